This design comes from an exercise in tuning for small area, a short achievable clock period and few clock cycles per item on the open sky130 flow, not from production work.
Where RTL was checked, it was by simulation tests only, not by an equivalence proof against the original.
The runs stand in the order in which they began. Some may have run side by side, so a run need not build on the results above it, and the first need not be the original design.
The series may have gaps, and a smaller design here may also do less where the tests do not look.
Only the layout flow was run in runs 6 to 10, 13, 16 and 29; the RTL was not checked for function there.
The clock cells of runs 21 and 31 come from the design's own scripts or RTL, not from TritonCTS.
The flow treats the clock pin as an ideal source. Dropping or thinning the clock tree relies on that and would not hold on a real chip.

<file path="design/flow/design.v">
`timescale 1ns / 1ps
package fgdc_pkg;
	localparam logic [31:0] POLY32 = 32'h82F6_3B78;
	localparam logic [15:0] POLY16 = 16'hA001;
	localparam logic [15:0] CRC16_INIT = 16'hFFFF;
	localparam logic [1:0] MODE_NONE   = 2'd0;
	localparam logic [1:0] MODE_META   = 2'd1;
	localparam logic [1:0] MODE_LEGACY = 2'd2;
	localparam int REG_INDEX_W = 3;
	localparam logic [REG_INDEX_W-1:0] REG_MODE      = 3'd0;
	localparam logic [REG_INDEX_W-1:0] REG_SEED      = 3'd1;
	localparam logic [REG_INDEX_W-1:0] REG_VID_LOW   = 3'd2;
	localparam logic [REG_INDEX_W-1:0] REG_VID_HIGH  = 3'd3;
	localparam logic [REG_INDEX_W-1:0] REG_DESC_SIZE = 3'd4;
	localparam logic [REG_INDEX_W-1:0] REG_WIDE      = 3'd5;
	localparam logic [6:0] DESC_MIN_BYTES = 7'd32;
	localparam logic [6:0] MAX_DESC_BYTES = 7'd64;
	localparam logic [6:0] CSUM_LO        = 7'h1E;
	localparam logic [6:0] CSUM_HI        = 7'h1F;
	localparam logic [6:0] TAIL_START     = 7'h20;
	localparam logic [6:0] OFFSET_MAX     = 7'd127;
	localparam logic [6:0] DESC_SIZE_RST  = 7'd32;
	localparam int UUID_BYTES = 16;
	typedef struct packed {
		logic [31:0] grp;
		logic [7:0]  data;
		logic        first;
		logic        last;
	} stage_t;
	function automatic logic [31:0] crc32c_byte(input logic [31:0] c, input logic [7:0] b);
		logic [31:0] r;
		r = c ^ {24'h0, b};
		for (int k = 0; k < 8; k++) begin
			r = r[0] ? ((r >> 1) ^ POLY32) : (r >> 1);
		end
		crc32c_byte = r;
	endfunction
	function automatic logic [15:0] crc16_byte(input logic [15:0] c, input logic [7:0] b);
		logic [15:0] r;
		r = c ^ {8'h0, b};
		for (int k = 0; k < 8; k++) begin
			r = r[0] ? ((r >> 1) ^ POLY16) : (r >> 1);
		end
		crc16_byte = r;
	endfunction
	function automatic logic [31:0] prefix_step(input logic [1:0] mode, input logic [31:0] c,
			input logic [7:0] b);
		logic [31:0] r;
		case (mode)
			MODE_META: begin
				r = crc32c_byte(c, b);
			end
			MODE_LEGACY: begin
				r = {16'h0, crc16_byte(c[15:0], b)};
			end
			default: begin
				r = '0;
			end
		endcase
		prefix_step = r;
	endfunction
	function automatic logic [15:0] uuid_crc_zero();
		logic [15:0] c;
		c = CRC16_INIT;
		for (int i = 0; i < UUID_BYTES; i++) begin
			c = crc16_byte(c, 8'h00);
		end
		uuid_crc_zero = c;
	endfunction
	localparam logic [15:0] UUID_CRC_RESET = uuid_crc_zero();
endpackage
`timescale 1ns / 1ps
module fgdc_uuid_crc (
	input  logic         clk,
	input  logic         arst_n,
	input  logic         start,
	input  logic [127:0] volume_id,
	output logic         busy,
	output logic [15:0]  crc
);
	logic        busy_q;
	logic [3:0]  cnt_q;
	logic [15:0] crc_q;
	logic [7:0]  cur_byte;
	assign cur_byte = volume_id[{cnt_q, 3'b000} +: 8];
	always_ff @(posedge clk or negedge arst_n) begin
		if (!arst_n) begin
			busy_q <= 1'b0;
			cnt_q  <= '0;
			crc_q  <= fgdc_pkg::UUID_CRC_RESET;
		end else if (start) begin
			busy_q <= 1'b1;
			cnt_q  <= '0;
			crc_q  <= fgdc_pkg::CRC16_INIT;
		end else if (busy_q) begin
			crc_q <= fgdc_pkg::crc16_byte(crc_q, cur_byte);
			cnt_q <= cnt_q + 4'd1;
			if (cnt_q == 4'd15) begin
				busy_q <= 1'b0;
			end
		end
	end
	assign busy = busy_q;
	assign crc  = crc_q;
endmodule
`timescale 1ns / 1ps
module fs_group_descriptor_checksum_core #(
	parameter logic [6:0] MAX_DESC_BYTES = fgdc_pkg::MAX_DESC_BYTES
) (
	input  logic                               clk,
	input  logic                               arst_n,
	input  logic                               cfg_valid,
	output logic                               cfg_ready,
	input  logic [fgdc_pkg::REG_INDEX_W-1:0]   cfg_index,
	input  logic [63:0]                        cfg_data,
	input  logic                               in_valid,
	output logic                               in_ready,
	input  logic [31:0]                        group_number,
	input  logic [7:0]                         data_byte,
	input  logic                               first_byte,
	input  logic                               last_byte,
	output logic                               out_valid,
	input  logic                               out_ready,
	output logic [15:0]                        checksum,
	output logic                               checksum_valid
);
	logic [1:0]  mode_q;
	logic [31:0] seed_q;
	logic [63:0] vid_low_q;
	logic [63:0] vid_high_q;
	logic [6:0]  desc_bytes_q;
	logic        wide_q;
	logic        cfg_wr;
	logic        uuid_start;
	logic        uuid_busy;
	logic [15:0] uuid_crc;
	fgdc_pkg::stage_t st_s1;
	logic vld_s1;
	logic rdy_s1;
	logic [31:0] running_crc_q;
	logic [6:0]  offset_q;
	logic        out_valid_q;
	logic [15:0] checksum_q;
	logic        checksum_valid_q;
	logic [31:0] crc_start;
	logic [31:0] prefix_crc;
	logic [31:0] base_crc;
	logic [31:0] next_crc;
	logic [6:0]  off;
	logic [6:0]  desc_span;
	logic        in_field;
	logic        in_desc;
	logic        mode_ok;
	logic        take;
	logic        in_acc;
	assign cfg_ready  = !uuid_busy;
	assign cfg_wr     = cfg_valid && cfg_ready;
	assign uuid_start = cfg_wr && (cfg_index == fgdc_pkg::REG_VID_LOW ||
		cfg_index == fgdc_pkg::REG_VID_HIGH);
	always_ff @(posedge clk or negedge arst_n) begin
		if (!arst_n) begin
			mode_q       <= fgdc_pkg::MODE_NONE;
			seed_q       <= '0;
			vid_low_q    <= '0;
			vid_high_q   <= '0;
			desc_bytes_q <= fgdc_pkg::DESC_SIZE_RST;
			wide_q       <= 1'b0;
		end else if (cfg_wr) begin
			case (cfg_index)
				fgdc_pkg::REG_MODE:      mode_q       <= cfg_data[1:0];
				fgdc_pkg::REG_SEED:      seed_q       <= cfg_data[31:0];
				fgdc_pkg::REG_VID_LOW:   vid_low_q    <= cfg_data;
				fgdc_pkg::REG_VID_HIGH:  vid_high_q   <= cfg_data;
				fgdc_pkg::REG_DESC_SIZE: desc_bytes_q <= cfg_data[6:0];
				fgdc_pkg::REG_WIDE:      wide_q       <= cfg_data[0];
				default: ;
			endcase
		end
	end
	fgdc_uuid_crc u_uuid_crc (
		.clk       (clk),
		.arst_n    (arst_n),
		.start     (uuid_start),
		.volume_id ({vid_high_q, vid_low_q}),
		.busy      (uuid_busy),
		.crc       (uuid_crc)
	);
	assign take     = vld_s1 && (!st_s1.last || !out_valid_q || out_ready);
	assign rdy_s1   = !vld_s1 || take;
	assign in_ready = rdy_s1 && !uuid_busy;
	assign in_acc   = in_valid && in_ready;
	always_ff @(posedge clk or negedge arst_n) begin
		if (!arst_n) begin
			vld_s1 <= 1'b0;
		end else if (rdy_s1) begin
			vld_s1 <= in_acc;
		end
	end
	always_ff @(posedge clk) begin
		if (in_acc) begin
			st_s1.grp   <= group_number;
			st_s1.data  <= data_byte;
			st_s1.first <= first_byte;
			st_s1.last  <= last_byte;
		end
	end
	always_comb begin
		case (mode_q)
			fgdc_pkg::MODE_META:   crc_start = seed_q;
			fgdc_pkg::MODE_LEGACY: crc_start = {16'h0, uuid_crc};
			default:               crc_start = '0;
		endcase
		prefix_crc = crc_start;
		for (int i = 0; i < 4; i++) begin
			prefix_crc = fgdc_pkg::prefix_step(mode_q, prefix_crc, st_s1.grp[8*i +: 8]);
		end
	end
	always_comb begin
		if (desc_bytes_q < fgdc_pkg::DESC_MIN_BYTES) begin
			desc_span = fgdc_pkg::DESC_MIN_BYTES;
		end else if (desc_bytes_q > MAX_DESC_BYTES) begin
			desc_span = MAX_DESC_BYTES;
		end else begin
			desc_span = desc_bytes_q;
		end
		base_crc = st_s1.first ? prefix_crc : running_crc_q;
		off      = st_s1.first ? '0 : offset_q;
		in_desc  = off < desc_span;
		in_field = (off == fgdc_pkg::CSUM_LO) || (off == fgdc_pkg::CSUM_HI);
		mode_ok  = (mode_q == fgdc_pkg::MODE_META) || (mode_q == fgdc_pkg::MODE_LEGACY);
		next_crc = base_crc;
		if (in_desc && mode_q == fgdc_pkg::MODE_META) begin
			next_crc = fgdc_pkg::crc32c_byte(base_crc, in_field ? 8'h00 : st_s1.data);
		end else if (in_desc && mode_q == fgdc_pkg::MODE_LEGACY && !in_field &&
				!(off >= fgdc_pkg::TAIL_START && !wide_q)) begin
			next_crc = {16'h0, fgdc_pkg::crc16_byte(base_crc[15:0], st_s1.data)};
		end
	end
	always_ff @(posedge clk or negedge arst_n) begin
		if (!arst_n) begin
			running_crc_q <= '0;
			offset_q      <= '0;
			out_valid_q   <= 1'b0;
		end else begin
			if (take) begin
				running_crc_q <= next_crc;
				offset_q      <= (off < fgdc_pkg::OFFSET_MAX) ? off + 7'd1 : off;
			end
			if (take && st_s1.last) begin
				out_valid_q <= 1'b1;
			end else if (out_ready) begin
				out_valid_q <= 1'b0;
			end
		end
	end
	always_ff @(posedge clk) begin
		if (take && st_s1.last) begin
			checksum_q       <= mode_ok ? next_crc[15:0] : 16'h0;
			checksum_valid_q <= mode_ok;
		end
	end
	assign out_valid      = out_valid_q;
	assign checksum       = checksum_q;
	assign checksum_valid = checksum_valid_q;
endmodule
</file>
<file path="design/flow/run.sh">
#!/bin/bash
# synth_recipe.tcl (not shown) runs the flow's synth.tcl, then flattens the netlist and writes it again
# the make line also repeats each setting of config.mk as NAME=value (left out here)
make -C /OpenROAD-flow-scripts/flow DESIGN_CONFIG=/design/flow/config.mk WORK_HOME=/design/flow/orfs CLKGATE_MAP_FILE= SYNTH_SCRIPT=/design/flow/synth_recipe.tcl finish
</file>
<file path="design/flow/config.mk">
export PLATFORM = sky130hd
export DESIGN_NAME = fs_group_descriptor_checksum_core
export DESIGN_NICKNAME = fs_group_descriptor_checksum_core
export VERILOG_FILES = /design/flow/design.v
export SDC_FILE = /design/flow/constraint.sdc
export NUM_CORES = 4
export LEC_CHECK = 0
export CAP_MARGIN = 20
export CORE_MARGIN = 2
export CORE_UTILIZATION = 40
export SLEW_MARGIN = 20
</file>
<file path="design/flow/constraint.sdc">
create_clock -name core_clock -period 10.0 [get_ports {clk}]
set_input_delay 2.0000 -clock core_clock [delete_from_list [all_inputs] [get_ports {clk}]]
set_output_delay 2.0000 -clock core_clock [all_outputs]
set_load 0.01 [all_outputs]
</file>
==> results.py, run 1 <==
metrics = {
    "sta": {
        "totalNegativeSetupSlack_ps": 0,
        "layout_min_cycle_time_ps": 9630,
        "period_utilization_post_route_pct": 96.3,
        "timing_worst_slew_pin_value_ps": 1070,
        "max_freq_mhz": 104,
        "final-hold-violation-count": 0,
        "rsz_0062_raised_after_global_routing": "no",
        "finalMaxSlewViolations": 0,
        "relSlewSlack_pct": 28.6,
        "final_setup_vio_count": 0,
        "timing.final.ws_setup_ps": 366,
        "timing.clock.skew_ps": 22.4,
    },
    "critical_path": {
        "cell_depth_of_the_worst_flop_to_flop_path": 30,
        "rr_startpoint": "mode_q[0]",
        "worst_ep_required_time_ps": 10290,
        "r2r-end": "checksum_q[0]",
        "timing_worst_setup_path_type": "reg -> reg",
        "critical_path.n_buffers_inverters": 5,
        "critical_path_end_type": "register",
        "critical_path.startpoint_type": "register",
        "arrival_ps": 9920,
        "crit_path_max_incr_delay_ps": 540,
        "cp_top_family": "XOR/XNOR gates",
        "slack_of_the_worst_reg_to_reg_path_ps": 370,
        "crit_path_top_delay_cell": "sky130_fd_sc_hd__xnor3_2",
        "critical_path_peak_fanout": 20,
    },
    "logic_synthesis": {
        "sequential_fraction_of_the_synthesis_area_pct": 38.1,
        "synth_area_per_cell_um2": 12.2,
        "netlist.top_cell.by_area": "sky130_fd_sc_hd__dfrtp_1",
        "synth.top_cell.area_share_pct": 27.8,
        "synthesis.instances": 1629,
        "synth_edf_count": 59,
        "synthesis.yosys.warnings": 2,
        "synth.ff_latch_count": 291,
        "asyncSetResetFlopFracSynth_pct": 79.7,
        "syn_nets": 1754,
        "synth_ff_type": "sky130_fd_sc_hd__dfrtp_1",
        "ys_top_cells_by_area": "sky130_fd_sc_hd__dfrtp_1, sky130_fd_sc_hd__xnor2_1, sky130_fd_sc_hd__mux2_2",
        "syn_area_mm2": 0.0199,
        "post_synth_num_cell_types": 94,
    },
    "drt": {
        "detailed_routing_iteration_count_for_the_pre_antenna_repair_pass": 5,
        "drt-initial-drc-count": 1081,
        "detail_route.vias_per_cell": 5.43,
        "postRouteAntennaNets": 0,
        "total_routed_length_um": 55100,
        "post_drt_wl_per_cell_um": 22.4,
        "via_count": 13400,
        "route.detailed.drc": 0,
    },
    "clocking": {
        "cts_root_buffer": "sky130_fd_sc_hd__clkbuf_16",
        "cts.htree.levels": 2,
        "tritoncts_clock_tree": "built",
        "post_cts_hold_buffer_count": 0,
        "cts-buffers-inserted": 35,
        "tritoncts_num_sinks": 291,
        "clock_latency_ps": 560,
        "clk_path_buf_depth": 3,
        "clk_pin_slew_worst_paths_ps": 60,
    },
    "global_route": {
        "wire_length_of_the_first_global_routing_pass_um": 84800,
        "grt.overflow.total": 0,
        "grt_pass1_vias": 13900,
        "grt_start_max_net_pins": 97,
        "grt_usage_pct": 21.8,
        "grt_antenna_before_repair": 1,
    },
    "floorplanning": {
        "die-width_um": 227,
        "start_util_pct": 40.6,
        "dieHeight_um": 227,
        "num_rows": 81,
        "design.portCount": 134,
        "placeableCoreArea_mm2": 0.0491,
        "dieArea_mm2": 0.0516,
    },
    "finish": {
        "fin_nets": 1894,
        "antennaDiodeCount": 0,
        "final_layout_size_suffix_gt1_share_pct": 24.7,
        "layout-area-overhead-vs-synth_pct": 17.8,
        "post-route-util_pct": 47.8,
        "layout.cell_area.non_filler_mm2": 0.0234,
    },
    "placed_design": {
        "gp_routability_congestion": 0.911,
        "placed_cell_area_mm2": 0.0221,
        "pre_cts_slack_ps": -318,
        "detailed_place_hpwl_um": 40700,
        "placement.io_buffers": 133,
    },
    "run_status": {
        "outcome": "timing/DRC/antenna clean",
    },
    "worst_hold_path": {
        "min_delay_path_depth": 2,
        "hold_path_class": "reg -> reg",
        "hold_ep": "u_uuid_crc.crc_q[4]",
        "hp-start": "u_uuid_crc.crc_q[12]",
    },
    "job": {
        "number_of_max_cap_violations": 0,
    },
}
==> registers in the layout, summed over array words and instances, names as in the netlist <==
register / flops
mode_q: 2
running_crc_q: 32
st_s1: 42
wide_q: 1
vld_s1: 1
out_valid_q: 1
offset_q: 7
checksum_q: 16
u_uuid_crc.busy_q: 1
u_uuid_crc.cnt_q: 4
seed_q: 32
vid_high_q: 64
vid_low_q: 64
u_uuid_crc.crc_q: 16
checksum_valid_q: 1
desc_bytes_q: 7
==> placed cells by master (no fill, tap or decap), drive strengths merged, types with 8 or more instances in the layout <==
master           n
edfxtp          59
nor3            16
o21ai           41
clkinv           8
o22ai           29
nand3           12
mux2           169
clkdlybuf4s50  132
xnor3           51
clkbuf          53
nor2            94
nand2           98
xor3            17
nor2b           11
a221oi           8
ha              11
a21oi           52
xnor2          295
o221ai          10
buf             61
dfrtp          221
mux2i            9
inv             21
dfstp           11
a22oi           36
mux4            40
xor2           101
and2             9
==> logic make-up after synthesis <==
logic type,share of synthesized area (%)
buffers and inverters,2.23
flip-flops,38.1
multiplexers,14.6
XOR/XNOR,28.0
AND/OR/NAND/NOR,6.75
adder cells (fa/ha/maj),0.691
AO/OA/AOI/OAI,9.66
==> worst max-delay path by stage <==
stage | from | end | slack (ps) | cells after the start
floorplan | mode_q[0] | checksum_q[0] | 1240 | 28
global placement | mode_q[0] | checksum_q[0] | -300 | 28
detailed placement | mode_q[0] | checksum_q[0] | -320 | 28
CTS | mode_q[0] | checksum_q[0] | 6 | 28
global route | mode_q[0] | checksum_q[0] | 20 | 27
finish | mode_q[0] | checksum_q[0] | 370 | 30
==> what timing repair did <==
item	CTS	global route
pin swaps	0	2
setup buffers	0	8
gates resized for setup	6	9
setup endpoints to repair	14	32
==> area by class of cell <==
cell class | instances | area [um^2]
Fill cell | 4531 | 25600
Multi-Input combinational cell | 1229 | 12000
Sequential cell | 291 | 7590
Timing Repair Buffer | 193 | 1810
Clock buffer | 53 | 1080
Tap cell | 664 | 831
Inverter | 19 | 71.3
Clock inverter | 10 | 70.1
==> metal layers <==
| metal | track usage, % | wire (um) | vias to the layer above |
|---|---|---|---|
| li1 | - | - | 6097 |
| met1 | 29.2 | 23700 | 6766 |
| met2 | 36.6 | 26600 | 394 |
| met3 | 2.81 | 2870 | 99 |
| met4 | 7.80 | 1960 | 2 |
| met5 | 0 | 13 | - |
==> cells in the mapped netlist, types with 6 or more instances <==
master                     count
sky130_fd_sc_hd__inv_1        19
sky130_fd_sc_hd__mux2_2      168
sky130_fd_sc_hd__a211oi_1      6
sky130_fd_sc_hd__nor3b_1       7
sky130_fd_sc_hd__xnor3_1      51
sky130_fd_sc_hd__xnor2_4      10
sky130_fd_sc_hd__o21a_1        6
sky130_fd_sc_hd__nand2_1      98
sky130_fd_sc_hd__xor2_2       10
sky130_fd_sc_hd__nand3_1      12
sky130_fd_sc_hd__a22oi_1      32
sky130_fd_sc_hd__dfrtp_1     221
sky130_fd_sc_hd__ha_1         11
sky130_fd_sc_hd__dfstp_2      11
sky130_fd_sc_hd__xnor2_2      15
sky130_fd_sc_hd__mux4_2       40
sky130_fd_sc_hd__buf_1        15
sky130_fd_sc_hd__o221ai_1      8
sky130_fd_sc_hd__a21oi_1      49
sky130_fd_sc_hd__mux2i_1       9
sky130_fd_sc_hd__nor2b_1      11
sky130_fd_sc_hd__xnor2_1     270
sky130_fd_sc_hd__o21ai_0      28
sky130_fd_sc_hd__a31oi_1       6
sky130_fd_sc_hd__o22ai_1      25
sky130_fd_sc_hd__xor3_1       14
sky130_fd_sc_hd__nor2_1       89
sky130_fd_sc_hd__o21ai_1      10
sky130_fd_sc_hd__and2_1        9
sky130_fd_sc_hd__clkbuf_1     62
sky130_fd_sc_hd__buf_2         7
sky130_fd_sc_hd__nor3_1       14
sky130_fd_sc_hd__xor2_1       82
sky130_fd_sc_hd__edfxtp_1     59
sky130_fd_sc_hd__xor2_4        9
==> worst register-to-register path: cells and delay by family, from the launching register on <==
kind / cells / cell delay [ps]
AND/OR/NAND/NOR: 4 / 1000
XOR/XNOR: 14 / 4490
adder cells (fa/ha/maj): 1 / 370
flip-flops: 1 / 380
AO/OA/AOI/OAI: 6 / 2120
buffers and inverters: 5 / 1050
==> through the flow <==
step	hold slack, ps	cells
5_1_grt	506	2459
4_1_cts	479	2451
6_report	478	2459
2_1_floorplan	440	1629
3_5_place_dp	470	2388
3_3_place_gp	463	2388
Testbench counts, summed over its fixed seeds: cycles 38,852, items 37,992.
Power of run 1 is left out: the tool's default activity adds up to more than one toggle a clock period on the data nets, which glitch-free logic cannot reach.
==> run 2, diff against run 1 <==
==> design/flow/design.v (replaced) <==
`timescale 1ns / 1ps
package fgdc_pkg;
	localparam logic [31:0] POLY32 = 32'h82F6_3B78;
	localparam logic [31:0] POLY16 = 32'h0000_A001;
	localparam logic [15:0] CRC16_INIT = 16'hFFFF;
	localparam logic [1:0] MODE_NONE   = 2'd0;
	localparam logic [1:0] MODE_META   = 2'd1;
	localparam logic [1:0] MODE_LEGACY = 2'd2;
	localparam int REG_INDEX_W = 3;
	localparam logic [REG_INDEX_W-1:0] REG_MODE      = 3'd0;
	localparam logic [REG_INDEX_W-1:0] REG_SEED      = 3'd1;
	localparam logic [REG_INDEX_W-1:0] REG_VID_LOW   = 3'd2;
	localparam logic [REG_INDEX_W-1:0] REG_VID_HIGH  = 3'd3;
	localparam logic [REG_INDEX_W-1:0] REG_DESC_SIZE = 3'd4;
	localparam logic [REG_INDEX_W-1:0] REG_WIDE      = 3'd5;
	function automatic logic [31:0] step8(input logic [31:0] c, input logic [31:0] poly);
		logic [31:0] r;
		r = c;
		for (int k = 0; k < 8; k++) begin
			r = r[0] ? ((r >> 1) ^ poly) : (r >> 1);
		end
		step8 = r;
	endfunction
	function automatic logic [15:0] crc16_byte(input logic [15:0] c, input logic [7:0] b);
		logic [15:0] r;
		r = c ^ {8'h0, b};
		for (int k = 0; k < 8; k++) begin
			r = r[0] ? ((r >> 1) ^ 16'hA001) : (r >> 1);
		end
		crc16_byte = r;
	endfunction
	function automatic logic [15:0] uuid_crc_zero();
		logic [15:0] c;
		c = CRC16_INIT;
		for (int i = 0; i < 16; i++) begin
			c = crc16_byte(c, 8'h00);
		end
		uuid_crc_zero = c;
	endfunction
	localparam logic [15:0] UUID_CRC_RESET = uuid_crc_zero();
endpackage
`timescale 1ns / 1ps
`timescale 1ns / 1ps
module fs_group_descriptor_checksum_core #(
	parameter logic [6:0] MAX_DESC_BYTES = 7'd64
) (
	input  logic                               clk,
	input  logic                               arst_n,
	input  logic                               cfg_valid,
	output logic                               cfg_ready,
	input  logic [fgdc_pkg::REG_INDEX_W-1:0]   cfg_index,
	input  logic [63:0]                        cfg_data,
	input  logic                               in_valid,
	output logic                               in_ready,
	input  logic [31:0]                        group_number,
	input  logic [7:0]                         data_byte,
	input  logic                               first_byte,
	input  logic                               last_byte,
	output logic                               out_valid,
	input  logic                               out_ready,
	output logic [15:0]                        checksum,
	output logic                               checksum_valid
);
	logic [1:0]  mode_q;
	logic [31:0] seed_q;
	logic [15:0] vla_q;        
	logic [15:0] vhb_q;        
	logic        span64_q;     
	logic [4:0]  span_lo_q;    
	logic        wide_q;
	logic [31:0] crc_q;
	logic [7:0]  ib_q;         
	logic        hv_q;         
	logic        hl_q;         
	logic [6:0]  pos_q;        
	logic [4:0]  cnt_q;        
	logic        cop_q;        
	logic        vlow_q;       
	logic        in_rdy_q;
	logic        cfg_rdy_q;
	logic        ov_q;
	logic [15:0] cs_q;
	logic        cv_q;
	logic        meta, leg;
	logic        in_acc, first_acc, cfg_acc, det, det_vid, pre, proc_h, produce;
	logic        in_desc, field, tail, step_h;
	logic        e_meta, e_leg, e_do;
	logic [7:0]  e_inj;
	logic [31:0] x, y, r_step, kstart;
	logic [7:0]  cfg_byte;
	logic        cop_n, hv_n, hl_n, ov_n;
	logic [4:0]  cnt_n;
	assign meta = (mode_q == fgdc_pkg::MODE_META);
	assign leg  = (mode_q == fgdc_pkg::MODE_LEGACY);
	assign in_acc    = in_valid && in_rdy_q;
	assign first_acc = in_acc && first_byte;
	assign cfg_acc   = cfg_valid && cfg_rdy_q;
	assign det       = cfg_valid && !cfg_rdy_q && !cop_q;
	assign det_vid   = det && (cfg_index == fgdc_pkg::REG_VID_LOW ||
		cfg_index == fgdc_pkg::REG_VID_HIGH);
	assign pre       = !cop_q && (cnt_q != 5'd0);
	assign proc_h    = hv_q && !cop_q && (cnt_q == 5'd0) && !(hl_q && ov_q);
	assign produce   = proc_h && hl_q;
	assign in_desc = !pos_q[6] && (!pos_q[5] || span64_q || (pos_q[4:0] < span_lo_q));
	assign field   = (pos_q[6:1] == 6'b001111);
	assign tail    = pos_q[6] || pos_q[5];
	assign step_h  = in_desc && !(leg && (field || (tail && !wide_q)));
	assign cfg_byte = cfg_data[{cnt_q[2:0], 3'b000} +: 8];
	always_comb begin
		e_meta = 1'b0;
		e_leg  = 1'b0;
		e_inj  = 8'h00;
		e_do   = 1'b0;
		if (cop_q) begin
			e_leg = (cnt_q != 5'd0);
			e_inj = (cnt_q != 5'd0 && cnt_q <= 5'd8) ? ib_q : 8'h00;
			e_do  = 1'b1;
		end else if (pre) begin
			e_meta = meta;
			e_leg  = leg;
			e_do   = 1'b1;
		end else if (proc_h) begin
			e_meta = meta;
			e_leg  = leg;
			e_inj  = field ? 8'h00 : ib_q;
			e_do   = step_h;
		end
	end
	assign x = crc_q ^ {24'h0, e_inj};
	assign y = (e_meta ? fgdc_pkg::step8(x, fgdc_pkg::POLY32) : 32'h0) |
		(e_leg ? fgdc_pkg::step8(x, fgdc_pkg::POLY16) : 32'h0);
	assign r_step = e_do ? y : crc_q;
	assign kstart = meta ? seed_q : {16'h0, fgdc_pkg::UUID_CRC_RESET ^ vla_q ^ vhb_q};
	always_comb begin
		cop_n = cop_q;
		cnt_n = cnt_q;
		if (cop_q) begin
			cnt_n = cnt_q + 5'd1;
			if ((cnt_q == 5'd8 && !vlow_q) || cnt_q == 5'd16) begin
				cop_n = 1'b0;
				cnt_n = 5'd0;
			end
		end else if (det_vid) begin
			cop_n = 1'b1;
			cnt_n = 5'd0;
		end else if (first_acc) begin
			cnt_n = 5'd4;
		end else if (pre) begin
			cnt_n = cnt_q - 5'd1;
		end
	end
	assign hv_n = in_acc || (hv_q && !proc_h);
	assign hl_n = in_acc ? last_byte : hl_q;
	assign ov_n = produce || (ov_q && !out_ready);
	always_ff @(posedge clk or negedge arst_n) begin
		if (!arst_n) begin
			mode_q    <= fgdc_pkg::MODE_NONE;
			seed_q    <= '0;
			vla_q     <= '0;
			vhb_q     <= '0;
			span64_q  <= 1'b0;
			span_lo_q <= '0;
			wide_q    <= 1'b0;
		end else begin
			if (cfg_acc) begin
				case (cfg_index)
					fgdc_pkg::REG_MODE: mode_q <= cfg_data[1:0];
					fgdc_pkg::REG_SEED: seed_q <= cfg_data[31:0];
					fgdc_pkg::REG_DESC_SIZE: begin
						span64_q  <= cfg_data[6];
						span_lo_q <= (cfg_data[6] || !cfg_data[5]) ? 5'd0 : cfg_data[4:0];
					end
					fgdc_pkg::REG_WIDE: wide_q <= cfg_data[0];
					default: ;
				endcase
			end
			if (cop_q && cnt_q == 5'd8 && !vlow_q) begin
				vhb_q <= y[15:0];
			end
			if (cop_q && cnt_q == 5'd16) begin
				vla_q <= y[15:0];
			end
		end
	end
	always_ff @(posedge clk or negedge arst_n) begin
		if (!arst_n) begin
			hv_q      <= 1'b0;
			cnt_q     <= '0;
			cop_q     <= 1'b0;
			in_rdy_q  <= 1'b1;
			cfg_rdy_q <= 1'b0;
			ov_q      <= 1'b0;
			cv_q      <= 1'b0;
		end else begin
			hv_q      <= hv_n;
			cnt_q     <= cnt_n;
			cop_q     <= cop_n;
			in_rdy_q  <= !cop_n && (cnt_n == 5'd0) && !(hv_n && hl_n && ov_n);
			cfg_rdy_q <= (det && !det_vid) || (cop_q && cnt_q == 5'd7);
			ov_q      <= ov_n;
			cv_q      <= meta || leg;
		end
	end
	always_ff @(posedge clk) begin
		crc_q <= first_acc ? (kstart ^ group_number) : r_step;
		if (in_acc) begin
			ib_q  <= data_byte;
			hl_q  <= last_byte;
			pos_q <= first_byte ? 7'd0 : (pos_q[6] ? pos_q : pos_q + 7'd1);
		end else if (cop_q && cnt_q <= 5'd7) begin
			ib_q <= cfg_byte;
		end
		if (det_vid) begin
			vlow_q <= (cfg_index == fgdc_pkg::REG_VID_LOW);
		end
		if (produce) begin
			cs_q <= r_step[15:0];
		end
	end
	assign in_ready       = in_rdy_q;
	assign cfg_ready      = cfg_rdy_q;
	assign out_valid      = ov_q;
	assign checksum       = cs_q;
	assign checksum_valid = cv_q;
endmodule
==> results.py, run 2 <==
metrics = {
    "run_status": {
        "outcome": "timing/DRC/antenna clean",
    },
    "critical_path": {
        "rr_startpoint": "cnt_q[1]",
        "cp_cell_sequence": "inv_1 -> ha_1 -> nor2b_1 -> xnor2_1 -> nand3_1 -> a32oi_4 -> xor2_1 -> xnor3_2 -> xnor3_1 -> a31oi_1 -> a31oi_1 -> mux2_2",
        "critical_path.startpoint_type": "register",
        "cell_depth_of_the_worst_flop_to_flop_path": 12,
        "cp_top_family": "XOR/XNOR gates",
        "arrival_ps": 5110,
        "crit_path_max_incr_delay_ps": 970,
        "crit_path_top_delay_cell": "sky130_fd_sc_hd__dfrtp_1",
        "worst_path_most_repeated_cell": "sky130_fd_sc_hd__a31oi_1",
        "cp.depth": 12,
        "critical_path.n_buffers_inverters": 1,
        "critical_path_end_type": "register",
        "critical_path.startpoint": "cnt_q[1]",
        "r2r-end": "crc_q[2]",
        "setup.worst_path.end": "crc_q[2]",
        "timing_worst_setup_path_type": "reg -> reg",
        "slack_of_the_worst_reg_to_reg_path_ps": 5210,
        "worst_ep_required_time_ps": 10320,
        "critical_path_peak_fanout": 21,
    },
    "sta": {
        "timing.final.ws_setup_ps": 5210,
        "final_setup_vio_count": 0,
        "totalNegativeSetupSlack_ps": 0,
        "layout_min_cycle_time_ps": 4790,
        "relSlewSlack_pct": 36.6,
        "final-hold-violation-count": 0,
        "rsz_0062_raised_after_global_routing": "no",
        "max_freq_mhz": 209,
        "timing_worst_slew_pin_value_ps": 952,
        "timing.clock.skew_ps": 9.44,
        "period_utilization_post_route_pct": 47.9,
        "finalMaxSlewViolations": 0,
    },
    "drt": {
        "postRouteAntennaNets": 0,
        "detail_route.vias_per_cell": 5.49,
        "drt-initial-drc-count": 608,
        "via_count": 6962,
        "route.detailed.drc": 0,
        "detailed_routing_iteration_count_for_the_pre_antenna_repair_pass": 5,
        "total_routed_length_um": 26400,
        "post_drt_wl_per_cell_um": 20.8,
    },
    "logic_synthesis": {
        "synthesis.yosys.warnings": 1,
        "ys_top_cells_by_area": "sky130_fd_sc_hd__dfrtp_1, sky130_fd_sc_hd__edfxtp_1, sky130_fd_sc_hd__mux2_2",
        "synth_ff_type": "sky130_fd_sc_hd__dfrtp_1",
        "synth.ff_latch_count": 149,
        "post-synth-top-count-cell": "sky130_fd_sc_hd__nand2_1",
        "syn_area_mm2": 0.00905,
        "syn_nets": 975,
        "sequential_fraction_of_the_synthesis_area_pct": 42.9,
        "netlist.top_cell.by_area": "sky130_fd_sc_hd__dfrtp_1",
        "synth_edf_count": 48,
        "asyncSetResetFlopFracSynth_pct": 56.4,
        "post_synth_num_cell_types": 68,
        "synth_area_per_cell_um2": 10.6,
        "post_synth_most_frequent_cells": "sky130_fd_sc_hd__nand2_1, sky130_fd_sc_hd__dfrtp_1, sky130_fd_sc_hd__mux2_2",
        "synth.top_cell.area_share_pct": 23.0,
        "synthesis.instances": 851,
    },
    "job": {
        "number_of_max_cap_violations": 0,
    },
    "finish": {
        "seq_area_mm2": 0.00388,
        "fin_nets": 1094,
        "largest_registers": "crc_q x32, seed_q x32",
        "n_fill_cell": 2025,
        "antennaDiodeCount": 0,
        "most_used_cells_in_the_layout_excluding_fill_and_tap_cells": "sky130_fd_sc_hd__clkdlybuf4s50_1, sky130_fd_sc_hd__nand2_1, sky130_fd_sc_hd__dfrtp_1, sky130_fd_sc_hd__mux2_2, sky130_fd_sc_hd__nor2_1",
        "layout-area-overhead-vs-synth_pct": 25.0,
        "mostFrequentLayoutCell": "sky130_fd_sc_hd__clkdlybuf4s50_1",
        "final-instance-count-excl-fill": 1268,
        "final_layout_size_suffix_gt1_share_pct": 15.4,
        "layout.cell_area.non_filler_mm2": 0.0113,
        "multiInputGateArea_mm2": 0.00492,
    },
    "global_route": {
        "grt_pass1_vias": 6799,
        "wire_length_of_the_first_global_routing_pass_um": 40600,
        "grt_start_max_net_pins": 55,
        "grt_usage_pct": 22.5,
        "grt_antenna_before_repair": 0,
        "grt.overflow.total": 0,
    },
    "clocking": {
        "tritoncts_num_sinks": 149,
        "post_cts.repair.setup_buffers": 0,
        "clk_path_buf_depth": 2,
        "clk_pin_slew_worst_paths_ps": 70,
        "cts.htree.levels": 4,
        "post_cts_hold_buffer_count": 0,
        "cts_root_buffer": "sky130_fd_sc_hd__clkbuf_16",
        "clock_latency_ps": 430,
        "tritoncts_clock_tree": "built",
        "cts-buffers-inserted": 17,
        "cts.repair.resized": 0,
    },
    "floorplanning": {
        "start_util_pct": 40.3,
        "design.portCount": 134,
        "num_rows": 55,
        "placeableCoreArea_mm2": 0.0224,
        "dieArea_mm2": 0.0238,
        "dieHeight_um": 154,
        "die-width_um": 154,
    },
    "placed_design": {
        "detailed_place_hpwl_um": 19600,
        "placed_cell_area_mm2": 0.0107,
        "gp_routability_congestion": 0.911,
        "pre_cts_slack_ps": 5200,
        "placed_cells": 1236,
        "placement.io_buffers": 133,
    },
    "worst_hold_path": {
        "hold_path_class": "reg -> reg",
    },
}
[run 2: cell types whose count changed in the layout (fill, tap and decap cells not counted), sizes merged, moves of 31 or more]
| cell | delta |
|---|---|
| dfrtp | -138 |
| mux2 | -102 |
| clkbuf | -34 |
| a22oi | -31 |
| nor2 | -36 |
| xor2 | -45 |
| xnor2 | -238 |
| xnor3 | -35 |
| buf | -46 |
[run 2: tightest hold or removal path, delay by kind of cell, from the launching register on]
kind,cells,cell delay [ps]
flops,1,350
compound gates,1,60
simple gates,1,50
[run 2: how the worst min path moves through the flow]
| stage | from | to | slack (ps) | depth (start not counted) |
|---|---|---|---|---|
| 5_1_grt | span_lo_q[1] | span_lo_q[1] | 500 | 2 |
| 3_5_place_dp | span_lo_q[1] | span_lo_q[1] | 470 | 2 |
| 6_report | span_lo_q[4] | span_lo_q[4] | 490 | 2 |
| 4_1_cts | span_lo_q[1] | span_lo_q[1] | 490 | 2 |
| 2_1_floorplan | span_lo_q[1] | span_lo_q[1] | 450 | 2 |
| 3_3_place_gp | span_lo_q[1] | span_lo_q[1] | 460 | 2 |
[run 2: cells by family (layout without fill, tap and decap cells)]
logic type,count (synthesis),in the layout,synth area share (%)
fa+ha+maj,10,10,1.38
compound gates,159,159,11.8
buf+inv,64,196,2.76
xor+xnor,129,129,15.3
mux,96,96,13.8
flops,149,149,42.9
simple gates,244,244,12.1
[run 2: through the flow]
stage	utilization [%]	hold WS [ps]
after floorplan	-	450
after global placement	47.5	465
after detailed placement	47.5	473
after CTS	50.4	488
after global routing	50.4	505
final	50.4	489
[run 2: routing by layer]
layer  wire length (um)  vias up  global-route usage [%]  share of wire (%)
met4                297        0                    4.45                1.1
met3               1390       24                    3.78                5.3
li1                   -     3269                       -                  -
met1              12200     3427                    32.1                 46
met5                  0        -                       0                  0
met2              12500      242                    36.4                 47
[run 2: area by class of cell]
cell class | instances | share of cell area (%)
Sequential cell | 149 | 34.3
Clock inverter | 13 | 1.68
Clock buffer | 19 | 4.10
Multi-Input combinational cell | 638 | 43.5
Inverter | 17 | 0.564
Tap cell | 285 | 3.15
Timing Repair Buffer | 147 | 12.7
Testbench counts for the RTL of run 2, summed over its fixed seeds: cycles 41,912, items 37,992.
Power of run 2 is not shown: the default activity estimate is doubtful for this run.
==> run 3, diff against run 2 <==
--- a/design/flow/config.mk
+++ b/design/flow/config.mk
@@ -9,3 +9,4 @@
 export CORE_MARGIN = 2
-export CORE_UTILIZATION = 40
+export CORE_UTILIZATION = 60
+export SETUP_SLACK_MARGIN = 5
 export SLEW_MARGIN = 20
==> results.py, run 3 <==
metrics = {
    "drt": {
        "route.detailed.drc": 0,
        "postRouteAntennaNets": 0,
        "detail_route.vias_per_cell": 6.26,
        "detailed_routing_iteration_count_for_the_pre_antenna_repair_pass": 6,
        "post_drt_wl_per_cell_um": 22.4,
        "drt-initial-drc-count": 696,
        "total_routed_length_um": 26100,
        "via_count": 7308,
    },
    "logic_synthesis": {
        "synth_area_per_cell_um2": 10.6,
        "synth_edf_count": 48,
        "post-synth-top-count-cell": "sky130_fd_sc_hd__nand2_1",
        "synth.ff_latch_count": 149,
        "asyncSetResetFlopFracSynth_pct": 56.4,
        "synth.top_cell.area_share_pct": 23.0,
        "synthesis.instances": 851,
        "ys_top_cells_by_area": "sky130_fd_sc_hd__dfrtp_1, sky130_fd_sc_hd__edfxtp_1, sky130_fd_sc_hd__mux2_2",
        "syn_nets": 975,
        "post_synth_num_cell_types": 68,
        "post_synth_most_frequent_cells": "sky130_fd_sc_hd__nand2_1, sky130_fd_sc_hd__dfrtp_1, sky130_fd_sc_hd__mux2_2",
        "synthesis.yosys.warnings": 1,
        "syn_area_mm2": 0.00905,
        "synth_ff_type": "sky130_fd_sc_hd__dfrtp_1",
        "netlist.top_cell.by_area": "sky130_fd_sc_hd__dfrtp_1",
        "sequential_fraction_of_the_synthesis_area_pct": 42.9,
    },
    "sta": {
        "timing.clock.skew_ps": 9.51,
        "max_freq_mhz": 214,
        "totalNegativeSetupSlack_ps": 0,
        "rsz_0062_raised_after_global_routing": "no",
        "relSlewSlack_pct": 39.2,
        "final-hold-violation-count": 0,
        "final_setup_vio_count": 0,
        "period_utilization_post_route_pct": 46.7,
        "layout_min_cycle_time_ps": 4670,
        "finalMaxSlewViolations": 0,
        "timing_worst_slew_pin_value_ps": 904,
    },
    "run_status": {
        "outcome": "timing/DRC/antenna clean",
    },
    "finish": {
        "largest_registers": "crc_q x32, seed_q x32",
        "n_fill_cell": 1011,
        "final_layout_size_suffix_gt1_share_pct": 15.4,
        "most_used_cells_in_the_layout_excluding_fill_and_tap_cells": "sky130_fd_sc_hd__clkdlybuf4s50_1, sky130_fd_sc_hd__nand2_1, sky130_fd_sc_hd__dfrtp_1, sky130_fd_sc_hd__mux2_2, sky130_fd_sc_hd__nor2_1",
        "layout-area-overhead-vs-synth_pct": 22.8,
        "fin_nets": 1093,
        "mostFrequentLayoutCell": "sky130_fd_sc_hd__clkdlybuf4s50_1",
    },
    "placed_design": {
        "placement.io_buffers": 133,
        "detailed_place_hpwl_um": 19300,
        "gp_routability_congestion": 0.938,
    },
    "worst_hold_path": {
        "hold_path_class": "reg -> reg",
        "min_delay_path_depth": 2,
    },
    "clocking": {
        "clk_pin_slew_worst_paths_ps": 60,
        "cts_root_buffer": "sky130_fd_sc_hd__clkbuf_16",
        "clk_path_buf_depth": 2,
        "clock_latency_ps": 420,
        "tritoncts_num_sinks": 149,
        "cts.repair.resized": 1,
        "cts-buffers-inserted": 17,
        "post_cts.repair.setup_buffers": 0,
        "post_cts_hold_buffer_count": 0,
        "tritoncts_clock_tree": "built",
        "cts.htree.levels": 4,
    },
    "floorplanning": {
        "dieHeight_um": 127,
        "dieArea_mm2": 0.0161,
        "placeableCoreArea_mm2": 0.0146,
        "die-width_um": 127,
        "design.portCount": 134,
        "num_rows": 44,
        "start_util_pct": 61.8,
    },
    "job": {
        "number_of_max_cap_violations": 0,
    },
    "critical_path": {
        "critical_path_end_type": "register",
        "timing_worst_setup_path_type": "reg -> reg",
        "critical_path_peak_fanout": 21,
        "arrival_ps": 4840,
        "cell_depth_of_the_worst_flop_to_flop_path": 12,
        "critical_path.startpoint_type": "register",
        "worst_ep_required_time_ps": 10170,
    },
    "global_route": {
        "wire_length_of_the_first_global_routing_pass_um": 40600,
        "grt_usage_pct": 33.6,
        "grt_pass1_vias": 7223,
        "grt.overflow.total": 0,
        "grt_antenna_before_repair": 0,
        "grt_start_max_net_pins": 83,
    },
}
-- run 3: cell count changes in the layout (fill, tap and decap cells not counted) --
cell,delta
sky130_fd_sc_hd__clkinvlp_4,+3
sky130_fd_sc_hd__buf_6,+1
sky130_fd_sc_hd__inv_6,-3
sky130_fd_sc_hd__dfrtp_2,+1
sky130_fd_sc_hd__clkinv_4,+3
sky130_fd_sc_hd__diode_2,+1
sky130_fd_sc_hd__clkinv_1,+1
sky130_fd_sc_hd__clkbuf_8,-1
sky130_fd_sc_hd__a32oi_2,+1
sky130_fd_sc_hd__a32oi_1,-1
sky130_fd_sc_hd__dfrtp_1,-1
sky130_fd_sc_hd__bufinv_16,-3
sky130_fd_sc_hd__buf_4,-2
-- run 3: kinds of logic (layout without fill, tap and decap cells) --
family / after synthesis / after routing / share of synthesized area [%]
and+or+nand+nor: 244 / 244 / 12.1
AOI/OAI and AO/OA: 159 / 159 / 11.8
DFF: 149 / 149 / 42.9
xor gates and xnor gates: 129 / 129 / 15.3
muxes: 96 / 96 / 13.8
buffers and inverters: 64 / 195 / 2.76
adders and majority gates: 10 / 10 / 1.38
other: 0 / 1 / 0
-- run 3: metal layers --
metal / global-route usage (%) / part of all wire (%) / up-vias
met5: 0 / 0 / -
met2: 51.7 / 46 / 405
met1: 47.6 / 43 / 3579
met3: 7.72 / 8.6 / 56
met4: 10.9 / 2.7 / 0
li1: - / - / 3268
-- run 3: layout make-up --
class                           instances  area [um^2]  share of cell area, %
Multi-Input combinational cell        638         4920                   44.3
Inverter                               17         63.8                  0.574
Clock buffer                           18          450                   4.05
Timing Repair Buffer                  146         1430                   12.9
Sequential cell                       149         3890                   35.0
Tap cell                              184          230                   2.07
Clock inverter                         14          126                   1.14
Antenna cell                            1         2.50                 0.0225
-- run 3: worst paths after layout --
kind | startpoint | endpoint | slack (ps)
worst min register to register | hv_q | hv_q | 510
min in group asynchronous | arst_n | mode_q[0] | 1350
worst max register to register | cnt_q[1] | cs_q[4] | 5330
worst max-delay path | cnt_q[1] | cs_q[4] | 5330
max in group asynchronous | arst_n | cnt_q[1] | 7670
worst min-delay path | hv_q | hv_q | 510
-- run 3: critical path, cell delays in order, from the launching register on --
cell and delay, ps:
sky130_fd_sc_hd__dfrtp_2 590, sky130_fd_sc_hd__inv_1 170, sky130_fd_sc_hd__ha_1 200, sky130_fd_sc_hd__nor4b_4 360
sky130_fd_sc_hd__nand3_2 290, sky130_fd_sc_hd__o22ai_4 440, sky130_fd_sc_hd__a32o_1 530, sky130_fd_sc_hd__xor2_2 390
sky130_fd_sc_hd__xnor3_2 370, sky130_fd_sc_hd__xnor3_1 420, sky130_fd_sc_hd__a21oi_1 150, sky130_fd_sc_hd__o21ba_2 200
sky130_fd_sc_hd__mux2_2 280
-- run 3: per-stage QoR --
| step | area (um^2) | setup WS [ps] | instances | hold WS, ps | utilization (%) |
|---|---|---|---|---|---|
| after floorplan | 9050 | 5390 | 851 | 450 | - |
| after global placement | 10500 | 5180 | 1134 | 466 | 71.9 |
| after detailed placement | 10500 | 4890 | 1134 | 470 | 71.9 |
| after CTS | 11100 | 5160 | 1166 | 503 | 75.8 |
| after global routing | 11100 | 5050 | 1166 | 526 | 75.9 |
| final | 11100 | 5330 | 1167 | 506 | 75.9 |
Power of run 3 is not shown: the default activity estimate is doubtful for this run.
==> run 4, diff against run 3 <==
--- a/design/flow/config.mk
+++ b/design/flow/config.mk
@@ -7,2 +7,3 @@
 export LEC_CHECK = 0
+export ABC_CLOCK_PERIOD_IN_PS = 2500
 export CAP_MARGIN = 20
==> results.py, run 4 <==
metrics = {
    "run_status": {
        "outcome": "timing/DRC/antenna clean",
    },
    "finish": {
        "layout.cell_area.non_filler_mm2": 0.0111,
        "most_used_cells_in_the_layout_excluding_fill_and_tap_cells": "sky130_fd_sc_hd__clkdlybuf4s50_1, sky130_fd_sc_hd__nand2_1, sky130_fd_sc_hd__dfrtp_1, sky130_fd_sc_hd__mux2_2, sky130_fd_sc_hd__nor2_1",
        "fin_nets": 1093,
        "layout-area-overhead-vs-synth_pct": 22.8,
        "final-instance-count-excl-fill": 1167,
        "mostFrequentLayoutCell": "sky130_fd_sc_hd__clkdlybuf4s50_1",
        "n_fill_cell": 1011,
        "multiInputGateArea_mm2": 0.00492,
        "final_layout_size_suffix_gt1_share_pct": 15.4,
        "largest_registers": "crc_q x32, seed_q x32",
        "seq_area_mm2": 0.00389,
    },
    "critical_path": {
        "crit_path_max_incr_delay_ps": 590,
        "cp_cell_sequence": "inv_1 -> ha_1 -> nor4b_4 -> nand3_2 -> o22ai_4 -> a32o_1 -> xor2_2 -> xnor3_2 -> xnor3_1 -> a21oi_1 -> o21ba_2 -> mux2_2",
        "critical_path.n_buffers_inverters": 1,
        "critical_path.startpoint_type": "register",
        "crit_path_top_delay_cell": "sky130_fd_sc_hd__dfrtp_2",
        "arrival_ps": 4840,
        "critical_path_peak_fanout": 21,
        "worst_ep_required_time_ps": 10170,
        "cp_top_family": "compound AO/OA/AOI/OAI gates",
        "critical_path_end_type": "register",
        "timing_worst_setup_path_type": "reg -> reg",
    },
    "sta": {
        "layout_min_cycle_time_ps": 4670,
        "rsz_0062_raised_after_global_routing": "no",
        "relSlewSlack_pct": 39.2,
        "final_setup_vio_count": 0,
        "timing.clock.skew_ps": 9.51,
        "final-hold-violation-count": 0,
        "max_freq_mhz": 214,
        "period_utilization_post_route_pct": 46.7,
        "timing_worst_slew_pin_value_ps": 904,
        "totalNegativeSetupSlack_ps": 0,
        "finalMaxSlewViolations": 0,
    },
    "logic_synthesis": {
        "post-synth-top-count-cell": "sky130_fd_sc_hd__nand2_1",
        "synth_area_per_cell_um2": 10.6,
        "synth.top_cell.area_share_pct": 23.0,
        "netlist.top_cell.by_area": "sky130_fd_sc_hd__dfrtp_1",
        "synth_ff_type": "sky130_fd_sc_hd__dfrtp_1",
        "synthesis.instances": 851,
        "sequential_fraction_of_the_synthesis_area_pct": 42.9,
        "syn_nets": 975,
        "ys_top_cells_by_area": "sky130_fd_sc_hd__dfrtp_1, sky130_fd_sc_hd__edfxtp_1, sky130_fd_sc_hd__mux2_2",
        "asyncSetResetFlopFracSynth_pct": 56.4,
        "post_synth_most_frequent_cells": "sky130_fd_sc_hd__nand2_1, sky130_fd_sc_hd__dfrtp_1, sky130_fd_sc_hd__mux2_2",
        "synth_edf_count": 48,
        "synthesis.yosys.warnings": 1,
        "post_synth_num_cell_types": 68,
        "synth.ff_latch_count": 149,
        "syn_area_mm2": 0.00905,
    },
    "clocking": {
        "tritoncts_num_sinks": 149,
        "tritoncts_clock_tree": "built",
        "cts.htree.levels": 4,
        "clk_pin_slew_worst_paths_ps": 60,
        "post_cts_hold_buffer_count": 0,
        "cts_root_buffer": "sky130_fd_sc_hd__clkbuf_16",
        "clk_path_buf_depth": 2,
        "cts-buffers-inserted": 17,
        "clock_latency_ps": 420,
        "post_cts.repair.setup_buffers": 0,
    },
    "drt": {
        "detail_route.vias_per_cell": 6.26,
        "post_drt_wl_per_cell_um": 22.4,
        "route.top_layer_used": "met4",
        "route.detailed.drc": 0,
        "detailed_routing_iteration_count_for_the_pre_antenna_repair_pass": 6,
        "total_routed_length_um": 26100,
        "postRouteAntennaNets": 0,
        "wl_met1_um": 11100,
        "length_of_routed_met2_wiring_um": 12100,
        "route.met3.wl_um": 2240,
        "via_count": 7308,
        "drt-initial-drc-count": 696,
    },
    "floorplanning": {
        "die-width_um": 127,
        "dieArea_mm2": 0.0161,
        "design.portCount": 134,
        "start_util_pct": 61.8,
        "placeableCoreArea_mm2": 0.0146,
        "num_rows": 44,
        "dieHeight_um": 127,
    },
    "global_route": {
        "grt_antenna_before_repair": 0,
        "grt.overflow.total": 0,
        "wire_length_of_the_first_global_routing_pass_um": 40600,
        "grt_start_max_net_pins": 83,
        "grt_pass1_vias": 7223,
        "grt_usage_pct": 33.6,
    },
    "placed_design": {
        "detailed_place_hpwl_um": 19300,
        "placement.io_buffers": 133,
        "gp_routability_congestion": 0.938,
        "placed_cell_area_mm2": 0.0105,
        "placed_cells": 1134,
    },
    "worst_hold_path": {
        "hold_path_class": "reg -> reg",
    },
    "job": {
        "number_of_max_cap_violations": 0,
    },
}
==> run 4: logic make-up (layout without fill, tap and decap cells) <==
logic type	Yosys count	count (layout)	share of synthesized area [%]
adders and majority gates	10	10	1.38
and+or+nand+nor	244	244	12.1
other	0	1	0
AOI/OAI and AO/OA	159	159	11.8
xor gates and xnor gates	129	129	15.3
buffers and inverters	64	195	2.76
muxes	96	96	13.8
DFF	149	149	42.9
==> run 4: path summary, 6_finish.rpt <==
| check | startpoint | end | slack [ps] | cells after the start |
|---|---|---|---|---|
| min in group asynchronous | arst_n | mode_q[0] | 1350 | 1 |
| min reg2reg | hv_q | hv_q | 510 | 2 |
| max | cnt_q[1] | cs_q[4] | 5330 | 12 |
| min | hv_q | hv_q | 510 | 2 |
| max reg2reg | cnt_q[1] | cs_q[4] | 5330 | 12 |
| max in group asynchronous | arst_n | cnt_q[1] | 7670 | 2 |
==> run 4: through the flow <==
stage,setup slack [ps],utilization (%),hold slack [ps]
after CTS,5160,75.8,503
after global placement,5180,71.9,466
after floorplan,5390,-,450
after detailed placement,4890,71.9,470
after global routing,5050,75.9,526
final,5330,75.9,506
==> run 4: cell type report <==
type	instances	share of cell area, %
multi-input combinational	638	44.3
timing repair buffer	146	12.9
clock buffer	18	4.05
sequential	149	35.0
tap	184	2.07
clock inverter	14	1.14
antenna	1	0.0225
inverter	17	0.574
==> run 4: per-layer routing <==
metal,track usage (%),up-vias
met4,10.9,0
met5,0,-
met2,51.7,405
met1,47.6,3579
li1,-,3268
met3,7.72,56
==> run 4: tightest hold or removal path: stages (launching register included) <==
cell and delay (ps):
sky130_fd_sc_hd__dfrtp_1 340, sky130_fd_sc_hd__nand2_1 50, sky130_fd_sc_hd__nand2_1 80
==> run 4: what timing repair did <==
item                                    in CTS  in global routing
resized for setup                            1                  1
gates cloned                                 0                  0
endpoints found under the hold margin        0                  0
endpoints found under the setup margin       5                 10
Power of run 4 is not shown: the default activity estimate is doubtful for this run.
==> run 5, diff against run 4 <==
==> design/flow/flow/run.sh (new file) <==
#!/bin/bash
# Standard layout, with timing repair aiming for a larger setup slack than the clock needs.
set -euo pipefail
bash standard.sh SETUP_SLACK_MARGIN=7 finish > standard_flow.log 2>&1
==> design/flow/standard.sh (new file) <==
#!/bin/bash
# synth_recipe.tcl (not shown) runs the flow's synth.tcl, then flattens the netlist and writes it again
# the make line also repeats each setting of config.mk as NAME=value (left out here)
make -C /OpenROAD-flow-scripts/flow DESIGN_CONFIG=/design/flow/config.mk WORK_HOME=/design/flow/orfs CLKGATE_MAP_FILE= SYNTH_SCRIPT=/design/flow/synth_recipe.tcl "${@:-finish}"
--- a/design/flow/config.mk
+++ b/design/flow/config.mk
@@ -7,3 +7,2 @@
 export LEC_CHECK = 0
-export ABC_CLOCK_PERIOD_IN_PS = 2500
 export CAP_MARGIN = 20
@@ -11,3 +10,2 @@
 export CORE_UTILIZATION = 60
-export SETUP_SLACK_MARGIN = 5
 export SLEW_MARGIN = 20
removed: design/flow/run.sh
==> results.py, run 5 <==
metrics = {
    "finish": {
        "fin_nets": 1212,
        "final_layout_size_suffix_gt1_share_pct": 37.3,
        "seq_area_mm2": 0.00389,
        "mostFrequentLayoutCell": "sky130_fd_sc_hd__nand2_1",
        "multiInputGateArea_mm2": 0.00612,
        "post-route-util_pct": 91.5,
        "antennaDiodeCount": 0,
        "layout-area-overhead-vs-synth_pct": 48.1,
        "largest_registers": "crc_q x32, seed_q x32",
        "most_used_cells_in_the_layout_excluding_fill_and_tap_cells": "sky130_fd_sc_hd__nand2_1, sky130_fd_sc_hd__buf_4, sky130_fd_sc_hd__dfrtp_1, sky130_fd_sc_hd__clkdlybuf4s50_1, sky130_fd_sc_hd__mux2_4",
        "n_fill_cell": 494,
        "final-instance-count-excl-fill": 1285,
    },
    "drt": {
        "detail_route.vias_per_cell": 7.47,
        "drt-initial-drc-count": 1808,
        "post_drt_wl_per_cell_um": 34.6,
        "route.detailed.drc": 0,
        "postRouteAntennaNets": 0,
        "total_routed_length_um": 44500,
        "detailed_routing_iteration_count_for_the_pre_antenna_repair_pass": 6,
        "via_count": 9598,
    },
    "critical_path": {
        "critical_path_end_type": "register",
        "timing_worst_setup_path_type": "reg -> reg",
        "critical_path_peak_fanout": 6,
        "worst_ep_required_time_ps": 10150,
        "critical_path.startpoint_type": "register",
        "arrival_ps": 4510,
    },
    "sta": {
        "final_setup_vio_count": 0,
        "final-hold-violation-count": 0,
        "timing.clock.skew_ps": 13.5,
        "max_freq_mhz": 230,
        "whs_ps": 487,
        "finalMaxSlewViolations": 0,
        "relSlewSlack_pct": 39.1,
        "timing_worst_slew_pin_value_ps": 907,
        "rsz_0062_raised_after_global_routing": "yes",
        "layout_min_cycle_time_ps": 4350,
        "totalNegativeSetupSlack_ps": 0,
        "period_utilization_post_route_pct": 43.5,
    },
    "placed_design": {
        "gp_routability_congestion": 0.954,
        "detailed_place_hpwl_um": 21000,
        "placement.io_buffers": 133,
        "placed_cells": 1132,
    },
    "logic_synthesis": {
        "post-synth-top-count-cell": "sky130_fd_sc_hd__nand2_1",
        "synth_edf_count": 48,
        "syn_area_mm2": 0.00905,
        "netlist.top_cell.by_area": "sky130_fd_sc_hd__dfrtp_1",
        "synth_ff_type": "sky130_fd_sc_hd__dfrtp_1",
        "synth_area_per_cell_um2": 10.6,
        "synthesis.instances": 851,
        "ys_top_cells_by_area": "sky130_fd_sc_hd__dfrtp_1, sky130_fd_sc_hd__edfxtp_1, sky130_fd_sc_hd__mux2_2",
        "sequential_fraction_of_the_synthesis_area_pct": 42.9,
        "post_synth_most_frequent_cells": "sky130_fd_sc_hd__nand2_1, sky130_fd_sc_hd__dfrtp_1, sky130_fd_sc_hd__mux2_2",
        "asyncSetResetFlopFracSynth_pct": 56.4,
        "syn_nets": 975,
        "synthesis.yosys.warnings": 1,
        "synth.ff_latch_count": 149,
        "synth.top_cell.area_share_pct": 23.0,
        "post_synth_num_cell_types": 68,
    },
    "global_route": {
        "grt_antenna_before_repair": 1,
        "global_route.peak_usage_layer": "met2",
        "grt_usage_pct": 46.9,
        "wire_length_of_the_first_global_routing_pass_um": 55400,
        "grt.overflow.total": 0,
        "grt_pass1_vias": 9033,
        "globalRouteMet1Util_pct": 59.2,
        "grt_start_max_net_pins": 85,
        "gr-usage-met2_pct": 73.1,
        "fraction_of_met3_tracks_used_by_global_routing_pct": 12.0,
    },
    "clocking": {
        "tritoncts_clock_tree": "built",
        "cts-buffers-inserted": 17,
        "tritoncts_num_sinks": 149,
        "clk_path_buf_depth": 2,
        "cts.htree.levels": 4,
        "cts_root_buffer": "sky130_fd_sc_hd__clkbuf_16",
        "post_cts_hold_buffer_count": 0,
        "clock_latency_ps": 440,
        "clk_pin_slew_worst_paths_ps": 70,
    },
    "floorplanning": {
        "num_rows": 44,
        "dieHeight_um": 127,
        "design.portCount": 134,
        "dieArea_mm2": 0.0161,
        "placeableCoreArea_mm2": 0.0146,
        "start_util_pct": 61.8,
        "die-width_um": 127,
    },
    "run_status": {
        "outcome": "timing/DRC/antenna clean",
    },
    "worst_hold_path": {
        "hold_path_class": "reg -> reg",
    },
    "job": {
        "number_of_max_cap_violations": 0,
    },
}
run 5: cell types whose count changed in the layout (fill, tap and decap cells not counted), moves of 11 or more:
cell,change
sky130_fd_sc_hd__buf_6,+30
sky130_fd_sc_hd__buf_2,+22
sky130_fd_sc_hd__mux2_2,-54
sky130_fd_sc_hd__dlymetal6s2s_1,+20
sky130_fd_sc_hd__buf_4,+76
sky130_fd_sc_hd__mux2_4,+54
sky130_fd_sc_hd__a21oi_2,+11
sky130_fd_sc_hd__xnor2_1,-19
sky130_fd_sc_hd__xnor2_4,+11
sky130_fd_sc_hd__dlygate4sd2_1,+30
sky130_fd_sc_hd__clkdlybuf4s50_1,-74
sky130_fd_sc_hd__a21oi_1,-12
sky130_fd_sc_hd__nand2_1,-11
run 5: layout make-up:
class                   instances  area share, %
clock buffers                  21           3.52
clock inverters                11          0.840
inverters                      17          0.541
multi-input cells             639           45.6
flip-flops and latches        149           29.1
well taps                     184           1.72
repair buffers                263           18.6
repair inverters                1         0.0560
run 5: path summary, 6_finish.rpt:
kind / end / startpoint / slack (ps) / depth (start not counted)
worst max-delay path: crc_q[17] / cnt_q[1] / 5650 / 18
worst min-delay path: span_lo_q[3] / span_lo_q[3] / 490 / 2
worst max register to register: crc_q[17] / cnt_q[1] / 5650 / 18
worst min register to register: span_lo_q[3] / span_lo_q[3] / 490 / 2
max in group asynchronous: cnt_q[1] / arst_n / 7770 / 1
min in group asynchronous: mode_q[0] / arst_n / 1600 / 1
run 5: metal layers:
| metal | share of wire (%) | vias to the layer above |
|---|---|---|
| met2 | 43 | 1201 |
| met4 | 10 | 0 |
| li1 | - | 3490 |
| met3 | 15 | 410 |
| met1 | 32 | 4497 |
| met5 | 0 | - |
run 5: what timing repair did:
item                       4_1_cts  5_1_grt
resized for setup              255       91
setup buffers                   94       21
setup endpoints to repair      177      108
pin swaps                       44       33
cloned                           6        0
run 5: kinds of logic after synthesis:
kind of cell,count (synthesis),share of synthesized area (%)
flops,149,42.9
xor+xnor,129,15.3
simple gates,244,12.1
buf+inv,64,2.76
compound gates,159,11.8
fa+ha+maj,10,1.38
mux,96,13.8
run 5: per-stage QoR:
step	setup slack (ps)	instance area, um^2
2_1_floorplan	6290	9540
3_3_place_gp	5110	10900
3_5_place_dp	5030	10900
4_1_cts	6310	12900
5_1_grt	5770	13400
6_report	5650	13400
run 5: worst max-delay path, cell delays in order, from the launching register on:
cell	delay, ps
sky130_fd_sc_hd__dfrtp_4	500
sky130_fd_sc_hd__inv_2	110
sky130_fd_sc_hd__ha_4	160
sky130_fd_sc_hd__buf_6	90
sky130_fd_sc_hd__nor2b_4	230
sky130_fd_sc_hd__xor2_4	220
sky130_fd_sc_hd__o22ai_4	170
sky130_fd_sc_hd__buf_6	160
sky130_fd_sc_hd__buf_6	120
sky130_fd_sc_hd__a32oi_4	360
sky130_fd_sc_hd__xor2_4	280
sky130_fd_sc_hd__buf_4	160
sky130_fd_sc_hd__buf_6	100
sky130_fd_sc_hd__buf_4	140
sky130_fd_sc_hd__xnor2_4	90
sky130_fd_sc_hd__buf_4	160
sky130_fd_sc_hd__xnor2_2	180
sky130_fd_sc_hd__a21oi_1	650
sky130_fd_sc_hd__o21ai_2	180
Power of run 5 is left out: the tool's default activity adds up to more than one toggle a clock period on the data nets, which glitch-free logic cannot reach.
==> run 6, diff against run 5 <==
--- a/design/flow/design.v
+++ b/design/flow/design.v
@@ -63,3 +63,4 @@
 );
-	logic [1:0]  mode_q;
+	logic        meta_q;       
+	logic        leg_q;        
 	logic [31:0] seed_q;
@@ -74,5 +75,11 @@
 	logic        hl_q;         
+	logic        hs_q;         
 	logic [6:0]  pos_q;        
-	logic [4:0]  cnt_q;        
-	logic        cop_q;        
+	logic        op_pre_q;     
+	logic [1:0]  pcnt_q;       
+	logic        op_clr_q;     
+	logic        op_dat_q;     
+	logic        op_cz_q;      
+	logic        ej_q;         
+	logic [4:0]  ccnt_q;       
 	logic        vlow_q;       
@@ -83,13 +90,9 @@
 	logic        cv_q;
-	logic        meta, leg;
-	logic        in_acc, first_acc, cfg_acc, det, det_vid, pre, proc_h, produce;
-	logic        in_desc, field, tail, step_h;
-	logic        e_meta, e_leg, e_do;
-	logic [7:0]  e_inj;
+	logic        in_acc, first_acc, cfg_acc, det, det_vid, busy, proc_h, produce, fold_h;
+	logic        e_meta, e_leg, e_hold;
 	logic [31:0] x, y, r_step, kstart;
 	logic [7:0]  cfg_byte;
-	logic        cop_n, hv_n, hl_n, ov_n;
-	logic [4:0]  cnt_n;
-	assign meta = (mode_q == fgdc_pkg::MODE_META);
-	assign leg  = (mode_q == fgdc_pkg::MODE_LEGACY);
+	logic [6:0]  npos;
+	logic        n_field, n_step;
+	logic        op_pre_n, op_clr_n, op_dat_n, op_cz_n, cop_q, cop_n, hv_n, hl_n, ov_n;
 	assign in_acc    = in_valid && in_rdy_q;
@@ -97,2 +100,4 @@
 	assign cfg_acc   = cfg_valid && cfg_rdy_q;
+	assign cop_q     = op_clr_q || op_dat_q || op_cz_q;
+	assign busy      = op_pre_q || cop_q;
 	assign det       = cfg_valid && !cfg_rdy_q && !cop_q;
@@ -100,53 +105,23 @@
 		cfg_index == fgdc_pkg::REG_VID_HIGH);
-	assign pre       = !cop_q && (cnt_q != 5'd0);
-	assign proc_h    = hv_q && !cop_q && (cnt_q == 5'd0) && !(hl_q && ov_q);
+	assign proc_h    = hv_q && !busy && !(hl_q && ov_q);
 	assign produce   = proc_h && hl_q;
-	assign in_desc = !pos_q[6] && (!pos_q[5] || span64_q || (pos_q[4:0] < span_lo_q));
-	assign field   = (pos_q[6:1] == 6'b001111);
-	assign tail    = pos_q[6] || pos_q[5];
-	assign step_h  = in_desc && !(leg && (field || (tail && !wide_q)));
-	assign cfg_byte = cfg_data[{cnt_q[2:0], 3'b000} +: 8];
-	always_comb begin
-		e_meta = 1'b0;
-		e_leg  = 1'b0;
-		e_inj  = 8'h00;
-		e_do   = 1'b0;
-		if (cop_q) begin
-			e_leg = (cnt_q != 5'd0);
-			e_inj = (cnt_q != 5'd0 && cnt_q <= 5'd8) ? ib_q : 8'h00;
-			e_do  = 1'b1;
-		end else if (pre) begin
-			e_meta = meta;
-			e_leg  = leg;
-			e_do   = 1'b1;
-		end else if (proc_h) begin
-			e_meta = meta;
-			e_leg  = leg;
-			e_inj  = field ? 8'h00 : ib_q;
-			e_do   = step_h;
-		end
-	end
-	assign x = crc_q ^ {24'h0, e_inj};
+	assign fold_h    = proc_h && hs_q;
+	assign npos    = pos_q[6] ? pos_q : pos_q + 7'd1;
+	assign n_field = (npos[6:1] == 6'b001111);
+	assign n_step  = !npos[6] && (!npos[5] || span64_q || (npos[4:0] < span_lo_q)) &&
+		!(leg_q && (n_field || (npos[5] && !wide_q)));
+	assign cfg_byte = cfg_data[{ccnt_q[2:0], 3'b000} +: 8];
+	assign e_meta = meta_q && (op_pre_q || fold_h);
+	assign e_leg  = (leg_q && (op_pre_q || fold_h)) || op_dat_q || op_cz_q;
+	assign e_hold = !(busy || fold_h);
+	assign x = crc_q ^ {24'h0, ej_q ? ib_q : 8'h00};
 	assign y = (e_meta ? fgdc_pkg::step8(x, fgdc_pkg::POLY32) : 32'h0) |
 		(e_leg ? fgdc_pkg::step8(x, fgdc_pkg::POLY16) : 32'h0);
-	assign r_step = e_do ? y : crc_q;
-	assign kstart = meta ? seed_q : {16'h0, fgdc_pkg::UUID_CRC_RESET ^ vla_q ^ vhb_q};
-	always_comb begin
-		cop_n = cop_q;
-		cnt_n = cnt_q;
-		if (cop_q) begin
-			cnt_n = cnt_q + 5'd1;
-			if ((cnt_q == 5'd8 && !vlow_q) || cnt_q == 5'd16) begin
-				cop_n = 1'b0;
-				cnt_n = 5'd0;
-			end
-		end else if (det_vid) begin
-			cop_n = 1'b1;
-			cnt_n = 5'd0;
-		end else if (first_acc) begin
-			cnt_n = 5'd4;
-		end else if (pre) begin
-			cnt_n = cnt_q - 5'd1;
-		end
-	end
+	assign r_step = y | (e_hold ? crc_q : 32'h0);
+	assign kstart = meta_q ? seed_q : {16'h0, fgdc_pkg::UUID_CRC_RESET ^ vla_q ^ vhb_q};
+	assign op_pre_n = first_acc || (op_pre_q && pcnt_q != 2'd0);
+	assign op_clr_n = det_vid;
+	assign op_dat_n = cop_q && ccnt_q <= 5'd7;
+	assign op_cz_n  = cop_q && vlow_q && ccnt_q >= 5'd8 && ccnt_q <= 5'd15;
+	assign cop_n    = op_clr_n || op_dat_n || op_cz_n;
 	assign hv_n = in_acc || (hv_q && !proc_h);
@@ -156,3 +131,4 @@
 		if (!arst_n) begin
-			mode_q    <= fgdc_pkg::MODE_NONE;
+			meta_q    <= 1'b0;
+			leg_q     <= 1'b0;
 			seed_q    <= '0;
@@ -166,3 +142,6 @@
 				case (cfg_index)
-					fgdc_pkg::REG_MODE: mode_q <= cfg_data[1:0];
+					fgdc_pkg::REG_MODE: begin
+						meta_q <= (cfg_data[1:0] == fgdc_pkg::MODE_META);
+						leg_q  <= (cfg_data[1:0] == fgdc_pkg::MODE_LEGACY);
+					end
 					fgdc_pkg::REG_SEED: seed_q <= cfg_data[31:0];
@@ -176,6 +155,6 @@
 			end
-			if (cop_q && cnt_q == 5'd8 && !vlow_q) begin
+			if (op_dat_q && ccnt_q == 5'd8 && !vlow_q) begin
 				vhb_q <= y[15:0];
 			end
-			if (cop_q && cnt_q == 5'd16) begin
+			if (op_cz_q && ccnt_q == 5'd16) begin
 				vla_q <= y[15:0];
@@ -187,4 +166,6 @@
 			hv_q      <= 1'b0;
-			cnt_q     <= '0;
-			cop_q     <= 1'b0;
+			op_pre_q  <= 1'b0;
+			op_clr_q  <= 1'b0;
+			op_dat_q  <= 1'b0;
+			op_cz_q   <= 1'b0;
 			in_rdy_q  <= 1'b1;
@@ -195,8 +176,10 @@
 			hv_q      <= hv_n;
-			cnt_q     <= cnt_n;
-			cop_q     <= cop_n;
-			in_rdy_q  <= !cop_n && (cnt_n == 5'd0) && !(hv_n && hl_n && ov_n);
-			cfg_rdy_q <= (det && !det_vid) || (cop_q && cnt_q == 5'd7);
+			op_pre_q  <= op_pre_n;
+			op_clr_q  <= op_clr_n;
+			op_dat_q  <= op_dat_n;
+			op_cz_q   <= op_cz_n;
+			in_rdy_q  <= !(op_pre_n || cop_n) && !(hv_n && hl_n && ov_n);
+			cfg_rdy_q <= (det && !det_vid) || (op_dat_q && ccnt_q == 5'd7);
 			ov_q      <= ov_n;
-			cv_q      <= meta || leg;
+			cv_q      <= meta_q || leg_q;
 		end
@@ -205,7 +188,15 @@
 		crc_q <= first_acc ? (kstart ^ group_number) : r_step;
+		ej_q  <= !(op_pre_n || op_cz_n);
+		if (first_acc) begin
+			pcnt_q <= 2'd3;
+		end else if (op_pre_q) begin
+			pcnt_q <= pcnt_q - 2'd1;
+		end
+		ccnt_q <= det_vid ? 5'd0 : ccnt_q + 5'd1;
 		if (in_acc) begin
-			ib_q  <= data_byte;
+			ib_q  <= (!first_byte && n_field) ? 8'h00 : data_byte;
 			hl_q  <= last_byte;
-			pos_q <= first_byte ? 7'd0 : (pos_q[6] ? pos_q : pos_q + 7'd1);
-		end else if (cop_q && cnt_q <= 5'd7) begin
+			hs_q  <= first_byte || n_step;
+			pos_q <= first_byte ? 7'd0 : npos;
+		end else if (cop_q && ccnt_q <= 5'd7) begin
 			ib_q <= cfg_byte;
==> design/flow/flow/run.sh (replaced) <==
#!/bin/bash
# Standard layout, with timing repair aiming for a larger setup slack than the clock needs.
set -euo pipefail
bash standard.sh SETUP_SLACK_MARGIN=6 finish > standard_flow.log 2>&1
==> results.py, run 6 <==
metrics = {
    "clocking": {
        "post_cts.repair.setup_buffers": 0,
        "tritoncts_clock_tree": "built",
        "clk_path_buf_depth": 2,
        "post_cts_hold_buffer_count": 0,
        "clk_pin_slew_worst_paths_ps": 60,
        "cts.htree.levels": 4,
        "cts_root_buffer": "sky130_fd_sc_hd__clkbuf_16",
        "cts.repair.resized": 1,
        "tritoncts_num_sinks": 156,
        "cts-buffers-inserted": 17,
        "clock_latency_ps": 430,
    },
    "drt": {
        "route.top_layer_used": "met4",
        "route.met3.wl_um": 2300,
        "drt-initial-drc-count": 857,
        "total_routed_length_um": 25500,
        "detail_route.vias_per_cell": 6.18,
        "via_count": 7040,
        "detailed_routing_iteration_count_for_the_pre_antenna_repair_pass": 7,
        "wl_met1_um": 10600,
        "route.detailed.drc": 0,
        "postRouteAntennaNets": 0,
        "length_of_routed_met2_wiring_um": 12000,
        "post_drt_wl_per_cell_um": 22.3,
    },
    "critical_path": {
        "worst_ep_required_time_ps": 10350,
        "rr_startpoint": "ej_q",
        "critical_path_end_type": "register",
        "critical_path_peak_fanout": 31,
        "timing_worst_setup_path_type": "in -> reg",
        "critical_path.startpoint": "in_valid",
        "arrival_ps": 4040,
        "critical_path.startpoint_type": "primary input",
    },
    "global_route": {
        "grt_antenna_before_repair": 0,
        "grt_usage_pct": 33.0,
        "wire_length_of_the_first_global_routing_pass_um": 39700,
        "grt.overflow.total": 0,
        "grt_start_max_net_pins": 83,
        "grt_pass1_vias": 7070,
    },
    "floorplanning": {
        "num_rows": 44,
        "start_util_pct": 61.5,
        "die-width_um": 126,
        "dieArea_mm2": 0.0159,
        "dieHeight_um": 126,
        "placeableCoreArea_mm2": 0.0145,
        "design.portCount": 134,
    },
    "job": {
        "number_of_max_cap_violations": 0,
    },
    "run_status": {
        "outcome": "timing/DRC/antenna clean",
    },
    "logic_synthesis": {
        "synth_ff_type": "sky130_fd_sc_hd__dfrtp_1",
        "syn_nets": 949,
        "synth.top_cell.area_share_pct": 22.7,
        "post-synth-top-count-cell": "sky130_fd_sc_hd__nand2_1",
        "netlist.top_cell.by_area": "sky130_fd_sc_hd__dfrtp_1",
        "syn_area_mm2": 0.00894,
        "post_synth_most_frequent_cells": "sky130_fd_sc_hd__nand2_1, sky130_fd_sc_hd__dfrtp_1, sky130_fd_sc_hd__xnor2_1",
        "synth.ff_latch_count": 156,
        "synthesis.yosys.warnings": 1,
        "asyncSetResetFlopFracSynth_pct": 52.6,
        "synth_area_per_cell_um2": 10.8,
        "sequential_fraction_of_the_synthesis_area_pct": 43.2,
        "synth_edf_count": 33,
        "synthesis.instances": 826,
        "ys_top_cells_by_area": "sky130_fd_sc_hd__dfrtp_1, sky130_fd_sc_hd__edfxtp_1, sky130_fd_sc_hd__dfxtp_1",
        "post_synth_num_cell_types": 60,
    },
    "worst_hold_path": {
        "hp-start": "pcnt_q[1]",
        "hold_path_class": "reg -> reg",
    },
    "sta": {
        "relSlewSlack_pct": 26.4,
        "totalNegativeSetupSlack_ps": 0,
        "rsz_0062_raised_after_global_routing": "no",
        "max_freq_mhz": 271,
        "final_setup_vio_count": 0,
        "layout_min_cycle_time_ps": 3690,
        "timing.clock.skew_ps": 8.70,
        "period_utilization_post_route_pct": 36.9,
        "finalMaxSlewViolations": 0,
        "timing.final.ws_setup_ps": 6310,
        "timing_worst_slew_pin_value_ps": 1100,
        "final-hold-violation-count": 0,
    },
    "finish": {
        "antennaDiodeCount": 0,
        "fin_nets": 1066,
        "mostFrequentLayoutCell": "sky130_fd_sc_hd__clkdlybuf4s50_1",
        "final_layout_size_suffix_gt1_share_pct": 15.1,
        "largest_registers": "crc_q x32, seed_q x32",
        "layout-area-overhead-vs-synth_pct": 23.6,
        "most_used_cells_in_the_layout_excluding_fill_and_tap_cells": "sky130_fd_sc_hd__clkdlybuf4s50_1, sky130_fd_sc_hd__nand2_1, sky130_fd_sc_hd__dfrtp_1, sky130_fd_sc_hd__xnor2_1, sky130_fd_sc_hd__mux2_2",
    },
    "placed_design": {
        "gp_routability_congestion": 0.945,
        "placement.io_buffers": 133,
        "detailed_place_hpwl_um": 19200,
        "pre_cts_slack_ps": 5320,
    },
}
[run 6: area by class of cell]
class                           instances  area [um^2]
Clock buffer                           17          425
Clock inverter                         15          196
Fill cell                             985         3480
Inverter                               18         67.6
Multi-Input combinational cell        609         4870
Sequential cell                       156         3860
Tap cell                              184          230
Timing Repair Buffer                  141         1390
[run 6: path summary, 6_finish.rpt]
kind | to | slack, ps | cells after the start
min in group asynchronous | span_lo_q[1] | 1620 | 1
max in group asynchronous | vla_q[14] | 7840 | 1
worst max-delay path | in_rdy_q | 6310 | 7
worst min register to register | pcnt_q[1] | 510 | 2
worst min-delay path | pcnt_q[1] | 510 | 2
worst max register to register | vhb_q[0] | 6650 | 7
[run 6: critical path, stage by stage]
cell and delay, ps:
sky130_fd_sc_hd__clkdlybuf4s50_1 410, sky130_fd_sc_hd__and2_2 350, sky130_fd_sc_hd__nand2_2 530, sky130_fd_sc_hd__o21ai_0 270, sky130_fd_sc_hd__nor2_1 230, sky130_fd_sc_hd__nand2_1 80
sky130_fd_sc_hd__a31oi_1 170
[run 6: cell families (layout without fill, tap and decap cells)]
kind of cell               after synthesis  count (layout)  synth area share (%)
AOI/OAI and AO/OA                      146             146                  11.5
xor gates and xnor gates               141             141                  16.7
adders and majority gates                9               9                  1.26
buffers and inverters                   61             191                  2.60
DFF                                    156             156                  43.2
muxes                                   96              96                  13.9
and+or+nand+nor                        217             217                  10.9
[run 6: routing by layer]
| metal | vias up | GRT usage, % |
|---|---|---|
| met5 | - | 0 |
| met4 | 0 | 9.63 |
| met3 | 48 | 6.07 |
| met2 | 344 | 51.4 |
| met1 | 3487 | 47.6 |
| li1 | 3161 | - |
[run 6: per-stage QoR]
step | instance area, um^2 | hold WS, ps | utilization (%) | std cells
after floorplan | 8940 | 445 | - | 826
after CTS | 11000 | 507 | 76.0 | 1140
final | 11000 | 506 | 76.0 | 1140
after global placement | 10400 | 469 | 71.7 | 1108
after global routing | 11000 | 524 | 76.0 | 1140
after detailed placement | 10400 | 491 | 71.7 | 1108
Power of run 6 is left out for the same reason.
==> run 7, diff against run 6 <==
==> design/flow/run.sh (new file) <==
#!/bin/bash
# synth_recipe.tcl (not shown) runs the flow's synth.tcl, then flattens the netlist and writes it again
# the make line also repeats each setting of config.mk as NAME=value (left out here)
make -C /OpenROAD-flow-scripts/flow DESIGN_CONFIG=/design/flow/config.mk WORK_HOME=/design/flow/orfs CLKGATE_MAP_FILE= SYNTH_SCRIPT=/design/flow/synth_recipe.tcl finish
removed: design/flow/flow/run.sh
removed: design/flow/standard.sh
==> results.py, run 7 <==
metrics = {
    "critical_path": {
        "rr_startpoint": "ej_q",
        "arrival_ps": 4640,
        "worst_path_most_repeated_cell": "sky130_fd_sc_hd__nand2_1",
        "crit_path_max_incr_delay_ps": 850,
        "worst_ep_required_time_ps": 10360,
        "critical_path.startpoint_type": "primary input",
        "critical_path_peak_fanout": 31,
        "cell_depth_of_the_worst_flop_to_flop_path": 7,
        "slack_of_the_worst_reg_to_reg_path_ps": 6660,
        "cp_cell_sequence": "clkdlybuf4s50_1 -> and2_1 -> nand2_1 -> o21ai_0 -> nor2_1 -> nand2_1 -> a31oi_1",
        "crit_path_top_delay_cell": "sky130_fd_sc_hd__nand2_1",
        "r2r-end": "vhb_q[0]",
        "critical_path_end_type": "register",
        "timing_worst_setup_path_type": "in -> reg",
    },
    "drt": {
        "detail_route.vias_per_cell": 6.19,
        "route.detailed.drc": 0,
        "detailed_routing_iteration_count_for_the_pre_antenna_repair_pass": 5,
        "drt-initial-drc-count": 811,
        "length_of_routed_met2_wiring_um": 11900,
        "route.top_layer_used": "met4",
        "wl_met1_um": 10800,
        "via_count": 7052,
        "route.met3.wl_um": 2210,
        "post_drt_wl_per_cell_um": 22.4,
        "postRouteAntennaNets": 0,
        "total_routed_length_um": 25500,
    },
    "finish": {
        "final_layout_size_suffix_gt1_share_pct": 14.9,
        "mostFrequentLayoutCell": "sky130_fd_sc_hd__clkdlybuf4s50_1",
        "largest_registers": "crc_q x32, seed_q x32",
        "most_used_cells_in_the_layout_excluding_fill_and_tap_cells": "sky130_fd_sc_hd__clkdlybuf4s50_1, sky130_fd_sc_hd__nand2_1, sky130_fd_sc_hd__dfrtp_1, sky130_fd_sc_hd__xnor2_1, sky130_fd_sc_hd__mux2_2",
        "fin_nets": 1066,
        "antennaDiodeCount": 0,
        "layout-area-overhead-vs-synth_pct": 23.5,
    },
    "logic_synthesis": {
        "synth_edf_count": 33,
        "syn_area_mm2": 0.00894,
        "netlist.top_cell.by_area": "sky130_fd_sc_hd__dfrtp_1",
        "synth.ff_latch_count": 156,
        "synth_ff_type": "sky130_fd_sc_hd__dfrtp_1",
        "post-synth-top-count-cell": "sky130_fd_sc_hd__nand2_1",
        "sequential_fraction_of_the_synthesis_area_pct": 43.2,
        "ys_top_cells_by_area": "sky130_fd_sc_hd__dfrtp_1, sky130_fd_sc_hd__edfxtp_1, sky130_fd_sc_hd__dfxtp_1",
        "post_synth_num_cell_types": 60,
        "synthesis.instances": 826,
        "post_synth_most_frequent_cells": "sky130_fd_sc_hd__nand2_1, sky130_fd_sc_hd__dfrtp_1, sky130_fd_sc_hd__xnor2_1",
        "synth.top_cell.area_share_pct": 22.7,
        "syn_nets": 949,
        "synthesis.yosys.warnings": 1,
        "synth_area_per_cell_um2": 10.8,
        "asyncSetResetFlopFracSynth_pct": 52.6,
    },
    "floorplanning": {
        "dieHeight_um": 126,
        "dieArea_mm2": 0.0159,
        "placeableCoreArea_mm2": 0.0145,
        "start_util_pct": 61.5,
        "design.portCount": 134,
        "die-width_um": 126,
        "num_rows": 44,
    },
    "sta": {
        "finalMaxSlewViolations": 0,
        "totalNegativeSetupSlack_ps": 0,
        "period_utilization_post_route_pct": 42.8,
        "final-hold-violation-count": 0,
        "max_freq_mhz": 234,
        "timing.clock.skew_ps": 11.1,
        "timing_worst_slew_pin_value_ps": 1080,
        "layout_min_cycle_time_ps": 4280,
        "relSlewSlack_pct": 27.6,
        "rsz_0062_raised_after_global_routing": "no",
        "final_setup_vio_count": 0,
    },
    "global_route": {
        "wire_length_of_the_first_global_routing_pass_um": 39700,
        "grt_usage_pct": 33.0,
        "grt.overflow.total": 0,
        "grt_antenna_before_repair": 0,
        "grt_pass1_vias": 7064,
        "grt_start_max_net_pins": 83,
    },
    "clocking": {
        "cts.repair.resized": 0,
        "clk_pin_slew_worst_paths_ps": 70,
        "tritoncts_clock_tree": "built",
        "cts-buffers-inserted": 17,
        "tritoncts_num_sinks": 156,
        "cts_root_buffer": "sky130_fd_sc_hd__clkbuf_16",
        "post_cts_hold_buffer_count": 0,
        "cts.htree.levels": 4,
        "post_cts.repair.setup_buffers": 0,
        "clock_latency_ps": 440,
        "clk_path_buf_depth": 2,
    },
    "placed_design": {
        "gp_routability_congestion": 0.945,
        "placement.io_buffers": 133,
        "detailed_place_hpwl_um": 19200,
    },
    "worst_hold_path": {
        "hold_ep": "span_lo_q[3]",
        "min_delay_path_depth": 2,
        "hold_path_class": "reg -> reg",
        "hp-start": "span_lo_q[3]",
    },
    "job": {
        "number_of_max_cap_violations": 0,
    },
    "run_status": {
        "outcome": "timing/DRC/antenna clean",
    },
}
run 7: worst max-delay path by stage:
stage	start	to	slack, ps
after detailed placement	in_valid	in_rdy_q	5320
after floorplan	in_valid	ib_q[0]	6660
after CTS	in_valid	in_rdy_q	5750
after global routing	in_valid	in_rdy_q	5550
after global placement	in_valid	in_rdy_q	5490
final	in_valid	in_rdy_q	5720
run 7: kinds of logic (layout without fill, tap and decap cells):
logic type      Yosys count  count (layout)  share of synthesized area, %
compound gates          146             146                          11.5
simple gates            217             217                          10.9
mux                      96              96                          13.9
buf+inv                  61             191                          2.60
xor+xnor                141             141                          16.7
flops                   156             156                          43.2
fa+ha+maj                 9               9                          1.26
run 7: cell type report:
type,count,area [um^2]
sequential,156,3860
clock inverter,15,196
clock buffer,17,425
fill,985,3490
timing repair buffer,141,1390
inverter,18,67.6
tap,184,230
multi-input combinational,609,4870
run 7: through the flow:
step	cell area (um^2)	hold slack, ps	setup slack [ps]	std cells	utilization, %
CTS	11000	507	5750	1140	76.0
global route	11000	524	5550	1140	76.0
global placement	10400	469	5490	1108	71.7
floorplan	8940	445	6660	826	-
finish	11000	506	5720	1140	76.0
detailed placement	10400	491	5320	1108	71.7
run 7: per-layer routing:
layer | vias up | GRT usage (%)
li1 | 3171 | -
met1 | 3479 | 47.7
met2 | 356 | 51.4
met3 | 46 | 6.03
met4 | 0 | 9.50
met5 | - | 0
run 7: critical path, delay by kind of cell:
family	cells	cell delay, ps
buffers and inverters	1	470
and+or+nand+nor	4	1720
AOI/OAI and AO/OA	2	450
Power of run 7 is left out for the same reason.
==> run 8, diff against run 7 <==
==> design/flow/flow/run.sh (new file) <==
#!/bin/bash
# Standard layout, with timing repair aiming for a larger setup slack than the clock needs.
set -euo pipefail
bash standard.sh SETUP_SLACK_MARGIN=7 finish > standard_flow.log 2>&1
==> design/flow/standard.sh (new file) <==
#!/bin/bash
# synth_recipe.tcl (not shown) runs the flow's synth.tcl, then flattens the netlist and writes it again
# the make line also repeats each setting of config.mk as NAME=value (left out here)
make -C /OpenROAD-flow-scripts/flow DESIGN_CONFIG=/design/flow/config.mk WORK_HOME=/design/flow/orfs CLKGATE_MAP_FILE= SYNTH_SCRIPT=/design/flow/synth_recipe.tcl "${@:-finish}"
removed: design/flow/run.sh
==> results.py, run 8 <==
metrics = {
    "critical_path": {
        "critical_path_peak_fanout": 2,
        "crit_path_max_incr_delay_ps": 530,
        "arrival_ps": 3300,
        "cp_top_family": "multiplexers",
        "critical_path.n_buffers_inverters": 1,
        "worst_ep_required_time_ps": 10170,
        "rr_startpoint": "crc_q[1]",
        "cp_cell_sequence": "clkdlybuf4s50_1 -> mux4_2 -> mux2i_4 -> o2bb2ai_1",
        "critical_path_end_type": "register",
        "slack_of_the_worst_reg_to_reg_path_ps": 7080,
        "timing_worst_setup_path_type": "in -> reg",
        "crit_path_top_delay_cell": "sky130_fd_sc_hd__mux4_2",
        "critical_path.startpoint": "cfg_data[12]",
        "critical_path.startpoint_type": "primary input",
    },
    "clocking": {
        "clock_latency_ps": 430,
        "tritoncts_num_sinks": 156,
        "cts_root_buffer": "sky130_fd_sc_hd__clkbuf_16",
        "tritoncts_clock_tree": "built",
        "post_cts_hold_buffer_count": 0,
        "clk_path_buf_depth": 2,
        "cts.htree.levels": 4,
        "clk_pin_slew_worst_paths_ps": 60,
        "cts-buffers-inserted": 17,
    },
    "sta": {
        "finalMaxSlewViolations": 0,
        "timing.clock.skew_ps": 11.6,
        "final_setup_vio_count": 0,
        "period_utilization_post_route_pct": 31.3,
        "layout_min_cycle_time_ps": 3130,
        "relSlewSlack_pct": 42.1,
        "rsz_0062_raised_after_global_routing": "yes",
        "max_freq_mhz": 319,
        "totalNegativeSetupSlack_ps": 0,
        "final-hold-violation-count": 0,
        "timing_worst_slew_pin_value_ps": 867,
    },
    "floorplanning": {
        "dieArea_mm2": 0.0159,
        "dieHeight_um": 126,
        "num_rows": 44,
        "start_util_pct": 61.5,
        "design.portCount": 134,
        "die-width_um": 126,
        "placeableCoreArea_mm2": 0.0145,
    },
    "finish": {
        "post-route-util_pct": 77.9,
        "layout-area-overhead-vs-synth_pct": 26.6,
        "mostFrequentLayoutCell": "sky130_fd_sc_hd__nand2_1",
        "final_layout_size_suffix_gt1_share_pct": 21.0,
        "most_used_cells_in_the_layout_excluding_fill_and_tap_cells": "sky130_fd_sc_hd__nand2_1, sky130_fd_sc_hd__dfrtp_1, sky130_fd_sc_hd__clkdlybuf4s50_1, sky130_fd_sc_hd__xnor2_1, sky130_fd_sc_hd__mux2_2",
        "fin_nets": 1080,
        "n_fill_cell": 939,
        "largest_registers": "crc_q x32, seed_q x32",
        "antennaDiodeCount": 0,
        "layout.cell_area.non_filler_mm2": 0.0113,
    },
    "global_route": {
        "grt_start_max_net_pins": 83,
        "grt_antenna_before_repair": 0,
        "grt_usage_pct": 34.2,
        "wire_length_of_the_first_global_routing_pass_um": 41100,
        "grt_pass1_vias": 7154,
        "grt.overflow.total": 0,
    },
    "placed_design": {
        "gp_routability_congestion": 0.906,
        "detailed_place_hpwl_um": 19400,
        "placement.io_buffers": 133,
        "placed_cell_area_mm2": 0.0104,
    },
    "worst_hold_path": {
        "hp-start": "pcnt_q[0]",
        "hold_path_class": "reg -> reg",
    },
    "logic_synthesis": {
        "synth.ff_latch_count": 156,
        "syn_nets": 949,
        "synth.top_cell.area_share_pct": 22.7,
        "synth_edf_count": 33,
        "synthesis.yosys.warnings": 1,
        "post_synth_most_frequent_cells": "sky130_fd_sc_hd__nand2_1, sky130_fd_sc_hd__dfrtp_1, sky130_fd_sc_hd__xnor2_1",
        "netlist.top_cell.by_area": "sky130_fd_sc_hd__dfrtp_1",
        "synth_area_per_cell_um2": 10.8,
        "asyncSetResetFlopFracSynth_pct": 52.6,
        "synth_ff_type": "sky130_fd_sc_hd__dfrtp_1",
        "synthesis.instances": 826,
        "sequential_fraction_of_the_synthesis_area_pct": 43.2,
        "post_synth_num_cell_types": 60,
        "syn_area_mm2": 0.00894,
        "ys_top_cells_by_area": "sky130_fd_sc_hd__dfrtp_1, sky130_fd_sc_hd__edfxtp_1, sky130_fd_sc_hd__dfxtp_1",
        "post-synth-top-count-cell": "sky130_fd_sc_hd__nand2_1",
    },
    "drt": {
        "drt-initial-drc-count": 845,
        "postRouteAntennaNets": 0,
        "total_routed_length_um": 27000,
        "via_count": 7224,
        "post_drt_wl_per_cell_um": 23.4,
        "detail_route.vias_per_cell": 6.26,
        "route.detailed.drc": 0,
        "detailed_routing_iteration_count_for_the_pre_antenna_repair_pass": 5,
    },
    "run_status": {
        "outcome": "timing/DRC/antenna clean",
    },
    "job": {
        "number_of_max_cap_violations": 0,
    },
}
## run 8: cell types whose count changed in the layout (fill, tap and decap cells not counted), sizes merged, moves of 2 or more
cell           before  now
clkbuf             17   20
clkdlybuf4s15       0    2
buf                 9   41
clkdlybuf4s50     132   74
dlymetal6s2s        0   12
dlygate4sd2         0   22
## run 8: through the flow
step           hold WS, ps  setup WS [ps]  std cells
3_3_place_gp           473           5400       1107
5_1_grt                522           6870       1154
2_1_floorplan          445           6980        826
3_5_place_dp           491           5250       1107
4_1_cts                506           6820       1151
6_report               500           6870       1154
## run 8: path summary, 6_finish.rpt
check                           cells after the start          to
worst max register to register                      6     cs_q[3]
min in group asynchronous                           1  seed_q[24]
worst max-delay path                                4     ib_q[4]
max in group asynchronous                           1        ov_q
worst min register to register                      2   pcnt_q[0]
worst min-delay path                                2   pcnt_q[0]
## run 8: repair_timing
action,4_1_cts,5_1_grt
endpoints found under the setup margin,163,86
gates cloned,2,1
gates resized for setup,132,36
setup buffers,10,2
hold endpoints to repair,0,0
pin swaps,8,7
## run 8: cell type report
| cell class | instances | area [um^2] | share of cell area (%) |
|---|---|---|---|
| Clock buffer | 18 | 429 | 3.79 |
| Timing Repair Buffer | 153 | 1460 | 12.9 |
| Clock inverter | 14 | 176 | 1.56 |
| Multi-Input combinational cell | 611 | 5090 | 45.0 |
| Tap cell | 184 | 230 | 2.03 |
| Sequential cell | 156 | 3870 | 34.2 |
| Inverter | 18 | 67.6 | 0.597 |
## run 8: layer usage
layer / vias up / GRT usage (%) / part of all wire (%)
li1: 3196 / - / -
met4: 0 / 10.1 / 2.2
met3: 46 / 7.69 / 9.1
met5: - / 0 / 0
met1: 3594 / 48.1 / 40
met2: 388 / 53.7 / 48
## run 8: logic make-up after synthesis
family | synth area share, %
adders and majority gates | 1.26
and+or+nand+nor | 10.9
AOI/OAI and AO/OA | 11.5
DFF | 43.2
muxes | 13.9
buffers and inverters | 2.60
xor gates and xnor gates | 16.7
## run 8: worst min-delay path, delay by kind of cell, from the launching register on
kind          cells  cell delay [ps]
xor+xnor          1               70
simple gates      1               50
flops             1              350
Power of run 8 is left out for the same reason.
==> run 9, diff against run 8 <==
==> design/flow/flow/run.sh (replaced) <==
#!/bin/bash
# Standard layout, with timing repair aiming for a larger setup slack than the clock needs.
set -euo pipefail
bash standard.sh SETUP_SLACK_MARGIN=8 finish > standard_flow.log 2>&1
==> results.py, run 9 <==
metrics = {
    "floorplanning": {
        "num_rows": 44,
        "design.portCount": 134,
        "die-width_um": 126,
        "start_util_pct": 61.5,
        "dieHeight_um": 126,
    },
    "run_status": {
        "last-stage-reached": "5_1_grt",
        "error": "[ERROR DPL-0038] Utilization greater than 100%, impossible to legalize",
        "outcome": "aborted with a tool error",
    },
    "logic_synthesis": {
        "netlist.top_cell.by_area": "sky130_fd_sc_hd__dfrtp_1",
        "post_synth_num_cell_types": 60,
        "ys_top_cells_by_area": "sky130_fd_sc_hd__dfrtp_1, sky130_fd_sc_hd__edfxtp_1, sky130_fd_sc_hd__dfxtp_1",
        "post_synth_most_frequent_cells": "sky130_fd_sc_hd__nand2_1, sky130_fd_sc_hd__dfrtp_1, sky130_fd_sc_hd__xnor2_1",
        "syn_nets": 949,
        "synth_edf_count": 33,
        "synth.ff_latch_count": 156,
        "sequential_fraction_of_the_synthesis_area_pct": 43.2,
        "asyncSetResetFlopFracSynth_pct": 52.6,
        "synth_area_per_cell_um2": 10.8,
        "synthesis.yosys.warnings": 1,
        "syn_area_mm2": 0.00894,
        "synth_ff_type": "sky130_fd_sc_hd__dfrtp_1",
        "synth.top_cell.area_share_pct": 22.7,
        "post-synth-top-count-cell": "sky130_fd_sc_hd__nand2_1",
        "synthesis.instances": 826,
    },
    "placed_design": {
        "placement.io_buffers": 133,
        "gp_routability_congestion": 0.953,
        "detailed_place_hpwl_um": 19500,
    },
    "clocking": {
        "cts.htree.levels": 4,
        "tritoncts_num_sinks": 156,
        "cts-buffers-inserted": 17,
        "clk_path_buf_depth": 2,
        "cts_root_buffer": "sky130_fd_sc_hd__clkbuf_16",
    },
    "global_route": {
        "grt_start_max_net_pins": 83,
    },
    "sta": {
        "worst_endpoint_kind": "top-level output",
        "worst_endpoint": "in_ready",
    },
}
==> run 9: how the worst max path moves through the flow <==
stage	to	slack, ps	cells after the start
after detailed placement	seed_q[26]	5810	6
after floorplan	seed_q[10]	7010	6
after global placement	seed_q[12]	5840	6
after CTS	in_ready	6880	1
==> run 9: repair_timing <==
item	in CTS
pin swaps	98
endpoints found under the setup margin	290
cloned	11
hold buffers	0
gates resized for setup	638
setup buffers	116
==> run 9: kinds of logic after synthesis <==
group / after synthesis / synth area share (%)
muxes: 96 / 13.9
DFF: 156 / 43.2
xor gates and xnor gates: 141 / 16.7
buffers and inverters: 61 / 2.60
adders and majority gates: 9 / 1.26
and+or+nand+nor: 217 / 10.9
AOI/OAI and AO/OA: 146 / 11.5
==> run 9: metrics by stage <==
stage	std cells	hold WS [ps]	util (%)	area, um^2	setup slack, ps
3_3_place_gp	1104	470	75.6	11000	5840
3_5_place_dp	1104	494	75.6	11000	5810
4_1_cts	1263	509	93.2	13500	6880
2_1_floorplan	826	444	-	9810	7010
==> run 10, diff against run 9 <==
==> design/flow/flow/run.sh (replaced) <==
#!/bin/bash
# Standard layout, with plain buffers on the ports and timing repair aiming for a larger
# setup slack than the clock needs.
set -euo pipefail
bash standard.sh "BUFFER_PORTS_ARGS=-buffer_cell sky130_fd_sc_hd__buf_1" SETUP_SLACK_MARGIN=7 finish > standard_flow.log 2>&1
==> results.py, run 10 <==
metrics = {
    "run_status": {
        "outcome": "timing/DRC/antenna clean",
    },
    "logic_synthesis": {
        "syn_area_mm2": 0.00894,
        "synthesis.instances": 826,
        "ys_top_cells_by_area": "sky130_fd_sc_hd__dfrtp_1, sky130_fd_sc_hd__edfxtp_1, sky130_fd_sc_hd__dfxtp_1",
        "synthesis.yosys.warnings": 1,
        "synth.ff_latch_count": 156,
        "syn_nets": 949,
        "synth_edf_count": 33,
        "post-synth-top-count-cell": "sky130_fd_sc_hd__nand2_1",
        "synth_area_per_cell_um2": 10.8,
        "sequential_fraction_of_the_synthesis_area_pct": 43.2,
        "synth_ff_type": "sky130_fd_sc_hd__dfrtp_1",
        "synth.top_cell.area_share_pct": 22.7,
        "asyncSetResetFlopFracSynth_pct": 52.6,
        "post_synth_num_cell_types": 60,
        "post_synth_most_frequent_cells": "sky130_fd_sc_hd__nand2_1, sky130_fd_sc_hd__dfrtp_1, sky130_fd_sc_hd__xnor2_1",
        "netlist.top_cell.by_area": "sky130_fd_sc_hd__dfrtp_1",
    },
    "placed_design": {
        "pre_cts_slack_ps": 5710,
        "gp_routability_congestion": 0.915,
        "placement.io_buffers": 133,
        "placed_cells": 1108,
        "detailed_place_hpwl_um": 19000,
    },
    "drt": {
        "via_count": 7115,
        "detail_route.vias_per_cell": 6.19,
        "post_drt_wl_per_cell_um": 22.6,
        "postRouteAntennaNets": 0,
        "total_routed_length_um": 25900,
        "drt-initial-drc-count": 747,
        "detailed_routing_iteration_count_for_the_pre_antenna_repair_pass": 7,
        "route.detailed.drc": 0,
    },
    "finish": {
        "n_fill_cell": 1116,
        "most_used_cells_in_the_layout_excluding_fill_and_tap_cells": "sky130_fd_sc_hd__buf_1, sky130_fd_sc_hd__nand2_1, sky130_fd_sc_hd__dfrtp_1, sky130_fd_sc_hd__xnor2_1, sky130_fd_sc_hd__mux2_2",
        "seq_area_mm2": 0.00387,
        "fin_nets": 1075,
        "final_layout_size_suffix_gt1_share_pct": 17.4,
        "antennaDiodeCount": 0,
        "final-instance-count-excl-fill": 1149,
        "multiInputGateArea_mm2": 0.00499,
        "largest_registers": "crc_q x32, seed_q x32",
        "mostFrequentLayoutCell": "sky130_fd_sc_hd__buf_1",
        "layout-area-overhead-vs-synth_pct": 16.6,
    },
    "critical_path": {
        "crit_path_max_incr_delay_ps": 540,
        "worst_ep_required_time_ps": 8000,
        "critical_path.startpoint_type": "register",
        "timing_worst_setup_path_type": "reg -> out",
        "cp_top_family": "flip-flops",
        "critical_path.n_buffers_inverters": 1,
        "arrival_ps": 1070,
        "crit_path_top_delay_cell": "sky130_fd_sc_hd__dfstp_2",
        "critical_path_peak_fanout": 3,
        "critical_path_end_type": "primary output",
        "cp_cell_sequence": "buf_6",
    },
    "sta": {
        "layout_min_cycle_time_ps": 3070,
        "max_freq_mhz": 325,
        "timing.final.ws_setup_ps": 6930,
        "final-hold-violation-count": 0,
        "totalNegativeSetupSlack_ps": 0,
        "relSlewSlack_pct": 40.3,
        "final_setup_vio_count": 0,
        "timing.clock.skew_ps": 9.20,
        "whs_ps": 489,
        "rsz_0062_raised_after_global_routing": "yes",
        "finalMaxSlewViolations": 0,
        "period_utilization_post_route_pct": 30.7,
        "timing_worst_slew_pin_value_ps": 895,
    },
    "clocking": {
        "clock_latency_ps": 440,
        "cts_root_buffer": "sky130_fd_sc_hd__clkbuf_16",
        "clk_path_buf_depth": 2,
        "tritoncts_num_sinks": 156,
        "cts.htree.levels": 4,
        "tritoncts_clock_tree": "built",
        "cts-buffers-inserted": 17,
        "clk_pin_slew_worst_paths_ps": 60,
    },
    "floorplanning": {
        "die-width_um": 126,
        "start_util_pct": 61.5,
        "placeableCoreArea_mm2": 0.0145,
        "dieArea_mm2": 0.0159,
        "design.portCount": 134,
        "num_rows": 44,
        "dieHeight_um": 126,
    },
    "global_route": {
        "grt_pass1_vias": 6997,
        "wire_length_of_the_first_global_routing_pass_um": 39800,
        "grt_start_max_net_pins": 83,
        "grt_usage_pct": 33.3,
        "grt_antenna_before_repair": 0,
        "grt.overflow.total": 0,
    },
    "worst_hold_path": {
        "hold_path_class": "reg -> reg",
    },
    "job": {
        "number_of_max_cap_violations": 0,
    },
}
[run 10: repair_timing]
| action | in CTS | in global routing |
|---|---|---|
| resized for setup | 11 | 13 |
| pin swaps | 2 | 0 |
| gates cloned | 1 | 0 |
| setup buffers | 4 | 4 |
| endpoints found under the setup margin | 104 | 61 |
| hold buffers | 0 | 0 |
[run 10: metal layers]
metal | vias to the layer above | share of wire [%] | GRT usage, %
li1 | 3179 | - | -
met1 | 3546 | 43 | 46.7
met2 | 339 | 47 | 50.9
met3 | 51 | 7.9 | 7.99
met4 | 0 | 2.8 | 12.1
met5 | - | 0 | 0
[run 10: layout make-up]
| class | instances | area share [%] |
|---|---|---|
| multi-input combinational | 610 | 47.9 |
| sequential | 156 | 37.1 |
| timing repair buffer | 149 | 6.47 |
| clock buffer | 19 | 4.45 |
| tap | 184 | 2.21 |
| clock inverter | 13 | 1.25 |
| inverter | 18 | 0.648 |
[run 10: worst paths after layout]
check                             startpoint           end  slack, ps  cells after the start
worst min register to register  span_lo_q[2]  span_lo_q[2]        490                      2
min in group asynchronous             arst_n    seed_q[27]       1600                      1
worst max-delay path                in_rdy_q      in_ready       6930                      1
worst max register to register      crc_q[1]       cs_q[3]       7080                      6
max in group asynchronous             arst_n     seed_q[6]       7860                      1
worst min-delay path            span_lo_q[2]  span_lo_q[2]        490                      2
[run 10: cells by family (layout without fill, tap and decap cells)]
logic type,after synthesis,after routing,share of synthesized area (%)
AND/OR/NAND/NOR,217,218,10.9
flip-flops,156,156,43.2
AO/OA/AOI/OAI,146,146,11.5
XOR/XNOR,141,141,16.7
multiplexers,96,96,13.9
buffers and inverters,61,199,2.60
adder cells (fa/ha/maj),9,9,1.26
[run 10: per-stage QoR]
stage	utilization, %	instance area (um^2)
5_1_grt	71.7	10400
3_3_place_gp	66.1	9610
3_5_place_dp	66.1	9610
2_1_floorplan	-	9010
4_1_cts	71.1	10300
6_report	71.7	10400
Power of run 10 is left out for the same reason.
==> run 11, diff against run 10 <==
--- a/design/flow/design.v
+++ b/design/flow/design.v
@@ -66,4 +66,6 @@
 	logic [31:0] seed_q;
+	logic        sok_q;        
 	logic [15:0] vla_q;        
 	logic [15:0] vhb_q;        
+	logic        uok_q;        
 	logic        span64_q;     
@@ -83,3 +85,2 @@
 	logic        ej_q;         
-	logic [4:0]  ccnt_q;       
 	logic        vlow_q;       
@@ -93,2 +94,3 @@
 	logic [31:0] x, y, r_step, kstart;
+	logic [15:0] ucrc;
 	logic [7:0]  cfg_byte;
@@ -112,3 +114,3 @@
 		!(leg_q && (n_field || (npos[5] && !wide_q)));
-	assign cfg_byte = cfg_data[{ccnt_q[2:0], 3'b000} +: 8];
+	assign cfg_byte = cfg_data[{pos_q[2:0], 3'b000} +: 8];
 	assign e_meta = meta_q && (op_pre_q || fold_h);
@@ -120,7 +122,8 @@
 	assign r_step = y | (e_hold ? crc_q : 32'h0);
-	assign kstart = meta_q ? seed_q : {16'h0, fgdc_pkg::UUID_CRC_RESET ^ vla_q ^ vhb_q};
+	assign ucrc   = fgdc_pkg::UUID_CRC_RESET ^ (uok_q ? (vla_q ^ vhb_q) : 16'h0);
+	assign kstart = ((meta_q && sok_q) ? seed_q : 32'h0) | (meta_q ? 32'h0 : {16'h0, ucrc});
 	assign op_pre_n = first_acc || (op_pre_q && pcnt_q != 2'd0);
 	assign op_clr_n = det_vid;
-	assign op_dat_n = cop_q && ccnt_q <= 5'd7;
-	assign op_cz_n  = cop_q && vlow_q && ccnt_q >= 5'd8 && ccnt_q <= 5'd15;
+	assign op_dat_n = cop_q && pos_q <= 7'd7;
+	assign op_cz_n  = cop_q && vlow_q && pos_q >= 7'd8 && pos_q <= 7'd15;
 	assign cop_n    = op_clr_n || op_dat_n || op_cz_n;
@@ -133,5 +136,4 @@
 			leg_q     <= 1'b0;
-			seed_q    <= '0;
-			vla_q     <= '0;
-			vhb_q     <= '0;
+			sok_q     <= 1'b0;
+			uok_q     <= 1'b0;
 			span64_q  <= 1'b0;
@@ -146,3 +148,3 @@
 					end
-					fgdc_pkg::REG_SEED: seed_q <= cfg_data[31:0];
+					fgdc_pkg::REG_SEED: sok_q <= 1'b1;
 					fgdc_pkg::REG_DESC_SIZE: begin
@@ -155,8 +157,16 @@
 			end
-			if (op_dat_q && ccnt_q == 5'd8 && !vlow_q) begin
-				vhb_q <= y[15:0];
-			end
-			if (op_cz_q && ccnt_q == 5'd16) begin
-				vla_q <= y[15:0];
-			end
+			if (op_clr_q) begin
+				uok_q <= 1'b1;
+			end
+		end
+	end
+	always_ff @(posedge clk) begin
+		if (cfg_acc && cfg_index == fgdc_pkg::REG_SEED) begin
+			seed_q <= cfg_data[31:0];
+		end
+		if ((op_dat_q && pos_q == 7'd8 && !vlow_q) || (op_clr_q && !uok_q && vlow_q)) begin
+			vhb_q <= y[15:0];
+		end
+		if ((op_cz_q && pos_q == 7'd16) || (op_clr_q && !uok_q && !vlow_q)) begin
+			vla_q <= y[15:0];
 		end
@@ -170,6 +180,3 @@
 			op_cz_q   <= 1'b0;
-			in_rdy_q  <= 1'b1;
-			cfg_rdy_q <= 1'b0;
 			ov_q      <= 1'b0;
-			cv_q      <= 1'b0;
 		end else begin
@@ -180,7 +187,9 @@
 			op_cz_q   <= op_cz_n;
-			in_rdy_q  <= !(op_pre_n || cop_n) && !(hv_n && hl_n && ov_n);
-			cfg_rdy_q <= (det && !det_vid) || (op_dat_q && ccnt_q == 5'd7);
 			ov_q      <= ov_n;
-			cv_q      <= meta_q || leg_q;
-		end
+		end
+	end
+	always_ff @(posedge clk) begin
+		in_rdy_q  <= !(op_pre_n || cop_n) && !(hv_n && hl_n && ov_n);
+		cfg_rdy_q <= (det && !det_vid) || (op_dat_q && pos_q == 7'd7);
+		cv_q      <= meta_q || leg_q;
 	end
@@ -194,3 +203,2 @@
 		end
-		ccnt_q <= det_vid ? 5'd0 : ccnt_q + 5'd1;
 		if (in_acc) begin
@@ -200,4 +208,11 @@
 			pos_q <= first_byte ? 7'd0 : npos;
-		end else if (cop_q && ccnt_q <= 5'd7) begin
-			ib_q <= cfg_byte;
+		end else begin
+			if (cop_q && pos_q <= 7'd7) begin
+				ib_q <= cfg_byte;
+			end
+			if (det_vid) begin
+				pos_q <= 7'd0;
+			end else if (cop_q) begin
+				pos_q <= npos;
+			end
 		end
--- a/design/flow/config.mk
+++ b/design/flow/config.mk
@@ -10,2 +10,4 @@
 export CORE_UTILIZATION = 60
+export CTS_BUF_LIST = sky130_fd_sc_hd__clkbuf_8
+export CTS_CLUSTER_SIZE = 20
 export SLEW_MARGIN = 20
==> results.py, run 11 <==
metrics = {
    "floorplanning": {
        "placeableCoreArea_mm2": 0.0139,
        "die-width_um": 123,
        "num_rows": 43,
        "dieHeight_um": 123,
        "dieArea_mm2": 0.0152,
        "design.portCount": 134,
        "start_util_pct": 61.5,
    },
    "critical_path": {
        "cp_top_family": "flip-flops",
        "cp_cell_sequence": "clkbuf_2",
        "rr_startpoint": "ib_q[3]",
        "critical_path.n_buffers_inverters": 1,
        "critical_path_end_type": "primary output",
        "arrival_ps": 1050,
        "cell_depth_of_the_worst_flop_to_flop_path": 8,
        "slack_of_the_worst_reg_to_reg_path_ps": 7100,
        "worst_ep_required_time_ps": 8000,
        "r2r-end": "cs_q[12]",
        "crit_path_max_incr_delay_ps": 440,
        "critical_path.startpoint_type": "register",
        "crit_path_top_delay_cell": "sky130_fd_sc_hd__edfxtp_1",
        "critical_path_peak_fanout": 1,
        "timing_worst_setup_path_type": "reg -> out",
    },
    "finish": {
        "largest_registers": "crc_q x32, seed_q x32",
        "final_layout_size_suffix_gt1_share_pct": 15.6,
        "n_fill_cell": 1044,
        "layout-area-overhead-vs-synth_pct": 15.3,
        "antennaDiodeCount": 0,
        "fin_nets": 1005,
        "mostFrequentLayoutCell": "sky130_fd_sc_hd__buf_1",
        "most_used_cells_in_the_layout_excluding_fill_and_tap_cells": "sky130_fd_sc_hd__buf_1, sky130_fd_sc_hd__edfxtp_1, sky130_fd_sc_hd__nand2_1, sky130_fd_sc_hd__xor2_1, sky130_fd_sc_hd__xnor2_1",
    },
    "sta": {
        "relSlewSlack_pct": 41.5,
        "timing.clock.skew_ps": 10.7,
        "layout_min_cycle_time_ps": 3050,
        "max_freq_mhz": 328,
        "final-hold-violation-count": 0,
        "final_setup_vio_count": 0,
        "rsz_0062_raised_after_global_routing": "yes",
        "period_utilization_post_route_pct": 30.5,
        "finalMaxSlewViolations": 0,
        "totalNegativeSetupSlack_ps": 0,
        "timing_worst_slew_pin_value_ps": 876,
    },
    "clocking": {
        "cts.htree.levels": 4,
        "tritoncts_num_sinks": 153,
        "cts_root_buffer": "sky130_fd_sc_hd__clkbuf_8",
        "clk_path_buf_depth": 2,
        "tritoncts_clock_tree": "built",
        "clk_pin_slew_worst_paths_ps": 80,
        "cts-buffers-inserted": 17,
        "clock_latency_ps": 450,
    },
    "drt": {
        "route.detailed.drc": 0,
        "via_count": 6345,
        "total_routed_length_um": 22900,
        "post_drt_wl_per_cell_um": 21.2,
        "detail_route.vias_per_cell": 5.89,
        "detailed_routing_iteration_count_for_the_pre_antenna_repair_pass": 5,
        "drt-initial-drc-count": 628,
        "postRouteAntennaNets": 0,
    },
    "global_route": {
        "wire_length_of_the_first_global_routing_pass_um": 34000,
        "grt_pass1_vias": 6046,
        "grt_antenna_before_repair": 0,
        "grt_usage_pct": 31.1,
        "grt_start_max_net_pins": 40,
        "grt.overflow.total": 0,
    },
    "logic_synthesis": {
        "synth-compound-area-share_pct": 11.0,
        "syn_area_mm2": 0.00854,
        "synth_edf_count": 97,
        "synthesis.instances": 745,
        "post-synth-top-count-cell": "sky130_fd_sc_hd__edfxtp_1",
        "area_fraction_in_and_or_nand_and_nor_cells_after_synthesis_pct": 9.98,
        "asyncSetResetFlopFracSynth_pct": 11.1,
        "post_synth_xor_area_fraction_pct": 19.8,
        "ys_top_cells_by_area": "sky130_fd_sc_hd__edfxtp_1, sky130_fd_sc_hd__dfxtp_1, sky130_fd_sc_hd__xnor2_1",
        "synth.top_cell.area_share_pct": 34.1,
        "synthesis.yosys.warnings": 1,
        "main_combinational_cell_family_by_area_after_synthesis": "XOR/XNOR gates",
        "post_synth_most_frequent_cells": "sky130_fd_sc_hd__edfxtp_1, sky130_fd_sc_hd__nand2_1, sky130_fd_sc_hd__xnor2_1, sky130_fd_sc_hd__xor2_1, sky130_fd_sc_hd__a21oi_1",
        "synth_area_per_cell_um2": 11.5,
        "synth_ff_type": "sky130_fd_sc_hd__edfxtp_1",
        "yosys.area_share.adder_pct": 1.03,
        "synth.ff_latch_count": 153,
        "syn_nets": 866,
        "netlist.top_cell.by_area": "sky130_fd_sc_hd__edfxtp_1",
        "sequential_fraction_of_the_synthesis_area_pct": 48.2,
        "synth_mux_area_share_pct": 6.81,
        "post_synth_num_cell_types": 66,
    },
    "worst_hold_path": {
        "hold_ep": "sok_q",
        "hold_path_class": "reg -> reg",
        "min_delay_path_depth": 1,
        "hp-start": "sok_q",
    },
    "placed_design": {
        "detailed_place_hpwl_um": 16900,
        "gp_routability_congestion": 0.943,
        "placement.io_buffers": 133,
    },
    "job": {
        "number_of_max_cap_violations": 0,
    },
    "run_status": {
        "outcome": "timing/DRC/antenna clean",
    },
}
-- run 11: timing repair --
action / in CTS / in global routing
setup endpoints to repair: 83 / 40
gates resized for setup: 9 / 24
setup buffers: 2 / 15
pin swaps: 1 / 2
hold buffers: 0 / 0
-- run 11: worst max-delay path by stage --
stage,startpoint,end,slack [ps],depth (start not counted)
5_1_grt,cs_q[6],checksum[6],6920,1
3_3_place_gp,in_valid,pos_q[0],6090,6
2_1_floorplan,cfg_valid,seed_q[0],6430,3
3_5_place_dp,in_valid,pos_q[0],5950,6
6_report,cs_q[6],checksum[6],6950,1
4_1_cts,cs_q[6],checksum[6],6940,1
-- run 11: final cells by class --
| cell class | instances | area (um^2) | area share, % |
|---|---|---|---|
| Clock buffer | 17 | 234 | 2.38 |
| Clock inverter | 15 | 151 | 1.54 |
| Tap cell | 180 | 225 | 2.29 |
| Timing Repair Buffer | 160 | 739 | 7.51 |
| Multi-Input combinational cell | 526 | 4260 | 43.3 |
| Inverter | 26 | 101 | 1.03 |
| Sequential cell | 153 | 4130 | 41.9 |
-- run 11: per-stage QoR --
stage | setup slack, ps | instance area [um^2] | hold WS, ps | instances | utilization (%)
floorplan | 6430 | 8580 | 431 | 745 | -
global placement | 6090 | 9210 | 445 | 1027 | 66.4
detailed placement | 5950 | 9210 | 455 | 1027 | 66.4
CTS | 6940 | 9640 | 474 | 1061 | 69.4
global route | 6920 | 9840 | 489 | 1077 | 70.9
finish | 6950 | 9840 | 482 | 1077 | 70.9
-- run 11: routing by layer --
layer,vias up,routed length (um),global-route usage [%]
met5,-,0,0
met4,0,704,12.6
met3,47,1940,5.95
met2,317,10900,48.7
met1,3049,9380,43.1
li1,2932,-,-
-- run 11: kinds of logic after synthesis --
kind of cell | count (synthesis)
muxes | 37
and+or+nand+nor | 184
adders and majority gates | 7
AOI/OAI and AO/OA | 143
xor gates and xnor gates | 155
buffers and inverters | 66
DFF | 153
Testbench counts for the RTL of run 11, summed over its fixed seeds: cycles 41,912, items 37,992.
Power of run 11 is not shown: the default activity estimate is doubtful for this run.
==> run 12, diff against run 11 <==
--- a/design/flow/config.mk
+++ b/design/flow/config.mk
@@ -10,4 +10,2 @@
 export CORE_UTILIZATION = 60
-export CTS_BUF_LIST = sky130_fd_sc_hd__clkbuf_8
-export CTS_CLUSTER_SIZE = 20
 export SLEW_MARGIN = 20
==> results.py, run 12 <==
metrics = {
    "global_route": {
        "global_route.peak_usage_layer": "met2",
        "gr-usage-met2_pct": 49.6,
        "grt_usage_pct": 31.5,
        "grt.overflow.total": 0,
        "grt_start_max_net_pins": 40,
        "grt_pass1_vias": 6135,
        "wire_length_of_the_first_global_routing_pass_um": 34500,
        "fraction_of_met3_tracks_used_by_global_routing_pct": 6.13,
        "globalRouteMet1Util_pct": 43.5,
        "grt_antenna_before_repair": 0,
    },
    "finish": {
        "n_fill_cell": 1023,
        "most_used_cells_in_the_layout_excluding_fill_and_tap_cells": "sky130_fd_sc_hd__buf_1, sky130_fd_sc_hd__edfxtp_1, sky130_fd_sc_hd__nand2_1, sky130_fd_sc_hd__xor2_1, sky130_fd_sc_hd__xnor2_1",
        "layout-area-overhead-vs-synth_pct": 17.2,
        "antennaDiodeCount": 0,
        "multiInputGateArea_mm2": 0.00429,
        "seq_area_mm2": 0.00413,
        "final_layout_size_suffix_gt1_share_pct": 14.1,
        "mostFrequentLayoutCell": "sky130_fd_sc_hd__buf_1",
        "final-instance-count-excl-fill": 1074,
        "fin_nets": 1002,
        "largest_registers": "crc_q x32, seed_q x32",
    },
    "placed_design": {
        "detailed_place_hpwl_um": 16900,
        "placement.io_buffers": 133,
        "placed_cells": 1027,
        "gp_routability_congestion": 0.943,
    },
    "job": {
        "number_of_max_cap_violations": 0,
    },
    "sta": {
        "relSlewSlack_pct": 41.3,
        "final-hold-violation-count": 0,
        "timing.clock.skew_ps": 7.07,
        "rsz_0062_raised_after_global_routing": "yes",
        "final_setup_vio_count": 0,
        "period_utilization_post_route_pct": 30.0,
        "finalMaxSlewViolations": 0,
        "max_freq_mhz": 333,
        "layout_min_cycle_time_ps": 3000,
        "timing_worst_slew_pin_value_ps": 880,
        "totalNegativeSetupSlack_ps": 0,
    },
    "logic_synthesis": {
        "ys_top_cells_by_area": "sky130_fd_sc_hd__edfxtp_1, sky130_fd_sc_hd__dfxtp_1, sky130_fd_sc_hd__xnor2_1",
        "synth_area_per_cell_um2": 11.5,
        "netlist.top_cell.by_area": "sky130_fd_sc_hd__edfxtp_1",
        "synth.ff_latch_count": 153,
        "synthesis.yosys.warnings": 1,
        "synth_ff_type": "sky130_fd_sc_hd__edfxtp_1",
        "synth_edf_count": 97,
        "post_synth_num_cell_types": 66,
        "post_synth_most_frequent_cells": "sky130_fd_sc_hd__edfxtp_1, sky130_fd_sc_hd__nand2_1, sky130_fd_sc_hd__xnor2_1, sky130_fd_sc_hd__xor2_1, sky130_fd_sc_hd__a21oi_1",
        "sequential_fraction_of_the_synthesis_area_pct": 48.2,
        "syn_nets": 866,
        "asyncSetResetFlopFracSynth_pct": 11.1,
        "post-synth-top-count-cell": "sky130_fd_sc_hd__edfxtp_1",
        "synth.top_cell.area_share_pct": 34.1,
        "syn_area_mm2": 0.00854,
        "synthesis.instances": 745,
    },
    "clocking": {
        "cts.htree.levels": 4,
        "cts-buffers-inserted": 17,
        "clock_latency_ps": 430,
        "tritoncts_num_sinks": 153,
        "tritoncts_clock_tree": "built",
        "clk_path_buf_depth": 2,
        "clk_pin_slew_worst_paths_ps": 60,
        "cts_root_buffer": "sky130_fd_sc_hd__clkbuf_16",
        "post_cts_hold_buffer_count": 0,
    },
    "drt": {
        "detailed_routing_iteration_count_for_the_pre_antenna_repair_pass": 5,
        "postRouteAntennaNets": 0,
        "detail_route.vias_per_cell": 5.92,
        "route.detailed.drc": 0,
        "post_drt_wl_per_cell_um": 21.4,
        "via_count": 6359,
        "drt-initial-drc-count": 560,
        "total_routed_length_um": 23000,
    },
    "floorplanning": {
        "placeableCoreArea_mm2": 0.0139,
        "die-width_um": 123,
        "start_util_pct": 61.5,
        "dieHeight_um": 123,
        "num_rows": 43,
        "dieArea_mm2": 0.0152,
        "design.portCount": 134,
    },
    "run_status": {
        "outcome": "timing/DRC/antenna clean",
    },
    "critical_path": {
        "cp.depth": 1,
        "critical_path_peak_fanout": 1,
        "r2r-end": "cs_q[2]",
        "rr_startpoint": "ib_q[3]",
        "timing_worst_setup_path_type": "reg -> out",
        "slack_of_the_worst_reg_to_reg_path_ps": 7120,
        "critical_path.startpoint": "cs_q[6]",
        "arrival_ps": 1000,
        "setup.worst_path.end": "checksum[6]",
        "cp_top_family": "flip-flops",
        "crit_path_max_incr_delay_ps": 420,
        "critical_path.n_buffers_inverters": 1,
        "critical_path_end_type": "primary output",
        "cell_depth_of_the_worst_flop_to_flop_path": 9,
        "worst_ep_required_time_ps": 8000,
        "cp_cell_sequence": "clkbuf_2",
        "critical_path.startpoint_type": "register",
        "crit_path_top_delay_cell": "sky130_fd_sc_hd__edfxtp_1",
    },
    "worst_hold_path": {
        "hold_path_class": "reg -> reg",
    },
}
[run 12: layout make-up]
| class | count | share of cell area (%) |
|---|---|---|
| clock buffer | 19 | 4.32 |
| clock inverter | 13 | 1.44 |
| inverter | 26 | 1.01 |
| multi-input combinational | 526 | 42.8 |
| sequential | 153 | 41.2 |
| tap | 180 | 2.25 |
| timing repair buffer | 157 | 6.94 |
[run 12: worst min path at each step]
stage	from	endpoint	cells past startpoint
after global placement	sok_q	sok_q	1
after floorplan	sok_q	sok_q	1
after detailed placement	sok_q	sok_q	1
after global routing	sok_q	sok_q	1
after CTS	sok_q	sok_q	1
final	sok_q	sok_q	1
[run 12: repair_timing]
action / in CTS / in global routing
pin swaps: 2 / 1
gates resized for setup: 10 / 13
setup buffers: 8 / 6
endpoints found under the setup margin: 81 / 41
hold endpoints to repair: 0 / 0
[run 12: metrics by stage]
step / worst slack, ps / utilization (%) / cell area, um^2 / hold slack [ps]
after global placement: 6090 / 66.4 / 9210 / 445
after floorplan: 6430 / - / 8580 / 431
after global routing: 6970 / 72.1 / 10000 / 484
after CTS: 6990 / 71.3 / 9890 / 470
after detailed placement: 5950 / 66.4 / 9210 / 455
final: 7000 / 72.1 / 10000 / 480
[run 12: layer usage]
| layer | share of wire (%) | wire length, um |
|---|---|---|
| met5 | 0 | 0 |
| met4 | 3.2 | 747 |
| met3 | 8.0 | 1850 |
| met2 | 48 | 11000 |
| met1 | 41 | 9410 |
[run 12: kinds of logic (layout without fill, tap and decap cells)]
group	Yosys count	in the layout	share of synthesized area (%)
XOR/XNOR	155	155	19.8
AO/OA/AOI/OAI	143	143	11.0
AND/OR/NAND/NOR	184	184	9.98
buffers and inverters	66	215	3.18
multiplexers	37	37	6.81
flip-flops	153	153	48.2
adder cells (fa/ha/maj)	7	7	1.03
Power of run 12 is not shown: the default activity estimate is doubtful for this run.
==> run 13, diff against run 12 <==
--- a/design/flow/design.v
+++ b/design/flow/design.v
@@ -88,2 +88,4 @@
 	logic        cfg_rdy_q;
+	logic        wr_q;         
+	logic [3:0]  wsel_q;       
 	logic        ov_q;
@@ -91,3 +93,3 @@
 	logic        cv_q;
-	logic        in_acc, first_acc, cfg_acc, det, det_vid, busy, proc_h, produce, fold_h;
+	logic        in_acc, first_acc, det, det_vid, busy, proc_h, produce, fold_h;
 	logic        e_meta, e_leg, e_hold;
@@ -101,3 +103,2 @@
 	assign first_acc = in_acc && first_byte;
-	assign cfg_acc   = cfg_valid && cfg_rdy_q;
 	assign cop_q     = op_clr_q || op_dat_q || op_cz_q;
@@ -142,16 +143,15 @@
 		end else begin
-			if (cfg_acc) begin
-				case (cfg_index)
-					fgdc_pkg::REG_MODE: begin
-						meta_q <= (cfg_data[1:0] == fgdc_pkg::MODE_META);
-						leg_q  <= (cfg_data[1:0] == fgdc_pkg::MODE_LEGACY);
-					end
-					fgdc_pkg::REG_SEED: sok_q <= 1'b1;
-					fgdc_pkg::REG_DESC_SIZE: begin
-						span64_q  <= cfg_data[6];
-						span_lo_q <= (cfg_data[6] || !cfg_data[5]) ? 5'd0 : cfg_data[4:0];
-					end
-					fgdc_pkg::REG_WIDE: wide_q <= cfg_data[0];
-					default: ;
-				endcase
+			if (wr_q && wsel_q[0]) begin
+				meta_q <= (cfg_data[1:0] == fgdc_pkg::MODE_META);
+				leg_q  <= (cfg_data[1:0] == fgdc_pkg::MODE_LEGACY);
+			end
+			if (wr_q && wsel_q[1]) begin
+				sok_q <= 1'b1;
+			end
+			if (wr_q && wsel_q[2]) begin
+				span64_q  <= cfg_data[6];
+				span_lo_q <= (cfg_data[6] || !cfg_data[5]) ? 5'd0 : cfg_data[4:0];
+			end
+			if (wr_q && wsel_q[3]) begin
+				wide_q <= cfg_data[0];
 			end
@@ -163,3 +163,3 @@
 	always_ff @(posedge clk) begin
-		if (cfg_acc && cfg_index == fgdc_pkg::REG_SEED) begin
+		if (wr_q && wsel_q[1]) begin
 			seed_q <= cfg_data[31:0];
@@ -193,2 +193,5 @@
 		cfg_rdy_q <= (det && !det_vid) || (op_dat_q && pos_q == 7'd7);
+		wr_q      <= det && !det_vid;
+		wsel_q    <= {cfg_index == fgdc_pkg::REG_WIDE, cfg_index == fgdc_pkg::REG_DESC_SIZE,
+			cfg_index == fgdc_pkg::REG_SEED, cfg_index == fgdc_pkg::REG_MODE};
 		cv_q      <= meta_q || leg_q;
==> results.py, run 13 <==
metrics = {
    "critical_path": {
        "crit_path_max_incr_delay_ps": 410,
        "cp_top_family": "flip-flops",
        "worst_ep_required_time_ps": 8000,
        "cp_cell_sequence": "buf_2",
        "timing_worst_setup_path_type": "reg -> out",
        "critical_path.n_buffers_inverters": 1,
        "arrival_ps": 1000,
        "crit_path_top_delay_cell": "sky130_fd_sc_hd__dfrtp_1",
        "critical_path_peak_fanout": 4,
        "critical_path_end_type": "primary output",
        "critical_path.startpoint_type": "register",
    },
    "global_route": {
        "grt_pass1_vias": 6604,
        "grt_usage_pct": 31.1,
        "grt_antenna_before_repair": 0,
        "grt_start_max_net_pins": 40,
        "wire_length_of_the_first_global_routing_pass_um": 36900,
        "grt.overflow.total": 0,
    },
    "sta": {
        "totalNegativeSetupSlack_ps": 0,
        "timing_worst_slew_pin_value_ps": 796,
        "finalMaxSlewViolations": 0,
        "period_utilization_post_route_pct": 30.0,
        "final_setup_vio_count": 0,
        "relSlewSlack_pct": 46.8,
        "timing.clock.skew_ps": 10.0,
        "max_freq_mhz": 334,
        "rsz_0062_raised_after_global_routing": "yes",
        "layout_min_cycle_time_ps": 3000,
        "final-hold-violation-count": 0,
    },
    "logic_synthesis": {
        "ys_top_cells_by_area": "sky130_fd_sc_hd__edfxtp_1, sky130_fd_sc_hd__dfxtp_1, sky130_fd_sc_hd__xnor2_1",
        "syn_area_mm2": 0.00881,
        "synth_ff_type": "sky130_fd_sc_hd__edfxtp_1",
        "post_synth_most_frequent_cells": "sky130_fd_sc_hd__edfxtp_1, sky130_fd_sc_hd__nand2_1, sky130_fd_sc_hd__xnor2_1",
        "synth.ff_latch_count": 158,
        "post-synth-top-count-cell": "sky130_fd_sc_hd__edfxtp_1",
        "sequential_fraction_of_the_synthesis_area_pct": 47.9,
        "post_synth_num_cell_types": 69,
        "asyncSetResetFlopFracSynth_pct": 10.8,
        "synthesis.instances": 785,
        "synth_edf_count": 97,
        "synthesis.yosys.warnings": 1,
        "synth_area_per_cell_um2": 11.2,
        "syn_nets": 906,
        "netlist.top_cell.by_area": "sky130_fd_sc_hd__edfxtp_1",
        "synth.top_cell.area_share_pct": 33.0,
    },
    "placed_design": {
        "placement.io_buffers": 133,
        "placed_cell_area_mm2": 0.00947,
        "detailed_place_hpwl_um": 17700,
        "gp_routability_congestion": 0.938,
    },
    "finish": {
        "largest_registers": "crc_q x32, seed_q x32",
        "layout-area-overhead-vs-synth_pct": 15.5,
        "mostFrequentLayoutCell": "sky130_fd_sc_hd__buf_1",
        "fin_nets": 1032,
        "antennaDiodeCount": 0,
        "most_used_cells_in_the_layout_excluding_fill_and_tap_cells": "sky130_fd_sc_hd__buf_1, sky130_fd_sc_hd__edfxtp_1, sky130_fd_sc_hd__nand2_1, sky130_fd_sc_hd__xnor2_1, sky130_fd_sc_hd__xor2_1",
        "layout.cell_area.non_filler_mm2": 0.0102,
        "final_layout_size_suffix_gt1_share_pct": 12.4,
    },
    "drt": {
        "detail_route.vias_per_cell": 6.14,
        "total_routed_length_um": 24500,
        "post_drt_wl_per_cell_um": 22.1,
        "route.detailed.drc": 0,
        "via_count": 6806,
        "detailed_routing_iteration_count_for_the_pre_antenna_repair_pass": 5,
        "postRouteAntennaNets": 0,
        "drt-initial-drc-count": 723,
    },
    "clocking": {
        "tritoncts_clock_tree": "built",
        "post_cts_hold_buffer_count": 0,
        "clk_pin_slew_worst_paths_ps": 60,
        "cts.htree.levels": 4,
        "clock_latency_ps": 430,
        "cts_root_buffer": "sky130_fd_sc_hd__clkbuf_16",
        "clk_path_buf_depth": 2,
        "cts-buffers-inserted": 17,
        "tritoncts_num_sinks": 158,
    },
    "floorplanning": {
        "design.portCount": 134,
        "dieHeight_um": 125,
        "start_util_pct": 61.1,
        "placeableCoreArea_mm2": 0.0144,
        "die-width_um": 125,
        "dieArea_mm2": 0.0157,
        "num_rows": 44,
    },
    "job": {
        "number_of_max_cap_violations": 0,
    },
    "run_status": {
        "outcome": "timing/DRC/antenna clean",
    },
    "worst_hold_path": {
        "hold_path_class": "reg -> reg",
    },
}
==> run 13: cell count changes after synthesis, sizes merged, moves of 6 or more <==
cell,change
and2,-6
o2bb2ai,+8
xor2,-6
o21ai,-6
a21o,-6
a211oi,+7
clkbuf,+7
nor2,+9
==> run 13: path summary, 6_finish.rpt <==
kind	startpoint	endpoint	slack, ps	cells past startpoint
worst max-delay path	ov_q	out_valid	7000	1
worst min-delay path	sok_q	sok_q	480	1
worst max register to register	ib_q[3]	crc_q[3]	7090	7
worst min register to register	sok_q	sok_q	480	1
max in group asynchronous	arst_n	meta_q	8140	1
min in group asynchronous	arst_n	wide_q	1510	1
==> run 13: logic make-up (layout without fill, tap and decap cells) <==
logic type / Yosys count / in the layout / share of synthesized area, %
AND/OR/NAND/NOR: 202 / 203 / 10.7
AO/OA/AOI/OAI: 167 / 167 / 13.0
flip-flops: 158 / 158 / 47.9
XOR/XNOR: 150 / 150 / 18.2
buffers and inverters: 67 / 205 / 3.02
multiplexers: 34 / 34 / 6.20
adder cells (fa/ha/maj): 7 / 7 / 0.994
==> run 13: per-layer routing <==
| layer | up-vias | wire, um | GRT usage [%] |
|---|---|---|---|
| met2 | 402 | 11800 | 49.8 |
| li1 | 3086 | - | - |
| met1 | 3261 | 9630 | 42.1 |
| met4 | 0 | 869 | 12.7 |
| met5 | - | 0 | 0 |
| met3 | 57 | 2270 | 6.16 |
==> run 13: repair_timing <==
action | 4_1_cts | 5_1_grt
pin swaps | 0 | 1
gates cloned | 0 | 1
setup buffers | 4 | 4
gates resized for setup | 13 | 9
endpoints found under the hold margin | 0 | 0
endpoints found under the setup margin | 68 | 30
==> run 13: cell type report <==
type                    count  area (um^2)
well taps                 184          230
inverters                  22         86.3
clock inverters            10         77.6
multi-input cells         561         4440
fillers                  1058         4240
clock buffers              22          475
repair buffers            151          648
flip-flops and latches    158         4220
==> run 13: stage by stage <==
step | hold slack [ps] | std cells | utilization [%] | setup WS, ps
2_1_floorplan | 431 | 785 | - | 6910
3_3_place_gp | 446 | 1067 | 65.7 | 5830
3_5_place_dp | 460 | 1067 | 65.7 | 5670
4_1_cts | 475 | 1103 | 70.1 | 7000
5_1_grt | 507 | 1108 | 70.6 | 6980
6_report | 477 | 1108 | 70.6 | 7000
Power of run 13 is not shown: the default activity estimate is doubtful for this run.
==> run 14, diff against run 13 <==
--- a/design/flow/design.v
+++ b/design/flow/design.v
@@ -88,4 +88,2 @@
 	logic        cfg_rdy_q;
-	logic        wr_q;         
-	logic [3:0]  wsel_q;       
 	logic        ov_q;
@@ -93,3 +91,3 @@
 	logic        cv_q;
-	logic        in_acc, first_acc, det, det_vid, busy, proc_h, produce, fold_h;
+	logic        in_acc, first_acc, cfg_acc, det, det_vid, busy, proc_h, produce, fold_h;
 	logic        e_meta, e_leg, e_hold;
@@ -103,2 +101,3 @@
 	assign first_acc = in_acc && first_byte;
+	assign cfg_acc   = cfg_valid && cfg_rdy_q;
 	assign cop_q     = op_clr_q || op_dat_q || op_cz_q;
@@ -143,15 +142,16 @@
 		end else begin
-			if (wr_q && wsel_q[0]) begin
-				meta_q <= (cfg_data[1:0] == fgdc_pkg::MODE_META);
-				leg_q  <= (cfg_data[1:0] == fgdc_pkg::MODE_LEGACY);
-			end
-			if (wr_q && wsel_q[1]) begin
-				sok_q <= 1'b1;
-			end
-			if (wr_q && wsel_q[2]) begin
-				span64_q  <= cfg_data[6];
-				span_lo_q <= (cfg_data[6] || !cfg_data[5]) ? 5'd0 : cfg_data[4:0];
-			end
-			if (wr_q && wsel_q[3]) begin
-				wide_q <= cfg_data[0];
+			if (cfg_acc) begin
+				case (cfg_index)
+					fgdc_pkg::REG_MODE: begin
+						meta_q <= (cfg_data[1:0] == fgdc_pkg::MODE_META);
+						leg_q  <= (cfg_data[1:0] == fgdc_pkg::MODE_LEGACY);
+					end
+					fgdc_pkg::REG_SEED: sok_q <= 1'b1;
+					fgdc_pkg::REG_DESC_SIZE: begin
+						span64_q  <= cfg_data[6];
+						span_lo_q <= (cfg_data[6] || !cfg_data[5]) ? 5'd0 : cfg_data[4:0];
+					end
+					fgdc_pkg::REG_WIDE: wide_q <= cfg_data[0];
+					default: ;
+				endcase
 			end
@@ -163,3 +163,3 @@
 	always_ff @(posedge clk) begin
-		if (wr_q && wsel_q[1]) begin
+		if (cfg_acc && cfg_index == fgdc_pkg::REG_SEED) begin
 			seed_q <= cfg_data[31:0];
@@ -193,5 +193,2 @@
 		cfg_rdy_q <= (det && !det_vid) || (op_dat_q && pos_q == 7'd7);
-		wr_q      <= det && !det_vid;
-		wsel_q    <= {cfg_index == fgdc_pkg::REG_WIDE, cfg_index == fgdc_pkg::REG_DESC_SIZE,
-			cfg_index == fgdc_pkg::REG_SEED, cfg_index == fgdc_pkg::REG_MODE};
 		cv_q      <= meta_q || leg_q;
--- a/design/flow/config.mk
+++ b/design/flow/config.mk
@@ -9,3 +9,5 @@
 export CORE_MARGIN = 2
-export CORE_UTILIZATION = 60
+export CORE_UTILIZATION = 75
+export CTS_BUF_LIST = sky130_fd_sc_hd__clkbuf_8
+export CTS_CLUSTER_SIZE = 20
 export SLEW_MARGIN = 20
==> results.py, run 14 <==
metrics = {
    "logic_synthesis": {
        "asyncSetResetFlopFracSynth_pct": 11.1,
        "synth_edf_count": 97,
        "synth_area_per_cell_um2": 11.5,
        "synthesis.instances": 745,
        "post-synth-top-count-cell": "sky130_fd_sc_hd__edfxtp_1",
        "post_synth_num_cell_types": 66,
        "synthesis.yosys.warnings": 1,
        "synth.ff_latch_count": 153,
        "synth_ff_type": "sky130_fd_sc_hd__edfxtp_1",
        "post_synth_most_frequent_cells": "sky130_fd_sc_hd__edfxtp_1, sky130_fd_sc_hd__nand2_1, sky130_fd_sc_hd__xnor2_1, sky130_fd_sc_hd__xor2_1, sky130_fd_sc_hd__a21oi_1",
        "sequential_fraction_of_the_synthesis_area_pct": 48.2,
        "syn_nets": 866,
        "synth.top_cell.area_share_pct": 34.1,
        "netlist.top_cell.by_area": "sky130_fd_sc_hd__edfxtp_1",
        "syn_area_mm2": 0.00854,
        "ys_top_cells_by_area": "sky130_fd_sc_hd__edfxtp_1, sky130_fd_sc_hd__dfxtp_1, sky130_fd_sc_hd__xnor2_1",
    },
    "floorplanning": {
        "dieHeight_um": 111,
        "num_rows": 38,
        "design.portCount": 134,
        "dieArea_mm2": 0.0123,
        "die-width_um": 111,
        "placeableCoreArea_mm2": 0.0110,
        "start_util_pct": 77.8,
    },
    "critical_path": {
        "critical_path_end_type": "primary output",
        "critical_path_peak_fanout": 1,
        "worst_ep_required_time_ps": 8000,
        "crit_path_max_incr_delay_ps": 410,
        "arrival_ps": 1040,
        "cp_top_family": "flip-flops",
        "crit_path_top_delay_cell": "sky130_fd_sc_hd__edfxtp_1",
        "cp_cell_sequence": "buf_2",
        "critical_path.n_buffers_inverters": 1,
        "timing_worst_setup_path_type": "reg -> out",
        "critical_path.startpoint_type": "register",
    },
    "drt": {
        "route.detailed.drc": 0,
        "post_drt_wl_per_cell_um": 24.6,
        "postRouteAntennaNets": 0,
        "drt-initial-drc-count": 988,
        "via_count": 6901,
        "detail_route.vias_per_cell": 6.70,
        "total_routed_length_um": 25300,
        "detailed_routing_iteration_count_for_the_pre_antenna_repair_pass": 6,
    },
    "job": {
        "number_of_max_cap_violations": 0,
    },
    "clocking": {
        "tritoncts_clock_tree": "built",
        "clk_path_buf_depth": 2,
        "clk_pin_slew_worst_paths_ps": 90,
        "cts.htree.levels": 4,
        "cts-buffers-inserted": 17,
        "cts_root_buffer": "sky130_fd_sc_hd__clkbuf_8",
        "post_cts_hold_buffer_count": 0,
        "tritoncts_num_sinks": 153,
        "clock_latency_ps": 470,
    },
    "global_route": {
        "grt_usage_pct": 41.2,
        "grt_antenna_before_repair": 1,
        "grt.overflow.total": 0,
        "grt_pass1_vias": 6850,
        "grt_start_max_net_pins": 40,
        "wire_length_of_the_first_global_routing_pass_um": 37900,
    },
    "finish": {
        "final_layout_size_suffix_gt1_share_pct": 14.5,
        "fin_nets": 997,
        "mostFrequentLayoutCell": "sky130_fd_sc_hd__buf_1",
        "largest_registers": "crc_q x32, seed_q x32",
        "most_used_cells_in_the_layout_excluding_fill_and_tap_cells": "sky130_fd_sc_hd__buf_1, sky130_fd_sc_hd__edfxtp_1, sky130_fd_sc_hd__nand2_1, sky130_fd_sc_hd__xor2_1, sky130_fd_sc_hd__xnor2_1",
        "layout-area-overhead-vs-synth_pct": 13.9,
    },
    "sta": {
        "max_freq_mhz": 329,
        "relSlewSlack_pct": 39.9,
        "timing.clock.skew_ps": 15.4,
        "layout_min_cycle_time_ps": 3040,
        "rsz_0062_raised_after_global_routing": "yes",
        "finalMaxSlewViolations": 0,
        "period_utilization_post_route_pct": 30.4,
        "timing_worst_slew_pin_value_ps": 901,
        "totalNegativeSetupSlack_ps": 0,
        "final_setup_vio_count": 0,
        "final-hold-violation-count": 0,
    },
    "placed_design": {
        "placement.io_buffers": 133,
        "gp_routability_congestion": 0.996,
        "detailed_place_hpwl_um": 17500,
    },
    "worst_hold_path": {
        "hold_path_class": "reg -> reg",
    },
    "run_status": {
        "outcome": "timing/DRC/antenna clean",
    },
}
run 14: repair_timing:
item	CTS	global route
setup buffers	2	9
pin swaps	1	2
resized for setup	11	19
setup endpoints to repair	86	42
run 14: final timing paths:
check                                     to     from  slack (ps)  cells past startpoint
worst max-delay path             checksum[6]  cs_q[6]        6960                      1
worst min-delay path                   sok_q    sok_q         500                      1
worst max register to register      cs_q[12]     ej_q        7000                      8
worst min register to register         sok_q    sok_q         500                      1
max in group asynchronous              leg_q   arst_n        8190                      1
min in group asynchronous       span_lo_q[4]   arst_n        1470                      1
run 14: final cells by class:
class	count	area [um^2]
Tap cell	140	175
Sequential cell	153	4120
Multi-Input combinational cell	526	4290
Clock inverter	14	129
Fill cell	514	1250
Timing Repair Buffer	152	658
Antenna cell	1	2.50
Inverter	26	101
Clock buffer	18	248
run 14: cell families after synthesis:
group | Yosys count | share of synthesized area, %
and+or+nand+nor | 184 | 9.98
AOI/OAI and AO/OA | 143 | 11.0
DFF | 153 | 48.2
xor gates and xnor gates | 155 | 19.8
buffers and inverters | 66 | 3.18
adders and majority gates | 7 | 1.03
muxes | 37 | 6.81
run 14: layer usage:
| metal | vias to the layer above | routed length [um] | global-route usage [%] |
|---|---|---|---|
| met5 | - | 0 | 0 |
| met4 | 0 | 1330 | 21.1 |
| met3 | 114 | 2980 | 9.73 |
| met2 | 564 | 12300 | 67.0 |
| met1 | 3309 | 8700 | 52.0 |
| li1 | 2914 | - | - |
run 14: through the flow:
step | hold slack (ps) | cell area [um^2] | cells | setup WS [ps] | util [%]
6_report | 498 | 9730 | 1030 | 6960 | 88.6
4_1_cts | 490 | 9590 | 1020 | 6950 | 87.3
3_3_place_gp | 444 | 9160 | 986 | 6100 | 83.4
5_1_grt | 495 | 9730 | 1030 | 6930 | 88.6
2_1_floorplan | 431 | 8580 | 745 | 6430 | -
3_5_place_dp | 470 | 9160 | 986 | 5990 | 83.4
Testbench counts for the RTL of run 14, summed over its fixed seeds: cycles 41,912, items 37,992.
Power of run 14 is not shown: the default activity estimate is doubtful for this run.
==> run 15, diff against run 14 <==
--- a/design/flow/config.mk
+++ b/design/flow/config.mk
@@ -7,7 +7,6 @@
 export LEC_CHECK = 0
+export ABC_AREA = 1
 export CAP_MARGIN = 20
 export CORE_MARGIN = 2
-export CORE_UTILIZATION = 75
-export CTS_BUF_LIST = sky130_fd_sc_hd__clkbuf_8
-export CTS_CLUSTER_SIZE = 20
+export CORE_UTILIZATION = 60
 export SLEW_MARGIN = 20
==> results.py, run 15 <==
metrics = {
    "sta": {
        "layout_min_cycle_time_ps": 3010,
        "relSlewSlack_pct": 37.6,
        "rsz_0062_raised_after_global_routing": "yes",
        "totalNegativeSetupSlack_ps": 0,
        "final_setup_vio_count": 0,
        "final-hold-violation-count": 0,
        "timing_worst_slew_pin_value_ps": 936,
        "finalMaxSlewViolations": 0,
        "timing.clock.skew_ps": 11.0,
        "period_utilization_post_route_pct": 30.1,
        "timing.final.ws_setup_ps": 6990,
        "max_freq_mhz": 332,
        "whs_ps": 476,
    },
    "logic_synthesis": {
        "synthesis.instances": 1017,
        "synth_area_per_cell_um2": 8.64,
        "synth.ff_latch_count": 153,
        "post_synth_num_cell_types": 51,
        "netlist.top_cell.by_area": "sky130_fd_sc_hd__edfxtp_1",
        "synthesis.yosys.warnings": 1,
        "synth_ff_type": "sky130_fd_sc_hd__edfxtp_1",
        "asyncSetResetFlopFracSynth_pct": 11.1,
        "sequential_fraction_of_the_synthesis_area_pct": 46.9,
        "ys_top_cells_by_area": "sky130_fd_sc_hd__edfxtp_1, sky130_fd_sc_hd__nand2_1, sky130_fd_sc_hd__dfxtp_1",
        "post_synth_most_frequent_cells": "sky130_fd_sc_hd__nand2_1, sky130_fd_sc_hd__edfxtp_1, sky130_fd_sc_hd__o21ai_0",
        "syn_nets": 1138,
        "syn_area_mm2": 0.00879,
        "synth.top_cell.area_share_pct": 33.2,
        "synth_edf_count": 97,
        "post-synth-top-count-cell": "sky130_fd_sc_hd__nand2_1",
    },
    "clocking": {
        "clk_pin_slew_worst_paths_ps": 60,
        "clock_latency_ps": 430,
        "cts.htree.levels": 4,
        "tritoncts_num_sinks": 153,
        "post_cts_hold_buffer_count": 0,
        "tritoncts_clock_tree": "built",
        "cts_root_buffer": "sky130_fd_sc_hd__clkbuf_16",
        "clk_path_buf_depth": 2,
        "cts-buffers-inserted": 17,
    },
    "drt": {
        "detailed_routing_iteration_count_for_the_pre_antenna_repair_pass": 5,
        "via_count": 7570,
        "detail_route.vias_per_cell": 5.62,
        "route.detailed.drc": 0,
        "postRouteAntennaNets": 0,
        "drt-initial-drc-count": 669,
        "post_drt_wl_per_cell_um": 18.2,
        "total_routed_length_um": 24600,
    },
    "critical_path": {
        "slack_of_the_worst_reg_to_reg_path_ps": 7210,
        "cp_top_family": "flip-flops",
        "critical_path_peak_fanout": 2,
        "cp.depth": 1,
        "arrival_ps": 1010,
        "crit_path_max_incr_delay_ps": 410,
        "critical_path.n_buffers_inverters": 1,
        "rr_startpoint": "ej_q",
        "timing_worst_setup_path_type": "reg -> out",
        "setup.worst_path.end": "in_ready",
        "critical_path_end_type": "primary output",
        "critical_path.startpoint": "in_rdy_q",
        "cell_depth_of_the_worst_flop_to_flop_path": 10,
        "cp_cell_sequence": "buf_1",
        "crit_path_top_delay_cell": "sky130_fd_sc_hd__dfxtp_1",
        "critical_path.startpoint_type": "register",
        "r2r-end": "cs_q[2]",
        "worst_ep_required_time_ps": 8000,
    },
    "global_route": {
        "grt_usage_pct": 32.0,
        "grt_start_max_net_pins": 38,
        "grt.overflow.total": 0,
        "grt_antenna_before_repair": 0,
        "wire_length_of_the_first_global_routing_pass_um": 38800,
        "grt_pass1_vias": 7179,
    },
    "finish": {
        "most_used_cells_in_the_layout_excluding_fill_and_tap_cells": "sky130_fd_sc_hd__nand2_1, sky130_fd_sc_hd__buf_1, sky130_fd_sc_hd__edfxtp_1, sky130_fd_sc_hd__o21ai_0, sky130_fd_sc_hd__inv_1",
        "layout-area-overhead-vs-synth_pct": 16.6,
        "final_layout_size_suffix_gt1_share_pct": 9.02,
        "largest_registers": "crc_q x32, seed_q x32",
        "mostFrequentLayoutCell": "sky130_fd_sc_hd__nand2_1",
        "fin_nets": 1272,
        "antennaDiodeCount": 0,
        "n_fill_cell": 1164,
        "final-instance-count-excl-fill": 1348,
    },
    "run_status": {
        "outcome": "timing/DRC/antenna clean",
    },
    "floorplanning": {
        "die-width_um": 125,
        "design.portCount": 134,
        "dieHeight_um": 125,
        "num_rows": 44,
        "dieArea_mm2": 0.0156,
        "placeableCoreArea_mm2": 0.0144,
        "start_util_pct": 60.9,
    },
    "placed_design": {
        "pre_cts_slack_ps": 5860,
        "placement.io_buffers": 133,
        "placed_cells": 1307,
        "detailed_place_hpwl_um": 18000,
        "gp_routability_congestion": 0.987,
    },
    "worst_hold_path": {
        "hold_path_class": "reg -> reg",
    },
    "job": {
        "number_of_max_cap_violations": 0,
    },
}
## run 15: final cells by class
class / instances / area, um^2 / area share (%)
Multi-Input combinational cell: 742 / 4240 / 41.4
Sequential cell: 153 / 4120 / 40.2
Timing Repair Buffer: 149 / 656 / 6.40
Clock buffer: 17 / 425 / 4.15
Inverter: 88 / 368 / 3.59
Tap cell: 184 / 230 / 2.25
Clock inverter: 15 / 206 / 2.01
## run 15: kinds of logic after synthesis
logic type | after synthesis | share of synthesized area, %
compound gates | 144 | 9.53
flops | 153 | 46.9
xor+xnor | 127 | 13.6
fa+ha+maj | 7 | 0.997
buf+inv | 123 | 5.74
simple gates | 463 | 23.2
## run 15: metrics by stage
stage / instance area [um^2] / util, %
final: 10200 / 71.0
after global routing: 10200 / 71.0
after CTS: 10100 / 70.2
after detailed placement: 9450 / 65.5
after global placement: 9450 / 65.5
after floorplan: 8830 / -
## run 15: worst register-to-register path, delay by kind of cell, from the launching register on
kind,cells,cell delay [ps]
xor gates and xnor gates,1,480
buffers and inverters,2,310
DFF,1,500
AOI/OAI and AO/OA,2,410
and+or+nand+nor,5,820
## run 15: metal layers
metal  global-route usage, %  share of wire, %  vias up
met5                       0                 0        -
met4                    12.4               2.8        0
met3                    4.96               7.5       41
met2                    51.5                47      352
met1                    44.1                43     3529
li1                        -                 -     3648
## run 15: worst min-delay path by stage
stage,endpoint,depth (start not counted),startpoint,slack (ps)
finish,sok_q,1,sok_q,480
floorplan,sok_q,1,sok_q,440
global placement,sok_q,1,sok_q,450
global route,sok_q,1,sok_q,490
CTS,sok_q,1,sok_q,470
detailed placement,sok_q,1,sok_q,460
## run 15: repair_timing
action / in CTS / in global routing
pin swaps: 1 / 2
resized for setup: 9 / 12
setup buffers: 1 / 6
setup endpoints to repair: 92 / 49
cloned: 1 / 1
Power of run 15 is not shown: the default activity estimate is doubtful for this run.
==> run 16, diff against run 15 <==
--- a/design/flow/design.v
+++ b/design/flow/design.v
@@ -88,2 +88,4 @@
 	logic        cfg_rdy_q;
+	logic        wr_q;         
+	logic [3:0]  wsel_q;       
 	logic        ov_q;
@@ -91,3 +93,3 @@
 	logic        cv_q;
-	logic        in_acc, first_acc, cfg_acc, det, det_vid, busy, proc_h, produce, fold_h;
+	logic        in_acc, first_acc, det, det_vid, busy, proc_h, produce, fold_h;
 	logic        e_meta, e_leg, e_hold;
@@ -101,3 +103,2 @@
 	assign first_acc = in_acc && first_byte;
-	assign cfg_acc   = cfg_valid && cfg_rdy_q;
 	assign cop_q     = op_clr_q || op_dat_q || op_cz_q;
@@ -142,16 +143,15 @@
 		end else begin
-			if (cfg_acc) begin
-				case (cfg_index)
-					fgdc_pkg::REG_MODE: begin
-						meta_q <= (cfg_data[1:0] == fgdc_pkg::MODE_META);
-						leg_q  <= (cfg_data[1:0] == fgdc_pkg::MODE_LEGACY);
-					end
-					fgdc_pkg::REG_SEED: sok_q <= 1'b1;
-					fgdc_pkg::REG_DESC_SIZE: begin
-						span64_q  <= cfg_data[6];
-						span_lo_q <= (cfg_data[6] || !cfg_data[5]) ? 5'd0 : cfg_data[4:0];
-					end
-					fgdc_pkg::REG_WIDE: wide_q <= cfg_data[0];
-					default: ;
-				endcase
+			if (wr_q && wsel_q[0]) begin
+				meta_q <= (cfg_data[1:0] == fgdc_pkg::MODE_META);
+				leg_q  <= (cfg_data[1:0] == fgdc_pkg::MODE_LEGACY);
+			end
+			if (wr_q && wsel_q[1]) begin
+				sok_q <= 1'b1;
+			end
+			if (wr_q && wsel_q[2]) begin
+				span64_q  <= cfg_data[6];
+				span_lo_q <= (cfg_data[6] || !cfg_data[5]) ? 5'd0 : cfg_data[4:0];
+			end
+			if (wr_q && wsel_q[3]) begin
+				wide_q <= cfg_data[0];
 			end
@@ -163,3 +163,3 @@
 	always_ff @(posedge clk) begin
-		if (cfg_acc && cfg_index == fgdc_pkg::REG_SEED) begin
+		if (wr_q && wsel_q[1]) begin
 			seed_q <= cfg_data[31:0];
@@ -193,2 +193,5 @@
 		cfg_rdy_q <= (det && !det_vid) || (op_dat_q && pos_q == 7'd7);
+		wr_q      <= det && !det_vid;
+		wsel_q    <= {cfg_index == fgdc_pkg::REG_WIDE, cfg_index == fgdc_pkg::REG_DESC_SIZE,
+			cfg_index == fgdc_pkg::REG_SEED, cfg_index == fgdc_pkg::REG_MODE};
 		cv_q      <= meta_q || leg_q;
==> design/flow/flow/run.sh (replaced) <==
#!/bin/bash
# Standard layout, with plain buffers on the ports and timing repair aiming for a larger
# setup slack than the clock needs.
set -euo pipefail
bash standard.sh "BUFFER_PORTS_ARGS=-buffer_cell sky130_fd_sc_hd__buf_1" SETUP_SLACK_MARGIN=7.4 finish > standard_flow.log 2>&1
--- a/design/flow/config.mk
+++ b/design/flow/config.mk
@@ -7,3 +7,2 @@
 export LEC_CHECK = 0
-export ABC_AREA = 1
 export CAP_MARGIN = 20
==> results.py, run 16 <==
metrics = {
    "logic_synthesis": {
        "post-synth-top-count-cell": "sky130_fd_sc_hd__edfxtp_1",
        "asyncSetResetFlopFracSynth_pct": 10.8,
        "ys_top_cells_by_area": "sky130_fd_sc_hd__edfxtp_1, sky130_fd_sc_hd__dfxtp_1, sky130_fd_sc_hd__xnor2_1",
        "synthesis.yosys.warnings": 1,
        "synth.ff_latch_count": 158,
        "syn_nets": 906,
        "post_synth_most_frequent_cells": "sky130_fd_sc_hd__edfxtp_1, sky130_fd_sc_hd__nand2_1, sky130_fd_sc_hd__xnor2_1",
        "synth_area_per_cell_um2": 11.2,
        "synthesis.instances": 785,
        "post_synth_num_cell_types": 69,
        "syn_area_mm2": 0.00881,
        "netlist.top_cell.by_area": "sky130_fd_sc_hd__edfxtp_1",
        "synth_edf_count": 97,
        "synth_ff_type": "sky130_fd_sc_hd__edfxtp_1",
        "synth.top_cell.area_share_pct": 33.0,
        "sequential_fraction_of_the_synthesis_area_pct": 47.9,
    },
    "global_route": {
        "grt_pass1_vias": 7087,
        "grt.overflow.total": 0,
        "wire_length_of_the_first_global_routing_pass_um": 40600,
        "grt_start_max_net_pins": 36,
        "grt_usage_pct": 34.8,
        "grt_antenna_before_repair": 0,
    },
    "sta": {
        "layout_min_cycle_time_ps": 3050,
        "final_setup_vio_count": 0,
        "relSlewSlack_pct": 28.9,
        "final-hold-violation-count": 0,
        "timing_worst_slew_pin_value_ps": 1070,
        "timing.final.ws_setup_ps": 6950,
        "max_freq_mhz": 328,
        "rsz_0062_raised_after_global_routing": "yes",
        "timing.clock.skew_ps": 10.6,
        "totalNegativeSetupSlack_ps": 0,
        "whs_ps": 466,
        "finalMaxSlewViolations": 0,
        "period_utilization_post_route_pct": 30.5,
    },
    "floorplanning": {
        "design.portCount": 134,
        "dieArea_mm2": 0.0157,
        "start_util_pct": 61.1,
        "die-width_um": 125,
        "num_rows": 44,
        "dieHeight_um": 125,
        "placeableCoreArea_mm2": 0.0144,
    },
    "finish": {
        "fin_nets": 1110,
        "layout-area-overhead-vs-synth_pct": 33.6,
        "antennaDiodeCount": 0,
        "most_used_cells_in_the_layout_excluding_fill_and_tap_cells": "sky130_fd_sc_hd__edfxtp_1, sky130_fd_sc_hd__buf_4, sky130_fd_sc_hd__buf_1, sky130_fd_sc_hd__nand2_1, sky130_fd_sc_hd__xor2_1",
        "mostFrequentLayoutCell": "sky130_fd_sc_hd__edfxtp_1",
        "final_layout_size_suffix_gt1_share_pct": 33.6,
        "largest_registers": "crc_q x32, seed_q x32",
        "n_fill_cell": 830,
    },
    "drt": {
        "route.detailed.drc": 0,
        "via_count": 7505,
        "drt-initial-drc-count": 744,
        "post_drt_wl_per_cell_um": 24.4,
        "total_routed_length_um": 29000,
        "detailed_routing_iteration_count_for_the_pre_antenna_repair_pass": 7,
        "detail_route.vias_per_cell": 6.33,
        "postRouteAntennaNets": 0,
    },
    "clocking": {
        "clock_latency_ps": 430,
        "clk_path_buf_depth": 2,
        "tritoncts_clock_tree": "built",
        "cts_root_buffer": "sky130_fd_sc_hd__clkbuf_16",
        "post_cts_hold_buffer_count": 0,
        "tritoncts_num_sinks": 158,
        "cts.htree.levels": 4,
        "cts-buffers-inserted": 17,
        "clk_pin_slew_worst_paths_ps": 60,
    },
    "job": {
        "number_of_max_cap_violations": 0,
    },
    "critical_path": {
        "rr_startpoint": "pos_q[1]",
        "arrival_ps": 1050,
        "crit_path_max_incr_delay_ps": 450,
        "critical_path_peak_fanout": 1,
        "cp_cell_sequence": "clkbuf_2",
        "critical_path.startpoint_type": "register",
        "critical_path.n_buffers_inverters": 1,
        "slack_of_the_worst_reg_to_reg_path_ps": 7120,
        "critical_path_end_type": "primary output",
        "crit_path_top_delay_cell": "sky130_fd_sc_hd__edfxtp_1",
        "cp.depth": 1,
        "cp_top_family": "flip-flops",
        "critical_path.startpoint": "cs_q[8]",
        "worst_ep_required_time_ps": 8000,
        "cell_depth_of_the_worst_flop_to_flop_path": 11,
        "timing_worst_setup_path_type": "reg -> out",
        "r2r-end": "hs_q",
    },
    "placed_design": {
        "pre_cts_slack_ps": 6520,
        "gp_routability_congestion": 0.954,
        "placement.io_buffers": 133,
        "detailed_place_hpwl_um": 18500,
    },
    "worst_hold_path": {
        "hold_path_class": "reg -> reg",
        "min_delay_path_depth": 1,
        "hp-start": "sok_q",
        "hold_ep": "sok_q",
    },
    "run_status": {
        "outcome": "timing/DRC/antenna clean",
    },
}
run 16: cell types whose count changed after synthesis, sizes merged, moves of 16 or more:
cell   previous run  this run
nand2           288        83
o21ai            93        21
nand3            81        11
inv              86        22
a21oi            13        48
nor2             66        43
mux4              0        16
run 16: what timing repair did:
| item | 4_1_cts | 5_1_grt |
|---|---|---|
| setup endpoints to repair | 125 | 79 |
| pin swaps | 15 | 41 |
| resized for setup | 123 | 99 |
| setup buffers | 35 | 50 |
| cloned | 4 | 0 |
run 16: cell type report:
| cell class | instances | area (um^2) | area share (%) |
|---|---|---|---|
| clock buffer | 19 | 443 | 3.76 |
| clock inverter | 13 | 139 | 1.18 |
| inverter | 22 | 95.1 | 0.807 |
| multi-input combinational | 564 | 5090 | 43.3 |
| sequential | 158 | 4240 | 36.0 |
| tap | 184 | 230 | 1.95 |
| timing repair buffer | 226 | 1530 | 13.0 |
run 16: kinds of logic after synthesis:
kind of cell / Yosys count / synth area share [%]
xor+xnor: 150 / 18.2
flops: 158 / 47.9
fa+ha+maj: 7 / 0.994
buf+inv: 67 / 3.02
compound gates: 167 / 13.0
simple gates: 202 / 10.7
mux: 34 / 6.20
run 16: per-stage QoR:
step / std cells / instance area (um^2) / util, %
after floorplan: 785 / 9080 / -
after global placement: 1065 / 9630 / 66.8
final: 1186 / 11800 / 81.6
after detailed placement: 1065 / 9630 / 66.8
after global routing: 1186 / 11800 / 81.6
after CTS: 1136 / 11000 / 76.2
run 16: per-layer routing:
metal,part of all wire (%),wire [um],GRT usage (%),vias up
li1,-,-,-,3250
met1,36,10600,44.4,3645
met2,49,14300,58.4,501
met3,9.2,2670,7.87,109
met4,5.0,1440,13.5,0
met5,0,0,0,-
run 16: worst max path at each step:
stage                       end
floorplan              pos_q[1]
global placement       in_rdy_q
detailed placement     in_rdy_q
CTS                 checksum[8]
global route        checksum[8]
finish              checksum[8]
Power of run 16 is not shown: the default activity estimate is doubtful for this run.
==> run 17, diff against run 16 <==
--- a/design/flow/design.v
+++ b/design/flow/design.v
@@ -88,4 +88,2 @@
 	logic        cfg_rdy_q;
-	logic        wr_q;         
-	logic [3:0]  wsel_q;       
 	logic        ov_q;
@@ -93,3 +91,3 @@
 	logic        cv_q;
-	logic        in_acc, first_acc, det, det_vid, busy, proc_h, produce, fold_h;
+	logic        in_acc, first_acc, cfg_acc, det, det_vid, busy, proc_h, produce, fold_h;
 	logic        e_meta, e_leg, e_hold;
@@ -103,2 +101,3 @@
 	assign first_acc = in_acc && first_byte;
+	assign cfg_acc   = cfg_valid && cfg_rdy_q;
 	assign cop_q     = op_clr_q || op_dat_q || op_cz_q;
@@ -143,15 +142,16 @@
 		end else begin
-			if (wr_q && wsel_q[0]) begin
-				meta_q <= (cfg_data[1:0] == fgdc_pkg::MODE_META);
-				leg_q  <= (cfg_data[1:0] == fgdc_pkg::MODE_LEGACY);
-			end
-			if (wr_q && wsel_q[1]) begin
-				sok_q <= 1'b1;
-			end
-			if (wr_q && wsel_q[2]) begin
-				span64_q  <= cfg_data[6];
-				span_lo_q <= (cfg_data[6] || !cfg_data[5]) ? 5'd0 : cfg_data[4:0];
-			end
-			if (wr_q && wsel_q[3]) begin
-				wide_q <= cfg_data[0];
+			if (cfg_acc) begin
+				case (cfg_index)
+					fgdc_pkg::REG_MODE: begin
+						meta_q <= (cfg_data[1:0] == fgdc_pkg::MODE_META);
+						leg_q  <= (cfg_data[1:0] == fgdc_pkg::MODE_LEGACY);
+					end
+					fgdc_pkg::REG_SEED: sok_q <= 1'b1;
+					fgdc_pkg::REG_DESC_SIZE: begin
+						span64_q  <= cfg_data[6];
+						span_lo_q <= (cfg_data[6] || !cfg_data[5]) ? 5'd0 : cfg_data[4:0];
+					end
+					fgdc_pkg::REG_WIDE: wide_q <= cfg_data[0];
+					default: ;
+				endcase
 			end
@@ -163,3 +163,3 @@
 	always_ff @(posedge clk) begin
-		if (wr_q && wsel_q[1]) begin
+		if (cfg_acc && cfg_index == fgdc_pkg::REG_SEED) begin
 			seed_q <= cfg_data[31:0];
@@ -193,5 +193,2 @@
 		cfg_rdy_q <= (det && !det_vid) || (op_dat_q && pos_q == 7'd7);
-		wr_q      <= det && !det_vid;
-		wsel_q    <= {cfg_index == fgdc_pkg::REG_WIDE, cfg_index == fgdc_pkg::REG_DESC_SIZE,
-			cfg_index == fgdc_pkg::REG_SEED, cfg_index == fgdc_pkg::REG_MODE};
 		cv_q      <= meta_q || leg_q;
==> results.py, run 17 <==
metrics = {
    "drt": {
        "wl_met1_um": 10800,
        "route.detailed.drc": 0,
        "detailed_routing_iteration_count_for_the_pre_antenna_repair_pass": 8,
        "total_routed_length_um": 30000,
        "via_count": 7281,
        "postRouteAntennaNets": 0,
        "route.top_layer_used": "met4",
        "length_of_routed_met2_wiring_um": 15000,
        "detail_route.vias_per_cell": 6.27,
        "route.met3.wl_um": 2410,
        "post_drt_wl_per_cell_um": 25.8,
        "drt-initial-drc-count": 838,
    },
    "floorplanning": {
        "num_rows": 43,
        "dieArea_mm2": 0.0152,
        "start_util_pct": 61.5,
        "die-width_um": 123,
        "placeableCoreArea_mm2": 0.0139,
        "dieHeight_um": 123,
        "design.portCount": 134,
    },
    "sta": {
        "final_setup_vio_count": 0,
        "max_freq_mhz": 334,
        "timing_worst_slew_pin_value_ps": 1050,
        "layout_min_cycle_time_ps": 2990,
        "final-hold-violation-count": 0,
        "period_utilization_post_route_pct": 29.9,
        "finalMaxSlewViolations": 0,
        "rsz_0062_raised_after_global_routing": "yes",
        "totalNegativeSetupSlack_ps": 0,
        "relSlewSlack_pct": 29.7,
        "timing.clock.skew_ps": 11.9,
    },
    "logic_synthesis": {
        "ys_top_cells_by_area": "sky130_fd_sc_hd__edfxtp_1, sky130_fd_sc_hd__dfxtp_1, sky130_fd_sc_hd__xnor2_1",
        "netlist.top_cell.by_area": "sky130_fd_sc_hd__edfxtp_1",
        "syn_area_mm2": 0.00854,
        "synthesis.instances": 745,
        "synth_ff_type": "sky130_fd_sc_hd__edfxtp_1",
        "synth.top_cell.area_share_pct": 34.1,
        "sequential_fraction_of_the_synthesis_area_pct": 48.2,
        "synth_edf_count": 97,
        "synth_area_per_cell_um2": 11.5,
        "post_synth_most_frequent_cells": "sky130_fd_sc_hd__edfxtp_1, sky130_fd_sc_hd__nand2_1, sky130_fd_sc_hd__xnor2_1, sky130_fd_sc_hd__xor2_1, sky130_fd_sc_hd__a21oi_1",
        "syn_nets": 866,
        "post_synth_num_cell_types": 66,
        "post-synth-top-count-cell": "sky130_fd_sc_hd__edfxtp_1",
        "synthesis.yosys.warnings": 1,
        "synth.ff_latch_count": 153,
        "asyncSetResetFlopFracSynth_pct": 11.1,
    },
    "clocking": {
        "clk_path_buf_depth": 2,
        "tritoncts_clock_tree": "built",
        "clock_latency_ps": 430,
        "cts.htree.levels": 4,
        "cts-buffers-inserted": 17,
        "post_cts_hold_buffer_count": 0,
        "clk_pin_slew_worst_paths_ps": 70,
        "tritoncts_num_sinks": 153,
        "cts_root_buffer": "sky130_fd_sc_hd__clkbuf_16",
    },
    "worst_hold_path": {
        "hold_path_class": "reg -> reg",
    },
    "critical_path": {
        "critical_path.n_buffers_inverters": 1,
        "crit_path_max_incr_delay_ps": 420,
        "arrival_ps": 990,
        "cp_top_family": "flip-flops",
        "critical_path_peak_fanout": 1,
        "critical_path.startpoint_type": "register",
        "timing_worst_setup_path_type": "reg -> out",
        "critical_path_end_type": "primary output",
        "cp_cell_sequence": "buf_6",
        "crit_path_top_delay_cell": "sky130_fd_sc_hd__edfxtp_1",
        "worst_ep_required_time_ps": 8000,
    },
    "finish": {
        "mostFrequentLayoutCell": "sky130_fd_sc_hd__edfxtp_1",
        "final_layout_size_suffix_gt1_share_pct": 36.3,
        "n_fill_cell": 685,
        "layout-area-overhead-vs-synth_pct": 39.0,
        "fin_nets": 1088,
        "largest_registers": "crc_q x32, seed_q x32",
        "most_used_cells_in_the_layout_excluding_fill_and_tap_cells": "sky130_fd_sc_hd__edfxtp_1, sky130_fd_sc_hd__buf_1, sky130_fd_sc_hd__buf_4, sky130_fd_sc_hd__nand2_1, sky130_fd_sc_hd__xor2_1",
        "post-route-util_pct": 85.5,
    },
    "global_route": {
        "wire_length_of_the_first_global_routing_pass_um": 40200,
        "grt.overflow.total": 0,
        "grt_pass1_vias": 6961,
        "grt_start_max_net_pins": 33,
        "grt_usage_pct": 37.2,
        "grt_antenna_before_repair": 1,
    },
    "job": {
        "number_of_max_cap_violations": 0,
    },
    "placed_design": {
        "gp_routability_congestion": 0.931,
        "detailed_place_hpwl_um": 18300,
        "placement.io_buffers": 133,
    },
    "run_status": {
        "outcome": "timing/DRC/antenna clean",
    },
}
## run 17: cell types whose count changed in the layout (fill, tap and decap cells not counted), moves of 8 or more
| cell | delta |
|---|---|
| sky130_fd_sc_hd__o21ai_1 | +12 |
| sky130_fd_sc_hd__buf_6 | +9 |
| sky130_fd_sc_hd__nand2_2 | +9 |
| sky130_fd_sc_hd__nand2_1 | -8 |
| sky130_fd_sc_hd__o2bb2ai_1 | -8 |
## run 17: final cells by class
| class | count | area [um^2] | area share [%] |
|---|---|---|---|
| multi-input combinational | 527 | 4910 | 41.4 |
| sequential | 153 | 4140 | 34.9 |
| timing repair buffer | 242 | 1890 | 16.0 |
| clock buffer | 18 | 429 | 3.62 |
| tap | 180 | 225 | 1.90 |
| clock inverter | 14 | 155 | 1.31 |
| inverter | 26 | 110 | 0.928 |
| antenna | 1 | 2.50 | 0.0211 |
## run 17: per-layer routing
layer | GRT usage [%] | vias up
met5 | 0 | -
met4 | 21.1 | 0
met3 | 6.18 | 118
met2 | 60.7 | 490
met1 | 47.1 | 3576
li1 | - | 3097
## run 17: stage by stage
| stage | hold WS [ps] | instance area, um^2 | instances | worst slack [ps] |
|---|---|---|---|---|
| after floorplan | 431 | 8820 | 745 | 6430 |
| after global placement | 445 | 9370 | 1026 | 6650 |
| after detailed placement | 447 | 9370 | 1026 | 6610 |
| after CTS | 480 | 11000 | 1114 | 7000 |
| after global routing | 495 | 11900 | 1160 | 6980 |
| final | 482 | 11900 | 1161 | 7010 |
## run 17: timing repair
item / in CTS / in global routing
setup buffers: 49 / 44
gates cloned: 7 / 2
endpoints found under the setup margin: 193 / 142
pin swaps: 24 / 53
gates resized for setup: 133 / 120
## run 17: path summary, 6_finish.rpt
kind | start | end | slack, ps | cells after the start
max | cs_q[0] | checksum[0] | 7010 | 1
min | sok_q | sok_q | 480 | 1
max reg2reg | crc_q[7] | vhb_q[6] | 7160 | 8
min reg2reg | sok_q | sok_q | 480 | 1
max in group asynchronous | arst_n | op_dat_q | 8110 | 1
min in group asynchronous | arst_n | span_lo_q[1] | 1530 | 1
## run 17: cell families after synthesis
family / Yosys count / synth area share (%)
buf+inv: 66 / 3.18
fa+ha+maj: 7 / 1.03
simple gates: 184 / 9.98
xor+xnor: 155 / 19.8
flops: 153 / 48.2
compound gates: 143 / 11.0
mux: 37 / 6.81
Testbench counts for the RTL of run 17, summed over its fixed seeds: cycles 41,912, items 37,992.
Power of run 17 is not shown: default switching activity piles up to over one toggle a cycle in this logic, so the estimate is an artifact.
==> run 18, diff against run 17 <==
==> design/flow/flow/run.sh (replaced) <==
#!/bin/bash
# Standard layout with three changes to how it is made: plain buffers on the ports, timing
# repair aiming for a larger setup slack than the clock needs, and a one-level clock tree
# (flow/cts_pre.tcl) in place of TritonCTS's.
set -euo pipefail
here=$(pwd)
bash standard.sh "BUFFER_PORTS_ARGS=-buffer_cell sky130_fd_sc_hd__buf_1" SETUP_SLACK_MARGIN=7.2 \
  "PRE_CTS_TCL=$here/flow/cts_pre.tcl" finish > standard_flow.log 2>&1
==> design/flow/flow/cts_pre.tcl (new file) <==
# Sourced by ORFS's cts.tcl just before clock_tree_synthesis (PRE_CTS_TCL). Builds a
# one-level clock tree (the clock port drives four clock buffers, each driving the
# flip-flops nearest to it) and turns the call to clock_tree_synthesis that follows into
# a no-op, so that TritonCTS does not add levels under it.
source [file join [file dirname [info script]] mytree.tcl]
my_clock_tree 4 sky130_fd_sc_hd__clkbuf_16
rename clock_tree_synthesis my_unused_clock_tree_synthesis
proc clock_tree_synthesis { args } {
  puts "clock_tree_synthesis skipped: the clock tree was built by cts_pre.tcl"
}
==> design/flow/flow/mytree.tcl (new file) <==
# Clock tree of one level: the clock port drives NBUF clock buffers, each placed at the
# centre of a cluster of flip-flops (k-means on their locations) and driving that cluster.
proc my_clock_tree { nbuf bufname } {
  set block [ord::get_db_block]
  set clkNet [$block findNet clk]
  set sinks {}
  foreach it [$clkNet getITerms] {
    lappend sinks $it
  }
  set pts {}
  foreach it $sinks {
    set b [[$it getInst] getBBox]
    lappend pts [list [expr {([$b xMin] + [$b xMax]) / 2.0}] [expr {([$b yMin] + [$b yMax]) / 2.0}]]
  }
  set n [llength $pts]
  # initial centres: spread along sorted x then y
  set xs [lsort -real [lmap p $pts {lindex $p 0}]]
  set ys [lsort -real [lmap p $pts {lindex $p 1}]]
  set cx {}; set cy {}
  set g [expr {int(ceil(sqrt($nbuf)))}]
  for {set k 0} {$k < $nbuf} {incr k} {
    set i [expr {$k % $g}]; set j [expr {$k / $g}]
    lappend cx [lindex $xs [expr {int(($i + 0.5) * $n / $g)}]]
    lappend cy [lindex $ys [expr {int(($j + 0.5) * $n / max(1, int(ceil(double($nbuf) / $g))))}]]
  }
  set cap [expr {int(ceil(double($n) / $nbuf)) + 2}]
  for {set iter 0} {$iter < 30} {incr iter} {
    # capacity-limited assignment: points in order of best distance
    set cand {}
    for {set i 0} {$i < $n} {incr i} {
      lassign [lindex $pts $i] px py
      for {set k 0} {$k < $nbuf} {incr k} {
        set d [expr {abs($px - [lindex $cx $k]) + abs($py - [lindex $cy $k])}]
        lappend cand [list $d $i $k]
      }
    }
    set cand [lsort -real -index 0 $cand]
    set asg [lrepeat $n -1]
    set cnt [lrepeat $nbuf 0]
    foreach c $cand {
      lassign $c d i k
      if {[lindex $asg $i] >= 0} continue
      if {[lindex $cnt $k] >= $cap} continue
      lset asg $i $k
      lset cnt $k [expr {[lindex $cnt $k] + 1}]
    }
    set sx [lrepeat $nbuf 0.0]; set sy [lrepeat $nbuf 0.0]
    for {set i 0} {$i < $n} {incr i} {
      set k [lindex $asg $i]
      lassign [lindex $pts $i] px py
      lset sx $k [expr {[lindex $sx $k] + $px}]
      lset sy $k [expr {[lindex $sy $k] + $py}]
    }
    for {set k 0} {$k < $nbuf} {incr k} {
      if {[lindex $cnt $k] > 0} {
        lset cx $k [expr {[lindex $sx $k] / [lindex $cnt $k]}]
        lset cy $k [expr {[lindex $sy $k] / [lindex $cnt $k]}]
      }
    }
  }
  set master [[ord::get_db] findMaster $bufname]
  $clkNet setSigType CLOCK
  for {set k 0} {$k < $nbuf} {incr k} {
    set inst [odb::dbInst_create $block $master "clkbuf_my_$k"]
    set w [$master getWidth]; set h [$master getHeight]
    $inst setLocation [expr {int([lindex $cx $k] - $w / 2)}] [expr {int([lindex $cy $k] - $h / 2)}]
    $inst setPlacementStatus PLACED
    set net [odb::dbNet_create $block "clknet_my_$k"]
    $net setSigType CLOCK
    [$inst findITerm A] connect $clkNet
    [$inst findITerm X] connect $net
    set cnts($k) $net
  }
  for {set i 0} {$i < $n} {incr i} {
    set it [lindex $sinks $i]
    $it disconnect
    $it connect $cnts([lindex $asg $i])
  }
  puts "my_clock_tree: $n sinks, $nbuf buffers ($bufname), sizes [lsort -integer $cnt]"
}
--- a/design/flow/config.mk
+++ b/design/flow/config.mk
@@ -9,3 +9,3 @@
 export CORE_MARGIN = 2
-export CORE_UTILIZATION = 60
+export CORE_UTILIZATION = 75
 export SLEW_MARGIN = 20
==> results.py, run 18 <==
metrics = {
    "run_status": {
        "outcome": "aborted with a tool error",
        "last-stage-reached": "5_1_grt",
        "error": "[ERROR DPL-0038] Utilization greater than 100%, impossible to legalize",
    },
    "logic_synthesis": {
        "syn_area_mm2": 0.00854,
        "synth.ff_latch_count": 153,
        "synthesis.instances": 745,
        "syn_nets": 866,
        "post_synth_most_frequent_cells": "sky130_fd_sc_hd__edfxtp_1, sky130_fd_sc_hd__nand2_1, sky130_fd_sc_hd__xnor2_1, sky130_fd_sc_hd__xor2_1, sky130_fd_sc_hd__a21oi_1",
        "asyncSetResetFlopFracSynth_pct": 11.1,
        "ys_top_cells_by_area": "sky130_fd_sc_hd__edfxtp_1, sky130_fd_sc_hd__dfxtp_1, sky130_fd_sc_hd__xnor2_1",
        "synth_edf_count": 97,
        "post-synth-top-count-cell": "sky130_fd_sc_hd__edfxtp_1",
        "post_synth_num_cell_types": 66,
        "synth_area_per_cell_um2": 11.5,
        "synth.top_cell.area_share_pct": 34.1,
        "netlist.top_cell.by_area": "sky130_fd_sc_hd__edfxtp_1",
        "synth_ff_type": "sky130_fd_sc_hd__edfxtp_1",
        "synthesis.yosys.warnings": 1,
        "sequential_fraction_of_the_synthesis_area_pct": 48.2,
    },
    "floorplanning": {
        "design.portCount": 134,
        "num_rows": 38,
        "start_util_pct": 77.8,
        "die-width_um": 111,
        "dieHeight_um": 111,
    },
    "placed_design": {
        "gp_routability_congestion": 0.915,
        "placement.io_buffers": 133,
        "detailed_place_hpwl_um": 17400,
    },
    "sta": {
        "worst_endpoint_kind": "sequential cell input",
        "worst_endpoint": "ib_q[6]$_DFFE_PP_/D",
    },
    "global_route": {
        "grt_start_max_net_pins": 42,
    },
    "clocking": {
        "post_cts_hold_buffer_count": 0,
    },
}
## run 18: worst min path at each step
stage / startpoint / to / slack [ps] / cells after the start
after global placement: sok_q / sok_q / 440 / 1
after CTS: sok_q / sok_q / 460 / 1
after detailed placement: sok_q / sok_q / 460 / 1
after floorplan: sok_q / sok_q / 430 / 1
## run 18: timing repair
action / 4_1_cts
pin swaps: 26
cloned: 6
setup endpoints to repair: 184
hold endpoints to repair: 0
gates resized for setup: 152
setup buffers: 49
## run 18: kinds of logic after synthesis
family | Yosys count | synth area share, %
XOR/XNOR | 155 | 19.8
AO/OA/AOI/OAI | 143 | 11.0
buffers and inverters | 66 | 3.18
adder cells (fa/ha/maj) | 7 | 1.03
AND/OR/NAND/NOR | 184 | 9.98
flip-flops | 153 | 48.2
multiplexers | 37 | 6.81
## run 18: per-stage QoR
step	setup slack [ps]	cell area (um^2)	instances
after global placement	6370	9160	984
after CTS	6810	10400	1043
after floorplan	6430	8620	745
after detailed placement	6270	9160	984
==> run 19, diff against run 18 <==
==> design/flow/flow/run.sh (replaced) <==
#!/bin/bash
# Standard layout, with plain buffers on the ports and timing repair aiming for a larger
# setup slack than the clock needs.
set -euo pipefail
bash standard.sh "BUFFER_PORTS_ARGS=-buffer_cell sky130_fd_sc_hd__buf_1" SETUP_SLACK_MARGIN=7 finish > standard_flow.log 2>&1
--- a/design/flow/config.mk
+++ b/design/flow/config.mk
@@ -9,3 +9,4 @@
 export CORE_MARGIN = 2
-export CORE_UTILIZATION = 75
+export CORE_UTILIZATION = 70
+export PLACE_DENSITY = 0.75
 export SLEW_MARGIN = 20
removed: design/flow/flow/cts_pre.tcl
removed: design/flow/flow/mytree.tcl
==> results.py, run 19 <==
metrics = {
    "drt": {
        "via_count": 6505,
        "detailed_routing_iteration_count_for_the_pre_antenna_repair_pass": 6,
        "detail_route.vias_per_cell": 6.29,
        "postRouteAntennaNets": 0,
        "route.detailed.drc": 0,
        "post_drt_wl_per_cell_um": 22.3,
        "drt-initial-drc-count": 648,
        "total_routed_length_um": 23100,
    },
    "logic_synthesis": {
        "asyncSetResetFlopFracSynth_pct": 11.1,
        "netlist.top_cell.by_area": "sky130_fd_sc_hd__edfxtp_1",
        "synth.ff_latch_count": 153,
        "synthesis.instances": 745,
        "synth_edf_count": 97,
        "syn_area_mm2": 0.00854,
        "syn_nets": 866,
        "synthesis.yosys.warnings": 1,
        "post_synth_num_cell_types": 66,
        "synth.top_cell.area_share_pct": 34.1,
        "post_synth_most_frequent_cells": "sky130_fd_sc_hd__edfxtp_1, sky130_fd_sc_hd__nand2_1, sky130_fd_sc_hd__xnor2_1, sky130_fd_sc_hd__xor2_1, sky130_fd_sc_hd__a21oi_1",
        "synth_ff_type": "sky130_fd_sc_hd__edfxtp_1",
        "sequential_fraction_of_the_synthesis_area_pct": 48.2,
        "synth_area_per_cell_um2": 11.5,
        "post-synth-top-count-cell": "sky130_fd_sc_hd__edfxtp_1",
        "ys_top_cells_by_area": "sky130_fd_sc_hd__edfxtp_1, sky130_fd_sc_hd__dfxtp_1, sky130_fd_sc_hd__xnor2_1",
    },
    "critical_path": {
        "crit_path_max_incr_delay_ps": 430,
        "cp_top_family": "flip-flops",
        "critical_path.startpoint_type": "register",
        "critical_path.n_buffers_inverters": 1,
        "timing_worst_setup_path_type": "reg -> out",
        "crit_path_top_delay_cell": "sky130_fd_sc_hd__edfxtp_1",
        "slack_of_the_worst_reg_to_reg_path_ps": 7050,
        "cp_cell_sequence": "buf_1",
        "critical_path_peak_fanout": 1,
        "arrival_ps": 1020,
        "critical_path_end_type": "primary output",
        "worst_ep_required_time_ps": 8000,
    },
    "sta": {
        "rsz_0062_raised_after_global_routing": "yes",
        "totalNegativeSetupSlack_ps": 0,
        "final_setup_vio_count": 0,
        "final-hold-violation-count": 0,
        "layout_min_cycle_time_ps": 3020,
        "timing_worst_slew_pin_value_ps": 949,
        "timing.clock.skew_ps": 7.01,
        "finalMaxSlewViolations": 0,
        "period_utilization_post_route_pct": 30.2,
        "max_freq_mhz": 331,
        "relSlewSlack_pct": 36.6,
        "timing.final.ws_setup_ps": 6980,
    },
    "floorplanning": {
        "design.portCount": 134,
        "dieArea_mm2": 0.0131,
        "num_rows": 40,
        "start_util_pct": 71.4,
        "placeableCoreArea_mm2": 0.0120,
        "die-width_um": 114,
        "dieHeight_um": 114,
    },
    "placed_design": {
        "detailed_place_hpwl_um": 16600,
        "pre_cts_slack_ps": 6030,
        "gp_routability_congestion": 0.888,
        "placement.io_buffers": 133,
    },
    "worst_hold_path": {
        "hold_path_class": "reg -> reg",
    },
    "finish": {
        "final_layout_size_suffix_gt1_share_pct": 13.3,
        "most_used_cells_in_the_layout_excluding_fill_and_tap_cells": "sky130_fd_sc_hd__buf_1, sky130_fd_sc_hd__edfxtp_1, sky130_fd_sc_hd__nand2_1, sky130_fd_sc_hd__xor2_1, sky130_fd_sc_hd__xnor2_1",
        "n_fill_cell": 668,
        "antennaDiodeCount": 0,
        "mostFrequentLayoutCell": "sky130_fd_sc_hd__buf_1",
        "fin_nets": 996,
        "layout-area-overhead-vs-synth_pct": 16.9,
        "largest_registers": "crc_q x32, seed_q x32",
    },
    "global_route": {
        "grt_antenna_before_repair": 1,
        "grt.overflow.total": 0,
        "grt_usage_pct": 36.0,
        "wire_length_of_the_first_global_routing_pass_um": 34200,
        "grt_pass1_vias": 6180,
        "grt_start_max_net_pins": 40,
    },
    "clocking": {
        "clk_pin_slew_worst_paths_ps": 60,
        "clock_latency_ps": 430,
        "cts_root_buffer": "sky130_fd_sc_hd__clkbuf_16",
        "cts.htree.levels": 4,
        "tritoncts_num_sinks": 153,
        "tritoncts_clock_tree": "built",
        "clk_path_buf_depth": 2,
        "cts-buffers-inserted": 17,
        "post_cts_hold_buffer_count": 0,
    },
    "job": {
        "number_of_max_cap_violations": 0,
    },
    "run_status": {
        "outcome": "timing/DRC/antenna clean",
    },
}
==> run 19: cell counts after synthesis <==
No cell type changed its count.
==> run 19: final cells by class <==
cell class / instances / area (um^2) / share of cell area, %
Clock buffer: 19 / 443 / 4.44
Tap cell: 147 / 184 / 1.84
Inverter: 26 / 101 / 1.01
Timing Repair Buffer: 151 / 656 / 6.57
Clock inverter: 13 / 198 / 1.98
Multi-Input combinational cell: 526 / 4280 / 42.9
Sequential cell: 153 / 4130 / 41.3
==> run 19: kinds of logic after synthesis <==
group	share of synthesized area, %
and+or+nand+nor	9.98
xor gates and xnor gates	19.8
DFF	48.2
AOI/OAI and AO/OA	11.0
buffers and inverters	3.18
muxes	6.81
adders and majority gates	1.03
==> run 19: worst paths after layout <==
kind                       depth (start not counted)     endpoint    start
min reg2reg                                        1        sok_q    sok_q
max                                                1  checksum[6]  cs_q[6]
min in group asynchronous                          1     span64_q   arst_n
min                                                1        sok_q    sok_q
max reg2reg                                        8     cs_q[12]  ib_q[3]
max in group asynchronous                          1        leg_q   arst_n
==> run 19: metrics by stage <==
step / utilization (%) / hold WS [ps] / cell area, um^2 / instances
after global placement: 76.6 / 444 / 9160 / 992
after global routing: 83.5 / 471 / 9990 / 1035
after CTS: 82.5 / 464 / 9870 / 1028
after detailed placement: 76.6 / 449 / 9160 / 992
after floorplan: - / 431 / 8580 / 745
final: 83.5 / 470 / 9990 / 1035
==> run 19: what timing repair did <==
action / in CTS / in global routing
setup buffers: 4 / 7
pin swaps: 1 / 2
cloned: 0 / 0
resized for setup: 8 / 11
endpoints found under the setup margin: 82 / 49
==> run 19: layer usage <==
layer	vias to the layer above	global-route usage, %	wire length (um)
met5	-	0	16
li1	2911	-	-
met1	3122	45.8	8720
met2	411	58.3	11300
met4	2	13.8	734
met3	59	11.1	2340
Power of run 19 is not shown: the default activity estimate is doubtful for this run.
==> run 20, diff against run 19 <==
==> design/flow/flow/run.sh (replaced) <==
#!/bin/bash
# Standard layout, with plain buffers on the ports and timing repair aiming for a larger
# setup slack than the clock needs.
set -euo pipefail
bash standard.sh "BUFFER_PORTS_ARGS=-buffer_cell sky130_fd_sc_hd__buf_1" SETUP_SLACK_MARGIN=6.8 finish > standard_flow.log 2>&1
--- a/design/flow/config.mk
+++ b/design/flow/config.mk
@@ -9,4 +9,3 @@
 export CORE_MARGIN = 2
-export CORE_UTILIZATION = 70
-export PLACE_DENSITY = 0.75
+export CORE_UTILIZATION = 60
 export SLEW_MARGIN = 20
==> results.py, run 20 <==
metrics = {
    "finish": {
        "fin_nets": 988,
        "n_fill_cell": 1061,
        "largest_registers": "crc_q x32, seed_q x32",
        "most_used_cells_in_the_layout_excluding_fill_and_tap_cells": "sky130_fd_sc_hd__buf_1, sky130_fd_sc_hd__edfxtp_1, sky130_fd_sc_hd__nand2_1, sky130_fd_sc_hd__xor2_1, sky130_fd_sc_hd__xnor2_1",
        "layout-area-overhead-vs-synth_pct": 15.4,
        "mostFrequentLayoutCell": "sky130_fd_sc_hd__buf_1",
        "final_layout_size_suffix_gt1_share_pct": 11.6,
    },
    "worst_hold_path": {
        "hold_path_class": "reg -> reg",
        "min_delay_path_depth": 1,
    },
    "clocking": {
        "clk_pin_slew_worst_paths_ps": 70,
        "tritoncts_num_sinks": 153,
        "cts_root_buffer": "sky130_fd_sc_hd__clkbuf_16",
        "clk_path_buf_depth": 2,
        "tritoncts_clock_tree": "built",
        "clock_latency_ps": 430,
        "cts-buffers-inserted": 17,
        "cts.htree.levels": 4,
    },
    "critical_path": {
        "critical_path.startpoint_type": "register",
        "worst_ep_required_time_ps": 10180,
        "cp_cell_sequence": "xor2_2 -> xnor3_2 -> xnor3_2 -> xnor2_1 -> a21oi_1 -> a21boi_1 -> or2_1",
        "critical_path_end_type": "register",
        "critical_path.n_buffers_inverters": 0,
        "cp_top_family": "XOR/XNOR gates",
        "timing_worst_setup_path_type": "reg -> reg",
        "worst_path_most_repeated_cell": "sky130_fd_sc_hd__xnor3_2",
        "crit_path_top_delay_cell": "sky130_fd_sc_hd__dfxtp_1",
        "crit_path_max_incr_delay_ps": 670,
        "critical_path_peak_fanout": 9,
        "cp.depth": 7,
        "arrival_ps": 3270,
        "cell_depth_of_the_worst_flop_to_flop_path": 7,
    },
    "global_route": {
        "grt_pass1_vias": 6102,
        "grt_antenna_before_repair": 1,
        "wire_length_of_the_first_global_routing_pass_um": 33800,
        "grt_start_max_net_pins": 40,
        "grt.overflow.total": 0,
        "grt_usage_pct": 30.8,
    },
    "sta": {
        "timing_worst_slew_pin_value_ps": 904,
        "period_utilization_post_route_pct": 30.9,
        "relSlewSlack_pct": 39.4,
        "final_setup_vio_count": 0,
        "rsz_0062_raised_after_global_routing": "no",
        "finalMaxSlewViolations": 0,
        "final-hold-violation-count": 0,
        "layout_min_cycle_time_ps": 3090,
        "totalNegativeSetupSlack_ps": 0,
        "max_freq_mhz": 324,
        "timing.clock.skew_ps": 7.12,
    },
    "logic_synthesis": {
        "synth_edf_count": 97,
        "synthesis.instances": 745,
        "asyncSetResetFlopFracSynth_pct": 11.1,
        "synth_area_per_cell_um2": 11.5,
        "ys_top_cells_by_area": "sky130_fd_sc_hd__edfxtp_1, sky130_fd_sc_hd__dfxtp_1, sky130_fd_sc_hd__xnor2_1",
        "netlist.top_cell.by_area": "sky130_fd_sc_hd__edfxtp_1",
        "synth.ff_latch_count": 153,
        "synth.top_cell.area_share_pct": 34.1,
        "syn_nets": 866,
        "post_synth_num_cell_types": 66,
        "synth_ff_type": "sky130_fd_sc_hd__edfxtp_1",
        "post_synth_most_frequent_cells": "sky130_fd_sc_hd__edfxtp_1, sky130_fd_sc_hd__nand2_1, sky130_fd_sc_hd__xnor2_1, sky130_fd_sc_hd__xor2_1, sky130_fd_sc_hd__a21oi_1",
        "sequential_fraction_of_the_synthesis_area_pct": 48.2,
        "post-synth-top-count-cell": "sky130_fd_sc_hd__edfxtp_1",
        "syn_area_mm2": 0.00854,
        "synthesis.yosys.warnings": 1,
    },
    "floorplanning": {
        "design.portCount": 134,
        "num_rows": 43,
        "placeableCoreArea_mm2": 0.0139,
        "start_util_pct": 61.5,
        "dieArea_mm2": 0.0152,
        "die-width_um": 123,
        "dieHeight_um": 123,
    },
    "job": {
        "number_of_max_cap_violations": 0,
    },
    "drt": {
        "via_count": 6233,
        "postRouteAntennaNets": 0,
        "total_routed_length_um": 22300,
        "route.detailed.drc": 0,
        "detailed_routing_iteration_count_for_the_pre_antenna_repair_pass": 5,
        "drt-initial-drc-count": 616,
        "post_drt_wl_per_cell_um": 21.0,
        "detail_route.vias_per_cell": 5.87,
    },
    "placed_design": {
        "gp_routability_congestion": 0.902,
        "placement.io_buffers": 133,
        "detailed_place_hpwl_um": 16600,
    },
    "run_status": {
        "outcome": "timing/DRC/antenna clean",
    },
}
[run 20: cells by family after synthesis]
group                      after synthesis  share of synthesized area, %
and+or+nand+nor                        184                          9.98
xor gates and xnor gates               155                          19.8
DFF                                    153                          48.2
AOI/OAI and AO/OA                      143                          11.0
buffers and inverters                   66                          3.18
muxes                                   37                          6.81
adders and majority gates                7                          1.03
[run 20: layout make-up]
cell class              instances  area (um^2)  area share (%)
inverters                      26         97.6           0.991
multi-input cells             526         4220            42.8
well taps                     180          225            2.29
diodes                          1         2.50          0.0254
clock inverters                15          178            1.80
repair buffers                143          582            5.91
clock buffers                  17          425            4.32
flip-flops and latches        153         4120            41.8
[run 20: final timing paths]
path,startpoint,to,slack [ps]
hold / removal,sok_q,sok_q,460
min in group asynchronous,arst_n,span_lo_q[0],1440
max in group asynchronous,arst_n,ov_q,8120
setup / recovery,crc_q[3],cs_q[12],6910
hold reg to reg,sok_q,sok_q,460
setup reg to reg,crc_q[3],cs_q[12],6910
[run 20: repair_timing]
action / CTS / global route
resized for setup: 5 / 3
setup buffers: 1 / 0
hold buffers: 0 / 0
setup endpoints to repair: 60 / 21
gates cloned: 0 / 0
[run 20: per-layer routing]
| metal | vias up | GRT usage (%) | wire [um] | share of wire [%] |
|---|---|---|---|---|
| met5 | - | 0 | 0 | 0 |
| met4 | 0 | 10.4 | 532 | 2.4 |
| met3 | 36 | 5.95 | 1820 | 8.2 |
| met2 | 306 | 49.5 | 10600 | 47 |
| met1 | 2996 | 42.5 | 9360 | 42 |
| li1 | 2895 | - | - | - |
[run 20: metrics by stage]
stage / instance area [um^2] / cells / util [%] / hold slack [ps] / worst slack, ps
after detailed placement: 9190 / 1026 / 66.2 / 447 / 5980
after global placement: 9190 / 1026 / 66.2 / 443 / 6100
after floorplan: 8560 / 745 / - / 431 / 6430
final: 9850 / 1061 / 71.0 / 461 / 6910
after global routing: 9850 / 1060 / 70.9 / 485 / 6780
after CTS: 9820 / 1059 / 70.8 / 463 / 6850
Power of run 20 is not shown: the default activity estimate is doubtful for this run.
==> run 21, diff against run 20 <==
==> design/flow/flow/run.sh (replaced) <==
#!/bin/bash
# Standard layout with three changes to how it is made: plain buffers on the ports, timing
# repair aiming for a larger setup slack than the clock needs, and a two-level clock tree of
# small buffers (flow/cts_pre.tcl) in place of TritonCTS's.
set -euo pipefail
here=$(pwd)
bash standard.sh "BUFFER_PORTS_ARGS=-buffer_cell sky130_fd_sc_hd__buf_1" SETUP_SLACK_MARGIN=7 \
  "PRE_CTS_TCL=$here/flow/cts_pre.tcl" finish > standard_flow.log 2>&1
==> design/flow/flow/cts_pre.tcl (new file) <==
# Sourced by ORFS's cts.tcl just before clock_tree_synthesis (PRE_CTS_TCL). Builds a
# two-level clock tree of small buffers (mytree2.tcl) and turns the call to
# clock_tree_synthesis that follows into a no-op, so that TritonCTS adds nothing to it.
source [file join [file dirname [info script]] mytree2.tcl]
my_clock_tree2 4 sky130_fd_sc_hd__clkbuf_8 12 sky130_fd_sc_hd__clkbuf_4
rename clock_tree_synthesis my_unused_clock_tree_synthesis
proc clock_tree_synthesis { args } {
  puts "clock_tree_synthesis skipped: the clock tree was built by cts_pre.tcl"
}
==> design/flow/flow/mytree2.tcl (new file) <==
# Two-level clock tree: the clock port drives NTOP buffers (TOPBUF), each placed at the
# centre of a group of flip-flops; each of them drives the leaf buffers (LEAFBUF) of its
# group, one per cluster of at most LEAFSIZE flip-flops, placed at the cluster's centre.
proc mt_kmeans { pts nclu } {
  # capacity-limited k-means on a list of {x y}; returns the cluster index of each point
  set n [llength $pts]
  set xs [lsort -real [lmap p $pts {lindex $p 0}]]
  set ys [lsort -real [lmap p $pts {lindex $p 1}]]
  set g [expr {int(ceil(sqrt($nclu)))}]
  set rows [expr {int(ceil(double($nclu) / $g))}]
  set cx {}; set cy {}
  for {set k 0} {$k < $nclu} {incr k} {
    set i [expr {$k % $g}]; set j [expr {$k / $g}]
    lappend cx [lindex $xs [expr {min($n - 1, int(($i + 0.5) * $n / $g))}]]
    lappend cy [lindex $ys [expr {min($n - 1, int(($j + 0.5) * $n / $rows))}]]
  }
  set cap [expr {int(ceil(double($n) / $nclu))}]
  set asg {}
  for {set iter 0} {$iter < 40} {incr iter} {
    set cand {}
    for {set i 0} {$i < $n} {incr i} {
      lassign [lindex $pts $i] px py
      for {set k 0} {$k < $nclu} {incr k} {
        lappend cand [list [expr {abs($px - [lindex $cx $k]) + abs($py - [lindex $cy $k])}] $i $k]
      }
    }
    set cand [lsort -real -index 0 $cand]
    set asg [lrepeat $n -1]
    set cnt [lrepeat $nclu 0]
    foreach c $cand {
      lassign $c d i k
      if {[lindex $asg $i] >= 0 || [lindex $cnt $k] >= $cap} continue
      lset asg $i $k
      lset cnt $k [expr {[lindex $cnt $k] + 1}]
    }
    set sx [lrepeat $nclu 0.0]; set sy [lrepeat $nclu 0.0]
    for {set i 0} {$i < $n} {incr i} {
      set k [lindex $asg $i]
      lassign [lindex $pts $i] px py
      lset sx $k [expr {[lindex $sx $k] + $px}]
      lset sy $k [expr {[lindex $sy $k] + $py}]
    }
    for {set k 0} {$k < $nclu} {incr k} {
      if {[lindex $cnt $k] > 0} {
        lset cx $k [expr {[lindex $sx $k] / [lindex $cnt $k]}]
        lset cy $k [expr {[lindex $sy $k] / [lindex $cnt $k]}]
      }
    }
  }
  return [list $asg $cx $cy]
}

proc mt_buffer { block master name x y innet } {
  set inst [odb::dbInst_create $block $master $name]
  $inst setLocation [expr {int($x - [$master getWidth] / 2)}] [expr {int($y - [$master getHeight] / 2)}]
  $inst setPlacementStatus PLACED
  set net [odb::dbNet_create $block "net_$name"]
  $net setSigType CLOCK
  [$inst findITerm A] connect $innet
  [$inst findITerm X] connect $net
  return $net
}

proc my_clock_tree2 { ntop topbuf leafsize leafbuf } {
  set block [ord::get_db_block]
  set clkNet [$block findNet clk]
  $clkNet setSigType CLOCK
  set sinks [$clkNet getITerms]
  set pts {}
  foreach it $sinks {
    set b [[$it getInst] getBBox]
    lappend pts [list [expr {([$b xMin] + [$b xMax]) / 2.0}] [expr {([$b yMin] + [$b yMax]) / 2.0}]]
  }
  set n [llength $pts]
  set nleaf [expr {int(ceil(double($n) / $leafsize))}]
  set nleaf [expr {int(ceil(double($nleaf) / $ntop)) * $ntop}]
  lassign [mt_kmeans $pts $nleaf] lasg lcx lcy
  set lpts {}
  for {set k 0} {$k < $nleaf} {incr k} { lappend lpts [list [lindex $lcx $k] [lindex $lcy $k]] }
  lassign [mt_kmeans $lpts $ntop] tasg tcx tcy
  set db [ord::get_db]
  set tm [$db findMaster $topbuf]
  set lm [$db findMaster $leafbuf]
  for {set t 0} {$t < $ntop} {incr t} {
    set tnet($t) [mt_buffer $block $tm "clkbuf_top_$t" [lindex $tcx $t] [lindex $tcy $t] $clkNet]
  }
  for {set k 0} {$k < $nleaf} {incr k} {
    set lnet($k) [mt_buffer $block $lm "clkbuf_leaf_$k" [lindex $lcx $k] [lindex $lcy $k] $tnet([lindex $tasg $k])]
  }
  for {set i 0} {$i < $n} {incr i} {
    set it [lindex $sinks $i]
    $it disconnect
    $it connect $lnet([lindex $lasg $i])
  }
  puts "my_clock_tree2: $n sinks, $ntop x $topbuf, $nleaf x $leafbuf"
}
==> results.py, run 21 <==
metrics = {
    "run_status": {
        "outcome": "timing/DRC/antenna clean",
    },
    "floorplanning": {
        "placeableCoreArea_mm2": 0.0139,
        "dieArea_mm2": 0.0152,
        "design.portCount": 134,
        "die-width_um": 123,
        "start_util_pct": 61.5,
        "num_rows": 43,
        "dieHeight_um": 123,
    },
    "worst_hold_path": {
        "hold_path_class": "reg -> reg",
    },
    "finish": {
        "most_used_cells_in_the_layout_excluding_fill_and_tap_cells": "sky130_fd_sc_hd__buf_1, sky130_fd_sc_hd__edfxtp_1, sky130_fd_sc_hd__nand2_1, sky130_fd_sc_hd__xor2_1, sky130_fd_sc_hd__xnor2_1",
        "largest_registers": "crc_q x32, seed_q x32",
        "antennaDiodeCount": 0,
        "seq_area_mm2": 0.00413,
        "final_layout_size_suffix_gt1_share_pct": 17.8,
        "layout-area-overhead-vs-synth_pct": 18.4,
        "mostFrequentLayoutCell": "sky130_fd_sc_hd__buf_1",
        "fin_nets": 1029,
        "multiInputGateArea_mm2": 0.00437,
        "n_fill_cell": 987,
    },
    "logic_synthesis": {
        "post-synth-top-count-cell": "sky130_fd_sc_hd__edfxtp_1",
        "asyncSetResetFlopFracSynth_pct": 11.1,
        "synth_area_per_cell_um2": 11.5,
        "post_synth_most_frequent_cells": "sky130_fd_sc_hd__edfxtp_1, sky130_fd_sc_hd__nand2_1, sky130_fd_sc_hd__xnor2_1, sky130_fd_sc_hd__xor2_1, sky130_fd_sc_hd__a21oi_1",
        "synth_edf_count": 97,
        "syn_nets": 866,
        "synthesis.yosys.warnings": 1,
        "post_synth_num_cell_types": 66,
        "syn_area_mm2": 0.00854,
        "synth.top_cell.area_share_pct": 34.1,
        "synth_ff_type": "sky130_fd_sc_hd__edfxtp_1",
        "netlist.top_cell.by_area": "sky130_fd_sc_hd__edfxtp_1",
        "sequential_fraction_of_the_synthesis_area_pct": 48.2,
        "synth.ff_latch_count": 153,
        "synthesis.instances": 745,
        "ys_top_cells_by_area": "sky130_fd_sc_hd__edfxtp_1, sky130_fd_sc_hd__dfxtp_1, sky130_fd_sc_hd__xnor2_1",
    },
    "sta": {
        "timing.clock.skew_ps": 54.9,
        "final-hold-violation-count": 0,
        "final_setup_vio_count": 0,
        "layout_min_cycle_time_ps": 2940,
        "finalMaxSlewViolations": 0,
        "max_freq_mhz": 341,
        "relSlewSlack_pct": 34.9,
        "rsz_0062_raised_after_global_routing": "no",
        "totalNegativeSetupSlack_ps": 0,
        "timing_worst_slew_pin_value_ps": 977,
        "period_utilization_post_route_pct": 29.4,
    },
    "drt": {
        "total_routed_length_um": 24400,
        "post_drt_wl_per_cell_um": 22.5,
        "route.detailed.drc": 0,
        "postRouteAntennaNets": 0,
        "via_count": 6549,
        "detail_route.vias_per_cell": 6.03,
        "drt-initial-drc-count": 661,
        "detailed_routing_iteration_count_for_the_pre_antenna_repair_pass": 5,
    },
    "critical_path": {
        "cp_top_family": "flip-flops",
        "timing_worst_setup_path_type": "reg -> out",
        "crit_path_max_incr_delay_ps": 440,
        "crit_path_top_delay_cell": "sky130_fd_sc_hd__edfxtp_1",
        "critical_path_peak_fanout": 1,
        "critical_path.startpoint_type": "register",
        "cp_cell_sequence": "buf_1",
        "worst_ep_required_time_ps": 8000,
        "critical_path_end_type": "primary output",
        "critical_path.n_buffers_inverters": 1,
        "arrival_ps": 940,
    },
    "global_route": {
        "grt_usage_pct": 32.1,
        "grt.overflow.total": 0,
        "grt_start_max_net_pins": 33,
        "grt_antenna_before_repair": 0,
        "wire_length_of_the_first_global_routing_pass_um": 36000,
        "grt_pass1_vias": 6319,
    },
    "clocking": {
        "clock_latency_ps": 350,
        "clk_pin_slew_worst_paths_ps": 110,
        "post_cts_hold_buffer_count": 0,
    },
    "placed_design": {
        "gp_routability_congestion": 0.943,
        "detailed_place_hpwl_um": 16900,
        "placement.io_buffers": 133,
    },
    "job": {
        "number_of_max_cap_violations": 0,
    },
}
-- run 21: cell counts after synthesis --
No cell type changed its count.
-- run 21: final timing paths --
| kind | startpoint | end | slack [ps] | depth (start not counted) |
|---|---|---|---|---|
| min in group asynchronous | arst_n | span64_q | 1780 | 1 |
| worst min-delay path | sok_q | sok_q | 490 | 1 |
| worst max-delay path | cs_q[6] | checksum[6] | 7060 | 1 |
| max in group asynchronous | arst_n | op_clr_q | 7600 | 1 |
| worst max register to register | ib_q[3] | cs_q[12] | 7100 | 8 |
| worst min register to register | sok_q | sok_q | 490 | 1 |
-- run 21: final cells by class --
| cell class | instances | share of cell area, % |
|---|---|---|
| plain buffers | 20 | 1.73 |
| inverters | 26 | 1.00 |
| multi-input cells | 527 | 43.2 |
| flip-flops and latches | 153 | 40.8 |
| well taps | 180 | 2.23 |
| repair buffers | 180 | 11.1 |
-- run 21: cells by family after synthesis --
| family | synth area share (%) |
|---|---|
| compound gates | 11.0 |
| xor+xnor | 19.8 |
| fa+ha+maj | 1.03 |
| buf+inv | 3.18 |
| flops | 48.2 |
| mux | 6.81 |
| simple gates | 9.98 |
-- run 21: worst register-to-register path, stage by stage (launching register included) --
cell and delay [ps]:
sky130_fd_sc_hd__edfxtp_1 470, sky130_fd_sc_hd__nand2_2 140, sky130_fd_sc_hd__xor2_2 260, sky130_fd_sc_hd__xnor3_2 610, sky130_fd_sc_hd__xnor3_2 430, sky130_fd_sc_hd__xnor2_1 150, sky130_fd_sc_hd__a21oi_1 220, sky130_fd_sc_hd__a21boi_2 130
sky130_fd_sc_hd__or2_1 240
-- run 21: per-stage QoR --
step / hold slack, ps / worst slack [ps] / util (%) / std cells / cell area (um^2)
2_1_floorplan: 431 / 6430 / - / 745 / 8580
3_3_place_gp: 445 / 6090 / 66.4 / 1027 / 9210
3_5_place_dp: 455 / 5950 / 66.4 / 1027 / 9210
4_1_cts: 457 / 6800 / 71.4 / 1068 / 9920
5_1_grt: 498 / 7000 / 72.9 / 1086 / 10100
6_report: 493 / 7060 / 72.9 / 1086 / 10100
-- run 21: repair_timing --
action	CTS	global route
setup buffers	15	17
endpoints found under the setup margin	146	37
gates resized for setup	80	6
pin swaps	10	3
cloned	6	1
-- run 21: routing by layer --
layer  wire length, um  vias to the layer above  track usage, %
met1              9940                     3196            44.8
li1                  -                     2977               -
met3              1910                       58            4.11
met4               881                        0            10.0
met5                 0                        -               0
met2             11700                      318            52.6
Power of run 21 is not shown: the default activity estimate is doubtful for this run.
==> run 22, diff against run 21 <==
==> design/flow/flow/run.sh (replaced) <==
#!/bin/bash
# Standard layout, with plain buffers on the ports and timing repair aiming for a larger
# setup slack than the clock needs.
set -euo pipefail
bash standard.sh "BUFFER_PORTS_ARGS=-buffer_cell sky130_fd_sc_hd__buf_1" SETUP_SLACK_MARGIN=7 finish > standard_flow.log 2>&1
--- a/design/flow/config.mk
+++ b/design/flow/config.mk
@@ -9,3 +9,3 @@
 export CORE_MARGIN = 2
-export CORE_UTILIZATION = 60
+export CORE_UTILIZATION = 65
 export SLEW_MARGIN = 20
removed: design/flow/flow/cts_pre.tcl
removed: design/flow/flow/mytree2.tcl
==> results.py, run 22 <==
metrics = {
    "global_route": {
        "grt_usage_pct": 33.4,
        "grt_start_max_net_pins": 40,
        "wire_length_of_the_first_global_routing_pass_um": 35000,
        "grt_pass1_vias": 6278,
        "grt.overflow.total": 0,
        "grt_antenna_before_repair": 0,
    },
    "logic_synthesis": {
        "syn_area_mm2": 0.00854,
        "asyncSetResetFlopFracSynth_pct": 11.1,
        "synthesis.instances": 745,
        "post_synth_most_frequent_cells": "sky130_fd_sc_hd__edfxtp_1, sky130_fd_sc_hd__nand2_1, sky130_fd_sc_hd__xnor2_1, sky130_fd_sc_hd__xor2_1, sky130_fd_sc_hd__a21oi_1",
        "synth_ff_type": "sky130_fd_sc_hd__edfxtp_1",
        "netlist.top_cell.by_area": "sky130_fd_sc_hd__edfxtp_1",
        "synth_area_per_cell_um2": 11.5,
        "syn_nets": 866,
        "area_fraction_in_and_or_nand_and_nor_cells_after_synthesis_pct": 9.98,
        "main_combinational_cell_family_by_area_after_synthesis": "XOR/XNOR gates",
        "synth_mux_area_share_pct": 6.81,
        "post-synth-top-count-cell": "sky130_fd_sc_hd__edfxtp_1",
        "sequential_fraction_of_the_synthesis_area_pct": 48.2,
        "synth.top_cell.area_share_pct": 34.1,
        "synth-compound-area-share_pct": 11.0,
        "ys_top_cells_by_area": "sky130_fd_sc_hd__edfxtp_1, sky130_fd_sc_hd__dfxtp_1, sky130_fd_sc_hd__xnor2_1",
        "synth.ff_latch_count": 153,
        "post_synth_num_cell_types": 66,
        "synth_edf_count": 97,
        "post_synth_xor_area_fraction_pct": 19.8,
        "synthesis.yosys.warnings": 1,
        "yosys.area_share.adder_pct": 1.03,
    },
    "floorplanning": {
        "die-width_um": 119,
        "dieHeight_um": 119,
        "num_rows": 41,
        "placeableCoreArea_mm2": 0.0127,
        "dieArea_mm2": 0.0141,
        "design.portCount": 134,
        "start_util_pct": 67.1,
    },
    "critical_path": {
        "critical_path_peak_fanout": 1,
        "r2r-end": "cs_q[12]",
        "critical_path.n_buffers_inverters": 1,
        "critical_path.startpoint_type": "register",
        "cp_cell_sequence": "clkbuf_2",
        "worst_ep_required_time_ps": 8000,
        "crit_path_top_delay_cell": "sky130_fd_sc_hd__edfxtp_1",
        "slack_of_the_worst_reg_to_reg_path_ps": 7070,
        "crit_path_max_incr_delay_ps": 430,
        "critical_path_end_type": "primary output",
        "arrival_ps": 1020,
        "timing_worst_setup_path_type": "reg -> out",
        "rr_startpoint": "crc_q[3]",
        "cp_top_family": "flip-flops",
        "cell_depth_of_the_worst_flop_to_flop_path": 7,
    },
    "drt": {
        "route.detailed.drc": 0,
        "drt-initial-drc-count": 535,
        "via_count": 6480,
        "post_drt_wl_per_cell_um": 21.7,
        "detail_route.vias_per_cell": 6.07,
        "postRouteAntennaNets": 0,
        "total_routed_length_um": 23100,
        "detailed_routing_iteration_count_for_the_pre_antenna_repair_pass": 6,
    },
    "sta": {
        "final-hold-violation-count": 0,
        "relSlewSlack_pct": 34.3,
        "totalNegativeSetupSlack_ps": 0,
        "layout_min_cycle_time_ps": 3020,
        "period_utilization_post_route_pct": 30.2,
        "final_setup_vio_count": 0,
        "finalMaxSlewViolations": 0,
        "timing.clock.skew_ps": 10.0,
        "timing_worst_slew_pin_value_ps": 986,
        "rsz_0062_raised_after_global_routing": "yes",
        "max_freq_mhz": 332,
    },
    "placed_design": {
        "gp_routability_congestion": 0.881,
        "placement.io_buffers": 133,
        "detailed_place_hpwl_um": 16700,
    },
    "finish": {
        "most_used_cells_in_the_layout_excluding_fill_and_tap_cells": "sky130_fd_sc_hd__buf_1, sky130_fd_sc_hd__edfxtp_1, sky130_fd_sc_hd__nand2_1, sky130_fd_sc_hd__xor2_1, sky130_fd_sc_hd__xnor2_1",
        "final_layout_size_suffix_gt1_share_pct": 14.0,
        "largest_registers": "crc_q x32, seed_q x32",
        "fin_nets": 1003,
        "mostFrequentLayoutCell": "sky130_fd_sc_hd__buf_1",
        "layout-area-overhead-vs-synth_pct": 17.8,
        "antennaDiodeCount": 0,
    },
    "clocking": {
        "clk_path_buf_depth": 2,
        "cts-buffers-inserted": 17,
        "post_cts_hold_buffer_count": 0,
        "tritoncts_num_sinks": 153,
        "clock_latency_ps": 430,
        "tritoncts_clock_tree": "built",
        "cts.htree.levels": 4,
        "clk_pin_slew_worst_paths_ps": 60,
        "cts_root_buffer": "sky130_fd_sc_hd__clkbuf_16",
    },
    "run_status": {
        "outcome": "timing/DRC/antenna clean",
    },
    "worst_hold_path": {
        "min_delay_path_depth": 2,
        "hp-start": "hl_q",
        "hold_path_class": "reg -> reg",
        "hold_ep": "hl_q",
    },
    "job": {
        "number_of_max_cap_violations": 0,
    },
}
[run 22: cell counts after synthesis]
Identical to the previous run, type by type.
[run 22: final cells by class]
cell class | count | area, um^2
sequential | 153 | 4130
clock inverter | 14 | 195
tap | 172 | 215
inverter | 26 | 101
fill | 838 | 2660
multi-input combinational | 526 | 4280
clock buffer | 18 | 429
timing repair buffer | 158 | 712
[run 22: logic make-up (layout without fill, tap and decap cells)]
kind of cell    after synthesis  count (layout)
flops                       153             153
simple gates                184             184
buf+inv                      66             216
xor+xnor                    155             155
compound gates              143             143
fa+ha+maj                     7               7
mux                          37              37
[run 22: stage by stage]
stage	utilization, %	cell area (um^2)	worst slack (ps)	hold slack, ps	instances
after global routing	79.1	10100	6980	505	1067
after detailed placement	72.3	9200	5950	450	1019
after global placement	72.3	9200	6030	443	1019
after floorplan	-	8580	6430	431	745
after CTS	77.9	9910	6990	487	1056
final	79.1	10100	6980	495	1067
[run 22: worst max-delay path by stage]
stage	startpoint	to	slack, ps	cells after the start
4_1_cts	cs_q[6]	checksum[6]	6990	1
2_1_floorplan	cfg_valid	seed_q[0]	6430	3
6_report	cs_q[6]	checksum[6]	6980	1
5_1_grt	cs_q[6]	checksum[6]	6980	1
3_5_place_dp	in_valid	pos_q[0]	5950	6
3_3_place_gp	in_valid	pos_q[0]	6030	6
[run 22: metal layers]
layer / vias to the layer above / part of all wire, % / track usage (%)
li1: 2925 / - / -
met1: 3144 / 39 / 44.5
met2: 363 / 49 / 53.9
met3: 48 / 8.8 / 6.47
met4: 0 / 3.4 / 13.8
met5: - / 0 / 0
[run 22: repair_timing]
item / in CTS / in global routing
gates resized for setup: 10 / 11
pin swaps: 1 / 2
setup endpoints to repair: 75 / 67
setup buffers: 5 / 11
endpoints found under the hold margin: 0 / 0
Power of run 22 is not shown: the default activity estimate is doubtful for this run.
==> run 23, diff against run 22 <==
--- a/design/flow/config.mk
+++ b/design/flow/config.mk
@@ -7,5 +7,5 @@
 export LEC_CHECK = 0
-export CAP_MARGIN = 20
+export CAP_MARGIN = 0
 export CORE_MARGIN = 2
-export CORE_UTILIZATION = 65
-export SLEW_MARGIN = 20
+export CORE_UTILIZATION = 60
+export SLEW_MARGIN = 0
==> results.py, run 23 <==
metrics = {
    "run_status": {
        "outcome": "timing/DRC/antenna clean",
    },
    "placed_design": {
        "gp_routability_congestion": 0.943,
        "placement.io_buffers": 133,
        "detailed_place_hpwl_um": 16900,
        "pre_cts_slack_ps": 5950,
        "placed_cells": 1027,
    },
    "clocking": {
        "tritoncts_clock_tree": "built",
        "clk_pin_slew_worst_paths_ps": 60,
        "clock_latency_ps": 420,
        "cts_root_buffer": "sky130_fd_sc_hd__clkbuf_16",
        "cts-buffers-inserted": 17,
        "clk_path_buf_depth": 2,
        "cts.htree.levels": 4,
        "tritoncts_num_sinks": 153,
    },
    "sta": {
        "timing_worst_slew_pin_value_ps": 987,
        "finalMaxSlewViolations": 0,
        "timing.clock.skew_ps": 5.91,
        "rsz_0062_raised_after_global_routing": "yes",
        "final-hold-violation-count": 0,
        "max_freq_mhz": 334,
        "totalNegativeSetupSlack_ps": 0,
        "final_setup_vio_count": 0,
        "relSlewSlack_pct": 34.2,
        "period_utilization_post_route_pct": 30.0,
        "timing.final.ws_setup_ps": 7000,
        "layout_min_cycle_time_ps": 3000,
    },
    "logic_synthesis": {
        "post_synth_most_frequent_cells": "sky130_fd_sc_hd__edfxtp_1, sky130_fd_sc_hd__nand2_1, sky130_fd_sc_hd__xnor2_1, sky130_fd_sc_hd__xor2_1, sky130_fd_sc_hd__a21oi_1",
        "synth_ff_type": "sky130_fd_sc_hd__edfxtp_1",
        "ys_top_cells_by_area": "sky130_fd_sc_hd__edfxtp_1, sky130_fd_sc_hd__dfxtp_1, sky130_fd_sc_hd__xnor2_1",
        "synthesis.instances": 745,
        "netlist.top_cell.by_area": "sky130_fd_sc_hd__edfxtp_1",
        "asyncSetResetFlopFracSynth_pct": 11.1,
        "sequential_fraction_of_the_synthesis_area_pct": 48.2,
        "syn_area_mm2": 0.00854,
        "post-synth-top-count-cell": "sky130_fd_sc_hd__edfxtp_1",
        "synth.ff_latch_count": 153,
        "syn_nets": 866,
        "synth_edf_count": 97,
        "synthesis.yosys.warnings": 1,
        "synth.top_cell.area_share_pct": 34.1,
        "post_synth_num_cell_types": 66,
        "synth_area_per_cell_um2": 11.5,
    },
    "global_route": {
        "grt_usage_pct": 31.5,
        "gr-usage-met2_pct": 49.6,
        "grt_start_max_net_pins": 40,
        "grt.overflow.total": 0,
        "globalRouteMet1Util_pct": 43.5,
        "global_route.peak_usage_layer": "met2",
        "wire_length_of_the_first_global_routing_pass_um": 34500,
        "grt_pass1_vias": 6135,
        "grt_antenna_before_repair": 0,
        "fraction_of_met3_tracks_used_by_global_routing_pct": 6.13,
    },
    "critical_path": {
        "timing_worst_setup_path_type": "reg -> out",
        "critical_path_peak_fanout": 1,
        "crit_path_max_incr_delay_ps": 420,
        "arrival_ps": 1000,
        "critical_path_end_type": "primary output",
        "cp_top_family": "flip-flops",
        "worst_ep_required_time_ps": 8000,
        "critical_path.n_buffers_inverters": 1,
        "critical_path.startpoint_type": "register",
        "crit_path_top_delay_cell": "sky130_fd_sc_hd__edfxtp_1",
        "cp_cell_sequence": "clkbuf_2",
    },
    "finish": {
        "multiInputGateArea_mm2": 0.00429,
        "antennaDiodeCount": 0,
        "largest_registers": "crc_q x32, seed_q x32",
        "fin_nets": 1001,
        "mostFrequentLayoutCell": "sky130_fd_sc_hd__buf_1",
        "seq_area_mm2": 0.00413,
        "layout-area-overhead-vs-synth_pct": 17.1,
        "n_fill_cell": 1025,
        "post-route-util_pct": 72.0,
        "most_used_cells_in_the_layout_excluding_fill_and_tap_cells": "sky130_fd_sc_hd__buf_1, sky130_fd_sc_hd__edfxtp_1, sky130_fd_sc_hd__nand2_1, sky130_fd_sc_hd__xor2_1, sky130_fd_sc_hd__xnor2_1",
        "final_layout_size_suffix_gt1_share_pct": 14.0,
        "final-instance-count-excl-fill": 1073,
    },
    "floorplanning": {
        "num_rows": 43,
        "dieArea_mm2": 0.0152,
        "design.portCount": 134,
        "placeableCoreArea_mm2": 0.0139,
        "dieHeight_um": 123,
        "start_util_pct": 61.5,
        "die-width_um": 123,
    },
    "drt": {
        "post_drt_wl_per_cell_um": 21.4,
        "route.detailed.drc": 0,
        "postRouteAntennaNets": 0,
        "drt-initial-drc-count": 550,
        "total_routed_length_um": 22900,
        "detailed_routing_iteration_count_for_the_pre_antenna_repair_pass": 7,
        "detail_route.vias_per_cell": 5.90,
        "via_count": 6329,
    },
    "job": {
        "number_of_max_cap_violations": 0,
    },
    "worst_hold_path": {
        "hold_path_class": "reg -> reg",
    },
}
-- run 23: cell counts after synthesis --
No cell type changed its count.
-- run 23: area by class of cell --
cell class                      count  area share [%]
Clock inverter                     13            1.44
Inverter                           26            1.01
Clock buffer                       19            4.33
Multi-Input combinational cell    526            42.9
Tap cell                          180            2.25
Sequential cell                   153            41.3
Timing Repair Buffer              156            6.83
-- run 23: stage by stage --
step	hold slack, ps	area, um^2
floorplan	431	8580
global placement	445	9210
detailed placement	455	9210
CTS	470	9890
global route	484	10000
finish	479	10000
-- run 23: repair_timing --
| item | CTS | global route |
|---|---|---|
| resized for setup | 10 | 13 |
| setup buffers | 8 | 6 |
| pin swaps | 2 | 1 |
| setup endpoints to repair | 81 | 40 |
| hold buffers | 0 | 0 |
-- run 23: per-layer routing --
layer | vias to the layer above | wire, um
met5 | - | 0
met4 | 0 | 691
met3 | 46 | 1770
met2 | 304 | 11000
met1 | 3054 | 9440
li1 | 2925 | -
-- run 23: path summary, 6_finish.rpt --
path,start,end,slack (ps),cells past startpoint
min in group asynchronous,arst_n,span_lo_q[0],1710,1
setup / recovery,cs_q[6],checksum[6],7000,1
hold reg to reg,sok_q,sok_q,480,1
max in group asynchronous,arst_n,op_clr_q,7690,1
hold / removal,sok_q,sok_q,480,1
setup reg to reg,ib_q[3],cs_q[2],7110,9
-- run 23: cells by family (layout without fill, tap and decap cells) --
logic type	Yosys count	count (layout)	synth area share, %
simple gates	184	184	9.98
xor+xnor	155	155	19.8
flops	153	153	48.2
compound gates	143	143	11.0
buf+inv	66	214	3.18
mux	37	37	6.81
fa+ha+maj	7	7	1.03
Power of run 23 is not shown: the default activity estimate is doubtful for this run.
==> run 24, diff against run 23 <==
--- a/design/flow/design.v
+++ b/design/flow/design.v
@@ -89,3 +89,2 @@
 	logic        ov_q;
-	logic [15:0] cs_q;
 	logic        cv_q;
@@ -107,3 +106,3 @@
 		cfg_index == fgdc_pkg::REG_VID_HIGH);
-	assign proc_h    = hv_q && !busy && !(hl_q && ov_q);
+	assign proc_h    = hv_q && !busy;
 	assign produce   = proc_h && hl_q;
@@ -191,3 +190,3 @@
 	always_ff @(posedge clk) begin
-		in_rdy_q  <= !(op_pre_n || cop_n) && !(hv_n && hl_n && ov_n);
+		in_rdy_q  <= !(op_pre_n || cop_n) && !(hv_n && hl_n) && !ov_n;
 		cfg_rdy_q <= (det && !det_vid) || (op_dat_q && pos_q == 7'd7);
@@ -221,5 +220,2 @@
 		end
-		if (produce) begin
-			cs_q <= r_step[15:0];
-		end
 	end
@@ -228,3 +224,3 @@
 	assign out_valid      = ov_q;
-	assign checksum       = cs_q;
+	assign checksum       = crc_q[15:0];
 	assign checksum_valid = cv_q;
==> results.py, run 24 <==
metrics = {
    "placed_design": {
        "gp_routability_congestion": 0.919,
        "placement.io_buffers": 133,
        "detailed_place_hpwl_um": 15500,
    },
    "drt": {
        "route.detailed.drc": 0,
        "drt-initial-drc-count": 497,
        "total_routed_length_um": 21300,
        "postRouteAntennaNets": 0,
        "detail_route.vias_per_cell": 5.84,
        "via_count": 5960,
        "post_drt_wl_per_cell_um": 20.9,
        "detailed_routing_iteration_count_for_the_pre_antenna_repair_pass": 5,
    },
    "sta": {
        "timing.clock.skew_ps": 11.2,
        "final-hold-violation-count": 0,
        "max_freq_mhz": 337,
        "totalNegativeSetupSlack_ps": 0,
        "period_utilization_post_route_pct": 29.7,
        "relSlewSlack_pct": 30.2,
        "layout_min_cycle_time_ps": 2970,
        "timing_worst_slew_pin_value_ps": 1050,
        "rsz_0062_raised_after_global_routing": "yes",
        "finalMaxSlewViolations": 0,
        "final_setup_vio_count": 0,
    },
    "global_route": {
        "grt_usage_pct": 30.7,
        "grt_start_max_net_pins": 50,
        "grt_antenna_before_repair": 0,
        "grt_pass1_vias": 5831,
        "wire_length_of_the_first_global_routing_pass_um": 32400,
        "grt.overflow.total": 0,
    },
    "floorplanning": {
        "dieHeight_um": 119,
        "num_rows": 41,
        "placeableCoreArea_mm2": 0.0127,
        "dieArea_mm2": 0.0140,
        "die-width_um": 119,
        "design.portCount": 134,
        "start_util_pct": 61.9,
    },
    "critical_path": {
        "timing_worst_setup_path_type": "reg -> out",
        "cp_top_family": "flip-flops",
        "critical_path.startpoint": "crc_q[5]",
        "critical_path_peak_fanout": 5,
        "critical_path.n_buffers_inverters": 1,
        "rr_startpoint": "ej_q",
        "crit_path_max_incr_delay_ps": 400,
        "crit_path_top_delay_cell": "sky130_fd_sc_hd__dfxtp_4",
        "critical_path.startpoint_type": "register",
        "arrival_ps": 970,
        "cp_cell_sequence": "clkbuf_2",
        "critical_path_end_type": "primary output",
        "worst_ep_required_time_ps": 8000,
    },
    "run_status": {
        "outcome": "timing/DRC/antenna clean",
    },
    "clocking": {
        "cts.htree.levels": 4,
        "clk_pin_slew_worst_paths_ps": 60,
        "cts-buffers-inserted": 17,
        "clk_path_buf_depth": 2,
        "cts_root_buffer": "sky130_fd_sc_hd__clkbuf_16",
        "clock_latency_ps": 420,
        "post_cts_hold_buffer_count": 0,
        "tritoncts_clock_tree": "built",
        "tritoncts_num_sinks": 137,
    },
    "finish": {
        "final_layout_size_suffix_gt1_share_pct": 14.4,
        "antennaDiodeCount": 0,
        "largest_registers": "crc_q x32, seed_q x32",
        "mostFrequentLayoutCell": "sky130_fd_sc_hd__buf_1",
        "layout-area-overhead-vs-synth_pct": 16.8,
        "fin_nets": 956,
        "most_used_cells_in_the_layout_excluding_fill_and_tap_cells": "sky130_fd_sc_hd__buf_1, sky130_fd_sc_hd__nand2_1, sky130_fd_sc_hd__edfxtp_1, sky130_fd_sc_hd__xor2_1, sky130_fd_sc_hd__xnor2_1",
    },
    "logic_synthesis": {
        "syn_area_mm2": 0.00787,
        "asyncSetResetFlopFracSynth_pct": 12.4,
        "ys_top_cells_by_area": "sky130_fd_sc_hd__edfxtp_1, sky130_fd_sc_hd__dfxtp_1, sky130_fd_sc_hd__xor2_1",
        "synth_edf_count": 81,
        "post_synth_most_frequent_cells": "sky130_fd_sc_hd__nand2_1, sky130_fd_sc_hd__edfxtp_1, sky130_fd_sc_hd__xor2_1",
        "netlist.top_cell.by_area": "sky130_fd_sc_hd__edfxtp_1",
        "synthesis.instances": 716,
        "synth_area_per_cell_um2": 11.0,
        "syn_nets": 837,
        "synth_ff_type": "sky130_fd_sc_hd__edfxtp_1",
        "synthesis.yosys.warnings": 1,
        "post_synth_num_cell_types": 64,
        "synth.ff_latch_count": 137,
        "sequential_fraction_of_the_synthesis_area_pct": 46.2,
        "post-synth-top-count-cell": "sky130_fd_sc_hd__nand2_1",
        "synth.top_cell.area_share_pct": 30.9,
    },
    "job": {
        "number_of_max_cap_violations": 0,
    },
    "worst_hold_path": {
        "hp-start": "sok_q",
        "hold_path_class": "reg -> reg",
    },
}
## run 24: what timing repair did
item                                    4_1_cts  5_1_grt
setup buffers                                 4        7
pin swaps                                     1        1
endpoints found under the setup margin       95       57
gates resized for setup                      28       14
cloned                                        1        0
## run 24: stage by stage
step / cells / util, % / instance area, um^2 / setup slack [ps] / hold WS (ps)
after detailed placement: 976 / 66.1 / 8410 / 6200 / 451
after floorplan: 716 / - / 7930 / 6860 / 431
after global placement: 976 / 66.1 / 8410 / 6390 / 447
final: 1020 / 72.3 / 9190 / 7030 / 465
after global routing: 1020 / 72.3 / 9190 / 6920 / 494
after CTS: 1013 / 71.4 / 9080 / 6870 / 465
## run 24: final timing paths
path / slack (ps) / cells after the start / to
min in group asynchronous: 1700 / 1 / span_lo_q[1]
setup / recovery: 7030 / 1 / checksum[5]
hold reg to reg: 470 / 1 / sok_q
max in group asynchronous: 7720 / 1 / hv_q
hold / removal: 470 / 1 / sok_q
setup reg to reg: 7070 / 8 / crc_q[15]
## run 24: cell families after synthesis
| group | synth area share, % |
|---|---|
| adder cells (fa/ha/maj) | 1.11 |
| AND/OR/NAND/NOR | 10.5 |
| flip-flops | 46.2 |
| buffers and inverters | 4.17 |
| XOR/XNOR | 19.8 |
| multiplexers | 6.33 |
| AO/OA/AOI/OAI | 11.9 |
## run 24: worst reg2reg max path, stage by stage (launching register included)
cell and delay [ps]:
sky130_fd_sc_hd__dfxtp_2 520, sky130_fd_sc_hd__nand2_1 150, sky130_fd_sc_hd__xor2_2 410, sky130_fd_sc_hd__xnor2_1 260
sky130_fd_sc_hd__xnor3_2 490, sky130_fd_sc_hd__xnor2_1 180, sky130_fd_sc_hd__or2_1 240, sky130_fd_sc_hd__a32oi_1 400
sky130_fd_sc_hd__a2bb2oi_1 210
## run 24: area by class of cell
type / count / area (um^2)
multi-input cells: 511 / 4010
flip-flops and latches: 137 / 3680
fillers: 965 / 3530
repair buffers: 149 / 651
clock buffers: 23 / 488
well taps: 172 / 215
clock inverters: 9 / 85.1
inverters: 19 / 71.3
## run 24: metal layers
| metal | wire length [um] | global-route usage [%] |
|---|---|---|
| met1 | 8780 | 40.9 |
| met4 | 725 | 12.8 |
| met3 | 1550 | 4.78 |
| met2 | 10200 | 50.4 |
| met5 | 0 | 0 |
Testbench counts for the RTL of run 24, summed over its fixed seeds: cycles 43,384, items 37,992.
Power of run 24 is not shown: the default activity estimate is doubtful for this run.
==> run 25, diff against run 24 <==
--- a/design/flow/config.mk
+++ b/design/flow/config.mk
@@ -7,5 +7,5 @@
 export LEC_CHECK = 0
-export CAP_MARGIN = 0
+export CAP_MARGIN = 20
 export CORE_MARGIN = 2
 export CORE_UTILIZATION = 60
-export SLEW_MARGIN = 0
+export SLEW_MARGIN = 20
==> results.py, run 25 <==
metrics = {
    "sta": {
        "rsz_0062_raised_after_global_routing": "yes",
        "timing_worst_slew_pin_value_ps": 1050,
        "final-hold-violation-count": 0,
        "whs_ps": 465,
        "totalNegativeSetupSlack_ps": 0,
        "final_setup_vio_count": 0,
        "timing.clock.skew_ps": 11.2,
        "finalMaxSlewViolations": 0,
        "relSlewSlack_pct": 30.2,
        "layout_min_cycle_time_ps": 2970,
        "period_utilization_post_route_pct": 29.7,
        "max_freq_mhz": 337,
    },
    "critical_path": {
        "cell_depth_of_the_worst_flop_to_flop_path": 8,
        "rr_startpoint": "ej_q",
        "critical_path_peak_fanout": 5,
        "critical_path.startpoint_type": "register",
        "timing_worst_setup_path_type": "reg -> out",
        "arrival_ps": 970,
        "cp_top_family": "flip-flops",
        "cp.depth": 1,
        "critical_path.n_buffers_inverters": 1,
        "cp_cell_sequence": "clkbuf_2",
        "slack_of_the_worst_reg_to_reg_path_ps": 7070,
        "worst_ep_required_time_ps": 8000,
        "crit_path_max_incr_delay_ps": 400,
        "crit_path_top_delay_cell": "sky130_fd_sc_hd__dfxtp_4",
        "critical_path_end_type": "primary output",
        "r2r-end": "crc_q[15]",
    },
    "finish": {
        "antennaDiodeCount": 0,
        "final_layout_size_suffix_gt1_share_pct": 14.4,
        "largest_registers": "crc_q x32, seed_q x32",
        "post-route-util_pct": 72.3,
        "most_used_cells_in_the_layout_excluding_fill_and_tap_cells": "sky130_fd_sc_hd__buf_1, sky130_fd_sc_hd__nand2_1, sky130_fd_sc_hd__edfxtp_1, sky130_fd_sc_hd__xor2_1, sky130_fd_sc_hd__xnor2_1",
        "fin_nets": 956,
        "mostFrequentLayoutCell": "sky130_fd_sc_hd__buf_1",
        "multiInputGateArea_mm2": 0.00401,
        "layout-area-overhead-vs-synth_pct": 16.8,
        "final-instance-count-excl-fill": 1020,
        "n_fill_cell": 965,
        "seq_area_mm2": 0.00368,
    },
    "clocking": {
        "tritoncts_clock_tree": "built",
        "post_cts_hold_buffer_count": 0,
        "clk_path_buf_depth": 2,
        "clk_pin_slew_worst_paths_ps": 60,
        "tritoncts_num_sinks": 137,
        "clock_latency_ps": 420,
        "cts.htree.levels": 4,
        "cts_root_buffer": "sky130_fd_sc_hd__clkbuf_16",
        "cts-buffers-inserted": 17,
    },
    "global_route": {
        "grt.overflow.total": 0,
        "grt_usage_pct": 30.7,
        "grt_pass1_vias": 5831,
        "grt_start_max_net_pins": 50,
        "grt_antenna_before_repair": 0,
        "wire_length_of_the_first_global_routing_pass_um": 32400,
    },
    "drt": {
        "postRouteAntennaNets": 0,
        "route.met3.wl_um": 1550,
        "total_routed_length_um": 21300,
        "post_drt_wl_per_cell_um": 20.9,
        "length_of_routed_met2_wiring_um": 10200,
        "drt-initial-drc-count": 497,
        "detail_route.vias_per_cell": 5.84,
        "detailed_routing_iteration_count_for_the_pre_antenna_repair_pass": 5,
        "route.detailed.drc": 0,
        "route.top_layer_used": "met4",
        "via_count": 5960,
        "wl_met1_um": 8780,
    },
    "placed_design": {
        "gp_routability_congestion": 0.919,
        "placement.io_buffers": 133,
        "placed_cells": 976,
        "detailed_place_hpwl_um": 15500,
    },
    "logic_synthesis": {
        "syn_nets": 837,
        "synth_area_per_cell_um2": 11.0,
        "ys_top_cells_by_area": "sky130_fd_sc_hd__edfxtp_1, sky130_fd_sc_hd__dfxtp_1, sky130_fd_sc_hd__xor2_1",
        "synth.top_cell.area_share_pct": 30.9,
        "sequential_fraction_of_the_synthesis_area_pct": 46.2,
        "synth_ff_type": "sky130_fd_sc_hd__edfxtp_1",
        "asyncSetResetFlopFracSynth_pct": 12.4,
        "syn_area_mm2": 0.00787,
        "post-synth-top-count-cell": "sky130_fd_sc_hd__nand2_1",
        "post_synth_most_frequent_cells": "sky130_fd_sc_hd__nand2_1, sky130_fd_sc_hd__edfxtp_1, sky130_fd_sc_hd__xor2_1",
        "synth_edf_count": 81,
        "synthesis.yosys.warnings": 1,
        "synthesis.instances": 716,
        "synth.ff_latch_count": 137,
        "netlist.top_cell.by_area": "sky130_fd_sc_hd__edfxtp_1",
        "post_synth_num_cell_types": 64,
    },
    "job": {
        "number_of_max_cap_violations": 0,
    },
    "worst_hold_path": {
        "min_delay_path_depth": 1,
        "hp-start": "sok_q",
        "hold_ep": "sok_q",
        "hold_path_class": "reg -> reg",
    },
    "floorplanning": {
        "dieHeight_um": 119,
        "dieArea_mm2": 0.0140,
        "start_util_pct": 61.9,
        "placeableCoreArea_mm2": 0.0127,
        "num_rows": 41,
        "design.portCount": 134,
        "die-width_um": 119,
    },
    "run_status": {
        "outcome": "timing/DRC/antenna clean",
    },
}
run 25: cell counts in the layout (fill, tap and decap cells not counted):
No cell type changed its count.
run 25: cell type report:
type	count	share of cell area, %
sequential	137	40.0
tap	172	2.34
clock inverter	9	0.925
multi-input combinational	511	43.6
inverter	19	0.776
timing repair buffer	149	7.08
clock buffer	23	5.31
run 25: how the worst max path moves through the flow:
stage / from / to / slack [ps]
finish: crc_q[5] / checksum[5] / 7030
global route: in_valid / in_rdy_q / 6920
CTS: pos_q[1] / hs_q / 6870
detailed placement: in_valid / in_rdy_q / 6200
global placement: in_valid / in_rdy_q / 6390
floorplan: cfg_valid / seed_q[0] / 6860
run 25: logic make-up after synthesis:
logic type / after synthesis / share of synthesized area, %
muxes: 29 / 6.33
DFF: 137 / 46.2
adders and majority gates: 7 / 1.11
xor gates and xnor gates: 150 / 19.8
buffers and inverters: 69 / 4.17
and+or+nand+nor: 182 / 10.5
AOI/OAI and AO/OA: 142 / 11.9
run 25: layer usage:
metal / GRT usage [%] / up-vias
li1: - / 2761
met1: 40.9 / 2844
met2: 50.4 / 306
met3: 4.78 / 49
met4: 12.8 / 0
met5: 0 / -
run 25: metrics by stage:
| stage | instance area [um^2] | setup slack [ps] |
|---|---|---|
| finish | 9190 | 7030 |
| global route | 9190 | 6920 |
| CTS | 9080 | 6870 |
| detailed placement | 8410 | 6200 |
| global placement | 8410 | 6390 |
| floorplan | 7930 | 6860 |
run 25: repair_timing:
action / in CTS / in global routing
resized for setup: 28 / 14
setup endpoints to repair: 95 / 57
endpoints found under the hold margin: 0 / 0
gates cloned: 1 / 0
setup buffers: 4 / 7
pin swaps: 1 / 1
Power of run 25 is not shown: the default activity estimate is doubtful for this run.
==> run 26, diff against run 25 <==
--- a/design/flow/config.mk
+++ b/design/flow/config.mk
@@ -10,2 +10,4 @@
 export CORE_UTILIZATION = 60
+export CTS_BUF_LIST = sky130_fd_sc_hd__clkbuf_8
+export CTS_CLUSTER_SIZE = 20
 export SLEW_MARGIN = 20
==> results.py, run 26 <==
metrics = {
    "critical_path": {
        "crit_path_top_delay_cell": "sky130_fd_sc_hd__dfrtp_1",
        "rr_startpoint": "pos_q[1]",
        "slack_of_the_worst_reg_to_reg_path_ps": 7120,
        "worst_ep_required_time_ps": 8000,
        "crit_path_max_incr_delay_ps": 400,
        "critical_path.n_buffers_inverters": 1,
        "critical_path_peak_fanout": 2,
        "critical_path_end_type": "primary output",
        "cp_cell_sequence": "clkbuf_2",
        "critical_path.startpoint": "ov_q",
        "arrival_ps": 980,
        "setup.worst_path.end": "out_valid",
        "timing_worst_setup_path_type": "reg -> out",
        "critical_path.startpoint_type": "register",
        "cp_top_family": "flip-flops",
        "r2r-end": "hs_q",
        "cell_depth_of_the_worst_flop_to_flop_path": 12,
        "cp.depth": 1,
    },
    "global_route": {
        "grt_start_max_net_pins": 50,
        "grt_pass1_vias": 5808,
        "wire_length_of_the_first_global_routing_pass_um": 32400,
        "grt.overflow.total": 0,
        "grt_antenna_before_repair": 0,
        "grt_usage_pct": 30.9,
    },
    "floorplanning": {
        "start_util_pct": 61.9,
        "num_rows": 41,
        "die-width_um": 119,
        "design.portCount": 134,
        "dieHeight_um": 119,
        "placeableCoreArea_mm2": 0.0127,
        "dieArea_mm2": 0.0140,
    },
    "logic_synthesis": {
        "synth_mux_area_share_pct": 6.33,
        "synth_ff_type": "sky130_fd_sc_hd__edfxtp_1",
        "syn_nets": 837,
        "ys_top_cells_by_area": "sky130_fd_sc_hd__edfxtp_1, sky130_fd_sc_hd__dfxtp_1, sky130_fd_sc_hd__xor2_1",
        "post-synth-top-count-cell": "sky130_fd_sc_hd__nand2_1",
        "post_synth_num_cell_types": 64,
        "synth.ff_latch_count": 137,
        "post_synth_most_frequent_cells": "sky130_fd_sc_hd__nand2_1, sky130_fd_sc_hd__edfxtp_1, sky130_fd_sc_hd__xor2_1",
        "yosys.area_share.adder_pct": 1.11,
        "synthesis.yosys.warnings": 1,
        "synth.top_cell.area_share_pct": 30.9,
        "synth_area_per_cell_um2": 11.0,
        "synthesis.instances": 716,
        "post_synth_xor_area_fraction_pct": 19.8,
        "asyncSetResetFlopFracSynth_pct": 12.4,
        "synth-compound-area-share_pct": 11.9,
        "main_combinational_cell_family_by_area_after_synthesis": "XOR/XNOR gates",
        "area_fraction_in_and_or_nand_and_nor_cells_after_synthesis_pct": 10.5,
        "sequential_fraction_of_the_synthesis_area_pct": 46.2,
        "netlist.top_cell.by_area": "sky130_fd_sc_hd__edfxtp_1",
        "synth_edf_count": 81,
        "syn_area_mm2": 0.00787,
    },
    "clocking": {
        "clk_pin_slew_worst_paths_ps": 80,
        "post_cts_hold_buffer_count": 0,
        "cts_root_buffer": "sky130_fd_sc_hd__clkbuf_8",
        "tritoncts_clock_tree": "built",
        "clock_latency_ps": 460,
        "clk_path_buf_depth": 2,
        "cts-buffers-inserted": 17,
        "cts.htree.levels": 4,
        "tritoncts_num_sinks": 137,
    },
    "drt": {
        "post_drt_wl_per_cell_um": 21.0,
        "total_routed_length_um": 21500,
        "via_count": 5993,
        "drt-initial-drc-count": 477,
        "detailed_routing_iteration_count_for_the_pre_antenna_repair_pass": 6,
        "route.detailed.drc": 0,
        "postRouteAntennaNets": 0,
        "detail_route.vias_per_cell": 5.86,
    },
    "placed_design": {
        "gp_routability_congestion": 0.919,
        "placement.io_buffers": 133,
        "detailed_place_hpwl_um": 15500,
        "placed_cells": 976,
    },
    "sta": {
        "timing.clock.skew_ps": 18.9,
        "timing_worst_slew_pin_value_ps": 991,
        "totalNegativeSetupSlack_ps": 0,
        "finalMaxSlewViolations": 0,
        "max_freq_mhz": 335,
        "period_utilization_post_route_pct": 29.8,
        "rsz_0062_raised_after_global_routing": "yes",
        "whs_ps": 465,
        "relSlewSlack_pct": 34.0,
        "final_setup_vio_count": 0,
        "final-hold-violation-count": 0,
        "layout_min_cycle_time_ps": 2980,
    },
    "finish": {
        "final_layout_size_suffix_gt1_share_pct": 16.1,
        "most_used_cells_in_the_layout_excluding_fill_and_tap_cells": "sky130_fd_sc_hd__buf_1, sky130_fd_sc_hd__nand2_1, sky130_fd_sc_hd__edfxtp_1, sky130_fd_sc_hd__xor2_1, sky130_fd_sc_hd__xnor2_1",
        "layout-area-overhead-vs-synth_pct": 15.3,
        "mostFrequentLayoutCell": "sky130_fd_sc_hd__buf_1",
        "antennaDiodeCount": 0,
        "final-instance-count-excl-fill": 1023,
        "largest_registers": "crc_q x32, seed_q x32",
        "fin_nets": 959,
    },
    "job": {
        "number_of_max_cap_violations": 0,
    },
    "run_status": {
        "outcome": "timing/DRC/antenna clean",
    },
    "worst_hold_path": {
        "hp-start": "sok_q",
        "hold_path_class": "reg -> reg",
    },
}
[run 26: cell count changes in the layout (fill, tap and decap cells not counted), sizes merged]
cell | before | now
inv | 24 | 26
buf | 144 | 151
clkbuf | 28 | 22
[run 26: repair_timing]
item	4_1_cts	5_1_grt
pin swaps	1	1
gates resized for setup	47	12
setup buffers	8	6
setup endpoints to repair	98	52
endpoints found under the hold margin	0	0
gates cloned	1	0
[run 26: metal layers]
layer / vias to the layer above / global-route usage (%) / wire length [um]
li1: 2763 / - / -
met1: 2866 / 40.1 / 8490
met2: 320 / 51.8 / 10500
met3: 44 / 5.31 / 1760
met4: 0 / 12.1 / 691
met5: - / 0 / 0
[run 26: worst min-delay path by stage]
stage	to	slack (ps)	cells after the start
after floorplan	sok_q	430	1
after global placement	sok_q	450	1
after detailed placement	sok_q	450	1
after CTS	sok_q	470	1
after global routing	hl_q	500	2
final	sok_q	470	1
[run 26: area by class of cell]
class | count | area, um^2
Timing Repair Buffer | 152 | 684
Clock inverter | 11 | 92.6
Inverter | 19 | 71.3
Clock buffer | 21 | 289
Tap cell | 172 | 215
Sequential cell | 137 | 3690
Multi-Input combinational cell | 511 | 4030
Fill cell | 988 | 3650
[run 26: per-stage QoR]
stage | instance area (um^2) | setup WS, ps | util, %
after floorplan | 7930 | 6860 | -
after global placement | 8410 | 6390 | 66.1
after detailed placement | 8410 | 6200 | 66.1
after CTS | 8940 | 6870 | 70.3
after global routing | 9070 | 6880 | 71.3
final | 9070 | 7020 | 71.3
[run 26: logic make-up (layout without fill, tap and decap cells)]
family          after synthesis  after routing
mux                          29             29
xor+xnor                    150            150
compound gates              142            142
simple gates                182            183
flops                       137            137
buf+inv                      69            203
fa+ha+maj                     7              7
Power of run 26 is not shown: the default activity estimate is doubtful for this run.
==> run 27, diff against run 26 <==
--- a/design/flow/config.mk
+++ b/design/flow/config.mk
@@ -13 +13,2 @@
 export SLEW_MARGIN = 20
+export TNS_END_PERCENT = 30
==> results.py, run 27 <==
metrics = {
    "logic_synthesis": {
        "post-synth-top-count-cell": "sky130_fd_sc_hd__nand2_1",
        "synth_area_per_cell_um2": 11.0,
        "sequential_fraction_of_the_synthesis_area_pct": 46.2,
        "syn_nets": 837,
        "synth_edf_count": 81,
        "synth.ff_latch_count": 137,
        "synth.top_cell.area_share_pct": 30.9,
        "synthesis.yosys.warnings": 1,
        "netlist.top_cell.by_area": "sky130_fd_sc_hd__edfxtp_1",
        "syn_area_mm2": 0.00787,
        "synth_ff_type": "sky130_fd_sc_hd__edfxtp_1",
        "asyncSetResetFlopFracSynth_pct": 12.4,
        "ys_top_cells_by_area": "sky130_fd_sc_hd__edfxtp_1, sky130_fd_sc_hd__dfxtp_1, sky130_fd_sc_hd__xor2_1",
        "synthesis.instances": 716,
        "post_synth_num_cell_types": 64,
        "post_synth_most_frequent_cells": "sky130_fd_sc_hd__nand2_1, sky130_fd_sc_hd__edfxtp_1, sky130_fd_sc_hd__xor2_1",
    },
    "worst_hold_path": {
        "hold_ep": "sok_q",
        "hold_path_class": "reg -> reg",
        "hp-start": "sok_q",
        "min_delay_path_depth": 1,
    },
    "global_route": {
        "wire_length_of_the_first_global_routing_pass_um": 33100,
        "grt.overflow.total": 0,
        "grt_usage_pct": 31.6,
        "grt_start_max_net_pins": 50,
        "grt_antenna_before_repair": 0,
        "grt_pass1_vias": 5845,
    },
    "critical_path": {
        "critical_path_peak_fanout": 3,
        "critical_path_end_type": "primary output",
        "slack_of_the_worst_reg_to_reg_path_ps": 7110,
        "worst_ep_required_time_ps": 8000,
        "timing_worst_setup_path_type": "reg -> out",
        "cp_top_family": "flip-flops",
        "cp_cell_sequence": "buf_1",
        "critical_path.n_buffers_inverters": 1,
        "cell_depth_of_the_worst_flop_to_flop_path": 8,
        "rr_startpoint": "ej_q",
        "crit_path_top_delay_cell": "sky130_fd_sc_hd__dfxtp_1",
        "r2r-end": "crc_q[4]",
        "critical_path.startpoint_type": "register",
        "arrival_ps": 1100,
        "crit_path_max_incr_delay_ps": 460,
    },
    "drt": {
        "total_routed_length_um": 21500,
        "route.detailed.drc": 0,
        "via_count": 5941,
        "detail_route.vias_per_cell": 5.80,
        "detailed_routing_iteration_count_for_the_pre_antenna_repair_pass": 5,
        "post_drt_wl_per_cell_um": 21.0,
        "drt-initial-drc-count": 556,
        "postRouteAntennaNets": 0,
    },
    "clocking": {
        "tritoncts_num_sinks": 137,
        "cts_root_buffer": "sky130_fd_sc_hd__clkbuf_8",
        "clk_path_buf_depth": 2,
        "post_cts_hold_buffer_count": 0,
        "clk_pin_slew_worst_paths_ps": 80,
        "cts-buffers-inserted": 17,
        "clock_latency_ps": 460,
        "cts.htree.levels": 4,
        "tritoncts_clock_tree": "built",
    },
    "placed_design": {
        "detailed_place_hpwl_um": 15700,
        "placed_cell_area_mm2": 0.00841,
        "pre_cts_slack_ps": 6150,
        "gp_routability_congestion": 0.901,
        "placement.io_buffers": 133,
    },
    "floorplanning": {
        "dieHeight_um": 119,
        "dieArea_mm2": 0.0140,
        "num_rows": 41,
        "die-width_um": 119,
        "start_util_pct": 61.9,
        "design.portCount": 134,
        "placeableCoreArea_mm2": 0.0127,
    },
    "sta": {
        "timing_worst_slew_pin_value_ps": 937,
        "totalNegativeSetupSlack_ps": 0,
        "relSlewSlack_pct": 37.5,
        "finalMaxSlewViolations": 0,
        "period_utilization_post_route_pct": 31.0,
        "timing.final.ws_setup_ps": 6900,
        "timing.clock.skew_ps": 8.47,
        "final-hold-violation-count": 0,
        "layout_min_cycle_time_ps": 3100,
        "final_setup_vio_count": 0,
        "rsz_0062_raised_after_global_routing": "yes",
        "max_freq_mhz": 323,
    },
    "finish": {
        "fin_nets": 960,
        "mostFrequentLayoutCell": "sky130_fd_sc_hd__buf_1",
        "post-route-util_pct": 71.0,
        "largest_registers": "crc_q x32, seed_q x32",
        "antennaDiodeCount": 0,
        "layout-area-overhead-vs-synth_pct": 14.8,
        "n_fill_cell": 993,
        "layout.cell_area.non_filler_mm2": 0.00903,
        "most_used_cells_in_the_layout_excluding_fill_and_tap_cells": "sky130_fd_sc_hd__buf_1, sky130_fd_sc_hd__nand2_1, sky130_fd_sc_hd__edfxtp_1, sky130_fd_sc_hd__xor2_1, sky130_fd_sc_hd__xnor2_1",
        "final_layout_size_suffix_gt1_share_pct": 12.9,
    },
    "job": {
        "number_of_max_cap_violations": 0,
    },
    "run_status": {
        "outcome": "timing/DRC/antenna clean",
    },
}
[run 27: timing repair]
action,CTS,global route
gates cloned,1,0
endpoints found under the setup margin,95,57
pin swaps,1,0
endpoints found under the hold margin,0,0
setup buffers,8,6
resized for setup,24,1
[run 27: final cells by class]
type	instances	area [um^2]	share of cell area [%]
Clock inverter	15	221	2.45
Clock buffer	17	234	2.59
Multi-Input combinational cell	511	3960	43.9
Tap cell	172	215	2.38
Inverter	19	71.3	0.790
Sequential cell	137	3670	40.6
Timing Repair Buffer	153	661	7.32
[run 27: through the flow]
stage	std cells	hold slack, ps
after detailed placement	977	453
after global routing	1024	512
after floorplan	716	431
after global placement	977	445
final	1024	480
after CTS	1018	472
[run 27: logic make-up (layout without fill, tap and decap cells)]
family | after synthesis | in the layout | synth area share (%)
fa+ha+maj | 7 | 7 | 1.11
simple gates | 182 | 183 | 10.5
buf+inv | 69 | 204 | 4.17
xor+xnor | 150 | 150 | 19.8
compound gates | 142 | 142 | 11.9
flops | 137 | 137 | 46.2
mux | 29 | 29 | 6.33
[run 27: worst max path at each step]
| stage | slack [ps] | end | cells past startpoint | startpoint |
|---|---|---|---|---|
| floorplan | 6860 | seed_q[0] | 4 | cfg_valid |
| global placement | 6310 | pos_q[0] | 6 | in_valid |
| detailed placement | 6150 | in_rdy_q | 8 | in_valid |
| CTS | 6870 | hs_q | 12 | pos_q[1] |
| global route | 6840 | in_rdy_q | 8 | in_valid |
| finish | 6900 | cfg_ready | 1 | cfg_rdy_q |
[run 27: per-layer routing]
layer | vias to the layer above | GRT usage, % | share of wire (%)
li1 | 2768 | - | -
met1 | 2850 | 41.9 | 40
met2 | 283 | 51.0 | 48
met3 | 40 | 6.81 | 8.7
met4 | 0 | 12.4 | 3.4
met5 | - | 0 | 0
Power of run 27 is not shown: the default activity estimate is doubtful for this run.
==> run 28, diff against run 27 <==
--- a/design/flow/config.mk
+++ b/design/flow/config.mk
@@ -7,2 +7,3 @@
 export LEC_CHECK = 0
+export ABC_CLOCK_PERIOD_IN_PS = 3000
 export CAP_MARGIN = 20
@@ -13,2 +14 @@
 export SLEW_MARGIN = 20
-export TNS_END_PERCENT = 30
==> results.py, run 28 <==
metrics = {
    "sta": {
        "final-hold-violation-count": 0,
        "timing_worst_slew_pin_value_ps": 991,
        "finalMaxSlewViolations": 0,
        "period_utilization_post_route_pct": 29.8,
        "totalNegativeSetupSlack_ps": 0,
        "timing.clock.skew_ps": 18.9,
        "rsz_0062_raised_after_global_routing": "yes",
        "final_setup_vio_count": 0,
        "layout_min_cycle_time_ps": 2980,
        "relSlewSlack_pct": 34.0,
        "max_freq_mhz": 335,
    },
    "logic_synthesis": {
        "syn_area_mm2": 0.00787,
        "synth.top_cell.area_share_pct": 30.9,
        "post_synth_most_frequent_cells": "sky130_fd_sc_hd__nand2_1, sky130_fd_sc_hd__edfxtp_1, sky130_fd_sc_hd__xor2_1",
        "post_synth_num_cell_types": 64,
        "synth.ff_latch_count": 137,
        "ys_top_cells_by_area": "sky130_fd_sc_hd__edfxtp_1, sky130_fd_sc_hd__dfxtp_1, sky130_fd_sc_hd__xor2_1",
        "asyncSetResetFlopFracSynth_pct": 12.4,
        "synthesis.instances": 716,
        "synth_ff_type": "sky130_fd_sc_hd__edfxtp_1",
        "synthesis.yosys.warnings": 1,
        "sequential_fraction_of_the_synthesis_area_pct": 46.2,
        "synth_area_per_cell_um2": 11.0,
        "syn_nets": 837,
        "post-synth-top-count-cell": "sky130_fd_sc_hd__nand2_1",
        "netlist.top_cell.by_area": "sky130_fd_sc_hd__edfxtp_1",
        "synth_edf_count": 81,
    },
    "finish": {
        "mostFrequentLayoutCell": "sky130_fd_sc_hd__buf_1",
        "antennaDiodeCount": 0,
        "most_used_cells_in_the_layout_excluding_fill_and_tap_cells": "sky130_fd_sc_hd__buf_1, sky130_fd_sc_hd__nand2_1, sky130_fd_sc_hd__edfxtp_1, sky130_fd_sc_hd__xor2_1, sky130_fd_sc_hd__xnor2_1",
        "multiInputGateArea_mm2": 0.00403,
        "n_fill_cell": 988,
        "final_layout_size_suffix_gt1_share_pct": 16.1,
        "largest_registers": "crc_q x32, seed_q x32",
        "layout-area-overhead-vs-synth_pct": 15.3,
        "fin_nets": 959,
        "seq_area_mm2": 0.00369,
    },
    "clocking": {
        "tritoncts_clock_tree": "built",
        "clock_latency_ps": 460,
        "clk_path_buf_depth": 2,
        "cts_root_buffer": "sky130_fd_sc_hd__clkbuf_8",
        "cts.htree.levels": 4,
        "cts-buffers-inserted": 17,
        "tritoncts_num_sinks": 137,
        "clk_pin_slew_worst_paths_ps": 80,
        "post_cts_hold_buffer_count": 0,
    },
    "drt": {
        "detail_route.vias_per_cell": 5.86,
        "drt-initial-drc-count": 477,
        "total_routed_length_um": 21500,
        "postRouteAntennaNets": 0,
        "route.detailed.drc": 0,
        "via_count": 5993,
        "detailed_routing_iteration_count_for_the_pre_antenna_repair_pass": 6,
        "post_drt_wl_per_cell_um": 21.0,
    },
    "global_route": {
        "grt.overflow.total": 0,
        "wire_length_of_the_first_global_routing_pass_um": 32400,
        "grt_pass1_vias": 5808,
        "grt_antenna_before_repair": 0,
        "grt_usage_pct": 30.9,
        "grt_start_max_net_pins": 50,
    },
    "floorplanning": {
        "placeableCoreArea_mm2": 0.0127,
        "start_util_pct": 61.9,
        "num_rows": 41,
        "dieArea_mm2": 0.0140,
        "die-width_um": 119,
        "dieHeight_um": 119,
        "design.portCount": 134,
    },
    "run_status": {
        "outcome": "timing/DRC/antenna clean",
    },
    "critical_path": {
        "critical_path.n_buffers_inverters": 1,
        "cp_top_family": "flip-flops",
        "critical_path.startpoint_type": "register",
        "arrival_ps": 980,
        "timing_worst_setup_path_type": "reg -> out",
        "critical_path_end_type": "primary output",
        "crit_path_top_delay_cell": "sky130_fd_sc_hd__dfrtp_1",
        "cp_cell_sequence": "clkbuf_2",
        "crit_path_max_incr_delay_ps": 400,
        "worst_ep_required_time_ps": 8000,
        "critical_path_peak_fanout": 2,
    },
    "placed_design": {
        "placement.io_buffers": 133,
        "detailed_place_hpwl_um": 15500,
        "gp_routability_congestion": 0.919,
    },
    "worst_hold_path": {
        "hold_path_class": "reg -> reg",
    },
    "job": {
        "number_of_max_cap_violations": 0,
    },
}
[run 28: cell counts after synthesis]
Identical to the previous run, type by type.
[run 28: worst reg2reg max path, stage by stage (launching register included)]
cell	delay, ps
sky130_fd_sc_hd__edfxtp_1	640
sky130_fd_sc_hd__inv_1	90
sky130_fd_sc_hd__ha_1	280
sky130_fd_sc_hd__mux2i_1	260
sky130_fd_sc_hd__inv_1	80
sky130_fd_sc_hd__ha_1	270
sky130_fd_sc_hd__a21boi_0	170
sky130_fd_sc_hd__o21a_1	130
sky130_fd_sc_hd__o21ai_0	70
sky130_fd_sc_hd__nand2b_1	80
sky130_fd_sc_hd__a21oi_1	60
sky130_fd_sc_hd__o311ai_0	380
sky130_fd_sc_hd__nand2b_1	110
[run 28: cells by family (layout without fill, tap and decap cells)]
group | Yosys count | in the layout | synth area share [%]
buffers and inverters | 69 | 203 | 4.17
XOR/XNOR | 150 | 150 | 19.8
adder cells (fa/ha/maj) | 7 | 7 | 1.11
multiplexers | 29 | 29 | 6.33
AO/OA/AOI/OAI | 142 | 142 | 11.9
AND/OR/NAND/NOR | 182 | 183 | 10.5
flip-flops | 137 | 137 | 46.2
[run 28: what timing repair did]
item | in CTS | in global routing
gates resized for setup | 47 | 12
setup endpoints to repair | 98 | 52
setup buffers | 8 | 6
endpoints found under the hold margin | 0 | 0
cloned | 1 | 0
pin swaps | 1 | 1
[run 28: layout make-up]
class	count	area share, %
tap	172	2.37
multi-input combinational	511	44.4
sequential	137	40.7
inverter	19	0.786
clock inverter	11	1.02
timing repair buffer	152	7.55
clock buffer	21	3.19
[run 28: per-layer routing]
metal | up-vias | routed length (um) | global-route usage, %
met1 | 2866 | 8490 | 40.1
met3 | 44 | 1760 | 5.31
li1 | 2763 | - | -
met2 | 320 | 10500 | 51.8
met4 | 0 | 691 | 12.1
met5 | - | 0 | 0
[run 28: stage by stage]
step | util [%] | cell area, um^2 | hold WS [ps] | std cells | setup slack (ps)
2_1_floorplan | - | 7930 | 431 | 716 | 6860
3_3_place_gp | 66.1 | 8410 | 447 | 976 | 6390
3_5_place_dp | 66.1 | 8410 | 451 | 976 | 6200
4_1_cts | 70.3 | 8940 | 469 | 1017 | 6870
5_1_grt | 71.3 | 9070 | 497 | 1023 | 6880
6_report | 71.3 | 9070 | 465 | 1023 | 7020
[run 28: path summary, 6_finish.rpt]
| check | startpoint | end | slack (ps) | cells past startpoint |
|---|---|---|---|---|
| max | ov_q | out_valid | 7020 | 1 |
| min | sok_q | sok_q | 470 | 1 |
| max reg2reg | pos_q[1] | hs_q | 7120 | 12 |
| min reg2reg | sok_q | sok_q | 470 | 1 |
| max in group asynchronous | arst_n | hv_q | 7750 | 1 |
| min in group asynchronous | arst_n | span_lo_q[1] | 1660 | 1 |
Power of run 28 is not shown: the default activity estimate is doubtful for this run.
==> run 29, diff against run 28 <==
--- a/design/flow/design.v
+++ b/design/flow/design.v
@@ -85,3 +85,3 @@
 	logic        ej_q;         
-	logic        vlow_q;       
+	logic        vlow;         
 	logic        in_rdy_q;
@@ -114,2 +114,3 @@
 	assign cfg_byte = cfg_data[{pos_q[2:0], 3'b000} +: 8];
+	assign vlow     = !cfg_index[0];
 	assign e_meta = meta_q && (op_pre_q || fold_h);
@@ -126,3 +127,3 @@
 	assign op_dat_n = cop_q && pos_q <= 7'd7;
-	assign op_cz_n  = cop_q && vlow_q && pos_q >= 7'd8 && pos_q <= 7'd15;
+	assign op_cz_n  = (op_dat_q && pos_q == 7'd8 && vlow) || (op_cz_q && pos_q <= 7'd15);
 	assign cop_n    = op_clr_n || op_dat_n || op_cz_n;
@@ -165,6 +166,6 @@
 		end
-		if ((op_dat_q && pos_q == 7'd8 && !vlow_q) || (op_clr_q && !uok_q && vlow_q)) begin
+		if ((op_dat_q && pos_q == 7'd8 && !vlow) || (op_clr_q && !uok_q && vlow)) begin
 			vhb_q <= y[15:0];
 		end
-		if ((op_cz_q && pos_q == 7'd16) || (op_clr_q && !uok_q && !vlow_q)) begin
+		if ((op_cz_q && pos_q == 7'd16) || (op_clr_q && !uok_q && !vlow)) begin
 			vla_q <= y[15:0];
@@ -217,5 +218,2 @@
 		end
-		if (det_vid) begin
-			vlow_q <= (cfg_index == fgdc_pkg::REG_VID_LOW);
-		end
 	end
--- a/design/flow/config.mk
+++ b/design/flow/config.mk
@@ -7,3 +7,2 @@
 export LEC_CHECK = 0
-export ABC_CLOCK_PERIOD_IN_PS = 3000
 export CAP_MARGIN = 20
==> results.py, run 29 <==
metrics = {
    "run_status": {
        "outcome": "timing/DRC/antenna clean",
    },
    "drt": {
        "post_drt_wl_per_cell_um": 20.8,
        "total_routed_length_um": 22300,
        "via_count": 6266,
        "route.detailed.drc": 0,
        "detailed_routing_iteration_count_for_the_pre_antenna_repair_pass": 5,
        "drt-initial-drc-count": 477,
        "postRouteAntennaNets": 0,
        "detail_route.vias_per_cell": 5.83,
    },
    "clocking": {
        "clk_path_buf_depth": 2,
        "cts-buffers-inserted": 17,
        "clock_latency_ps": 470,
        "clk_pin_slew_worst_paths_ps": 80,
        "cts_root_buffer": "sky130_fd_sc_hd__clkbuf_8",
        "tritoncts_clock_tree": "built",
        "tritoncts_num_sinks": 136,
        "cts.htree.levels": 4,
    },
    "sta": {
        "rsz_0062_raised_after_global_routing": "yes",
        "timing_worst_slew_pin_value_ps": 751,
        "totalNegativeSetupSlack_ps": 0,
        "max_freq_mhz": 335,
        "timing.clock.skew_ps": 13.6,
        "finalMaxSlewViolations": 0,
        "timing.final.ws_setup_ps": 7010,
        "final_setup_vio_count": 0,
        "layout_min_cycle_time_ps": 2990,
        "final-hold-violation-count": 0,
        "period_utilization_post_route_pct": 29.9,
        "relSlewSlack_pct": 49.8,
    },
    "finish": {
        "final_layout_size_suffix_gt1_share_pct": 16.4,
        "mostFrequentLayoutCell": "sky130_fd_sc_hd__buf_1",
        "fin_nets": 1006,
        "largest_registers": "crc_q x32, seed_q x32",
        "layout-area-overhead-vs-synth_pct": 14.8,
        "antennaDiodeCount": 0,
        "post-route-util_pct": 70.0,
        "most_used_cells_in_the_layout_excluding_fill_and_tap_cells": "sky130_fd_sc_hd__buf_1, sky130_fd_sc_hd__nand2_1, sky130_fd_sc_hd__edfxtp_1, sky130_fd_sc_hd__xor2_1, sky130_fd_sc_hd__xnor2_1",
    },
    "logic_synthesis": {
        "post_synth_num_cell_types": 72,
        "post_synth_most_frequent_cells": "sky130_fd_sc_hd__nand2_1, sky130_fd_sc_hd__edfxtp_1, sky130_fd_sc_hd__xor2_1",
        "sequential_fraction_of_the_synthesis_area_pct": 45.0,
        "syn_area_mm2": 0.00802,
        "synth_ff_type": "sky130_fd_sc_hd__edfxtp_1",
        "syn_nets": 880,
        "synth_edf_count": 80,
        "asyncSetResetFlopFracSynth_pct": 12.5,
        "synthesis.instances": 759,
        "netlist.top_cell.by_area": "sky130_fd_sc_hd__edfxtp_1",
        "synth.ff_latch_count": 136,
        "ys_top_cells_by_area": "sky130_fd_sc_hd__edfxtp_1, sky130_fd_sc_hd__dfxtp_1, sky130_fd_sc_hd__xor2_1",
        "post-synth-top-count-cell": "sky130_fd_sc_hd__nand2_1",
        "synth.top_cell.area_share_pct": 30.0,
        "synth_area_per_cell_um2": 10.6,
        "synthesis.yosys.warnings": 1,
    },
    "critical_path": {
        "worst_ep_required_time_ps": 8000,
        "crit_path_max_incr_delay_ps": 400,
        "critical_path_peak_fanout": 2,
        "arrival_ps": 990,
        "slack_of_the_worst_reg_to_reg_path_ps": 7070,
        "critical_path.startpoint_type": "register",
        "critical_path_end_type": "primary output",
        "cp_top_family": "flip-flops",
        "critical_path.n_buffers_inverters": 1,
        "timing_worst_setup_path_type": "reg -> out",
        "crit_path_top_delay_cell": "sky130_fd_sc_hd__dfrtp_1",
        "cp_cell_sequence": "clkbuf_2",
    },
    "floorplanning": {
        "start_util_pct": 61.0,
        "die-width_um": 120,
        "dieHeight_um": 120,
        "placeableCoreArea_mm2": 0.0131,
        "design.portCount": 134,
        "num_rows": 42,
        "dieArea_mm2": 0.0143,
    },
    "global_route": {
        "grt_usage_pct": 31.3,
        "grt.overflow.total": 0,
        "grt_start_max_net_pins": 33,
        "grt_antenna_before_repair": 0,
        "wire_length_of_the_first_global_routing_pass_um": 33200,
        "grt_pass1_vias": 5880,
    },
    "worst_hold_path": {
        "hold_path_class": "reg -> reg",
    },
    "job": {
        "number_of_max_cap_violations": 0,
    },
    "placed_design": {
        "gp_routability_congestion": 0.958,
        "placement.io_buffers": 133,
        "pre_cts_slack_ps": 5910,
        "detailed_place_hpwl_um": 15900,
    },
}
-- run 29: cell count changes in the layout (fill, tap and decap cells not counted), moves of 6 or more --
| cell | change |
|---|---|
| sky130_fd_sc_hd__a22oi_1 | +8 |
| sky130_fd_sc_hd__buf_4 | +10 |
| sky130_fd_sc_hd__mux2i_1 | +6 |
| sky130_fd_sc_hd__mux4_2 | -8 |
| sky130_fd_sc_hd__nand2_1 | +14 |
| sky130_fd_sc_hd__o211ai_1 | +8 |
-- run 29: worst reg2reg max path, delay by kind of cell, from the launching register on --
family / cells / cell delay [ps]
flops: 1 / 500
simple gates: 2 / 260
xor+xnor: 4 / 1460
compound gates: 2 / 560
-- run 29: metrics by stage --
stage,cell area (um^2),std cells,hold WS (ps)
finish,9200,1074,464
CTS,9030,1059,470
global route,9200,1074,493
global placement,8500,1015,446
detailed placement,8500,1015,452
floorplan,8050,759,431
-- run 29: area by class of cell --
cell class	instances	area, um^2
Fill cell	1032	3940
Tap cell	176	220
Clock buffer	17	234
Sequential cell	136	3660
Inverter	21	96.3
Multi-Input combinational cell	547	4110
Clock inverter	15	119
Timing Repair Buffer	162	764
-- run 29: worst paths after layout --
check / from / end / depth (start not counted)
max: ov_q / out_valid / 1
min: sok_q / sok_q / 1
max reg2reg: ib_q[0] / crc_q[0] / 8
min reg2reg: sok_q / sok_q / 1
max in group asynchronous: arst_n / meta_q / 2
min in group asynchronous: arst_n / span_lo_q[0] / 1
-- run 29: metal layers --
metal	vias to the layer above	track usage, %	share of wire [%]
met1	3003	42.5	42
met4	0	8.46	2.0
li1	2929	-	-
met5	-	0	0
met3	40	7.75	8.3
met2	294	50.5	48
-- run 29: what timing repair did --
item,in CTS,in global routing
hold buffers,0,0
pin swaps,2,2
resized for setup,48,12
setup buffers,10,13
cloned,2,1
setup endpoints to repair,115,22
-- run 29: cells by family (layout without fill, tap and decap cells) --
| group | after synthesis | after routing | share of synthesized area (%) |
|---|---|---|---|
| buffers and inverters | 79 | 215 | 4.96 |
| xor gates and xnor gates | 147 | 147 | 19.0 |
| AOI/OAI and AO/OA | 161 | 161 | 13.7 |
| muxes | 30 | 30 | 5.09 |
| DFF | 136 | 136 | 45.0 |
| adders and majority gates | 7 | 7 | 1.09 |
| and+or+nand+nor | 199 | 202 | 11.2 |
Power of run 29 is not shown: the default activity estimate is doubtful for this run.
==> run 30, diff against run 29 <==
--- a/design/flow/design.v
+++ b/design/flow/design.v
@@ -85,3 +85,3 @@
 	logic        ej_q;         
-	logic        vlow;         
+	logic        vlow_q;       
 	logic        in_rdy_q;
@@ -114,3 +114,2 @@
 	assign cfg_byte = cfg_data[{pos_q[2:0], 3'b000} +: 8];
-	assign vlow     = !cfg_index[0];
 	assign e_meta = meta_q && (op_pre_q || fold_h);
@@ -127,3 +126,3 @@
 	assign op_dat_n = cop_q && pos_q <= 7'd7;
-	assign op_cz_n  = (op_dat_q && pos_q == 7'd8 && vlow) || (op_cz_q && pos_q <= 7'd15);
+	assign op_cz_n  = cop_q && vlow_q && pos_q >= 7'd8 && pos_q <= 7'd15;
 	assign cop_n    = op_clr_n || op_dat_n || op_cz_n;
@@ -166,6 +165,6 @@
 		end
-		if ((op_dat_q && pos_q == 7'd8 && !vlow) || (op_clr_q && !uok_q && vlow)) begin
+		if ((op_dat_q && pos_q == 7'd8 && !vlow_q) || (op_clr_q && !uok_q && vlow_q)) begin
 			vhb_q <= y[15:0];
 		end
-		if ((op_cz_q && pos_q == 7'd16) || (op_clr_q && !uok_q && !vlow)) begin
+		if ((op_cz_q && pos_q == 7'd16) || (op_clr_q && !uok_q && !vlow_q)) begin
 			vla_q <= y[15:0];
@@ -218,2 +217,5 @@
 		end
+		if (det_vid) begin
+			vlow_q <= (cfg_index == fgdc_pkg::REG_VID_LOW);
+		end
 	end
==> design/flow/flow/run.sh (replaced) <==
#!/bin/bash
# Standard layout, with plain buffers on the ports and timing repair aiming for a larger
# setup slack than the clock needs.
set -euo pipefail
bash standard.sh "BUFFER_PORTS_ARGS=-buffer_cell sky130_fd_sc_hd__buf_1" SETUP_SLACK_MARGIN=7.1 finish > standard_flow.log 2>&1
==> results.py, run 30 <==
metrics = {
    "run_status": {
        "outcome": "timing/DRC/antenna clean",
    },
    "floorplanning": {
        "placeableCoreArea_mm2": 0.0127,
        "start_util_pct": 61.9,
        "dieHeight_um": 119,
        "die-width_um": 119,
        "dieArea_mm2": 0.0140,
        "design.portCount": 134,
        "num_rows": 41,
    },
    "critical_path": {
        "arrival_ps": 1010,
        "worst_ep_required_time_ps": 8000,
        "critical_path_end_type": "primary output",
        "crit_path_max_incr_delay_ps": 410,
        "cp_cell_sequence": "clkbuf_2",
        "crit_path_top_delay_cell": "sky130_fd_sc_hd__dfrtp_1",
        "cp_top_family": "flip-flops",
        "critical_path.startpoint_type": "register",
        "critical_path.n_buffers_inverters": 1,
        "timing_worst_setup_path_type": "reg -> out",
        "critical_path_peak_fanout": 2,
    },
    "sta": {
        "totalNegativeSetupSlack_ps": 0,
        "timing_worst_slew_pin_value_ps": 897,
        "final-hold-violation-count": 0,
        "layout_min_cycle_time_ps": 3010,
        "final_setup_vio_count": 0,
        "relSlewSlack_pct": 40.1,
        "finalMaxSlewViolations": 0,
        "period_utilization_post_route_pct": 30.1,
        "max_freq_mhz": 332,
        "timing.clock.skew_ps": 18.1,
        "rsz_0062_raised_after_global_routing": "yes",
    },
    "finish": {
        "final_layout_size_suffix_gt1_share_pct": 19.8,
        "most_used_cells_in_the_layout_excluding_fill_and_tap_cells": "sky130_fd_sc_hd__buf_1, sky130_fd_sc_hd__nand2_1, sky130_fd_sc_hd__edfxtp_1, sky130_fd_sc_hd__xor2_1, sky130_fd_sc_hd__xnor2_1",
        "seq_area_mm2": 0.00370,
        "largest_registers": "crc_q x32, seed_q x32",
        "n_fill_cell": 929,
        "antennaDiodeCount": 0,
        "mostFrequentLayoutCell": "sky130_fd_sc_hd__buf_1",
        "layout-area-overhead-vs-synth_pct": 20.7,
        "fin_nets": 985,
        "multiInputGateArea_mm2": 0.00407,
    },
    "logic_synthesis": {
        "synth.ff_latch_count": 137,
        "post_synth_most_frequent_cells": "sky130_fd_sc_hd__nand2_1, sky130_fd_sc_hd__edfxtp_1, sky130_fd_sc_hd__xor2_1",
        "synth-compound-area-share_pct": 11.9,
        "synth_mux_area_share_pct": 6.33,
        "synthesis.yosys.warnings": 1,
        "asyncSetResetFlopFracSynth_pct": 12.4,
        "syn_area_mm2": 0.00787,
        "yosys.area_share.adder_pct": 1.11,
        "post_synth_num_cell_types": 64,
        "synthesis.instances": 716,
        "post_synth_xor_area_fraction_pct": 19.8,
        "synth.top_cell.area_share_pct": 30.9,
        "main_combinational_cell_family_by_area_after_synthesis": "XOR/XNOR gates",
        "ys_top_cells_by_area": "sky130_fd_sc_hd__edfxtp_1, sky130_fd_sc_hd__dfxtp_1, sky130_fd_sc_hd__xor2_1",
        "netlist.top_cell.by_area": "sky130_fd_sc_hd__edfxtp_1",
        "post-synth-top-count-cell": "sky130_fd_sc_hd__nand2_1",
        "synth_edf_count": 81,
        "synth_area_per_cell_um2": 11.0,
        "sequential_fraction_of_the_synthesis_area_pct": 46.2,
        "syn_nets": 837,
        "synth_ff_type": "sky130_fd_sc_hd__edfxtp_1",
        "area_fraction_in_and_or_nand_and_nor_cells_after_synthesis_pct": 10.5,
    },
    "global_route": {
        "wire_length_of_the_first_global_routing_pass_um": 34300,
        "gr-usage-met2_pct": 52.4,
        "grt.overflow.total": 0,
        "global_route.peak_usage_layer": "met2",
        "fraction_of_met3_tracks_used_by_global_routing_pct": 6.76,
        "grt_antenna_before_repair": 0,
        "grt_pass1_vias": 5991,
        "grt_start_max_net_pins": 50,
        "grt_usage_pct": 32.8,
        "globalRouteMet1Util_pct": 44.3,
    },
    "drt": {
        "total_routed_length_um": 22700,
        "post_drt_wl_per_cell_um": 21.6,
        "route.detailed.drc": 0,
        "drt-initial-drc-count": 716,
        "postRouteAntennaNets": 0,
        "detail_route.vias_per_cell": 5.86,
        "detailed_routing_iteration_count_for_the_pre_antenna_repair_pass": 5,
        "via_count": 6151,
    },
    "clocking": {
        "clk_pin_slew_worst_paths_ps": 80,
        "cts-buffers-inserted": 17,
        "cts.htree.levels": 4,
        "cts_root_buffer": "sky130_fd_sc_hd__clkbuf_8",
        "tritoncts_num_sinks": 137,
        "clock_latency_ps": 470,
        "tritoncts_clock_tree": "built",
        "clk_path_buf_depth": 2,
        "post_cts_hold_buffer_count": 0,
    },
    "worst_hold_path": {
        "hold_path_class": "reg -> reg",
    },
    "job": {
        "number_of_max_cap_violations": 0,
    },
    "placed_design": {
        "gp_routability_congestion": 0.925,
        "placement.io_buffers": 133,
        "detailed_place_hpwl_um": 15900,
    },
}
run 30: area by class of cell:
| type | count | area share [%] |
|---|---|---|
| Sequential cell | 137 | 39.0 |
| Multi-Input combinational cell | 511 | 42.8 |
| Timing Repair Buffer | 178 | 11.0 |
| Clock buffer | 19 | 2.75 |
| Tap cell | 172 | 2.27 |
| Inverter | 19 | 0.777 |
| Clock inverter | 13 | 1.48 |
run 30: worst paths after layout:
kind,from,depth (start not counted),slack [ps],end
hold / removal,sok_q,1,460,sok_q
setup / recovery,ov_q,1,6990,out_valid
setup reg to reg,crc_q[0],8,7170,crc_q[4]
hold reg to reg,sok_q,1,460,sok_q
max in group asynchronous,arst_n,2,8160,op_pre_q
min in group asynchronous,arst_n,1,1400,span_lo_q[2]
run 30: cells by family after synthesis:
| family | count (synthesis) |
|---|---|
| simple gates | 182 |
| xor+xnor | 150 |
| compound gates | 142 |
| flops | 137 |
| buf+inv | 69 |
| mux | 29 |
| fa+ha+maj | 7 |
run 30: layer usage:
layer | routed length (um) | part of all wire (%)
met1 | 9050 | 40
met2 | 10900 | 48
met3 | 1990 | 8.8
met4 | 728 | 3.2
met5 | 0 | 0
run 30: repair_timing:
action,CTS,global route
pin swaps,1,7
gates resized for setup,79,13
gates cloned,1,0
hold endpoints to repair,0,0
endpoints found under the setup margin,95,88
setup buffers,19,19
run 30: through the flow:
stage	area (um^2)	std cells	hold slack [ps]	utilization, %	setup WS (ps)
6_report	9500	1049	463	74.7	6990
5_1_grt	9500	1049	474	74.7	6950
4_1_cts	9250	1029	465	72.7	6960
3_5_place_dp	8440	977	445	66.4	6260
3_3_place_gp	8440	977	445	66.4	6390
2_1_floorplan	7950	716	431	-	6860
Testbench counts for the RTL of run 30, summed over its fixed seeds: cycles 43,384, items 37,992.
Power of run 30 is not shown: the default activity estimate is doubtful for this run.
==> run 31, diff against run 30 <==
==> design/flow/flow/run.sh (replaced) <==
#!/bin/bash
# Standard layout with three changes to how it is made: plain buffers on the ports, timing
# repair aiming for a larger setup slack than the clock needs, and a two-level clock tree of
# small buffers (flow/cts_pre.tcl) in place of TritonCTS's.
set -euo pipefail
here=$(pwd)
bash standard.sh "BUFFER_PORTS_ARGS=-buffer_cell sky130_fd_sc_hd__buf_1" SETUP_SLACK_MARGIN=7.1 \
  "PRE_CTS_TCL=$here/flow/cts_pre.tcl" finish > standard_flow.log 2>&1
==> design/flow/flow/cts_pre.tcl (new file) <==
# Sourced by ORFS's cts.tcl just before clock_tree_synthesis (PRE_CTS_TCL). Builds a
# two-level clock tree (mytree2.tcl) and turns the call to clock_tree_synthesis that
# follows into a no-op, so that TritonCTS adds nothing to it.
source [file join [file dirname [info script]] mytree2.tcl]
my_clock_tree2 4 sky130_fd_sc_hd__clkbuf_8 12 sky130_fd_sc_hd__clkbuf_8
set_dont_touch [get_cells {clkbuf_top_* clkbuf_leaf_*}]
rename clock_tree_synthesis my_unused_clock_tree_synthesis
proc clock_tree_synthesis { args } {
  puts "clock_tree_synthesis skipped: the clock tree was built by cts_pre.tcl"
}
==> design/flow/flow/mytree2.tcl: back to that of run 21 <==
--- a/design/flow/config.mk
+++ b/design/flow/config.mk
@@ -10,4 +10,2 @@
 export CORE_UTILIZATION = 60
-export CTS_BUF_LIST = sky130_fd_sc_hd__clkbuf_8
-export CTS_CLUSTER_SIZE = 20
 export SLEW_MARGIN = 20
==> results.py, run 31 <==
metrics = {
    "run_status": {
        "outcome": "timing/DRC/antenna clean",
    },
    "placed_design": {
        "placement.io_buffers": 133,
        "gp_routability_congestion": 0.925,
        "detailed_place_hpwl_um": 15900,
        "pre_cts_slack_ps": 6260,
    },
    "logic_synthesis": {
        "yosys.area_share.adder_pct": 1.11,
        "netlist.top_cell.by_area": "sky130_fd_sc_hd__edfxtp_1",
        "area_fraction_in_and_or_nand_and_nor_cells_after_synthesis_pct": 10.5,
        "synth_area_per_cell_um2": 11.0,
        "synth_edf_count": 81,
        "main_combinational_cell_family_by_area_after_synthesis": "XOR/XNOR gates",
        "ys_top_cells_by_area": "sky130_fd_sc_hd__edfxtp_1, sky130_fd_sc_hd__dfxtp_1, sky130_fd_sc_hd__xor2_1",
        "sequential_fraction_of_the_synthesis_area_pct": 46.2,
        "syn_nets": 837,
        "synth.ff_latch_count": 137,
        "asyncSetResetFlopFracSynth_pct": 12.4,
        "synth_ff_type": "sky130_fd_sc_hd__edfxtp_1",
        "synthesis.instances": 716,
        "post-synth-top-count-cell": "sky130_fd_sc_hd__nand2_1",
        "synthesis.yosys.warnings": 1,
        "synth.top_cell.area_share_pct": 30.9,
        "post_synth_num_cell_types": 64,
        "post_synth_most_frequent_cells": "sky130_fd_sc_hd__nand2_1, sky130_fd_sc_hd__edfxtp_1, sky130_fd_sc_hd__xor2_1",
        "synth_mux_area_share_pct": 6.33,
        "synth-compound-area-share_pct": 11.9,
        "syn_area_mm2": 0.00787,
        "post_synth_xor_area_fraction_pct": 19.8,
    },
    "global_route": {
        "grt.overflow.total": 0,
        "grt_pass1_vias": 6173,
        "grt_usage_pct": 33.1,
        "wire_length_of_the_first_global_routing_pass_um": 35600,
        "grt_start_max_net_pins": 33,
        "grt_antenna_before_repair": 0,
    },
    "worst_hold_path": {
        "hold_path_class": "reg -> reg",
    },
    "sta": {
        "finalMaxSlewViolations": 0,
        "timing.final.ws_setup_ps": 7030,
        "period_utilization_post_route_pct": 29.7,
        "timing.clock.skew_ps": 36.3,
        "max_freq_mhz": 337,
        "timing_worst_slew_pin_value_ps": 880,
        "layout_min_cycle_time_ps": 2970,
        "final-hold-violation-count": 0,
        "relSlewSlack_pct": 41.3,
        "rsz_0062_raised_after_global_routing": "yes",
        "totalNegativeSetupSlack_ps": 0,
        "final_setup_vio_count": 0,
    },
    "critical_path": {
        "critical_path.startpoint_type": "register",
        "cp_top_family": "flip-flops",
        "critical_path_peak_fanout": 5,
        "critical_path_end_type": "primary output",
        "slack_of_the_worst_reg_to_reg_path_ps": 7220,
        "arrival_ps": 970,
        "cp_cell_sequence": "buf_1",
        "crit_path_max_incr_delay_ps": 490,
        "critical_path.n_buffers_inverters": 1,
        "worst_ep_required_time_ps": 8000,
        "timing_worst_setup_path_type": "reg -> out",
        "crit_path_top_delay_cell": "sky130_fd_sc_hd__dfxtp_2",
    },
    "drt": {
        "total_routed_length_um": 23300,
        "detail_route.vias_per_cell": 5.97,
        "postRouteAntennaNets": 0,
        "route.detailed.drc": 0,
        "detailed_routing_iteration_count_for_the_pre_antenna_repair_pass": 5,
        "post_drt_wl_per_cell_um": 22.5,
        "drt-initial-drc-count": 542,
        "via_count": 6174,
    },
    "clocking": {
        "clk_pin_slew_worst_paths_ps": 70,
        "clock_latency_ps": 310,
        "post_cts_hold_buffer_count": 0,
    },
    "finish": {
        "layout-area-overhead-vs-synth_pct": 22.3,
        "most_used_cells_in_the_layout_excluding_fill_and_tap_cells": "sky130_fd_sc_hd__buf_1, sky130_fd_sc_hd__nand2_1, sky130_fd_sc_hd__edfxtp_1, sky130_fd_sc_hd__xor2_1, sky130_fd_sc_hd__xnor2_1",
        "antennaDiodeCount": 0,
        "final_layout_size_suffix_gt1_share_pct": 20.5,
        "fin_nets": 985,
        "mostFrequentLayoutCell": "sky130_fd_sc_hd__buf_1",
        "largest_registers": "crc_q x32, seed_q x32",
    },
    "floorplanning": {
        "die-width_um": 119,
        "design.portCount": 134,
        "dieHeight_um": 119,
        "placeableCoreArea_mm2": 0.0127,
        "num_rows": 41,
        "dieArea_mm2": 0.0140,
        "start_util_pct": 61.9,
    },
    "job": {
        "number_of_max_cap_violations": 0,
    },
}
-- run 31: cell count changes in the layout (fill, tap and decap cells not counted), moves of 6 or more --
cell	before	now
sky130_fd_sc_hd__buf_4	39	25
sky130_fd_sc_hd__o21ai_0	22	13
sky130_fd_sc_hd__o21ai_1	3	12
sky130_fd_sc_hd__dfxtp_4	15	7
sky130_fd_sc_hd__buf_16	0	7
sky130_fd_sc_hd__buf_8	1	7
-- run 31: final timing paths --
path / from / endpoint / cells past startpoint
worst min register to register: sok_q / sok_q / 1
worst min-delay path: sok_q / sok_q / 1
max in group asynchronous: arst_n / op_dat_q / 2
worst max register to register: ej_q / crc_q[4] / 8
worst max-delay path: crc_q[3] / checksum[3] / 1
min in group asynchronous: arst_n / span_lo_q[3] / 1
-- run 31: cell families after synthesis --
logic type,count (synthesis)
DFF,137
AOI/OAI and AO/OA,142
xor gates and xnor gates,150
and+or+nand+nor,182
muxes,29
buffers and inverters,69
adders and majority gates,7
-- run 31: cell type report --
type	instances	area, um^2
repair buffers	178	1230
multi-input cells	512	4190
well taps	172	215
inverters	19	83.8
fillers	923	3100
flip-flops and latches	137	3680
plain buffers	16	220
-- run 31: stage by stage --
stage	utilization (%)	hold WS (ps)	area [um^2]	std cells
3_3_place_gp	66.4	445	8440	977
5_1_grt	75.6	494	9620	1034
6_report	75.6	478	9620	1034
4_1_cts	74.6	458	9490	1028
2_1_floorplan	-	431	7950	716
3_5_place_dp	66.4	445	8440	977
-- run 31: layer usage --
metal	wire length (um)	global-route usage (%)
met5	0	0
met4	698	8.41
met3	2060	4.73
met2	11200	54.9
met1	9300	45.9
-- run 31: what timing repair did --
action / CTS / global route
endpoints found under the setup margin: 123 / 41
setup buffers: 26 / 5
resized for setup: 122 / 32
cloned: 9 / 0
pin swaps: 25 / 1
Power of run 31 is not shown: the default activity estimate is doubtful for this run.

==> re-timing with driven ports <==
How much do the figures lean on ideal ports? The routed layouts below were timed once more, with nothing changed but the port constraints.
Step 1: set_driving_cell puts a clkbuf_16 on clk and a buf_2 on each other input, an assumption about the parent block.
Step 2 adds t to the input delays and takes it off the output delays; t is the mean of the earliest and latest rising clock arrival at the registers after step 1. Input paths then give back, and output paths get back, about the clock's delay inside the block.
Slacks: no drivers / after step 1 / after step 2; pairs: no drivers / after step 1.
run | shift t [ns] | setup WS [ns] | worst setup path at the end | worst slew at a driven data input, ns
run 1 | 0.599 | 0.366 / 0.366 / 0.366 | register to register | 0.16
run 2 | 0.472 | 5.209 / 5.209 / 5.209 | register to register | 0.05
run 3 | 0.467 | 5.332 / 5.332 / 5.271 | input to register | 0.05
run 4 | 0.467 | 5.332 / 5.332 / 5.271 | input to register | 0.05
run 5 | 0.486 | 5.646 / 5.646 / 5.646 | register to register | 0.07
run 6 | 0.472 | 6.313 / 6.336 / 5.864 | input to register | 0.05
run 7 | 0.476 | 5.723 / 5.744 / 5.268 | input to register | 0.05
run 8 | 0.476 | 6.868 / 6.856 / 6.417 | input to register | 0.06
run 10 | 0.473 | 6.926 / 6.884 / 6.533 | input to register | 0.04
run 11 | 0.482 | 6.954 / 6.920 / 6.594 | input to register | 0.04
run 12 | 0.467 | 6.997 / 6.955 / 6.600 | input to register | 0.04
run 13 | 0.464 | 7.002 / 6.965 / 6.630 | input to register | 0.04
run 14 | 0.499 | 6.958 / 6.919 / 6.543 | input to register | 0.10
run 15 | 0.466 | 6.987 / 6.945 / 6.629 | input to register | 0.05
run 16 | 0.466 | 6.955 / 6.919 / 6.813 | input to register | 0.07
run 17 | 0.471 | 7.007 / 6.964 / 6.673 | input to register | 0.07
run 19 | 0.462 | 6.980 / 6.941 / 6.590 | input to register | 0.05
run 20 | 0.463 | 6.911 / 6.911 / 6.496 | input to register | 0.04
run 21 | 0.393 | 7.063 / 6.990 / 6.737 | input to register | 0.05
run 22 | 0.468 | 6.984 / 6.943 / 6.636 | input to register | 0.06
run 23 | 0.464 | 7.002 / 6.961 / 6.597 | input to register | 0.04
run 24 | 0.451 | 7.032 / 6.994 / 6.612 | input to register | 0.04
run 25 | 0.451 | 7.032 / 6.994 / 6.612 | input to register | 0.04
run 26 | 0.481 | 7.019 / 6.986 / 6.574 | input to register | 0.04
run 27 | 0.489 | 6.904 / 6.868 / 6.469 | input to register | 0.04
run 28 | 0.481 | 7.019 / 6.986 / 6.574 | input to register | 0.04
run 29 | 0.494 | 7.012 / 6.976 / 6.545 | input to register | 0.05
run 30 | 0.492 | 6.991 / 6.957 / 6.645 | input to register | 0.04
run 31 | 0.361 | 7.031 / 6.965 / 6.836 | input to register | 0.07
After both steps setup and hold are still met in every run listed. The setup slack of run 29, which loses most, moves by -0.036 ns with the drivers and by -0.467 ns with both steps.
